Context: an optimization exercise on an open-source flow, tuned for small area, a short achievable clock period and few clock cycles per item. The choices shown serve that exercise and are no tape-out recipe.
Where RTL was checked, it was by simulation tests only, not by an equivalence proof against the original.
Order is by start time. A run may have started before the one above it ended, and the first run may already hold edits.
The series may have gaps, and a smaller design here may also do less where the tests do not look.
Function not checked in runs 1 to 6: the RTL went through the layout flow alone.
Power and IR drop assume default switching activity.

<file path="flow/run.sh">
#!/bin/bash
# The standard layout, with repair_timing asked for extra setup slack so that
# the design is sized for a period below the design's 12 ns.
set -euo pipefail
bash standard.sh SETUP_SLACK_MARGIN=8.0 TNS_END_PERCENT=0 finish > flow_standard.log 2>&1
</file>
<file path="standard.sh">
#!/bin/bash
# synth_recipe.tcl (not shown) runs the flow's synth.tcl, then flattens the netlist and writes it again
# the make line also repeats each setting of config.mk as NAME=value (left out here)
make -C /OpenROAD-flow-scripts/flow DESIGN_CONFIG=/design/flow/config.mk WORK_HOME=/design/flow/orfs CLKGATE_MAP_FILE= SYNTH_SCRIPT=/design/flow/synth_recipe.tcl "${@:-finish}"
</file>
<file path="config.mk">
export PLATFORM = sky130hd
export DESIGN_NAME = dense_neuron_mac
export DESIGN_NICKNAME = dense_neuron_mac
export VERILOG_FILES = /design/flow/design.v
export SDC_FILE = /design/flow/constraint.sdc
export NUM_CORES = 4
export LEC_CHECK = 0
export CAP_MARGIN = 20
export CORE_MARGIN = 2
export CORE_UTILIZATION = 50
export SLEW_MARGIN = 20
</file>
<file path="constraint.sdc">
create_clock -name core_clock -period 12.0 [get_ports {clk}]
set_input_delay 2.4000 -clock core_clock [delete_from_list [all_inputs] [get_ports {clk}]]
set_output_delay 2.4000 -clock core_clock [all_outputs]
set_load 0.01 [all_outputs]
</file>
<file path="design.v">
package nn_pkg;
  localparam int unsigned N    = 32;
  localparam int unsigned FRAC = 11;
  localparam int          ONE  = 1 << FRAC;
  typedef enum logic [1:0] {
    StIdle,
    StAccum,
    StFinal,
    StOut
  } state_e;
  typedef logic signed [N-1:0] word_t;
endpackage
module fx_round_sat #(
  parameter int unsigned N     = nn_pkg::N,
  parameter int unsigned FRAC  = nn_pkg::FRAC,
  parameter int unsigned ACC_W = 72
) (
  input  logic [ACC_W-1:0]    acc_s,
  input  logic [ACC_W-1:0]    acc_c,
  input  logic                relu_en,
  output logic signed [N-1:0] out,
  output logic                sat
);
  logic [ACC_W-1:0] total;
  logic [ACC_W-FRAC-N:0] hi;
  logic signed [N-1:0] res;
  always_comb begin
    total = acc_s + acc_c;
    hi    = total[ACC_W-1:FRAC+N-1];
    sat   = !((&hi) || !(|hi));
    res   = total[FRAC+N-1:FRAC];
    if (sat) res = total[ACC_W-1] ? {1'b1, {(N-1){1'b0}}} : {1'b0, {(N-1){1'b1}}};
    if (relu_en && res[N-1]) res = '0;
    out = res;
  end
endmodule
module dense_neuron_mac #(
  parameter int unsigned N     = nn_pkg::N,
  parameter int unsigned FRAC  = nn_pkg::FRAC,
  parameter int unsigned LEN_W = 9,
  parameter int unsigned ACC_W = 72
) (
  input  logic                    clk,
  input  logic                    rst,
  input  logic                    start,
  input  logic        [LEN_W-1:0] len,
  input  logic signed [N-1:0]     bias,
  input  logic                    relu_en,
  input  logic                    in_valid,
  output logic                    in_ready,
  input  logic signed [N-1:0]     x,
  input  logic signed [N-1:0]     w,
  output logic                    out_valid,
  input  logic                    out_ready,
  output logic signed [N-1:0]     out,
  output logic                    sat,
  output logic                    busy,
  output logic                    done
);
  logic             busy_q;
  logic             in_ready_q;
  logic             out_valid_q;
  logic             done_q;
  logic             relu_q;
  logic [LEN_W-1:0] count_q;
  logic             fin1_q;
  logic             fin2_q;
  logic [ACC_W-1:0] acc_s;
  logic [ACC_W-1:0] acc_c;
  logic [ACC_W-1:0] as_in;
  logic [ACC_W-1:0] ac_in;
  logic [ACC_W-1:0] tree_s;
  logic [ACC_W-1:0] tree_c;
  logic signed [N-1:0] out_q;
  logic                sat_q;
  logic signed [N-1:0] rs_out;
  logic                rs_sat;
  logic beat;
  logic take;
  logic last_ev;
  logic hand;
  assign beat    = in_valid & in_ready_q;
  assign take    = start & ~busy_q;
  assign hand    = out_valid_q & out_ready;
  assign last_ev = (beat & (count_q == LEN_W'(1))) | (take & (len == '0));
  logic [31:0] xa;
  logic [15:0] one_a, two_a, neg_a;
  logic        clr_a;
  logic [32:0] wx;
  logic [15:0] enc_one, enc_two, enc_neg;
  assign wx = {w, 1'b0};
  always_comb begin
    for (int i = 0; i < 16; i++) begin
      enc_one[i] = wx[2*i+1] ^ wx[2*i];
      enc_two[i] = (wx[2*i+2] & ~wx[2*i+1] & ~wx[2*i]) | (~wx[2*i+2] & wx[2*i+1] & wx[2*i]);
      enc_neg[i] = wx[2*i+2];
    end
  end
  always_ff @(posedge clk) begin
    xa    <= busy_q ? x : bias;
    clr_a <= ~busy_q;
    for (int i = 0; i < 16; i++) begin
      one_a[i] <= beat & enc_one[i];
      two_a[i] <= (beat & enc_two[i]) | ((i == 5) & take);
      neg_a[i] <= beat & enc_neg[i];
    end
  end
  logic [33:0] xe;
  assign xe = {xa[31], xa, 1'b0};    
  logic [32:0] pp0;
  always_comb for (int j = 0; j < 33; j++)
    pp0[j] = ((one_a[0] & xe[j+1]) | (two_a[0] & xe[j])) ^ neg_a[0];
  logic [32:0] pp1;
  always_comb for (int j = 0; j < 33; j++)
    pp1[j] = ((one_a[1] & xe[j+1]) | (two_a[1] & xe[j])) ^ neg_a[1];
  logic [32:0] pp2;
  always_comb for (int j = 0; j < 33; j++)
    pp2[j] = ((one_a[2] & xe[j+1]) | (two_a[2] & xe[j])) ^ neg_a[2];
  logic [32:0] pp3;
  always_comb for (int j = 0; j < 33; j++)
    pp3[j] = ((one_a[3] & xe[j+1]) | (two_a[3] & xe[j])) ^ neg_a[3];
  logic [32:0] pp4;
  always_comb for (int j = 0; j < 33; j++)
    pp4[j] = ((one_a[4] & xe[j+1]) | (two_a[4] & xe[j])) ^ neg_a[4];
  logic [32:0] pp5;
  always_comb for (int j = 0; j < 33; j++)
    pp5[j] = ((one_a[5] & xe[j+1]) | (two_a[5] & xe[j])) ^ neg_a[5];
  logic [32:0] pp6;
  always_comb for (int j = 0; j < 33; j++)
    pp6[j] = ((one_a[6] & xe[j+1]) | (two_a[6] & xe[j])) ^ neg_a[6];
  logic [32:0] pp7;
  always_comb for (int j = 0; j < 33; j++)
    pp7[j] = ((one_a[7] & xe[j+1]) | (two_a[7] & xe[j])) ^ neg_a[7];
  logic [32:0] pp8;
  always_comb for (int j = 0; j < 33; j++)
    pp8[j] = ((one_a[8] & xe[j+1]) | (two_a[8] & xe[j])) ^ neg_a[8];
  logic [32:0] pp9;
  always_comb for (int j = 0; j < 33; j++)
    pp9[j] = ((one_a[9] & xe[j+1]) | (two_a[9] & xe[j])) ^ neg_a[9];
  logic [32:0] pp10;
  always_comb for (int j = 0; j < 33; j++)
    pp10[j] = ((one_a[10] & xe[j+1]) | (two_a[10] & xe[j])) ^ neg_a[10];
  logic [32:0] pp11;
  always_comb for (int j = 0; j < 33; j++)
    pp11[j] = ((one_a[11] & xe[j+1]) | (two_a[11] & xe[j])) ^ neg_a[11];
  logic [32:0] pp12;
  always_comb for (int j = 0; j < 33; j++)
    pp12[j] = ((one_a[12] & xe[j+1]) | (two_a[12] & xe[j])) ^ neg_a[12];
  logic [32:0] pp13;
  always_comb for (int j = 0; j < 33; j++)
    pp13[j] = ((one_a[13] & xe[j+1]) | (two_a[13] & xe[j])) ^ neg_a[13];
  logic [32:0] pp14;
  always_comb for (int j = 0; j < 33; j++)
    pp14[j] = ((one_a[14] & xe[j+1]) | (two_a[14] & xe[j])) ^ neg_a[14];
  logic [32:0] pp15;
  always_comb for (int j = 0; j < 33; j++)
    pp15[j] = ((one_a[15] & xe[j+1]) | (two_a[15] & xe[j])) ^ neg_a[15];
  always_comb begin
    for (int k = 0; k < ACC_W; k++) begin
      as_in[k] = (k == FRAC - 1) ? (acc_s[k] | clr_a) : (acc_s[k] & ~clr_a);
      ac_in[k] = acc_c[k] & ~clr_a;
    end
  end
  always_ff @(posedge clk) begin
    acc_s <= tree_s;
    acc_c <= tree_c;
  end
  logic [566:0] fs, fc;
  logic [56:0] hs, hc;
  assign {hc[0], hs[0]} = {neg_a[10] & as_in[20], neg_a[10] ^ as_in[20]};
  assign {hc[1], hs[1]} = {as_in[21] & ac_in[21], as_in[21] ^ ac_in[21]};
  assign {fc[0], fs[0]} = {(neg_a[11] & as_in[22]) | (ac_in[22] & (neg_a[11] ^ as_in[22])), neg_a[11] ^ as_in[22] ^ ac_in[22]};
  assign {hc[2], hs[2]} = {pp0[22] & pp1[20], pp0[22] ^ pp1[20]};
  assign {fc[1], fs[1]} = {(as_in[23] & ac_in[23]) | (pp0[23] & (as_in[23] ^ ac_in[23])), as_in[23] ^ ac_in[23] ^ pp0[23]};
  assign {hc[3], hs[3]} = {pp1[21] & pp2[19], pp1[21] ^ pp2[19]};
  assign {fc[2], fs[2]} = {(neg_a[12] & as_in[24]) | (ac_in[24] & (neg_a[12] ^ as_in[24])), neg_a[12] ^ as_in[24] ^ ac_in[24]};
  assign {fc[3], fs[3]} = {(pp0[24] & pp1[22]) | (pp2[20] & (pp0[24] ^ pp1[22])), pp0[24] ^ pp1[22] ^ pp2[20]};
  assign {hc[4], hs[4]} = {pp3[18] & pp4[16], pp3[18] ^ pp4[16]};
  assign {fc[4], fs[4]} = {(as_in[25] & ac_in[25]) | (pp0[25] & (as_in[25] ^ ac_in[25])), as_in[25] ^ ac_in[25] ^ pp0[25]};
  assign {fc[5], fs[5]} = {(pp1[23] & pp2[21]) | (pp3[19] & (pp1[23] ^ pp2[21])), pp1[23] ^ pp2[21] ^ pp3[19]};
  assign {hc[5], hs[5]} = {pp4[17] & pp5[15], pp4[17] ^ pp5[15]};
  assign {fc[6], fs[6]} = {(neg_a[13] & as_in[26]) | (ac_in[26] & (neg_a[13] ^ as_in[26])), neg_a[13] ^ as_in[26] ^ ac_in[26]};
  assign {fc[7], fs[7]} = {(pp0[26] & pp1[24]) | (pp2[22] & (pp0[26] ^ pp1[24])), pp0[26] ^ pp1[24] ^ pp2[22]};
  assign {fc[8], fs[8]} = {(pp3[20] & pp4[18]) | (pp5[16] & (pp3[20] ^ pp4[18])), pp3[20] ^ pp4[18] ^ pp5[16]};
  assign {hc[6], hs[6]} = {pp6[14] & pp7[12], pp6[14] ^ pp7[12]};
  assign {fc[9], fs[9]} = {(as_in[27] & ac_in[27]) | (pp0[27] & (as_in[27] ^ ac_in[27])), as_in[27] ^ ac_in[27] ^ pp0[27]};
  assign {fc[10], fs[10]} = {(pp1[25] & pp2[23]) | (pp3[21] & (pp1[25] ^ pp2[23])), pp1[25] ^ pp2[23] ^ pp3[21]};
  assign {fc[11], fs[11]} = {(pp4[19] & pp5[17]) | (pp6[15] & (pp4[19] ^ pp5[17])), pp4[19] ^ pp5[17] ^ pp6[15]};
  assign {hc[7], hs[7]} = {pp7[13] & pp8[11], pp7[13] ^ pp8[11]};
  assign {fc[12], fs[12]} = {(neg_a[14] & as_in[28]) | (ac_in[28] & (neg_a[14] ^ as_in[28])), neg_a[14] ^ as_in[28] ^ ac_in[28]};
  assign {fc[13], fs[13]} = {(pp0[28] & pp1[26]) | (pp2[24] & (pp0[28] ^ pp1[26])), pp0[28] ^ pp1[26] ^ pp2[24]};
  assign {fc[14], fs[14]} = {(pp3[22] & pp4[20]) | (pp5[18] & (pp3[22] ^ pp4[20])), pp3[22] ^ pp4[20] ^ pp5[18]};
  assign {fc[15], fs[15]} = {(pp6[16] & pp7[14]) | (pp8[12] & (pp6[16] ^ pp7[14])), pp6[16] ^ pp7[14] ^ pp8[12]};
  assign {hc[8], hs[8]} = {pp9[10] & pp10[8], pp9[10] ^ pp10[8]};
  assign {fc[16], fs[16]} = {(as_in[29] & ac_in[29]) | (pp0[29] & (as_in[29] ^ ac_in[29])), as_in[29] ^ ac_in[29] ^ pp0[29]};
  assign {fc[17], fs[17]} = {(pp1[27] & pp2[25]) | (pp3[23] & (pp1[27] ^ pp2[25])), pp1[27] ^ pp2[25] ^ pp3[23]};
  assign {fc[18], fs[18]} = {(pp4[21] & pp5[19]) | (pp6[17] & (pp4[21] ^ pp5[19])), pp4[21] ^ pp5[19] ^ pp6[17]};
  assign {fc[19], fs[19]} = {(pp7[15] & pp8[13]) | (pp9[11] & (pp7[15] ^ pp8[13])), pp7[15] ^ pp8[13] ^ pp9[11]};
  assign {hc[9], hs[9]} = {pp10[9] & pp11[7], pp10[9] ^ pp11[7]};
  assign {fc[20], fs[20]} = {(neg_a[15] & as_in[30]) | (ac_in[30] & (neg_a[15] ^ as_in[30])), neg_a[15] ^ as_in[30] ^ ac_in[30]};
  assign {fc[21], fs[21]} = {(pp0[30] & pp1[28]) | (pp2[26] & (pp0[30] ^ pp1[28])), pp0[30] ^ pp1[28] ^ pp2[26]};
  assign {fc[22], fs[22]} = {(pp3[24] & pp4[22]) | (pp5[20] & (pp3[24] ^ pp4[22])), pp3[24] ^ pp4[22] ^ pp5[20]};
  assign {fc[23], fs[23]} = {(pp6[18] & pp7[16]) | (pp8[14] & (pp6[18] ^ pp7[16])), pp6[18] ^ pp7[16] ^ pp8[14]};
  assign {fc[24], fs[24]} = {(pp9[12] & pp10[10]) | (pp11[8] & (pp9[12] ^ pp10[10])), pp9[12] ^ pp10[10] ^ pp11[8]};
  assign {hc[10], hs[10]} = {pp12[6] & pp13[4], pp12[6] ^ pp13[4]};
  assign {fc[25], fs[25]} = {(as_in[31] & ac_in[31]) | (pp0[31] & (as_in[31] ^ ac_in[31])), as_in[31] ^ ac_in[31] ^ pp0[31]};
  assign {fc[26], fs[26]} = {(pp1[29] & pp2[27]) | (pp3[25] & (pp1[29] ^ pp2[27])), pp1[29] ^ pp2[27] ^ pp3[25]};
  assign {fc[27], fs[27]} = {(pp4[23] & pp5[21]) | (pp6[19] & (pp4[23] ^ pp5[21])), pp4[23] ^ pp5[21] ^ pp6[19]};
  assign {fc[28], fs[28]} = {(pp7[17] & pp8[15]) | (pp9[13] & (pp7[17] ^ pp8[15])), pp7[17] ^ pp8[15] ^ pp9[13]};
  assign {fc[29], fs[29]} = {(pp10[11] & pp11[9]) | (pp12[7] & (pp10[11] ^ pp11[9])), pp10[11] ^ pp11[9] ^ pp12[7]};
  assign {hc[11], hs[11]} = {pp13[5] & pp14[3], pp13[5] ^ pp14[3]};
  assign {fc[30], fs[30]} = {(1'b1 & as_in[32]) | (ac_in[32] & (1'b1 ^ as_in[32])), 1'b1 ^ as_in[32] ^ ac_in[32]};
  assign {fc[31], fs[31]} = {(~pp0[32] & pp1[30]) | (pp2[28] & (~pp0[32] ^ pp1[30])), ~pp0[32] ^ pp1[30] ^ pp2[28]};
  assign {fc[32], fs[32]} = {(pp3[26] & pp4[24]) | (pp5[22] & (pp3[26] ^ pp4[24])), pp3[26] ^ pp4[24] ^ pp5[22]};
  assign {fc[33], fs[33]} = {(pp6[20] & pp7[18]) | (pp8[16] & (pp6[20] ^ pp7[18])), pp6[20] ^ pp7[18] ^ pp8[16]};
  assign {fc[34], fs[34]} = {(pp9[14] & pp10[12]) | (pp11[10] & (pp9[14] ^ pp10[12])), pp9[14] ^ pp10[12] ^ pp11[10]};
  assign {fc[35], fs[35]} = {(pp12[8] & pp13[6]) | (pp14[4] & (pp12[8] ^ pp13[6])), pp12[8] ^ pp13[6] ^ pp14[4]};
  assign {fc[36], fs[36]} = {(1'b1 & as_in[33]) | (ac_in[33] & (1'b1 ^ as_in[33])), 1'b1 ^ as_in[33] ^ ac_in[33]};
  assign {fc[37], fs[37]} = {(pp1[31] & pp2[29]) | (pp3[27] & (pp1[31] ^ pp2[29])), pp1[31] ^ pp2[29] ^ pp3[27]};
  assign {fc[38], fs[38]} = {(pp4[25] & pp5[23]) | (pp6[21] & (pp4[25] ^ pp5[23])), pp4[25] ^ pp5[23] ^ pp6[21]};
  assign {fc[39], fs[39]} = {(pp7[19] & pp8[17]) | (pp9[15] & (pp7[19] ^ pp8[17])), pp7[19] ^ pp8[17] ^ pp9[15]};
  assign {fc[40], fs[40]} = {(pp10[13] & pp11[11]) | (pp12[9] & (pp10[13] ^ pp11[11])), pp10[13] ^ pp11[11] ^ pp12[9]};
  assign {hc[12], hs[12]} = {pp13[7] & pp14[5], pp13[7] ^ pp14[5]};
  assign {fc[41], fs[41]} = {(as_in[34] & ac_in[34]) | (~pp1[32] & (as_in[34] ^ ac_in[34])), as_in[34] ^ ac_in[34] ^ ~pp1[32]};
  assign {fc[42], fs[42]} = {(pp2[30] & pp3[28]) | (pp4[26] & (pp2[30] ^ pp3[28])), pp2[30] ^ pp3[28] ^ pp4[26]};
  assign {fc[43], fs[43]} = {(pp5[24] & pp6[22]) | (pp7[20] & (pp5[24] ^ pp6[22])), pp5[24] ^ pp6[22] ^ pp7[20]};
  assign {fc[44], fs[44]} = {(pp8[18] & pp9[16]) | (pp10[14] & (pp8[18] ^ pp9[16])), pp8[18] ^ pp9[16] ^ pp10[14]};
  assign {fc[45], fs[45]} = {(pp11[12] & pp12[10]) | (pp13[8] & (pp11[12] ^ pp12[10])), pp11[12] ^ pp12[10] ^ pp13[8]};
  assign {fc[46], fs[46]} = {(1'b1 & as_in[35]) | (ac_in[35] & (1'b1 ^ as_in[35])), 1'b1 ^ as_in[35] ^ ac_in[35]};
  assign {fc[47], fs[47]} = {(pp2[31] & pp3[29]) | (pp4[27] & (pp2[31] ^ pp3[29])), pp2[31] ^ pp3[29] ^ pp4[27]};
  assign {fc[48], fs[48]} = {(pp5[25] & pp6[23]) | (pp7[21] & (pp5[25] ^ pp6[23])), pp5[25] ^ pp6[23] ^ pp7[21]};
  assign {fc[49], fs[49]} = {(pp8[19] & pp9[17]) | (pp10[15] & (pp8[19] ^ pp9[17])), pp8[19] ^ pp9[17] ^ pp10[15]};
  assign {hc[13], hs[13]} = {pp11[13] & pp12[11], pp11[13] ^ pp12[11]};
  assign {fc[50], fs[50]} = {(as_in[36] & ac_in[36]) | (~pp2[32] & (as_in[36] ^ ac_in[36])), as_in[36] ^ ac_in[36] ^ ~pp2[32]};
  assign {fc[51], fs[51]} = {(pp3[30] & pp4[28]) | (pp5[26] & (pp3[30] ^ pp4[28])), pp3[30] ^ pp4[28] ^ pp5[26]};
  assign {fc[52], fs[52]} = {(pp6[24] & pp7[22]) | (pp8[20] & (pp6[24] ^ pp7[22])), pp6[24] ^ pp7[22] ^ pp8[20]};
  assign {fc[53], fs[53]} = {(pp9[18] & pp10[16]) | (pp11[14] & (pp9[18] ^ pp10[16])), pp9[18] ^ pp10[16] ^ pp11[14]};
  assign {fc[54], fs[54]} = {(1'b1 & as_in[37]) | (ac_in[37] & (1'b1 ^ as_in[37])), 1'b1 ^ as_in[37] ^ ac_in[37]};
  assign {fc[55], fs[55]} = {(pp3[31] & pp4[29]) | (pp5[27] & (pp3[31] ^ pp4[29])), pp3[31] ^ pp4[29] ^ pp5[27]};
  assign {fc[56], fs[56]} = {(pp6[25] & pp7[23]) | (pp8[21] & (pp6[25] ^ pp7[23])), pp6[25] ^ pp7[23] ^ pp8[21]};
  assign {hc[14], hs[14]} = {pp9[19] & pp10[17], pp9[19] ^ pp10[17]};
  assign {fc[57], fs[57]} = {(as_in[38] & ac_in[38]) | (~pp3[32] & (as_in[38] ^ ac_in[38])), as_in[38] ^ ac_in[38] ^ ~pp3[32]};
  assign {fc[58], fs[58]} = {(pp4[30] & pp5[28]) | (pp6[26] & (pp4[30] ^ pp5[28])), pp4[30] ^ pp5[28] ^ pp6[26]};
  assign {fc[59], fs[59]} = {(pp7[24] & pp8[22]) | (pp9[20] & (pp7[24] ^ pp8[22])), pp7[24] ^ pp8[22] ^ pp9[20]};
  assign {fc[60], fs[60]} = {(1'b1 & as_in[39]) | (ac_in[39] & (1'b1 ^ as_in[39])), 1'b1 ^ as_in[39] ^ ac_in[39]};
  assign {fc[61], fs[61]} = {(pp4[31] & pp5[29]) | (pp6[27] & (pp4[31] ^ pp5[29])), pp4[31] ^ pp5[29] ^ pp6[27]};
  assign {hc[15], hs[15]} = {pp7[25] & pp8[23], pp7[25] ^ pp8[23]};
  assign {fc[62], fs[62]} = {(as_in[40] & ac_in[40]) | (~pp4[32] & (as_in[40] ^ ac_in[40])), as_in[40] ^ ac_in[40] ^ ~pp4[32]};
  assign {fc[63], fs[63]} = {(pp5[30] & pp6[28]) | (pp7[26] & (pp5[30] ^ pp6[28])), pp5[30] ^ pp6[28] ^ pp7[26]};
  assign {fc[64], fs[64]} = {(1'b1 & as_in[41]) | (ac_in[41] & (1'b1 ^ as_in[41])), 1'b1 ^ as_in[41] ^ ac_in[41]};
  assign {hc[16], hs[16]} = {pp5[31] & pp6[29], pp5[31] ^ pp6[29]};
  assign {fc[65], fs[65]} = {(as_in[42] & ac_in[42]) | (~pp5[32] & (as_in[42] ^ ac_in[42])), as_in[42] ^ ac_in[42] ^ ~pp5[32]};
  assign {hc[17], hs[17]} = {1'b1 & as_in[43], 1'b1 ^ as_in[43]};
  assign {hc[18], hs[18]} = {neg_a[6] & as_in[12], neg_a[6] ^ as_in[12]};
  assign {hc[19], hs[19]} = {as_in[13] & ac_in[13], as_in[13] ^ ac_in[13]};
  assign {fc[66], fs[66]} = {(neg_a[7] & as_in[14]) | (ac_in[14] & (neg_a[7] ^ as_in[14])), neg_a[7] ^ as_in[14] ^ ac_in[14]};
  assign {hc[20], hs[20]} = {pp0[14] & pp1[12], pp0[14] ^ pp1[12]};
  assign {fc[67], fs[67]} = {(as_in[15] & ac_in[15]) | (pp0[15] & (as_in[15] ^ ac_in[15])), as_in[15] ^ ac_in[15] ^ pp0[15]};
  assign {hc[21], hs[21]} = {pp1[13] & pp2[11], pp1[13] ^ pp2[11]};
  assign {fc[68], fs[68]} = {(neg_a[8] & as_in[16]) | (ac_in[16] & (neg_a[8] ^ as_in[16])), neg_a[8] ^ as_in[16] ^ ac_in[16]};
  assign {fc[69], fs[69]} = {(pp0[16] & pp1[14]) | (pp2[12] & (pp0[16] ^ pp1[14])), pp0[16] ^ pp1[14] ^ pp2[12]};
  assign {hc[22], hs[22]} = {pp3[10] & pp4[8], pp3[10] ^ pp4[8]};
  assign {fc[70], fs[70]} = {(as_in[17] & ac_in[17]) | (pp0[17] & (as_in[17] ^ ac_in[17])), as_in[17] ^ ac_in[17] ^ pp0[17]};
  assign {fc[71], fs[71]} = {(pp1[15] & pp2[13]) | (pp3[11] & (pp1[15] ^ pp2[13])), pp1[15] ^ pp2[13] ^ pp3[11]};
  assign {hc[23], hs[23]} = {pp4[9] & pp5[7], pp4[9] ^ pp5[7]};
  assign {fc[72], fs[72]} = {(neg_a[9] & as_in[18]) | (ac_in[18] & (neg_a[9] ^ as_in[18])), neg_a[9] ^ as_in[18] ^ ac_in[18]};
  assign {fc[73], fs[73]} = {(pp0[18] & pp1[16]) | (pp2[14] & (pp0[18] ^ pp1[16])), pp0[18] ^ pp1[16] ^ pp2[14]};
  assign {fc[74], fs[74]} = {(pp3[12] & pp4[10]) | (pp5[8] & (pp3[12] ^ pp4[10])), pp3[12] ^ pp4[10] ^ pp5[8]};
  assign {hc[24], hs[24]} = {pp6[6] & pp7[4], pp6[6] ^ pp7[4]};
  assign {fc[75], fs[75]} = {(as_in[19] & ac_in[19]) | (pp0[19] & (as_in[19] ^ ac_in[19])), as_in[19] ^ ac_in[19] ^ pp0[19]};
  assign {fc[76], fs[76]} = {(pp1[17] & pp2[15]) | (pp3[13] & (pp1[17] ^ pp2[15])), pp1[17] ^ pp2[15] ^ pp3[13]};
  assign {fc[77], fs[77]} = {(pp4[11] & pp5[9]) | (pp6[7] & (pp4[11] ^ pp5[9])), pp4[11] ^ pp5[9] ^ pp6[7]};
  assign {hc[25], hs[25]} = {pp7[5] & pp8[3], pp7[5] ^ pp8[3]};
  assign {fc[78], fs[78]} = {(ac_in[20] & hs[0]) | (pp0[20] & (ac_in[20] ^ hs[0])), ac_in[20] ^ hs[0] ^ pp0[20]};
  assign {fc[79], fs[79]} = {(pp1[18] & pp2[16]) | (pp3[14] & (pp1[18] ^ pp2[16])), pp1[18] ^ pp2[16] ^ pp3[14]};
  assign {fc[80], fs[80]} = {(pp4[12] & pp5[10]) | (pp6[8] & (pp4[12] ^ pp5[10])), pp4[12] ^ pp5[10] ^ pp6[8]};
  assign {fc[81], fs[81]} = {(pp7[6] & pp8[4]) | (pp9[2] & (pp7[6] ^ pp8[4])), pp7[6] ^ pp8[4] ^ pp9[2]};
  assign {fc[82], fs[82]} = {(hc[0] & hs[1]) | (pp0[21] & (hc[0] ^ hs[1])), hc[0] ^ hs[1] ^ pp0[21]};
  assign {fc[83], fs[83]} = {(pp1[19] & pp2[17]) | (pp3[15] & (pp1[19] ^ pp2[17])), pp1[19] ^ pp2[17] ^ pp3[15]};
  assign {fc[84], fs[84]} = {(pp4[13] & pp5[11]) | (pp6[9] & (pp4[13] ^ pp5[11])), pp4[13] ^ pp5[11] ^ pp6[9]};
  assign {fc[85], fs[85]} = {(pp7[7] & pp8[5]) | (pp9[3] & (pp7[7] ^ pp8[5])), pp7[7] ^ pp8[5] ^ pp9[3]};
  assign {fc[86], fs[86]} = {(hc[1] & pp2[18]) | (pp3[16] & (hc[1] ^ pp2[18])), hc[1] ^ pp2[18] ^ pp3[16]};
  assign {fc[87], fs[87]} = {(pp4[14] & pp5[12]) | (pp6[10] & (pp4[14] ^ pp5[12])), pp4[14] ^ pp5[12] ^ pp6[10]};
  assign {fc[88], fs[88]} = {(pp7[8] & pp8[6]) | (pp9[4] & (pp7[8] ^ pp8[6])), pp7[8] ^ pp8[6] ^ pp9[4]};
  assign {fc[89], fs[89]} = {(pp10[2] & pp11[0]) | (fs[0] & (pp10[2] ^ pp11[0])), pp10[2] ^ pp11[0] ^ fs[0]};
  assign {fc[90], fs[90]} = {(pp3[17] & pp4[15]) | (pp5[13] & (pp3[17] ^ pp4[15])), pp3[17] ^ pp4[15] ^ pp5[13]};
  assign {fc[91], fs[91]} = {(pp6[11] & pp7[9]) | (pp8[7] & (pp6[11] ^ pp7[9])), pp6[11] ^ pp7[9] ^ pp8[7]};
  assign {fc[92], fs[92]} = {(pp9[5] & pp10[3]) | (pp11[1] & (pp9[5] ^ pp10[3])), pp9[5] ^ pp10[3] ^ pp11[1]};
  assign {fc[93], fs[93]} = {(fc[0] & hc[2]) | (hs[3] & (fc[0] ^ hc[2])), fc[0] ^ hc[2] ^ hs[3]};
  assign {fc[94], fs[94]} = {(pp5[14] & pp6[12]) | (pp7[10] & (pp5[14] ^ pp6[12])), pp5[14] ^ pp6[12] ^ pp7[10]};
  assign {fc[95], fs[95]} = {(pp8[8] & pp9[6]) | (pp10[4] & (pp8[8] ^ pp9[6])), pp8[8] ^ pp9[6] ^ pp10[4]};
  assign {fc[96], fs[96]} = {(pp11[2] & pp12[0]) | (fs[2] & (pp11[2] ^ pp12[0])), pp11[2] ^ pp12[0] ^ fs[2]};
  assign {fc[97], fs[97]} = {(hc[3] & hs[4]) | (fc[1] & (hc[3] ^ hs[4])), hc[3] ^ hs[4] ^ fc[1]};
  assign {fc[98], fs[98]} = {(pp6[13] & pp7[11]) | (pp8[9] & (pp6[13] ^ pp7[11])), pp6[13] ^ pp7[11] ^ pp8[9]};
  assign {fc[99], fs[99]} = {(pp9[7] & pp10[5]) | (pp11[3] & (pp9[7] ^ pp10[5])), pp9[7] ^ pp10[5] ^ pp11[3]};
  assign {fc[100], fs[100]} = {(pp12[1] & fc[2]) | (hc[4] & (pp12[1] ^ fc[2])), pp12[1] ^ fc[2] ^ hc[4]};
  assign {fc[101], fs[101]} = {(hs[5] & fc[3]) | (fs[4] & (hs[5] ^ fc[3])), hs[5] ^ fc[3] ^ fs[4]};
  assign {fc[102], fs[102]} = {(pp8[10] & pp9[8]) | (pp10[6] & (pp8[10] ^ pp9[8])), pp8[10] ^ pp9[8] ^ pp10[6]};
  assign {fc[103], fs[103]} = {(pp11[4] & pp12[2]) | (pp13[0] & (pp11[4] ^ pp12[2])), pp11[4] ^ pp12[2] ^ pp13[0]};
  assign {fc[104], fs[104]} = {(fs[6] & hc[5]) | (hs[6] & (fs[6] ^ hc[5])), fs[6] ^ hc[5] ^ hs[6]};
  assign {fc[105], fs[105]} = {(fc[4] & fc[5]) | (fs[7] & (fc[4] ^ fc[5])), fc[4] ^ fc[5] ^ fs[7]};
  assign {fc[106], fs[106]} = {(pp9[9] & pp10[7]) | (pp11[5] & (pp9[9] ^ pp10[7])), pp9[9] ^ pp10[7] ^ pp11[5]};
  assign {fc[107], fs[107]} = {(pp12[3] & pp13[1]) | (fc[6] & (pp12[3] ^ pp13[1])), pp12[3] ^ pp13[1] ^ fc[6]};
  assign {fc[108], fs[108]} = {(hc[6] & hs[7]) | (fc[7] & (hc[6] ^ hs[7])), hc[6] ^ hs[7] ^ fc[7]};
  assign {fc[109], fs[109]} = {(fc[8] & fs[9]) | (fs[10] & (fc[8] ^ fs[9])), fc[8] ^ fs[9] ^ fs[10]};
  assign {fc[110], fs[110]} = {(pp11[6] & pp12[4]) | (pp13[2] & (pp11[6] ^ pp12[4])), pp11[6] ^ pp12[4] ^ pp13[2]};
  assign {fc[111], fs[111]} = {(pp14[0] & fs[12]) | (hc[7] & (pp14[0] ^ fs[12])), pp14[0] ^ fs[12] ^ hc[7]};
  assign {fc[112], fs[112]} = {(hs[8] & fc[9]) | (fc[10] & (hs[8] ^ fc[9])), hs[8] ^ fc[9] ^ fc[10]};
  assign {fc[113], fs[113]} = {(fc[11] & fs[13]) | (fs[14] & (fc[11] ^ fs[13])), fc[11] ^ fs[13] ^ fs[14]};
  assign {fc[114], fs[114]} = {(pp12[5] & pp13[3]) | (pp14[1] & (pp12[5] ^ pp13[3])), pp12[5] ^ pp13[3] ^ pp14[1]};
  assign {fc[115], fs[115]} = {(fc[12] & hc[8]) | (hs[9] & (fc[12] ^ hc[8])), fc[12] ^ hc[8] ^ hs[9]};
  assign {fc[116], fs[116]} = {(fc[13] & fc[14]) | (fc[15] & (fc[13] ^ fc[14])), fc[13] ^ fc[14] ^ fc[15]};
  assign {fc[117], fs[117]} = {(fs[16] & fs[17]) | (fs[18] & (fs[16] ^ fs[17])), fs[16] ^ fs[17] ^ fs[18]};
  assign {fc[118], fs[118]} = {(pp14[2] & pp15[0]) | (fs[20] & (pp14[2] ^ pp15[0])), pp14[2] ^ pp15[0] ^ fs[20]};
  assign {fc[119], fs[119]} = {(hc[9] & hs[10]) | (fc[16] & (hc[9] ^ hs[10])), hc[9] ^ hs[10] ^ fc[16]};
  assign {fc[120], fs[120]} = {(fc[17] & fc[18]) | (fc[19] & (fc[17] ^ fc[18])), fc[17] ^ fc[18] ^ fc[19]};
  assign {fc[121], fs[121]} = {(fs[21] & fs[22]) | (fs[23] & (fs[21] ^ fs[22])), fs[21] ^ fs[22] ^ fs[23]};
  assign {fc[122], fs[122]} = {(pp15[1] & fc[20]) | (hc[10] & (pp15[1] ^ fc[20])), pp15[1] ^ fc[20] ^ hc[10]};
  assign {fc[123], fs[123]} = {(hs[11] & fc[21]) | (fc[22] & (hs[11] ^ fc[21])), hs[11] ^ fc[21] ^ fc[22]};
  assign {fc[124], fs[124]} = {(fc[23] & fc[24]) | (fs[25] & (fc[23] ^ fc[24])), fc[23] ^ fc[24] ^ fs[25]};
  assign {fc[125], fs[125]} = {(fs[26] & fs[27]) | (fs[28] & (fs[26] ^ fs[27])), fs[26] ^ fs[27] ^ fs[28]};
  assign {fc[126], fs[126]} = {(fs[30] & pp15[2]) | (hc[11] & (fs[30] ^ pp15[2])), fs[30] ^ pp15[2] ^ hc[11]};
  assign {fc[127], fs[127]} = {(fc[25] & fc[26]) | (fc[27] & (fc[25] ^ fc[26])), fc[25] ^ fc[26] ^ fc[27]};
  assign {fc[128], fs[128]} = {(fc[28] & fc[29]) | (fs[31] & (fc[28] ^ fc[29])), fc[28] ^ fc[29] ^ fs[31]};
  assign {fc[129], fs[129]} = {(fs[32] & fs[33]) | (fs[34] & (fs[32] ^ fs[33])), fs[32] ^ fs[33] ^ fs[34]};
  assign {fc[130], fs[130]} = {(fc[30] & fs[36]) | (pp15[3] & (fc[30] ^ fs[36])), fc[30] ^ fs[36] ^ pp15[3]};
  assign {fc[131], fs[131]} = {(hs[12] & fc[31]) | (fc[32] & (hs[12] ^ fc[31])), hs[12] ^ fc[31] ^ fc[32]};
  assign {fc[132], fs[132]} = {(fc[33] & fc[34]) | (fc[35] & (fc[33] ^ fc[34])), fc[33] ^ fc[34] ^ fc[35]};
  assign {fc[133], fs[133]} = {(fs[37] & fs[38]) | (fs[39] & (fs[37] ^ fs[38])), fs[37] ^ fs[38] ^ fs[39]};
  assign {fc[134], fs[134]} = {(fc[36] & pp14[6]) | (pp15[4] & (fc[36] ^ pp14[6])), fc[36] ^ pp14[6] ^ pp15[4]};
  assign {fc[135], fs[135]} = {(hc[12] & fc[37]) | (fc[38] & (hc[12] ^ fc[37])), hc[12] ^ fc[37] ^ fc[38]};
  assign {fc[136], fs[136]} = {(fc[39] & fc[40]) | (fs[41] & (fc[39] ^ fc[40])), fc[39] ^ fc[40] ^ fs[41]};
  assign {fc[137], fs[137]} = {(fs[42] & fs[43]) | (fs[44] & (fs[42] ^ fs[43])), fs[42] ^ fs[43] ^ fs[44]};
  assign {fc[138], fs[138]} = {(fs[46] & pp13[9]) | (pp14[7] & (fs[46] ^ pp13[9])), fs[46] ^ pp13[9] ^ pp14[7]};
  assign {fc[139], fs[139]} = {(pp15[5] & hs[13]) | (fc[41] & (pp15[5] ^ hs[13])), pp15[5] ^ hs[13] ^ fc[41]};
  assign {fc[140], fs[140]} = {(fc[42] & fc[43]) | (fc[44] & (fc[42] ^ fc[43])), fc[42] ^ fc[43] ^ fc[44]};
  assign {fc[141], fs[141]} = {(fc[45] & fs[47]) | (fs[48] & (fc[45] ^ fs[47])), fc[45] ^ fs[47] ^ fs[48]};
  assign {fc[142], fs[142]} = {(fc[46] & pp12[12]) | (pp13[10] & (fc[46] ^ pp12[12])), fc[46] ^ pp12[12] ^ pp13[10]};
  assign {fc[143], fs[143]} = {(pp14[8] & pp15[6]) | (hc[13] & (pp14[8] ^ pp15[6])), pp14[8] ^ pp15[6] ^ hc[13]};
  assign {fc[144], fs[144]} = {(fc[47] & fc[48]) | (fc[49] & (fc[47] ^ fc[48])), fc[47] ^ fc[48] ^ fc[49]};
  assign {fc[145], fs[145]} = {(fs[50] & fs[51]) | (fs[52] & (fs[50] ^ fs[51])), fs[50] ^ fs[51] ^ fs[52]};
  assign {fc[146], fs[146]} = {(fs[54] & pp11[15]) | (pp12[13] & (fs[54] ^ pp11[15])), fs[54] ^ pp11[15] ^ pp12[13]};
  assign {fc[147], fs[147]} = {(pp13[11] & pp14[9]) | (pp15[7] & (pp13[11] ^ pp14[9])), pp13[11] ^ pp14[9] ^ pp15[7]};
  assign {fc[148], fs[148]} = {(hs[14] & fc[50]) | (fc[51] & (hs[14] ^ fc[50])), hs[14] ^ fc[50] ^ fc[51]};
  assign {fc[149], fs[149]} = {(fc[52] & fc[53]) | (fs[55] & (fc[52] ^ fc[53])), fc[52] ^ fc[53] ^ fs[55]};
  assign {fc[150], fs[150]} = {(fc[54] & pp10[18]) | (pp11[16] & (fc[54] ^ pp10[18])), fc[54] ^ pp10[18] ^ pp11[16]};
  assign {fc[151], fs[151]} = {(pp12[14] & pp13[12]) | (pp14[10] & (pp12[14] ^ pp13[12])), pp12[14] ^ pp13[12] ^ pp14[10]};
  assign {fc[152], fs[152]} = {(pp15[8] & hc[14]) | (fc[55] & (pp15[8] ^ hc[14])), pp15[8] ^ hc[14] ^ fc[55]};
  assign {fc[153], fs[153]} = {(fc[56] & fs[57]) | (fs[58] & (fc[56] ^ fs[57])), fc[56] ^ fs[57] ^ fs[58]};
  assign {fc[154], fs[154]} = {(fs[60] & pp9[21]) | (pp10[19] & (fs[60] ^ pp9[21])), fs[60] ^ pp9[21] ^ pp10[19]};
  assign {fc[155], fs[155]} = {(pp11[17] & pp12[15]) | (pp13[13] & (pp11[17] ^ pp12[15])), pp11[17] ^ pp12[15] ^ pp13[13]};
  assign {fc[156], fs[156]} = {(pp14[11] & pp15[9]) | (hs[15] & (pp14[11] ^ pp15[9])), pp14[11] ^ pp15[9] ^ hs[15]};
  assign {fc[157], fs[157]} = {(fc[57] & fc[58]) | (fc[59] & (fc[57] ^ fc[58])), fc[57] ^ fc[58] ^ fc[59]};
  assign {fc[158], fs[158]} = {(fc[60] & pp8[24]) | (pp9[22] & (fc[60] ^ pp8[24])), fc[60] ^ pp8[24] ^ pp9[22]};
  assign {fc[159], fs[159]} = {(pp10[20] & pp11[18]) | (pp12[16] & (pp10[20] ^ pp11[18])), pp10[20] ^ pp11[18] ^ pp12[16]};
  assign {fc[160], fs[160]} = {(pp13[14] & pp14[12]) | (pp15[10] & (pp13[14] ^ pp14[12])), pp13[14] ^ pp14[12] ^ pp15[10]};
  assign {fc[161], fs[161]} = {(hc[15] & fc[61]) | (fs[62] & (hc[15] ^ fc[61])), hc[15] ^ fc[61] ^ fs[62]};
  assign {fc[162], fs[162]} = {(fs[64] & pp7[27]) | (pp8[25] & (fs[64] ^ pp7[27])), fs[64] ^ pp7[27] ^ pp8[25]};
  assign {fc[163], fs[163]} = {(pp9[23] & pp10[21]) | (pp11[19] & (pp9[23] ^ pp10[21])), pp9[23] ^ pp10[21] ^ pp11[19]};
  assign {fc[164], fs[164]} = {(pp12[17] & pp13[15]) | (pp14[13] & (pp12[17] ^ pp13[15])), pp12[17] ^ pp13[15] ^ pp14[13]};
  assign {fc[165], fs[165]} = {(pp15[11] & hs[16]) | (fc[62] & (pp15[11] ^ hs[16])), pp15[11] ^ hs[16] ^ fc[62]};
  assign {fc[166], fs[166]} = {(fc[64] & pp6[30]) | (pp7[28] & (fc[64] ^ pp6[30])), fc[64] ^ pp6[30] ^ pp7[28]};
  assign {fc[167], fs[167]} = {(pp8[26] & pp9[24]) | (pp10[22] & (pp8[26] ^ pp9[24])), pp8[26] ^ pp9[24] ^ pp10[22]};
  assign {fc[168], fs[168]} = {(pp11[20] & pp12[18]) | (pp13[16] & (pp11[20] ^ pp12[18])), pp11[20] ^ pp12[18] ^ pp13[16]};
  assign {fc[169], fs[169]} = {(pp14[14] & pp15[12]) | (hc[16] & (pp14[14] ^ pp15[12])), pp14[14] ^ pp15[12] ^ hc[16]};
  assign {fc[170], fs[170]} = {(ac_in[43] & hs[17]) | (pp6[31] & (ac_in[43] ^ hs[17])), ac_in[43] ^ hs[17] ^ pp6[31]};
  assign {fc[171], fs[171]} = {(pp7[29] & pp8[27]) | (pp9[25] & (pp7[29] ^ pp8[27])), pp7[29] ^ pp8[27] ^ pp9[25]};
  assign {fc[172], fs[172]} = {(pp10[23] & pp11[21]) | (pp12[19] & (pp10[23] ^ pp11[21])), pp10[23] ^ pp11[21] ^ pp12[19]};
  assign {fc[173], fs[173]} = {(pp13[17] & pp14[15]) | (pp15[13] & (pp13[17] ^ pp14[15])), pp13[17] ^ pp14[15] ^ pp15[13]};
  assign {fc[174], fs[174]} = {(as_in[44] & ac_in[44]) | (hc[17] & (as_in[44] ^ ac_in[44])), as_in[44] ^ ac_in[44] ^ hc[17]};
  assign {fc[175], fs[175]} = {(~pp6[32] & pp7[30]) | (pp8[28] & (~pp6[32] ^ pp7[30])), ~pp6[32] ^ pp7[30] ^ pp8[28]};
  assign {fc[176], fs[176]} = {(pp9[26] & pp10[24]) | (pp11[22] & (pp9[26] ^ pp10[24])), pp9[26] ^ pp10[24] ^ pp11[22]};
  assign {fc[177], fs[177]} = {(pp12[20] & pp13[18]) | (pp14[16] & (pp12[20] ^ pp13[18])), pp12[20] ^ pp13[18] ^ pp14[16]};
  assign {fc[178], fs[178]} = {(1'b1 & as_in[45]) | (ac_in[45] & (1'b1 ^ as_in[45])), 1'b1 ^ as_in[45] ^ ac_in[45]};
  assign {fc[179], fs[179]} = {(pp7[31] & pp8[29]) | (pp9[27] & (pp7[31] ^ pp8[29])), pp7[31] ^ pp8[29] ^ pp9[27]};
  assign {fc[180], fs[180]} = {(pp10[25] & pp11[23]) | (pp12[21] & (pp10[25] ^ pp11[23])), pp10[25] ^ pp11[23] ^ pp12[21]};
  assign {hc[26], hs[26]} = {pp13[19] & pp14[17], pp13[19] ^ pp14[17]};
  assign {fc[181], fs[181]} = {(as_in[46] & ac_in[46]) | (~pp7[32] & (as_in[46] ^ ac_in[46])), as_in[46] ^ ac_in[46] ^ ~pp7[32]};
  assign {fc[182], fs[182]} = {(pp8[30] & pp9[28]) | (pp10[26] & (pp8[30] ^ pp9[28])), pp8[30] ^ pp9[28] ^ pp10[26]};
  assign {fc[183], fs[183]} = {(pp11[24] & pp12[22]) | (pp13[20] & (pp11[24] ^ pp12[22])), pp11[24] ^ pp12[22] ^ pp13[20]};
  assign {fc[184], fs[184]} = {(1'b1 & as_in[47]) | (ac_in[47] & (1'b1 ^ as_in[47])), 1'b1 ^ as_in[47] ^ ac_in[47]};
  assign {fc[185], fs[185]} = {(pp8[31] & pp9[29]) | (pp10[27] & (pp8[31] ^ pp9[29])), pp8[31] ^ pp9[29] ^ pp10[27]};
  assign {hc[27], hs[27]} = {pp11[25] & pp12[23], pp11[25] ^ pp12[23]};
  assign {fc[186], fs[186]} = {(as_in[48] & ac_in[48]) | (~pp8[32] & (as_in[48] ^ ac_in[48])), as_in[48] ^ ac_in[48] ^ ~pp8[32]};
  assign {fc[187], fs[187]} = {(pp9[30] & pp10[28]) | (pp11[26] & (pp9[30] ^ pp10[28])), pp9[30] ^ pp10[28] ^ pp11[26]};
  assign {fc[188], fs[188]} = {(1'b1 & as_in[49]) | (ac_in[49] & (1'b1 ^ as_in[49])), 1'b1 ^ as_in[49] ^ ac_in[49]};
  assign {hc[28], hs[28]} = {pp9[31] & pp10[29], pp9[31] ^ pp10[29]};
  assign {fc[189], fs[189]} = {(as_in[50] & ac_in[50]) | (~pp9[32] & (as_in[50] ^ ac_in[50])), as_in[50] ^ ac_in[50] ^ ~pp9[32]};
  assign {hc[29], hs[29]} = {1'b1 & as_in[51], 1'b1 ^ as_in[51]};
  assign {hc[30], hs[30]} = {neg_a[3] & as_in[6], neg_a[3] ^ as_in[6]};
  assign {hc[31], hs[31]} = {as_in[7] & ac_in[7], as_in[7] ^ ac_in[7]};
  assign {fc[190], fs[190]} = {(neg_a[4] & as_in[8]) | (ac_in[8] & (neg_a[4] ^ as_in[8])), neg_a[4] ^ as_in[8] ^ ac_in[8]};
  assign {hc[32], hs[32]} = {pp0[8] & pp1[6], pp0[8] ^ pp1[6]};
  assign {fc[191], fs[191]} = {(as_in[9] & ac_in[9]) | (pp0[9] & (as_in[9] ^ ac_in[9])), as_in[9] ^ ac_in[9] ^ pp0[9]};
  assign {hc[33], hs[33]} = {pp1[7] & pp2[5], pp1[7] ^ pp2[5]};
  assign {fc[192], fs[192]} = {(neg_a[5] & as_in[10]) | (ac_in[10] & (neg_a[5] ^ as_in[10])), neg_a[5] ^ as_in[10] ^ ac_in[10]};
  assign {fc[193], fs[193]} = {(pp0[10] & pp1[8]) | (pp2[6] & (pp0[10] ^ pp1[8])), pp0[10] ^ pp1[8] ^ pp2[6]};
  assign {hc[34], hs[34]} = {pp3[4] & pp4[2], pp3[4] ^ pp4[2]};
  assign {fc[194], fs[194]} = {(as_in[11] & ac_in[11]) | (pp0[11] & (as_in[11] ^ ac_in[11])), as_in[11] ^ ac_in[11] ^ pp0[11]};
  assign {fc[195], fs[195]} = {(pp1[9] & pp2[7]) | (pp3[5] & (pp1[9] ^ pp2[7])), pp1[9] ^ pp2[7] ^ pp3[5]};
  assign {hc[35], hs[35]} = {pp4[3] & pp5[1], pp4[3] ^ pp5[1]};
  assign {fc[196], fs[196]} = {(ac_in[12] & hs[18]) | (pp0[12] & (ac_in[12] ^ hs[18])), ac_in[12] ^ hs[18] ^ pp0[12]};
  assign {fc[197], fs[197]} = {(pp1[10] & pp2[8]) | (pp3[6] & (pp1[10] ^ pp2[8])), pp1[10] ^ pp2[8] ^ pp3[6]};
  assign {fc[198], fs[198]} = {(pp4[4] & pp5[2]) | (pp6[0] & (pp4[4] ^ pp5[2])), pp4[4] ^ pp5[2] ^ pp6[0]};
  assign {fc[199], fs[199]} = {(hc[18] & hs[19]) | (pp0[13] & (hc[18] ^ hs[19])), hc[18] ^ hs[19] ^ pp0[13]};
  assign {fc[200], fs[200]} = {(pp1[11] & pp2[9]) | (pp3[7] & (pp1[11] ^ pp2[9])), pp1[11] ^ pp2[9] ^ pp3[7]};
  assign {fc[201], fs[201]} = {(pp4[5] & pp5[3]) | (pp6[1] & (pp4[5] ^ pp5[3])), pp4[5] ^ pp5[3] ^ pp6[1]};
  assign {fc[202], fs[202]} = {(hc[19] & pp2[10]) | (pp3[8] & (hc[19] ^ pp2[10])), hc[19] ^ pp2[10] ^ pp3[8]};
  assign {fc[203], fs[203]} = {(pp4[6] & pp5[4]) | (pp6[2] & (pp4[6] ^ pp5[4])), pp4[6] ^ pp5[4] ^ pp6[2]};
  assign {fc[204], fs[204]} = {(pp7[0] & fs[66]) | (hs[20] & (pp7[0] ^ fs[66])), pp7[0] ^ fs[66] ^ hs[20]};
  assign {fc[205], fs[205]} = {(pp3[9] & pp4[7]) | (pp5[5] & (pp3[9] ^ pp4[7])), pp3[9] ^ pp4[7] ^ pp5[5]};
  assign {fc[206], fs[206]} = {(pp6[3] & pp7[1]) | (fc[66] & (pp6[3] ^ pp7[1])), pp6[3] ^ pp7[1] ^ fc[66]};
  assign {fc[207], fs[207]} = {(hc[20] & hs[21]) | (fs[67] & (hc[20] ^ hs[21])), hc[20] ^ hs[21] ^ fs[67]};
  assign {fc[208], fs[208]} = {(pp5[6] & pp6[4]) | (pp7[2] & (pp5[6] ^ pp6[4])), pp5[6] ^ pp6[4] ^ pp7[2]};
  assign {fc[209], fs[209]} = {(pp8[0] & fs[68]) | (hc[21] & (pp8[0] ^ fs[68])), pp8[0] ^ fs[68] ^ hc[21]};
  assign {fc[210], fs[210]} = {(hs[22] & fc[67]) | (fs[69] & (hs[22] ^ fc[67])), hs[22] ^ fc[67] ^ fs[69]};
  assign {fc[211], fs[211]} = {(pp6[5] & pp7[3]) | (pp8[1] & (pp6[5] ^ pp7[3])), pp6[5] ^ pp7[3] ^ pp8[1]};
  assign {fc[212], fs[212]} = {(fc[68] & hc[22]) | (hs[23] & (fc[68] ^ hc[22])), fc[68] ^ hc[22] ^ hs[23]};
  assign {fc[213], fs[213]} = {(fc[69] & fs[70]) | (fs[71] & (fc[69] ^ fs[70])), fc[69] ^ fs[70] ^ fs[71]};
  assign {fc[214], fs[214]} = {(pp8[2] & pp9[0]) | (fs[72] & (pp8[2] ^ pp9[0])), pp8[2] ^ pp9[0] ^ fs[72]};
  assign {fc[215], fs[215]} = {(hc[23] & hs[24]) | (fc[70] & (hc[23] ^ hs[24])), hc[23] ^ hs[24] ^ fc[70]};
  assign {fc[216], fs[216]} = {(fc[71] & fs[73]) | (fs[74] & (fc[71] ^ fs[73])), fc[71] ^ fs[73] ^ fs[74]};
  assign {fc[217], fs[217]} = {(pp9[1] & fc[72]) | (hc[24] & (pp9[1] ^ fc[72])), pp9[1] ^ fc[72] ^ hc[24]};
  assign {fc[218], fs[218]} = {(hs[25] & fc[73]) | (fc[74] & (hs[25] ^ fc[73])), hs[25] ^ fc[73] ^ fc[74]};
  assign {fc[219], fs[219]} = {(fs[75] & fs[76]) | (fs[77] & (fs[75] ^ fs[76])), fs[75] ^ fs[76] ^ fs[77]};
  assign {fc[220], fs[220]} = {(pp10[0] & hc[25]) | (fc[75] & (pp10[0] ^ hc[25])), pp10[0] ^ hc[25] ^ fc[75]};
  assign {fc[221], fs[221]} = {(fc[76] & fc[77]) | (fs[78] & (fc[76] ^ fc[77])), fc[76] ^ fc[77] ^ fs[78]};
  assign {fc[222], fs[222]} = {(fs[79] & fs[80]) | (fs[81] & (fs[79] ^ fs[80])), fs[79] ^ fs[80] ^ fs[81]};
  assign {fc[223], fs[223]} = {(pp10[1] & fc[78]) | (fc[79] & (pp10[1] ^ fc[78])), pp10[1] ^ fc[78] ^ fc[79]};
  assign {fc[224], fs[224]} = {(fc[80] & fc[81]) | (fs[82] & (fc[80] ^ fc[81])), fc[80] ^ fc[81] ^ fs[82]};
  assign {fc[225], fs[225]} = {(fs[83] & fs[84]) | (fs[85] & (fs[83] ^ fs[84])), fs[83] ^ fs[84] ^ fs[85]};
  assign {fc[226], fs[226]} = {(hs[2] & fc[82]) | (fc[83] & (hs[2] ^ fc[82])), hs[2] ^ fc[82] ^ fc[83]};
  assign {fc[227], fs[227]} = {(fc[84] & fc[85]) | (fs[86] & (fc[84] ^ fc[85])), fc[84] ^ fc[85] ^ fs[86]};
  assign {fc[228], fs[228]} = {(fs[87] & fs[88]) | (fs[89] & (fs[87] ^ fs[88])), fs[87] ^ fs[88] ^ fs[89]};
  assign {fc[229], fs[229]} = {(fc[86] & fc[87]) | (fc[88] & (fc[86] ^ fc[87])), fc[86] ^ fc[87] ^ fc[88]};
  assign {fc[230], fs[230]} = {(fs[1] & fc[89]) | (fs[90] & (fs[1] ^ fc[89])), fs[1] ^ fc[89] ^ fs[90]};
  assign {fc[231], fs[231]} = {(fs[91] & fs[92]) | (fs[93] & (fs[91] ^ fs[92])), fs[91] ^ fs[92] ^ fs[93]};
  assign {fc[232], fs[232]} = {(fc[90] & fc[91]) | (fc[92] & (fc[90] ^ fc[91])), fc[90] ^ fc[91] ^ fc[92]};
  assign {fc[233], fs[233]} = {(fs[3] & fs[94]) | (fs[95] & (fs[3] ^ fs[94])), fs[3] ^ fs[94] ^ fs[95]};
  assign {fc[234], fs[234]} = {(fs[96] & fc[93]) | (fs[97] & (fs[96] ^ fc[93])), fs[96] ^ fc[93] ^ fs[97]};
  assign {fc[235], fs[235]} = {(fc[94] & fc[95]) | (fs[5] & (fc[94] ^ fc[95])), fc[94] ^ fc[95] ^ fs[5]};
  assign {fc[236], fs[236]} = {(fc[96] & fs[98]) | (fs[99] & (fc[96] ^ fs[98])), fc[96] ^ fs[98] ^ fs[99]};
  assign {fc[237], fs[237]} = {(fs[100] & fc[97]) | (fs[101] & (fs[100] ^ fc[97])), fs[100] ^ fc[97] ^ fs[101]};
  assign {fc[238], fs[238]} = {(fc[98] & fc[99]) | (fs[8] & (fc[98] ^ fc[99])), fc[98] ^ fc[99] ^ fs[8]};
  assign {fc[239], fs[239]} = {(fs[102] & fs[103]) | (fc[100] & (fs[102] ^ fs[103])), fs[102] ^ fs[103] ^ fc[100]};
  assign {fc[240], fs[240]} = {(fs[104] & fc[101]) | (fs[105] & (fs[104] ^ fc[101])), fs[104] ^ fc[101] ^ fs[105]};
  assign {fc[241], fs[241]} = {(fc[102] & fc[103]) | (fs[11] & (fc[102] ^ fc[103])), fc[102] ^ fc[103] ^ fs[11]};
  assign {fc[242], fs[242]} = {(fs[106] & fs[107]) | (fc[104] & (fs[106] ^ fs[107])), fs[106] ^ fs[107] ^ fc[104]};
  assign {fc[243], fs[243]} = {(fs[108] & fc[105]) | (fs[109] & (fs[108] ^ fc[105])), fs[108] ^ fc[105] ^ fs[109]};
  assign {fc[244], fs[244]} = {(fc[106] & fc[107]) | (fs[15] & (fc[106] ^ fc[107])), fc[106] ^ fc[107] ^ fs[15]};
  assign {fc[245], fs[245]} = {(fs[110] & fs[111]) | (fc[108] & (fs[110] ^ fs[111])), fs[110] ^ fs[111] ^ fc[108]};
  assign {fc[246], fs[246]} = {(fs[112] & fc[109]) | (fs[113] & (fs[112] ^ fc[109])), fs[112] ^ fc[109] ^ fs[113]};
  assign {fc[247], fs[247]} = {(fc[110] & fs[19]) | (fs[114] & (fc[110] ^ fs[19])), fc[110] ^ fs[19] ^ fs[114]};
  assign {fc[248], fs[248]} = {(fc[111] & fs[115]) | (fc[112] & (fc[111] ^ fs[115])), fc[111] ^ fs[115] ^ fc[112]};
  assign {fc[249], fs[249]} = {(fs[116] & fc[113]) | (fs[117] & (fs[116] ^ fc[113])), fs[116] ^ fc[113] ^ fs[117]};
  assign {fc[250], fs[250]} = {(fc[114] & fs[24]) | (fs[118] & (fc[114] ^ fs[24])), fc[114] ^ fs[24] ^ fs[118]};
  assign {fc[251], fs[251]} = {(fc[115] & fc[116]) | (fs[119] & (fc[115] ^ fc[116])), fc[115] ^ fc[116] ^ fs[119]};
  assign {fc[252], fs[252]} = {(fs[120] & fc[117]) | (fs[121] & (fs[120] ^ fc[117])), fs[120] ^ fc[117] ^ fs[121]};
  assign {fc[253], fs[253]} = {(fs[29] & fc[118]) | (fs[122] & (fs[29] ^ fc[118])), fs[29] ^ fc[118] ^ fs[122]};
  assign {fc[254], fs[254]} = {(fc[119] & fc[120]) | (fs[123] & (fc[119] ^ fc[120])), fc[119] ^ fc[120] ^ fs[123]};
  assign {fc[255], fs[255]} = {(fc[121] & fs[124]) | (fs[125] & (fc[121] ^ fs[124])), fc[121] ^ fs[124] ^ fs[125]};
  assign {fc[256], fs[256]} = {(fs[35] & fc[122]) | (fs[126] & (fs[35] ^ fc[122])), fs[35] ^ fc[122] ^ fs[126]};
  assign {fc[257], fs[257]} = {(fc[123] & fs[127]) | (fc[124] & (fc[123] ^ fs[127])), fc[123] ^ fs[127] ^ fc[124]};
  assign {fc[258], fs[258]} = {(fc[125] & fs[128]) | (fs[129] & (fc[125] ^ fs[128])), fc[125] ^ fs[128] ^ fs[129]};
  assign {fc[259], fs[259]} = {(fs[40] & fs[130]) | (fc[126] & (fs[40] ^ fs[130])), fs[40] ^ fs[130] ^ fc[126]};
  assign {fc[260], fs[260]} = {(fc[127] & fs[131]) | (fs[132] & (fc[127] ^ fs[131])), fc[127] ^ fs[131] ^ fs[132]};
  assign {fc[261], fs[261]} = {(fc[128] & fc[129]) | (fs[133] & (fc[128] ^ fc[129])), fc[128] ^ fc[129] ^ fs[133]};
  assign {fc[262], fs[262]} = {(fc[130] & fs[45]) | (fs[134] & (fc[130] ^ fs[45])), fc[130] ^ fs[45] ^ fs[134]};
  assign {fc[263], fs[263]} = {(fc[131] & fc[132]) | (fs[135] & (fc[131] ^ fc[132])), fc[131] ^ fc[132] ^ fs[135]};
  assign {fc[264], fs[264]} = {(fc[133] & fs[136]) | (fs[137] & (fc[133] ^ fs[136])), fc[133] ^ fs[136] ^ fs[137]};
  assign {fc[265], fs[265]} = {(fc[134] & fs[49]) | (fs[138] & (fc[134] ^ fs[49])), fc[134] ^ fs[49] ^ fs[138]};
  assign {fc[266], fs[266]} = {(fc[135] & fs[139]) | (fs[140] & (fc[135] ^ fs[139])), fc[135] ^ fs[139] ^ fs[140]};
  assign {fc[267], fs[267]} = {(fc[136] & fc[137]) | (fs[141] & (fc[136] ^ fc[137])), fc[136] ^ fc[137] ^ fs[141]};
  assign {fc[268], fs[268]} = {(fc[138] & fs[53]) | (fs[142] & (fc[138] ^ fs[53])), fc[138] ^ fs[53] ^ fs[142]};
  assign {fc[269], fs[269]} = {(fs[143] & fc[139]) | (fc[140] & (fs[143] ^ fc[139])), fs[143] ^ fc[139] ^ fc[140]};
  assign {fc[270], fs[270]} = {(fs[144] & fc[141]) | (fs[145] & (fs[144] ^ fc[141])), fs[144] ^ fc[141] ^ fs[145]};
  assign {fc[271], fs[271]} = {(fc[142] & fs[56]) | (fs[146] & (fc[142] ^ fs[56])), fc[142] ^ fs[56] ^ fs[146]};
  assign {fc[272], fs[272]} = {(fs[147] & fc[143]) | (fc[144] & (fs[147] ^ fc[143])), fs[147] ^ fc[143] ^ fc[144]};
  assign {fc[273], fs[273]} = {(fs[148] & fc[145]) | (fs[149] & (fs[148] ^ fc[145])), fs[148] ^ fc[145] ^ fs[149]};
  assign {fc[274], fs[274]} = {(fc[146] & fc[147]) | (fs[59] & (fc[146] ^ fc[147])), fc[146] ^ fc[147] ^ fs[59]};
  assign {fc[275], fs[275]} = {(fs[150] & fs[151]) | (fc[148] & (fs[150] ^ fs[151])), fs[150] ^ fs[151] ^ fc[148]};
  assign {fc[276], fs[276]} = {(fs[152] & fc[149]) | (fs[153] & (fs[152] ^ fc[149])), fs[152] ^ fc[149] ^ fs[153]};
  assign {fc[277], fs[277]} = {(fc[150] & fc[151]) | (fs[61] & (fc[150] ^ fc[151])), fc[150] ^ fc[151] ^ fs[61]};
  assign {fc[278], fs[278]} = {(fs[154] & fs[155]) | (fs[156] & (fs[154] ^ fs[155])), fs[154] ^ fs[155] ^ fs[156]};
  assign {fc[279], fs[279]} = {(fc[152] & fs[157]) | (fc[153] & (fc[152] ^ fs[157])), fc[152] ^ fs[157] ^ fc[153]};
  assign {fc[280], fs[280]} = {(fc[154] & fc[155]) | (fs[63] & (fc[154] ^ fc[155])), fc[154] ^ fc[155] ^ fs[63]};
  assign {fc[281], fs[281]} = {(fs[158] & fs[159]) | (fs[160] & (fs[158] ^ fs[159])), fs[158] ^ fs[159] ^ fs[160]};
  assign {fc[282], fs[282]} = {(fc[156] & fc[157]) | (fs[161] & (fc[156] ^ fc[157])), fc[156] ^ fc[157] ^ fs[161]};
  assign {fc[283], fs[283]} = {(fc[63] & fc[158]) | (fc[159] & (fc[63] ^ fc[158])), fc[63] ^ fc[158] ^ fc[159]};
  assign {fc[284], fs[284]} = {(fc[160] & fs[162]) | (fs[163] & (fc[160] ^ fs[162])), fc[160] ^ fs[162] ^ fs[163]};
  assign {fc[285], fs[285]} = {(fs[164] & fs[165]) | (fc[161] & (fs[164] ^ fs[165])), fs[164] ^ fs[165] ^ fc[161]};
  assign {fc[286], fs[286]} = {(fc[162] & fc[163]) | (fc[164] & (fc[162] ^ fc[163])), fc[162] ^ fc[163] ^ fc[164]};
  assign {fc[287], fs[287]} = {(fs[65] & fs[166]) | (fs[167] & (fs[65] ^ fs[166])), fs[65] ^ fs[166] ^ fs[167]};
  assign {fc[288], fs[288]} = {(fs[168] & fs[169]) | (fc[165] & (fs[168] ^ fs[169])), fs[168] ^ fs[169] ^ fc[165]};
  assign {fc[289], fs[289]} = {(fc[65] & fc[166]) | (fc[167] & (fc[65] ^ fc[166])), fc[65] ^ fc[166] ^ fc[167]};
  assign {fc[290], fs[290]} = {(fc[168] & fs[170]) | (fs[171] & (fc[168] ^ fs[170])), fc[168] ^ fs[170] ^ fs[171]};
  assign {fc[291], fs[291]} = {(fs[172] & fs[173]) | (fc[169] & (fs[172] ^ fs[173])), fs[172] ^ fs[173] ^ fc[169]};
  assign {fc[292], fs[292]} = {(pp15[14] & fs[174]) | (fc[170] & (pp15[14] ^ fs[174])), pp15[14] ^ fs[174] ^ fc[170]};
  assign {fc[293], fs[293]} = {(fc[171] & fc[172]) | (fc[173] & (fc[171] ^ fc[172])), fc[171] ^ fc[172] ^ fc[173]};
  assign {fc[294], fs[294]} = {(fs[175] & fs[176]) | (fs[177] & (fs[175] ^ fs[176])), fs[175] ^ fs[176] ^ fs[177]};
  assign {fc[295], fs[295]} = {(fs[178] & pp15[15]) | (fc[174] & (fs[178] ^ pp15[15])), fs[178] ^ pp15[15] ^ fc[174]};
  assign {fc[296], fs[296]} = {(hs[26] & fc[175]) | (fc[176] & (hs[26] ^ fc[175])), hs[26] ^ fc[175] ^ fc[176]};
  assign {fc[297], fs[297]} = {(fc[177] & fs[179]) | (fs[180] & (fc[177] ^ fs[179])), fc[177] ^ fs[179] ^ fs[180]};
  assign {fc[298], fs[298]} = {(fc[178] & pp14[18]) | (pp15[16] & (fc[178] ^ pp14[18])), fc[178] ^ pp14[18] ^ pp15[16]};
  assign {fc[299], fs[299]} = {(hc[26] & fc[179]) | (fc[180] & (hc[26] ^ fc[179])), hc[26] ^ fc[179] ^ fc[180]};
  assign {fc[300], fs[300]} = {(fs[181] & fs[182]) | (fs[183] & (fs[181] ^ fs[182])), fs[181] ^ fs[182] ^ fs[183]};
  assign {fc[301], fs[301]} = {(fs[184] & pp13[21]) | (pp14[19] & (fs[184] ^ pp13[21])), fs[184] ^ pp13[21] ^ pp14[19]};
  assign {fc[302], fs[302]} = {(pp15[17] & hs[27]) | (fc[181] & (pp15[17] ^ hs[27])), pp15[17] ^ hs[27] ^ fc[181]};
  assign {fc[303], fs[303]} = {(fc[182] & fc[183]) | (fs[185] & (fc[182] ^ fc[183])), fc[182] ^ fc[183] ^ fs[185]};
  assign {fc[304], fs[304]} = {(fc[184] & pp12[24]) | (pp13[22] & (fc[184] ^ pp12[24])), fc[184] ^ pp12[24] ^ pp13[22]};
  assign {fc[305], fs[305]} = {(pp14[20] & pp15[18]) | (hc[27] & (pp14[20] ^ pp15[18])), pp14[20] ^ pp15[18] ^ hc[27]};
  assign {fc[306], fs[306]} = {(fc[185] & fs[186]) | (fs[187] & (fc[185] ^ fs[186])), fc[185] ^ fs[186] ^ fs[187]};
  assign {fc[307], fs[307]} = {(fs[188] & pp11[27]) | (pp12[25] & (fs[188] ^ pp11[27])), fs[188] ^ pp11[27] ^ pp12[25]};
  assign {fc[308], fs[308]} = {(pp13[23] & pp14[21]) | (pp15[19] & (pp13[23] ^ pp14[21])), pp13[23] ^ pp14[21] ^ pp15[19]};
  assign {fc[309], fs[309]} = {(hs[28] & fc[186]) | (fc[187] & (hs[28] ^ fc[186])), hs[28] ^ fc[186] ^ fc[187]};
  assign {fc[310], fs[310]} = {(fc[188] & pp10[30]) | (pp11[28] & (fc[188] ^ pp10[30])), fc[188] ^ pp10[30] ^ pp11[28]};
  assign {fc[311], fs[311]} = {(pp12[26] & pp13[24]) | (pp14[22] & (pp12[26] ^ pp13[24])), pp12[26] ^ pp13[24] ^ pp14[22]};
  assign {fc[312], fs[312]} = {(pp15[20] & hc[28]) | (fs[189] & (pp15[20] ^ hc[28])), pp15[20] ^ hc[28] ^ fs[189]};
  assign {fc[313], fs[313]} = {(ac_in[51] & hs[29]) | (pp10[31] & (ac_in[51] ^ hs[29])), ac_in[51] ^ hs[29] ^ pp10[31]};
  assign {fc[314], fs[314]} = {(pp11[29] & pp12[27]) | (pp13[25] & (pp11[29] ^ pp12[27])), pp11[29] ^ pp12[27] ^ pp13[25]};
  assign {fc[315], fs[315]} = {(pp14[23] & pp15[21]) | (fc[189] & (pp14[23] ^ pp15[21])), pp14[23] ^ pp15[21] ^ fc[189]};
  assign {fc[316], fs[316]} = {(as_in[52] & ac_in[52]) | (hc[29] & (as_in[52] ^ ac_in[52])), as_in[52] ^ ac_in[52] ^ hc[29]};
  assign {fc[317], fs[317]} = {(~pp10[32] & pp11[30]) | (pp12[28] & (~pp10[32] ^ pp11[30])), ~pp10[32] ^ pp11[30] ^ pp12[28]};
  assign {fc[318], fs[318]} = {(pp13[26] & pp14[24]) | (pp15[22] & (pp13[26] ^ pp14[24])), pp13[26] ^ pp14[24] ^ pp15[22]};
  assign {fc[319], fs[319]} = {(1'b1 & as_in[53]) | (ac_in[53] & (1'b1 ^ as_in[53])), 1'b1 ^ as_in[53] ^ ac_in[53]};
  assign {fc[320], fs[320]} = {(pp11[31] & pp12[29]) | (pp13[27] & (pp11[31] ^ pp12[29])), pp11[31] ^ pp12[29] ^ pp13[27]};
  assign {hc[36], hs[36]} = {pp14[25] & pp15[23], pp14[25] ^ pp15[23]};
  assign {fc[321], fs[321]} = {(as_in[54] & ac_in[54]) | (~pp11[32] & (as_in[54] ^ ac_in[54])), as_in[54] ^ ac_in[54] ^ ~pp11[32]};
  assign {fc[322], fs[322]} = {(pp12[30] & pp13[28]) | (pp14[26] & (pp12[30] ^ pp13[28])), pp12[30] ^ pp13[28] ^ pp14[26]};
  assign {fc[323], fs[323]} = {(1'b1 & as_in[55]) | (ac_in[55] & (1'b1 ^ as_in[55])), 1'b1 ^ as_in[55] ^ ac_in[55]};
  assign {hc[37], hs[37]} = {pp12[31] & pp13[29], pp12[31] ^ pp13[29]};
  assign {fc[324], fs[324]} = {(as_in[56] & ac_in[56]) | (~pp12[32] & (as_in[56] ^ ac_in[56])), as_in[56] ^ ac_in[56] ^ ~pp12[32]};
  assign {hc[38], hs[38]} = {1'b1 & as_in[57], 1'b1 ^ as_in[57]};
  assign {hc[39], hs[39]} = {neg_a[1] & as_in[2], neg_a[1] ^ as_in[2]};
  assign {hc[40], hs[40]} = {as_in[3] & ac_in[3], as_in[3] ^ ac_in[3]};
  assign {fc[325], fs[325]} = {(neg_a[2] & as_in[4]) | (ac_in[4] & (neg_a[2] ^ as_in[4])), neg_a[2] ^ as_in[4] ^ ac_in[4]};
  assign {hc[41], hs[41]} = {pp0[4] & pp1[2], pp0[4] ^ pp1[2]};
  assign {fc[326], fs[326]} = {(as_in[5] & ac_in[5]) | (pp0[5] & (as_in[5] ^ ac_in[5])), as_in[5] ^ ac_in[5] ^ pp0[5]};
  assign {hc[42], hs[42]} = {pp1[3] & pp2[1], pp1[3] ^ pp2[1]};
  assign {fc[327], fs[327]} = {(ac_in[6] & hs[30]) | (pp0[6] & (ac_in[6] ^ hs[30])), ac_in[6] ^ hs[30] ^ pp0[6]};
  assign {fc[328], fs[328]} = {(pp1[4] & pp2[2]) | (pp3[0] & (pp1[4] ^ pp2[2])), pp1[4] ^ pp2[2] ^ pp3[0]};
  assign {fc[329], fs[329]} = {(hc[30] & hs[31]) | (pp0[7] & (hc[30] ^ hs[31])), hc[30] ^ hs[31] ^ pp0[7]};
  assign {fc[330], fs[330]} = {(pp1[5] & pp2[3]) | (pp3[1] & (pp1[5] ^ pp2[3])), pp1[5] ^ pp2[3] ^ pp3[1]};
  assign {fc[331], fs[331]} = {(hc[31] & pp2[4]) | (pp3[2] & (hc[31] ^ pp2[4])), hc[31] ^ pp2[4] ^ pp3[2]};
  assign {fc[332], fs[332]} = {(pp4[0] & fs[190]) | (hs[32] & (pp4[0] ^ fs[190])), pp4[0] ^ fs[190] ^ hs[32]};
  assign {fc[333], fs[333]} = {(pp3[3] & pp4[1]) | (fc[190] & (pp3[3] ^ pp4[1])), pp3[3] ^ pp4[1] ^ fc[190]};
  assign {fc[334], fs[334]} = {(hc[32] & hs[33]) | (fs[191] & (hc[32] ^ hs[33])), hc[32] ^ hs[33] ^ fs[191]};
  assign {fc[335], fs[335]} = {(pp5[0] & fs[192]) | (hc[33] & (pp5[0] ^ fs[192])), pp5[0] ^ fs[192] ^ hc[33]};
  assign {fc[336], fs[336]} = {(hs[34] & fc[191]) | (fs[193] & (hs[34] ^ fc[191])), hs[34] ^ fc[191] ^ fs[193]};
  assign {fc[337], fs[337]} = {(fc[192] & hc[34]) | (hs[35] & (fc[192] ^ hc[34])), fc[192] ^ hc[34] ^ hs[35]};
  assign {fc[338], fs[338]} = {(fc[193] & fs[194]) | (fs[195] & (fc[193] ^ fs[194])), fc[193] ^ fs[194] ^ fs[195]};
  assign {fc[339], fs[339]} = {(hc[35] & fc[194]) | (fc[195] & (hc[35] ^ fc[194])), hc[35] ^ fc[194] ^ fc[195]};
  assign {fc[340], fs[340]} = {(fs[196] & fs[197]) | (fs[198] & (fs[196] ^ fs[197])), fs[196] ^ fs[197] ^ fs[198]};
  assign {fc[341], fs[341]} = {(fc[196] & fc[197]) | (fc[198] & (fc[196] ^ fc[197])), fc[196] ^ fc[197] ^ fc[198]};
  assign {fc[342], fs[342]} = {(fs[199] & fs[200]) | (fs[201] & (fs[199] ^ fs[200])), fs[199] ^ fs[200] ^ fs[201]};
  assign {fc[343], fs[343]} = {(fc[199] & fc[200]) | (fc[201] & (fc[199] ^ fc[200])), fc[199] ^ fc[200] ^ fc[201]};
  assign {fc[344], fs[344]} = {(fs[202] & fs[203]) | (fs[204] & (fs[202] ^ fs[203])), fs[202] ^ fs[203] ^ fs[204]};
  assign {fc[345], fs[345]} = {(fc[202] & fc[203]) | (fs[205] & (fc[202] ^ fc[203])), fc[202] ^ fc[203] ^ fs[205]};
  assign {fc[346], fs[346]} = {(fs[206] & fc[204]) | (fs[207] & (fs[206] ^ fc[204])), fs[206] ^ fc[204] ^ fs[207]};
  assign {fc[347], fs[347]} = {(fc[205] & fc[206]) | (fs[208] & (fc[205] ^ fc[206])), fc[205] ^ fc[206] ^ fs[208]};
  assign {fc[348], fs[348]} = {(fs[209] & fc[207]) | (fs[210] & (fs[209] ^ fc[207])), fs[209] ^ fc[207] ^ fs[210]};
  assign {fc[349], fs[349]} = {(fc[208] & fs[211]) | (fc[209] & (fc[208] ^ fs[211])), fc[208] ^ fs[211] ^ fc[209]};
  assign {fc[350], fs[350]} = {(fs[212] & fc[210]) | (fs[213] & (fs[212] ^ fc[210])), fs[212] ^ fc[210] ^ fs[213]};
  assign {fc[351], fs[351]} = {(fc[211] & fs[214]) | (fc[212] & (fc[211] ^ fs[214])), fc[211] ^ fs[214] ^ fc[212]};
  assign {fc[352], fs[352]} = {(fs[215] & fc[213]) | (fs[216] & (fs[215] ^ fc[213])), fs[215] ^ fc[213] ^ fs[216]};
  assign {fc[353], fs[353]} = {(fc[214] & fs[217]) | (fc[215] & (fc[214] ^ fs[217])), fc[214] ^ fs[217] ^ fc[215]};
  assign {fc[354], fs[354]} = {(fs[218] & fc[216]) | (fs[219] & (fs[218] ^ fc[216])), fs[218] ^ fc[216] ^ fs[219]};
  assign {fc[355], fs[355]} = {(fc[217] & fc[218]) | (fs[220] & (fc[217] ^ fc[218])), fc[217] ^ fc[218] ^ fs[220]};
  assign {fc[356], fs[356]} = {(fc[219] & fs[221]) | (fs[222] & (fc[219] ^ fs[221])), fc[219] ^ fs[221] ^ fs[222]};
  assign {fc[357], fs[357]} = {(fc[220] & fs[223]) | (fc[221] & (fc[220] ^ fs[223])), fc[220] ^ fs[223] ^ fc[221]};
  assign {fc[358], fs[358]} = {(fc[222] & fs[224]) | (fs[225] & (fc[222] ^ fs[224])), fc[222] ^ fs[224] ^ fs[225]};
  assign {fc[359], fs[359]} = {(fc[223] & fs[226]) | (fc[224] & (fc[223] ^ fs[226])), fc[223] ^ fs[226] ^ fc[224]};
  assign {fc[360], fs[360]} = {(fc[225] & fs[227]) | (fs[228] & (fc[225] ^ fs[227])), fc[225] ^ fs[227] ^ fs[228]};
  assign {fc[361], fs[361]} = {(fc[226] & fs[229]) | (fc[227] & (fc[226] ^ fs[229])), fc[226] ^ fs[229] ^ fc[227]};
  assign {fc[362], fs[362]} = {(fc[228] & fs[230]) | (fs[231] & (fc[228] ^ fs[230])), fc[228] ^ fs[230] ^ fs[231]};
  assign {fc[363], fs[363]} = {(fc[229] & fs[232]) | (fc[230] & (fc[229] ^ fs[232])), fc[229] ^ fs[232] ^ fc[230]};
  assign {fc[364], fs[364]} = {(fs[233] & fc[231]) | (fs[234] & (fs[233] ^ fc[231])), fs[233] ^ fc[231] ^ fs[234]};
  assign {fc[365], fs[365]} = {(fc[232] & fc[233]) | (fs[235] & (fc[232] ^ fc[233])), fc[232] ^ fc[233] ^ fs[235]};
  assign {fc[366], fs[366]} = {(fs[236] & fc[234]) | (fs[237] & (fs[236] ^ fc[234])), fs[236] ^ fc[234] ^ fs[237]};
  assign {fc[367], fs[367]} = {(fc[235] & fc[236]) | (fs[238] & (fc[235] ^ fc[236])), fc[235] ^ fc[236] ^ fs[238]};
  assign {fc[368], fs[368]} = {(fs[239] & fc[237]) | (fs[240] & (fs[239] ^ fc[237])), fs[239] ^ fc[237] ^ fs[240]};
  assign {fc[369], fs[369]} = {(fc[238] & fs[241]) | (fc[239] & (fc[238] ^ fs[241])), fc[238] ^ fs[241] ^ fc[239]};
  assign {fc[370], fs[370]} = {(fs[242] & fc[240]) | (fs[243] & (fs[242] ^ fc[240])), fs[242] ^ fc[240] ^ fs[243]};
  assign {fc[371], fs[371]} = {(fc[241] & fs[244]) | (fc[242] & (fc[241] ^ fs[244])), fc[241] ^ fs[244] ^ fc[242]};
  assign {fc[372], fs[372]} = {(fs[245] & fc[243]) | (fs[246] & (fs[245] ^ fc[243])), fs[245] ^ fc[243] ^ fs[246]};
  assign {fc[373], fs[373]} = {(fc[244] & fs[247]) | (fc[245] & (fc[244] ^ fs[247])), fc[244] ^ fs[247] ^ fc[245]};
  assign {fc[374], fs[374]} = {(fs[248] & fc[246]) | (fs[249] & (fs[248] ^ fc[246])), fs[248] ^ fc[246] ^ fs[249]};
  assign {fc[375], fs[375]} = {(fc[247] & fs[250]) | (fc[248] & (fc[247] ^ fs[250])), fc[247] ^ fs[250] ^ fc[248]};
  assign {fc[376], fs[376]} = {(fc[249] & fs[251]) | (fs[252] & (fc[249] ^ fs[251])), fc[249] ^ fs[251] ^ fs[252]};
  assign {fc[377], fs[377]} = {(fc[250] & fs[253]) | (fc[251] & (fc[250] ^ fs[253])), fc[250] ^ fs[253] ^ fc[251]};
  assign {fc[378], fs[378]} = {(fc[252] & fs[254]) | (fs[255] & (fc[252] ^ fs[254])), fc[252] ^ fs[254] ^ fs[255]};
  assign {fc[379], fs[379]} = {(fc[253] & fs[256]) | (fc[254] & (fc[253] ^ fs[256])), fc[253] ^ fs[256] ^ fc[254]};
  assign {fc[380], fs[380]} = {(fc[255] & fs[257]) | (fs[258] & (fc[255] ^ fs[257])), fc[255] ^ fs[257] ^ fs[258]};
  assign {fc[381], fs[381]} = {(fs[259] & fc[256]) | (fc[257] & (fs[259] ^ fc[256])), fs[259] ^ fc[256] ^ fc[257]};
  assign {fc[382], fs[382]} = {(fc[258] & fs[260]) | (fs[261] & (fc[258] ^ fs[260])), fc[258] ^ fs[260] ^ fs[261]};
  assign {fc[383], fs[383]} = {(fs[262] & fc[259]) | (fc[260] & (fs[262] ^ fc[259])), fs[262] ^ fc[259] ^ fc[260]};
  assign {fc[384], fs[384]} = {(fc[261] & fs[263]) | (fs[264] & (fc[261] ^ fs[263])), fc[261] ^ fs[263] ^ fs[264]};
  assign {fc[385], fs[385]} = {(fc[262] & fs[265]) | (fc[263] & (fc[262] ^ fs[265])), fc[262] ^ fs[265] ^ fc[263]};
  assign {fc[386], fs[386]} = {(fc[264] & fs[266]) | (fs[267] & (fc[264] ^ fs[266])), fc[264] ^ fs[266] ^ fs[267]};
  assign {fc[387], fs[387]} = {(fc[265] & fs[268]) | (fc[266] & (fc[265] ^ fs[268])), fc[265] ^ fs[268] ^ fc[266]};
  assign {fc[388], fs[388]} = {(fs[269] & fc[267]) | (fs[270] & (fs[269] ^ fc[267])), fs[269] ^ fc[267] ^ fs[270]};
  assign {fc[389], fs[389]} = {(fc[268] & fs[271]) | (fc[269] & (fc[268] ^ fs[271])), fc[268] ^ fs[271] ^ fc[269]};
  assign {fc[390], fs[390]} = {(fs[272] & fc[270]) | (fs[273] & (fs[272] ^ fc[270])), fs[272] ^ fc[270] ^ fs[273]};
  assign {fc[391], fs[391]} = {(fc[271] & fs[274]) | (fc[272] & (fc[271] ^ fs[274])), fc[271] ^ fs[274] ^ fc[272]};
  assign {fc[392], fs[392]} = {(fs[275] & fc[273]) | (fs[276] & (fs[275] ^ fc[273])), fs[275] ^ fc[273] ^ fs[276]};
  assign {fc[393], fs[393]} = {(fc[274] & fs[277]) | (fc[275] & (fc[274] ^ fs[277])), fc[274] ^ fs[277] ^ fc[275]};
  assign {fc[394], fs[394]} = {(fs[278] & fc[276]) | (fs[279] & (fs[278] ^ fc[276])), fs[278] ^ fc[276] ^ fs[279]};
  assign {fc[395], fs[395]} = {(fc[277] & fs[280]) | (fs[281] & (fc[277] ^ fs[280])), fc[277] ^ fs[280] ^ fs[281]};
  assign {fc[396], fs[396]} = {(fc[278] & fc[279]) | (fs[282] & (fc[278] ^ fc[279])), fc[278] ^ fc[279] ^ fs[282]};
  assign {fc[397], fs[397]} = {(fs[283] & fc[280]) | (fc[281] & (fs[283] ^ fc[280])), fs[283] ^ fc[280] ^ fc[281]};
  assign {fc[398], fs[398]} = {(fs[284] & fc[282]) | (fs[285] & (fs[284] ^ fc[282])), fs[284] ^ fc[282] ^ fs[285]};
  assign {fc[399], fs[399]} = {(fc[283] & fs[286]) | (fc[284] & (fc[283] ^ fs[286])), fc[283] ^ fs[286] ^ fc[284]};
  assign {fc[400], fs[400]} = {(fs[287] & fc[285]) | (fs[288] & (fs[287] ^ fc[285])), fs[287] ^ fc[285] ^ fs[288]};
  assign {fc[401], fs[401]} = {(fc[286] & fs[289]) | (fc[287] & (fc[286] ^ fs[289])), fc[286] ^ fs[289] ^ fc[287]};
  assign {fc[402], fs[402]} = {(fs[290] & fs[291]) | (fc[288] & (fs[290] ^ fs[291])), fs[290] ^ fs[291] ^ fc[288]};
  assign {fc[403], fs[403]} = {(fc[289] & fs[292]) | (fs[293] & (fc[289] ^ fs[292])), fc[289] ^ fs[292] ^ fs[293]};
  assign {fc[404], fs[404]} = {(fc[290] & fs[294]) | (fc[291] & (fc[290] ^ fs[294])), fc[290] ^ fs[294] ^ fc[291]};
  assign {fc[405], fs[405]} = {(fs[295] & fc[292]) | (fc[293] & (fs[295] ^ fc[292])), fs[295] ^ fc[292] ^ fc[293]};
  assign {fc[406], fs[406]} = {(fs[296] & fc[294]) | (fs[297] & (fs[296] ^ fc[294])), fs[296] ^ fc[294] ^ fs[297]};
  assign {fc[407], fs[407]} = {(fs[298] & fc[295]) | (fc[296] & (fs[298] ^ fc[295])), fs[298] ^ fc[295] ^ fc[296]};
  assign {fc[408], fs[408]} = {(fs[299] & fc[297]) | (fs[300] & (fs[299] ^ fc[297])), fs[299] ^ fc[297] ^ fs[300]};
  assign {fc[409], fs[409]} = {(fc[298] & fs[301]) | (fc[299] & (fc[298] ^ fs[301])), fc[298] ^ fs[301] ^ fc[299]};
  assign {fc[410], fs[410]} = {(fs[302] & fc[300]) | (fs[303] & (fs[302] ^ fc[300])), fs[302] ^ fc[300] ^ fs[303]};
  assign {fc[411], fs[411]} = {(fc[301] & fs[304]) | (fs[305] & (fc[301] ^ fs[304])), fc[301] ^ fs[304] ^ fs[305]};
  assign {fc[412], fs[412]} = {(fc[302] & fc[303]) | (fs[306] & (fc[302] ^ fc[303])), fc[302] ^ fc[303] ^ fs[306]};
  assign {fc[413], fs[413]} = {(fc[304] & fs[307]) | (fs[308] & (fc[304] ^ fs[307])), fc[304] ^ fs[307] ^ fs[308]};
  assign {fc[414], fs[414]} = {(fc[305] & fs[309]) | (fc[306] & (fc[305] ^ fs[309])), fc[305] ^ fs[309] ^ fc[306]};
  assign {fc[415], fs[415]} = {(fc[307] & fc[308]) | (fs[310] & (fc[307] ^ fc[308])), fc[307] ^ fc[308] ^ fs[310]};
  assign {fc[416], fs[416]} = {(fs[311] & fc[309]) | (fs[312] & (fs[311] ^ fc[309])), fs[311] ^ fc[309] ^ fs[312]};
  assign {fc[417], fs[417]} = {(fc[310] & fc[311]) | (fs[313] & (fc[310] ^ fc[311])), fc[310] ^ fc[311] ^ fs[313]};
  assign {fc[418], fs[418]} = {(fs[314] & fs[315]) | (fc[312] & (fs[314] ^ fs[315])), fs[314] ^ fs[315] ^ fc[312]};
  assign {fc[419], fs[419]} = {(fs[316] & fc[313]) | (fc[314] & (fs[316] ^ fc[313])), fs[316] ^ fc[313] ^ fc[314]};
  assign {fc[420], fs[420]} = {(fs[317] & fs[318]) | (fc[315] & (fs[317] ^ fs[318])), fs[317] ^ fs[318] ^ fc[315]};
  assign {fc[421], fs[421]} = {(fs[319] & fc[316]) | (hs[36] & (fs[319] ^ fc[316])), fs[319] ^ fc[316] ^ hs[36]};
  assign {fc[422], fs[422]} = {(fc[317] & fc[318]) | (fs[320] & (fc[317] ^ fc[318])), fc[317] ^ fc[318] ^ fs[320]};
  assign {fc[423], fs[423]} = {(fc[319] & pp15[24]) | (hc[36] & (fc[319] ^ pp15[24])), fc[319] ^ pp15[24] ^ hc[36]};
  assign {fc[424], fs[424]} = {(fc[320] & fs[321]) | (fs[322] & (fc[320] ^ fs[321])), fc[320] ^ fs[321] ^ fs[322]};
  assign {fc[425], fs[425]} = {(fs[323] & pp14[27]) | (pp15[25] & (fs[323] ^ pp14[27])), fs[323] ^ pp14[27] ^ pp15[25]};
  assign {fc[426], fs[426]} = {(hs[37] & fc[321]) | (fc[322] & (hs[37] ^ fc[321])), hs[37] ^ fc[321] ^ fc[322]};
  assign {fc[427], fs[427]} = {(fc[323] & pp13[30]) | (pp14[28] & (fc[323] ^ pp13[30])), fc[323] ^ pp13[30] ^ pp14[28]};
  assign {fc[428], fs[428]} = {(pp15[26] & hc[37]) | (fs[324] & (pp15[26] ^ hc[37])), pp15[26] ^ hc[37] ^ fs[324]};
  assign {fc[429], fs[429]} = {(ac_in[57] & hs[38]) | (pp13[31] & (ac_in[57] ^ hs[38])), ac_in[57] ^ hs[38] ^ pp13[31]};
  assign {fc[430], fs[430]} = {(pp14[29] & pp15[27]) | (fc[324] & (pp14[29] ^ pp15[27])), pp14[29] ^ pp15[27] ^ fc[324]};
  assign {fc[431], fs[431]} = {(as_in[58] & ac_in[58]) | (hc[38] & (as_in[58] ^ ac_in[58])), as_in[58] ^ ac_in[58] ^ hc[38]};
  assign {fc[432], fs[432]} = {(~pp13[32] & pp14[30]) | (pp15[28] & (~pp13[32] ^ pp14[30])), ~pp13[32] ^ pp14[30] ^ pp15[28]};
  assign {fc[433], fs[433]} = {(1'b1 & as_in[59]) | (ac_in[59] & (1'b1 ^ as_in[59])), 1'b1 ^ as_in[59] ^ ac_in[59]};
  assign {hc[43], hs[43]} = {pp14[31] & pp15[29], pp14[31] ^ pp15[29]};
  assign {fc[434], fs[434]} = {(as_in[60] & ac_in[60]) | (~pp14[32] & (as_in[60] ^ ac_in[60])), as_in[60] ^ ac_in[60] ^ ~pp14[32]};
  assign {hc[44], hs[44]} = {1'b1 & as_in[61], 1'b1 ^ as_in[61]};
  assign {hc[45], hs[45]} = {neg_a[0] & as_in[0], neg_a[0] ^ as_in[0]};
  assign {hc[46], hs[46]} = {as_in[1] & ac_in[1], as_in[1] ^ ac_in[1]};
  assign {fc[435], fs[435]} = {(ac_in[2] & hs[39]) | (pp0[2] & (ac_in[2] ^ hs[39])), ac_in[2] ^ hs[39] ^ pp0[2]};
  assign {fc[436], fs[436]} = {(hc[39] & hs[40]) | (pp0[3] & (hc[39] ^ hs[40])), hc[39] ^ hs[40] ^ pp0[3]};
  assign {fc[437], fs[437]} = {(hc[40] & pp2[0]) | (fs[325] & (hc[40] ^ pp2[0])), hc[40] ^ pp2[0] ^ fs[325]};
  assign {fc[438], fs[438]} = {(fc[325] & hc[41]) | (hs[42] & (fc[325] ^ hc[41])), fc[325] ^ hc[41] ^ hs[42]};
  assign {fc[439], fs[439]} = {(hc[42] & fc[326]) | (fs[327] & (hc[42] ^ fc[326])), hc[42] ^ fc[326] ^ fs[327]};
  assign {fc[440], fs[440]} = {(fc[327] & fc[328]) | (fs[329] & (fc[327] ^ fc[328])), fc[327] ^ fc[328] ^ fs[329]};
  assign {fc[441], fs[441]} = {(fc[329] & fc[330]) | (fs[331] & (fc[329] ^ fc[330])), fc[329] ^ fc[330] ^ fs[331]};
  assign {fc[442], fs[442]} = {(fc[331] & fs[333]) | (fc[332] & (fc[331] ^ fs[333])), fc[331] ^ fs[333] ^ fc[332]};
  assign {fc[443], fs[443]} = {(fc[333] & fs[335]) | (fc[334] & (fc[333] ^ fs[335])), fc[333] ^ fs[335] ^ fc[334]};
  assign {fc[444], fs[444]} = {(fc[335] & fs[337]) | (fc[336] & (fc[335] ^ fs[337])), fc[335] ^ fs[337] ^ fc[336]};
  assign {fc[445], fs[445]} = {(fc[337] & fs[339]) | (fc[338] & (fc[337] ^ fs[339])), fc[337] ^ fs[339] ^ fc[338]};
  assign {fc[446], fs[446]} = {(fc[339] & fs[341]) | (fc[340] & (fc[339] ^ fs[341])), fc[339] ^ fs[341] ^ fc[340]};
  assign {fc[447], fs[447]} = {(fc[341] & fs[343]) | (fc[342] & (fc[341] ^ fs[343])), fc[341] ^ fs[343] ^ fc[342]};
  assign {fc[448], fs[448]} = {(fc[343] & fs[345]) | (fc[344] & (fc[343] ^ fs[345])), fc[343] ^ fs[345] ^ fc[344]};
  assign {fc[449], fs[449]} = {(fc[345] & fs[347]) | (fc[346] & (fc[345] ^ fs[347])), fc[345] ^ fs[347] ^ fc[346]};
  assign {fc[450], fs[450]} = {(fc[347] & fs[349]) | (fc[348] & (fc[347] ^ fs[349])), fc[347] ^ fs[349] ^ fc[348]};
  assign {fc[451], fs[451]} = {(fc[349] & fs[351]) | (fc[350] & (fc[349] ^ fs[351])), fc[349] ^ fs[351] ^ fc[350]};
  assign {fc[452], fs[452]} = {(fc[351] & fs[353]) | (fc[352] & (fc[351] ^ fs[353])), fc[351] ^ fs[353] ^ fc[352]};
  assign {fc[453], fs[453]} = {(fc[353] & fc[354]) | (fs[355] & (fc[353] ^ fc[354])), fc[353] ^ fc[354] ^ fs[355]};
  assign {fc[454], fs[454]} = {(fc[355] & fc[356]) | (fs[357] & (fc[355] ^ fc[356])), fc[355] ^ fc[356] ^ fs[357]};
  assign {fc[455], fs[455]} = {(fc[357] & fc[358]) | (fs[359] & (fc[357] ^ fc[358])), fc[357] ^ fc[358] ^ fs[359]};
  assign {fc[456], fs[456]} = {(fc[359] & fs[361]) | (fc[360] & (fc[359] ^ fs[361])), fc[359] ^ fs[361] ^ fc[360]};
  assign {fc[457], fs[457]} = {(fc[361] & fs[363]) | (fc[362] & (fc[361] ^ fs[363])), fc[361] ^ fs[363] ^ fc[362]};
  assign {fc[458], fs[458]} = {(fc[363] & fs[365]) | (fc[364] & (fc[363] ^ fs[365])), fc[363] ^ fs[365] ^ fc[364]};
  assign {fc[459], fs[459]} = {(fc[365] & fs[367]) | (fc[366] & (fc[365] ^ fs[367])), fc[365] ^ fs[367] ^ fc[366]};
  assign {fc[460], fs[460]} = {(fc[367] & fs[369]) | (fc[368] & (fc[367] ^ fs[369])), fc[367] ^ fs[369] ^ fc[368]};
  assign {fc[461], fs[461]} = {(fc[369] & fs[371]) | (fc[370] & (fc[369] ^ fs[371])), fc[369] ^ fs[371] ^ fc[370]};
  assign {fc[462], fs[462]} = {(fc[371] & fs[373]) | (fc[372] & (fc[371] ^ fs[373])), fc[371] ^ fs[373] ^ fc[372]};
  assign {fc[463], fs[463]} = {(fc[373] & fs[375]) | (fc[374] & (fc[373] ^ fs[375])), fc[373] ^ fs[375] ^ fc[374]};
  assign {fc[464], fs[464]} = {(fc[375] & fs[377]) | (fc[376] & (fc[375] ^ fs[377])), fc[375] ^ fs[377] ^ fc[376]};
  assign {fc[465], fs[465]} = {(fc[377] & fs[379]) | (fc[378] & (fc[377] ^ fs[379])), fc[377] ^ fs[379] ^ fc[378]};
  assign {fc[466], fs[466]} = {(fc[379] & fs[381]) | (fc[380] & (fc[379] ^ fs[381])), fc[379] ^ fs[381] ^ fc[380]};
  assign {fc[467], fs[467]} = {(fc[381] & fs[383]) | (fc[382] & (fc[381] ^ fs[383])), fc[381] ^ fs[383] ^ fc[382]};
  assign {fc[468], fs[468]} = {(fc[383] & fs[385]) | (fc[384] & (fc[383] ^ fs[385])), fc[383] ^ fs[385] ^ fc[384]};
  assign {fc[469], fs[469]} = {(fc[385] & fs[387]) | (fc[386] & (fc[385] ^ fs[387])), fc[385] ^ fs[387] ^ fc[386]};
  assign {fc[470], fs[470]} = {(fc[387] & fs[389]) | (fc[388] & (fc[387] ^ fs[389])), fc[387] ^ fs[389] ^ fc[388]};
  assign {fc[471], fs[471]} = {(fc[389] & fs[391]) | (fc[390] & (fc[389] ^ fs[391])), fc[389] ^ fs[391] ^ fc[390]};
  assign {fc[472], fs[472]} = {(fc[391] & fs[393]) | (fc[392] & (fc[391] ^ fs[393])), fc[391] ^ fs[393] ^ fc[392]};
  assign {fc[473], fs[473]} = {(fs[395] & fc[393]) | (fc[394] & (fs[395] ^ fc[393])), fs[395] ^ fc[393] ^ fc[394]};
  assign {fc[474], fs[474]} = {(fc[395] & fs[397]) | (fc[396] & (fc[395] ^ fs[397])), fc[395] ^ fs[397] ^ fc[396]};
  assign {fc[475], fs[475]} = {(fc[397] & fs[399]) | (fc[398] & (fc[397] ^ fs[399])), fc[397] ^ fs[399] ^ fc[398]};
  assign {fc[476], fs[476]} = {(fc[399] & fs[401]) | (fc[400] & (fc[399] ^ fs[401])), fc[399] ^ fs[401] ^ fc[400]};
  assign {fc[477], fs[477]} = {(fc[401] & fs[403]) | (fs[404] & (fc[401] ^ fs[403])), fc[401] ^ fs[403] ^ fs[404]};
  assign {fc[478], fs[478]} = {(fc[403] & fs[405]) | (fs[406] & (fc[403] ^ fs[405])), fc[403] ^ fs[405] ^ fs[406]};
  assign {fc[479], fs[479]} = {(fc[405] & fs[407]) | (fc[406] & (fc[405] ^ fs[407])), fc[405] ^ fs[407] ^ fc[406]};
  assign {fc[480], fs[480]} = {(fc[407] & fs[409]) | (fc[408] & (fc[407] ^ fs[409])), fc[407] ^ fs[409] ^ fc[408]};
  assign {fc[481], fs[481]} = {(fs[411] & fc[409]) | (fc[410] & (fs[411] ^ fc[409])), fs[411] ^ fc[409] ^ fc[410]};
  assign {fc[482], fs[482]} = {(fs[413] & fc[411]) | (fc[412] & (fs[413] ^ fc[411])), fs[413] ^ fc[411] ^ fc[412]};
  assign {fc[483], fs[483]} = {(fc[413] & fs[415]) | (fc[414] & (fc[413] ^ fs[415])), fc[413] ^ fs[415] ^ fc[414]};
  assign {fc[484], fs[484]} = {(fc[415] & fs[417]) | (fc[416] & (fc[415] ^ fs[417])), fc[415] ^ fs[417] ^ fc[416]};
  assign {fc[485], fs[485]} = {(fs[419] & fc[417]) | (fc[418] & (fs[419] ^ fc[417])), fs[419] ^ fc[417] ^ fc[418]};
  assign {fc[486], fs[486]} = {(fs[421] & fc[419]) | (fs[422] & (fs[421] ^ fc[419])), fs[421] ^ fc[419] ^ fs[422]};
  assign {fc[487], fs[487]} = {(fc[421] & fs[423]) | (fc[422] & (fc[421] ^ fs[423])), fc[421] ^ fs[423] ^ fc[422]};
  assign {fc[488], fs[488]} = {(fs[425] & fc[423]) | (fs[426] & (fs[425] ^ fc[423])), fs[425] ^ fc[423] ^ fs[426]};
  assign {fc[489], fs[489]} = {(fc[425] & fs[427]) | (fc[426] & (fc[425] ^ fs[427])), fc[425] ^ fs[427] ^ fc[426]};
  assign {fc[490], fs[490]} = {(fc[427] & fs[429]) | (fs[430] & (fc[427] ^ fs[429])), fc[427] ^ fs[429] ^ fs[430]};
  assign {fc[491], fs[491]} = {(fs[431] & fc[429]) | (fs[432] & (fs[431] ^ fc[429])), fs[431] ^ fc[429] ^ fs[432]};
  assign {fc[492], fs[492]} = {(fs[433] & fc[431]) | (hs[43] & (fs[433] ^ fc[431])), fs[433] ^ fc[431] ^ hs[43]};
  assign {fc[493], fs[493]} = {(fc[433] & pp15[30]) | (hc[43] & (fc[433] ^ pp15[30])), fc[433] ^ pp15[30] ^ hc[43]};
  assign {fc[494], fs[494]} = {(ac_in[61] & hs[44]) | (pp15[31] & (ac_in[61] ^ hs[44])), ac_in[61] ^ hs[44] ^ pp15[31]};
  assign {fc[495], fs[495]} = {(as_in[62] & ac_in[62]) | (hc[44] & (as_in[62] ^ ac_in[62])), as_in[62] ^ ac_in[62] ^ hc[44]};
  assign {hc[47], hs[47]} = {1'b1 & as_in[63], 1'b1 ^ as_in[63]};
  assign {hc[48], hs[48]} = {1'b1 & as_in[64], 1'b1 ^ as_in[64]};
  assign {hc[49], hs[49]} = {1'b1 & as_in[65], 1'b1 ^ as_in[65]};
  assign {hc[50], hs[50]} = {1'b1 & as_in[66], 1'b1 ^ as_in[66]};
  assign {hc[51], hs[51]} = {1'b1 & as_in[67], 1'b1 ^ as_in[67]};
  assign {hc[52], hs[52]} = {1'b1 & as_in[68], 1'b1 ^ as_in[68]};
  assign {hc[53], hs[53]} = {1'b1 & as_in[69], 1'b1 ^ as_in[69]};
  assign {hc[54], hs[54]} = {1'b1 & as_in[70], 1'b1 ^ as_in[70]};
  assign {hc[55], hs[55]} = {1'b1 & as_in[71], 1'b1 ^ as_in[71]};
  assign {hc[56], hs[56]} = {ac_in[0] & hs[45], ac_in[0] ^ hs[45]};
  assign {fc[496], fs[496]} = {(hc[45] & hs[46]) | (pp0[1] & (hc[45] ^ hs[46])), hc[45] ^ hs[46] ^ pp0[1]};
  assign {fc[497], fs[497]} = {(hc[46] & pp1[0]) | (fs[435] & (hc[46] ^ pp1[0])), hc[46] ^ pp1[0] ^ fs[435]};
  assign {fc[498], fs[498]} = {(pp1[1] & fc[435]) | (fs[436] & (pp1[1] ^ fc[435])), pp1[1] ^ fc[435] ^ fs[436]};
  assign {fc[499], fs[499]} = {(hs[41] & fc[436]) | (fs[437] & (hs[41] ^ fc[436])), hs[41] ^ fc[436] ^ fs[437]};
  assign {fc[500], fs[500]} = {(fs[326] & fc[437]) | (fs[438] & (fs[326] ^ fc[437])), fs[326] ^ fc[437] ^ fs[438]};
  assign {fc[501], fs[501]} = {(fs[328] & fc[438]) | (fs[439] & (fs[328] ^ fc[438])), fs[328] ^ fc[438] ^ fs[439]};
  assign {fc[502], fs[502]} = {(fs[330] & fc[439]) | (fs[440] & (fs[330] ^ fc[439])), fs[330] ^ fc[439] ^ fs[440]};
  assign {fc[503], fs[503]} = {(fs[332] & fc[440]) | (fs[441] & (fs[332] ^ fc[440])), fs[332] ^ fc[440] ^ fs[441]};
  assign {fc[504], fs[504]} = {(fc[441] & fs[334]) | (fs[442] & (fc[441] ^ fs[334])), fc[441] ^ fs[334] ^ fs[442]};
  assign {fc[505], fs[505]} = {(fs[336] & fc[442]) | (fs[443] & (fs[336] ^ fc[442])), fs[336] ^ fc[442] ^ fs[443]};
  assign {fc[506], fs[506]} = {(fs[338] & fc[443]) | (fs[444] & (fs[338] ^ fc[443])), fs[338] ^ fc[443] ^ fs[444]};
  assign {fc[507], fs[507]} = {(fs[340] & fc[444]) | (fs[445] & (fs[340] ^ fc[444])), fs[340] ^ fc[444] ^ fs[445]};
  assign {fc[508], fs[508]} = {(fs[342] & fc[445]) | (fs[446] & (fs[342] ^ fc[445])), fs[342] ^ fc[445] ^ fs[446]};
  assign {fc[509], fs[509]} = {(fs[344] & fc[446]) | (fs[447] & (fs[344] ^ fc[446])), fs[344] ^ fc[446] ^ fs[447]};
  assign {fc[510], fs[510]} = {(fc[447] & fs[346]) | (fs[448] & (fc[447] ^ fs[346])), fc[447] ^ fs[346] ^ fs[448]};
  assign {fc[511], fs[511]} = {(fs[348] & fc[448]) | (fs[449] & (fs[348] ^ fc[448])), fs[348] ^ fc[448] ^ fs[449]};
  assign {fc[512], fs[512]} = {(fs[350] & fc[449]) | (fs[450] & (fs[350] ^ fc[449])), fs[350] ^ fc[449] ^ fs[450]};
  assign {fc[513], fs[513]} = {(fs[352] & fc[450]) | (fs[451] & (fs[352] ^ fc[450])), fs[352] ^ fc[450] ^ fs[451]};
  assign {fc[514], fs[514]} = {(fs[354] & fc[451]) | (fs[452] & (fs[354] ^ fc[451])), fs[354] ^ fc[451] ^ fs[452]};
  assign {fc[515], fs[515]} = {(fs[356] & fc[452]) | (fs[453] & (fs[356] ^ fc[452])), fs[356] ^ fc[452] ^ fs[453]};
  assign {fc[516], fs[516]} = {(fs[358] & fc[453]) | (fs[454] & (fs[358] ^ fc[453])), fs[358] ^ fc[453] ^ fs[454]};
  assign {fc[517], fs[517]} = {(fs[360] & fc[454]) | (fs[455] & (fs[360] ^ fc[454])), fs[360] ^ fc[454] ^ fs[455]};
  assign {fc[518], fs[518]} = {(fs[362] & fc[455]) | (fs[456] & (fs[362] ^ fc[455])), fs[362] ^ fc[455] ^ fs[456]};
  assign {fc[519], fs[519]} = {(fs[364] & fc[456]) | (fs[457] & (fs[364] ^ fc[456])), fs[364] ^ fc[456] ^ fs[457]};
  assign {fc[520], fs[520]} = {(fs[366] & fc[457]) | (fs[458] & (fs[366] ^ fc[457])), fs[366] ^ fc[457] ^ fs[458]};
  assign {fc[521], fs[521]} = {(fs[368] & fc[458]) | (fs[459] & (fs[368] ^ fc[458])), fs[368] ^ fc[458] ^ fs[459]};
  assign {fc[522], fs[522]} = {(fs[370] & fc[459]) | (fs[460] & (fs[370] ^ fc[459])), fs[370] ^ fc[459] ^ fs[460]};
  assign {fc[523], fs[523]} = {(fs[372] & fc[460]) | (fs[461] & (fs[372] ^ fc[460])), fs[372] ^ fc[460] ^ fs[461]};
  assign {fc[524], fs[524]} = {(fs[374] & fc[461]) | (fs[462] & (fs[374] ^ fc[461])), fs[374] ^ fc[461] ^ fs[462]};
  assign {fc[525], fs[525]} = {(fs[376] & fc[462]) | (fs[463] & (fs[376] ^ fc[462])), fs[376] ^ fc[462] ^ fs[463]};
  assign {fc[526], fs[526]} = {(fs[378] & fc[463]) | (fs[464] & (fs[378] ^ fc[463])), fs[378] ^ fc[463] ^ fs[464]};
  assign {fc[527], fs[527]} = {(fs[380] & fc[464]) | (fs[465] & (fs[380] ^ fc[464])), fs[380] ^ fc[464] ^ fs[465]};
  assign {fc[528], fs[528]} = {(fs[382] & fc[465]) | (fs[466] & (fs[382] ^ fc[465])), fs[382] ^ fc[465] ^ fs[466]};
  assign {fc[529], fs[529]} = {(fs[384] & fc[466]) | (fs[467] & (fs[384] ^ fc[466])), fs[384] ^ fc[466] ^ fs[467]};
  assign {fc[530], fs[530]} = {(fs[386] & fc[467]) | (fs[468] & (fs[386] ^ fc[467])), fs[386] ^ fc[467] ^ fs[468]};
  assign {fc[531], fs[531]} = {(fs[388] & fc[468]) | (fs[469] & (fs[388] ^ fc[468])), fs[388] ^ fc[468] ^ fs[469]};
  assign {fc[532], fs[532]} = {(fs[390] & fc[469]) | (fs[470] & (fs[390] ^ fc[469])), fs[390] ^ fc[469] ^ fs[470]};
  assign {fc[533], fs[533]} = {(fs[392] & fc[470]) | (fs[471] & (fs[392] ^ fc[470])), fs[392] ^ fc[470] ^ fs[471]};
  assign {fc[534], fs[534]} = {(fs[394] & fc[471]) | (fs[472] & (fs[394] ^ fc[471])), fs[394] ^ fc[471] ^ fs[472]};
  assign {fc[535], fs[535]} = {(fs[396] & fc[472]) | (fs[473] & (fs[396] ^ fc[472])), fs[396] ^ fc[472] ^ fs[473]};
  assign {fc[536], fs[536]} = {(fs[398] & fc[473]) | (fs[474] & (fs[398] ^ fc[473])), fs[398] ^ fc[473] ^ fs[474]};
  assign {fc[537], fs[537]} = {(fs[400] & fc[474]) | (fs[475] & (fs[400] ^ fc[474])), fs[400] ^ fc[474] ^ fs[475]};
  assign {fc[538], fs[538]} = {(fs[402] & fc[475]) | (fs[476] & (fs[402] ^ fc[475])), fs[402] ^ fc[475] ^ fs[476]};
  assign {fc[539], fs[539]} = {(fc[402] & fs[477]) | (fc[476] & (fc[402] ^ fs[477])), fc[402] ^ fs[477] ^ fc[476]};
  assign {fc[540], fs[540]} = {(fc[404] & fs[478]) | (fc[477] & (fc[404] ^ fs[478])), fc[404] ^ fs[478] ^ fc[477]};
  assign {fc[541], fs[541]} = {(fs[408] & fc[478]) | (fs[479] & (fs[408] ^ fc[478])), fs[408] ^ fc[478] ^ fs[479]};
  assign {fc[542], fs[542]} = {(fs[410] & fc[479]) | (fs[480] & (fs[410] ^ fc[479])), fs[410] ^ fc[479] ^ fs[480]};
  assign {fc[543], fs[543]} = {(fs[412] & fc[480]) | (fs[481] & (fs[412] ^ fc[480])), fs[412] ^ fc[480] ^ fs[481]};
  assign {fc[544], fs[544]} = {(fs[414] & fc[481]) | (fs[482] & (fs[414] ^ fc[481])), fs[414] ^ fc[481] ^ fs[482]};
  assign {fc[545], fs[545]} = {(fs[416] & fc[482]) | (fs[483] & (fs[416] ^ fc[482])), fs[416] ^ fc[482] ^ fs[483]};
  assign {fc[546], fs[546]} = {(fs[418] & fc[483]) | (fs[484] & (fs[418] ^ fc[483])), fs[418] ^ fc[483] ^ fs[484]};
  assign {fc[547], fs[547]} = {(fs[420] & fc[484]) | (fs[485] & (fs[420] ^ fc[484])), fs[420] ^ fc[484] ^ fs[485]};
  assign {fc[548], fs[548]} = {(fc[420] & fs[486]) | (fc[485] & (fc[420] ^ fs[486])), fc[420] ^ fs[486] ^ fc[485]};
  assign {fc[549], fs[549]} = {(fs[424] & fc[486]) | (fs[487] & (fs[424] ^ fc[486])), fs[424] ^ fc[486] ^ fs[487]};
  assign {fc[550], fs[550]} = {(fc[424] & fc[487]) | (fs[488] & (fc[424] ^ fc[487])), fc[424] ^ fc[487] ^ fs[488]};
  assign {fc[551], fs[551]} = {(fs[428] & fc[488]) | (fs[489] & (fs[428] ^ fc[488])), fs[428] ^ fc[488] ^ fs[489]};
  assign {fc[552], fs[552]} = {(fc[428] & fc[489]) | (fs[490] & (fc[428] ^ fc[489])), fc[428] ^ fc[489] ^ fs[490]};
  assign {fc[553], fs[553]} = {(fc[430] & fs[491]) | (fc[490] & (fc[430] ^ fs[491])), fc[430] ^ fs[491] ^ fc[490]};
  assign {fc[554], fs[554]} = {(fc[432] & fs[492]) | (fc[491] & (fc[432] ^ fs[492])), fc[432] ^ fs[492] ^ fc[491]};
  assign {fc[555], fs[555]} = {(fs[434] & fc[492]) | (fs[493] & (fs[434] ^ fc[492])), fs[434] ^ fc[492] ^ fs[493]};
  assign {fc[556], fs[556]} = {(fc[434] & fs[494]) | (fc[493] & (fc[434] ^ fs[494])), fc[434] ^ fs[494] ^ fc[493]};
  assign {fc[557], fs[557]} = {(~pp15[32] & fs[495]) | (fc[494] & (~pp15[32] ^ fs[495])), ~pp15[32] ^ fs[495] ^ fc[494]};
  assign {fc[558], fs[558]} = {(ac_in[63] & hs[47]) | (fc[495] & (ac_in[63] ^ hs[47])), ac_in[63] ^ hs[47] ^ fc[495]};
  assign {fc[559], fs[559]} = {(ac_in[64] & hc[47]) | (hs[48] & (ac_in[64] ^ hc[47])), ac_in[64] ^ hc[47] ^ hs[48]};
  assign {fc[560], fs[560]} = {(ac_in[65] & hc[48]) | (hs[49] & (ac_in[65] ^ hc[48])), ac_in[65] ^ hc[48] ^ hs[49]};
  assign {fc[561], fs[561]} = {(ac_in[66] & hc[49]) | (hs[50] & (ac_in[66] ^ hc[49])), ac_in[66] ^ hc[49] ^ hs[50]};
  assign {fc[562], fs[562]} = {(ac_in[67] & hc[50]) | (hs[51] & (ac_in[67] ^ hc[50])), ac_in[67] ^ hc[50] ^ hs[51]};
  assign {fc[563], fs[563]} = {(ac_in[68] & hc[51]) | (hs[52] & (ac_in[68] ^ hc[51])), ac_in[68] ^ hc[51] ^ hs[52]};
  assign {fc[564], fs[564]} = {(ac_in[69] & hc[52]) | (hs[53] & (ac_in[69] ^ hc[52])), ac_in[69] ^ hc[52] ^ hs[53]};
  assign {fc[565], fs[565]} = {(ac_in[70] & hc[53]) | (hs[54] & (ac_in[70] ^ hc[53])), ac_in[70] ^ hc[53] ^ hs[54]};
  assign {fc[566], fs[566]} = {(ac_in[71] & hc[54]) | (hs[55] & (ac_in[71] ^ hc[54])), ac_in[71] ^ hc[54] ^ hs[55]};
  assign tree_s[0] = pp0[0];
  assign tree_s[1] = hc[56];
  assign tree_s[2] = fc[496];
  assign tree_s[3] = fc[497];
  assign tree_s[4] = fc[498];
  assign tree_s[5] = fc[499];
  assign tree_s[6] = fc[500];
  assign tree_s[7] = fc[501];
  assign tree_s[8] = fc[502];
  assign tree_s[9] = fc[503];
  assign tree_s[10] = fc[504];
  assign tree_s[11] = fc[505];
  assign tree_s[12] = fc[506];
  assign tree_s[13] = fc[507];
  assign tree_s[14] = fc[508];
  assign tree_s[15] = fc[509];
  assign tree_s[16] = fc[510];
  assign tree_s[17] = fc[511];
  assign tree_s[18] = fc[512];
  assign tree_s[19] = fc[513];
  assign tree_s[20] = fc[514];
  assign tree_s[21] = fc[515];
  assign tree_s[22] = fc[516];
  assign tree_s[23] = fc[517];
  assign tree_s[24] = fc[518];
  assign tree_s[25] = fc[519];
  assign tree_s[26] = fc[520];
  assign tree_s[27] = fc[521];
  assign tree_s[28] = fc[522];
  assign tree_s[29] = fc[523];
  assign tree_s[30] = fc[524];
  assign tree_s[31] = fc[525];
  assign tree_s[32] = fc[526];
  assign tree_s[33] = fc[527];
  assign tree_s[34] = fc[528];
  assign tree_s[35] = fc[529];
  assign tree_s[36] = fc[530];
  assign tree_s[37] = fc[531];
  assign tree_s[38] = fc[532];
  assign tree_s[39] = fc[533];
  assign tree_s[40] = fc[534];
  assign tree_s[41] = fc[535];
  assign tree_s[42] = fc[536];
  assign tree_s[43] = fc[537];
  assign tree_s[44] = fc[538];
  assign tree_s[45] = fs[540];
  assign tree_s[46] = fs[541];
  assign tree_s[47] = fc[541];
  assign tree_s[48] = fc[542];
  assign tree_s[49] = fc[543];
  assign tree_s[50] = fc[544];
  assign tree_s[51] = fc[545];
  assign tree_s[52] = fc[546];
  assign tree_s[53] = fc[547];
  assign tree_s[54] = fs[549];
  assign tree_s[55] = fc[549];
  assign tree_s[56] = fc[550];
  assign tree_s[57] = fc[551];
  assign tree_s[58] = fc[552];
  assign tree_s[59] = fs[554];
  assign tree_s[60] = fs[555];
  assign tree_s[61] = fs[556];
  assign tree_s[62] = fs[557];
  assign tree_s[63] = fs[558];
  assign tree_s[64] = fs[559];
  assign tree_s[65] = fc[559];
  assign tree_s[66] = fc[560];
  assign tree_s[67] = fc[561];
  assign tree_s[68] = fc[562];
  assign tree_s[69] = fc[563];
  assign tree_s[70] = fc[564];
  assign tree_s[71] = fc[565];
  assign tree_c[0] = hs[56];
  assign tree_c[1] = fs[496];
  assign tree_c[2] = fs[497];
  assign tree_c[3] = fs[498];
  assign tree_c[4] = fs[499];
  assign tree_c[5] = fs[500];
  assign tree_c[6] = fs[501];
  assign tree_c[7] = fs[502];
  assign tree_c[8] = fs[503];
  assign tree_c[9] = fs[504];
  assign tree_c[10] = fs[505];
  assign tree_c[11] = fs[506];
  assign tree_c[12] = fs[507];
  assign tree_c[13] = fs[508];
  assign tree_c[14] = fs[509];
  assign tree_c[15] = fs[510];
  assign tree_c[16] = fs[511];
  assign tree_c[17] = fs[512];
  assign tree_c[18] = fs[513];
  assign tree_c[19] = fs[514];
  assign tree_c[20] = fs[515];
  assign tree_c[21] = fs[516];
  assign tree_c[22] = fs[517];
  assign tree_c[23] = fs[518];
  assign tree_c[24] = fs[519];
  assign tree_c[25] = fs[520];
  assign tree_c[26] = fs[521];
  assign tree_c[27] = fs[522];
  assign tree_c[28] = fs[523];
  assign tree_c[29] = fs[524];
  assign tree_c[30] = fs[525];
  assign tree_c[31] = fs[526];
  assign tree_c[32] = fs[527];
  assign tree_c[33] = fs[528];
  assign tree_c[34] = fs[529];
  assign tree_c[35] = fs[530];
  assign tree_c[36] = fs[531];
  assign tree_c[37] = fs[532];
  assign tree_c[38] = fs[533];
  assign tree_c[39] = fs[534];
  assign tree_c[40] = fs[535];
  assign tree_c[41] = fs[536];
  assign tree_c[42] = fs[537];
  assign tree_c[43] = fs[538];
  assign tree_c[44] = fs[539];
  assign tree_c[45] = fc[539];
  assign tree_c[46] = fc[540];
  assign tree_c[47] = fs[542];
  assign tree_c[48] = fs[543];
  assign tree_c[49] = fs[544];
  assign tree_c[50] = fs[545];
  assign tree_c[51] = fs[546];
  assign tree_c[52] = fs[547];
  assign tree_c[53] = fs[548];
  assign tree_c[54] = fc[548];
  assign tree_c[55] = fs[550];
  assign tree_c[56] = fs[551];
  assign tree_c[57] = fs[552];
  assign tree_c[58] = fs[553];
  assign tree_c[59] = fc[553];
  assign tree_c[60] = fc[554];
  assign tree_c[61] = fc[555];
  assign tree_c[62] = fc[556];
  assign tree_c[63] = fc[557];
  assign tree_c[64] = fc[558];
  assign tree_c[65] = fs[560];
  assign tree_c[66] = fs[561];
  assign tree_c[67] = fs[562];
  assign tree_c[68] = fs[563];
  assign tree_c[69] = fs[564];
  assign tree_c[70] = fs[565];
  assign tree_c[71] = fs[566];
  fx_round_sat #(
    .N     (N),
    .FRAC  (FRAC),
    .ACC_W (ACC_W)
  ) u_round_sat (
    .acc_s   (acc_s),
    .acc_c   (acc_c),
    .relu_en (relu_q),
    .out     (rs_out),
    .sat     (rs_sat)
  );
  always_ff @(posedge clk) begin
    out_q <= rs_out;
    sat_q <= rs_sat;
    if (take) begin
      count_q <= len;
      relu_q  <= relu_en;
    end else if (beat) begin
      count_q <= count_q - LEN_W'(1);
    end
  end
  always_ff @(posedge clk or negedge rst) begin
    if (!rst) begin
      busy_q      <= 1'b0;
      in_ready_q  <= 1'b0;
      out_valid_q <= 1'b0;
      done_q      <= 1'b0;
      fin1_q      <= 1'b0;
      fin2_q      <= 1'b0;
    end else begin
      done_q <= hand;
      fin1_q <= last_ev;
      fin2_q <= fin1_q;
      if (take) begin
        busy_q     <= 1'b1;
        in_ready_q <= (len != '0);
      end else begin
        if (beat && count_q == LEN_W'(1)) in_ready_q <= 1'b0;
        if (hand) busy_q <= 1'b0;
      end
      if (fin2_q) out_valid_q <= 1'b1;
      else if (hand) out_valid_q <= 1'b0;
    end
  end
  assign in_ready  = in_ready_q;
  assign out_valid = out_valid_q;
  assign out       = out_q;
  assign sat       = sat_q;
  assign busy      = busy_q;
  assign done      = done_q;
endmodule
</file>
==> results of run 1 <==
==> final cells by class <==
class / count / area, um^2
multi-input cells: 2820 / 29400
clock inverters: 17 / 143
inverters: 426 / 1610
repair buffers: 335 / 4520
flip-flops and latches: 274 / 5800
fillers: 6279 / 29100
clock buffers: 50 / 1080
well taps: 959 / 1200
==> Yosys cell counts, types with 7 or more instances <==
cell type  instances  area, um^2
xor2_1           386        3380
o21a_1            17         128
dfxtp_1          258        5160
fa_1             554       11100
o221ai_1           7        61.3
buf_1             42         158
and3_1            28         175
clkbuf_1         261         980
a22oi_1          499        3750
a211oi_1           7        52.6
nor2b_1           74         463
a21boi_0           7        52.6
o21ai_1           16        80.1
nor4_1            11        68.8
edfxtp_1          10         300
nand4_1           41         257
or3_1              7        43.8
inv_1            426        1600
ha_1             128        1600
o31ai_1            8        60.1
xnor2_1          203        1780
a31oi_1           12        75.1
nand3_1           21         105
o21ai_2           19         166
o21ai_0           79         395
a21oi_1          110         551
a21oi_2           19         166
a21o_1            16         120
nor2_1           124         465
a221oi_1           7        61.3
buf_2             30         150
nand2b_1          85         532
mux2_2            35         394
o211ai_1          14         105
nor3_1            23         115
nand2_1          138         518
==> worst max path at each step <==
stage,endpoint,slack (ps),depth (start not counted)
final,acc_c[34],7870,11
after global routing,acc_c[32],7840,10
after CTS,acc_c[34],7720,12
after detailed placement,acc_c[23],7050,12
after global placement,acc_c[23],7100,12
after floorplan,acc_c[28],7930,12
==> power breakdown <==
group | internal (mW) | leakage (nW) | switching, mW
logic | 0.0838 | 13.0 | 0.124
clock network | 0.658 | 0.593 | 0.484
registers | 0.915 | 2.32 | 0.0100
==> logic make-up (layout without fill, tap and decap cells) <==
group / after synthesis / in the layout / share of synthesized area
adders and majority gates: 682 / 682 / 0.346
muxes: 40 / 40 / 0.0121
buffers and inverters: 775 / 828 / 0.0836
xor gates and xnor gates: 589 / 589 / 0.141
DFF: 274 / 274 / 0.153
AOI/OAI and AO/OA: 894 / 894 / 0.174
and+or+nand+nor: 614 / 615 / 0.0903
==> metal layers <==
layer  global-route usage  vias up  routed length [um]
met2                0.512     2211               59500
met4                0.114        0                6970
met3                0.101      481               18100
met5                    0        -                   0
li1                     -    12900                   -
met1                0.467    15300               53400
==> worst max-delay path: cells and delay by family (launching register included) <==
kind	cells	cell delay, ps
adders and majority gates	6	2780
AOI/OAI and AO/OA	1	140
xor gates and xnor gates	1	190
DFF	1	670
buffers and inverters	3	190
==> registers in the layout, summed over array words and instances (netlist names) <==
signal and cells:
busy_q 1, out_q 32, two_a 16, done_q 1, in_ready_q 1, fin2_q 1, out_valid_q 1, count_q 9
acc_c 72, xa 32, acc_s 72, fin1_q 1, relu_q 1, one_a 16, clr_a 1, neg_a 16
sat_q 1
==> through the flow <==
step           setup slack, ps  hold slack, ps  std cells
5_1_grt                   7840             361       4881
4_1_cts                   7720             348       4775
3_3_place_gp              7100             342       4704
6_report                  7870             349       4881
2_1_floorplan             7930             331       3868
3_5_place_dp              7050             345       4704
==> what timing repair did <==
item,4_1_cts,5_1_grt
endpoints found under the hold margin,0,0
gates resized for setup,74,607
gates cloned,0,38
endpoints found under the setup margin,108,95
setup buffers,4,68
pin swaps,0,105
==> cell usage in the layout, fill, tap and decap left out, drive strengths merged, types with 24 or more instances in the layout <==
master	instances
o21ai	114
nor2	127
nor3	24
xor2	386
mux2	35
clkbuf	89
a21oi	129
dfxtp	258
nor2b	75
ha	128
xnor2	203
fa	554
a22oi	500
and3	31
nand4	45
clkdlybuf4s50	147
inv	430
buf	149
nand2b	85
nand2	141
==> flow_summary.ini, run 1 <==
[placement]
io_buffers = 147
place_area_um2 = 38500
gp_congestion = 0.944
hpwlAfterDp_mm = 83.6

[synth]
ys_types = 106
synth_edf_count = 10
syn_inst = 3868
yosys_warnings = 2
synth_area_um2 = 36700
synth-async-reset-ratio = 0.0219
synth_flop_cell = dfxtp_1
synth_seq_area_share = 0.153
synth_seq_cells = 274
avgSynthCellArea_um2 = 9.48
synth_nets = 4661

[critical_path]
startpoint = two_a[9]
reg2reg_from = two_a[9]
rr_worst_depth = 11
crit_path_start_kind = flip-flop
crit_fanout = 17
cp_common_cell = fa_1
max_stage_delay_ps = 670
end_kind = flip-flop
cp_slowest_cell = dfxtp_4
reg2reg_slack_ps = 7870
crit_arrival_ps = 4580
worstSetupPathType = flip-flop to flip-flop
r2r_end = acc_c[34]
path_cells = a22oi_2 -> xor2_2 -> fa_1 -> fa_1 -> fa_1 -> inv_1 -> fa_2 -> inv_2 -> fa_1 -> inv_2 -> fa_1
crit_required_ps = 12450

[drt]
avgRoutedWirePerCell_um = 28.3
dr.pass1.iters = 7
route.detailed.drc = 0
via_per_inst = 6.34
finalWirelength_mm = 138
drt_iter0_drc = 3774
vias = 31000
ant_nets = 0

[sta]
setup_viol = 0
setup_tns_ps = 0
relSlewSlack = 0.478
rsz0062_at_grt = yes
finalMaxSlewViolations = 0
fin_crit_ps = 4130
finalCritPeriodShare = 0.344
hold_viol_final = 0
finClkSkew_ps = 18.2
tightest_slew_ps = 774
max_freq_mhz = 242

[hold_path]
hold_path_depth = 0
min-delay-path-class = flip-flop to flip-flop
min-delay-start = fin1_q
hold-path-endpoint = fin2_q

[clocking]
cts_made_buffers = 37
htree_levels = 2
path_clk_slew_ps = 60
cts_tree = built
cts.sinks = 274
hold_buffers = 0
clockBufferDepth = 3
clkLatencyLatePin_ps = 580
clockRootBuffer = clkbuf_16

[power_and_ir_drop]
total_power_mw = 2.28
p_leak_nw = 15.9
vdd_drop_max_mv = 0.116
p_per_area_nw_per_um2 = 52.0

[floorplan]
dieArea_um2 = 75500
start_util = 0.503
die_h_um = 275
core_um2 = 72800
fp.dieW_um = 275
rows = 99
ios = 148

[run]
maxCapViolCount = 0

[finish]
area_delta_synth_final_pct = 19.3
design_area_um2 = 43700
fin_util = 0.601
fin_nets = 4687
antenna_cells = 0
layout-drive-gt1-share = 0.179

[grt]
antenna_found_initial = 2
grt_pass1_vias = 30700
grt_pass1_wl_mm = 193
track_usage = 0.340
gr-total-overflow = 0
grt_max_degree = 60

[outcome]
status = finished clean
==> run 2: changes to the inputs <==
==> flow/run.sh (replaced) <==
#!/bin/bash
# The standard layout, with repair_timing asked for extra setup slack so that
# the design is sized for a period below the design's 12 ns.
set -euo pipefail
bash standard.sh SETUP_SLACK_MARGIN=8.5 TNS_END_PERCENT=0 finish > flow_standard.log 2>&1
==> flow_summary.ini, run 2 <==
[outcome]
status = finished clean

[floorplan]
fp.dieW_um = 275
core_um2 = 72800
die_h_um = 275
rows = 99
ios = 148
dieArea_um2 = 75500
start_util = 0.503

[sta]
setup_viol = 0
finClkSkew_ps = 21.8
rsz0062_at_grt = yes
finalMaxSlewViolations = 0
max_freq_mhz = 249
finalCritPeriodShare = 0.335
setup_tns_ps = 0
fin_crit_ps = 4020
relSlewSlack = 0.457
tightest_slew_ps = 806
hold_viol_final = 0
holdWs_ps = 350

[synth]
synth_area_leader_cell = fa_1
synth_flop_cell = dfxtp_1
synth_seq_area_share = 0.153
synth_area_leaders = fa_1, dfxtp_1, a22oi_1
yosys_warnings = 2
synth_top_area_share = 0.303
synth.most_common_cell = fa_1
synth_area_um2 = 36700
synth_seq_cells = 274
netlist_top_cells_count = fa_1, a22oi_1, inv_1, xor2_1, clkbuf_1
synth-async-reset-ratio = 0.0219
avgSynthCellArea_um2 = 9.48
synth_edf_count = 10
syn_inst = 3868
ys_types = 106
synth_nets = 4661

[grt]
grt_pass1_wl_mm = 207
grtUsageMet1 = 0.477
grt_busiest_layer = met2
grt_max_degree = 43
antenna_found_initial = 2
grt_pass1_vias = 31800
gr-total-overflow = 0
grt_use_met2 = 0.564
track_usage = 0.370
grtUsageMet3 = 0.129

[critical_path]
path_buf_inv = 4
crit_fanout = 32
end_kind = flip-flop
cp_slowest_cell = fa_1
max_stage_delay_ps = 620
cp_top_family = adder cells
cp_common_cell = fa_1
crit_arrival_ps = 4460
crit_path_start_kind = flip-flop
path_cells = buf_12 -> a22oi_2 -> xor2_1 -> fa_1 -> fa_1 -> fa_1 -> inv_1 -> fa_2 -> inv_2 -> fa_1 -> inv_1 -> fa_1
crit_required_ps = 12450
worstSetupPathType = flip-flop to flip-flop

[placement]
hpwlAfterDp_mm = 82.6
io_buffers = 147
gp_congestion = 0.944

[finish]
layout_commonest_cell = fa_1
regArea_um2 = 5800
layout-drive-gt1-share = 0.174
area_delta_synth_final_pct = 20.3
multi_input_area_um2 = 29300
fin_nets = 4701
fillCellCount = 6267
largestRegisters = acc_c (72), acc_s (72)
layout_common_cells = fa_1, a22oi_1, inv_1

[drt]
drt_iter0_drc = 3522
avgRoutedWirePerCell_um = 28.6
finalWirelength_mm = 140
vias = 31000
route.detailed.drc = 0
dr.pass1.iters = 7
via_per_inst = 6.33
ant_nets = 0

[hold_path]
min-delay-path-class = flip-flop to flip-flop

[clocking]
path_clk_slew_ps = 60
cts_tree = built
cts.sinks = 274
cts_made_buffers = 36
clkLatencyLatePin_ps = 570
clockRootBuffer = clkbuf_16
clockBufferDepth = 3
htree_levels = 2

[power_and_ir_drop]
vdd_drop_max_mv = 0.0892
p_leak_nw = 16.1
p_per_area_nw_per_um2 = 52.2

[run]
maxCapViolCount = 0
run 2: cell count changes in the layout (fill, tap and decap cells not counted), sizes merged:
cell and delta:
diode +3, bufinv +3, buf +17, and2 +1, bufbuf +30, clkinvlp -3
inv -2, clkbuf -29, clkinv -5
run 2: what timing repair did:
action / in CTS / in global routing
hold buffers: 0 / 0
gates resized for setup: 483 / 36
hold endpoints to repair: 0 / 0
cloned: 34 / 6
pin swaps: 61 / 14
setup buffers: 80 / 11
setup endpoints to repair: 209 / 190
run 2: layer usage:
| metal | wire [um] | up-vias | part of all wire |
|---|---|---|---|
| li1 | - | 13000 | - |
| met4 | 8030 | 2 | 0.057 |
| met1 | 52400 | 15200 | 0.37 |
| met3 | 19100 | 522 | 0.14 |
| met5 | 13 | - | 0.000093 |
| met2 | 60500 | 2226 | 0.43 |
run 2: worst paths after layout:
kind                         from         end  slack (ps)  depth (start not counted)
max                        xa[17]   acc_c[35]        7980                         12
min                        fin1_q      fin2_q         350                          0
min in group asynchronous     rst  in_ready_q        2070                          1
min reg2reg                fin1_q      fin2_q         350                          0
max in group asynchronous     rst      busy_q        9690                          1
max reg2reg                xa[17]   acc_c[35]        7980                         12
run 2: power breakdown:
part           internal, mW  total, mW  leakage, nW  switching [mW]
combinational        0.0953      0.221         13.2           0.126
sequential            0.916      0.926         2.32         0.00951
clock                 0.709       1.15        0.607           0.445
run 2: metrics by stage:
step           setup WS [ps]  cells   util  power (mW)  area (um^2)
6_report                7980   4896  0.605        2.30        44100
5_1_grt                 7870   4893  0.605        2.35        44100
3_5_place_dp            6780   4698  0.531        1.10        38700
3_3_place_gp            6840   4698  0.531        1.10        38700
2_1_floorplan           8190   3868      -        1.01        37400
4_1_cts                 8050   4876  0.600        2.31        43700
run 2: area by class of cell:
cell class / instances / share of cell area
multi-input cells: 2821 / 0.664
flip-flops and latches: 274 / 0.132
repair buffers: 349 / 0.113
inverters: 426 / 0.0365
well taps: 959 / 0.0272
clock buffers: 54 / 0.0245
clock inverters: 10 / 0.00372
diodes: 3 / 0.000170
run 2: cell families (layout without fill, tap and decap cells):
logic type / Yosys count / in the layout / synth area share
buf+inv: 775 / 839 / 0.0836
xor+xnor: 589 / 589 / 0.141
other cells: 0 / 3 / 0
simple gates: 614 / 616 / 0.0903
mux: 40 / 40 / 0.0121
flops: 274 / 274 / 0.153
fa+ha+maj: 682 / 682 / 0.346
compound gates: 894 / 894 / 0.174
==> run 3: changes to the inputs <==
--- a/design.v
+++ b/design.v
@@ -21,17 +21,46 @@
   output logic signed [N-1:0] out,
   output logic                sat
 );
+  localparam int unsigned K  = FRAC + N - 1;    
+  localparam int unsigned LV = $clog2(ACC_W);
+  logic [ACC_W-1:0] p, g, t;
+  logic [ACC_W-1:0] pg [LV+1];
+  logic [ACC_W-1:0] pp [LV+1];
+  logic [ACC_W-1:0] cin;       
   logic [ACC_W-1:0] total;
-  logic [ACC_W-FRAC-N:0] hi;
+  logic             ones_hi, zeros_hi, sgn, kill;
   logic signed [N-1:0] res;
+  assign p = acc_s ^ acc_c;
+  assign g = acc_s & acc_c;
+  assign t = acc_s | acc_c;
+  assign pg[0] = g;
+  assign pp[0] = p;
+  for (genvar l = 0; l < LV; l++) begin : g_lvl
+    for (genvar i = 0; i < ACC_W; i++) begin : g_bit
+      if ((i >> l) & 1) begin : g_join
+        localparam int J = ((i >> l) << l) - 1;
+        assign pg[l+1][i] = pg[l][i] | (pp[l][i] & pg[l][J]);
+        assign pp[l+1][i] = pp[l][i] & pp[l][J];
+      end else begin : g_pass
+        assign pg[l+1][i] = pg[l][i];
+        assign pp[l+1][i] = pp[l][i];
+      end
+    end
+  end
+  assign cin   = {pg[LV][ACC_W-2:0], 1'b0};
+  assign total = p ^ cin;
   always_comb begin
-    total = acc_s + acc_c;
-    hi    = total[ACC_W-1:FRAC+N-1];
-    sat   = !((&hi) || !(|hi));
-    res   = total[FRAC+N-1:FRAC];
-    if (sat) res = total[ACC_W-1] ? {1'b1, {(N-1){1'b0}}} : {1'b0, {(N-1){1'b1}}};
-    if (relu_en && res[N-1]) res = '0;
-    out = res;
+    ones_hi  = 1'b1;
+    zeros_hi = 1'b1;
+    for (int i = K + 1; i < ACC_W; i++) begin
+      ones_hi  = ones_hi & (p[i] ^ g[i-1]);
+      zeros_hi = zeros_hi & ~(p[i] ^ t[i-1]);
+    end
+    sat  = total[K] ? ~ones_hi : ~zeros_hi;
+    sgn  = total[ACC_W-1];
+    res  = sat ? {sgn, {(N-1){~sgn}}} : total[K:FRAC];
+    kill = relu_en & res[N-1];
+    out  = kill ? '0 : res;
   end
 endmodule
 module dense_neuron_mac #(
==> flow/run.sh (replaced) <==
#!/bin/bash
set -euo pipefail
bash standard.sh 'BUFFER_PORTS_ARGS=-buffer_cell sky130_fd_sc_hd__buf_2' SETUP_SLACK_MARGIN=8.3 TNS_END_PERCENT=0 finish > flow_standard.log 2>&1
==> flow_summary.ini, run 3 <==
[outcome]
status = finished clean

[clocking]
hold_buffers = 0
path_clk_slew_ps = 60
clockBufferDepth = 3
clkLatencyLatePin_ps = 590
htree_levels = 2
cts.sinks = 274
cts_made_buffers = 35
cts_tree = built
clockRootBuffer = clkbuf_16

[hold_path]
min-delay-start = fin1_q
min-delay-path-class = flip-flop to flip-flop

[drt]
vias = 27500
finalWirelength_mm = 123
route.detailed.drc = 0
via_per_inst = 6.14
dr.pass1.iters = 7
avgRoutedWirePerCell_um = 27.5
drt_iter0_drc = 3152
ant_nets = 0

[grt]
antenna_found_initial = 0
grt_pass1_vias = 29700
grt_pass1_wl_mm = 185
track_usage = 0.346
grt_max_degree = 45
gr-total-overflow = 0

[sta]
finalCritPeriodShare = 0.337
tightest_slew_ps = 822
holdWs_ps = 358
max_freq_mhz = 247
setup_viol = 0
hold_viol_final = 0
finClkSkew_ps = 32.1
fin_crit_ps = 4050
setup_ws_ps = 7950
relSlewSlack = 0.449
finalMaxSlewViolations = 0
setup_tns_ps = 0
rsz0062_at_grt = yes

[finish]
layout-drive-gt1-share = 0.164
layout_commonest_cell = fa_1
largestRegisters = acc_c (72), acc_s (72)
area_delta_synth_final_pct = 15.5
fin_nets = 4362
layout_common_cells = fa_1, inv_1, a22oi_1

[synth]
synth_nets = 4323
synth_seq_area_share = 0.162
netlist_top_cells_count = fa_1, a22oi_1, inv_1, xor2_1
synth_area_leader_cell = fa_1
avgSynthCellArea_um2 = 9.98
synth_edf_count = 10
syn_inst = 3485
synth_area_um2 = 34800
synth_flop_cell = dfxtp_1
synth-async-reset-ratio = 0.0219
synth_top_area_share = 0.328
synth_seq_cells = 274
yosys_warnings = 4
ys_types = 66
synth.most_common_cell = fa_1
synth_area_leaders = fa_1, dfxtp_1, xor2_1

[critical_path]
crit_path_start_kind = flip-flop
worstSetupPathType = flip-flop to flip-flop
reg2reg_from = xa[16]
crit_required_ps = 12440
startpoint = xa[16]
crit_fanout = 7
end_kind = flip-flop
crit_arrival_ps = 4490

[floorplan]
core_um2 = 68700
die_h_um = 268
ios = 148
fp.dieW_um = 268
start_util = 0.506
dieArea_um2 = 71700
rows = 96

[placement]
io_buffers = 147
post-place-ws_ps = 7420
hpwlAfterDp_mm = 75.1
gp_congestion = 0.886

[power_and_ir_drop]
vdd_drop_max_mv = 0.0883
p_leak_nw = 15.7
p_per_area_nw_per_um2 = 55.6

[run]
maxCapViolCount = 0
==> run 3: changes by cell type after synthesis, sizes merged, moves of 35 or more <==
cell	delta
a21oi	-87
buf	-35
inv	+56
nand2	-82
o21ai	-80
xor2	+53
==> run 3: cell families (layout without fill, tap and decap cells) <==
| logic type | count (synthesis) | after routing | share of synthesized area |
|---|---|---|---|
| AO/OA/AOI/OAI | 662 | 662 | 0.143 |
| buffers and inverters | 791 | 856 | 0.0868 |
| flip-flops | 274 | 274 | 0.162 |
| AND/OR/NAND/NOR | 374 | 374 | 0.0556 |
| adder cells (fa/ha/maj) | 727 | 727 | 0.385 |
| other | 0 | 1 | 0 |
| multiplexers | 34 | 34 | 0.0109 |
| XOR/XNOR | 623 | 623 | 0.157 |
==> run 3: stage by stage <==
step | instance area [um^2] | power, mW | util | instances
after floorplan | 35100 | 1.00 | - | 3485
after global placement | 36200 | 1.07 | 0.527 | 4338
after detailed placement | 36200 | 1.07 | 0.527 | 4338
after CTS | 39400 | 2.23 | 0.574 | 4449
after global routing | 40200 | 2.28 | 0.584 | 4481
final | 40200 | 2.23 | 0.584 | 4482
==> run 3: layer usage <==
| layer | GRT usage | vias up | share of wire |
|---|---|---|---|
| li1 | - | 11400 | - |
| met1 | 0.463 | 13800 | 0.39 |
| met2 | 0.521 | 1892 | 0.44 |
| met3 | 0.102 | 437 | 0.13 |
| met4 | 0.154 | 0 | 0.050 |
| met5 | 0 | - | 0 |
==> run 3: what timing repair did <==
item	CTS	global route
pin swaps	25	34
cloned	27	8
setup endpoints to repair	112	92
setup buffers	21	24
gates resized for setup	247	89
==> run 3: worst paths after layout <==
kind	cells after the start	to	slack (ps)
setup / recovery	13	acc_c[30]	7950
hold reg to reg	0	fin2_q	360
setup reg to reg	13	acc_c[30]	7950
min in group asynchronous	1	done_q	1630
max in group asynchronous	1	fin2_q	10230
hold / removal	0	fin2_q	360
==> run 3: cell type report <==
| cell class | instances | area, um^2 |
|---|---|---|
| fill | 5879 | 28500 |
| multi-input combinational | 2420 | 26500 |
| sequential | 274 | 5740 |
| timing repair buffer | 311 | 3740 |
| inverter | 482 | 1810 |
| tap | 931 | 1160 |
| clock buffer | 47 | 1010 |
| clock inverter | 16 | 189 |
| antenna | 1 | 2.50 |
==> run 3: critical path, stage by stage, from the launching register on <==
cell	delay, ps
dfxtp_4	370
buf_12	150
buf_12	140
a22oi_1	160
xor2_1	220
fa_2	530
fa_1	470
fa_1	500
inv_1	50
fa_1	360
inv_1	70
fa_1	400
inv_1	80
fa_1	390
==> run 3: report_power, final <==
part | internal [mW] | leakage (nW) | total, mW | switching [mW]
clock | 0.644 | 0.590 | 1.12 | 0.473
sequential | 0.917 | 2.31 | 0.925 | 0.00789
combinational | 0.0694 | 12.8 | 0.189 | 0.119
total | 1.63 | 15.7 | 2.23 | 0.600
==> run 4: changes to the inputs <==
==> flow/run.sh (replaced) <==
#!/bin/bash
set -euo pipefail
bash standard.sh 'BUFFER_PORTS_ARGS=-buffer_cell sky130_fd_sc_hd__buf_2' SETUP_SLACK_MARGIN=8.3 TNS_END_PERCENT=0 SKIP_INCREMENTAL_REPAIR=1 finish > flow_standard.log 2>&1
==> flow_summary.ini, run 4 <==
[placement]
post-place-ws_ps = 7420
io_buffers = 147
hpwlAfterDp_mm = 75.1
gp_congestion = 0.886

[finish]
fin_nets = 4330
layout-drive-gt1-share = 0.142
fin_util = 0.574
antenna_cells = 0
layout_common_cells = fa_1, a22oi_1, inv_1
largestRegisters = acc_c (72), acc_s (72)
area_delta_synth_final_pct = 13.4
fillCellCount = 5949
layout_commonest_cell = fa_1

[synth]
synth_flop_cell = dfxtp_1
avgSynthCellArea_um2 = 9.98
netlist_top_cells_count = fa_1, a22oi_1, inv_1, xor2_1
synth_seq_area_share = 0.162
synth_area_leaders = fa_1, dfxtp_1, xor2_1
synth_area_leader_cell = fa_1
synth_nets = 4323
synth_seq_cells = 274
synth_edf_count = 10
syn_inst = 3485
synth.most_common_cell = fa_1
yosys_warnings = 4
synth_top_area_share = 0.328
synth_area_um2 = 34800
ys_types = 66
synth-async-reset-ratio = 0.0219

[sta]
hold_viol_final = 0
holdWs_ps = 358
setup_viol = 0
max_freq_mhz = 247
tightest_slew_ps = 1070
relSlewSlack = 0.288
fin_crit_ps = 4050
setup_ws_ps = 7950
finalMaxSlewViolations = 0
setup_tns_ps = 0
finClkSkew_ps = 30.1
finalCritPeriodShare = 0.338

[power_and_ir_drop]
p_per_area_nw_per_um2 = 56.3
p_sw_frac = 0.268
p_int_mw = 1.63
power_frac_comb = 0.081
p_clk_frac = 0.503
vdd_drop_max_mv = 0.0881
p_leak_nw = 15.5
p_sw_mw = 0.594
seqPwrFrac = 0.417
total_power_mw = 2.22

[clocking]
cts_resized = 247
clockRootBuffer = clkbuf_16
path_clk_slew_ps = 60
htree_levels = 2
clkLatencyLatePin_ps = 590
hold_buffers = 0
cts_setup_buffers = 21
clockBufferDepth = 3
cts.sinks = 274
cts_tree = built
cts_made_buffers = 35

[grt]
track_usage = 0.346
grt_pass1_wl_mm = 185
gr-total-overflow = 0
grt_max_degree = 45
antenna_found_initial = 0
grt_pass1_vias = 29700

[drt]
route.detailed.drc = 0
dr.pass1.iters = 6
via_per_inst = 6.10
finalWirelength_mm = 121
avgRoutedWirePerCell_um = 27.1
drt_iter0_drc = 3047
ant_nets = 0
vias = 27100

[critical_path]
cp_slowest_cell = fa_1
path_cells = buf_4 -> a22oi_1 -> xnor2_1 -> ha_1 -> inv_1 -> fa_1 -> fa_1 -> fa_1 -> fa_1 -> inv_1 -> fa_1
worstSetupPathType = flip-flop to flip-flop
max_stage_delay_ps = 520
reg2reg_from = xa[2]
startpoint = xa[2]
rr_worst_depth = 11
crit_path_start_kind = flip-flop
crit_arrival_ps = 4500
crit_fanout = 32
cp-endpoint = acc_c[33]
end_kind = flip-flop
reg2reg_slack_ps = 7950
cp_common_cell = fa_1
r2r_end = acc_c[33]
crit_required_ps = 12450

[floorplan]
fp.dieW_um = 268
ios = 148
die_h_um = 268
core_um2 = 68700
start_util = 0.506
rows = 96
dieArea_um2 = 71700

[outcome]
status = finished clean

[run]
maxCapViolCount = 0

[hold_path]
min-delay-path-class = flip-flop to flip-flop
-- run 4: worst max-delay path: cells and delay by family, from the launching register on --
| kind | cells | cell delay, ps |
|---|---|---|
| xor+xnor | 1 | 160 |
| buf+inv | 3 | 590 |
| compound gates | 1 | 170 |
| fa+ha+maj | 6 | 2650 |
| flops | 1 | 300 |
-- run 4: layout make-up --
| type | count | area (um^2) | share of cell area |
|---|---|---|---|
| inverters | 482 | 1810 | 0.0459 |
| well taps | 931 | 1160 | 0.0295 |
| multi-input cells | 2420 | 26300 | 0.668 |
| flip-flops and latches | 274 | 5710 | 0.145 |
| clock inverters | 16 | 189 | 0.00479 |
| repair buffers | 279 | 3210 | 0.0815 |
| clock buffers | 47 | 1010 | 0.0257 |
-- run 4: cell families (layout without fill, tap and decap cells) --
group | count (synthesis) | after routing | synth area share
xor gates and xnor gates | 623 | 623 | 0.157
DFF | 274 | 274 | 0.162
buffers and inverters | 791 | 824 | 0.0868
and+or+nand+nor | 374 | 374 | 0.0556
muxes | 34 | 34 | 0.0109
adders and majority gates | 727 | 727 | 0.385
AOI/OAI and AO/OA | 662 | 662 | 0.143
-- run 4: power by group through the flow --
stage	Combinational (mW)	Sequential [mW]	Clock (mW)
after floorplan	0.0561	0.946	0
after global placement	0.130	0.942	0
after detailed placement	0.132	0.942	0
after CTS	0.170	0.925	1.14
after global routing	0.180	0.926	1.17
final	0.179	0.926	1.12
-- run 4: per-layer routing --
metal	GRT usage	up-vias	wire (um)
met5	0	-	0
met4	0.154	0	6150
met3	0.102	432	14600
met2	0.521	1785	52800
met1	0.463	13600	47200
li1	-	11300	-
-- run 4: worst min-delay path by stage --
stage / from / end / slack, ps / cells after the start
after floorplan: fin1_q / fin2_q / 330 / 0
after global placement: fin1_q / fin2_q / 340 / 0
after detailed placement: fin1_q / fin2_q / 350 / 0
after CTS: fin1_q / fin2_q / 360 / 0
after global routing: fin1_q / fin2_q / 360 / 0
final: fin1_q / fin2_q / 360 / 0
-- run 4: per-stage QoR --
step / instance area, um^2 / std cells
3_5_place_dp: 36200 / 4338
5_1_grt: 39400 / 4449
2_1_floorplan: 35100 / 3485
3_3_place_gp: 36200 / 4338
4_1_cts: 39400 / 4449
6_report: 39400 / 4449
==> run 5: changes to the inputs <==
==> flow/run.sh (replaced) <==
#!/bin/bash
set -euo pipefail
bash standard.sh 'BUFFER_PORTS_ARGS=-buffer_cell sky130_fd_sc_hd__buf_2' SETUP_SLACK_MARGIN=8.7 TNS_END_PERCENT=0 SKIP_INCREMENTAL_REPAIR=1 finish > flow_standard.log 2>&1
==> flow_summary.ini, run 5 <==
[outcome]
status = finished clean

[placement]
gp_congestion = 0.886
post-place-ws_ps = 7420
io_buffers = 147
hpwlAfterDp_mm = 75.1

[floorplan]
die_h_um = 268
core_um2 = 68700
rows = 96
start_util = 0.506
fp.dieW_um = 268
dieArea_um2 = 71700
ios = 148

[synth]
ys_types = 66
synth_nets = 4323
synth-async-reset-ratio = 0.0219
avgSynthCellArea_um2 = 9.98
synth_area_leaders = fa_1, dfxtp_1, xor2_1
synth_top_area_share = 0.328
yosys_warnings = 4
synth_area_um2 = 34800
netlist_top_cells_count = fa_1, a22oi_1, inv_1, xor2_1
synth_flop_cell = dfxtp_1
synth_area_leader_cell = fa_1
synth_edf_count = 10
synth_seq_area_share = 0.162
syn_inst = 3485
synth.most_common_cell = fa_1
synth_seq_cells = 274

[sta]
hold_viol_final = 0
setup_ws_ps = 7950
max_freq_mhz = 247
finalCritPeriodShare = 0.338
holdWs_ps = 358
setup_tns_ps = 0
fin_crit_ps = 4050
setup_viol = 0
finClkSkew_ps = 30.1
finalMaxSlewViolations = 0
relSlewSlack = 0.288
tightest_slew_ps = 1070

[drt]
vias = 27100
finalWirelength_mm = 121
dr.pass1.iters = 6
drt_iter0_drc = 3047
dr.max_layer_used = met4
wl_met2_mm = 52.8
avgRoutedWirePerCell_um = 27.1
route.detailed.drc = 0
ant_nets = 0
wl_met3_mm = 14.6
wl_met1_mm = 47.2
via_per_inst = 6.10

[critical_path]
crit_fanout = 32
startpoint = xa[2]
reg2reg_from = xa[2]
worstSetupPathType = flip-flop to flip-flop
crit_path_start_kind = flip-flop
crit_arrival_ps = 4500
end_kind = flip-flop
crit_required_ps = 12450
reg2reg_slack_ps = 7950

[finish]
fin_nets = 4330
area_delta_synth_final_pct = 13.4
layout-drive-gt1-share = 0.142
fin_util = 0.574
antenna_cells = 0
fillCellCount = 5949
layout_commonest_cell = fa_1
layout_common_cells = fa_1, a22oi_1, inv_1
largestRegisters = acc_c (72), acc_s (72)

[clocking]
cts_tree = built
hold_buffers = 0
cts.sinks = 274
clockBufferDepth = 3
cts_setup_buffers = 21
clkLatencyLatePin_ps = 590
cts_made_buffers = 35
path_clk_slew_ps = 60
cts_resized = 247
htree_levels = 2
clockRootBuffer = clkbuf_16

[grt]
track_usage = 0.346
grt_max_degree = 45
antenna_found_initial = 0
grt_pass1_vias = 29700
gr-total-overflow = 0
grt_pass1_wl_mm = 185

[run]
maxCapViolCount = 0

[power_and_ir_drop]
p_per_area_nw_per_um2 = 56.3
vdd_drop_max_mv = 0.0881
p_leak_nw = 15.5

[hold_path]
min-delay-path-class = flip-flop to flip-flop
min-delay-start = fin1_q
## run 5: cell counts after synthesis
No cell type changed its count.
## run 5: path summary, 6_finish.rpt
path / end / cells after the start
max: acc_c[33] / 11
min: fin2_q / 0
max reg2reg: acc_c[33] / 11
min reg2reg: fin2_q / 0
max in group asynchronous: fin2_q / 1
min in group asynchronous: done_q / 1
## run 5: routing by layer
layer / up-vias / GRT usage
met2: 1785 / 0.521
met1: 13600 / 0.463
met4: 0 / 0.154
met3: 432 / 0.102
met5: - / 0
li1: 11300 / -
## run 5: metrics by stage
step | power [mW] | instance area (um^2) | cells
CTS | 2.23 | 39400 | 4449
detailed placement | 1.07 | 36200 | 4338
finish | 2.22 | 39400 | 4449
global placement | 1.07 | 36200 | 4338
floorplan | 1.00 | 35100 | 3485
global route | 2.27 | 39400 | 4449
## run 5: kinds of logic (layout without fill, tap and decap cells)
kind of cell | after synthesis | after routing | share of synthesized area
xor+xnor | 623 | 623 | 0.157
buf+inv | 791 | 824 | 0.0868
flops | 274 | 274 | 0.162
simple gates | 374 | 374 | 0.0556
compound gates | 662 | 662 | 0.143
mux | 34 | 34 | 0.0109
fa+ha+maj | 727 | 727 | 0.385
## run 5: worst max-delay path: stages, from the launching register on
cell and delay [ps]:
dfxtp_1 300, buf_4 470, a22oi_1 170, xnor2_1 160, ha_1 300, inv_1 70, fa_1 450, fa_1 480
fa_1 490, fa_1 520, inv_1 50, fa_1 410
## run 5: area by class of cell
| cell class | instances | area, um^2 | area share |
|---|---|---|---|
| clock buffer | 47 | 1010 | 0.0257 |
| clock inverter | 16 | 189 | 0.00479 |
| inverter | 482 | 1810 | 0.0459 |
| multi-input combinational | 2420 | 26300 | 0.668 |
| sequential | 274 | 5710 | 0.145 |
| tap | 931 | 1160 | 0.0295 |
| timing repair buffer | 279 | 3210 | 0.0815 |
## run 5: power breakdown
| group | switching [mW] | internal (mW) | total, mW |
|---|---|---|---|
| Sequential | 0.00745 | 0.918 | 0.926 |
| Clock | 0.472 | 0.644 | 1.12 |
| Combinational | 0.115 | 0.0642 | 0.179 |
| Total | 0.594 | 1.63 | 2.22 |
==> run 6: changes to the inputs <==
==> flow/run.sh (replaced) <==
#!/bin/bash
set -euo pipefail
bash standard.sh 'BUFFER_PORTS_ARGS=-buffer_cell sky130_fd_sc_hd__buf_2' SETUP_SLACK_MARGIN=8.3 TNS_END_PERCENT=0 SKIP_INCREMENTAL_REPAIR=1 SYNTH_ARGS=-noabc finish > flow_standard.log 2>&1
==> flow_summary.ini, run 6 <==
[drt]
dr.pass1.iters = 7
avgRoutedWirePerCell_um = 30.7
vias = 26400
route.detailed.drc = 0
drt_iter0_drc = 3235
finalWirelength_mm = 124
ant_nets = 0
via_per_inst = 6.55

[synth]
yosys_warnings = 4
netlist_top_cells_count = fa_1, xnor2_1, a22oi_1, dfxtp_1, clkbuf_1
synth_nets = 3952
syn_inst = 3114
synth_fa_ha_area_frac = 0.403
synth_mux_area_frac = 0.0109
synth_area_um2 = 33200
synth_seq_area_share = 0.169
synth-simple-area-share = 0.0543
synthXorXnorAreaFrac = 0.164
synth_seq_cells = 274
synth.most_common_cell = fa_1
synth_compound_area_frac = 0.147
synth_area_leaders = fa_1, dfxtp_1, xnor2_1
ys_types = 54
avgSynthCellArea_um2 = 10.7
synth_area_leader_cell = fa_1
synth_flop_cell = dfxtp_1
synth_top_area_share = 0.344
synth_comb_area_leader = adder cells
synth_edf_count = 10
synth-async-reset-ratio = 0.0219

[floorplan]
core_um2 = 65700
ios = 148
fp.dieW_um = 262
die_h_um = 262
rows = 94
start_util = 0.505
dieArea_um2 = 68500

[sta]
hold_viol_final = 0
fin_crit_ps = 4090
max_freq_mhz = 245
finalCritPeriodShare = 0.341
holdWs_ps = 353
setup_viol = 0
finClkSkew_ps = 44.7
setup_tns_ps = 0
tightest_slew_ps = 1110
relSlewSlack = 0.256
finalMaxSlewViolations = 0

[clocking]
cts_setup_buffers = 21
clkLatencyLatePin_ps = 610
clockRootBuffer = clkbuf_16
cts_tree = built
clockBufferDepth = 3
path_clk_slew_ps = 60
htree_levels = 2
hold_buffers = 0
cts_made_buffers = 37
cts_resized = 308
cts.sinks = 274

[critical_path]
worstSetupPathType = flip-flop to flip-flop
crit_fanout = 14
crit_arrival_ps = 4540
rr_worst_depth = 9
crit_required_ps = 12450
end_kind = flip-flop
crit_path_start_kind = flip-flop

[finish]
layout-drive-gt1-share = 0.169
fin_nets = 3978
fillCellCount = 5490
layout_commonest_cell = xnor2_1
layout_common_cells = xnor2_1, fa_1, a22oi_1
area_delta_synth_final_pct = 16.0
largestRegisters = acc_c (72), acc_s (72)

[power_and_ir_drop]
p_leak_nw = 16.9
p_per_area_nw_per_um2 = 58.7
vdd_drop_max_mv = 0.0789

[placement]
hpwlAfterDp_mm = 72.5
io_buffers = 147
gp_congestion = 0.890

[grt]
grt_pass1_vias = 28500
antenna_found_initial = 4
track_usage = 0.367
grt_pass1_wl_mm = 184
gr-total-overflow = 0
grt_max_degree = 37

[run]
maxCapViolCount = 0

[hold_path]
min-delay-path-class = flip-flop to flip-flop
hold_path_depth = 0

[outcome]
status = finished clean
[run 6: cell count changes after synthesis, moves of 4 or more]
cell	previous run	this run
a211oi_1	8	2
a21o_1	12	16
a21oi_1	42	38
inv_1	482	150
nand2b_1	77	61
nand3_1	13	9
nor2_1	106	88
nor2b_1	49	65
nor3_1	5	10
nor4_1	5	10
o21ai_2	0	29
o22ai_2	30	0
xnor2_1	184	563
xor2_1	439	57
[run 6: layer usage]
layer  GRT usage  wire, um
met5     0.00625        73
met2       0.540     52600
met1       0.471     46200
met4       0.196      7510
met3       0.134     17500
[run 6: power breakdown]
| part | total (mW) | switching (mW) | internal [mW] |
|---|---|---|---|
| clock network | 1.14 | 0.475 | 0.669 |
| logic | 0.188 | 0.119 | 0.0689 |
| registers | 0.928 | 0.00993 | 0.918 |
[run 6: cells by family (layout without fill, tap and decap cells)]
group | after synthesis | count (layout)
adder cells (fa/ha/maj) | 727 | 727
AO/OA/AOI/OAI | 658 | 658
XOR/XNOR | 620 | 620
buffers and inverters | 454 | 506
AND/OR/NAND/NOR | 349 | 349
flip-flops | 274 | 274
multiplexers | 32 | 32
other | 0 | 1
[run 6: stage by stage]
stage	util	total power, mW	worst slack (ps)	std cells	cell area, um^2
after floorplan	-	1.00	8220	3114	33700
after global placement	0.526	1.07	7300	3903	34600
after detailed placement	0.526	1.08	7210	3903	34600
after CTS	0.586	2.27	8020	4030	38500
after global routing	0.586	2.31	7840	4030	38500
final	0.586	2.26	7910	4031	38500
[run 6: final timing paths]
check,start,to,slack (ps)
min,fin1_q,fin2_q,350
min reg2reg,fin1_q,fin2_q,350
max reg2reg,two_a[2],acc_c[37],7910
max,two_a[2],acc_c[37],7910
max in group asynchronous,rst,in_ready_q,10220
min in group asynchronous,rst,done_q,1610
[run 6: final cells by class]
| class | count | area (um^2) | share of cell area |
|---|---|---|---|
| clock inverter | 19 | 234 | 0.00607 |
| tap | 864 | 1080 | 0.0281 |
| antenna | 1 | 2.50 | 0.0000650 |
| sequential | 274 | 5740 | 0.149 |
| timing repair buffer | 291 | 3810 | 0.0989 |
| multi-input combinational | 2386 | 26100 | 0.677 |
| inverter | 150 | 563 | 0.0146 |
| clock buffer | 46 | 1010 | 0.0262 |
[run 6: worst max-delay path: stages, from the launching register on]
cell,delay [ps]
dfxtp_4,370
buf_12,160
a22oi_1,290
xnor2_2,180
fa_1,510
fa_1,570
fa_1,520
fa_2,370
fa_1,540
fa_1,410
==> run 7: changes to the inputs <==
--- a/design.v
+++ b/design.v
@@ -22,7 +22,7 @@
   output logic                sat
 );
   localparam int unsigned K  = FRAC + N - 1;    
-  localparam int unsigned LV = $clog2(ACC_W);
+  localparam int unsigned LV = (ACC_W > 64) ? 7 : (ACC_W > 32) ? 6 : (ACC_W > 16) ? 5 : 4;
   logic [ACC_W-1:0] p, g, t;
   logic [ACC_W-1:0] pg [LV+1];
   logic [ACC_W-1:0] pp [LV+1];
==> flow/run.sh (replaced) <==
#!/bin/bash
set -euo pipefail
bash standard.sh 'BUFFER_PORTS_ARGS=-buffer_cell sky130_fd_sc_hd__buf_2' SETUP_SLACK_MARGIN=8.3 TNS_END_PERCENT=0 SKIP_INCREMENTAL_REPAIR=1 finish > flow_standard.log 2>&1
==> flow_summary.ini, run 7 <==
[drt]
vias = 27100
drt_iter0_drc = 3047
avgRoutedWirePerCell_um = 27.1
finalWirelength_mm = 121
ant_nets = 0
dr.pass1.iters = 6
route.detailed.drc = 0
via_per_inst = 6.10

[clocking]
cts_setup_buffers = 21
cts.sinks = 274
clockBufferDepth = 3
cts_made_buffers = 35
clkLatencyLatePin_ps = 590
path_clk_slew_ps = 60
cts_tree = built
cts_resized = 247
clockRootBuffer = clkbuf_16
hold_buffers = 0
htree_levels = 2

[critical_path]
max_stage_delay_ps = 520
crit_arrival_ps = 4500
crit_path_start_kind = flip-flop
end_kind = flip-flop
crit_required_ps = 12450
cp_top_family = adder cells
path_buf_inv = 3
worstSetupPathType = flip-flop to flip-flop
path_cells = buf_4 -> a22oi_1 -> xnor2_1 -> ha_1 -> inv_1 -> fa_1 -> fa_1 -> fa_1 -> fa_1 -> inv_1 -> fa_1
cp_slowest_cell = fa_1
crit_fanout = 32
cp_common_cell = fa_1

[grt]
grt_max_degree = 45
grt_pass1_wl_mm = 185
grt_pass1_vias = 29700
grt_busiest_layer = met2
grt_use_met2 = 0.521
grtUsageMet1 = 0.463
gr-total-overflow = 0
antenna_found_initial = 0
track_usage = 0.346
grtUsageMet3 = 0.102

[power_and_ir_drop]
vdd_drop_max_mv = 0.0881
total_power_mw = 2.22
p_leak_nw = 15.5
p_per_area_nw_per_um2 = 56.3

[floorplan]
core_um2 = 68700
fp.dieW_um = 268
dieArea_um2 = 71700
ios = 148
die_h_um = 268
start_util = 0.506
rows = 96

[sta]
fin_crit_ps = 4050
finClkSkew_ps = 30.1
finalCritPeriodShare = 0.338
holdWs_ps = 358
hold_viol_final = 0
relSlewSlack = 0.288
max_freq_mhz = 247
setup_ws_ps = 7950
setup_tns_ps = 0
finalMaxSlewViolations = 0
tightest_slew_ps = 1070
setup_viol = 0

[synth]
synth_area_leader_cell = fa_1
synth_edf_count = 10
netlist_top_cells_count = fa_1, a22oi_1, inv_1, xor2_1
synth_seq_cells = 274
avgSynthCellArea_um2 = 9.98
synth_top_area_share = 0.328
synth.most_common_cell = fa_1
synth_flop_cell = dfxtp_1
synth_seq_area_share = 0.162
synth-async-reset-ratio = 0.0219
synth_nets = 4323
syn_inst = 3485
ys_types = 66
synth_area_um2 = 34800
yosys_warnings = 4
synth_area_leaders = fa_1, dfxtp_1, xor2_1

[finish]
antenna_cells = 0
fin_nets = 4330
largestRegisters = acc_c (72), acc_s (72)
layout_common_cells = fa_1, a22oi_1, inv_1
final_cell_count_no_fill = 4449
layout_commonest_cell = fa_1
area_delta_synth_final_pct = 13.4
layout-drive-gt1-share = 0.142

[hold_path]
min-delay-path-class = flip-flop to flip-flop

[outcome]
status = finished clean

[placement]
io_buffers = 147
hpwlAfterDp_mm = 75.1
gp_congestion = 0.886
post-place-ws_ps = 7420
dp.cells = 4338

[run]
maxCapViolCount = 0
## run 7: per-stage QoR
stage	area [um^2]	utilization
after floorplan	35100	-
after global placement	36200	0.527
after detailed placement	36200	0.527
after CTS	39400	0.574
after global routing	39400	0.574
final	39400	0.574
## run 7: cell families after synthesis
logic type | count (synthesis) | synth area share
AND/OR/NAND/NOR | 374 | 0.0556
multiplexers | 34 | 0.0109
XOR/XNOR | 623 | 0.157
AO/OA/AOI/OAI | 662 | 0.143
buffers and inverters | 791 | 0.0868
adder cells (fa/ha/maj) | 727 | 0.385
flip-flops | 274 | 0.162
## run 7: report_power, final
group          switching [mW]  internal (mW)
clock network           0.472          0.644
registers             0.00745          0.918
logic                   0.115         0.0642
total                   0.594           1.63
## run 7: routing by layer
| metal | part of all wire | vias to the layer above |
|---|---|---|
| met5 | 0 | - |
| met4 | 0.051 | 0 |
| met3 | 0.12 | 432 |
| met2 | 0.44 | 1785 |
| met1 | 0.39 | 13600 |
| li1 | - | 11300 |
## run 7: worst paths after layout
| kind | from | endpoint | slack, ps | cells after the start |
|---|---|---|---|---|
| max in group asynchronous | rst | fin2_q | 10220 | 1 |
| setup reg to reg | xa[2] | acc_c[33] | 7950 | 11 |
| setup / recovery | xa[2] | acc_c[33] | 7950 | 11 |
| min in group asynchronous | rst | done_q | 1640 | 1 |
| hold reg to reg | fin1_q | fin2_q | 360 | 0 |
| hold / removal | fin1_q | fin2_q | 360 | 0 |
## run 7: worst register-to-register path, cell delays in order (launching register included)
cell	delay [ps]
dfxtp_1	300
buf_4	470
a22oi_1	200
xnor2_1	160
ha_1	300
inv_1	70
fa_1	450
fa_1	480
fa_1	500
fa_1	520
inv_1	50
fa_1	410
## run 7: cell type report
| cell class | count | area [um^2] |
|---|---|---|
| Inverter | 482 | 1810 |
| Clock inverter | 16 | 189 |
| Multi-Input combinational cell | 2420 | 26300 |
| Timing Repair Buffer | 279 | 3210 |
| Clock buffer | 47 | 1010 |
| Fill cell | 5949 | 29300 |
| Tap cell | 931 | 1160 |
| Sequential cell | 274 | 5710 |
Testbench counts for the RTL of run 7, summed over its fixed seeds: cycles 13,071, beats 11,791.
==> run 8: changes to the inputs <==
==> flow/run.sh (replaced) <==
#!/bin/bash
set -euo pipefail
bash standard.sh 'BUFFER_PORTS_ARGS=-buffer_cell sky130_fd_sc_hd__buf_2' SETUP_SLACK_MARGIN=8.3 TNS_END_PERCENT=0 SKIP_INCREMENTAL_REPAIR=1 SYNTH_ARGS=-noabc finish > flow_standard.log 2>&1
--- a/config.mk
+++ b/config.mk
@@ -7,5 +7,5 @@
 export LEC_CHECK = 0
 export CAP_MARGIN = 20
 export CORE_MARGIN = 2
-export CORE_UTILIZATION = 50
+export CORE_UTILIZATION = 65
 export SLEW_MARGIN = 20
==> flow_summary.ini, run 8 <==
[synth]
ys_types = 54
synthXorXnorAreaFrac = 0.164
synth.most_common_cell = fa_1
synth_area_leaders = fa_1, dfxtp_1, xnor2_1
synth_seq_cells = 274
avgSynthCellArea_um2 = 10.7
synth_compound_area_frac = 0.147
synth_area_um2 = 33200
synth-simple-area-share = 0.0543
synth_top_area_share = 0.344
synth_comb_area_leader = adder cells
synth_seq_area_share = 0.169
synth-async-reset-ratio = 0.0219
synth_area_leader_cell = fa_1
netlist_top_cells_count = fa_1, xnor2_1, a22oi_1, dfxtp_1, clkbuf_1
yosys_warnings = 4
syn_inst = 3114
synth_nets = 3952
synth_edf_count = 10
synth_mux_area_frac = 0.0109
synth_flop_cell = dfxtp_1
synth_fa_ha_area_frac = 0.403

[power_and_ir_drop]
p_sw_mw = 0.581
p_clk_frac = 0.500
power_frac_comb = 0.082
vdd_drop_max_mv = 0.106
p_sw_frac = 0.261
p_leak_nw = 16.8
seqPwrFrac = 0.418
p_per_area_nw_per_um2 = 58.6
p_int_mw = 1.64
total_power_mw = 2.22

[critical_path]
crit_path_start_kind = flip-flop
rr_worst_depth = 11
end_kind = flip-flop
crit_arrival_ps = 4740
startpoint = acc_s[66]
crit_fanout = 32
r2r_end = out_q[31]
worstSetupPathType = flip-flop to flip-flop
reg2reg_from = acc_s[66]
cp-endpoint = out_q[31]
crit_required_ps = 12470
reg2reg_slack_ps = 7730

[grt]
grt_pass1_vias = 29100
grt_pass1_wl_mm = 179
track_usage = 0.458
gr-total-overflow = 0
antenna_found_initial = 4
grt_max_degree = 46

[clocking]
cts_tree = built
cts_made_buffers = 35
cts_resized = 278
htree_levels = 2
clockBufferDepth = 3
hold_buffers = 0
path_clk_slew_ps = 60
cts_setup_buffers = 11
cts.sinks = 274
clkLatencyLatePin_ps = 590
clockRootBuffer = clkbuf_16

[hold_path]
min-delay-path-class = flip-flop to flip-flop

[floorplan]
fp.dieW_um = 230
ios = 148
die_h_um = 230
dieArea_um2 = 52900
rows = 82
core_um2 = 50300
start_util = 0.660

[finish]
layout_commonest_cell = xnor2_1
fin_util = 0.754
layout_common_cells = xnor2_1, fa_1, a22oi_1
fin_nets = 3963
largestRegisters = acc_c (72), acc_s (72)
area_delta_synth_final_pct = 14.2
layout-drive-gt1-share = 0.163

[drt]
finalWirelength_mm = 119
route.detailed.drc = 0
avgRoutedWirePerCell_um = 31.1
vias = 26800
drt_iter0_drc = 3984
ant_nets = 0
dr.pass1.iters = 10
via_per_inst = 7.01

[sta]
relSlewSlack = 0.167
setup_tns_ps = 0
setup_viol = 0
tightest_slew_ps = 1240
holdWs_ps = 371
finClkSkew_ps = 36.6
max_freq_mhz = 234
finalMaxSlewViolations = 0
fin_crit_ps = 4270
finalCritPeriodShare = 0.356
hold_viol_final = 0

[outcome]
status = finished clean

[placement]
io_buffers = 147
gp_congestion = 0.927
hpwlAfterDp_mm = 69.7

[run]
maxCapViolCount = 0
==> run 8: cell count changes after synthesis, sizes merged, moves of 4 or more <==
cell | before | now
a211oi | 8 | 2
inv | 482 | 150
nand2b | 77 | 61
nand3 | 13 | 9
nor2 | 106 | 88
nor2b | 49 | 65
nor3 | 5 | 10
nor4 | 5 | 10
o21ai | 34 | 62
o22ai | 33 | 0
or3 | 4 | 0
xnor2 | 184 | 563
xor2 | 439 | 57
==> run 8: cells by family after synthesis <==
group,after synthesis
AO/OA/AOI/OAI,658
XOR/XNOR,620
adder cells (fa/ha/maj),727
buffers and inverters,454
flip-flops,274
multiplexers,32
AND/OR/NAND/NOR,349
==> run 8: final cells by class <==
cell class | instances | area, um^2
Fill cell | 3359 | 12300
Clock inverter | 19 | 256
Antenna cell | 1 | 2.50
Multi-Input combinational cell | 2386 | 26000
Tap cell | 672 | 841
Timing Repair Buffer | 278 | 3560
Sequential cell | 274 | 5720
Inverter | 150 | 563
Clock buffer | 44 | 950
==> run 8: worst min path at each step <==
stage	from	to	slack, ps	cells after the start
3_5_place_dp	fin1_q	fin2_q	340	0
3_3_place_gp	fin1_q	fin2_q	340	0
5_1_grt	fin1_q	fin2_q	380	0
6_report	fin1_q	fin2_q	370	0
4_1_cts	fin1_q	fin2_q	370	0
2_1_floorplan	fin1_q	fin2_q	330	0
==> run 8: power by group through the flow <==
stage	sequential, mW	combinational, mW	clock [mW]
2_1_floorplan	0.946	0.0575	0
3_3_place_gp	0.944	0.123	0
3_5_place_dp	0.944	0.124	0
4_1_cts	0.929	0.169	1.12
5_1_grt	0.930	0.181	1.16
6_report	0.931	0.181	1.11
==> run 8: critical path: stages (launching register included) <==
cell      delay (ps)
dfxtp_1          350
inv_1             50
ha_1             470
and3_1           200
nand3_1          130
nor4_1          1060
o31ai_1          490
o211ai_1         250
a41o_1           130
xor2_1           210
a211o_4          480
nor3b_1          330
==> run 8: through the flow <==
step / area (um^2) / std cells / setup WS (ps)
floorplan: 33700 / 3114 / 8220
CTS: 37900 / 3823 / 8030
detailed placement: 34300 / 3711 / 7070
global placement: 34300 / 3711 / 7220
global route: 37900 / 3823 / 7860
finish: 37900 / 3824 / 7730
==> run 8: layer usage <==
metal / global-route usage / vias to the layer above / wire [um]
met5: 0.0285 / - / 290
met3: 0.202 / 707 / 19600
met1: 0.569 / 13100 / 40900
met4: 0.259 / 16 / 7970
met2: 0.664 / 2439 / 50100
li1: - / 10500 / -
==> run 9: changes to the inputs <==
--- a/design.v
+++ b/design.v
@@ -194,8 +194,9 @@
     acc_s <= tree_s;
     acc_c <= tree_c;
   end
-  logic [566:0] fs, fc;
-  logic [56:0] hs, hc;
+  logic [434:0] fs, fc;
+  logic [44:0] hs, hc;
+  logic [71:0] ca, cb, ct, cs, cy, co;
   assign {hc[0], hs[0]} = {neg_a[10] & as_in[20], neg_a[10] ^ as_in[20]};
   assign {hc[1], hs[1]} = {as_in[21] & ac_in[21], as_in[21] ^ ac_in[21]};
   assign {fc[0], fs[0]} = {(neg_a[11] & as_in[22]) | (ac_in[22] & (neg_a[11] ^ as_in[22])), neg_a[11] ^ as_in[22] ^ ac_in[22]};
@@ -462,62 +463,62 @@
   assign {fc[227], fs[227]} = {(fc[84] & fc[85]) | (fs[86] & (fc[84] ^ fc[85])), fc[84] ^ fc[85] ^ fs[86]};
   assign {fc[228], fs[228]} = {(fs[87] & fs[88]) | (fs[89] & (fs[87] ^ fs[88])), fs[87] ^ fs[88] ^ fs[89]};
   assign {fc[229], fs[229]} = {(fc[86] & fc[87]) | (fc[88] & (fc[86] ^ fc[87])), fc[86] ^ fc[87] ^ fc[88]};
-  assign {fc[230], fs[230]} = {(fs[1] & fc[89]) | (fs[90] & (fs[1] ^ fc[89])), fs[1] ^ fc[89] ^ fs[90]};
-  assign {fc[231], fs[231]} = {(fs[91] & fs[92]) | (fs[93] & (fs[91] ^ fs[92])), fs[91] ^ fs[92] ^ fs[93]};
+  assign {fc[230], fs[230]} = {(fs[1] & fs[90]) | (fs[91] & (fs[1] ^ fs[90])), fs[1] ^ fs[90] ^ fs[91]};
+  assign {fc[231], fs[231]} = {(fs[92] & fc[89]) | (fs[93] & (fs[92] ^ fc[89])), fs[92] ^ fc[89] ^ fs[93]};
   assign {fc[232], fs[232]} = {(fc[90] & fc[91]) | (fc[92] & (fc[90] ^ fc[91])), fc[90] ^ fc[91] ^ fc[92]};
   assign {fc[233], fs[233]} = {(fs[3] & fs[94]) | (fs[95] & (fs[3] ^ fs[94])), fs[3] ^ fs[94] ^ fs[95]};
   assign {fc[234], fs[234]} = {(fs[96] & fc[93]) | (fs[97] & (fs[96] ^ fc[93])), fs[96] ^ fc[93] ^ fs[97]};
   assign {fc[235], fs[235]} = {(fc[94] & fc[95]) | (fs[5] & (fc[94] ^ fc[95])), fc[94] ^ fc[95] ^ fs[5]};
-  assign {fc[236], fs[236]} = {(fc[96] & fs[98]) | (fs[99] & (fc[96] ^ fs[98])), fc[96] ^ fs[98] ^ fs[99]};
+  assign {fc[236], fs[236]} = {(fs[98] & fs[99]) | (fc[96] & (fs[98] ^ fs[99])), fs[98] ^ fs[99] ^ fc[96]};
   assign {fc[237], fs[237]} = {(fs[100] & fc[97]) | (fs[101] & (fs[100] ^ fc[97])), fs[100] ^ fc[97] ^ fs[101]};
   assign {fc[238], fs[238]} = {(fc[98] & fc[99]) | (fs[8] & (fc[98] ^ fc[99])), fc[98] ^ fc[99] ^ fs[8]};
   assign {fc[239], fs[239]} = {(fs[102] & fs[103]) | (fc[100] & (fs[102] ^ fs[103])), fs[102] ^ fs[103] ^ fc[100]};
   assign {fc[240], fs[240]} = {(fs[104] & fc[101]) | (fs[105] & (fs[104] ^ fc[101])), fs[104] ^ fc[101] ^ fs[105]};
   assign {fc[241], fs[241]} = {(fc[102] & fc[103]) | (fs[11] & (fc[102] ^ fc[103])), fc[102] ^ fc[103] ^ fs[11]};
   assign {fc[242], fs[242]} = {(fs[106] & fs[107]) | (fc[104] & (fs[106] ^ fs[107])), fs[106] ^ fs[107] ^ fc[104]};
-  assign {fc[243], fs[243]} = {(fs[108] & fc[105]) | (fs[109] & (fs[108] ^ fc[105])), fs[108] ^ fc[105] ^ fs[109]};
+  assign {fc[243], fs[243]} = {(fc[105] & fs[108]) | (fs[109] & (fc[105] ^ fs[108])), fc[105] ^ fs[108] ^ fs[109]};
   assign {fc[244], fs[244]} = {(fc[106] & fc[107]) | (fs[15] & (fc[106] ^ fc[107])), fc[106] ^ fc[107] ^ fs[15]};
   assign {fc[245], fs[245]} = {(fs[110] & fs[111]) | (fc[108] & (fs[110] ^ fs[111])), fs[110] ^ fs[111] ^ fc[108]};
-  assign {fc[246], fs[246]} = {(fs[112] & fc[109]) | (fs[113] & (fs[112] ^ fc[109])), fs[112] ^ fc[109] ^ fs[113]};
+  assign {fc[246], fs[246]} = {(fc[109] & fs[112]) | (fs[113] & (fc[109] ^ fs[112])), fc[109] ^ fs[112] ^ fs[113]};
   assign {fc[247], fs[247]} = {(fc[110] & fs[19]) | (fs[114] & (fc[110] ^ fs[19])), fc[110] ^ fs[19] ^ fs[114]};
   assign {fc[248], fs[248]} = {(fc[111] & fs[115]) | (fc[112] & (fc[111] ^ fs[115])), fc[111] ^ fs[115] ^ fc[112]};
-  assign {fc[249], fs[249]} = {(fs[116] & fc[113]) | (fs[117] & (fs[116] ^ fc[113])), fs[116] ^ fc[113] ^ fs[117]};
+  assign {fc[249], fs[249]} = {(fc[113] & fs[116]) | (fs[117] & (fc[113] ^ fs[116])), fc[113] ^ fs[116] ^ fs[117]};
   assign {fc[250], fs[250]} = {(fc[114] & fs[24]) | (fs[118] & (fc[114] ^ fs[24])), fc[114] ^ fs[24] ^ fs[118]};
-  assign {fc[251], fs[251]} = {(fc[115] & fc[116]) | (fs[119] & (fc[115] ^ fc[116])), fc[115] ^ fc[116] ^ fs[119]};
-  assign {fc[252], fs[252]} = {(fs[120] & fc[117]) | (fs[121] & (fs[120] ^ fc[117])), fs[120] ^ fc[117] ^ fs[121]};
+  assign {fc[251], fs[251]} = {(fc[115] & fc[116]) | (fc[117] & (fc[115] ^ fc[116])), fc[115] ^ fc[116] ^ fc[117]};
+  assign {fc[252], fs[252]} = {(fs[119] & fs[120]) | (fs[121] & (fs[119] ^ fs[120])), fs[119] ^ fs[120] ^ fs[121]};
   assign {fc[253], fs[253]} = {(fs[29] & fc[118]) | (fs[122] & (fs[29] ^ fc[118])), fs[29] ^ fc[118] ^ fs[122]};
-  assign {fc[254], fs[254]} = {(fc[119] & fc[120]) | (fs[123] & (fc[119] ^ fc[120])), fc[119] ^ fc[120] ^ fs[123]};
-  assign {fc[255], fs[255]} = {(fc[121] & fs[124]) | (fs[125] & (fc[121] ^ fs[124])), fc[121] ^ fs[124] ^ fs[125]};
+  assign {fc[254], fs[254]} = {(fc[119] & fc[120]) | (fc[121] & (fc[119] ^ fc[120])), fc[119] ^ fc[120] ^ fc[121]};
+  assign {fc[255], fs[255]} = {(fs[123] & fs[124]) | (fs[125] & (fs[123] ^ fs[124])), fs[123] ^ fs[124] ^ fs[125]};
   assign {fc[256], fs[256]} = {(fs[35] & fc[122]) | (fs[126] & (fs[35] ^ fc[122])), fs[35] ^ fc[122] ^ fs[126]};
-  assign {fc[257], fs[257]} = {(fc[123] & fs[127]) | (fc[124] & (fc[123] ^ fs[127])), fc[123] ^ fs[127] ^ fc[124]};
-  assign {fc[258], fs[258]} = {(fc[125] & fs[128]) | (fs[129] & (fc[125] ^ fs[128])), fc[125] ^ fs[128] ^ fs[129]};
+  assign {fc[257], fs[257]} = {(fc[123] & fc[124]) | (fc[125] & (fc[123] ^ fc[124])), fc[123] ^ fc[124] ^ fc[125]};
+  assign {fc[258], fs[258]} = {(fs[127] & fs[128]) | (fs[129] & (fs[127] ^ fs[128])), fs[127] ^ fs[128] ^ fs[129]};
   assign {fc[259], fs[259]} = {(fs[40] & fs[130]) | (fc[126] & (fs[40] ^ fs[130])), fs[40] ^ fs[130] ^ fc[126]};
-  assign {fc[260], fs[260]} = {(fc[127] & fs[131]) | (fs[132] & (fc[127] ^ fs[131])), fc[127] ^ fs[131] ^ fs[132]};
-  assign {fc[261], fs[261]} = {(fc[128] & fc[129]) | (fs[133] & (fc[128] ^ fc[129])), fc[128] ^ fc[129] ^ fs[133]};
+  assign {fc[260], fs[260]} = {(fc[127] & fc[128]) | (fc[129] & (fc[127] ^ fc[128])), fc[127] ^ fc[128] ^ fc[129]};
+  assign {fc[261], fs[261]} = {(fs[131] & fs[132]) | (fs[133] & (fs[131] ^ fs[132])), fs[131] ^ fs[132] ^ fs[133]};
   assign {fc[262], fs[262]} = {(fc[130] & fs[45]) | (fs[134] & (fc[130] ^ fs[45])), fc[130] ^ fs[45] ^ fs[134]};
-  assign {fc[263], fs[263]} = {(fc[131] & fc[132]) | (fs[135] & (fc[131] ^ fc[132])), fc[131] ^ fc[132] ^ fs[135]};
-  assign {fc[264], fs[264]} = {(fc[133] & fs[136]) | (fs[137] & (fc[133] ^ fs[136])), fc[133] ^ fs[136] ^ fs[137]};
+  assign {fc[263], fs[263]} = {(fc[131] & fc[132]) | (fc[133] & (fc[131] ^ fc[132])), fc[131] ^ fc[132] ^ fc[133]};
+  assign {fc[264], fs[264]} = {(fs[135] & fs[136]) | (fs[137] & (fs[135] ^ fs[136])), fs[135] ^ fs[136] ^ fs[137]};
   assign {fc[265], fs[265]} = {(fc[134] & fs[49]) | (fs[138] & (fc[134] ^ fs[49])), fc[134] ^ fs[49] ^ fs[138]};
-  assign {fc[266], fs[266]} = {(fc[135] & fs[139]) | (fs[140] & (fc[135] ^ fs[139])), fc[135] ^ fs[139] ^ fs[140]};
-  assign {fc[267], fs[267]} = {(fc[136] & fc[137]) | (fs[141] & (fc[136] ^ fc[137])), fc[136] ^ fc[137] ^ fs[141]};
+  assign {fc[266], fs[266]} = {(fc[135] & fc[136]) | (fc[137] & (fc[135] ^ fc[136])), fc[135] ^ fc[136] ^ fc[137]};
+  assign {fc[267], fs[267]} = {(fs[139] & fs[140]) | (fs[141] & (fs[139] ^ fs[140])), fs[139] ^ fs[140] ^ fs[141]};
   assign {fc[268], fs[268]} = {(fc[138] & fs[53]) | (fs[142] & (fc[138] ^ fs[53])), fc[138] ^ fs[53] ^ fs[142]};
   assign {fc[269], fs[269]} = {(fs[143] & fc[139]) | (fc[140] & (fs[143] ^ fc[139])), fs[143] ^ fc[139] ^ fc[140]};
-  assign {fc[270], fs[270]} = {(fs[144] & fc[141]) | (fs[145] & (fs[144] ^ fc[141])), fs[144] ^ fc[141] ^ fs[145]};
+  assign {fc[270], fs[270]} = {(fc[141] & fs[144]) | (fs[145] & (fc[141] ^ fs[144])), fc[141] ^ fs[144] ^ fs[145]};
   assign {fc[271], fs[271]} = {(fc[142] & fs[56]) | (fs[146] & (fc[142] ^ fs[56])), fc[142] ^ fs[56] ^ fs[146]};
   assign {fc[272], fs[272]} = {(fs[147] & fc[143]) | (fc[144] & (fs[147] ^ fc[143])), fs[147] ^ fc[143] ^ fc[144]};
-  assign {fc[273], fs[273]} = {(fs[148] & fc[145]) | (fs[149] & (fs[148] ^ fc[145])), fs[148] ^ fc[145] ^ fs[149]};
+  assign {fc[273], fs[273]} = {(fc[145] & fs[148]) | (fs[149] & (fc[145] ^ fs[148])), fc[145] ^ fs[148] ^ fs[149]};
   assign {fc[274], fs[274]} = {(fc[146] & fc[147]) | (fs[59] & (fc[146] ^ fc[147])), fc[146] ^ fc[147] ^ fs[59]};
   assign {fc[275], fs[275]} = {(fs[150] & fs[151]) | (fc[148] & (fs[150] ^ fs[151])), fs[150] ^ fs[151] ^ fc[148]};
-  assign {fc[276], fs[276]} = {(fs[152] & fc[149]) | (fs[153] & (fs[152] ^ fc[149])), fs[152] ^ fc[149] ^ fs[153]};
+  assign {fc[276], fs[276]} = {(fc[149] & fs[152]) | (fs[153] & (fc[149] ^ fs[152])), fc[149] ^ fs[152] ^ fs[153]};
   assign {fc[277], fs[277]} = {(fc[150] & fc[151]) | (fs[61] & (fc[150] ^ fc[151])), fc[150] ^ fc[151] ^ fs[61]};
   assign {fc[278], fs[278]} = {(fs[154] & fs[155]) | (fs[156] & (fs[154] ^ fs[155])), fs[154] ^ fs[155] ^ fs[156]};
-  assign {fc[279], fs[279]} = {(fc[152] & fs[157]) | (fc[153] & (fc[152] ^ fs[157])), fc[152] ^ fs[157] ^ fc[153]};
+  assign {fc[279], fs[279]} = {(fc[152] & fc[153]) | (fs[157] & (fc[152] ^ fc[153])), fc[152] ^ fc[153] ^ fs[157]};
   assign {fc[280], fs[280]} = {(fc[154] & fc[155]) | (fs[63] & (fc[154] ^ fc[155])), fc[154] ^ fc[155] ^ fs[63]};
   assign {fc[281], fs[281]} = {(fs[158] & fs[159]) | (fs[160] & (fs[158] ^ fs[159])), fs[158] ^ fs[159] ^ fs[160]};
   assign {fc[282], fs[282]} = {(fc[156] & fc[157]) | (fs[161] & (fc[156] ^ fc[157])), fc[156] ^ fc[157] ^ fs[161]};
   assign {fc[283], fs[283]} = {(fc[63] & fc[158]) | (fc[159] & (fc[63] ^ fc[158])), fc[63] ^ fc[158] ^ fc[159]};
   assign {fc[284], fs[284]} = {(fc[160] & fs[162]) | (fs[163] & (fc[160] ^ fs[162])), fc[160] ^ fs[162] ^ fs[163]};
-  assign {fc[285], fs[285]} = {(fs[164] & fs[165]) | (fc[161] & (fs[164] ^ fs[165])), fs[164] ^ fs[165] ^ fc[161]};
+  assign {fc[285], fs[285]} = {(fs[164] & fc[161]) | (fs[165] & (fs[164] ^ fc[161])), fs[164] ^ fc[161] ^ fs[165]};
   assign {fc[286], fs[286]} = {(fc[162] & fc[163]) | (fc[164] & (fc[162] ^ fc[163])), fc[162] ^ fc[163] ^ fc[164]};
   assign {fc[287], fs[287]} = {(fs[65] & fs[166]) | (fs[167] & (fs[65] ^ fs[166])), fs[65] ^ fs[166] ^ fs[167]};
   assign {fc[288], fs[288]} = {(fs[168] & fs[169]) | (fc[165] & (fs[168] ^ fs[169])), fs[168] ^ fs[169] ^ fc[165]};
@@ -591,18 +592,18 @@
   assign {fc[349], fs[349]} = {(fc[208] & fs[211]) | (fc[209] & (fc[208] ^ fs[211])), fc[208] ^ fs[211] ^ fc[209]};
   assign {fc[350], fs[350]} = {(fs[212] & fc[210]) | (fs[213] & (fs[212] ^ fc[210])), fs[212] ^ fc[210] ^ fs[213]};
   assign {fc[351], fs[351]} = {(fc[211] & fs[214]) | (fc[212] & (fc[211] ^ fs[214])), fc[211] ^ fs[214] ^ fc[212]};
-  assign {fc[352], fs[352]} = {(fs[215] & fc[213]) | (fs[216] & (fs[215] ^ fc[213])), fs[215] ^ fc[213] ^ fs[216]};
+  assign {fc[352], fs[352]} = {(fc[213] & fs[215]) | (fs[216] & (fc[213] ^ fs[215])), fc[213] ^ fs[215] ^ fs[216]};
   assign {fc[353], fs[353]} = {(fc[214] & fs[217]) | (fc[215] & (fc[214] ^ fs[217])), fc[214] ^ fs[217] ^ fc[215]};
-  assign {fc[354], fs[354]} = {(fs[218] & fc[216]) | (fs[219] & (fs[218] ^ fc[216])), fs[218] ^ fc[216] ^ fs[219]};
-  assign {fc[355], fs[355]} = {(fc[217] & fc[218]) | (fs[220] & (fc[217] ^ fc[218])), fc[217] ^ fc[218] ^ fs[220]};
-  assign {fc[356], fs[356]} = {(fc[219] & fs[221]) | (fs[222] & (fc[219] ^ fs[221])), fc[219] ^ fs[221] ^ fs[222]};
-  assign {fc[357], fs[357]} = {(fc[220] & fs[223]) | (fc[221] & (fc[220] ^ fs[223])), fc[220] ^ fs[223] ^ fc[221]};
-  assign {fc[358], fs[358]} = {(fc[222] & fs[224]) | (fs[225] & (fc[222] ^ fs[224])), fc[222] ^ fs[224] ^ fs[225]};
-  assign {fc[359], fs[359]} = {(fc[223] & fs[226]) | (fc[224] & (fc[223] ^ fs[226])), fc[223] ^ fs[226] ^ fc[224]};
-  assign {fc[360], fs[360]} = {(fc[225] & fs[227]) | (fs[228] & (fc[225] ^ fs[227])), fc[225] ^ fs[227] ^ fs[228]};
-  assign {fc[361], fs[361]} = {(fc[226] & fs[229]) | (fc[227] & (fc[226] ^ fs[229])), fc[226] ^ fs[229] ^ fc[227]};
-  assign {fc[362], fs[362]} = {(fc[228] & fs[230]) | (fs[231] & (fc[228] ^ fs[230])), fc[228] ^ fs[230] ^ fs[231]};
-  assign {fc[363], fs[363]} = {(fc[229] & fs[232]) | (fc[230] & (fc[229] ^ fs[232])), fc[229] ^ fs[232] ^ fc[230]};
+  assign {fc[354], fs[354]} = {(fc[216] & fs[218]) | (fs[219] & (fc[216] ^ fs[218])), fc[216] ^ fs[218] ^ fs[219]};
+  assign {fc[355], fs[355]} = {(fc[217] & fc[218]) | (fc[219] & (fc[217] ^ fc[218])), fc[217] ^ fc[218] ^ fc[219]};
+  assign {fc[356], fs[356]} = {(fs[220] & fs[221]) | (fs[222] & (fs[220] ^ fs[221])), fs[220] ^ fs[221] ^ fs[222]};
+  assign {fc[357], fs[357]} = {(fc[220] & fc[221]) | (fc[222] & (fc[220] ^ fc[221])), fc[220] ^ fc[221] ^ fc[222]};
+  assign {fc[358], fs[358]} = {(fs[223] & fs[224]) | (fs[225] & (fs[223] ^ fs[224])), fs[223] ^ fs[224] ^ fs[225]};
+  assign {fc[359], fs[359]} = {(fc[223] & fc[224]) | (fc[225] & (fc[223] ^ fc[224])), fc[223] ^ fc[224] ^ fc[225]};
+  assign {fc[360], fs[360]} = {(fs[226] & fs[227]) | (fs[228] & (fs[226] ^ fs[227])), fs[226] ^ fs[227] ^ fs[228]};
+  assign {fc[361], fs[361]} = {(fc[226] & fc[227]) | (fs[229] & (fc[226] ^ fc[227])), fc[226] ^ fc[227] ^ fs[229]};
+  assign {fc[362], fs[362]} = {(fs[230] & fc[228]) | (fs[231] & (fs[230] ^ fc[228])), fs[230] ^ fc[228] ^ fs[231]};
+  assign {fc[363], fs[363]} = {(fc[229] & fc[230]) | (fs[232] & (fc[229] ^ fc[230])), fc[229] ^ fc[230] ^ fs[232]};
   assign {fc[364], fs[364]} = {(fs[233] & fc[231]) | (fs[234] & (fs[233] ^ fc[231])), fs[233] ^ fc[231] ^ fs[234]};
   assign {fc[365], fs[365]} = {(fc[232] & fc[233]) | (fs[235] & (fc[232] ^ fc[233])), fc[232] ^ fc[233] ^ fs[235]};
   assign {fc[366], fs[366]} = {(fs[236] & fc[234]) | (fs[237] & (fs[236] ^ fc[234])), fs[236] ^ fc[234] ^ fs[237]};
@@ -620,7 +621,7 @@
   assign {fc[378], fs[378]} = {(fc[252] & fs[254]) | (fs[255] & (fc[252] ^ fs[254])), fc[252] ^ fs[254] ^ fs[255]};
   assign {fc[379], fs[379]} = {(fc[253] & fs[256]) | (fc[254] & (fc[253] ^ fs[256])), fc[253] ^ fs[256] ^ fc[254]};
   assign {fc[380], fs[380]} = {(fc[255] & fs[257]) | (fs[258] & (fc[255] ^ fs[257])), fc[255] ^ fs[257] ^ fs[258]};
-  assign {fc[381], fs[381]} = {(fs[259] & fc[256]) | (fc[257] & (fs[259] ^ fc[256])), fs[259] ^ fc[256] ^ fc[257]};
+  assign {fc[381], fs[381]} = {(fc[256] & fs[259]) | (fc[257] & (fc[256] ^ fs[259])), fc[256] ^ fs[259] ^ fc[257]};
   assign {fc[382], fs[382]} = {(fc[258] & fs[260]) | (fs[261] & (fc[258] ^ fs[260])), fc[258] ^ fs[260] ^ fs[261]};
   assign {fc[383], fs[383]} = {(fs[262] & fc[259]) | (fc[260] & (fs[262] ^ fc[259])), fs[262] ^ fc[259] ^ fc[260]};
   assign {fc[384], fs[384]} = {(fc[261] & fs[263]) | (fs[264] & (fc[261] ^ fs[263])), fc[261] ^ fs[263] ^ fs[264]};
@@ -636,28 +637,28 @@
   assign {fc[394], fs[394]} = {(fs[278] & fc[276]) | (fs[279] & (fs[278] ^ fc[276])), fs[278] ^ fc[276] ^ fs[279]};
   assign {fc[395], fs[395]} = {(fc[277] & fs[280]) | (fs[281] & (fc[277] ^ fs[280])), fc[277] ^ fs[280] ^ fs[281]};
   assign {fc[396], fs[396]} = {(fc[278] & fc[279]) | (fs[282] & (fc[278] ^ fc[279])), fc[278] ^ fc[279] ^ fs[282]};
-  assign {fc[397], fs[397]} = {(fs[283] & fc[280]) | (fc[281] & (fs[283] ^ fc[280])), fs[283] ^ fc[280] ^ fc[281]};
+  assign {fc[397], fs[397]} = {(fc[280] & fc[281]) | (fs[283] & (fc[280] ^ fc[281])), fc[280] ^ fc[281] ^ fs[283]};
   assign {fc[398], fs[398]} = {(fs[284] & fc[282]) | (fs[285] & (fs[284] ^ fc[282])), fs[284] ^ fc[282] ^ fs[285]};
-  assign {fc[399], fs[399]} = {(fc[283] & fs[286]) | (fc[284] & (fc[283] ^ fs[286])), fc[283] ^ fs[286] ^ fc[284]};
-  assign {fc[400], fs[400]} = {(fs[287] & fc[285]) | (fs[288] & (fs[287] ^ fc[285])), fs[287] ^ fc[285] ^ fs[288]};
-  assign {fc[401], fs[401]} = {(fc[286] & fs[289]) | (fc[287] & (fc[286] ^ fs[289])), fc[286] ^ fs[289] ^ fc[287]};
+  assign {fc[399], fs[399]} = {(fc[283] & fc[284]) | (fs[286] & (fc[283] ^ fc[284])), fc[283] ^ fc[284] ^ fs[286]};
+  assign {fc[400], fs[400]} = {(fs[287] & fs[288]) | (fc[285] & (fs[287] ^ fs[288])), fs[287] ^ fs[288] ^ fc[285]};
+  assign {fc[401], fs[401]} = {(fc[286] & fc[287]) | (fs[289] & (fc[286] ^ fc[287])), fc[286] ^ fc[287] ^ fs[289]};
   assign {fc[402], fs[402]} = {(fs[290] & fs[291]) | (fc[288] & (fs[290] ^ fs[291])), fs[290] ^ fs[291] ^ fc[288]};
-  assign {fc[403], fs[403]} = {(fc[289] & fs[292]) | (fs[293] & (fc[289] ^ fs[292])), fc[289] ^ fs[292] ^ fs[293]};
-  assign {fc[404], fs[404]} = {(fc[290] & fs[294]) | (fc[291] & (fc[290] ^ fs[294])), fc[290] ^ fs[294] ^ fc[291]};
+  assign {fc[403], fs[403]} = {(fc[289] & fc[290]) | (fs[292] & (fc[289] ^ fc[290])), fc[289] ^ fc[290] ^ fs[292]};
+  assign {fc[404], fs[404]} = {(fs[293] & fs[294]) | (fc[291] & (fs[293] ^ fs[294])), fs[293] ^ fs[294] ^ fc[291]};
   assign {fc[405], fs[405]} = {(fs[295] & fc[292]) | (fc[293] & (fs[295] ^ fc[292])), fs[295] ^ fc[292] ^ fc[293]};
-  assign {fc[406], fs[406]} = {(fs[296] & fc[294]) | (fs[297] & (fs[296] ^ fc[294])), fs[296] ^ fc[294] ^ fs[297]};
+  assign {fc[406], fs[406]} = {(fc[294] & fs[296]) | (fs[297] & (fc[294] ^ fs[296])), fc[294] ^ fs[296] ^ fs[297]};
   assign {fc[407], fs[407]} = {(fs[298] & fc[295]) | (fc[296] & (fs[298] ^ fc[295])), fs[298] ^ fc[295] ^ fc[296]};
-  assign {fc[408], fs[408]} = {(fs[299] & fc[297]) | (fs[300] & (fs[299] ^ fc[297])), fs[299] ^ fc[297] ^ fs[300]};
+  assign {fc[408], fs[408]} = {(fc[297] & fs[299]) | (fs[300] & (fc[297] ^ fs[299])), fc[297] ^ fs[299] ^ fs[300]};
   assign {fc[409], fs[409]} = {(fc[298] & fs[301]) | (fc[299] & (fc[298] ^ fs[301])), fc[298] ^ fs[301] ^ fc[299]};
-  assign {fc[410], fs[410]} = {(fs[302] & fc[300]) | (fs[303] & (fs[302] ^ fc[300])), fs[302] ^ fc[300] ^ fs[303]};
+  assign {fc[410], fs[410]} = {(fc[300] & fs[302]) | (fs[303] & (fc[300] ^ fs[302])), fc[300] ^ fs[302] ^ fs[303]};
   assign {fc[411], fs[411]} = {(fc[301] & fs[304]) | (fs[305] & (fc[301] ^ fs[304])), fc[301] ^ fs[304] ^ fs[305]};
   assign {fc[412], fs[412]} = {(fc[302] & fc[303]) | (fs[306] & (fc[302] ^ fc[303])), fc[302] ^ fc[303] ^ fs[306]};
   assign {fc[413], fs[413]} = {(fc[304] & fs[307]) | (fs[308] & (fc[304] ^ fs[307])), fc[304] ^ fs[307] ^ fs[308]};
-  assign {fc[414], fs[414]} = {(fc[305] & fs[309]) | (fc[306] & (fc[305] ^ fs[309])), fc[305] ^ fs[309] ^ fc[306]};
+  assign {fc[414], fs[414]} = {(fc[305] & fc[306]) | (fs[309] & (fc[305] ^ fc[306])), fc[305] ^ fc[306] ^ fs[309]};
   assign {fc[415], fs[415]} = {(fc[307] & fc[308]) | (fs[310] & (fc[307] ^ fc[308])), fc[307] ^ fc[308] ^ fs[310]};
   assign {fc[416], fs[416]} = {(fs[311] & fc[309]) | (fs[312] & (fs[311] ^ fc[309])), fs[311] ^ fc[309] ^ fs[312]};
   assign {fc[417], fs[417]} = {(fc[310] & fc[311]) | (fs[313] & (fc[310] ^ fc[311])), fc[310] ^ fc[311] ^ fs[313]};
-  assign {fc[418], fs[418]} = {(fs[314] & fs[315]) | (fc[312] & (fs[314] ^ fs[315])), fs[314] ^ fs[315] ^ fc[312]};
+  assign {fc[418], fs[418]} = {(fs[314] & fc[312]) | (fs[315] & (fs[314] ^ fc[312])), fs[314] ^ fc[312] ^ fs[315]};
   assign {fc[419], fs[419]} = {(fs[316] & fc[313]) | (fc[314] & (fs[316] ^ fc[313])), fs[316] ^ fc[313] ^ fc[314]};
   assign {fc[420], fs[420]} = {(fs[317] & fs[318]) | (fc[315] & (fs[317] ^ fs[318])), fs[317] ^ fs[318] ^ fc[315]};
   assign {fc[421], fs[421]} = {(fs[319] & fc[316]) | (hs[36] & (fs[319] ^ fc[316])), fs[319] ^ fc[316] ^ hs[36]};
@@ -676,294 +677,582 @@
   assign {hc[43], hs[43]} = {pp14[31] & pp15[29], pp14[31] ^ pp15[29]};
   assign {fc[434], fs[434]} = {(as_in[60] & ac_in[60]) | (~pp14[32] & (as_in[60] ^ ac_in[60])), as_in[60] ^ ac_in[60] ^ ~pp14[32]};
   assign {hc[44], hs[44]} = {1'b1 & as_in[61], 1'b1 ^ as_in[61]};
-  assign {hc[45], hs[45]} = {neg_a[0] & as_in[0], neg_a[0] ^ as_in[0]};
-  assign {hc[46], hs[46]} = {as_in[1] & ac_in[1], as_in[1] ^ ac_in[1]};
-  assign {fc[435], fs[435]} = {(ac_in[2] & hs[39]) | (pp0[2] & (ac_in[2] ^ hs[39])), ac_in[2] ^ hs[39] ^ pp0[2]};
-  assign {fc[436], fs[436]} = {(hc[39] & hs[40]) | (pp0[3] & (hc[39] ^ hs[40])), hc[39] ^ hs[40] ^ pp0[3]};
-  assign {fc[437], fs[437]} = {(hc[40] & pp2[0]) | (fs[325] & (hc[40] ^ pp2[0])), hc[40] ^ pp2[0] ^ fs[325]};
-  assign {fc[438], fs[438]} = {(fc[325] & hc[41]) | (hs[42] & (fc[325] ^ hc[41])), fc[325] ^ hc[41] ^ hs[42]};
-  assign {fc[439], fs[439]} = {(hc[42] & fc[326]) | (fs[327] & (hc[42] ^ fc[326])), hc[42] ^ fc[326] ^ fs[327]};
-  assign {fc[440], fs[440]} = {(fc[327] & fc[328]) | (fs[329] & (fc[327] ^ fc[328])), fc[327] ^ fc[328] ^ fs[329]};
-  assign {fc[441], fs[441]} = {(fc[329] & fc[330]) | (fs[331] & (fc[329] ^ fc[330])), fc[329] ^ fc[330] ^ fs[331]};
-  assign {fc[442], fs[442]} = {(fc[331] & fs[333]) | (fc[332] & (fc[331] ^ fs[333])), fc[331] ^ fs[333] ^ fc[332]};
-  assign {fc[443], fs[443]} = {(fc[333] & fs[335]) | (fc[334] & (fc[333] ^ fs[335])), fc[333] ^ fs[335] ^ fc[334]};
-  assign {fc[444], fs[444]} = {(fc[335] & fs[337]) | (fc[336] & (fc[335] ^ fs[337])), fc[335] ^ fs[337] ^ fc[336]};
-  assign {fc[445], fs[445]} = {(fc[337] & fs[339]) | (fc[338] & (fc[337] ^ fs[339])), fc[337] ^ fs[339] ^ fc[338]};
-  assign {fc[446], fs[446]} = {(fc[339] & fs[341]) | (fc[340] & (fc[339] ^ fs[341])), fc[339] ^ fs[341] ^ fc[340]};
-  assign {fc[447], fs[447]} = {(fc[341] & fs[343]) | (fc[342] & (fc[341] ^ fs[343])), fc[341] ^ fs[343] ^ fc[342]};
-  assign {fc[448], fs[448]} = {(fc[343] & fs[345]) | (fc[344] & (fc[343] ^ fs[345])), fc[343] ^ fs[345] ^ fc[344]};
-  assign {fc[449], fs[449]} = {(fc[345] & fs[347]) | (fc[346] & (fc[345] ^ fs[347])), fc[345] ^ fs[347] ^ fc[346]};
-  assign {fc[450], fs[450]} = {(fc[347] & fs[349]) | (fc[348] & (fc[347] ^ fs[349])), fc[347] ^ fs[349] ^ fc[348]};
-  assign {fc[451], fs[451]} = {(fc[349] & fs[351]) | (fc[350] & (fc[349] ^ fs[351])), fc[349] ^ fs[351] ^ fc[350]};
-  assign {fc[452], fs[452]} = {(fc[351] & fs[353]) | (fc[352] & (fc[351] ^ fs[353])), fc[351] ^ fs[353] ^ fc[352]};
-  assign {fc[453], fs[453]} = {(fc[353] & fc[354]) | (fs[355] & (fc[353] ^ fc[354])), fc[353] ^ fc[354] ^ fs[355]};
-  assign {fc[454], fs[454]} = {(fc[355] & fc[356]) | (fs[357] & (fc[355] ^ fc[356])), fc[355] ^ fc[356] ^ fs[357]};
-  assign {fc[455], fs[455]} = {(fc[357] & fc[358]) | (fs[359] & (fc[357] ^ fc[358])), fc[357] ^ fc[358] ^ fs[359]};
-  assign {fc[456], fs[456]} = {(fc[359] & fs[361]) | (fc[360] & (fc[359] ^ fs[361])), fc[359] ^ fs[361] ^ fc[360]};
-  assign {fc[457], fs[457]} = {(fc[361] & fs[363]) | (fc[362] & (fc[361] ^ fs[363])), fc[361] ^ fs[363] ^ fc[362]};
-  assign {fc[458], fs[458]} = {(fc[363] & fs[365]) | (fc[364] & (fc[363] ^ fs[365])), fc[363] ^ fs[365] ^ fc[364]};
-  assign {fc[459], fs[459]} = {(fc[365] & fs[367]) | (fc[366] & (fc[365] ^ fs[367])), fc[365] ^ fs[367] ^ fc[366]};
-  assign {fc[460], fs[460]} = {(fc[367] & fs[369]) | (fc[368] & (fc[367] ^ fs[369])), fc[367] ^ fs[369] ^ fc[368]};
-  assign {fc[461], fs[461]} = {(fc[369] & fs[371]) | (fc[370] & (fc[369] ^ fs[371])), fc[369] ^ fs[371] ^ fc[370]};
-  assign {fc[462], fs[462]} = {(fc[371] & fs[373]) | (fc[372] & (fc[371] ^ fs[373])), fc[371] ^ fs[373] ^ fc[372]};
-  assign {fc[463], fs[463]} = {(fc[373] & fs[375]) | (fc[374] & (fc[373] ^ fs[375])), fc[373] ^ fs[375] ^ fc[374]};
-  assign {fc[464], fs[464]} = {(fc[375] & fs[377]) | (fc[376] & (fc[375] ^ fs[377])), fc[375] ^ fs[377] ^ fc[376]};
-  assign {fc[465], fs[465]} = {(fc[377] & fs[379]) | (fc[378] & (fc[377] ^ fs[379])), fc[377] ^ fs[379] ^ fc[378]};
-  assign {fc[466], fs[466]} = {(fc[379] & fs[381]) | (fc[380] & (fc[379] ^ fs[381])), fc[379] ^ fs[381] ^ fc[380]};
-  assign {fc[467], fs[467]} = {(fc[381] & fs[383]) | (fc[382] & (fc[381] ^ fs[383])), fc[381] ^ fs[383] ^ fc[382]};
-  assign {fc[468], fs[468]} = {(fc[383] & fs[385]) | (fc[384] & (fc[383] ^ fs[385])), fc[383] ^ fs[385] ^ fc[384]};
-  assign {fc[469], fs[469]} = {(fc[385] & fs[387]) | (fc[386] & (fc[385] ^ fs[387])), fc[385] ^ fs[387] ^ fc[386]};
-  assign {fc[470], fs[470]} = {(fc[387] & fs[389]) | (fc[388] & (fc[387] ^ fs[389])), fc[387] ^ fs[389] ^ fc[388]};
-  assign {fc[471], fs[471]} = {(fc[389] & fs[391]) | (fc[390] & (fc[389] ^ fs[391])), fc[389] ^ fs[391] ^ fc[390]};
-  assign {fc[472], fs[472]} = {(fc[391] & fs[393]) | (fc[392] & (fc[391] ^ fs[393])), fc[391] ^ fs[393] ^ fc[392]};
-  assign {fc[473], fs[473]} = {(fs[395] & fc[393]) | (fc[394] & (fs[395] ^ fc[393])), fs[395] ^ fc[393] ^ fc[394]};
-  assign {fc[474], fs[474]} = {(fc[395] & fs[397]) | (fc[396] & (fc[395] ^ fs[397])), fc[395] ^ fs[397] ^ fc[396]};
-  assign {fc[475], fs[475]} = {(fc[397] & fs[399]) | (fc[398] & (fc[397] ^ fs[399])), fc[397] ^ fs[399] ^ fc[398]};
-  assign {fc[476], fs[476]} = {(fc[399] & fs[401]) | (fc[400] & (fc[399] ^ fs[401])), fc[399] ^ fs[401] ^ fc[400]};
-  assign {fc[477], fs[477]} = {(fc[401] & fs[403]) | (fs[404] & (fc[401] ^ fs[403])), fc[401] ^ fs[403] ^ fs[404]};
-  assign {fc[478], fs[478]} = {(fc[403] & fs[405]) | (fs[406] & (fc[403] ^ fs[405])), fc[403] ^ fs[405] ^ fs[406]};
-  assign {fc[479], fs[479]} = {(fc[405] & fs[407]) | (fc[406] & (fc[405] ^ fs[407])), fc[405] ^ fs[407] ^ fc[406]};
-  assign {fc[480], fs[480]} = {(fc[407] & fs[409]) | (fc[408] & (fc[407] ^ fs[409])), fc[407] ^ fs[409] ^ fc[408]};
-  assign {fc[481], fs[481]} = {(fs[411] & fc[409]) | (fc[410] & (fs[411] ^ fc[409])), fs[411] ^ fc[409] ^ fc[410]};
-  assign {fc[482], fs[482]} = {(fs[413] & fc[411]) | (fc[412] & (fs[413] ^ fc[411])), fs[413] ^ fc[411] ^ fc[412]};
-  assign {fc[483], fs[483]} = {(fc[413] & fs[415]) | (fc[414] & (fc[413] ^ fs[415])), fc[413] ^ fs[415] ^ fc[414]};
-  assign {fc[484], fs[484]} = {(fc[415] & fs[417]) | (fc[416] & (fc[415] ^ fs[417])), fc[415] ^ fs[417] ^ fc[416]};
-  assign {fc[485], fs[485]} = {(fs[419] & fc[417]) | (fc[418] & (fs[419] ^ fc[417])), fs[419] ^ fc[417] ^ fc[418]};
-  assign {fc[486], fs[486]} = {(fs[421] & fc[419]) | (fs[422] & (fs[421] ^ fc[419])), fs[421] ^ fc[419] ^ fs[422]};
-  assign {fc[487], fs[487]} = {(fc[421] & fs[423]) | (fc[422] & (fc[421] ^ fs[423])), fc[421] ^ fs[423] ^ fc[422]};
-  assign {fc[488], fs[488]} = {(fs[425] & fc[423]) | (fs[426] & (fs[425] ^ fc[423])), fs[425] ^ fc[423] ^ fs[426]};
-  assign {fc[489], fs[489]} = {(fc[425] & fs[427]) | (fc[426] & (fc[425] ^ fs[427])), fc[425] ^ fs[427] ^ fc[426]};
-  assign {fc[490], fs[490]} = {(fc[427] & fs[429]) | (fs[430] & (fc[427] ^ fs[429])), fc[427] ^ fs[429] ^ fs[430]};
-  assign {fc[491], fs[491]} = {(fs[431] & fc[429]) | (fs[432] & (fs[431] ^ fc[429])), fs[431] ^ fc[429] ^ fs[432]};
-  assign {fc[492], fs[492]} = {(fs[433] & fc[431]) | (hs[43] & (fs[433] ^ fc[431])), fs[433] ^ fc[431] ^ hs[43]};
-  assign {fc[493], fs[493]} = {(fc[433] & pp15[30]) | (hc[43] & (fc[433] ^ pp15[30])), fc[433] ^ pp15[30] ^ hc[43]};
-  assign {fc[494], fs[494]} = {(ac_in[61] & hs[44]) | (pp15[31] & (ac_in[61] ^ hs[44])), ac_in[61] ^ hs[44] ^ pp15[31]};
-  assign {fc[495], fs[495]} = {(as_in[62] & ac_in[62]) | (hc[44] & (as_in[62] ^ ac_in[62])), as_in[62] ^ ac_in[62] ^ hc[44]};
-  assign {hc[47], hs[47]} = {1'b1 & as_in[63], 1'b1 ^ as_in[63]};
-  assign {hc[48], hs[48]} = {1'b1 & as_in[64], 1'b1 ^ as_in[64]};
-  assign {hc[49], hs[49]} = {1'b1 & as_in[65], 1'b1 ^ as_in[65]};
-  assign {hc[50], hs[50]} = {1'b1 & as_in[66], 1'b1 ^ as_in[66]};
-  assign {hc[51], hs[51]} = {1'b1 & as_in[67], 1'b1 ^ as_in[67]};
-  assign {hc[52], hs[52]} = {1'b1 & as_in[68], 1'b1 ^ as_in[68]};
-  assign {hc[53], hs[53]} = {1'b1 & as_in[69], 1'b1 ^ as_in[69]};
-  assign {hc[54], hs[54]} = {1'b1 & as_in[70], 1'b1 ^ as_in[70]};
-  assign {hc[55], hs[55]} = {1'b1 & as_in[71], 1'b1 ^ as_in[71]};
-  assign {hc[56], hs[56]} = {ac_in[0] & hs[45], ac_in[0] ^ hs[45]};
-  assign {fc[496], fs[496]} = {(hc[45] & hs[46]) | (pp0[1] & (hc[45] ^ hs[46])), hc[45] ^ hs[46] ^ pp0[1]};
-  assign {fc[497], fs[497]} = {(hc[46] & pp1[0]) | (fs[435] & (hc[46] ^ pp1[0])), hc[46] ^ pp1[0] ^ fs[435]};
-  assign {fc[498], fs[498]} = {(pp1[1] & fc[435]) | (fs[436] & (pp1[1] ^ fc[435])), pp1[1] ^ fc[435] ^ fs[436]};
-  assign {fc[499], fs[499]} = {(hs[41] & fc[436]) | (fs[437] & (hs[41] ^ fc[436])), hs[41] ^ fc[436] ^ fs[437]};
-  assign {fc[500], fs[500]} = {(fs[326] & fc[437]) | (fs[438] & (fs[326] ^ fc[437])), fs[326] ^ fc[437] ^ fs[438]};
-  assign {fc[501], fs[501]} = {(fs[328] & fc[438]) | (fs[439] & (fs[328] ^ fc[438])), fs[328] ^ fc[438] ^ fs[439]};
-  assign {fc[502], fs[502]} = {(fs[330] & fc[439]) | (fs[440] & (fs[330] ^ fc[439])), fs[330] ^ fc[439] ^ fs[440]};
-  assign {fc[503], fs[503]} = {(fs[332] & fc[440]) | (fs[441] & (fs[332] ^ fc[440])), fs[332] ^ fc[440] ^ fs[441]};
-  assign {fc[504], fs[504]} = {(fc[441] & fs[334]) | (fs[442] & (fc[441] ^ fs[334])), fc[441] ^ fs[334] ^ fs[442]};
-  assign {fc[505], fs[505]} = {(fs[336] & fc[442]) | (fs[443] & (fs[336] ^ fc[442])), fs[336] ^ fc[442] ^ fs[443]};
-  assign {fc[506], fs[506]} = {(fs[338] & fc[443]) | (fs[444] & (fs[338] ^ fc[443])), fs[338] ^ fc[443] ^ fs[444]};
-  assign {fc[507], fs[507]} = {(fs[340] & fc[444]) | (fs[445] & (fs[340] ^ fc[444])), fs[340] ^ fc[444] ^ fs[445]};
-  assign {fc[508], fs[508]} = {(fs[342] & fc[445]) | (fs[446] & (fs[342] ^ fc[445])), fs[342] ^ fc[445] ^ fs[446]};
-  assign {fc[509], fs[509]} = {(fs[344] & fc[446]) | (fs[447] & (fs[344] ^ fc[446])), fs[344] ^ fc[446] ^ fs[447]};
-  assign {fc[510], fs[510]} = {(fc[447] & fs[346]) | (fs[448] & (fc[447] ^ fs[346])), fc[447] ^ fs[346] ^ fs[448]};
-  assign {fc[511], fs[511]} = {(fs[348] & fc[448]) | (fs[449] & (fs[348] ^ fc[448])), fs[348] ^ fc[448] ^ fs[449]};
-  assign {fc[512], fs[512]} = {(fs[350] & fc[449]) | (fs[450] & (fs[350] ^ fc[449])), fs[350] ^ fc[449] ^ fs[450]};
-  assign {fc[513], fs[513]} = {(fs[352] & fc[450]) | (fs[451] & (fs[352] ^ fc[450])), fs[352] ^ fc[450] ^ fs[451]};
-  assign {fc[514], fs[514]} = {(fs[354] & fc[451]) | (fs[452] & (fs[354] ^ fc[451])), fs[354] ^ fc[451] ^ fs[452]};
-  assign {fc[515], fs[515]} = {(fs[356] & fc[452]) | (fs[453] & (fs[356] ^ fc[452])), fs[356] ^ fc[452] ^ fs[453]};
-  assign {fc[516], fs[516]} = {(fs[358] & fc[453]) | (fs[454] & (fs[358] ^ fc[453])), fs[358] ^ fc[453] ^ fs[454]};
-  assign {fc[517], fs[517]} = {(fs[360] & fc[454]) | (fs[455] & (fs[360] ^ fc[454])), fs[360] ^ fc[454] ^ fs[455]};
-  assign {fc[518], fs[518]} = {(fs[362] & fc[455]) | (fs[456] & (fs[362] ^ fc[455])), fs[362] ^ fc[455] ^ fs[456]};
-  assign {fc[519], fs[519]} = {(fs[364] & fc[456]) | (fs[457] & (fs[364] ^ fc[456])), fs[364] ^ fc[456] ^ fs[457]};
-  assign {fc[520], fs[520]} = {(fs[366] & fc[457]) | (fs[458] & (fs[366] ^ fc[457])), fs[366] ^ fc[457] ^ fs[458]};
-  assign {fc[521], fs[521]} = {(fs[368] & fc[458]) | (fs[459] & (fs[368] ^ fc[458])), fs[368] ^ fc[458] ^ fs[459]};
-  assign {fc[522], fs[522]} = {(fs[370] & fc[459]) | (fs[460] & (fs[370] ^ fc[459])), fs[370] ^ fc[459] ^ fs[460]};
-  assign {fc[523], fs[523]} = {(fs[372] & fc[460]) | (fs[461] & (fs[372] ^ fc[460])), fs[372] ^ fc[460] ^ fs[461]};
-  assign {fc[524], fs[524]} = {(fs[374] & fc[461]) | (fs[462] & (fs[374] ^ fc[461])), fs[374] ^ fc[461] ^ fs[462]};
-  assign {fc[525], fs[525]} = {(fs[376] & fc[462]) | (fs[463] & (fs[376] ^ fc[462])), fs[376] ^ fc[462] ^ fs[463]};
-  assign {fc[526], fs[526]} = {(fs[378] & fc[463]) | (fs[464] & (fs[378] ^ fc[463])), fs[378] ^ fc[463] ^ fs[464]};
-  assign {fc[527], fs[527]} = {(fs[380] & fc[464]) | (fs[465] & (fs[380] ^ fc[464])), fs[380] ^ fc[464] ^ fs[465]};
-  assign {fc[528], fs[528]} = {(fs[382] & fc[465]) | (fs[466] & (fs[382] ^ fc[465])), fs[382] ^ fc[465] ^ fs[466]};
-  assign {fc[529], fs[529]} = {(fs[384] & fc[466]) | (fs[467] & (fs[384] ^ fc[466])), fs[384] ^ fc[466] ^ fs[467]};
-  assign {fc[530], fs[530]} = {(fs[386] & fc[467]) | (fs[468] & (fs[386] ^ fc[467])), fs[386] ^ fc[467] ^ fs[468]};
-  assign {fc[531], fs[531]} = {(fs[388] & fc[468]) | (fs[469] & (fs[388] ^ fc[468])), fs[388] ^ fc[468] ^ fs[469]};
-  assign {fc[532], fs[532]} = {(fs[390] & fc[469]) | (fs[470] & (fs[390] ^ fc[469])), fs[390] ^ fc[469] ^ fs[470]};
-  assign {fc[533], fs[533]} = {(fs[392] & fc[470]) | (fs[471] & (fs[392] ^ fc[470])), fs[392] ^ fc[470] ^ fs[471]};
-  assign {fc[534], fs[534]} = {(fs[394] & fc[471]) | (fs[472] & (fs[394] ^ fc[471])), fs[394] ^ fc[471] ^ fs[472]};
-  assign {fc[535], fs[535]} = {(fs[396] & fc[472]) | (fs[473] & (fs[396] ^ fc[472])), fs[396] ^ fc[472] ^ fs[473]};
-  assign {fc[536], fs[536]} = {(fs[398] & fc[473]) | (fs[474] & (fs[398] ^ fc[473])), fs[398] ^ fc[473] ^ fs[474]};
-  assign {fc[537], fs[537]} = {(fs[400] & fc[474]) | (fs[475] & (fs[400] ^ fc[474])), fs[400] ^ fc[474] ^ fs[475]};
-  assign {fc[538], fs[538]} = {(fs[402] & fc[475]) | (fs[476] & (fs[402] ^ fc[475])), fs[402] ^ fc[475] ^ fs[476]};
-  assign {fc[539], fs[539]} = {(fc[402] & fs[477]) | (fc[476] & (fc[402] ^ fs[477])), fc[402] ^ fs[477] ^ fc[476]};
-  assign {fc[540], fs[540]} = {(fc[404] & fs[478]) | (fc[477] & (fc[404] ^ fs[478])), fc[404] ^ fs[478] ^ fc[477]};
-  assign {fc[541], fs[541]} = {(fs[408] & fc[478]) | (fs[479] & (fs[408] ^ fc[478])), fs[408] ^ fc[478] ^ fs[479]};
-  assign {fc[542], fs[542]} = {(fs[410] & fc[479]) | (fs[480] & (fs[410] ^ fc[479])), fs[410] ^ fc[479] ^ fs[480]};
-  assign {fc[543], fs[543]} = {(fs[412] & fc[480]) | (fs[481] & (fs[412] ^ fc[480])), fs[412] ^ fc[480] ^ fs[481]};
-  assign {fc[544], fs[544]} = {(fs[414] & fc[481]) | (fs[482] & (fs[414] ^ fc[481])), fs[414] ^ fc[481] ^ fs[482]};
-  assign {fc[545], fs[545]} = {(fs[416] & fc[482]) | (fs[483] & (fs[416] ^ fc[482])), fs[416] ^ fc[482] ^ fs[483]};
-  assign {fc[546], fs[546]} = {(fs[418] & fc[483]) | (fs[484] & (fs[418] ^ fc[483])), fs[418] ^ fc[483] ^ fs[484]};
-  assign {fc[547], fs[547]} = {(fs[420] & fc[484]) | (fs[485] & (fs[420] ^ fc[484])), fs[420] ^ fc[484] ^ fs[485]};
-  assign {fc[548], fs[548]} = {(fc[420] & fs[486]) | (fc[485] & (fc[420] ^ fs[486])), fc[420] ^ fs[486] ^ fc[485]};
-  assign {fc[549], fs[549]} = {(fs[424] & fc[486]) | (fs[487] & (fs[424] ^ fc[486])), fs[424] ^ fc[486] ^ fs[487]};
-  assign {fc[550], fs[550]} = {(fc[424] & fc[487]) | (fs[488] & (fc[424] ^ fc[487])), fc[424] ^ fc[487] ^ fs[488]};
-  assign {fc[551], fs[551]} = {(fs[428] & fc[488]) | (fs[489] & (fs[428] ^ fc[488])), fs[428] ^ fc[488] ^ fs[489]};
-  assign {fc[552], fs[552]} = {(fc[428] & fc[489]) | (fs[490] & (fc[428] ^ fc[489])), fc[428] ^ fc[489] ^ fs[490]};
-  assign {fc[553], fs[553]} = {(fc[430] & fs[491]) | (fc[490] & (fc[430] ^ fs[491])), fc[430] ^ fs[491] ^ fc[490]};
-  assign {fc[554], fs[554]} = {(fc[432] & fs[492]) | (fc[491] & (fc[432] ^ fs[492])), fc[432] ^ fs[492] ^ fc[491]};
-  assign {fc[555], fs[555]} = {(fs[434] & fc[492]) | (fs[493] & (fs[434] ^ fc[492])), fs[434] ^ fc[492] ^ fs[493]};
-  assign {fc[556], fs[556]} = {(fc[434] & fs[494]) | (fc[493] & (fc[434] ^ fs[494])), fc[434] ^ fs[494] ^ fc[493]};
-  assign {fc[557], fs[557]} = {(~pp15[32] & fs[495]) | (fc[494] & (~pp15[32] ^ fs[495])), ~pp15[32] ^ fs[495] ^ fc[494]};
-  assign {fc[558], fs[558]} = {(ac_in[63] & hs[47]) | (fc[495] & (ac_in[63] ^ hs[47])), ac_in[63] ^ hs[47] ^ fc[495]};
-  assign {fc[559], fs[559]} = {(ac_in[64] & hc[47]) | (hs[48] & (ac_in[64] ^ hc[47])), ac_in[64] ^ hc[47] ^ hs[48]};
-  assign {fc[560], fs[560]} = {(ac_in[65] & hc[48]) | (hs[49] & (ac_in[65] ^ hc[48])), ac_in[65] ^ hc[48] ^ hs[49]};
-  assign {fc[561], fs[561]} = {(ac_in[66] & hc[49]) | (hs[50] & (ac_in[66] ^ hc[49])), ac_in[66] ^ hc[49] ^ hs[50]};
-  assign {fc[562], fs[562]} = {(ac_in[67] & hc[50]) | (hs[51] & (ac_in[67] ^ hc[50])), ac_in[67] ^ hc[50] ^ hs[51]};
-  assign {fc[563], fs[563]} = {(ac_in[68] & hc[51]) | (hs[52] & (ac_in[68] ^ hc[51])), ac_in[68] ^ hc[51] ^ hs[52]};
-  assign {fc[564], fs[564]} = {(ac_in[69] & hc[52]) | (hs[53] & (ac_in[69] ^ hc[52])), ac_in[69] ^ hc[52] ^ hs[53]};
-  assign {fc[565], fs[565]} = {(ac_in[70] & hc[53]) | (hs[54] & (ac_in[70] ^ hc[53])), ac_in[70] ^ hc[53] ^ hs[54]};
-  assign {fc[566], fs[566]} = {(ac_in[71] & hc[54]) | (hs[55] & (ac_in[71] ^ hc[54])), ac_in[71] ^ hc[54] ^ hs[55]};
-  assign tree_s[0] = pp0[0];
-  assign tree_s[1] = hc[56];
-  assign tree_s[2] = fc[496];
-  assign tree_s[3] = fc[497];
-  assign tree_s[4] = fc[498];
-  assign tree_s[5] = fc[499];
-  assign tree_s[6] = fc[500];
-  assign tree_s[7] = fc[501];
-  assign tree_s[8] = fc[502];
-  assign tree_s[9] = fc[503];
-  assign tree_s[10] = fc[504];
-  assign tree_s[11] = fc[505];
-  assign tree_s[12] = fc[506];
-  assign tree_s[13] = fc[507];
-  assign tree_s[14] = fc[508];
-  assign tree_s[15] = fc[509];
-  assign tree_s[16] = fc[510];
-  assign tree_s[17] = fc[511];
-  assign tree_s[18] = fc[512];
-  assign tree_s[19] = fc[513];
-  assign tree_s[20] = fc[514];
-  assign tree_s[21] = fc[515];
-  assign tree_s[22] = fc[516];
-  assign tree_s[23] = fc[517];
-  assign tree_s[24] = fc[518];
-  assign tree_s[25] = fc[519];
-  assign tree_s[26] = fc[520];
-  assign tree_s[27] = fc[521];
-  assign tree_s[28] = fc[522];
-  assign tree_s[29] = fc[523];
-  assign tree_s[30] = fc[524];
-  assign tree_s[31] = fc[525];
-  assign tree_s[32] = fc[526];
-  assign tree_s[33] = fc[527];
-  assign tree_s[34] = fc[528];
-  assign tree_s[35] = fc[529];
-  assign tree_s[36] = fc[530];
-  assign tree_s[37] = fc[531];
-  assign tree_s[38] = fc[532];
-  assign tree_s[39] = fc[533];
-  assign tree_s[40] = fc[534];
-  assign tree_s[41] = fc[535];
-  assign tree_s[42] = fc[536];
-  assign tree_s[43] = fc[537];
-  assign tree_s[44] = fc[538];
-  assign tree_s[45] = fs[540];
-  assign tree_s[46] = fs[541];
-  assign tree_s[47] = fc[541];
-  assign tree_s[48] = fc[542];
-  assign tree_s[49] = fc[543];
-  assign tree_s[50] = fc[544];
-  assign tree_s[51] = fc[545];
-  assign tree_s[52] = fc[546];
-  assign tree_s[53] = fc[547];
-  assign tree_s[54] = fs[549];
-  assign tree_s[55] = fc[549];
-  assign tree_s[56] = fc[550];
-  assign tree_s[57] = fc[551];
-  assign tree_s[58] = fc[552];
-  assign tree_s[59] = fs[554];
-  assign tree_s[60] = fs[555];
-  assign tree_s[61] = fs[556];
-  assign tree_s[62] = fs[557];
-  assign tree_s[63] = fs[558];
-  assign tree_s[64] = fs[559];
-  assign tree_s[65] = fc[559];
-  assign tree_s[66] = fc[560];
-  assign tree_s[67] = fc[561];
-  assign tree_s[68] = fc[562];
-  assign tree_s[69] = fc[563];
-  assign tree_s[70] = fc[564];
-  assign tree_s[71] = fc[565];
-  assign tree_c[0] = hs[56];
-  assign tree_c[1] = fs[496];
-  assign tree_c[2] = fs[497];
-  assign tree_c[3] = fs[498];
-  assign tree_c[4] = fs[499];
-  assign tree_c[5] = fs[500];
-  assign tree_c[6] = fs[501];
-  assign tree_c[7] = fs[502];
-  assign tree_c[8] = fs[503];
-  assign tree_c[9] = fs[504];
-  assign tree_c[10] = fs[505];
-  assign tree_c[11] = fs[506];
-  assign tree_c[12] = fs[507];
-  assign tree_c[13] = fs[508];
-  assign tree_c[14] = fs[509];
-  assign tree_c[15] = fs[510];
-  assign tree_c[16] = fs[511];
-  assign tree_c[17] = fs[512];
-  assign tree_c[18] = fs[513];
-  assign tree_c[19] = fs[514];
-  assign tree_c[20] = fs[515];
-  assign tree_c[21] = fs[516];
-  assign tree_c[22] = fs[517];
-  assign tree_c[23] = fs[518];
-  assign tree_c[24] = fs[519];
-  assign tree_c[25] = fs[520];
-  assign tree_c[26] = fs[521];
-  assign tree_c[27] = fs[522];
-  assign tree_c[28] = fs[523];
-  assign tree_c[29] = fs[524];
-  assign tree_c[30] = fs[525];
-  assign tree_c[31] = fs[526];
-  assign tree_c[32] = fs[527];
-  assign tree_c[33] = fs[528];
-  assign tree_c[34] = fs[529];
-  assign tree_c[35] = fs[530];
-  assign tree_c[36] = fs[531];
-  assign tree_c[37] = fs[532];
-  assign tree_c[38] = fs[533];
-  assign tree_c[39] = fs[534];
-  assign tree_c[40] = fs[535];
-  assign tree_c[41] = fs[536];
-  assign tree_c[42] = fs[537];
-  assign tree_c[43] = fs[538];
-  assign tree_c[44] = fs[539];
-  assign tree_c[45] = fc[539];
-  assign tree_c[46] = fc[540];
-  assign tree_c[47] = fs[542];
-  assign tree_c[48] = fs[543];
-  assign tree_c[49] = fs[544];
-  assign tree_c[50] = fs[545];
-  assign tree_c[51] = fs[546];
-  assign tree_c[52] = fs[547];
-  assign tree_c[53] = fs[548];
-  assign tree_c[54] = fc[548];
-  assign tree_c[55] = fs[550];
-  assign tree_c[56] = fs[551];
-  assign tree_c[57] = fs[552];
-  assign tree_c[58] = fs[553];
-  assign tree_c[59] = fc[553];
-  assign tree_c[60] = fc[554];
-  assign tree_c[61] = fc[555];
-  assign tree_c[62] = fc[556];
-  assign tree_c[63] = fc[557];
-  assign tree_c[64] = fc[558];
-  assign tree_c[65] = fs[560];
-  assign tree_c[66] = fs[561];
-  assign tree_c[67] = fs[562];
-  assign tree_c[68] = fs[563];
-  assign tree_c[69] = fs[564];
-  assign tree_c[70] = fs[565];
-  assign tree_c[71] = fs[566];
+  assign ca[0] = neg_a[0] ^ as_in[0];
+  assign cb[0] = ac_in[0] ^ pp0[0];
+  assign ct[0] = ca[0] ^ cb[0];
+  assign cs[0] = ct[0] ^ 1'b0;
+  assign cy[0] = ct[0] ? 1'b0 : pp0[0];
+  assign co[0] = ca[0] ? ac_in[0] : neg_a[0];
+  assign ca[1] = as_in[1] ^ ac_in[1];
+  assign cb[1] = pp0[1] ^ 1'b0;
+  assign ct[1] = ca[1] ^ cb[1];
+  assign cs[1] = ct[1] ^ co[0];
+  assign cy[1] = ct[1] ? co[0] : 1'b0;
+  assign co[1] = ca[1] ? pp0[1] : as_in[1];
+  assign ca[2] = ac_in[2] ^ hs[39];
+  assign cb[2] = pp0[2] ^ pp1[0];
+  assign ct[2] = ca[2] ^ cb[2];
+  assign cs[2] = ct[2] ^ co[1];
+  assign cy[2] = ct[2] ? co[1] : pp1[0];
+  assign co[2] = ca[2] ? pp0[2] : ac_in[2];
+  assign ca[3] = hc[39] ^ hs[40];
+  assign cb[3] = pp0[3] ^ pp1[1];
+  assign ct[3] = ca[3] ^ cb[3];
+  assign cs[3] = ct[3] ^ co[2];
+  assign cy[3] = ct[3] ? co[2] : pp1[1];
+  assign co[3] = ca[3] ? pp0[3] : hc[39];
+  assign ca[4] = hc[40] ^ pp2[0];
+  assign cb[4] = fs[325] ^ hs[41];
+  assign ct[4] = ca[4] ^ cb[4];
+  assign cs[4] = ct[4] ^ co[3];
+  assign cy[4] = ct[4] ? co[3] : hs[41];
+  assign co[4] = ca[4] ? fs[325] : hc[40];
+  assign ca[5] = fc[325] ^ hc[41];
+  assign cb[5] = hs[42] ^ fs[326];
+  assign ct[5] = ca[5] ^ cb[5];
+  assign cs[5] = ct[5] ^ co[4];
+  assign cy[5] = ct[5] ? co[4] : fs[326];
+  assign co[5] = ca[5] ? hs[42] : fc[325];
+  assign ca[6] = hc[42] ^ fc[326];
+  assign cb[6] = fs[327] ^ fs[328];
+  assign ct[6] = ca[6] ^ cb[6];
+  assign cs[6] = ct[6] ^ co[5];
+  assign cy[6] = ct[6] ? co[5] : fs[328];
+  assign co[6] = ca[6] ? fs[327] : hc[42];
+  assign ca[7] = fc[327] ^ fc[328];
+  assign cb[7] = fs[329] ^ fs[330];
+  assign ct[7] = ca[7] ^ cb[7];
+  assign cs[7] = ct[7] ^ co[6];
+  assign cy[7] = ct[7] ? co[6] : fs[330];
+  assign co[7] = ca[7] ? fs[329] : fc[327];
+  assign ca[8] = fc[329] ^ fc[330];
+  assign cb[8] = fs[331] ^ fs[332];
+  assign ct[8] = ca[8] ^ cb[8];
+  assign cs[8] = ct[8] ^ co[7];
+  assign cy[8] = ct[8] ? co[7] : fs[332];
+  assign co[8] = ca[8] ? fs[331] : fc[329];
+  assign ca[9] = fc[331] ^ fs[333];
+  assign cb[9] = fc[332] ^ fs[334];
+  assign ct[9] = ca[9] ^ cb[9];
+  assign cs[9] = ct[9] ^ co[8];
+  assign cy[9] = ct[9] ? co[8] : fs[334];
+  assign co[9] = ca[9] ? fc[332] : fc[331];
+  assign ca[10] = fc[333] ^ fs[335];
+  assign cb[10] = fc[334] ^ fs[336];
+  assign ct[10] = ca[10] ^ cb[10];
+  assign cs[10] = ct[10] ^ co[9];
+  assign cy[10] = ct[10] ? co[9] : fs[336];
+  assign co[10] = ca[10] ? fc[334] : fc[333];
+  assign ca[11] = fc[335] ^ fs[337];
+  assign cb[11] = fc[336] ^ fs[338];
+  assign ct[11] = ca[11] ^ cb[11];
+  assign cs[11] = ct[11] ^ co[10];
+  assign cy[11] = ct[11] ? co[10] : fs[338];
+  assign co[11] = ca[11] ? fc[336] : fc[335];
+  assign ca[12] = fc[337] ^ fc[338];
+  assign cb[12] = fs[339] ^ fs[340];
+  assign ct[12] = ca[12] ^ cb[12];
+  assign cs[12] = ct[12] ^ co[11];
+  assign cy[12] = ct[12] ? co[11] : fs[340];
+  assign co[12] = ca[12] ? fs[339] : fc[337];
+  assign ca[13] = fc[339] ^ fc[340];
+  assign cb[13] = fs[341] ^ fs[342];
+  assign ct[13] = ca[13] ^ cb[13];
+  assign cs[13] = ct[13] ^ co[12];
+  assign cy[13] = ct[13] ? co[12] : fs[342];
+  assign co[13] = ca[13] ? fs[341] : fc[339];
+  assign ca[14] = fc[341] ^ fc[342];
+  assign cb[14] = fs[343] ^ fs[344];
+  assign ct[14] = ca[14] ^ cb[14];
+  assign cs[14] = ct[14] ^ co[13];
+  assign cy[14] = ct[14] ? co[13] : fs[344];
+  assign co[14] = ca[14] ? fs[343] : fc[341];
+  assign ca[15] = fc[343] ^ fs[345];
+  assign cb[15] = fc[344] ^ fs[346];
+  assign ct[15] = ca[15] ^ cb[15];
+  assign cs[15] = ct[15] ^ co[14];
+  assign cy[15] = ct[15] ? co[14] : fs[346];
+  assign co[15] = ca[15] ? fc[344] : fc[343];
+  assign ca[16] = fc[345] ^ fs[347];
+  assign cb[16] = fc[346] ^ fs[348];
+  assign ct[16] = ca[16] ^ cb[16];
+  assign cs[16] = ct[16] ^ co[15];
+  assign cy[16] = ct[16] ? co[15] : fs[348];
+  assign co[16] = ca[16] ? fc[346] : fc[345];
+  assign ca[17] = fc[347] ^ fs[349];
+  assign cb[17] = fc[348] ^ fs[350];
+  assign ct[17] = ca[17] ^ cb[17];
+  assign cs[17] = ct[17] ^ co[16];
+  assign cy[17] = ct[17] ? co[16] : fs[350];
+  assign co[17] = ca[17] ? fc[348] : fc[347];
+  assign ca[18] = fc[349] ^ fs[351];
+  assign cb[18] = fc[350] ^ fs[352];
+  assign ct[18] = ca[18] ^ cb[18];
+  assign cs[18] = ct[18] ^ co[17];
+  assign cy[18] = ct[18] ? co[17] : fs[352];
+  assign co[18] = ca[18] ? fc[350] : fc[349];
+  assign ca[19] = fc[351] ^ fs[353];
+  assign cb[19] = fc[352] ^ fs[354];
+  assign ct[19] = ca[19] ^ cb[19];
+  assign cs[19] = ct[19] ^ co[18];
+  assign cy[19] = ct[19] ? co[18] : fs[354];
+  assign co[19] = ca[19] ? fc[352] : fc[351];
+  assign ca[20] = fc[353] ^ fc[354];
+  assign cb[20] = fs[355] ^ fs[356];
+  assign ct[20] = ca[20] ^ cb[20];
+  assign cs[20] = ct[20] ^ co[19];
+  assign cy[20] = ct[20] ? co[19] : fs[356];
+  assign co[20] = ca[20] ? fs[355] : fc[353];
+  assign ca[21] = fc[355] ^ fc[356];
+  assign cb[21] = fs[357] ^ fs[358];
+  assign ct[21] = ca[21] ^ cb[21];
+  assign cs[21] = ct[21] ^ co[20];
+  assign cy[21] = ct[21] ? co[20] : fs[358];
+  assign co[21] = ca[21] ? fs[357] : fc[355];
+  assign ca[22] = fc[357] ^ fc[358];
+  assign cb[22] = fs[359] ^ fs[360];
+  assign ct[22] = ca[22] ^ cb[22];
+  assign cs[22] = ct[22] ^ co[21];
+  assign cy[22] = ct[22] ? co[21] : fs[360];
+  assign co[22] = ca[22] ? fs[359] : fc[357];
+  assign ca[23] = fc[359] ^ fs[361];
+  assign cb[23] = fc[360] ^ fs[362];
+  assign ct[23] = ca[23] ^ cb[23];
+  assign cs[23] = ct[23] ^ co[22];
+  assign cy[23] = ct[23] ? co[22] : fs[362];
+  assign co[23] = ca[23] ? fc[360] : fc[359];
+  assign ca[24] = fc[361] ^ fs[363];
+  assign cb[24] = fc[362] ^ fs[364];
+  assign ct[24] = ca[24] ^ cb[24];
+  assign cs[24] = ct[24] ^ co[23];
+  assign cy[24] = ct[24] ? co[23] : fs[364];
+  assign co[24] = ca[24] ? fc[362] : fc[361];
+  assign ca[25] = fc[363] ^ fs[365];
+  assign cb[25] = fc[364] ^ fs[366];
+  assign ct[25] = ca[25] ^ cb[25];
+  assign cs[25] = ct[25] ^ co[24];
+  assign cy[25] = ct[25] ? co[24] : fs[366];
+  assign co[25] = ca[25] ? fc[364] : fc[363];
+  assign ca[26] = fc[365] ^ fs[367];
+  assign cb[26] = fc[366] ^ fs[368];
+  assign ct[26] = ca[26] ^ cb[26];
+  assign cs[26] = ct[26] ^ co[25];
+  assign cy[26] = ct[26] ? co[25] : fs[368];
+  assign co[26] = ca[26] ? fc[366] : fc[365];
+  assign ca[27] = fc[367] ^ fs[369];
+  assign cb[27] = fc[368] ^ fs[370];
+  assign ct[27] = ca[27] ^ cb[27];
+  assign cs[27] = ct[27] ^ co[26];
+  assign cy[27] = ct[27] ? co[26] : fs[370];
+  assign co[27] = ca[27] ? fc[368] : fc[367];
+  assign ca[28] = fc[369] ^ fs[371];
+  assign cb[28] = fc[370] ^ fs[372];
+  assign ct[28] = ca[28] ^ cb[28];
+  assign cs[28] = ct[28] ^ co[27];
+  assign cy[28] = ct[28] ? co[27] : fs[372];
+  assign co[28] = ca[28] ? fc[370] : fc[369];
+  assign ca[29] = fc[371] ^ fs[373];
+  assign cb[29] = fc[372] ^ fs[374];
+  assign ct[29] = ca[29] ^ cb[29];
+  assign cs[29] = ct[29] ^ co[28];
+  assign cy[29] = ct[29] ? co[28] : fs[374];
+  assign co[29] = ca[29] ? fc[372] : fc[371];
+  assign ca[30] = fc[373] ^ fs[375];
+  assign cb[30] = fc[374] ^ fs[376];
+  assign ct[30] = ca[30] ^ cb[30];
+  assign cs[30] = ct[30] ^ co[29];
+  assign cy[30] = ct[30] ? co[29] : fs[376];
+  assign co[30] = ca[30] ? fc[374] : fc[373];
+  assign ca[31] = fc[375] ^ fs[377];
+  assign cb[31] = fc[376] ^ fs[378];
+  assign ct[31] = ca[31] ^ cb[31];
+  assign cs[31] = ct[31] ^ co[30];
+  assign cy[31] = ct[31] ? co[30] : fs[378];
+  assign co[31] = ca[31] ? fc[376] : fc[375];
+  assign ca[32] = fc[377] ^ fs[379];
+  assign cb[32] = fc[378] ^ fs[380];
+  assign ct[32] = ca[32] ^ cb[32];
+  assign cs[32] = ct[32] ^ co[31];
+  assign cy[32] = ct[32] ? co[31] : fs[380];
+  assign co[32] = ca[32] ? fc[378] : fc[377];
+  assign ca[33] = fc[379] ^ fs[381];
+  assign cb[33] = fc[380] ^ fs[382];
+  assign ct[33] = ca[33] ^ cb[33];
+  assign cs[33] = ct[33] ^ co[32];
+  assign cy[33] = ct[33] ? co[32] : fs[382];
+  assign co[33] = ca[33] ? fc[380] : fc[379];
+  assign ca[34] = fc[381] ^ fs[383];
+  assign cb[34] = fc[382] ^ fs[384];
+  assign ct[34] = ca[34] ^ cb[34];
+  assign cs[34] = ct[34] ^ co[33];
+  assign cy[34] = ct[34] ? co[33] : fs[384];
+  assign co[34] = ca[34] ? fc[382] : fc[381];
+  assign ca[35] = fc[383] ^ fs[385];
+  assign cb[35] = fc[384] ^ fs[386];
+  assign ct[35] = ca[35] ^ cb[35];
+  assign cs[35] = ct[35] ^ co[34];
+  assign cy[35] = ct[35] ? co[34] : fs[386];
+  assign co[35] = ca[35] ? fc[384] : fc[383];
+  assign ca[36] = fc[385] ^ fs[387];
+  assign cb[36] = fc[386] ^ fs[388];
+  assign ct[36] = ca[36] ^ cb[36];
+  assign cs[36] = ct[36] ^ co[35];
+  assign cy[36] = ct[36] ? co[35] : fs[388];
+  assign co[36] = ca[36] ? fc[386] : fc[385];
+  assign ca[37] = fc[387] ^ fs[389];
+  assign cb[37] = fc[388] ^ fs[390];
+  assign ct[37] = ca[37] ^ cb[37];
+  assign cs[37] = ct[37] ^ co[36];
+  assign cy[37] = ct[37] ? co[36] : fs[390];
+  assign co[37] = ca[37] ? fc[388] : fc[387];
+  assign ca[38] = fc[389] ^ fs[391];
+  assign cb[38] = fc[390] ^ fs[392];
+  assign ct[38] = ca[38] ^ cb[38];
+  assign cs[38] = ct[38] ^ co[37];
+  assign cy[38] = ct[38] ? co[37] : fs[392];
+  assign co[38] = ca[38] ? fc[390] : fc[389];
+  assign ca[39] = fc[391] ^ fs[393];
+  assign cb[39] = fc[392] ^ fs[394];
+  assign ct[39] = ca[39] ^ cb[39];
+  assign cs[39] = ct[39] ^ co[38];
+  assign cy[39] = ct[39] ? co[38] : fs[394];
+  assign co[39] = ca[39] ? fc[392] : fc[391];
+  assign ca[40] = fs[395] ^ fc[393];
+  assign cb[40] = fc[394] ^ fs[396];
+  assign ct[40] = ca[40] ^ cb[40];
+  assign cs[40] = ct[40] ^ co[39];
+  assign cy[40] = ct[40] ? co[39] : fs[396];
+  assign co[40] = ca[40] ? fc[394] : fs[395];
+  assign ca[41] = fc[395] ^ fs[397];
+  assign cb[41] = fc[396] ^ fs[398];
+  assign ct[41] = ca[41] ^ cb[41];
+  assign cs[41] = ct[41] ^ co[40];
+  assign cy[41] = ct[41] ? co[40] : fs[398];
+  assign co[41] = ca[41] ? fc[396] : fc[395];
+  assign ca[42] = fc[397] ^ fs[399];
+  assign cb[42] = fc[398] ^ fs[400];
+  assign ct[42] = ca[42] ^ cb[42];
+  assign cs[42] = ct[42] ^ co[41];
+  assign cy[42] = ct[42] ? co[41] : fs[400];
+  assign co[42] = ca[42] ? fc[398] : fc[397];
+  assign ca[43] = fc[399] ^ fs[401];
+  assign cb[43] = fs[402] ^ fc[400];
+  assign ct[43] = ca[43] ^ cb[43];
+  assign cs[43] = ct[43] ^ co[42];
+  assign cy[43] = ct[43] ? co[42] : fc[400];
+  assign co[43] = ca[43] ? fs[402] : fc[399];
+  assign ca[44] = fc[401] ^ fs[403];
+  assign cb[44] = fs[404] ^ fc[402];
+  assign ct[44] = ca[44] ^ cb[44];
+  assign cs[44] = ct[44] ^ co[43];
+  assign cy[44] = ct[44] ? co[43] : fc[402];
+  assign co[44] = ca[44] ? fs[404] : fc[401];
+  assign ca[45] = fs[405] ^ fc[403];
+  assign cb[45] = fc[404] ^ fs[406];
+  assign ct[45] = ca[45] ^ cb[45];
+  assign cs[45] = ct[45] ^ co[44];
+  assign cy[45] = ct[45] ? co[44] : fs[406];
+  assign co[45] = ca[45] ? fc[404] : fs[405];
+  assign ca[46] = fc[405] ^ fs[407];
+  assign cb[46] = fc[406] ^ fs[408];
+  assign ct[46] = ca[46] ^ cb[46];
+  assign cs[46] = ct[46] ^ co[45];
+  assign cy[46] = ct[46] ? co[45] : fs[408];
+  assign co[46] = ca[46] ? fc[406] : fc[405];
+  assign ca[47] = fc[407] ^ fs[409];
+  assign cb[47] = fc[408] ^ fs[410];
+  assign ct[47] = ca[47] ^ cb[47];
+  assign cs[47] = ct[47] ^ co[46];
+  assign cy[47] = ct[47] ? co[46] : fs[410];
+  assign co[47] = ca[47] ? fc[408] : fc[407];
+  assign ca[48] = fc[409] ^ fs[411];
+  assign cb[48] = fc[410] ^ fs[412];
+  assign ct[48] = ca[48] ^ cb[48];
+  assign cs[48] = ct[48] ^ co[47];
+  assign cy[48] = ct[48] ? co[47] : fs[412];
+  assign co[48] = ca[48] ? fc[410] : fc[409];
+  assign ca[49] = fs[413] ^ fc[411];
+  assign cb[49] = fc[412] ^ fs[414];
+  assign ct[49] = ca[49] ^ cb[49];
+  assign cs[49] = ct[49] ^ co[48];
+  assign cy[49] = ct[49] ? co[48] : fs[414];
+  assign co[49] = ca[49] ? fc[412] : fs[413];
+  assign ca[50] = fc[413] ^ fs[415];
+  assign cb[50] = fc[414] ^ fs[416];
+  assign ct[50] = ca[50] ^ cb[50];
+  assign cs[50] = ct[50] ^ co[49];
+  assign cy[50] = ct[50] ? co[49] : fs[416];
+  assign co[50] = ca[50] ? fc[414] : fc[413];
+  assign ca[51] = fc[415] ^ fs[417];
+  assign cb[51] = fc[416] ^ fs[418];
+  assign ct[51] = ca[51] ^ cb[51];
+  assign cs[51] = ct[51] ^ co[50];
+  assign cy[51] = ct[51] ? co[50] : fs[418];
+  assign co[51] = ca[51] ? fc[416] : fc[415];
+  assign ca[52] = fc[417] ^ fs[419];
+  assign cb[52] = fs[420] ^ fc[418];
+  assign ct[52] = ca[52] ^ cb[52];
+  assign cs[52] = ct[52] ^ co[51];
+  assign cy[52] = ct[52] ? co[51] : fc[418];
+  assign co[52] = ca[52] ? fs[420] : fc[417];
+  assign ca[53] = fs[421] ^ fc[419];
+  assign cb[53] = fs[422] ^ fc[420];
+  assign ct[53] = ca[53] ^ cb[53];
+  assign cs[53] = ct[53] ^ co[52];
+  assign cy[53] = ct[53] ? co[52] : fc[420];
+  assign co[53] = ca[53] ? fs[422] : fs[421];
+  assign ca[54] = fc[421] ^ fs[423];
+  assign cb[54] = fc[422] ^ fs[424];
+  assign ct[54] = ca[54] ^ cb[54];
+  assign cs[54] = ct[54] ^ co[53];
+  assign cy[54] = ct[54] ? co[53] : fs[424];
+  assign co[54] = ca[54] ? fc[422] : fc[421];
+  assign ca[55] = fs[425] ^ fc[423];
+  assign cb[55] = fc[424] ^ fs[426];
+  assign ct[55] = ca[55] ^ cb[55];
+  assign cs[55] = ct[55] ^ co[54];
+  assign cy[55] = ct[55] ? co[54] : fs[426];
+  assign co[55] = ca[55] ? fc[424] : fs[425];
+  assign ca[56] = fc[425] ^ fs[427];
+  assign cb[56] = fc[426] ^ fs[428];
+  assign ct[56] = ca[56] ^ cb[56];
+  assign cs[56] = ct[56] ^ co[55];
+  assign cy[56] = ct[56] ? co[55] : fs[428];
+  assign co[56] = ca[56] ? fc[426] : fc[425];
+  assign ca[57] = fc[427] ^ fs[429];
+  assign cb[57] = fc[428] ^ fs[430];
+  assign ct[57] = ca[57] ^ cb[57];
+  assign cs[57] = ct[57] ^ co[56];
+  assign cy[57] = ct[57] ? co[56] : fs[430];
+  assign co[57] = ca[57] ? fc[428] : fc[427];
+  assign ca[58] = fs[431] ^ fc[429];
+  assign cb[58] = fs[432] ^ fc[430];
+  assign ct[58] = ca[58] ^ cb[58];
+  assign cs[58] = ct[58] ^ co[57];
+  assign cy[58] = ct[58] ? co[57] : fc[430];
+  assign co[58] = ca[58] ? fs[432] : fs[431];
+  assign ca[59] = fs[433] ^ fc[431];
+  assign cb[59] = hs[43] ^ fc[432];
+  assign ct[59] = ca[59] ^ cb[59];
+  assign cs[59] = ct[59] ^ co[58];
+  assign cy[59] = ct[59] ? co[58] : fc[432];
+  assign co[59] = ca[59] ? hs[43] : fs[433];
+  assign ca[60] = fc[433] ^ pp15[30];
+  assign cb[60] = hc[43] ^ fs[434];
+  assign ct[60] = ca[60] ^ cb[60];
+  assign cs[60] = ct[60] ^ co[59];
+  assign cy[60] = ct[60] ? co[59] : fs[434];
+  assign co[60] = ca[60] ? hc[43] : fc[433];
+  assign ca[61] = ac_in[61] ^ hs[44];
+  assign cb[61] = pp15[31] ^ fc[434];
+  assign ct[61] = ca[61] ^ cb[61];
+  assign cs[61] = ct[61] ^ co[60];
+  assign cy[61] = ct[61] ? co[60] : fc[434];
+  assign co[61] = ca[61] ? pp15[31] : ac_in[61];
+  assign ca[62] = as_in[62] ^ ac_in[62];
+  assign cb[62] = hc[44] ^ ~pp15[32];
+  assign ct[62] = ca[62] ^ cb[62];
+  assign cs[62] = ct[62] ^ co[61];
+  assign cy[62] = ct[62] ? co[61] : ~pp15[32];
+  assign co[62] = ca[62] ? hc[44] : as_in[62];
+  assign ca[63] = 1'b1 ^ as_in[63];
+  assign cb[63] = ac_in[63] ^ 1'b0;
+  assign ct[63] = ca[63] ^ cb[63];
+  assign cs[63] = ct[63] ^ co[62];
+  assign cy[63] = ct[63] ? co[62] : 1'b0;
+  assign co[63] = ca[63] ? ac_in[63] : 1'b1;
+  assign ca[64] = 1'b1 ^ as_in[64];
+  assign cb[64] = ac_in[64] ^ 1'b0;
+  assign ct[64] = ca[64] ^ cb[64];
+  assign cs[64] = ct[64] ^ co[63];
+  assign cy[64] = ct[64] ? co[63] : 1'b0;
+  assign co[64] = ca[64] ? ac_in[64] : 1'b1;
+  assign ca[65] = 1'b1 ^ as_in[65];
+  assign cb[65] = ac_in[65] ^ 1'b0;
+  assign ct[65] = ca[65] ^ cb[65];
+  assign cs[65] = ct[65] ^ co[64];
+  assign cy[65] = ct[65] ? co[64] : 1'b0;
+  assign co[65] = ca[65] ? ac_in[65] : 1'b1;
+  assign ca[66] = 1'b1 ^ as_in[66];
+  assign cb[66] = ac_in[66] ^ 1'b0;
+  assign ct[66] = ca[66] ^ cb[66];
+  assign cs[66] = ct[66] ^ co[65];
+  assign cy[66] = ct[66] ? co[65] : 1'b0;
+  assign co[66] = ca[66] ? ac_in[66] : 1'b1;
+  assign ca[67] = 1'b1 ^ as_in[67];
+  assign cb[67] = ac_in[67] ^ 1'b0;
+  assign ct[67] = ca[67] ^ cb[67];
+  assign cs[67] = ct[67] ^ co[66];
+  assign cy[67] = ct[67] ? co[66] : 1'b0;
+  assign co[67] = ca[67] ? ac_in[67] : 1'b1;
+  assign ca[68] = 1'b1 ^ as_in[68];
+  assign cb[68] = ac_in[68] ^ 1'b0;
+  assign ct[68] = ca[68] ^ cb[68];
+  assign cs[68] = ct[68] ^ co[67];
+  assign cy[68] = ct[68] ? co[67] : 1'b0;
+  assign co[68] = ca[68] ? ac_in[68] : 1'b1;
+  assign ca[69] = 1'b1 ^ as_in[69];
+  assign cb[69] = ac_in[69] ^ 1'b0;
+  assign ct[69] = ca[69] ^ cb[69];
+  assign cs[69] = ct[69] ^ co[68];
+  assign cy[69] = ct[69] ? co[68] : 1'b0;
+  assign co[69] = ca[69] ? ac_in[69] : 1'b1;
+  assign ca[70] = 1'b1 ^ as_in[70];
+  assign cb[70] = ac_in[70] ^ 1'b0;
+  assign ct[70] = ca[70] ^ cb[70];
+  assign cs[70] = ct[70] ^ co[69];
+  assign cy[70] = ct[70] ? co[69] : 1'b0;
+  assign co[70] = ca[70] ? ac_in[70] : 1'b1;
+  assign ca[71] = 1'b1 ^ as_in[71];
+  assign cb[71] = ac_in[71] ^ 1'b0;
+  assign ct[71] = ca[71] ^ cb[71];
+  assign cs[71] = ct[71] ^ co[70];
+  assign cy[71] = ct[71] ? co[70] : 1'b0;
+  assign co[71] = ca[71] ? ac_in[71] : 1'b1;
+  assign tree_s[0] = cs[0];
+  assign tree_s[1] = cy[0];
+  assign tree_s[2] = cs[2];
+  assign tree_s[3] = cs[3];
+  assign tree_s[4] = cy[3];
+  assign tree_s[5] = cy[4];
+  assign tree_s[6] = cy[5];
+  assign tree_s[7] = cs[7];
+  assign tree_s[8] = cy[7];
+  assign tree_s[9] = cy[8];
+  assign tree_s[10] = cy[9];
+  assign tree_s[11] = cs[11];
+  assign tree_s[12] = cs[12];
+  assign tree_s[13] = cs[13];
+  assign tree_s[14] = cy[13];
+  assign tree_s[15] = cy[14];
+  assign tree_s[16] = cy[15];
+  assign tree_s[17] = cs[17];
+  assign tree_s[18] = cs[18];
+  assign tree_s[19] = cs[19];
+  assign tree_s[20] = cs[20];
+  assign tree_s[21] = cs[21];
+  assign tree_s[22] = cy[21];
+  assign tree_s[23] = cy[22];
+  assign tree_s[24] = cy[23];
+  assign tree_s[25] = cy[24];
+  assign tree_s[26] = cy[25];
+  assign tree_s[27] = cs[27];
+  assign tree_s[28] = cs[28];
+  assign tree_s[29] = cs[29];
+  assign tree_s[30] = cs[30];
+  assign tree_s[31] = cs[31];
+  assign tree_s[32] = cs[32];
+  assign tree_s[33] = cs[33];
+  assign tree_s[34] = cs[34];
+  assign tree_s[35] = cs[35];
+  assign tree_s[36] = cs[36];
+  assign tree_s[37] = cs[37];
+  assign tree_s[38] = cs[38];
+  assign tree_s[39] = cs[39];
+  assign tree_s[40] = cs[40];
+  assign tree_s[41] = cy[40];
+  assign tree_s[42] = cs[42];
+  assign tree_s[43] = cs[43];
+  assign tree_s[44] = cs[44];
+  assign tree_s[45] = cs[45];
+  assign tree_s[46] = cs[46];
+  assign tree_s[47] = cs[47];
+  assign tree_s[48] = cs[48];
+  assign tree_s[49] = cs[49];
+  assign tree_s[50] = cs[50];
+  assign tree_s[51] = cy[50];
+  assign tree_s[52] = cs[52];
+  assign tree_s[53] = cs[53];
+  assign tree_s[54] = cs[54];
+  assign tree_s[55] = cs[55];
+  assign tree_s[56] = cs[56];
+  assign tree_s[57] = cy[56];
+  assign tree_s[58] = cs[58];
+  assign tree_s[59] = cs[59];
+  assign tree_s[60] = cs[60];
+  assign tree_s[61] = cy[60];
+  assign tree_s[62] = cs[62];
+  assign tree_s[63] = cs[63];
+  assign tree_s[64] = cs[64];
+  assign tree_s[65] = cs[65];
+  assign tree_s[66] = cs[66];
+  assign tree_s[67] = cs[67];
+  assign tree_s[68] = cs[68];
+  assign tree_s[69] = cs[69];
+  assign tree_s[70] = cs[70];
+  assign tree_s[71] = cs[71];
+  assign tree_c[0] = 1'b0;
+  assign tree_c[1] = cs[1];
+  assign tree_c[2] = cy[1];
+  assign tree_c[3] = cy[2];
+  assign tree_c[4] = cs[4];
+  assign tree_c[5] = cs[5];
+  assign tree_c[6] = cs[6];
+  assign tree_c[7] = cy[6];
+  assign tree_c[8] = cs[8];
+  assign tree_c[9] = cs[9];
+  assign tree_c[10] = cs[10];
+  assign tree_c[11] = cy[10];
+  assign tree_c[12] = cy[11];
+  assign tree_c[13] = cy[12];
+  assign tree_c[14] = cs[14];
+  assign tree_c[15] = cs[15];
+  assign tree_c[16] = cs[16];
+  assign tree_c[17] = cy[16];
+  assign tree_c[18] = cy[17];
+  assign tree_c[19] = cy[18];
+  assign tree_c[20] = cy[19];
+  assign tree_c[21] = cy[20];
+  assign tree_c[22] = cs[22];
+  assign tree_c[23] = cs[23];
+  assign tree_c[24] = cs[24];
+  assign tree_c[25] = cs[25];
+  assign tree_c[26] = cs[26];
+  assign tree_c[27] = cy[26];
+  assign tree_c[28] = cy[27];
+  assign tree_c[29] = cy[28];
+  assign tree_c[30] = cy[29];
+  assign tree_c[31] = cy[30];
+  assign tree_c[32] = cy[31];
+  assign tree_c[33] = cy[32];
+  assign tree_c[34] = cy[33];
+  assign tree_c[35] = cy[34];
+  assign tree_c[36] = cy[35];
+  assign tree_c[37] = cy[36];
+  assign tree_c[38] = cy[37];
+  assign tree_c[39] = cy[38];
+  assign tree_c[40] = cy[39];
+  assign tree_c[41] = cs[41];
+  assign tree_c[42] = cy[41];
+  assign tree_c[43] = cy[42];
+  assign tree_c[44] = cy[43];
+  assign tree_c[45] = cy[44];
+  assign tree_c[46] = cy[45];
+  assign tree_c[47] = cy[46];
+  assign tree_c[48] = cy[47];
+  assign tree_c[49] = cy[48];
+  assign tree_c[50] = cy[49];
+  assign tree_c[51] = cs[51];
+  assign tree_c[52] = cy[51];
+  assign tree_c[53] = cy[52];
+  assign tree_c[54] = cy[53];
+  assign tree_c[55] = cy[54];
+  assign tree_c[56] = cy[55];
+  assign tree_c[57] = cs[57];
+  assign tree_c[58] = cy[57];
+  assign tree_c[59] = cy[58];
+  assign tree_c[60] = cy[59];
+  assign tree_c[61] = cs[61];
+  assign tree_c[62] = cy[61];
+  assign tree_c[63] = cy[62];
+  assign tree_c[64] = cy[63];
+  assign tree_c[65] = cy[64];
+  assign tree_c[66] = cy[65];
+  assign tree_c[67] = cy[66];
+  assign tree_c[68] = cy[67];
+  assign tree_c[69] = cy[68];
+  assign tree_c[70] = cy[69];
+  assign tree_c[71] = cy[70];
   fx_round_sat #(
     .N     (N),
     .FRAC  (FRAC),
==> flow/run.sh (replaced) <==
#!/bin/bash
set -euo pipefail
bash standard.sh 'BUFFER_PORTS_ARGS=-buffer_cell sky130_fd_sc_hd__buf_2' SETUP_SLACK_MARGIN=8.3 TNS_END_PERCENT=20 SKIP_INCREMENTAL_REPAIR=1 SYNTH_ARGS=-noabc finish > flow_standard.log 2>&1
--- a/config.mk
+++ b/config.mk
@@ -7,5 +7,5 @@
 export LEC_CHECK = 0
 export CAP_MARGIN = 20
 export CORE_MARGIN = 2
-export CORE_UTILIZATION = 65
+export CORE_UTILIZATION = 50
 export SLEW_MARGIN = 20
==> flow_summary.ini, run 9 <==
[drt]
ant_nets = 0
wl_met3_mm = 19.0
wl_met2_mm = 55.5
finalWirelength_mm = 133
dr.pass1.iters = 6
route.detailed.drc = 0
avgRoutedWirePerCell_um = 30.4
vias = 28800
via_per_inst = 6.58
drt_iter0_drc = 3670
dr.max_layer_used = met5
wl_met1_mm = 50.1

[power_and_ir_drop]
p_leak_nw = 16.4
p_per_area_nw_per_um2 = 57.7
vdd_drop_max_mv = 0.0960
total_power_mw = 2.29

[finish]
layout_commonest_cell = xnor2_1
fillCellCount = 5633
top_register = acc_s
fin_nets = 4180
layout_common_cells = xnor2_1, a22oi_1, fa_1
largest_reg_flops = 72
layout-drive-gt1-share = 0.168
fin_util = 0.590
largestRegisters = acc_s (72), acc_c (71)
area_delta_synth_final_pct = 16.7

[sta]
setup_tns_ps = 0
tightest_slew_ps = 727
hold_viol_final = 0
finClkSkew_ps = 30.1
finalCritPeriodShare = 0.327
relSlewSlack = 0.509
setup_viol = 0
fin_crit_ps = 3920
max_freq_mhz = 255
finalMaxSlewViolations = 0

[synth]
ys_types = 61
synth_area_leaders = fa_1, xnor2_1, dfxtp_1
synth_area_leader_cell = fa_1
synth_top_area_share = 0.258
synth_flop_cell = dfxtp_1
syn_inst = 3402
synth_seq_area_share = 0.164
synth_nets = 4113
netlist_top_cells_count = xnor2_1, a22oi_1, fa_1, dfxtp_1, clkbuf_1
synth.most_common_cell = xnor2_1
avgSynthCellArea_um2 = 10.0
synth_edf_count = 10
synth-async-reset-ratio = 0.0220
synth_area_um2 = 34000
yosys_warnings = 4
synth_seq_cells = 273

[critical_path]
max_stage_delay_ps = 470
cp_slowest_cell = nor3_1
cp_top_family = simple AND/OR/NAND/NOR gates
reg2reg_slack_ps = 8080
rr_worst_depth = 10
crit_path_start_kind = flip-flop
crit_required_ps = 12470
crit_arrival_ps = 4390
path_cells = ha_1 -> nand4_1 -> nor3_1 -> o2111ai_1 -> and3_1 -> o2111ai_1 -> nand3_1 -> xnor2_1 -> nand2_8 -> and3b_1
reg2reg_from = acc_c[13]
cp_common_cell = o2111ai_1
r2r_end = out_q[31]
worstSetupPathType = flip-flop to flip-flop
crit_fanout = 32
end_kind = flip-flop
path_buf_inv = 0

[floorplan]
start_util = 0.506
die_h_um = 265
core_um2 = 67300
rows = 95
fp.dieW_um = 265
dieArea_um2 = 70100
ios = 148

[hold_path]
min-delay-path-class = flip-flop to flip-flop
hold_path_depth = 0
hold-path-endpoint = fin2_q
min-delay-start = fin1_q

[placement]
io_buffers = 147
hpwlAfterDp_mm = 74.9
gp_congestion = 0.928

[clocking]
path_clk_slew_ps = 60
clkLatencyLatePin_ps = 600
cts_resized = 319
cts_setup_buffers = 61
clockBufferDepth = 3
cts.sinks = 273
cts_made_buffers = 38
cts_tree = built
clockRootBuffer = clkbuf_16
htree_levels = 2
hold_buffers = 0

[grt]
grt_pass1_vias = 30400
grt_max_degree = 44
track_usage = 0.378
antenna_found_initial = 2
gr-total-overflow = 0
grt_pass1_wl_mm = 196

[outcome]
status = finished clean

[run]
maxCapViolCount = 0
-- run 9: changes by cell type after synthesis, moves of 7 or more --
cell,delta
nand2b_1,-59
nor2_1,+21
o21ai_0,+9
nand2_1,+81
nor3_1,-7
xnor2_1,+251
a21o_1,-10
a21oi_1,+14
fa_1,-131
inv_1,-24
nand3_1,+7
maj3_1,+115
xor2_1,+10
-- run 9: per-layer routing --
metal / vias up / GRT usage
li1: 11700 / -
met2: 2408 / 0.557
met3: 667 / 0.140
met1: 14000 / 0.489
met5: - / 0
met4: 6 / 0.189
-- run 9: worst max-delay path by stage --
stage | end | slack (ps) | depth (start not counted) | startpoint
finish | out_q[31] | 8080 | 10 | acc_c[13]
global route | out_q[31] | 8030 | 10 | acc_c[17]
CTS | in_ready | 8210 | 1 | in_ready_q
detailed placement | acc_c[37] | 7620 | 8 | xa[29]
global placement | acc_c[32] | 7680 | 8 | clr_a
floorplan | acc_c[38] | 8230 | 9 | neg_a[12]
-- run 9: cell families after synthesis --
| kind of cell | count (synthesis) | share of synthesized area |
|---|---|---|
| xor gates and xnor gates | 882 | 0.227 |
| muxes | 33 | 0.0110 |
| adders and majority gates | 715 | 0.351 |
| DFF | 273 | 0.164 |
| and+or+nand+nor | 398 | 0.0550 |
| AOI/OAI and AO/OA | 670 | 0.142 |
| buffers and inverters | 431 | 0.0485 |
-- run 9: final cells by class --
| type | instances | area (um^2) | area share |
|---|---|---|---|
| multi-input combinational | 2698 | 27000 | 0.680 |
| sequential | 273 | 5740 | 0.145 |
| timing repair buffer | 331 | 4120 | 0.104 |
| tap | 873 | 1090 | 0.0275 |
| clock buffer | 52 | 1070 | 0.0270 |
| inverter | 127 | 482 | 0.0121 |
| clock inverter | 16 | 190 | 0.00479 |
| antenna | 1 | 2.50 | 0.0000630 |
-- run 9: metrics by stage --
step	setup slack [ps]	hold WS [ps]	instance area, um^2	cells
final	8080	359	39700	4371
after global routing	8030	369	39700	4370
after CTS	8210	365	39700	4370
after detailed placement	7620	343	35300	4198
after global placement	7680	341	35300	4198
after floorplan	8230	331	34100	3402
-- run 9: power by group --
| part | leakage, nW | internal (mW) | switching (mW) |
|---|---|---|---|
| Sequential | 2.31 | 0.913 | 0.0102 |
| Clock | 0.618 | 0.694 | 0.470 |
| Combinational | 13.5 | 0.0766 | 0.126 |
| Total | 16.4 | 1.68 | 0.606 |
Testbench counts for the RTL of run 9, summed over its fixed seeds: cycles 13,071, beats 11,791.
==> run 10: changes to the inputs <==
==> flow/run.sh (replaced) <==
#!/bin/bash
set -euo pipefail
bash standard.sh 'BUFFER_PORTS_ARGS=-buffer_cell sky130_fd_sc_hd__buf_2' SETUP_SLACK_MARGIN=8.3 TNS_END_PERCENT=0 SKIP_INCREMENTAL_REPAIR=1 SYNTH_ARGS=-noabc finish > flow_standard.log 2>&1
==> flow_summary.ini, run 10 <==
[outcome]
status = finished clean

[sta]
setup_viol = 0
fin_crit_ps = 3860
finClkSkew_ps = 19.1
finalMaxSlewViolations = 0
setup_ws_ps = 8140
tightest_slew_ps = 1070
setup_tns_ps = 0
holdWs_ps = 375
hold_viol_final = 0
relSlewSlack = 0.288
finalCritPeriodShare = 0.321
max_freq_mhz = 259

[critical_path]
max_stage_delay_ps = 630
reg2reg_slack_ps = 8140
worstSetupPathType = flip-flop to flip-flop
reg2reg_from = one_a[6]
crit_arrival_ps = 4300
path_buf_inv = 1
cp_num_cells = 9
end_kind = flip-flop
cp_common_cell = fa_1
crit_fanout = 33
path_cells = buf_12 -> a22oi_1 -> xnor2_1 -> fa_1 -> fa_1 -> fa_1 -> fa_2 -> maj3_1 -> maj3_1
cp_top_family = adder cells
cp_slowest_cell = fa_1
rr_worst_depth = 9
crit_path_start_kind = flip-flop
startpoint = one_a[6]
r2r_end = acc_c[33]
cp-endpoint = acc_c[33]
crit_required_ps = 12440

[grt]
antenna_found_initial = 5
gr-total-overflow = 0
grt_pass1_wl_mm = 191
grt_pass1_vias = 30000
grt_use_met2 = 0.544
grtUsageMet1 = 0.476
grt_max_degree = 35
track_usage = 0.366
grtUsageMet3 = 0.128
grt_busiest_layer = met2

[finish]
largestRegisters = acc_s (72), acc_c (71)
area_delta_synth_final_pct = 15.0
layout_commonest_cell = xnor2_1
layout_common_cells = xnor2_1, a22oi_1, fa_1
layout-drive-gt1-share = 0.148
fin_util = 0.582
fin_nets = 4144
top_register = acc_s
largest_reg_flops = 72

[hold_path]
min-delay-path-class = flip-flop to flip-flop

[synth]
synth_area_leader_cell = fa_1
synth_comb_area_leader = adder cells
yosys_warnings = 4
synthXorXnorAreaFrac = 0.227
synth_seq_area_share = 0.164
synth_seq_cells = 273
netlist_top_cells_count = xnor2_1, a22oi_1, fa_1, dfxtp_1, clkbuf_1
syn_inst = 3402
synth_area_leaders = fa_1, xnor2_1, dfxtp_1
synth_compound_area_frac = 0.142
synth_fa_ha_area_frac = 0.351
synth_flop_cell = dfxtp_1
synth_mux_area_frac = 0.0110
avgSynthCellArea_um2 = 10.0
ys_types = 61
synth-simple-area-share = 0.0550
synth.most_common_cell = xnor2_1
synth_nets = 4113
synth_area_um2 = 34000
synth-async-reset-ratio = 0.0220
synth_edf_count = 10
synth_top_area_share = 0.258

[drt]
drt_iter0_drc = 3708
via_per_inst = 6.54
avgRoutedWirePerCell_um = 29.7
ant_nets = 0
route.detailed.drc = 0
dr.pass1.iters = 7
finalWirelength_mm = 129
vias = 28300

[clocking]
cts_made_buffers = 36
cts_setup_buffers = 29
cts_tree = built
clockRootBuffer = clkbuf_16
clkLatencyLatePin_ps = 580
htree_levels = 2
hold_buffers = 0
cts_resized = 260
cts.sinks = 273
clockBufferDepth = 3
path_clk_slew_ps = 60

[placement]
post-place-ws_ps = 7380
gp_congestion = 0.906
hpwlAfterDp_mm = 75.0
io_buffers = 147

[power_and_ir_drop]
seqPwrFrac = 0.401
p_per_area_nw_per_um2 = 58.8
p_leak_nw = 16.2
power_frac_comb = 0.082
vdd_drop_max_mv = 0.0826
p_clk_frac = 0.517
p_sw_mw = 0.583
p_int_mw = 1.72
p_sw_frac = 0.254

[floorplan]
ios = 148
core_um2 = 67300
fp.dieW_um = 265
die_h_um = 265
start_util = 0.506
dieArea_um2 = 70100
rows = 95

[run]
maxCapViolCount = 0
## run 10: area by class of cell
cell class / instances / area (um^2)
Antenna cell: 1 / 2.50
Clock buffer: 46 / 1020
Clock inverter: 17 / 263
Fill cell: 5734 / 28100
Inverter: 127 / 489
Multi-Input combinational cell: 2698 / 26800
Sequential cell: 273 / 5730
Tap cell: 873 / 1090
Timing Repair Buffer: 295 / 3710
Timing Repair inverter: 2 / 17.5
## run 10: stage by stage
step	power [mW]	instance area, um^2	cells
CTS	2.30	39100	4331
global placement	1.07	35300	4198
detailed placement	1.07	35300	4198
finish	2.30	39100	4332
global route	2.36	39100	4331
floorplan	0.997	34100	3402
## run 10: per-layer routing
layer,vias to the layer above,part of all wire
li1,11600,-
met1,14100,0.39
met2,2130,0.43
met3,536,0.14
met4,6,0.053
met5,-,0.00031
## run 10: power groups by stage
stage                     Clock [mW]  Sequential (mW)  Combinational, mW
after floorplan                    0            0.942             0.0546
after global placement             0            0.941              0.130
after detailed placement           0            0.941              0.131
after CTS                       1.21            0.922              0.177
after global routing            1.25            0.922              0.187
final                           1.19            0.923              0.189
## run 10: worst min-delay path by stage
| stage | from | endpoint | slack [ps] | cells past startpoint |
|---|---|---|---|---|
| detailed placement | fin1_q | fin2_q | 340 | 0 |
| finish | fin1_q | fin2_q | 380 | 0 |
| global placement | fin1_q | fin2_q | 340 | 0 |
| floorplan | fin1_q | fin2_q | 330 | 0 |
| CTS | fin1_q | fin2_q | 370 | 0 |
| global route | fin1_q | fin2_q | 380 | 0 |
## run 10: logic make-up after synthesis
| group | after synthesis |
|---|---|
| xor+xnor | 882 |
| fa+ha+maj | 715 |
| compound gates | 670 |
| buf+inv | 431 |
| simple gates | 398 |
| flops | 273 |
| mux | 33 |
==> run 11: changes to the inputs <==
--- a/config.mk
+++ b/config.mk
@@ -7,5 +7,5 @@
 export LEC_CHECK = 0
 export CAP_MARGIN = 20
 export CORE_MARGIN = 2
-export CORE_UTILIZATION = 50
+export CORE_UTILIZATION = 40
 export SLEW_MARGIN = 20
==> flow_summary.ini, run 11 <==
[sta]
finalCritPeriodShare = 0.323
finClkSkew_ps = 34.2
max_freq_mhz = 258
hold_viol_final = 0
relSlewSlack = 0.520
fin_crit_ps = 3880
setup_viol = 0
finalMaxSlewViolations = 0
tightest_slew_ps = 720
setup_tns_ps = 0

[clocking]
cts_resized = 255
cts_made_buffers = 37
cts.sinks = 273
htree_levels = 2
hold_buffers = 0
path_clk_slew_ps = 60
cts_tree = built
clkLatencyLatePin_ps = 600
clockBufferDepth = 3
cts_setup_buffers = 26
clockRootBuffer = clkbuf_16

[synth]
synth.most_common_cell = xnor2_1
synth_nets = 4113
yosys_warnings = 4
synth_area_leaders = fa_1, xnor2_1, dfxtp_1
synth_edf_count = 10
synth_area_um2 = 34000
synth_seq_area_share = 0.164
avgSynthCellArea_um2 = 10.0
synth_flop_cell = dfxtp_1
synth-async-reset-ratio = 0.0220
ys_types = 61
synth_area_leader_cell = fa_1
netlist_top_cells_count = xnor2_1, a22oi_1, fa_1, dfxtp_1, clkbuf_1
syn_inst = 3402
synth_seq_cells = 273
synth_top_area_share = 0.258

[drt]
route.detailed.drc = 0
drt_iter0_drc = 3223
via_per_inst = 5.89
dr.pass1.iters = 7
vias = 27000
ant_nets = 0
finalWirelength_mm = 119
avgRoutedWirePerCell_um = 25.9

[critical_path]
max_stage_delay_ps = 520
reg2reg_from = one_a[10]
r2r_end = acc_c[38]
path_cells = buf_12 -> a22oi_1 -> xnor2_1 -> fa_1 -> fa_1 -> fa_1 -> fa_1 -> maj3_1 -> maj3_1
cp_slowest_cell = fa_1
rr_worst_depth = 9
crit_required_ps = 12450
end_kind = flip-flop
crit_arrival_ps = 4330
cp_common_cell = fa_1
worstSetupPathType = flip-flop to flip-flop
crit_path_start_kind = flip-flop
reg2reg_slack_ps = 8120
crit_fanout = 33

[power_and_ir_drop]
p_clk_frac = 0.529
p_int_mw = 1.74
p_sw_frac = 0.257
p_sw_mw = 0.601
seqPwrFrac = 0.394
power_frac_comb = 0.077
p_per_area_nw_per_um2 = 59.8
vdd_drop_max_mv = 0.0845
p_leak_nw = 16.0

[finish]
antenna_cells = 0
regArea_um2 = 5740
fin_nets = 4126
area_delta_synth_final_pct = 15.0
layout_commonest_cell = xnor2_1
multi_input_area_um2 = 26900
layout-drive-gt1-share = 0.148
largest_reg_flops = 72
top_register = acc_s
fillCellCount = 7781
largestRegisters = acc_s (72), acc_c (71)
fin_util = 0.466
layout_common_cells = xnor2_1, a22oi_1, fa_1

[run]
maxCapViolCount = 0

[grt]
gr-total-overflow = 0
grt_busiest_layer = met2
grt_pass1_vias = 28000
track_usage = 0.273
grt_max_degree = 42
antenna_found_initial = 1
grt_use_met2 = 0.405
grtUsageMet3 = 0.0842
grt_pass1_wl_mm = 179
grtUsageMet1 = 0.366

[placement]
io_buffers = 147
gp_congestion = 0.890
hpwlAfterDp_mm = 74.6

[floorplan]
core_um2 = 84000
fp.dieW_um = 296
die_h_um = 296
rows = 106
ios = 148
start_util = 0.405
dieArea_um2 = 87400

[hold_path]
min-delay-path-class = flip-flop to flip-flop
min-delay-start = fin1_q
hold_path_depth = 0
hold-path-endpoint = fin2_q

[outcome]
status = finished clean
==> run 11: cell types whose count changed in the layout (fill, tap and decap cells not counted), moves of 6 or more <==
cell / change
fa_1: -6
fa_2: +6
bufbuf_16: -12
dfxtp_2: -8
a22oi_2: +6
inv_6: -6
dfxtp_4: +6
a22oi_1: -6
==> run 11: logic make-up (layout without fill, tap and decap cells) <==
| logic type | Yosys count | after routing | synth area share |
|---|---|---|---|
| xor+xnor | 882 | 882 | 0.227 |
| fa+ha+maj | 715 | 715 | 0.351 |
| compound gates | 670 | 670 | 0.142 |
| buf+inv | 431 | 473 | 0.0485 |
| simple gates | 398 | 398 | 0.0550 |
| flops | 273 | 273 | 0.164 |
| mux | 33 | 33 | 0.0110 |
==> run 11: worst max path at each step <==
stage / start / to / cells after the start
floorplan: neg_a[12] / acc_c[38] / 9
global placement: one_a[2] / acc_c[39] / 9
detailed placement: clr_a / acc_c[43] / 11
CTS: two_a[3] / acc_c[31] / 9
global route: two_a[2] / acc_c[37] / 9
finish: one_a[10] / acc_c[38] / 9
==> run 11: per-layer routing <==
metal	share of wire	vias up
li1	-	11500
met1	0.40	13200
met2	0.42	1808
met3	0.13	391
met4	0.046	2
met5	0.00012	-
==> run 11: worst max-delay path: cells and delay by family, from the launching register on <==
family / cells / cell delay, ps
compound gates: 1 / 150
xor+xnor: 1 / 240
fa+ha+maj: 6 / 2690
buf+inv: 1 / 270
flops: 1 / 350
==> run 11: layout make-up <==
cell class,count,share of cell area
timing repair buffer,278,0.0820
clock inverter,19,0.00864
clock buffer,49,0.0261
inverter,127,0.0124
multi-input combinational,2698,0.688
sequential,273,0.147
tap,1134,0.0363
==> run 11: power by group through the flow <==
stage          clock network, mW  registers, mW  logic [mW]
2_1_floorplan                  0          0.942      0.0546
4_1_cts                     1.26          0.921       0.173
3_3_place_gp                   0          0.941       0.128
6_report                    1.24          0.922       0.181
3_5_place_dp                   0          0.941       0.128
5_1_grt                     1.29          0.922       0.182
==> run 11: metrics by stage <==
step	setup slack, ps	std cells	area [um^2]	power [mW]	hold slack, ps
after detailed placement	7560	4457	35600	1.07	345
final	8120	4578	39100	2.34	364
after CTS	8220	4578	39100	2.36	367
after global placement	7670	4457	35600	1.07	334
after global routing	8010	4578	39100	2.40	371
after floorplan	8230	3402	34100	0.997	331
==> run 12: changes to the inputs <==
--- a/config.mk
+++ b/config.mk
@@ -5,7 +5,7 @@
 export SDC_FILE = /design/flow/constraint.sdc
 export NUM_CORES = 4
 export LEC_CHECK = 0
-export CAP_MARGIN = 20
+export CAP_MARGIN = 0
 export CORE_MARGIN = 2
-export CORE_UTILIZATION = 40
-export SLEW_MARGIN = 20
+export CORE_UTILIZATION = 50
+export SLEW_MARGIN = 0
==> flow_summary.ini, run 12 <==
[critical_path]
end_kind = flip-flop
crit_fanout = 33
max_stage_delay_ps = 630
reg2reg_from = one_a[6]
crit_required_ps = 12440
cp_common_cell = fa_1
rr_worst_depth = 9
cp_slowest_cell = fa_1
path_cells = buf_12 -> a22oi_1 -> xnor2_1 -> fa_1 -> fa_1 -> fa_1 -> fa_2 -> maj3_1 -> maj3_1
crit_arrival_ps = 4300
worstSetupPathType = flip-flop to flip-flop
cp_top_family = adder cells
r2r_end = acc_c[33]
path_buf_inv = 1
crit_path_start_kind = flip-flop
reg2reg_slack_ps = 8140

[floorplan]
dieArea_um2 = 70100
core_um2 = 67300
start_util = 0.506
die_h_um = 265
rows = 95
ios = 148
fp.dieW_um = 265

[clocking]
clkLatencyLatePin_ps = 580
cts_resized = 260
clockBufferDepth = 3
cts_tree = built
htree_levels = 2
hold_buffers = 0
cts_setup_buffers = 29
cts_made_buffers = 36
clockRootBuffer = clkbuf_16
cts.sinks = 273
path_clk_slew_ps = 60

[finish]
layout_commonest_cell = xnor2_1
area_delta_synth_final_pct = 15.0
fin_nets = 4144
multi_input_area_um2 = 26800
fillCellCount = 5734
regArea_um2 = 5730
fin_util = 0.582
largestRegisters = acc_s (72), acc_c (71)
layout_common_cells = xnor2_1, a22oi_1, fa_1
final_cell_count_no_fill = 4332
layout-drive-gt1-share = 0.148
largest_reg_flops = 72
top_register = acc_s

[grt]
gr-total-overflow = 0
grt_pass1_wl_mm = 191
track_usage = 0.366
grt_pass1_vias = 30000
antenna_found_initial = 5
grt_max_degree = 35

[hold_path]
min-delay-path-class = flip-flop to flip-flop
hold-path-endpoint = fin2_q
hold_path_depth = 0
min-delay-start = fin1_q

[sta]
setup_viol = 0
hold_viol_final = 0
tightest_slew_ps = 1070
finalMaxSlewViolations = 0
finalCritPeriodShare = 0.321
relSlewSlack = 0.288
holdWs_ps = 375
fin_crit_ps = 3860
max_freq_mhz = 259
setup_tns_ps = 0
finClkSkew_ps = 19.1

[synth]
ys_types = 61
synth_area_um2 = 34000
avgSynthCellArea_um2 = 10.0
synth_area_leaders = fa_1, xnor2_1, dfxtp_1
synth_edf_count = 10
synth-async-reset-ratio = 0.0220
synth_seq_cells = 273
synth_area_leader_cell = fa_1
synth_seq_area_share = 0.164
synth.most_common_cell = xnor2_1
synth_nets = 4113
synth_flop_cell = dfxtp_1
synth_top_area_share = 0.258
syn_inst = 3402
yosys_warnings = 4
netlist_top_cells_count = xnor2_1, a22oi_1, fa_1, dfxtp_1, clkbuf_1

[drt]
vias = 28300
drt_iter0_drc = 3708
finalWirelength_mm = 129
ant_nets = 0
avgRoutedWirePerCell_um = 29.7
route.detailed.drc = 0
dr.pass1.iters = 7
via_per_inst = 6.54

[outcome]
status = finished clean

[power_and_ir_drop]
p_per_area_nw_per_um2 = 58.8
vdd_drop_max_mv = 0.0826
p_leak_nw = 16.2

[placement]
gp_congestion = 0.906
hpwlAfterDp_mm = 75.0
dp.cells = 4198
io_buffers = 147

[run]
maxCapViolCount = 0
run 12: cell types whose count changed in the layout (fill, tap and decap cells not counted), sizes merged:
cell,previous run,this run
buf,251,256
bufbuf,27,39
clkinvlp,0,2
bufinv,7,6
inv,130,134
clkinv,9,4
clkbuf,49,46
diode,0,1
run 12: final cells by class:
| class | count | area share |
|---|---|---|
| sequential | 273 | 0.146 |
| clock buffer | 46 | 0.0261 |
| timing repair inverter | 2 | 0.000448 |
| tap | 873 | 0.0279 |
| antenna | 1 | 0.0000639 |
| timing repair buffer | 295 | 0.0949 |
| inverter | 127 | 0.0125 |
| multi-input combinational | 2698 | 0.685 |
| clock inverter | 17 | 0.00671 |
run 12: worst register-to-register path, cell delays in order, from the launching register on:
cell and delay [ps]:
dfxtp_2 340, buf_12 250, a22oi_1 160, xnor2_1 270, fa_1 490, fa_1 630
fa_1 470, fa_2 400, maj3_1 390, maj3_1 340
run 12: per-stage QoR:
stage	setup WS [ps]	total power [mW]	cell area [um^2]
global route	8030	2.36	39100
detailed placement	7380	1.07	35300
finish	8140	2.30	39100
floorplan	8230	0.997	34100
global placement	7510	1.07	35300
CTS	8220	2.30	39100
run 12: routing by layer:
metal	wire length, um	GRT usage	up-vias	share of wire
met5	40	0	-	0.00031
met2	54900	0.544	2130	0.43
li1	-	-	11600	-
met4	6770	0.172	6	0.053
met3	17500	0.128	536	0.14
met1	49700	0.476	14100	0.39
run 12: worst max path at each step:
stage | start | endpoint | slack (ps) | depth (start not counted)
final | one_a[6] | acc_c[33] | 8140 | 9
after global routing | one_a[11] | acc_c[34] | 8030 | 10
after CTS | xa[30] | acc_c[34] | 8220 | 9
after detailed placement | clr_a | acc_c[43] | 7380 | 11
after global placement | clr_a | acc_c[43] | 7510 | 11
after floorplan | neg_a[12] | acc_c[38] | 8230 | 9
run 12: kinds of logic after synthesis:
| group | count (synthesis) | synth area share |
|---|---|---|
| XOR/XNOR | 882 | 0.227 |
| adder cells (fa/ha/maj) | 715 | 0.351 |
| AO/OA/AOI/OAI | 670 | 0.142 |
| buffers and inverters | 431 | 0.0485 |
| AND/OR/NAND/NOR | 398 | 0.0550 |
| flip-flops | 273 | 0.164 |
| multiplexers | 33 | 0.0110 |
run 12: power breakdown:
| part | total [mW] | switching [mW] | internal, mW | leakage (nW) |
|---|---|---|---|---|
| sequential | 0.923 | 0.00959 | 0.914 | 2.30 |
| combinational | 0.189 | 0.120 | 0.0691 | 13.3 |
| clock | 1.19 | 0.454 | 0.734 | 0.625 |
==> run 13: changes to the inputs <==
==> flow/run.sh (replaced) <==
#!/bin/bash
set -euo pipefail
bash standard.sh 'BUFFER_PORTS_ARGS=-buffer_cell sky130_fd_sc_hd__buf_2' SETUP_SLACK_MARGIN=7.8 TNS_END_PERCENT=0 SKIP_INCREMENTAL_REPAIR=1 SYNTH_ARGS=-noabc finish > flow_standard.log 2>&1
--- a/config.mk
+++ b/config.mk
@@ -5,7 +5,8 @@
 export SDC_FILE = /design/flow/constraint.sdc
 export NUM_CORES = 4
 export LEC_CHECK = 0
-export CAP_MARGIN = 0
+export CAP_MARGIN = 20
 export CORE_MARGIN = 2
-export CORE_UTILIZATION = 50
-export SLEW_MARGIN = 0
+export CORE_UTILIZATION = 45
+export PLACE_DENSITY = 0.72
+export SLEW_MARGIN = 20
==> flow_summary.ini, run 13 <==
[sta]
tightest_slew_ps = 1220
setup_viol = 0
finalMaxSlewViolations = 0
finalCritPeriodShare = 0.369
finClkSkew_ps = 27.0
fin_crit_ps = 4430
relSlewSlack = 0.185
hold_viol_final = 0
max_freq_mhz = 226
setup_tns_ps = 0

[synth]
synth-async-reset-ratio = 0.0220
yosys_warnings = 4
synth_seq_area_share = 0.164
synth_nets = 4113
synth_area_um2 = 34000
synth_area_leaders = fa_1, xnor2_1, dfxtp_1
synth_seq_cells = 273
synth.most_common_cell = xnor2_1
avgSynthCellArea_um2 = 10.0
ys_types = 61
synth_top_area_share = 0.258
netlist_top_cells_count = xnor2_1, a22oi_1, fa_1, dfxtp_1, clkbuf_1
synth_edf_count = 10
synth_flop_cell = dfxtp_1
syn_inst = 3402
synth_area_leader_cell = fa_1

[clocking]
cts_setup_buffers = 0
path_clk_slew_ps = 50
cts_resized = 2
clockBufferDepth = 3
clkLatencyLatePin_ps = 570
htree_levels = 2
cts.sinks = 273
cts_made_buffers = 36
clockRootBuffer = clkbuf_16
hold_buffers = 0
cts_tree = built

[drt]
finalWirelength_mm = 109
drt_iter0_drc = 3472
avgRoutedWirePerCell_um = 25.1
ant_nets = 0
vias = 27000
via_per_inst = 6.21
route.detailed.drc = 0
dr.pass1.iters = 8

[grt]
grt_max_degree = 67
track_usage = 0.281
antenna_found_initial = 0
grt_pass1_vias = 28300
gr-total-overflow = 0
grt_pass1_wl_mm = 168

[power_and_ir_drop]
vdd_drop_max_mv = 0.122
p_leak_nw = 15.1
p_sw_mw = 0.550
p_sw_frac = 0.255
p_clk_frac = 0.511
power_frac_comb = 0.060
seqPwrFrac = 0.429
p_per_area_nw_per_um2 = 59.0
p_int_mw = 1.61

[floorplan]
die_h_um = 279
core_um2 = 74700
dieArea_um2 = 77800
ios = 148
rows = 100
fp.dieW_um = 279
start_util = 0.455

[finish]
area_delta_synth_final_pct = 7.59
largestRegisters = acc_s (72), acc_c (71)
layout-drive-gt1-share = 0.117
fin_nets = 4070
multi_input_area_um2 = 26800
design_area_um2 = 36600
layout_commonest_cell = xnor2_1
regArea_um2 = 5650
antenna_cells = 0
fillCellCount = 6689
largest_reg_flops = 72
fin_util = 0.490
layout_common_cells = xnor2_1, a22oi_1, fa_1
top_register = acc_s

[hold_path]
min-delay-path-class = flip-flop to flip-flop

[placement]
io_buffers = 147
place_area_um2 = 35400
hpwlAfterDp_mm = 70.9
gp_congestion = 0.903

[critical_path]
crit_path_start_kind = flip-flop
crit_fanout = 33
crit_arrival_ps = 4850
worstSetupPathType = flip-flop to flip-flop
end_kind = flip-flop
crit_required_ps = 12420

[outcome]
status = finished clean

[run]
maxCapViolCount = 0
## run 13: cell counts after synthesis
No cell type changed its count.
## run 13: logic make-up (layout without fill, tap and decap cells)
group                      Yosys count  after routing  share of synthesized area
AOI/OAI and AO/OA                  670            670                      0.142
and+or+nand+nor                    398            398                     0.0550
buffers and inverters              431            411                     0.0485
DFF                                273            273                      0.164
muxes                               33             33                     0.0110
adders and majority gates          715            715                      0.351
xor gates and xnor gates           882            882                      0.227
## run 13: stage by stage
step | setup WS (ps) | cells | power (mW) | hold WS, ps
after floorplan | 7960 | 3402 | 0.997 | 331
after global placement | 7730 | 4290 | 1.07 | 342
after detailed placement | 7640 | 4290 | 1.07 | 346
after CTS | 7720 | 4351 | 2.17 | 366
after global routing | 7520 | 4351 | 2.22 | 368
final | 7570 | 4351 | 2.16 | 363
## run 13: critical path, stage by stage (launching register included)
cell	delay, ps
dfxtp_2	1070
a22oi_1	240
xnor2_1	250
fa_1	490
fa_1	400
fa_1	480
fa_1	510
maj3_1	440
maj3_1	370
## run 13: layer usage
metal,up-vias,wire (um),global-route usage
met3,478,15500,0.0946
li1,11400,-,-
met2,2047,46700,0.424
met4,2,5490,0.127
met5,-,159,0.0169
met1,13100,41400,0.361
## run 13: layout make-up
type | count | area share
flip-flops and latches | 273 | 0.154
multi-input cells | 2698 | 0.732
well taps | 969 | 0.0331
repair buffers | 223 | 0.0358
inverters | 127 | 0.0130
clock buffers | 46 | 0.0267
clock inverters | 15 | 0.00547
## run 13: path summary, 6_finish.rpt
path	start	to	slack, ps	depth (start not counted)
worst max register to register	one_a[11]	acc_c[36]	7570	8
worst min-delay path	fin1_q	fin2_q	360	0
worst min register to register	fin1_q	fin2_q	360	0
min in group asynchronous	rst	in_ready_q	1660	1
worst max-delay path	one_a[11]	acc_c[36]	7570	8
max in group asynchronous	rst	busy_q	10170	1
## run 13: power groups by stage
stage               Combinational (mW)  Clock (mW)  Sequential, mW
floorplan                       0.0546           0           0.942
global placement                 0.121           0           0.946
detailed placement               0.121           0           0.946
CTS                              0.122        1.13           0.926
global route                     0.132        1.16           0.927
finish                           0.130        1.10           0.928
==> run 14: changes to the inputs <==
==> flow/run.sh (replaced) <==
#!/bin/bash
set -euo pipefail
bash standard.sh 'BUFFER_PORTS_ARGS=-buffer_cell sky130_fd_sc_hd__buf_2' SETUP_SLACK_MARGIN=8.3 TNS_END_PERCENT=0 SKIP_INCREMENTAL_REPAIR=1 SYNTH_ARGS=-noabc finish > flow_standard.log 2>&1
==> flow_summary.ini, run 14 <==
[outcome]
status = finished clean

[power_and_ir_drop]
total_power_mw = 2.20
vdd_drop_max_mv = 0.0765
p_leak_nw = 15.6
p_sw_frac = 0.269
p_per_area_nw_per_um2 = 58.0
p_sw_mw = 0.593
p_clk_frac = 0.512
p_int_mw = 1.61
power_frac_comb = 0.068
seqPwrFrac = 0.420

[drt]
ant_nets = 0
via_per_inst = 6.26
avgRoutedWirePerCell_um = 25.8
drt_iter0_drc = 3501
route.detailed.drc = 0
vias = 27400
dr.pass1.iters = 8
finalWirelength_mm = 113

[run]
maxCapViolCount = 0

[finish]
fin_util = 0.508
regArea_um2 = 5700
layout-drive-gt1-share = 0.129
multi_input_area_um2 = 26800
largest_reg_flops = 72
area_delta_synth_final_pct = 11.6
layout_commonest_cell = xnor2_1
layout_common_cells = xnor2_1, a22oi_1, fa_1
fillCellCount = 6508
top_register = acc_s
fin_nets = 4094
largestRegisters = acc_s (72), acc_c (71)

[floorplan]
ios = 148
start_util = 0.455
dieArea_um2 = 77800
rows = 100
core_um2 = 74700
die_h_um = 279
fp.dieW_um = 279

[sta]
fin_crit_ps = 3960
finClkSkew_ps = 58.1
hold_viol_final = 0
setup_viol = 0
relSlewSlack = 0.213
finalCritPeriodShare = 0.330
setup_tns_ps = 0
max_freq_mhz = 253
finalMaxSlewViolations = 0
tightest_slew_ps = 1180

[clocking]
htree_levels = 2
cts_resized = 173
cts_made_buffers = 36
clockBufferDepth = 3
path_clk_slew_ps = 60
clkLatencyLatePin_ps = 620
cts_setup_buffers = 17
hold_buffers = 0
clockRootBuffer = clkbuf_16
cts_tree = built
cts.sinks = 273

[synth]
synth_area_um2 = 34000
synth_seq_cells = 273
synth_area_leader_cell = fa_1
synth.most_common_cell = xnor2_1
synth_nets = 4113
synth-async-reset-ratio = 0.0220
synth_top_area_share = 0.258
ys_types = 61
synth_area_leaders = fa_1, xnor2_1, dfxtp_1
yosys_warnings = 4
syn_inst = 3402
avgSynthCellArea_um2 = 10.0
synth_flop_cell = dfxtp_1
synth_edf_count = 10
netlist_top_cells_count = xnor2_1, a22oi_1, fa_1, dfxtp_1, clkbuf_1
synth_seq_area_share = 0.164

[critical_path]
crit_arrival_ps = 4400
rr_worst_depth = 8
crit_required_ps = 12450
worstSetupPathType = flip-flop to flip-flop
crit_path_start_kind = flip-flop
crit_fanout = 34
end_kind = flip-flop

[grt]
gr-total-overflow = 0
grt_pass1_wl_mm = 172
grt_max_degree = 43
antenna_found_initial = 2
grt_pass1_vias = 28600
track_usage = 0.289

[placement]
gp_congestion = 0.878
io_buffers = 147
hpwlAfterDp_mm = 70.1

[hold_path]
hold_path_depth = 0
min-delay-path-class = flip-flop to flip-flop
[run 14: cell counts after synthesis]
No cell type changed its count.
[run 14: layer usage]
metal  GRT usage  wire length, um  up-vias
li1            -                -    11400
met1       0.370            42200    13400
met2       0.434            48500     2079
met3      0.0983            16100      502
met4       0.139             5920        6
met5      0.0100              115        -
[run 14: per-stage QoR]
step / worst slack, ps / instances / cell area, um^2 / hold slack [ps]
4_1_cts: 8150 / 4378 / 37900 / 350
3_3_place_gp: 7660 / 4285 / 35400 / 338
5_1_grt: 7990 / 4378 / 37900 / 356
2_1_floorplan: 8230 / 3402 / 34100 / 331
3_5_place_dp: 7630 / 4285 / 35400 / 344
6_report: 8040 / 4380 / 38000 / 350
[run 14: cell type report]
| class | count | area share |
|---|---|---|
| clock buffer | 44 | 0.0253 |
| tap | 969 | 0.0319 |
| inverter | 127 | 0.0126 |
| timing repair buffer | 247 | 0.0663 |
| sequential | 273 | 0.150 |
| multi-input combinational | 2698 | 0.706 |
| antenna | 2 | 0.000132 |
| clock inverter | 20 | 0.00699 |
[run 14: cell families after synthesis]
logic type,count (synthesis),synth area share
muxes,33,0.0110
and+or+nand+nor,398,0.0550
adders and majority gates,715,0.351
AOI/OAI and AO/OA,670,0.142
buffers and inverters,431,0.0485
DFF,273,0.164
xor gates and xnor gates,882,0.227
[run 14: power groups by stage]
| stage | clock network, mW | logic [mW] | registers [mW] |
|---|---|---|---|
| finish | 1.13 | 0.151 | 0.924 |
| global route | 1.18 | 0.151 | 0.923 |
| CTS | 1.15 | 0.142 | 0.923 |
| detailed placement | 0 | 0.120 | 0.946 |
| global placement | 0 | 0.120 | 0.946 |
| floorplan | 0 | 0.0546 | 0.942 |
[run 14: path summary, 6_finish.rpt]
kind                            from   endpoint  slack, ps
min                           fin1_q     fin2_q        350
max in group asynchronous        rst     busy_q      10190
max reg2reg                neg_a[12]  acc_c[36]       8040
min reg2reg                   fin1_q     fin2_q        350
min in group asynchronous        rst     done_q       1640
max                        neg_a[12]  acc_c[36]       8040
[run 14: worst max-delay path: stages, from the launching register on]
cell	delay [ps]
dfxtp_2	330
buf_6	490
xnor2_1	200
fa_1	460
fa_1	520
fa_1	440
fa_1	550
maj3_1	420
maj3_1	330
==> run 15: changes to the inputs <==
==> flow/run.sh (replaced) <==
#!/bin/bash
set -euo pipefail
bash standard.sh 'BUFFER_PORTS_ARGS=-buffer_cell sky130_fd_sc_hd__buf_2' SETUP_SLACK_MARGIN=9.0 TNS_END_PERCENT=0 SKIP_INCREMENTAL_REPAIR=1 SYNTH_ARGS=-noabc finish > flow_standard.log 2>&1
==> flow_summary.ini, run 15 <==
[power_and_ir_drop]
p_leak_nw = 16.0
p_per_area_nw_per_um2 = 56.8
vdd_drop_max_mv = 0.0878
power_frac_comb = 0.077
p_sw_frac = 0.255
p_clk_frac = 0.504
p_int_mw = 1.64
seqPwrFrac = 0.419
total_power_mw = 2.21
p_sw_mw = 0.563

[critical_path]
path_cells = a22oi_1 -> xnor2_1 -> fa_1 -> fa_1 -> fa_1 -> fa_1 -> xnor2_2 -> xnor2_2 -> maj3_2
reg2reg_slack_ps = 8250
worstSetupPathType = flip-flop to flip-flop
cp_top_family = adder cells
startpoint = two_a[14]
cp_num_cells = 9
max_stage_delay_ps = 770
path_buf_inv = 0
crit_path_start_kind = flip-flop
crit_required_ps = 12450
r2r_end = acc_c[36]
cp-endpoint = acc_c[36]
crit_arrival_ps = 4200
rr_worst_depth = 9
cp_slowest_cell = dfxtp_4
crit_fanout = 32
end_kind = flip-flop
reg2reg_from = two_a[14]
cp_common_cell = fa_1

[synth]
synth_flop_cell = dfxtp_1
avgSynthCellArea_um2 = 10.0
yosys_warnings = 4
synth_area_leader_cell = fa_1
synth_seq_cells = 273
synth_seq_area_share = 0.164
synth_area_um2 = 34000
synth-async-reset-ratio = 0.0220
syn_inst = 3402
synth_nets = 4113
synth.most_common_cell = xnor2_1
synth_top_area_share = 0.258
synth_area_leaders = fa_1, xnor2_1, dfxtp_1
ys_types = 61
netlist_top_cells_count = xnor2_1, a22oi_1, fa_1, dfxtp_1, clkbuf_1
synth_edf_count = 10

[floorplan]
rows = 100
start_util = 0.455
die_h_um = 279
ios = 148
dieArea_um2 = 77800
core_um2 = 74700
fp.dieW_um = 279

[sta]
setup_tns_ps = 0
setup_viol = 0
tightest_slew_ps = 799
holdWs_ps = 353
max_freq_mhz = 266
relSlewSlack = 0.467
finClkSkew_ps = 30.1
fin_crit_ps = 3750
finalMaxSlewViolations = 0
finalCritPeriodShare = 0.313
setup_ws_ps = 8250
hold_viol_final = 0

[grt]
grt_pass1_vias = 28500
grt_pass1_wl_mm = 174
track_usage = 0.294
gr-total-overflow = 0
grt_max_degree = 37
antenna_found_initial = 4

[clocking]
hold_buffers = 0
cts_resized = 224
cts_made_buffers = 36
cts.sinks = 273
clockBufferDepth = 3
clkLatencyLatePin_ps = 580
cts_setup_buffers = 32
cts_tree = built
path_clk_slew_ps = 60
htree_levels = 2
clockRootBuffer = clkbuf_16

[placement]
io_buffers = 147
post-place-ws_ps = 7740
place_area_um2 = 35600
hpwlAfterDp_mm = 71.0
gp_congestion = 0.910
dp.cells = 4283

[drt]
via_per_inst = 6.34
avgRoutedWirePerCell_um = 26.2
drt_iter0_drc = 3907
ant_nets = 0
dr.pass1.iters = 7
route.detailed.drc = 0
finalWirelength_mm = 115
vias = 27900

[finish]
layout_commonest_cell = xnor2_1
fillCellCount = 6306
top_register = acc_s
layout-drive-gt1-share = 0.162
regArea_um2 = 5740
final_cell_count_no_fill = 4403
fin_nets = 4119
area_delta_synth_final_pct = 14.2
layout_common_cells = xnor2_1, a22oi_1, fa_1
multi_input_area_um2 = 27100
largest_reg_flops = 72
fin_util = 0.520
largestRegisters = acc_s (72), acc_c (71)
design_area_um2 = 38900

[hold_path]
min-delay-path-class = flip-flop to flip-flop

[run]
maxCapViolCount = 0

[outcome]
status = finished clean
run 15: cell counts after synthesis:
Identical to the previous run, type by type.
run 15: power groups by stage:
stage	clock network, mW	registers, mW	logic, mW
global placement	0	0.946	0.119
global route	1.17	0.924	0.169
CTS	1.13	0.923	0.158
detailed placement	0	0.946	0.120
floorplan	0	0.942	0.0598
finish	1.11	0.925	0.169
run 15: final cells by class:
| type | count | share of cell area |
|---|---|---|
| Tap cell | 969 | 0.0312 |
| Sequential cell | 273 | 0.148 |
| Antenna cell | 1 | 0.0000644 |
| Multi-Input combinational cell | 2698 | 0.699 |
| Clock buffer | 48 | 0.0257 |
| Timing Repair Buffer | 272 | 0.0797 |
| Clock inverter | 15 | 0.00496 |
| Inverter | 127 | 0.0123 |
run 15: logic make-up after synthesis:
logic type | after synthesis | share of synthesized area
compound gates | 670 | 0.142
xor+xnor | 882 | 0.227
fa+ha+maj | 715 | 0.351
buf+inv | 431 | 0.0485
flops | 273 | 0.164
mux | 33 | 0.0110
simple gates | 398 | 0.0550
run 15: worst min path at each step:
stage,start,depth (start not counted),to,slack [ps]
2_1_floorplan,fin1_q,0,fin2_q,330
3_3_place_gp,fin1_q,0,fin2_q,340
3_5_place_dp,fin1_q,0,fin2_q,340
4_1_cts,fin1_q,0,fin2_q,350
5_1_grt,fin1_q,0,fin2_q,360
6_report,fin1_q,0,fin2_q,350
run 15: metal layers:
metal  GRT usage  share of wire
met1       0.380           0.37
met5     0.00563         0.0011
met4       0.146          0.057
met3       0.104           0.15
met2       0.436           0.42
==> run 16: changes to the inputs <==
==> flow/run.sh (replaced) <==
#!/bin/bash
set -euo pipefail
bash standard.sh 'BUFFER_PORTS_ARGS=-buffer_cell sky130_fd_sc_hd__buf_2' SETUP_SLACK_MARGIN=8.6 TNS_END_PERCENT=0 SKIP_INCREMENTAL_REPAIR=1 SYNTH_ARGS=-noabc finish > flow_standard.log 2>&1
==> flow_summary.ini, run 16 <==
[outcome]
status = finished clean

[clocking]
hold_buffers = 0
cts_made_buffers = 36
clkLatencyLatePin_ps = 580
cts_tree = built
clockBufferDepth = 3
path_clk_slew_ps = 60
clockRootBuffer = clkbuf_16
cts_resized = 224
cts.sinks = 273
cts_setup_buffers = 32
htree_levels = 2

[drt]
avgRoutedWirePerCell_um = 26.2
finalWirelength_mm = 115
vias = 27900
drt_iter0_drc = 3907
route.detailed.drc = 0
via_per_inst = 6.34
ant_nets = 0
dr.pass1.iters = 7

[grt]
gr-total-overflow = 0
grt_pass1_wl_mm = 174
track_usage = 0.294
antenna_found_initial = 4
grt_pass1_vias = 28500
grt_max_degree = 37

[floorplan]
start_util = 0.455
ios = 148
core_um2 = 74700
dieArea_um2 = 77800
die_h_um = 279
fp.dieW_um = 279
rows = 100

[sta]
tightest_slew_ps = 799
finClkSkew_ps = 30.1
setup_ws_ps = 8250
setup_viol = 0
setup_tns_ps = 0
max_freq_mhz = 266
finalCritPeriodShare = 0.313
hold_viol_final = 0
finalMaxSlewViolations = 0
relSlewSlack = 0.467
fin_crit_ps = 3750
holdWs_ps = 353

[synth]
synth_edf_count = 10
synth_seq_cells = 273
synth_area_leader_cell = fa_1
synth_area_um2 = 34000
synth_top_area_share = 0.258
synth-async-reset-ratio = 0.0220
synth_flop_cell = dfxtp_1
synth_nets = 4113
synth_seq_area_share = 0.164
syn_inst = 3402
synth_area_leaders = fa_1, xnor2_1, dfxtp_1
avgSynthCellArea_um2 = 10.0
ys_types = 61
synth.most_common_cell = xnor2_1
yosys_warnings = 4
netlist_top_cells_count = xnor2_1, a22oi_1, fa_1, dfxtp_1, clkbuf_1

[power_and_ir_drop]
vdd_drop_max_mv = 0.0878
p_per_area_nw_per_um2 = 56.8
p_leak_nw = 16.0

[critical_path]
crit_required_ps = 12450
crit_arrival_ps = 4200
r2r_end = acc_c[36]
cp_num_cells = 9
crit_fanout = 32
cp_slowest_cell = dfxtp_4
path_buf_inv = 0
end_kind = flip-flop
crit_path_start_kind = flip-flop
cp_top_family = adder cells
worstSetupPathType = flip-flop to flip-flop
reg2reg_from = two_a[14]
max_stage_delay_ps = 770
path_cells = a22oi_1 -> xnor2_1 -> fa_1 -> fa_1 -> fa_1 -> fa_1 -> xnor2_2 -> xnor2_2 -> maj3_2
cp_common_cell = fa_1
reg2reg_slack_ps = 8250
rr_worst_depth = 9

[finish]
layout_common_cells = xnor2_1, a22oi_1, fa_1
area_delta_synth_final_pct = 14.2
layout-drive-gt1-share = 0.162
largestRegisters = acc_s (72), acc_c (71)
fin_nets = 4119
layout_commonest_cell = xnor2_1
largest_reg_flops = 72
top_register = acc_s

[placement]
hpwlAfterDp_mm = 71.0
io_buffers = 147
gp_congestion = 0.910
post-place-ws_ps = 7740

[hold_path]
min-delay-path-class = flip-flop to flip-flop
hold_path_depth = 0
min-delay-start = fin1_q
hold-path-endpoint = fin2_q

[run]
maxCapViolCount = 0
==> run 16: cells by family (layout without fill, tap and decap cells) <==
group                      count (synthesis)  count (layout)  synth area share
DFF                                      273             273             0.164
and+or+nand+nor                          398             398            0.0550
AOI/OAI and AO/OA                        670             670             0.142
buffers and inverters                    431             462            0.0485
xor gates and xnor gates                 882             882             0.227
muxes                                     33              33            0.0110
other                                      0               1                 0
adders and majority gates                715             715             0.351
==> run 16: worst max path at each step <==
| stage | slack, ps | endpoint | from |
|---|---|---|---|
| finish | 8250 | acc_c[36] | two_a[14] |
| global route | 8190 | acc_c[38] | xa[23] |
| CTS | 8360 | busy | busy_q |
| detailed placement | 7740 | acc_c[36] | one_a[10] |
| global placement | 7850 | acc_c[38] | clr_a |
| floorplan | 8540 | acc_c[33] | one_a[8] |
==> run 16: layout make-up <==
class / count / area, um^2
fill: 6306 / 35800
multi-input combinational: 2698 / 27100
sequential: 273 / 5740
timing repair buffer: 272 / 3100
tap: 969 / 1210
clock buffer: 48 / 997
inverter: 127 / 477
clock inverter: 15 / 193
antenna: 1 / 2.50
==> run 16: where the power goes <==
group | total (mW) | switching (mW) | leakage (nW) | internal (mW)
logic | 0.169 | 0.109 | 13.1 | 0.0600
clock network | 1.11 | 0.441 | 0.585 | 0.671
registers | 0.925 | 0.0121 | 2.31 | 0.913
total | 2.21 | 0.563 | 16.0 | 1.64
==> run 16: through the flow <==
| stage | utilization | cells | area, um^2 | power (mW) |
|---|---|---|---|---|
| 4_1_cts | 0.520 | 4402 | 38900 | 2.21 |
| 2_1_floorplan | - | 3402 | 34800 | 1.00 |
| 6_report | 0.520 | 4403 | 38900 | 2.21 |
| 3_5_place_dp | 0.477 | 4283 | 35600 | 1.07 |
| 3_3_place_gp | 0.477 | 4283 | 35600 | 1.07 |
| 5_1_grt | 0.520 | 4402 | 38900 | 2.26 |
==> run 16: routing by layer <==
| layer | global-route usage | vias to the layer above | routed length [um] |
|---|---|---|---|
| met5 | 0.00563 | - | 131 |
| met4 | 0.146 | 10 | 6520 |
| met3 | 0.104 | 529 | 17100 |
| met2 | 0.436 | 2268 | 48700 |
| met1 | 0.380 | 13600 | 42900 |
| li1 | - | 11500 | - |
==> run 17: changes to the inputs <==
==> flow/run.sh (replaced) <==
#!/bin/bash
set -euo pipefail
here=$(pwd)
bash standard.sh 'BUFFER_PORTS_ARGS=-buffer_cell sky130_fd_sc_hd__buf_2' SETUP_SLACK_MARGIN=8.6 TNS_END_PERCENT=0 SKIP_INCREMENTAL_REPAIR=1 SYNTH_ARGS=-noabc "PRE_RESIZE_TCL=$here/flow/pre_resize.tcl" finish > flow_standard.log 2>&1
==> flow/pre_resize.tcl (new file) <==
set_max_fanout 16 [current_design]
==> flow_summary.ini, run 17 <==
[drt]
ant_nets = 0
route.detailed.drc = 0
drt_iter0_drc = 3875
dr.pass1.iters = 13
vias = 29200
avgRoutedWirePerCell_um = 27.1
finalWirelength_mm = 123
via_per_inst = 6.39

[floorplan]
core_um2 = 74700
rows = 100
die_h_um = 279
dieArea_um2 = 77800
ios = 148
start_util = 0.455
fp.dieW_um = 279

[finish]
fillCellCount = 6298
regArea_um2 = 5660
layout_commonest_cell = xnor2_1
top_register = acc_s
design_area_um2 = 39600
largest_reg_flops = 72
layout-drive-gt1-share = 0.200
largestRegisters = acc_s (72), acc_c (71)
multi_input_area_um2 = 27300
fin_nets = 4268
layout_common_cells = xnor2_1, a22oi_1, fa_1
area_delta_synth_final_pct = 16.5

[clocking]
cts_resized = 1266
cts_setup_buffers = 19
cts_tree = built
htree_levels = 2
clockRootBuffer = clkbuf_16
hold_buffers = 0
cts_made_buffers = 36
path_clk_slew_ps = 60
clockBufferDepth = 3
cts.sinks = 273
clkLatencyLatePin_ps = 570

[placement]
place_area_um2 = 37400
io_buffers = 147
hpwlAfterDp_mm = 91.2
gp_congestion = 0.910

[synth]
synth_seq_area_share = 0.164
synth_top_area_share = 0.258
ys_types = 61
syn_inst = 3402
yosys_warnings = 4
synth_area_leader_cell = fa_1
synth_area_leaders = fa_1, xnor2_1, dfxtp_1
avgSynthCellArea_um2 = 10.0
synth_area_um2 = 34000
synth_nets = 4113
synth_flop_cell = dfxtp_1
synth-async-reset-ratio = 0.0220
synth_seq_cells = 273
netlist_top_cells_count = xnor2_1, a22oi_1, fa_1, dfxtp_1, clkbuf_1
synth.most_common_cell = xnor2_1
synth_edf_count = 10

[critical_path]
crit_required_ps = 12450
cp_common_cell = fa_1
worstSetupPathType = flip-flop to flip-flop
crit_fanout = 16
max_stage_delay_ps = 600
end_kind = flip-flop
crit_arrival_ps = 4530
crit_path_start_kind = flip-flop
path_cells = buf_4 -> buf_4 -> a22oi_1 -> xnor2_1 -> fa_1 -> fa_1 -> fa_1 -> fa_2 -> xnor2_2 -> xnor2_1 -> maj3_2
cp_slowest_cell = fa_2

[grt]
grt_busiest_layer = met2
gr-total-overflow = 0
grt_pass1_wl_mm = 183
antenna_found_initial = 11
grt_use_met2 = 0.452
grt_pass1_vias = 29400
track_usage = 0.313
grt_max_degree = 17
grtUsageMet3 = 0.148
grtUsageMet1 = 0.381

[power_and_ir_drop]
vdd_drop_max_mv = 0.0743
p_leak_nw = 16.5
p_per_area_nw_per_um2 = 56.3

[sta]
setup_tns_ps = 0
hold_viol_final = 0
setup_viol = 0
finClkSkew_ps = 26.0
finalCritPeriodShare = 0.340
tightest_slew_ps = 1000
fin_crit_ps = 4080
max_freq_mhz = 245
finalMaxSlewViolations = 0
relSlewSlack = 0.329

[outcome]
status = finished clean

[hold_path]
min-delay-path-class = flip-flop to flip-flop

[run]
maxCapViolCount = 0
[run 17: changes by cell type in the layout (fill, tap and decap cells not counted), moves of 12 or more]
cell             previous run  this run
buf_4                      20       133
buf_6                      17        41
bufbuf_16                  24         1
dfxtp_1                   198       220
dfxtp_4                    26         7
buf_8                      19        35
a22oi_1                   467       455
a22oi_2                    29        41
clkdlybuf4s15_2             0        12
[run 17: stage by stage]
step / hold slack [ps] / cells / utilization / setup slack, ps / total power [mW]
after CTS: 358 / 4553 / 0.530 / 8150 / 2.23
after floorplan: 331 / 3402 / - / 8540 / 1.00
final: 353 / 4565 / 0.531 / 7920 / 2.23
after global placement: 337 / 4283 / 0.477 / 7850 / 1.07
after global routing: 369 / 4553 / 0.530 / 7930 / 2.28
after detailed placement: 342 / 4468 / 0.501 / 5160 / 1.09
[run 17: worst paths after layout]
| kind | from | to | slack [ps] | cells past startpoint |
|---|---|---|---|---|
| worst max-delay path | two_a[10] | acc_c[34] | 7920 | 11 |
| worst min-delay path | fin1_q | fin2_q | 350 | 0 |
| worst max register to register | two_a[10] | acc_c[34] | 7920 | 11 |
| worst min register to register | fin1_q | fin2_q | 350 | 0 |
| max in group asynchronous | rst | busy_q | 10190 | 1 |
| min in group asynchronous | rst | done_q | 1650 | 1 |
[run 17: logic make-up (layout without fill, tap and decap cells)]
kind of cell | Yosys count | after routing | synth area share
and+or+nand+nor | 398 | 398 | 0.0550
xor gates and xnor gates | 882 | 882 | 0.227
DFF | 273 | 273 | 0.164
other | 0 | 12 | 0
adders and majority gates | 715 | 715 | 0.351
muxes | 33 | 33 | 0.0110
AOI/OAI and AO/OA | 670 | 670 | 0.142
buffers and inverters | 431 | 613 | 0.0485
[run 17: area by class of cell]
class	count	share of cell area
Clock buffer	52	0.0263
Multi-Input combinational cell	2698	0.689
Sequential cell	273	0.143
Inverter	127	0.0120
Timing Repair Buffer	421	0.0941
Clock inverter	13	0.00414
Tap cell	969	0.0306
Antenna cell	12	0.000758
[run 17: metal layers]
layer,vias up,share of wire,wire length [um]
li1,11800,-,-
met1,14100,0.36,44100
met2,2465,0.41,50700
met3,696,0.16,20000
met4,20,0.068,8400
met5,-,0.0024,293
[run 17: power breakdown]
group          total [mW]  switching (mW)  internal, mW
clock network        1.13           0.453         0.672
registers           0.919         0.00349         0.916
logic               0.186           0.126        0.0602
total                2.23           0.583          1.65
[run 17: worst max-delay path, delay by kind of cell (launching register included)]
family | cells | cell delay (ps)
AOI/OAI and AO/OA | 1 | 130
xor gates and xnor gates | 3 | 420
adders and majority gates | 5 | 2220
buffers and inverters | 2 | 730
DFF | 1 | 440
==> run 18: changes to the inputs <==
==> flow/run.sh (replaced) <==
#!/bin/bash
set -euo pipefail
bash standard.sh 'BUFFER_PORTS_ARGS=-buffer_cell sky130_fd_sc_hd__buf_2' SETUP_SLACK_MARGIN=8.6 TNS_END_PERCENT=0 SKIP_INCREMENTAL_REPAIR=1 SYNTH_ARGS=-noabc finish > flow_standard.log 2>&1
--- a/config.mk
+++ b/config.mk
@@ -8,5 +8,6 @@
 export CAP_MARGIN = 20
 export CORE_MARGIN = 2
 export CORE_UTILIZATION = 45
+export GPL_ROUTABILITY_DRIVEN = 0
 export PLACE_DENSITY = 0.72
 export SLEW_MARGIN = 20
removed: flow/pre_resize.tcl
==> flow_summary.ini, run 18 <==
[finish]
largest_reg_flops = 72
layout-drive-gt1-share = 0.162
layout_common_cells = xnor2_1, a22oi_1, fa_1
area_delta_synth_final_pct = 14.2
layout_commonest_cell = xnor2_1
largestRegisters = acc_s (72), acc_c (71)
fin_nets = 4119
top_register = acc_s

[sta]
tightest_slew_ps = 799
setup_tns_ps = 0
finalMaxSlewViolations = 0
finClkSkew_ps = 30.1
max_freq_mhz = 266
setup_viol = 0
finalCritPeriodShare = 0.313
hold_viol_final = 0
fin_crit_ps = 3750
setup_ws_ps = 8250
relSlewSlack = 0.467

[critical_path]
crit_fanout = 32
reg2reg_from = two_a[14]
worstSetupPathType = flip-flop to flip-flop
crit_arrival_ps = 4200
r2r_end = acc_c[36]
crit_required_ps = 12450
end_kind = flip-flop
rr_worst_depth = 9
reg2reg_slack_ps = 8250
crit_path_start_kind = flip-flop

[clocking]
clockRootBuffer = clkbuf_16
hold_buffers = 0
cts.sinks = 273
path_clk_slew_ps = 60
cts_resized = 224
clockBufferDepth = 3
clkLatencyLatePin_ps = 580
cts_setup_buffers = 32
cts_made_buffers = 36
htree_levels = 2
cts_tree = built

[drt]
finalWirelength_mm = 115
drt_iter0_drc = 3907
ant_nets = 0
vias = 27900
avgRoutedWirePerCell_um = 26.2
via_per_inst = 6.34
route.detailed.drc = 0
dr.pass1.iters = 7

[grt]
grt_pass1_wl_mm = 174
antenna_found_initial = 4
grt_pass1_vias = 28500
grt_max_degree = 37
track_usage = 0.294
gr-total-overflow = 0

[synth]
synth.most_common_cell = xnor2_1
synth_flop_cell = dfxtp_1
avgSynthCellArea_um2 = 10.0
synth_area_leaders = fa_1, xnor2_1, dfxtp_1
synth_top_area_share = 0.258
netlist_top_cells_count = xnor2_1, a22oi_1, fa_1, dfxtp_1, clkbuf_1
synth_area_um2 = 34000
synth-async-reset-ratio = 0.0220
synth_seq_cells = 273
synth_seq_area_share = 0.164
synth_edf_count = 10
ys_types = 61
yosys_warnings = 4
synth_nets = 4113
syn_inst = 3402
synth_area_leader_cell = fa_1

[floorplan]
die_h_um = 279
ios = 148
core_um2 = 74700
fp.dieW_um = 279
rows = 100
dieArea_um2 = 77800
start_util = 0.455

[hold_path]
min-delay-path-class = flip-flop to flip-flop
hold-path-endpoint = fin2_q
min-delay-start = fin1_q
hold_path_depth = 0

[outcome]
status = finished clean

[placement]
io_buffers = 147
post-place-ws_ps = 7740
hpwlAfterDp_mm = 71.0

[run]
maxCapViolCount = 0

[power_and_ir_drop]
p_per_area_nw_per_um2 = 56.8
vdd_drop_max_mv = 0.0878
p_leak_nw = 16.0
-- run 18: worst max-delay path: stages, from the launching register on --
cell and delay, ps:
dfxtp_4 770, a22oi_1 170, xnor2_1 190, fa_1 410, fa_1 440, fa_1 450, fa_1 510, xnor2_2 240
xnor2_2 130, maj3_2 310
-- run 18: cell type report --
class                      count  area, um^2
sequential                   273        5740
inverter                     127         477
antenna                        1        2.50
clock inverter                15         193
timing repair buffer         272        3100
fill                        6306       35800
multi-input combinational   2698       27100
tap                          969        1210
clock buffer                  48         997
-- run 18: per-layer routing --
| metal | vias to the layer above | GRT usage | wire [um] | share of wire |
|---|---|---|---|---|
| li1 | 11500 | - | - | - |
| met2 | 2268 | 0.436 | 48700 | 0.42 |
| met3 | 529 | 0.104 | 17100 | 0.15 |
| met1 | 13600 | 0.380 | 42900 | 0.37 |
| met4 | 10 | 0.146 | 6520 | 0.057 |
| met5 | - | 0.00563 | 131 | 0.0011 |
-- run 18: worst max-delay path by stage --
| stage | from | to | slack, ps |
|---|---|---|---|
| floorplan | one_a[8] | acc_c[33] | 8540 |
| global placement | clr_a | acc_c[38] | 7850 |
| detailed placement | one_a[10] | acc_c[36] | 7740 |
| CTS | busy_q | busy | 8360 |
| global route | xa[23] | acc_c[38] | 8190 |
| finish | two_a[14] | acc_c[36] | 8250 |
-- run 18: kinds of logic after synthesis --
logic type               after synthesis  share of synthesized area
AO/OA/AOI/OAI                        670                      0.142
XOR/XNOR                             882                      0.227
adder cells (fa/ha/maj)              715                      0.351
buffers and inverters                431                     0.0485
flip-flops                           273                      0.164
multiplexers                          33                     0.0110
AND/OR/NAND/NOR                      398                     0.0550
-- run 18: through the flow --
stage / instances / power (mW) / instance area (um^2) / hold slack (ps) / utilization
after detailed placement: 4283 / 1.07 / 35600 / 342 / 0.477
after CTS: 4402 / 2.21 / 38900 / 354 / 0.520
after global routing: 4402 / 2.26 / 38900 / 359 / 0.520
final: 4403 / 2.21 / 38900 / 353 / 0.520
after floorplan: 3402 / 1.00 / 34800 / 331 / -
after global placement: 4283 / 1.07 / 35600 / 337 / 0.477
-- run 18: report_power, final --
| part | internal, mW | switching (mW) |
|---|---|---|
| sequential | 0.913 | 0.0121 |
| clock | 0.671 | 0.441 |
| combinational | 0.0600 | 0.109 |
==> run 19: changes to the inputs <==
--- a/config.mk
+++ b/config.mk
@@ -8,6 +8,6 @@
 export CAP_MARGIN = 20
 export CORE_MARGIN = 2
 export CORE_UTILIZATION = 45
-export GPL_ROUTABILITY_DRIVEN = 0
+export GPL_TIMING_DRIVEN = 0
 export PLACE_DENSITY = 0.72
 export SLEW_MARGIN = 20
==> flow_summary.ini, run 19 <==
[finish]
area_delta_synth_final_pct = 16.4
layout-drive-gt1-share = 0.202
layout_common_cells = xnor2_1, a22oi_1, fa_1
largestRegisters = acc_s (72), acc_c (71)
layout_commonest_cell = xnor2_1
final_cell_count_no_fill = 4584
fin_nets = 4300
top_register = acc_s
fin_util = 0.530
largest_reg_flops = 72

[floorplan]
rows = 100
core_um2 = 74700
ios = 148
start_util = 0.455
dieArea_um2 = 77800
die_h_um = 279
fp.dieW_um = 279

[drt]
vias = 28100
dr.pass1.iters = 10
drt_iter0_drc = 3650
via_per_inst = 6.14
avgRoutedWirePerCell_um = 28.2
route.detailed.drc = 0
ant_nets = 0
finalWirelength_mm = 129

[sta]
finClkSkew_ps = 20.2
setup_tns_ps = 0
hold_viol_final = 0
fin_crit_ps = 3920
finalCritPeriodShare = 0.327
setup_viol = 0
relSlewSlack = 0.337
finalMaxSlewViolations = 0
max_freq_mhz = 255
tightest_slew_ps = 994
holdWs_ps = 356

[clocking]
cts_tree = built
hold_buffers = 0
htree_levels = 2
clockBufferDepth = 3
cts.sinks = 273
path_clk_slew_ps = 60
clockRootBuffer = clkbuf_16
cts_resized = 479
cts_made_buffers = 34
clkLatencyLatePin_ps = 570
cts_setup_buffers = 4

[critical_path]
startpoint = acc_s[14]
worstSetupPathType = flip-flop to flip-flop
reg2reg_from = acc_s[14]
end_kind = flip-flop
crit_arrival_ps = 4370
cp_top_family = simple AND/OR/NAND/NOR gates
path_cells = ha_1 -> nand4_1 -> nor3_2 -> o2111ai_2 -> and3_2 -> o211ai_2 -> xor2_2 -> mux2_4 -> nand2_2 -> buf_4 -> o21ai_2
cp_slowest_cell = nor3_2
crit_fanout = 10
max_stage_delay_ps = 450
crit_required_ps = 12450
crit_path_start_kind = flip-flop
path_buf_inv = 1

[grt]
grt_max_degree = 13
antenna_found_initial = 5
grt_pass1_wl_mm = 188
track_usage = 0.329
grt_pass1_vias = 28600
gr-total-overflow = 0

[power_and_ir_drop]
vdd_drop_max_mv = 0.108
p_per_area_nw_per_um2 = 54.2
p_leak_nw = 16.5

[synth]
yosys_warnings = 4
synth_seq_cells = 273
synth_seq_area_share = 0.164
synth.most_common_cell = xnor2_1
syn_inst = 3402
synth_area_leader_cell = fa_1
synth-async-reset-ratio = 0.0220
synth_top_area_share = 0.258
synth_nets = 4113
ys_types = 61
synth_area_leaders = fa_1, xnor2_1, dfxtp_1
netlist_top_cells_count = xnor2_1, a22oi_1, fa_1, dfxtp_1, clkbuf_1
avgSynthCellArea_um2 = 10.0
synth_edf_count = 10
synth_flop_cell = dfxtp_1
synth_area_um2 = 34000

[outcome]
status = finished clean

[placement]
gp_congestion = 1.05
io_buffers = 147
dp.cells = 4518
hpwlAfterDp_mm = 103

[run]
maxCapViolCount = 0

[hold_path]
min-delay-start = fin1_q
min-delay-path-class = flip-flop to flip-flop
[run 19: changes by cell type in the layout (fill, tap and decap cells not counted), sizes merged]
| cell | previous run | this run |
|---|---|---|
| clkbuf | 48 | 295 |
| buf | 248 | 206 |
| bufbuf | 24 | 0 |
| diode | 1 | 4 |
| bufinv | 4 | 2 |
| clkinv | 7 | 6 |
[run 19: stage by stage]
stage | power (mW) | setup slack (ps) | cell area [um^2]
after floorplan | 1.00 | 8540 | 34800
after CTS | 2.16 | 8240 | 39600
after detailed placement | 1.09 | 7460 | 36700
final | 2.14 | 8080 | 39600
after global routing | 2.19 | 7990 | 39600
after global placement | 1.09 | 7500 | 36700
[run 19: worst reg2reg max path, cell delays in order (launching register included)]
cell	delay, ps
dfxtp_1	310
ha_1	370
nand4_1	270
nor3_2	450
o2111ai_2	340
and3_2	430
o211ai_2	240
xor2_2	230
mux2_4	340
nand2_2	330
buf_4	380
o21ai_2	110
[run 19: report_power, final]
group / switching (mW) / internal [mW]
registers: 0.0180 / 0.916
clock network: 0.433 / 0.611
logic: 0.115 / 0.0513
total: 0.566 / 1.58
[run 19: final timing paths]
kind	to	slack [ps]	cells past startpoint
hold reg to reg	fin2_q	360	0
hold / removal	fin2_q	360	0
max in group asynchronous	fin1_q	10180	1
setup reg to reg	out_q[6]	8080	11
setup / recovery	out_q[6]	8080	11
min in group asynchronous	busy_q	1660	1
[run 19: per-layer routing]
| layer | routed length (um) | up-vias | share of wire | track usage |
|---|---|---|---|---|
| met5 | 12 | - | 0.000093 | 0.00313 |
| li1 | - | 11900 | - | - |
| met4 | 6190 | 2 | 0.048 | 0.133 |
| met1 | 51500 | 14000 | 0.40 | 0.442 |
| met2 | 54900 | 1901 | 0.42 | 0.488 |
| met3 | 16900 | 359 | 0.13 | 0.110 |
[run 19: cell type report]
class | count | area, um^2
buffer | 304 | 2910
inverter | 127 | 477
multi-input combinational | 2698 | 27400
timing repair buffer | 151 | 766
clock buffer | 46 | 967
sequential | 273 | 5700
clock inverter | 12 | 139
fill | 6610 | 35100
tap | 969 | 1210
antenna | 4 | 10.0
[run 19: cell families after synthesis]
group,Yosys count,synth area share
xor+xnor,882,0.227
fa+ha+maj,715,0.351
compound gates,670,0.142
buf+inv,431,0.0485
simple gates,398,0.0550
flops,273,0.164
mux,33,0.0110
==> run 20: changes to the inputs <==
--- a/config.mk
+++ b/config.mk
@@ -7,7 +7,5 @@
 export LEC_CHECK = 0
 export CAP_MARGIN = 20
 export CORE_MARGIN = 2
-export CORE_UTILIZATION = 45
-export GPL_TIMING_DRIVEN = 0
-export PLACE_DENSITY = 0.72
+export CORE_UTILIZATION = 50
 export SLEW_MARGIN = 20
==> flow_summary.ini, run 20 <==
[critical_path]
crit_path_start_kind = flip-flop
reg2reg_slack_ps = 8210
crit_arrival_ps = 4250
crit_required_ps = 12460
crit_fanout = 33
reg2reg_from = one_a[8]
end_kind = flip-flop
r2r_end = acc_c[37]
rr_worst_depth = 9
worstSetupPathType = flip-flop to flip-flop

[sta]
setup_ws_ps = 8210
finalCritPeriodShare = 0.316
max_freq_mhz = 264
setup_viol = 0
fin_crit_ps = 3790
finalMaxSlewViolations = 0
setup_tns_ps = 0
holdWs_ps = 368
finClkSkew_ps = 39.2
relSlewSlack = 0.550
tightest_slew_ps = 671
hold_viol_final = 0

[clocking]
cts_resized = 232
hold_buffers = 0
cts.sinks = 273
path_clk_slew_ps = 60
htree_levels = 2
cts_made_buffers = 36
clockBufferDepth = 3
cts_setup_buffers = 17
clockRootBuffer = clkbuf_16
clkLatencyLatePin_ps = 600
cts_tree = built

[power_and_ir_drop]
p_int_mw = 1.63
p_sw_frac = 0.265
power_frac_comb = 0.082
vdd_drop_max_mv = 0.0815
p_sw_mw = 0.590
seqPwrFrac = 0.420
p_clk_frac = 0.499
p_leak_nw = 15.9
p_per_area_nw_per_um2 = 57.5

[synth]
ys_types = 61
synth.most_common_cell = xnor2_1
synth_flop_cell = dfxtp_1
synth_seq_area_share = 0.164
synth-async-reset-ratio = 0.0220
synth_area_leaders = fa_1, xnor2_1, dfxtp_1
synth_seq_cells = 273
synth_area_um2 = 34000
avgSynthCellArea_um2 = 10.0
syn_inst = 3402
synth_top_area_share = 0.258
yosys_warnings = 4
synth_area_leader_cell = fa_1
synth_edf_count = 10
netlist_top_cells_count = xnor2_1, a22oi_1, fa_1, dfxtp_1, clkbuf_1
synth_nets = 4113

[finish]
area_delta_synth_final_pct = 13.7
layout-drive-gt1-share = 0.155
final_cell_count_no_fill = 4304
largestRegisters = acc_s (72), acc_c (71)
fin_nets = 4115
fin_util = 0.575
top_register = acc_s
largest_reg_flops = 72
layout_commonest_cell = xnor2_1
layout_common_cells = xnor2_1, a22oi_1, fa_1

[drt]
finalWirelength_mm = 125
ant_nets = 0
vias = 28100
via_per_inst = 6.52
dr.pass1.iters = 8
avgRoutedWirePerCell_um = 29.1
drt_iter0_drc = 3529
route.detailed.drc = 0

[floorplan]
core_um2 = 67300
start_util = 0.506
die_h_um = 265
fp.dieW_um = 265
ios = 148
rows = 95
dieArea_um2 = 70100

[hold_path]
min-delay-start = fin1_q
hold-path-endpoint = fin2_q
min-delay-path-class = flip-flop to flip-flop
hold_path_depth = 0

[grt]
grt_max_degree = 37
gr-total-overflow = 0
grt_pass1_wl_mm = 188
antenna_found_initial = 2
track_usage = 0.359
grt_pass1_vias = 29800

[placement]
hpwlAfterDp_mm = 75.1
gp_congestion = 0.932
post-place-ws_ps = 7680
io_buffers = 147
dp.cells = 4196

[run]
maxCapViolCount = 0

[outcome]
status = finished clean
run 20: through the flow:
stage	instance area, um^2	total power, mW
6_report	38700	2.22
5_1_grt	38700	2.28
4_1_cts	38700	2.23
3_3_place_gp	35500	1.07
2_1_floorplan	34800	1.00
3_5_place_dp	35500	1.07
run 20: cell type report:
class / instances / area, um^2
Antenna cell: 2 / 5.00
Clock buffer: 50 / 1030
Clock inverter: 13 / 168
Fill cell: 5783 / 28600
Inverter: 127 / 489
Multi-Input combinational cell: 2698 / 27100
Sequential cell: 273 / 5680
Tap cell: 873 / 1090
Timing Repair Buffer: 268 / 3150
run 20: metal layers:
metal | share of wire | GRT usage | vias up
li1 | - | - | 11500
met1 | 0.39 | 0.469 | 13800
met2 | 0.42 | 0.535 | 2189
met3 | 0.13 | 0.123 | 536
met4 | 0.056 | 0.170 | 4
met5 | 0.00022 | 0 | -
run 20: cells by family (layout without fill, tap and decap cells):
family	after synthesis	count (layout)	synth area share
fa+ha+maj	715	715	0.351
flops	273	273	0.164
other cells	0	2	0
buf+inv	431	458	0.0485
xor+xnor	882	882	0.227
compound gates	670	670	0.142
simple gates	398	398	0.0550
mux	33	33	0.0110
run 20: worst max-delay path by stage:
stage	end	cells after the start	from
floorplan	acc_c[33]	10	one_a[8]
CTS	acc_c[31]	10	xa[28]
global route	acc_c[36]	10	xa[4]
detailed placement	acc_c[38]	12	clr_a
finish	acc_c[37]	9	one_a[8]
global placement	count_q[0]	3	in_valid
run 20: critical path, stage by stage, from the launching register on:
cell,delay [ps]
dfxtp_1,350
buf_12,260
a22oi_2,130
xnor2_1,290
fa_1,470
fa_1,660
fa_1,460
fa_2,380
maj3_2,340
maj3_2,290
run 20: power by group through the flow:
stage / combinational, mW / sequential [mW] / clock [mW]
floorplan: 0.0598 / 0.942 / 0
global placement: 0.123 / 0.949 / 0
detailed placement: 0.125 / 0.949 / 0
CTS: 0.171 / 0.931 / 1.13
global route: 0.182 / 0.932 / 1.17
finish: 0.182 / 0.933 / 1.11
==> run 21: changes to the inputs <==
--- a/config.mk
+++ b/config.mk
@@ -7,5 +7,6 @@
 export LEC_CHECK = 0
 export CAP_MARGIN = 20
 export CORE_MARGIN = 2
-export CORE_UTILIZATION = 50
+export CORE_UTILIZATION = 45
+export PLACE_DENSITY = 0.66
 export SLEW_MARGIN = 20
==> flow_summary.ini, run 21 <==
[critical_path]
max_stage_delay_ps = 660
crit_required_ps = 12460
cp_slowest_cell = fa_2
end_kind = flip-flop
reg2reg_slack_ps = 8180
path_buf_inv = 1
worstSetupPathType = flip-flop to flip-flop
crit_path_start_kind = flip-flop
cp_top_family = adder cells
cp_num_cells = 9
path_cells = buf_8 -> a22oi_2 -> xnor2_1 -> fa_1 -> fa_2 -> fa_1 -> fa_2 -> maj3_2 -> maj3_2
crit_arrival_ps = 4280
rr_worst_depth = 9
crit_fanout = 32

[clocking]
clkLatencyLatePin_ps = 570
cts_tree = built
cts_made_buffers = 37
cts.sinks = 273
cts_setup_buffers = 37
clockBufferDepth = 3
htree_levels = 2
cts_resized = 264
clockRootBuffer = clkbuf_16
hold_buffers = 0
path_clk_slew_ps = 60

[run]
maxCapViolCount = 0

[floorplan]
ios = 148
core_um2 = 74700
dieArea_um2 = 77800
rows = 100
die_h_um = 279
start_util = 0.455
fp.dieW_um = 279

[finish]
largestRegisters = acc_s (72), acc_c (71)
top_register = acc_s
fillCellCount = 6392
layout_common_cells = xnor2_1, a22oi_1, fa_1
fin_nets = 4143
fin_util = 0.529
layout-drive-gt1-share = 0.170
largest_reg_flops = 72
layout_commonest_cell = xnor2_1
area_delta_synth_final_pct = 16.1

[power_and_ir_drop]
p_per_area_nw_per_um2 = 58.9
p_sw_frac = 0.258
total_power_mw = 2.33
p_sw_mw = 0.600
p_leak_nw = 16.2
p_int_mw = 1.73
vdd_drop_max_mv = 0.0654
power_frac_comb = 0.084
seqPwrFrac = 0.397
p_clk_frac = 0.519

[synth]
synth_seq_cells = 273
syn_inst = 3402
netlist_top_cells_count = xnor2_1, a22oi_1, fa_1, dfxtp_1, clkbuf_1
synth_seq_area_share = 0.164
synth_edf_count = 10
avgSynthCellArea_um2 = 10.0
synth_area_leader_cell = fa_1
synth-async-reset-ratio = 0.0220
synth_flop_cell = dfxtp_1
synth_area_leaders = fa_1, xnor2_1, dfxtp_1
ys_types = 61
synth_nets = 4113
synth.most_common_cell = xnor2_1
synth_area_um2 = 34000
yosys_warnings = 4
synth_top_area_share = 0.258

[sta]
setup_tns_ps = 0
fin_crit_ps = 3820
hold_viol_final = 0
max_freq_mhz = 262
finalMaxSlewViolations = 0
finClkSkew_ps = 16.5
relSlewSlack = 0.320
finalCritPeriodShare = 0.319
tightest_slew_ps = 1020
setup_viol = 0

[grt]
grt_pass1_vias = 28900
track_usage = 0.313
grt_pass1_wl_mm = 183
antenna_found_initial = 5
grt_max_degree = 37
gr-total-overflow = 0

[drt]
avgRoutedWirePerCell_um = 27.7
drt_iter0_drc = 3495
vias = 28000
ant_nets = 0
dr.pass1.iters = 8
via_per_inst = 6.31
route.detailed.drc = 0
finalWirelength_mm = 123

[placement]
hpwlAfterDp_mm = 71.5
gp_congestion = 0.880
io_buffers = 147

[outcome]
status = finished clean

[hold_path]
hold_path_depth = 0
min-delay-path-class = flip-flop to flip-flop
[run 21: cell counts after synthesis]
Identical to the previous run, type by type.
[run 21: per-layer routing]
metal / global-route usage / wire length [um] / up-vias
met5: 0 / 41 / -
met4: 0.158 / 7010 / 6
met3: 0.127 / 17800 / 594
met2: 0.456 / 50800 / 2170
met1: 0.400 / 47000 / 13700
li1: - / - / 11600
[run 21: cell families (layout without fill, tap and decap cells)]
group                    after synthesis  after routing  share of synthesized area
multiplexers                          33             33                     0.0110
buffers and inverters                431            490                     0.0485
AO/OA/AOI/OAI                        670            670                      0.142
adder cells (fa/ha/maj)              715            715                      0.351
AND/OR/NAND/NOR                      398            398                     0.0550
other                                  0              2                          0
flip-flops                           273            273                      0.164
XOR/XNOR                             882            882                      0.227
[run 21: layout make-up]
cell class	count	area [um^2]	share of cell area
multi-input combinational	2698	27100	0.687
timing repair buffer	295	3630	0.0919
antenna	2	5.00	0.000127
inverter	127	477	0.0121
sequential	273	5730	0.145
clock buffer	51	1080	0.0274
tap	969	1210	0.0307
clock inverter	17	235	0.00596
[run 21: power by group through the flow]
stage | clock network [mW] | logic, mW | registers, mW
detailed placement | 0 | 0.134 | 0.938
floorplan | 0 | 0.0598 | 0.942
global route | 1.26 | 0.195 | 0.923
finish | 1.21 | 0.196 | 0.924
CTS | 1.22 | 0.184 | 0.923
global placement | 0 | 0.134 | 0.938
[run 21: worst paths after layout]
kind | start | end
max | xa[11] | acc_c[35]
min | fin1_q | fin2_q
max reg2reg | xa[11] | acc_c[35]
min reg2reg | fin1_q | fin2_q
max in group asynchronous | rst | in_ready_q
min in group asynchronous | rst | done_q
[run 21: through the flow]
stage          hold slack [ps]  worst slack [ps]  cell area (um^2)  instances
3_5_place_dp               348              7710             35600       4290
5_1_grt                    380              8130             39500       4430
6_report                   361              8180             39500       4432
3_3_place_gp               335              7750             35600       4290
4_1_cts                    364              8350             39500       4430
2_1_floorplan              331              8540             34800       3402
==> run 22: changes to the inputs <==
==> flow/run.sh (replaced) <==
#!/bin/bash
set -euo pipefail
bash standard.sh 'BUFFER_PORTS_ARGS=-buffer_cell sky130_fd_sc_hd__buf_2' SETUP_SLACK_MARGIN=8.6 TNS_END_PERCENT=5 SKIP_INCREMENTAL_REPAIR=1 SYNTH_ARGS=-noabc finish > flow_standard.log 2>&1
--- a/config.mk
+++ b/config.mk
@@ -8,5 +8,5 @@
 export CAP_MARGIN = 20
 export CORE_MARGIN = 2
 export CORE_UTILIZATION = 45
-export PLACE_DENSITY = 0.66
+export PLACE_DENSITY = 0.72
 export SLEW_MARGIN = 20
==> flow_summary.ini, run 22 <==
[synth]
synth_seq_area_share = 0.164
synth-async-reset-ratio = 0.0220
ys_types = 61
synth_seq_cells = 273
synth.most_common_cell = xnor2_1
synth_area_leaders = fa_1, xnor2_1, dfxtp_1
synth_nets = 4113
yosys_warnings = 4
synth_area_um2 = 34000
synth_area_leader_cell = fa_1
avgSynthCellArea_um2 = 10.0
synth_top_area_share = 0.258
synth_edf_count = 10
syn_inst = 3402
synth_flop_cell = dfxtp_1
netlist_top_cells_count = xnor2_1, a22oi_1, fa_1, dfxtp_1, clkbuf_1

[power_and_ir_drop]
seqPwrFrac = 0.416
power_frac_comb = 0.084
p_leak_nw = 16.3
p_per_area_nw_per_um2 = 55.7
p_clk_frac = 0.500
p_sw_frac = 0.267
vdd_drop_max_mv = 0.0963
p_sw_mw = 0.591
p_int_mw = 1.62

[outcome]
status = finished clean

[clocking]
cts.sinks = 273
clockBufferDepth = 3
htree_levels = 2
cts_tree = built
path_clk_slew_ps = 60
hold_buffers = 0
cts_setup_buffers = 70
clkLatencyLatePin_ps = 590
cts_resized = 271
clockRootBuffer = clkbuf_16
cts_made_buffers = 36

[sta]
fin_crit_ps = 3860
finClkSkew_ps = 34.4
finalCritPeriodShare = 0.322
finalMaxSlewViolations = 0
tightest_slew_ps = 845
setup_viol = 0
max_freq_mhz = 259
setup_tns_ps = 0
hold_viol_final = 0
relSlewSlack = 0.437

[drt]
route.detailed.drc = 0
ant_nets = 0
drt_iter0_drc = 4201
vias = 28500
dr.pass1.iters = 8
via_per_inst = 6.38
avgRoutedWirePerCell_um = 27.2
finalWirelength_mm = 121

[hold_path]
min-delay-path-class = flip-flop to flip-flop
hold_path_depth = 0
hold-path-endpoint = fin2_q
min-delay-start = fin1_q

[grt]
grt_busiest_layer = met2
antenna_found_initial = 5
grtUsageMet3 = 0.123
grt_use_met2 = 0.456
track_usage = 0.310
grtUsageMet1 = 0.387
gr-total-overflow = 0
grt_pass1_vias = 29400
grt_pass1_wl_mm = 182
grt_max_degree = 40

[finish]
fin_nets = 4171
layout-drive-gt1-share = 0.180
top_register = acc_s
multi_input_area_um2 = 27200
largest_reg_flops = 72
fin_util = 0.531
fillCellCount = 6267
regArea_um2 = 5740
largestRegisters = acc_s (72), acc_c (71)
layout_common_cells = xnor2_1, a22oi_1, fa_1
layout_commonest_cell = xnor2_1
area_delta_synth_final_pct = 16.7

[floorplan]
rows = 100
fp.dieW_um = 279
die_h_um = 279
start_util = 0.455
core_um2 = 74700
ios = 148
dieArea_um2 = 77800

[critical_path]
rr_worst_depth = 11
worstSetupPathType = flip-flop to flip-flop
crit_fanout = 32
crit_required_ps = 12430
crit_path_start_kind = flip-flop
reg2reg_from = acc_s[20]
r2r_end = out_q[9]
reg2reg_slack_ps = 8140
end_kind = flip-flop
crit_arrival_ps = 4290

[placement]
io_buffers = 147
hpwlAfterDp_mm = 70.3
gp_congestion = 0.901

[run]
maxCapViolCount = 0
==> run 22: cell counts after synthesis <==
Identical to the previous run, type by type.
==> run 22: routing by layer <==
layer | part of all wire | routed length (um)
met5 | 0.0014 | 173
met4 | 0.067 | 8150
met3 | 0.16 | 19200
met2 | 0.41 | 50300
met1 | 0.36 | 43500
==> run 22: cells by family (layout without fill, tap and decap cells) <==
group / Yosys count / count (layout) / synth area share
xor+xnor: 882 / 882 / 0.227
buf+inv: 431 / 517 / 0.0485
simple gates: 398 / 398 / 0.0550
flops: 273 / 273 / 0.164
mux: 33 / 33 / 0.0110
fa+ha+maj: 715 / 715 / 0.351
other cells: 0 / 3 / 0
compound gates: 670 / 670 / 0.142
==> run 22: cell type report <==
class | count | share of cell area
clock inverter | 19 | 0.00473
tap | 969 | 0.0305
timing repair buffer | 324 | 0.0972
inverter | 127 | 0.0124
antenna | 3 | 0.000189
multi-input combinational | 2698 | 0.685
sequential | 273 | 0.145
clock buffer | 47 | 0.0252
==> run 22: critical path, cell delays in order (launching register included) <==
cell	delay (ps)
dfxtp_1	310
ha_1	430
nand4_1	320
nor3_2	390
o2111ai_1	420
and3_1	460
o211ai_2	240
xor2_2	210
mux2_4	340
nand2_2	90
buf_8	270
o21ai_2	130
==> run 22: worst max-delay path by stage <==
stage          startpoint   endpoint  slack [ps]  cells after the start
6_report        acc_s[20]   out_q[9]        8140                     11
5_1_grt         acc_s[20]  out_q[31]        8130                     11
4_1_cts             clr_a  acc_s[26]        8300                      9
3_5_place_dp    one_a[10]  acc_c[37]        7740                      9
3_3_place_gp    one_a[10]  acc_c[37]        7790                      9
2_1_floorplan    one_a[8]  acc_c[33]        8540                     10
==> run 22: power groups by stage <==
stage          combinational [mW]  sequential [mW]  clock, mW
2_1_floorplan              0.0598            0.942          0
4_1_cts                     0.173            0.919       1.12
3_5_place_dp                0.130            0.938          0
3_3_place_gp                0.128            0.938          0
5_1_grt                     0.184            0.919       1.16
6_report                    0.186            0.920       1.10
==> run 22: stage by stage <==
step	power [mW]	area (um^2)	instances	hold slack (ps)	setup WS (ps)
after floorplan	1.00	34800	3402	331	8540
after global placement	1.07	35600	4285	337	7790
after detailed placement	1.07	35600	4285	346	7740
after CTS	2.21	39700	4457	348	8300
after global routing	2.26	39700	4458	354	8130
final	2.21	39700	4460	346	8140
==> run 23: changes to the inputs <==
==> flow/run.sh (replaced) <==
#!/bin/bash
set -euo pipefail
bash standard.sh 'BUFFER_PORTS_ARGS=-buffer_cell sky130_fd_sc_hd__buf_2' SETUP_SLACK_MARGIN=8.6 TNS_END_PERCENT=2 SKIP_INCREMENTAL_REPAIR=1 SYNTH_ARGS=-noabc finish > flow_standard.log 2>&1
==> flow_summary.ini, run 23 <==
[outcome]
status = finished clean

[sta]
max_freq_mhz = 266
finClkSkew_ps = 27.9
setup_viol = 0
fin_crit_ps = 3760
holdWs_ps = 352
finalCritPeriodShare = 0.313
hold_viol_final = 0
finalMaxSlewViolations = 0
setup_tns_ps = 0
setup_ws_ps = 8240
tightest_slew_ps = 860
relSlewSlack = 0.426

[finish]
regArea_um2 = 5750
largest_reg_flops = 72
multi_input_area_um2 = 27200
area_delta_synth_final_pct = 15.7
largestRegisters = acc_s (72), acc_c (71)
layout_commonest_cell = xnor2_1
top_register = acc_s
design_area_um2 = 39400
layout_common_cells = xnor2_1, a22oi_1, fa_1
fillCellCount = 6239
fin_nets = 4147
layout-drive-gt1-share = 0.175

[run]
maxCapViolCount = 0

[hold_path]
hold-path-endpoint = fin2_q
min-delay-start = fin1_q
hold_path_depth = 0
min-delay-path-class = flip-flop to flip-flop

[power_and_ir_drop]
vdd_drop_max_mv = 0.0936
p_per_area_nw_per_um2 = 56.2
p_leak_nw = 16.2
total_power_mw = 2.21

[grt]
grt_max_degree = 37
track_usage = 0.300
antenna_found_initial = 6
grt_pass1_wl_mm = 177
gr-total-overflow = 0
grt_pass1_vias = 29000

[clocking]
clockBufferDepth = 3
clkLatencyLatePin_ps = 570
cts_setup_buffers = 55
htree_levels = 2
cts_made_buffers = 36
cts_resized = 263
clockRootBuffer = clkbuf_16
path_clk_slew_ps = 60
cts_tree = built
hold_buffers = 0
cts.sinks = 273

[floorplan]
dieArea_um2 = 77800
fp.dieW_um = 279
start_util = 0.455
rows = 100
die_h_um = 279
ios = 148
core_um2 = 74700

[critical_path]
reg2reg_from = xa[21]
crit_arrival_ps = 4200
rr_worst_depth = 10
cp_top_family = adder cells
worstSetupPathType = flip-flop to flip-flop
path_cells = buf_12 -> a22oi_1 -> xnor2_1 -> fa_2 -> fa_1 -> fa_1 -> fa_2 -> xnor2_2 -> xnor2_2 -> maj3_2
cp_slowest_cell = fa_2
crit_path_start_kind = flip-flop
reg2reg_slack_ps = 8240
max_stage_delay_ps = 690
crit_required_ps = 12450
path_buf_inv = 1
end_kind = flip-flop
crit_fanout = 15
r2r_end = acc_c[36]

[placement]
io_buffers = 147
gp_congestion = 0.910
hpwlAfterDp_mm = 71.0
place_area_um2 = 35600
post-place-ws_ps = 7740

[synth]
avgSynthCellArea_um2 = 10.0
synth.most_common_cell = xnor2_1
yosys_warnings = 4
synth_flop_cell = dfxtp_1
synth_top_area_share = 0.258
syn_inst = 3402
synth_area_leader_cell = fa_1
ys_types = 61
synth_nets = 4113
synth_area_leaders = fa_1, xnor2_1, dfxtp_1
netlist_top_cells_count = xnor2_1, a22oi_1, fa_1, dfxtp_1, clkbuf_1
synth_edf_count = 10
synth_area_um2 = 34000
synth-async-reset-ratio = 0.0220
synth_seq_area_share = 0.164
synth_seq_cells = 273

[drt]
avgRoutedWirePerCell_um = 26.5
drt_iter0_drc = 3853
finalWirelength_mm = 117
vias = 28100
via_per_inst = 6.33
dr.pass1.iters = 8
route.detailed.drc = 0
ant_nets = 0
-- run 23: changes by cell type in the layout (fill, tap and decap cells not counted), moves of 3 or more --
cell,delta
buf_4,-21
buf_6,+7
bufbuf_16,-6
dfxtp_4,+4
buf_12,-3
clkbuf_1,+3
clkbuf_8,-3
-- run 23: cell type report --
class | count | share of cell area
repair buffers | 300 | 0.0897
clock inverters | 15 | 0.00489
flip-flops and latches | 273 | 0.146
inverters | 127 | 0.0123
diodes | 1 | 0.0000636
clock buffers | 48 | 0.0253
well taps | 969 | 0.0308
multi-input cells | 2698 | 0.691
-- run 23: worst max path at each step --
stage,start,endpoint,slack [ps],cells past startpoint
after detailed placement,one_a[10],acc_c[36],7740,10
after global routing,xa[21],acc_s[36],8180,10
after CTS,busy_q,busy,8360,2
after floorplan,one_a[8],acc_c[33],8540,10
after global placement,clr_a,acc_c[38],7850,11
final,xa[21],acc_c[36],8240,10
-- run 23: through the flow --
step / util / cells
detailed placement: 0.477 / 4283
global placement: 0.477 / 4283
floorplan: - / 3402
CTS: 0.527 / 4430
finish: 0.527 / 4431
global route: 0.527 / 4430
-- run 23: power by group --
part / internal (mW) / switching [mW] / total (mW)
logic: 0.0641 / 0.112 / 0.176
clock network: 0.671 / 0.443 / 1.11
registers: 0.912 / 0.0118 / 0.924
total: 1.65 / 0.566 / 2.21
-- run 23: metal layers --
layer  global-route usage  routed length (um)
met4                0.153                7090
met2                0.441               49300
met5               0.0156                 184
met1                0.379               42700
met3                0.117               18000
-- run 23: kinds of logic (layout without fill, tap and decap cells) --
| family | Yosys count | in the layout | share of synthesized area |
|---|---|---|---|
| flip-flops | 273 | 273 | 0.164 |
| XOR/XNOR | 882 | 882 | 0.227 |
| AO/OA/AOI/OAI | 670 | 670 | 0.142 |
| buffers and inverters | 431 | 490 | 0.0485 |
| AND/OR/NAND/NOR | 398 | 398 | 0.0550 |
| multiplexers | 33 | 33 | 0.0110 |
| adder cells (fa/ha/maj) | 715 | 715 | 0.351 |
| other | 0 | 1 | 0 |
-- run 23: worst reg2reg max path, delay by kind of cell (launching register included) --
kind	cells	cell delay, ps
AO/OA/AOI/OAI	1	270
adder cells (fa/ha/maj)	5	2330
flip-flops	1	370
XOR/XNOR	3	500
buffers and inverters	1	160

==> what the ideal ports hide <==
No port has a modelled driver above. Below, the same layouts with a new extraction and two added sets of constraints. Step 1 assumes that a clkbuf_16 drives the clock port and a buf_2 every other input. Step 2 adds t to the input delays and takes it off the output delays; t is the mean of the earliest and latest rising clock arrival at the registers after step 1. Input paths then give back, and output paths get back, about the clock's delay inside the block. Slacks: ideal ports / drivers / drivers and shift; pairs: ideal ports / drivers.
run	t, ns	slack for setup (ns)	worst setup path at the end	clock arrival spread, ns	pins driven straight from the clock port
run 1	0.635	7.873 / 7.861 / 7.461	input to register	0.019 / 0.019	1
run 2	0.626	7.983 / 7.983 / 7.491	input to register	0.021 / 0.022	1
run 3	0.646	7.954 / 7.954 / 7.954	register to register	0.032 / 0.032	1
run 4	0.643	7.947 / 7.947 / 7.629	input to register	0.030 / 0.030	1
run 5	0.643	7.947 / 7.947 / 7.629	input to register	0.030 / 0.030	1
run 6	0.651	7.913 / 7.913 / 7.913	register to register	0.047 / 0.047	1
run 7	0.643	7.947 / 7.947 / 7.629	input to register	0.030 / 0.030	1
run 8	0.645	7.730 / 7.730 / 7.605	input to register	0.037 / 0.038	1
run 9	0.653	8.080 / 8.080 / 8.080	register to register	0.030 / 0.031	1
run 10	0.633	8.145 / 8.145 / 7.623	input to register	0.022 / 0.021	1
run 11	0.651	8.122 / 8.122 / 8.122	register to register	0.035 / 0.035	1
run 12	0.633	8.145 / 8.145 / 7.623	input to register	0.022 / 0.021	1
run 13	0.621	7.572 / 7.572 / 7.572	register to register	0.027 / 0.027	1
run 14	0.649	8.043 / 8.043 / 7.563	input to register	0.064 / 0.063	1
run 15	0.627	8.247 / 8.247 / 8.241	input to register	0.031 / 0.031	1
run 16	0.627	8.247 / 8.247 / 8.241	input to register	0.031 / 0.031	1
run 17	0.619	7.918 / 7.918 / 7.573	input to register	0.027 / 0.027	1
run 18	0.627	8.247 / 8.247 / 8.241	input to register	0.031 / 0.031	1
run 19	0.625	8.080 / 8.080 / 8.080	register to register	0.020 / 0.020	1
run 20	0.652	8.209 / 8.209 / 8.097	input to register	0.040 / 0.040	1
run 21	0.635	8.177 / 8.177 / 7.759	input to register	0.017 / 0.016	1
run 22	0.643	8.137 / 8.137 / 8.137	register to register	0.034 / 0.035	1
run 23	0.629	8.245 / 8.245 / 8.229	input to register	0.028 / 0.028	1
After both steps setup and hold are still met in every run listed.
